Context: an optimization exercise on an open-source flow, tuned for small area, a short achievable clock period and few clock cycles. The choices shown serve that exercise and are no tape-out recipe. Where RTL was checked, it was by simulation tests only, not by an equivalence proof against the original. The runs stand in the order in which they began. Some may have run side by side, so a run need not build on the results above it, and the first need not be the original design. Not every run is shown, and edits may drop behaviour that the tests do not exercise. Function not checked in runs 4 to 13, 19, 30 and 32 to 34: the RTL went through the layout flow alone. Power and IR drop assume default switching activity.

**flow/config.mk**
```make
export PLATFORM = sky130hd
export DESIGN_NAME = weight_update
export DESIGN_NICKNAME = weight_update
export VERILOG_FILES = /design/flow/design.v
export SDC_FILE = /design/flow/constraint.sdc
export NUM_CORES = 4
export LEC_CHECK = 0
export CAP_MARGIN = 20
export CORE_MARGIN = 2
export CORE_UTILIZATION = 40
export SLEW_MARGIN = 20
```
**flow/constraint.sdc**
```tcl
create_clock -name core_clock -period 6.0 [get_ports {clk}]
set_input_delay 1.2000 -clock core_clock [delete_from_list [all_inputs] [get_ports {clk}]]
set_output_delay 1.2000 -clock core_clock [all_outputs]
set_load 0.01 [all_outputs]
```
**flow/design.v**
```verilog
package wu_pkg;
   localparam int LANES  = 4;
   localparam int LANE_W = 16;
   localparam int WORD_W = LANES * LANE_W;
   localparam int ADDR_W = 24;
   localparam int LG_SLICE_WORDS = 3;
   localparam int SLICE_WORDS    = 1 << LG_SLICE_WORDS;
   localparam int LR_SHIFT = 3;
   localparam int UPDATE_LATENCY = 2;
   localparam int RSP_DEPTH      = 16;
   localparam int RESULT_DEPTH   = 8;
   localparam int RESULT_ALMFULL = RESULT_DEPTH - UPDATE_LATENCY - 1;
   typedef logic        [WORD_W-1:0] word_t;
   typedef logic signed [LANE_W-1:0] lane_t;
   typedef logic        [ADDR_W-1:0] addr_t;
   typedef logic        [7:0]        node_t;
   typedef logic        [31:0]       len_t;
   typedef logic [$clog2(RSP_DEPTH+1)-1:0] rsp_lvl_t;
   typedef enum logic [1:0] {
      WB_IDLE,
      WB_INIT,
      WB_UPDATE
   } wb_state_t;
endpackage
`timescale 1ns/100ps
module sync_fifo #(
   parameter int DW      = 8,
   parameter int DEPTH   = 16,
   parameter int ALMFULL = DEPTH
) (
   input  logic                       clk,
   input  logic                       reset,
   input  logic [DW-1:0]              wr_data,
   input  logic                       wr_en,
   input  logic                       rd_en,
   output logic [DW-1:0]              rd_data,
   output logic                       empty,
   output logic                       full,
   output logic [$clog2(DEPTH+1)-1:0] level,
   output logic                       almfull
);
   localparam int PTR_W = $clog2(DEPTH);
   logic [DW-1:0]              mem [DEPTH];
   logic [PTR_W-1:0]           wr_ptr;
   logic [PTR_W-1:0]           rd_ptr;
   logic [$clog2(DEPTH+1)-1:0] level_n;
   assign rd_data = mem[rd_ptr];
   assign empty   = (level == 0);
   assign full    = (level == DEPTH);
   always_comb begin
      level_n = level;
      if (wr_en && !rd_en) begin
         level_n = level + 1'b1;
      end else if (rd_en && !wr_en) begin
         level_n = level - 1'b1;
      end
   end
   always_ff @(posedge clk) begin
      if (wr_en) begin
         mem[wr_ptr] <= wr_data;
      end
   end
   always_ff @(posedge clk) begin
      if (reset) begin
         wr_ptr  <= '0;
         rd_ptr  <= '0;
         level   <= '0;
         almfull <= 1'b0;
      end else begin
         if (wr_en) wr_ptr <= wr_ptr + 1'b1;
         if (rd_en) rd_ptr <= rd_ptr + 1'b1;
         level   <= level_n;
         almfull <= (level_n >= ALMFULL);
      end
   end
endmodule
`timescale 1ns/100ps
module slice_walker
(
   input  logic  clk,
   input  logic  reset,
   input  logic  start,
   input  logic  step,
   input  wu_pkg::node_t node_id,
   input  wu_pkg::node_t num_node,
   input  wu_pkg::len_t  total_length,
   output logic  addr_valid,
   output wu_pkg::addr_t addr
);
   logic                      active;
   wu_pkg::addr_t                     block_base;
   wu_pkg::addr_t                     block_words;
   wu_pkg::node_t                     slice_idx;
   wu_pkg::node_t                     slice_next;
   wu_pkg::node_t                     first_slice;
   logic [wu_pkg::LG_SLICE_WORDS-1:0] word_cnt;
   logic                      slice_end;
   logic                      block_end;
   logic                      walk_end;
   assign block_words = (wu_pkg::ADDR_W)'(num_node) << wu_pkg::LG_SLICE_WORDS;
   assign slice_next  = (slice_idx == num_node - 1'b1) ? '0 : slice_idx + 1'b1;
   assign first_slice = (node_id == num_node - 1'b1) ? '0 : node_id + 1'b1;
   assign slice_end = (word_cnt == (wu_pkg::LG_SLICE_WORDS)'(wu_pkg::SLICE_WORDS - 1));
   assign block_end = slice_end && (slice_idx == node_id);
   assign walk_end  = block_end &&
                      (32'(block_base) + 32'(block_words) >= total_length);
   assign addr_valid = active;
   assign addr = block_base + ((wu_pkg::ADDR_W)'(slice_idx) << wu_pkg::LG_SLICE_WORDS) + (wu_pkg::ADDR_W)'(word_cnt);
   always_ff @(posedge clk) begin
      if (reset) begin
         active     <= 1'b0;
         block_base <= '0;
         slice_idx  <= '0;
         word_cnt   <= '0;
      end else if (start) begin
         active     <= 1'b1;
         block_base <= '0;
         slice_idx  <= first_slice;
         word_cnt   <= '0;
      end else if (step && active) begin
         word_cnt <= word_cnt + 1'b1;
         if (slice_end) begin
            slice_idx <= slice_next;
         end
         if (block_end) begin
            block_base <= block_base + block_words;
         end
         if (walk_end) begin
            active <= 1'b0;
         end
      end
   end
endmodule
`timescale 1ns/100ps
module mem_port
(
   input  logic     clk,
   input  logic     reset,
   input  logic     rd_valid,
   input  wu_pkg::addr_t    rd_addr,
   output logic     rd_ready,
   input  wu_pkg::rsp_lvl_t rsp_level,
   output wu_pkg::word_t    rsp_data,
   output logic     rsp_en,
   input  logic     wr_valid,
   output logic     wr_ready,
   input  wu_pkg::addr_t    wr_addr,
   input  wu_pkg::word_t    wr_data,
   output wu_pkg::addr_t    avs_address,
   output wu_pkg::word_t    avs_writedata,
   output logic     avs_read,
   output logic     avs_write,
   input  wu_pkg::word_t    avs_readdata,
   input  logic     avs_waitrequest,
   input  logic     avs_readdatavalid
);
   logic                     busy;
   logic                     wr_acc;
   logic                     rd_acc;
   logic                     done;
   wu_pkg::rsp_lvl_t                 rd_out;
   logic [$clog2(wu_pkg::RSP_DEPTH+1):0] credit_used;
   assign busy = avs_read | avs_write;
   assign done = busy && !avs_waitrequest;
   assign credit_used = {1'b0, rd_out} + {1'b0, rsp_level};
   assign wr_ready = !busy;
   assign rd_ready = !busy && !wr_valid && (credit_used < wu_pkg::RSP_DEPTH);
   assign wr_acc = wr_valid && wr_ready;
   assign rd_acc = rd_valid && rd_ready;
   assign rsp_en   = avs_readdatavalid;
   assign rsp_data = avs_readdata;
   always_ff @(posedge clk) begin
      if (reset) begin
         avs_read  <= 1'b0;
         avs_write <= 1'b0;
      end else if (wr_acc) begin
         avs_write <= 1'b1;
      end else if (rd_acc) begin
         avs_read <= 1'b1;
      end else if (done) begin
         avs_read  <= 1'b0;
         avs_write <= 1'b0;
      end
   end
   always_ff @(posedge clk) begin
      if (wr_acc) begin
         avs_address   <= wr_addr;
         avs_writedata <= wr_data;
      end else if (rd_acc) begin
         avs_address <= rd_addr;
      end
   end
   always_ff @(posedge clk) begin
      if (reset) begin
         rd_out <= '0;
      end else if (rd_acc && !avs_readdatavalid) begin
         rd_out <= rd_out + 1'b1;
      end else if (!rd_acc && avs_readdatavalid) begin
         rd_out <= rd_out - 1'b1;
      end
   end
endmodule
`timescale 1ns/100ps
module update_lanes
(
   input  logic  clk,
   input  logic  reset,
   input  wu_pkg::word_t weight_data,
   input  logic  weight_avail,
   output logic  weight_take,
   input  wu_pkg::word_t gradient_in,
   input  logic  gradient_valid,
   output logic  gradient_ready,
   input  logic  result_almfull,
   output wu_pkg::word_t new_data,
   output logic  new_en
);
   wu_pkg::word_t                     upd_word;
   wu_pkg::word_t                     data_pipe [wu_pkg::UPDATE_LATENCY];
   logic [wu_pkg::UPDATE_LATENCY-1:0] vld_pipe;
   logic                      take;
   function automatic logic signed [wu_pkg::LANE_W-1:0] lane_update(input logic signed [wu_pkg::LANE_W-1:0] w,
                                                                   input logic signed [wu_pkg::LANE_W-1:0] g);
      lane_update = w - (g >>> wu_pkg::LR_SHIFT);
   endfunction
   assign gradient_ready = weight_avail && !result_almfull;
   assign take           = gradient_ready && gradient_valid;
   assign weight_take    = take;
   always_comb begin
      for (int i = 0; i < wu_pkg::LANES; i++) begin
         upd_word[i*wu_pkg::LANE_W +: wu_pkg::LANE_W] = lane_update(weight_data[i*wu_pkg::LANE_W +: wu_pkg::LANE_W],
                                                    gradient_in[i*wu_pkg::LANE_W +: wu_pkg::LANE_W]);
      end
   end
   always_ff @(posedge clk) begin
      data_pipe[0] <= upd_word;
      for (int s = 1; s < wu_pkg::UPDATE_LATENCY; s++) begin
         data_pipe[s] <= data_pipe[s-1];
      end
   end
   always_ff @(posedge clk) begin
      if (reset) begin
         vld_pipe <= '0;
      end else begin
         vld_pipe <= {vld_pipe[wu_pkg::UPDATE_LATENCY-2:0], take};
      end
   end
   assign new_data = data_pipe[wu_pkg::UPDATE_LATENCY-1];
   assign new_en   = vld_pipe[wu_pkg::UPDATE_LATENCY-1];
endmodule
`timescale 1ns/100ps
module write_back
(
   input  logic      clk,
   input  logic      reset,
   input  logic      cmd_valid,
   input  logic      cmd_init,
   output logic      cmd_ready,
   input  wu_pkg::word_t     weight_in,
   input  logic      weight_valid,
   output logic      weight_ready,
   input  wu_pkg::word_t     result_data,
   input  logic      result_avail,
   output logic      result_take,
   input  logic      result_ready,
   output logic      result_valid,
   output wu_pkg::word_t     result_out,
   input  wu_pkg::node_t     node_id,
   input  wu_pkg::node_t     num_node,
   input  wu_pkg::len_t      total_length,
   output logic      pass_start,
   output logic      wr_valid,
   input  logic      wr_ready,
   output wu_pkg::addr_t     wr_addr,
   output wu_pkg::word_t     wr_data
);
   wu_pkg::wb_state_t state;
   wu_pkg::wb_state_t state_n;
   wu_pkg::addr_t     init_addr;
   logic      cmd_rdy_q;
   logic      cmd_acc;
   logic      init_xfer;
   logic      init_last;
   logic      walk_valid;
   wu_pkg::addr_t     walk_addr;
   slice_walker i_wr_walker (
      .clk          (clk),
      .reset        (reset),
      .start        (pass_start),
      .step         (result_take),
      .node_id      (node_id),
      .num_node     (num_node),
      .total_length (total_length),
      .addr_valid   (walk_valid),
      .addr         (walk_addr)
   );
   assign cmd_ready = cmd_rdy_q;
   assign cmd_acc   = cmd_valid && cmd_ready;
   assign init_xfer    = (state == wu_pkg::WB_INIT) && weight_valid && wr_ready;
   assign init_last    = init_xfer && (32'(init_addr) == total_length - 1);
   assign weight_ready = (state == wu_pkg::WB_INIT) && wr_ready;
   assign pass_start = (cmd_acc && !cmd_init) || init_last;
   assign result_valid = (state == wu_pkg::WB_UPDATE) && walk_valid && result_avail && wr_ready;
   assign result_take  = result_valid && result_ready;
   assign result_out   = result_data;
   assign wr_valid = (state == wu_pkg::WB_INIT) ? weight_valid : result_take;
   assign wr_addr  = (state == wu_pkg::WB_INIT) ? init_addr : walk_addr;
   assign wr_data  = (state == wu_pkg::WB_INIT) ? weight_in : result_data;
   always_comb begin
      state_n = state;
      case (state)
         wu_pkg::WB_IDLE: begin
            if (cmd_acc) state_n = cmd_init ? wu_pkg::WB_INIT : wu_pkg::WB_UPDATE;
         end
         wu_pkg::WB_INIT: begin
            if (init_last) state_n = wu_pkg::WB_UPDATE;
         end
         wu_pkg::WB_UPDATE: begin
            if (!walk_valid) state_n = wu_pkg::WB_IDLE;
         end
         default: state_n = wu_pkg::WB_IDLE;
      endcase
   end
   always_ff @(posedge clk) begin
      if (reset) begin
         state     <= wu_pkg::WB_IDLE;
         cmd_rdy_q <= 1'b0;
         init_addr <= '0;
      end else begin
         state     <= state_n;
         cmd_rdy_q <= (state_n == wu_pkg::WB_IDLE);
         if (cmd_acc) begin
            init_addr <= '0;
         end else if (init_xfer) begin
            init_addr <= init_addr + 1'b1;
         end
      end
   end
endmodule
`timescale 1ns/100ps
module weight_update
(
   input  logic  clk,
   input  logic  reset,
   input  logic  cmd_valid,
   input  logic  cmd_init,
   output logic  cmd_ready,
   input  wu_pkg::word_t weight_in,
   input  logic  weight_valid,
   output logic  weight_ready,
   input  wu_pkg::word_t gradient_in,
   input  logic  gradient_valid,
   output logic  gradient_ready,
   output wu_pkg::word_t result_out,
   output logic  result_valid,
   input  logic  result_ready,
   input  wu_pkg::len_t  total_length,
   input  wu_pkg::node_t node_id,
   input  wu_pkg::node_t num_node,
   output wu_pkg::addr_t avs_address,
   output wu_pkg::word_t avs_writedata,
   output logic  avs_read,
   output logic  avs_write,
   input  wu_pkg::word_t avs_readdata,
   input  logic  avs_waitrequest,
   input  logic  avs_readdatavalid
);
   logic     pass_start;
   logic     rd_valid;
   logic     rd_req;
   logic     rd_ready;
   wu_pkg::addr_t    rd_addr;
   wu_pkg::word_t    rsp_data;
   logic     rsp_en;
   wu_pkg::word_t    weight_data;
   logic     weight_take;
   logic     rsp_empty;
   wu_pkg::rsp_lvl_t rsp_level;
   wu_pkg::word_t    new_data;
   logic     new_en;
   wu_pkg::word_t    result_data;
   logic     result_empty;
   logic     result_almfull;
   logic     result_take;
   logic     wr_valid;
   logic     wr_ready;
   wu_pkg::addr_t    wr_addr;
   wu_pkg::word_t    wr_data;
   assign rd_req = rd_valid && !result_valid;
   write_back i_write_back (
      .clk (clk), .reset (reset),
      .cmd_valid (cmd_valid), .cmd_init (cmd_init), .cmd_ready (cmd_ready),
      .weight_in (weight_in), .weight_valid (weight_valid), .weight_ready (weight_ready),
      .result_data (result_data), .result_avail (!result_empty),
      .result_take (result_take), .result_ready (result_ready),
      .result_valid (result_valid), .result_out (result_out),
      .node_id (node_id), .num_node (num_node), .total_length (total_length),
      .pass_start (pass_start),
      .wr_valid (wr_valid), .wr_ready (wr_ready), .wr_addr (wr_addr), .wr_data (wr_data)
   );
   slice_walker i_rd_walker (
      .clk (clk), .reset (reset),
      .start (pass_start), .step (rd_req && rd_ready),
      .node_id (node_id), .num_node (num_node), .total_length (total_length),
      .addr_valid (rd_valid), .addr (rd_addr)
   );
   mem_port i_mem_port (
      .clk (clk), .reset (reset),
      .rd_valid (rd_req), .rd_addr (rd_addr), .rd_ready (rd_ready),
      .rsp_level (rsp_level), .rsp_data (rsp_data), .rsp_en (rsp_en),
      .wr_valid (wr_valid), .wr_ready (wr_ready), .wr_addr (wr_addr), .wr_data (wr_data),
      .avs_address (avs_address), .avs_writedata (avs_writedata),
      .avs_read (avs_read), .avs_write (avs_write), .avs_readdata (avs_readdata),
      .avs_waitrequest (avs_waitrequest), .avs_readdatavalid (avs_readdatavalid)
   );
   sync_fifo #(.DW(wu_pkg::WORD_W), .DEPTH(wu_pkg::RSP_DEPTH), .ALMFULL(wu_pkg::RSP_DEPTH)) rsp_fifo (
      .clk (clk), .reset (reset),
      .wr_data (rsp_data), .wr_en (rsp_en), .rd_en (weight_take),
      .rd_data (weight_data), .empty (rsp_empty), .full (),
      .level (rsp_level), .almfull ()
   );
   update_lanes i_update_lanes (
      .clk (clk), .reset (reset),
      .weight_data (weight_data), .weight_avail (!rsp_empty), .weight_take (weight_take),
      .gradient_in (gradient_in), .gradient_valid (gradient_valid),
      .gradient_ready (gradient_ready), .result_almfull (result_almfull),
      .new_data (new_data), .new_en (new_en)
   );
   sync_fifo #(.DW(wu_pkg::WORD_W), .DEPTH(wu_pkg::RESULT_DEPTH), .ALMFULL(wu_pkg::RESULT_ALMFULL)) result_fifo (
      .clk (clk), .reset (reset),
      .wr_data (new_data), .wr_en (new_en), .rd_en (result_take),
      .rd_data (result_data), .empty (result_empty), .full (),
      .level (), .almfull (result_almfull)
   );
endmodule
```
**flow/run.sh**
```bash
#!/bin/bash
# synth_recipe.tcl (not shown) runs the flow's synth.tcl, then flattens the netlist and writes it again
# the make line also repeats each setting of config.mk as NAME=value (left out here)
make -C /OpenROAD-flow-scripts/flow DESIGN_CONFIG=/design/flow/config.mk WORK_HOME=/design/flow/orfs CLKGATE_MAP_FILE= SYNTH_SCRIPT=/design/flow/synth_recipe.tcl finish
```
==> reports/metrics.yaml, run 1 <==
status:
  outcome: "no timing/DRC/antenna violations"
sta:
  tns_ns: 0
  tightest_slew_ns: 1.02
  hold_violations: 0
  maxSlewViolCount: 0
  min_period_ns: 5.16
  fin_crit_sh_pct: 86.0
  rsz0062_at_grt: "no"
  setup_viol: 0
  slew_headroom_pct: 31.6
  clock_skew_ns: 0.0485
  fmax_mhz: 194
detailed_routing:
  vias_per_cell: 5.36
  wl_per_cell_um: 25.5
  dr_total_vias: 40900
  drc: 0
  drt_iter0_markers: 3265
  routed_wl_mm: 195
  antenna_left: 0
  dr.pass1.iters: 7
cells_and_area:
  num-nets-final: 5353
  postLayoutCellArea_um2: 91100
  area.growth.synth_to_final_pct: 17.5
  layout-drive-gt1-share_pct: 18.5
power_and_ir_drop:
  power.leakage_uw: 0.0300
  ir_drop_v: 0.000318
  p_per_area_nw_per_um2: 371
setup_path:
  cp-end-kind: "flop"
  cp_max_fo: 32
  cp.required_ns: 6.76
  crit_path_top_delay_cell: "dfxtp_4"
  crit_family: "compound AO/OA/AOI/OAI gates"
  slowest_delay_ns: 0.77
  arrival_ns: 5.92
  path_buf_inv: 1
  ff2ff_setup_slack_ns: 0.84
  path_cells: "buf_12, mux4_2, mux4_2, ha_1, a21boi_0, o41ai_1, o21ai_0, o41ai_1, o2111ai_1, a21oi_1, xnor2_1"
  cp-start-kind: "flop"
  worstSetupPathType: "flop to flop"
global_routing:
  grt_pass1_vias: 41500
  grt_pass1_wl_mm: 283
  grt_max_degree: 82
  grt_use_total_pct: 19.5
  antenna_found_initial: 31
  grt-ovfl-total: 0
synth:
  avgSynthCellArea_um2: 17.4
  async_reset_ff_share_pct: 0
  synth.yosys.seq_area_share_pct: 69.6
  synth_top_cell_by_area: "edfxtp_1"
  ys_seq_elements: 1885
  synth_warnings: 7
  synth_top_cell_area_share_pct: 62.9
  ys_types: 85
  synthTopCellsByArea: "edfxtp_1, mux4_2, dfxtp_1"
  synth_area_um2: 77600
  ys.flop_type: "edfxtp_1"
  synthCells: 4450
  synth_edf_count: 1624
placement:
  place_hpwl_mm: 122
  gp_congestion: 0.880
  portBuffers: 394
  placed_cell_area_um2: 84800
clock_network:
  ctsHoldBuffers: 0
  cts_tree: "built"
  clkSlewWorstSetupHoldPaths_ns: 0.06
  clockRootBuffer: "clkbuf_16"
  post_cts_buffers: 0
  cts_resized: 0
  clkSinkCount: 1885
  h-tree-depth: 4
  cts_buffers: 195
  clock_latency_ns: 0.84
  clk_path_buf_depth: 3
die:
  die_h_um: 444
  initial_core_util_pct: 40.3
  die_width_um: 444
  rows: 161
  core-area_um2: 193000
  die-area_um2: 197000
  top_level_ports: 407
flow_run:
  cap_violations: 0
worst_hold_path:
  worstHoldPathType: "flop to flop"
cells by family (layout without fill, tap and decap cells):
family	after synthesis	count (layout)	share of synthesized area, %
multiplexers	533	533	14.2
flip-flops	1885	1885	69.6
buffers and inverters	348	996	1.79
other	0	10	0
AO/OA/AOI/OAI	358	358	3.04
adder cells (fa/ha/maj)	177	177	2.95
XOR/XNOR	270	270	3.05
AND/OR/NAND/NOR	879	879	5.34
cell usage after synthesis, drive strengths merged, types with 20 or more instances:
cell    number
edfxtp    1624
mux4       448
nor2       411
dfxtp      261
ha         167
xnor2      160
inv        147
clkbuf     134
nand2      134
xor2       110
a21oi      105
nand3       77
nor3        67
buf         66
mux2        66
o21ai       66
and2        30
a21o        28
nor2b       26
and3        24
or3         24
nand4       23
a211oi      20
worst register-to-register path: cells and delay by family, from the launching register on:
family	cells	cell delay, ns
AO/OA/AOI/OAI	6	2.29
multiplexers	2	1.17
flip-flops	1	0.77
buffers and inverters	1	0.39
adder cells (fa/ha/maj)	1	0.35
XOR/XNOR	1	0.13
registers in the layout, summed over array words and instances (netlist names), 2 cells and up, named ones only:
signal and flops:
i_mem_port.avs_address 24, i_mem_port.avs_writedata 64, i_mem_port.rd_out 5, i_rd_walker.block_base 21
i_rd_walker.slice_idx 8, i_rd_walker.word_cnt 3, i_update_lanes.data_pipe 128, i_update_lanes.vld_pipe 2
i_write_back.i_wr_walker.block_base 21, i_write_back.i_wr_walker.slice_idx 8, i_write_back.i_wr_walker.word_cnt 3, i_write_back.init_addr 24
i_write_back.state 2, result_fifo.level 4, result_fifo.mem 512, result_fifo.rd_ptr 3
result_fifo.wr_ptr 3, rsp_fifo.level 5, rsp_fifo.mem 1024, rsp_fifo.rd_ptr 4
rsp_fifo.wr_ptr 4
per-stage QoR:
stage               utilization (%)  power [uW]  hold WS [ns]  std cells  setup WS [ns]
floorplan                         -       20200         0.310       4450          0.247
global placement               44.0       22300         0.311       7256          0.415
detailed placement             44.0       22400         0.312       7256          0.421
CTS                            47.3       34200         0.321       7624          0.759
global route                   47.3       35200         0.326       7628          0.509
finish                         47.3       33800         0.325       7634          0.840
path summary, 6_finish.rpt:
kind                                         from                               to  cells past startpoint
setup / recovery                             flop  i_update_lanes.data_pipe[0][15]                     11
hold / removal    i_update_lanes.data_pipe[0][46]  i_update_lanes.data_pipe[1][46]                      0
setup reg to reg                             flop  i_update_lanes.data_pipe[0][15]                     11
hold reg to reg   i_update_lanes.data_pipe[0][46]  i_update_lanes.data_pipe[1][46]                      0
where the power goes:
part	total, uW	switching (uW)	internal, uW	leakage [uW]
combinational	5750	2930	2830	0.0101
sequential	16200	753	15500	0.0168
clock	11800	5110	6680	0.00305
total	33800	8780	25000	0.0300
metal layers:
metal | global-route usage [%] | share of wire [%]
met5 | 0 | 0.065
met4 | 5.86 | 3.0
met3 | 3.20 | 4.8
met2 | 32.4 | 49
met1 | 26.5 | 43
cell usage in the layout, fill, tap and decap left out, types with 105 or more instances in the layout:
cell type        netlist  routed
mux4_2               448     448
nor2_1               409     402
nand2_1              134     133
dfxtp_1              261     254
ha_1                 167     167
inv_1                147     146
xnor2_1              160     160
xor2_1               110     110
edfxtp_1            1624    1624
a21oi_1              105     105
clkdlybuf4s50_1        0     393
clkbuf_16              0     198
final cells by class:
| class | count | area (um2) |
|---|---|---|
| clock buffer | 261 | 5300 |
| inverter | 148 | 558 |
| tap | 2526 | 3160 |
| timing repair buffer | 480 | 4780 |
| antenna | 10 | 25.0 |
| clock inverter | 107 | 987 |
| fill | 16200 | 101000 |
| multi-input combinational | 2217 | 22300 |
| sequential | 1885 | 54000 |
Testbench counts, summed over its fixed seeds: cycles 39,646.
==> run 2, diff against run 1 <==
==> flow/design.v (replaced) <==
package wu_pkg;
   localparam int LANES  = 4;
   localparam int LANE_W = 16;
   localparam int WORD_W = LANES * LANE_W;
   localparam int ADDR_W = 24;
   localparam int LG_SLICE_WORDS = 3;
   localparam int SLICE_WORDS    = 1 << LG_SLICE_WORDS;
   localparam int LR_SHIFT = 3;
   localparam int NSLOT = 3;
   typedef logic        [WORD_W-1:0] word_t;
   typedef logic signed [LANE_W-1:0] lane_t;
   typedef logic        [ADDR_W-1:0] addr_t;
   typedef logic        [7:0]        node_t;
   typedef logic        [31:0]       len_t;
endpackage
`timescale 1ns/100ps
module sync_fifo #(
   parameter int DW    = 64,
   parameter int DEPTH = 3
) (
   input  logic          clk,
   input  logic          reset,
   input  logic [DW-1:0] wr_data,
   input  logic          wr_en,
   input  logic          rd_en,
   output logic [DW-1:0] rd_data,
   output logic          empty
);
   localparam int PTR_W = (DEPTH > 1) ? $clog2(DEPTH) : 1;
   logic [DW-1:0]    mem [DEPTH];
   logic [PTR_W-1:0] wr_ptr;
   logic [PTR_W-1:0] rd_ptr;
   logic [PTR_W:0]   level;
   assign rd_data = mem[rd_ptr];
   assign empty   = (level == 0);
   always_ff @(posedge clk) begin
      if (wr_en) mem[wr_ptr] <= wr_data;
   end
   always_ff @(posedge clk) begin
      if (reset) begin
         wr_ptr <= '0;
         rd_ptr <= '0;
         level  <= '0;
      end else begin
         if (wr_en) wr_ptr <= (wr_ptr == PTR_W'(DEPTH - 1)) ? '0 : wr_ptr + 1'b1;
         if (rd_en) rd_ptr <= (rd_ptr == PTR_W'(DEPTH - 1)) ? '0 : rd_ptr + 1'b1;
         if (wr_en && !rd_en) level <= level + 1'b1;
         else if (rd_en && !wr_en) level <= level - 1'b1;
      end
   end
endmodule
`timescale 1ns/100ps
module slice_walker
(
   input  logic  clk,
   input  logic  reset,
   input  logic  start,
   input  logic  step,
   input  wu_pkg::node_t node_id,
   input  wu_pkg::node_t num_node,
   input  wu_pkg::len_t  total_length,
   output logic  addr_valid,
   output wu_pkg::addr_t addr
);
   localparam int HI_W = wu_pkg::ADDR_W - wu_pkg::LG_SLICE_WORDS;
   logic                              active;
   logic [HI_W-1:0]                   block_base;    
   wu_pkg::node_t                     slice_idx;
   logic [wu_pkg::LG_SLICE_WORDS-1:0] word_cnt;
   logic                              last_block;
   wu_pkg::node_t                     slice_next;
   wu_pkg::node_t                     first_slice;
   logic                              slice_end;
   logic                              block_end;
   assign slice_next  = (slice_idx == num_node - 1'b1) ? '0 : slice_idx + 1'b1;
   assign first_slice = (node_id == num_node - 1'b1) ? '0 : node_id + 1'b1;
   assign slice_end = &word_cnt;
   assign block_end = slice_end && (slice_idx == node_id);
   assign addr_valid = active;
   assign addr = {block_base + HI_W'(slice_idx), word_cnt};
   always_ff @(posedge clk) begin
      last_block <= ({(HI_W+1)'(block_base) + (HI_W+1)'(num_node), 3'b000} >= total_length);
      if (reset) begin
         active     <= 1'b0;
         block_base <= '0;
         slice_idx  <= '0;
         word_cnt   <= '0;
      end else if (start) begin
         active     <= 1'b1;
         block_base <= '0;
         slice_idx  <= first_slice;
         word_cnt   <= '0;
      end else if (step && active) begin
         word_cnt <= word_cnt + 1'b1;
         if (slice_end) slice_idx <= slice_next;
         if (block_end) begin
            block_base <= block_base + HI_W'(num_node);
            if (last_block) active <= 1'b0;
         end
      end
   end
endmodule
`timescale 1ns/100ps
module weight_update
(
   input  logic  clk,
   input  logic  reset,
   input  logic  cmd_valid,
   input  logic  cmd_init,
   output logic  cmd_ready,
   input  wu_pkg::word_t weight_in,
   input  logic  weight_valid,
   output logic  weight_ready,
   input  wu_pkg::word_t gradient_in,
   input  logic  gradient_valid,
   output logic  gradient_ready,
   output wu_pkg::word_t result_out,
   output logic  result_valid,
   input  logic  result_ready,
   input  wu_pkg::len_t  total_length,
   input  wu_pkg::node_t node_id,
   input  wu_pkg::node_t num_node,
   output wu_pkg::addr_t avs_address,
   output wu_pkg::word_t avs_writedata,
   output logic  avs_read,
   output logic  avs_write,
   input  wu_pkg::word_t avs_readdata,
   input  logic  avs_waitrequest,
   input  logic  avs_readdatavalid
);
   localparam int CNT_W = $clog2(wu_pkg::NSLOT + 1);
   typedef enum logic [1:0] {S_IDLE, S_INIT, S_WALK} state_t;
   state_t        state;
   logic          cmd_rdy_q;
   logic          init_done;
   wu_pkg::addr_t init_addr;
   logic [CNT_W-1:0] rd_cnt;       
   wu_pkg::word_t upd_q;           
   logic          w_need;          
   logic          res_need;        
   logic          rd_act;
   wu_pkg::addr_t rd_addr;
   logic          wr_act;
   wu_pkg::addr_t wr_addr;
   wu_pkg::word_t head;
   logic          head_empty;
   wu_pkg::word_t upd_word;
   logic bus_free, wr_acc, upd_free, src_ok, load, walk_load;
   logic wr_cand, rd_cand, issue_rd, issue_wr;
   logic walk_start, init_end, walk_end, cmd_acc;
   function automatic logic [wu_pkg::LANE_W-1:0] lane_update(input logic signed [wu_pkg::LANE_W-1:0] w,
                                                             input logic signed [wu_pkg::LANE_W-1:0] g);
      lane_update = w - (g >>> wu_pkg::LR_SHIFT);
   endfunction
   always_comb begin
      for (int i = 0; i < wu_pkg::LANES; i++) begin
         upd_word[i*wu_pkg::LANE_W +: wu_pkg::LANE_W] = lane_update(head[i*wu_pkg::LANE_W +: wu_pkg::LANE_W],
                                                                    gradient_in[i*wu_pkg::LANE_W +: wu_pkg::LANE_W]);
      end
   end
   assign cmd_ready = cmd_rdy_q;
   assign cmd_acc   = cmd_valid && cmd_rdy_q;
   assign bus_free = !(avs_read || avs_write) || !avs_waitrequest;
   assign wr_acc   = avs_write && !avs_waitrequest;
   assign upd_free = (!w_need || wr_acc) && (!res_need || result_ready);
   assign src_ok    = (state == S_INIT) ? (weight_valid && !init_done)
                                        : ((state == S_WALK) && !head_empty && gradient_valid);
   assign load      = upd_free && src_ok;
   assign walk_load = load && (state == S_WALK);
   assign weight_ready   = (state == S_INIT) && !init_done && upd_free;
   assign gradient_ready = (state == S_WALK) && !head_empty && upd_free;
   assign result_valid  = res_need;
   assign result_out    = upd_q;
   assign avs_writedata = upd_q;
   assign wr_cand  = load || (w_need && !avs_write);
   assign rd_cand  = (state == S_WALK) && rd_act && (rd_cnt < CNT_W'(wu_pkg::NSLOT));
   assign issue_rd = bus_free && rd_cand;
   assign issue_wr = bus_free && !rd_cand && wr_cand;
   assign init_end   = (state == S_INIT) && init_done && (!w_need || wr_acc);
   assign walk_start = (cmd_acc && !cmd_init) || init_end;
   assign walk_end   = (state == S_WALK) && !rd_act && (rd_cnt == '0) && upd_free;
   slice_walker i_rd_walker (
      .clk (clk), .reset (reset),
      .start (walk_start), .step (issue_rd),
      .node_id (node_id), .num_node (num_node), .total_length (total_length),
      .addr_valid (rd_act), .addr (rd_addr)
   );
   slice_walker i_wr_walker (
      .clk (clk), .reset (reset),
      .start (walk_start), .step (issue_wr && (state == S_WALK)),
      .node_id (node_id), .num_node (num_node), .total_length (total_length),
      .addr_valid (wr_act), .addr (wr_addr)
   );
   sync_fifo #(.DW(wu_pkg::WORD_W), .DEPTH(wu_pkg::NSLOT)) i_slots (
      .clk (clk), .reset (reset),
      .wr_data (avs_readdata), .wr_en (avs_readdatavalid), .rd_en (walk_load),
      .rd_data (head), .empty (head_empty)
   );
   always_ff @(posedge clk) begin
      if (load) upd_q <= (state == S_INIT) ? weight_in : upd_word;
      if (issue_rd) avs_address <= rd_addr;
      else if (issue_wr) avs_address <= (state == S_INIT) ? init_addr : wr_addr;
   end
   always_ff @(posedge clk) begin
      if (reset) begin
         state     <= S_IDLE;
         cmd_rdy_q <= 1'b0;
         init_done <= 1'b0;
         init_addr <= '0;
         rd_cnt    <= '0;
         w_need    <= 1'b0;
         res_need  <= 1'b0;
         avs_read  <= 1'b0;
         avs_write <= 1'b0;
      end else begin
         if (bus_free) begin
            avs_read  <= issue_rd;
            avs_write <= issue_wr;
         end
         rd_cnt <= rd_cnt + CNT_W'(issue_rd) - CNT_W'(walk_load);
         if (load) begin
            w_need   <= 1'b1;
            res_need <= (state == S_WALK);
         end else begin
            if (wr_acc) w_need <= 1'b0;
            if (result_ready) res_need <= 1'b0;
         end
         if (issue_wr && (state == S_INIT)) init_addr <= init_addr + 1'b1;
         if (load && (state == S_INIT) && (32'(init_addr) + 1 == total_length)) init_done <= 1'b1;
         cmd_rdy_q <= 1'b0;
         case (state)
            S_IDLE: begin
               cmd_rdy_q <= !cmd_acc;
               if (cmd_acc) begin
                  state     <= cmd_init ? S_INIT : S_WALK;
                  init_done <= 1'b0;
                  init_addr <= '0;
               end
            end
            S_INIT: if (init_end) state <= S_WALK;
            S_WALK: if (walk_end) begin
               state     <= S_IDLE;
               cmd_rdy_q <= 1'b1;
            end
            default: state <= S_IDLE;
         endcase
      end
   end
endmodule
==> reports/metrics.yaml, run 2 <==
power_and_ir_drop:
  p_per_area_nw_per_um2: 242
  p_switching_uw: 1840
  p_sw_share_pct: 25.8
  power.leakage_uw: 0.0109
  clkPwrFrac_pct: 41.1
  p_comb_share_pct: 15.7
  power.share.sequential_pct: 43.2
  ir_drop_v: 0.000195
  internal-power_uw: 5300
cells_and_area:
  final_cell_mix: "clkdlybuf4s50_1, edfxtp_1, nor2_1"
  layout.cells.most_common: "clkdlybuf4s50_1"
  register_area_um2: 10600
  multi_input_area_um2: 11700
  area.growth.synth_to_final_pct: 24.8
  fill_cells: 5344
  layout-drive-gt1-share_pct: 4.99
  largestRegisters: "i_slots.mem: 192 flops, upd_q: 64 flops"
  largest_register_ffs: 192
  regMostFlops: "i_slots.mem"
  num-nets-final: 3115
sta:
  rsz0062_at_grt: "no"
  hold_violations: 0
  setup_viol: 0
  fin_ws_ns: 1.16
  fin_crit_sh_pct: 80.6
  slew_headroom_pct: 32.4
  fmax_mhz: 207
  tightest_slew_ns: 1.01
  min_period_ns: 4.84
  maxSlewViolCount: 0
  clock_skew_ns: 0.0257
  tns_ns: 0
clock_network:
  ctsHoldBuffers: 0
  cts_buffers: 45
  clock_latency_ns: 0.60
  clkSinkCount: 391
  cts_resized: 0
  clkSlewWorstSetupHoldPaths_ns: 0.06
  h-tree-depth: 2
  clockRootBuffer: "clkbuf_16"
  cts_tree: "built"
  post_cts_buffers: 0
  clk_path_buf_depth: 3
die:
  core-area_um2: 58700
  top_level_ports: 407
  die-area_um2: 61100
  die_h_um: 247
  die_width_um: 247
  rows: 89
  initial_core_util_pct: 40.3
worst_hold_path:
  worstHoldPathType: "flop to flop"
  min_from: "i_rd_walker.word_cnt[1]"
synth:
  ys_top_cells_by_count: "edfxtp_1, nor2_1, nand2_1"
  ys.flop_type: "edfxtp_1"
  synthTopCellsByArea: "edfxtp_1, dfxtp_1, ha_1"
  synth_area_um2: 23700
  synth_warnings: 3
  synth.yosys.seq_area_share_pct: 44.9
  async_reset_ff_share_pct: 0
  synth_top_cell_area_share_pct: 35.5
  synth_top_cell_by_area: "edfxtp_1"
  avgSynthCellArea_um2: 9.79
  synthMostInstantiatedCell: "edfxtp_1"
  synth_edf_count: 280
  ys_types: 80
  ys_seq_elements: 391
  synthCells: 2417
global_routing:
  grt_pass1_vias: 18300
  grt_max_degree: 66
  antenna_found_initial: 7
  grt_pass1_wl_mm: 107
  grt-ovfl-total: 0
  grt_use_total_pct: 23.0
detailed_routing:
  routed_wl_mm: 72.1
  dr.pass1.iters: 5
  antenna_left: 0
  drc: 0
  vias_per_cell: 5.32
  dr_total_vias: 18700
  wl_per_cell_um: 20.5
  drt_iter0_markers: 1061
placement:
  gp_congestion: 0.903
  portBuffers: 394
  dp_slack_ns: 0.559
  place_hpwl_mm: 54.6
setup_path:
  cp-start-kind: "input pin"
  arrival_ns: 5.31
  cp-end-kind: "flop"
  worstSetupPathType: "input pin to flop"
  crit_start: "num_node[0]"
  cp.required_ns: 6.48
  cp_max_fo: 7
status:
  outcome: "no timing/DRC/antenna violations"
flow_run:
  cap_violations: 0
## run 2: cell types whose count changed after synthesis, moves of 65 or more
cell | before | now
edfxtp_1 | 1624 | 280
nor2_1 | 409 | 221
o21ai_0 | 64 | 143
a21oi_1 | 105 | 170
nand2_1 | 134 | 209
dfxtp_1 | 261 | 111
mux2i_1 | 19 | 84
mux4_2 | 448 | 0
## run 2: per-stage QoR
stage / power (uW) / util [%] / area, um2 / cells / hold WS [ns]
after floorplan: 3790 / - / 23700 / 2417 / 0.453
after global placement: 4240 / 47.6 / 27900 / 3435 / 0.468
after detailed placement: 4260 / 47.6 / 27900 / 3435 / 0.487
after CTS: 7210 / 50.3 / 29500 / 3519 / 0.496
after global routing: 7420 / 50.3 / 29500 / 3523 / 0.519
final: 7140 / 50.3 / 29500 / 3523 / 0.490
## run 2: path summary, 6_finish.rpt
check | end | slack [ns] | cells after the start
setup / recovery | i_wr_walker.last_block | 1.16 | 20
hold / removal | i_rd_walker.word_cnt[1] | 0.49 | 2
setup reg to reg | upd_q[31] | 1.68 | 13
hold reg to reg | i_rd_walker.word_cnt[1] | 0.49 | 2
## run 2: cells by family after synthesis
logic type | synth area share (%)
mux | 3.60
buf+inv | 6.07
flops | 44.9
fa+ha+maj | 8.68
xor+xnor | 9.06
compound gates | 13.1
simple gates | 14.5
## run 2: area by class of cell
| cell class | instances | share of cell area, % |
|---|---|---|
| clock inverters | 26 | 1.18 |
| repair buffers | 421 | 14.1 |
| diodes | 4 | 0.0339 |
| clock buffers | 58 | 4.19 |
| flip-flops and latches | 391 | 36.1 |
| well taps | 773 | 3.28 |
| multi-input cells | 1715 | 39.5 |
| inverters | 135 | 1.72 |
## run 2: worst max-delay path, stage by stage
cell and delay (ns):
clkdlybuf4s50_1 0.62, ha_1 0.34, fa_1 0.41, a21o_1 0.20, a21oi_1 0.21, o21bai_1 0.09
a21oi_1 0.22, o21ai_1 0.13, nand2_1 0.20, nor2_1 0.09, xor2_1 0.15, ha_1 0.32
a21o_1 0.19, a21o_1 0.16, a21oi_1 0.13, nor2b_1 0.05, o21ai_0 0.19, nand3_1 0.10
o221ai_1 0.19, a21oi_1 0.10
## run 2: routing by layer
| metal | part of all wire (%) | global-route usage (%) |
|---|---|---|
| met5 | 0.054 | 0 |
| met4 | 3.2 | 8.01 |
| met3 | 5.8 | 4.11 |
| met2 | 48 | 38.0 |
| met1 | 43 | 30.3 |
## run 2: power by group through the flow
stage	Combinational [uW]	Clock (uW)	Sequential, uW
6_report	1120	2930	3080
5_1_grt	1240	3090	3090
4_1_cts	1130	2990	3080
3_5_place_dp	1120	0	3140
3_3_place_gp	1100	0	3140
2_1_floorplan	649	0	3140
Testbench counts for the RTL of run 2, summed over its fixed seeds: cycles 20,481.
==> run 3, diff against run 2 <==
--- a/flow/config.mk
+++ b/flow/config.mk
@@ -5,7 +5,9 @@
 export SDC_FILE = /design/flow/constraint.sdc
 export NUM_CORES = 4
 export LEC_CHECK = 0
+export ABC_CLOCK_PERIOD_IN_PS = 3000
 export CAP_MARGIN = 20
 export CORE_MARGIN = 2
 export CORE_UTILIZATION = 40
+export SETUP_SLACK_MARGIN = 3.0
 export SLEW_MARGIN = 20
==> reports/metrics.yaml, run 3 <==
status:
  outcome: "no timing/DRC/antenna violations"
sta:
  maxSlewViolCount: 0
  fin_crit_sh_pct: 65.2
  clock_skew_ns: 0.0253
  fmax_mhz: 256
  hold_violations: 0
  tns_ns: 0
  rsz0062_at_grt: "yes"
  min_period_ns: 3.91
  setup_viol: 0
  slew_headroom_pct: 29.5
  tightest_slew_ns: 1.06
synth:
  synth_top_cell_area_share_pct: 35.5
  synth.yosys.seq_area_share_pct: 44.9
  ys_types: 80
  synth_xor_area_share_pct: 9.06
  synthMuxAreaShare_pct: 3.60
  synthAdderAreaFrac_pct: 8.68
  ys_seq_elements: 391
  ys.flop_type: "edfxtp_1"
  synth_edf_count: 280
  synthCells: 2417
  synthTopCellsByArea: "edfxtp_1, dfxtp_1, ha_1"
  ys_top_cells_by_count: "edfxtp_1, nor2_1, nand2_1"
  synth_comb_area_leader: "simple AND/OR/NAND/NOR gates"
  synth_area_um2: 23700
  async_reset_ff_share_pct: 0
  synth_top_cell_by_area: "edfxtp_1"
  synth_warnings: 3
  avgSynthCellArea_um2: 9.79
  synth_simple_gate_area_share_pct: 14.5
  synth_compound_area_share_pct: 13.1
  synthMostInstantiatedCell: "edfxtp_1"
setup_path:
  cp-start-kind: "input pin"
  cp-end-kind: "flop"
  arrival_ns: 4.41
  cp_max_fo: 2
  worstSetupPathType: "input pin to flop"
  cp.required_ns: 6.49
placement:
  portBuffers: 394
  gp_congestion: 0.924
  place_hpwl_mm: 54.2
power_and_ir_drop:
  p_comb_share_pct: 19.4
  ir_drop_v: 0.000237
  p_switching_uw: 2000
  power.share.sequential_pct: 41.6
  clkPwrFrac_pct: 38.9
  internal-power_uw: 5400
  power.leakage_uw: 0.0122
  p_sw_share_pct: 27.0
  p_per_area_nw_per_um2: 226
die:
  core-area_um2: 58700
  die_h_um: 247
  die_width_um: 247
  rows: 89
  initial_core_util_pct: 40.3
  die-area_um2: 61100
  top_level_ports: 407
detailed_routing:
  antenna_left: 0
  drc: 0
  vias_per_cell: 5.39
  routed_wl_mm: 78.4
  dr.pass1.iters: 5
  drt_iter0_markers: 1106
  wl_per_cell_um: 21.2
  dr_total_vias: 19900
cells_and_area:
  layout-drive-gt1-share_pct: 18.9
  area.growth.synth_to_final_pct: 38.5
  regMostFlops: "i_slots.mem"
  layout.cells.most_common: "clkdlybuf4s50_1"
  final_core_util_pct: 55.8
  largestRegisters: "i_slots.mem: 192 flops, upd_q: 64 flops"
  num-nets-final: 3280
  largest_register_ffs: 192
  final_cell_mix: "clkdlybuf4s50_1, edfxtp_1, nor2_1"
clock_network:
  clkSlewWorstSetupHoldPaths_ns: 0.06
  cts_tree: "built"
  clock_latency_ns: 0.62
  clockRootBuffer: "clkbuf_16"
  clkSinkCount: 391
  h-tree-depth: 2
  cts_buffers: 47
  clk_path_buf_depth: 3
global_routing:
  grt_max_degree: 65
  grt_pass1_vias: 19000
  grt-ovfl-total: 0
  grt_pass1_wl_mm: 113
  antenna_found_initial: 22
  grt_use_total_pct: 24.4
flow_run:
  cap_violations: 0
worst_hold_path:
  worstHoldPathType: "flop to flop"
[run 3: cell counts after synthesis]
No cell type changed its count.
[run 3: timing repair]
item / 4_1_cts / 5_1_grt
hold buffers: 0 / 0
cloned: 5 / 2
gates resized for setup: 221 / 157
endpoints found under the setup margin: 136 / 109
setup buffers: 99 / 60
pin swaps: 117 / 140
[run 3: worst paths after layout]
path	startpoint	to	slack, ns	cells after the start
setup / recovery	num_node[0]	i_wr_walker.last_block	2.09	22
hold / removal	i_rd_walker.word_cnt[2]	i_rd_walker.word_cnt[2]	0.48	2
setup reg to reg	i_wr_walker.block_base[1]	i_wr_walker.last_block	2.54	14
hold reg to reg	i_rd_walker.word_cnt[2]	i_rd_walker.word_cnt[2]	0.48	2
[run 3: final cells by class]
cell class	count	area [um2]
Fill cell	5040	25900
Multi-Input combinational cell	1718	13200
Sequential cell	391	10700
Timing Repair Buffer	581	5780
Clock buffer	67	1300
Tap cell	773	967
Inverter	135	539
Clock inverter	21	249
Antenna cell	12	30.0
[run 3: cells by family after synthesis]
kind of cell / Yosys count
xor gates and xnor gates: 240
muxes: 85
buffers and inverters: 311
adders and majority gates: 159
DFF: 391
AOI/OAI and AO/OA: 503
and+or+nand+nor: 728
[run 3: per-stage QoR]
step | worst slack [ns] | cell area (um2) | std cells | total power [uW] | hold WS (ns)
2_1_floorplan | 1.99 | 24300 | 2417 | 3840 | 0.453
3_3_place_gp | 0.900 | 28400 | 3432 | 4300 | 0.459
3_5_place_dp | 0.915 | 28400 | 3432 | 4320 | 0.477
4_1_cts | 2.13 | 31600 | 3624 | 7320 | 0.484
5_1_grt | 1.95 | 32800 | 3697 | 7660 | 0.522
6_report | 2.09 | 32800 | 3698 | 7400 | 0.481
[run 3: per-layer routing]
| layer | track usage, % | share of wire, % |
|---|---|---|
| met5 | 0 | 0.16 |
| met4 | 9.77 | 3.5 |
| met3 | 4.72 | 5.6 |
| met2 | 39.1 | 47 |
| met1 | 32.5 | 44 |
[run 3: worst max-delay path: stages]
cell and delay, ns:
buf_6 0.09, buf_6 0.10, buf_6 0.11, ha_4 0.15, fa_2 0.34, a21o_1 0.18
a21oi_2 0.16, o21bai_1 0.12, a21oi_2 0.21, o21ai_4 0.09, nand2_4 0.09, nor2_4 0.04
xor2_1 0.15, ha_1 0.32, a21o_1 0.16, a21o_1 0.15, a21oi_1 0.12, nor2b_1 0.06
o21ai_1 0.18, nand3_1 0.13, o221ai_2 0.15, a21oi_1 0.09
[run 3: power by group through the flow]
stage | clock network (uW) | logic, uW | registers [uW]
global placement | 0 | 1160 | 3130
floorplan | 0 | 702 | 3140
global route | 3020 | 1550 | 3090
finish | 2880 | 1440 | 3080
CTS | 2920 | 1320 | 3080
detailed placement | 0 | 1190 | 3140
==> run 4, diff against run 3 <==
==> flow/design.v (replaced) <==
package wu_pkg;
   localparam int LANES  = 4;
   localparam int LANE_W = 16;
   localparam int WORD_W = LANES * LANE_W;
   localparam int ADDR_W = 24;
   localparam int LG_SLICE_WORDS = 3;
   localparam int SLICE_WORDS    = 1 << LG_SLICE_WORDS;
   localparam int LR_SHIFT = 3;
   localparam int NSLOT = 3;
   typedef logic        [WORD_W-1:0] word_t;
   typedef logic signed [LANE_W-1:0] lane_t;
   typedef logic        [ADDR_W-1:0] addr_t;
   typedef logic        [7:0]        node_t;
   typedef logic        [31:0]       len_t;
endpackage
`timescale 1ns/100ps
module sync_fifo #(
   parameter int DW    = 64,
   parameter int DEPTH = 3
) (
   input  logic          clk,
   input  logic          reset,
   input  logic [DW-1:0] wr_data,
   input  logic          wr_en,
   input  logic          rd_en,
   output logic [DW-1:0] rd_data,
   output logic          empty,
   output logic          full
);
   localparam int PTR_W = (DEPTH > 1) ? $clog2(DEPTH) : 1;
   logic [DW-1:0]    mem [DEPTH];
   logic [PTR_W-1:0] wr_ptr;
   logic [PTR_W-1:0] rd_ptr;
   logic [PTR_W:0]   level;
   assign rd_data = mem[rd_ptr];
   assign empty   = (level == 0);
   assign full    = (level == (PTR_W+1)'(DEPTH));
   always_ff @(posedge clk) begin
      if (wr_en) mem[wr_ptr] <= wr_data;
   end
   always_ff @(posedge clk) begin
      if (reset) begin
         wr_ptr <= '0;
         rd_ptr <= '0;
         level  <= '0;
      end else begin
         if (wr_en) wr_ptr <= (wr_ptr == PTR_W'(DEPTH - 1)) ? '0 : wr_ptr + 1'b1;
         if (rd_en) rd_ptr <= (rd_ptr == PTR_W'(DEPTH - 1)) ? '0 : rd_ptr + 1'b1;
         if (wr_en && !rd_en) level <= level + 1'b1;
         else if (rd_en && !wr_en) level <= level - 1'b1;
      end
   end
endmodule
`timescale 1ns/100ps
module slice_walker #(
   parameter bit HAS_END = 1'b1
) (
   input  logic  clk,
   input  logic  reset,
   input  logic  start,
   input  logic  step,
   input  logic  lin,
   input  wu_pkg::node_t node_id,
   input  wu_pkg::node_t num_node,
   input  wu_pkg::len_t  total_length,
   output logic  addr_valid,
   output wu_pkg::addr_t addr,
   output logic  len_last       
);
   localparam int HI_W = wu_pkg::ADDR_W - wu_pkg::LG_SLICE_WORDS;
   wu_pkg::node_t node_e, num_e, num_m1, first_slice;
   logic          first0;
   logic                              active;
   logic [HI_W-1:0]                   hi;         
   logic [wu_pkg::LG_SLICE_WORDS-1:0] lo;
   wu_pkg::node_t                     si;         
   logic                              at_own_q;
   logic                              at_last_q;
   logic [8:0]                        xq;         
   logic [HI_W-1:0]                   hi_next;
   logic                              slice_end;
   logic                              last_q;
   assign node_e = lin ? 8'd0 : node_id;
   assign num_e  = lin ? 8'd1 : num_node;
   assign num_m1 = num_e - 1'b1;
   assign first0 = (node_e == num_m1);
   assign first_slice = first0 ? 8'd0 : node_e + 1'b1;
   assign slice_end  = &lo;
   assign addr_valid = active;
   assign addr       = {hi, lo};
   fast_add #(.W(HI_W)) i_hi_add (
      .a (hi), .b ({{(HI_W-9){xq[8]}}, xq}), .cin (1'b1), .sum (hi_next), .cout ()
   );
   always_ff @(posedge clk) begin
      at_own_q  <= (si == node_e);
      at_last_q <= (si == num_m1);
      if (at_own_q) xq <= first0 ? 9'd0 : {1'b0, num_e};
      else if (at_last_q) xq <= ~{1'b0, num_m1};
      else xq <= 9'd0;
   end
   always_ff @(posedge clk) begin
      if (reset) begin
         active <= 1'b0;
         hi     <= '0;
         lo     <= '0;
         si     <= '0;
      end else if (start) begin
         active <= 1'b1;
         hi     <= HI_W'(first_slice);
         lo     <= '0;
         si     <= first_slice;
      end else if (step) begin
         lo <= lo + 1'b1;
         if (slice_end) begin
            hi <= hi_next;
            si <= at_last_q ? 8'd0 : si + 1'b1;
            if (at_own_q && last_q) active <= 1'b0;
         end
      end
   end
   if (HAS_END) begin : g_end
      logic [HI_W-1:0] ns;
      logic [HI_W-1:0] ns_inc;
      logic            nxt_ge;
      logic            ge_cout;
      fast_add #(.W(HI_W)) i_ns_inc (
         .a (ns), .b ('0), .cin (1'b1), .sum (ns_inc), .cout ()
      );
      fast_add #(.W(wu_pkg::ADDR_W)) i_ge (
         .a ({ns_inc, 3'b000}), .b (~total_length[wu_pkg::ADDR_W-1:0]), .cin (1'b1), .sum (), .cout (ge_cout)
      );
      always_ff @(posedge clk) begin
         nxt_ge <= ge_cout && (total_length[31:wu_pkg::ADDR_W] == '0);
         if (start) begin
            ns     <= HI_W'(1);
            last_q <= (total_length <= 32'd8);
         end else if (step && slice_end) begin
            ns     <= ns_inc;
            last_q <= nxt_ge;
         end
      end
      assign len_last = last_q && (lo == total_length[2:0] - 3'd1);
   end else begin : g_noend
      assign last_q   = 1'b0;
      assign len_last = 1'b0;
   end
endmodule
`timescale 1ns/100ps
module fast_add #(
   parameter int W = 16
) (
   input  logic [W-1:0] a,
   input  logic [W-1:0] b,
   input  logic         cin,
   output logic [W-1:0] sum,
   output logic         cout
);
   localparam int LV = (W > 1) ? $clog2(W) : 1;
   logic [W-1:0] p0;
   logic [W-1:0] g [LV+1];
   logic [W-1:0] p [LV+1];
   assign p0   = a ^ b;
   assign g[0] = (a & b) | {{(W-1){1'b0}}, p0[0] & cin};
   assign p[0] = p0;
   for (genvar l = 0; l < LV; l++) begin : g_lv
      for (genvar i = 0; i < W; i++) begin : g_bit
         if ((i >> l) & 1) begin : g_join
            localparam int J = ((i >> l) << l) - 1;
            assign g[l+1][i] = g[l][i] | (p[l][i] & g[l][J]);
            assign p[l+1][i] = p[l][i] & p[l][J];
         end else begin : g_pass
            assign g[l+1][i] = g[l][i];
            assign p[l+1][i] = p[l][i];
         end
      end
   end
   assign sum  = p0 ^ {g[LV][W-2:0], cin};
   assign cout = g[LV][W-1];
endmodule
`timescale 1ns/100ps
module weight_update
(
   input  logic  clk,
   input  logic  reset,
   input  logic  cmd_valid,
   input  logic  cmd_init,
   output logic  cmd_ready,
   input  wu_pkg::word_t weight_in,
   input  logic  weight_valid,
   output logic  weight_ready,
   input  wu_pkg::word_t gradient_in,
   input  logic  gradient_valid,
   output logic  gradient_ready,
   output wu_pkg::word_t result_out,
   output logic  result_valid,
   input  logic  result_ready,
   input  wu_pkg::len_t  total_length,
   input  wu_pkg::node_t node_id,
   input  wu_pkg::node_t num_node,
   output wu_pkg::addr_t avs_address,
   output wu_pkg::word_t avs_writedata,
   output logic  avs_read,
   output logic  avs_write,
   input  wu_pkg::word_t avs_readdata,
   input  logic  avs_waitrequest,
   input  logic  avs_readdatavalid
);
   localparam int CNT_W = $clog2(wu_pkg::NSLOT + 1);
   typedef enum logic [1:0] {S_IDLE, S_INIT, S_WALK} state_t;
   state_t        state;
   logic          cmd_rdy_q;
   logic          init_done;
   logic [CNT_W-1:0] rd_cnt;       
   wu_pkg::word_t upd_q;           
   logic          w_need;          
   logic          res_need;        
   logic          rd_act;
   wu_pkg::addr_t rd_addr;
   logic          wr_act;
   wu_pkg::addr_t wr_addr;
   wu_pkg::word_t head;
   logic          head_empty;
   logic          buf_full;
   wu_pkg::word_t grad;
   wu_pkg::word_t upd_word;
   logic bus_free, wr_acc, upd_free, load, w_take;
   logic wr_cand, rd_cand, issue_rd, issue_wr;
   logic walk_start, init_end, walk_end, cmd_acc;
   logic in_init, in_walk, lin_walk, take_last;
   assign in_init = (state == S_INIT);
   assign in_walk = (state == S_WALK);
   assign grad = in_walk ? gradient_in : '0;
   for (genvar i = 0; i < wu_pkg::LANES; i++) begin : g_lane
      logic [wu_pkg::LANE_W-1:0] gl;
      assign gl = grad[i*wu_pkg::LANE_W +: wu_pkg::LANE_W];
      fast_add #(.W(wu_pkg::LANE_W)) i_sub (
         .a   (head[i*wu_pkg::LANE_W +: wu_pkg::LANE_W]),
         .b   (~{{wu_pkg::LR_SHIFT{gl[wu_pkg::LANE_W-1]}}, gl[wu_pkg::LANE_W-1:wu_pkg::LR_SHIFT]}),
         .cin (1'b1),
         .sum (upd_word[i*wu_pkg::LANE_W +: wu_pkg::LANE_W]),
         .cout ()
      );
   end
   assign cmd_ready = cmd_rdy_q;
   assign cmd_acc   = cmd_valid && cmd_rdy_q;
   assign bus_free = !(avs_read || avs_write) || !avs_waitrequest;
   assign wr_acc   = avs_write && !avs_waitrequest;
   assign upd_free = (!w_need || wr_acc) && (!res_need || result_ready);
   assign weight_ready   = in_init && !init_done && !buf_full;
   assign w_take         = weight_ready && weight_valid;
   assign gradient_ready = in_walk && !head_empty && !w_need && !res_need;
   assign load = in_init ? (!head_empty && upd_free) : (gradient_ready && gradient_valid);
   assign result_valid  = res_need;
   assign result_out    = upd_q;
   assign avs_writedata = upd_q;
   assign wr_cand  = load || (w_need && !avs_write);
   assign rd_cand  = in_walk && rd_act && (rd_cnt < CNT_W'(wu_pkg::NSLOT));
   assign issue_wr = bus_free && wr_cand;
   assign issue_rd = bus_free && !wr_cand && rd_cand;
   assign init_end   = in_init && init_done && head_empty && (!w_need || wr_acc);
   assign walk_start = (cmd_acc && !cmd_init) || init_end;
   assign walk_end   = in_walk && !rd_act && (rd_cnt == '0) && upd_free;
   slice_walker #(.HAS_END(1'b1)) i_rd_walker (
      .clk (clk), .reset (reset),
      .start (walk_start || cmd_acc), .step (in_init ? w_take : issue_rd), .lin (lin_walk),
      .node_id (node_id), .num_node (num_node), .total_length (total_length),
      .addr_valid (rd_act), .addr (rd_addr), .len_last (take_last)
   );
   assign lin_walk    = in_init ? !init_end : ((state == S_IDLE) && cmd_init);
   slice_walker #(.HAS_END(1'b0)) i_wr_walker (
      .clk (clk), .reset (reset),
      .start (walk_start || cmd_acc), .step (issue_wr), .lin (lin_walk),
      .node_id (node_id), .num_node (num_node), .total_length (total_length),
      .addr_valid (wr_act), .addr (wr_addr), .len_last ()
   );
   sync_fifo #(.DW(wu_pkg::WORD_W), .DEPTH(wu_pkg::NSLOT)) i_buf (
      .clk (clk), .reset (reset),
      .wr_data (in_init ? weight_in : avs_readdata), .wr_en (in_init ? w_take : avs_readdatavalid),
      .rd_en (load), .rd_data (head), .empty (head_empty), .full (buf_full)
   );
   always_ff @(posedge clk) begin
      if (load) upd_q <= upd_word;
      if (issue_rd) avs_address <= rd_addr;
      else if (issue_wr) avs_address <= wr_addr;
   end
   always_ff @(posedge clk) begin
      if (reset) begin
         state     <= S_IDLE;
         cmd_rdy_q <= 1'b0;
         init_done <= 1'b0;
         rd_cnt    <= '0;
         w_need    <= 1'b0;
         res_need  <= 1'b0;
         avs_read  <= 1'b0;
         avs_write <= 1'b0;
      end else begin
         if (bus_free) begin
            avs_read  <= issue_rd;
            avs_write <= issue_wr;
         end
         rd_cnt <= rd_cnt + CNT_W'(issue_rd) - CNT_W'(load && in_walk);
         if (load) begin
            w_need   <= 1'b1;
            res_need <= in_walk;
         end else begin
            if (wr_acc) w_need <= 1'b0;
            if (result_ready) res_need <= 1'b0;
         end
         if (w_take && take_last) init_done <= 1'b1;
         cmd_rdy_q <= 1'b0;
         case (state)
            S_IDLE: begin
               cmd_rdy_q <= !cmd_acc;
               if (cmd_acc) begin
                  state     <= cmd_init ? S_INIT : S_WALK;
                  init_done <= 1'b0;
               end
            end
            S_INIT: if (init_end) state <= S_WALK;
            S_WALK: if (walk_end) begin
               state     <= S_IDLE;
               cmd_rdy_q <= 1'b1;
            end
            default: state <= S_IDLE;
         endcase
      end
   end
endmodule
--- a/flow/config.mk
+++ b/flow/config.mk
@@ -5,9 +5,8 @@
 export SDC_FILE = /design/flow/constraint.sdc
 export NUM_CORES = 4
 export LEC_CHECK = 0
-export ABC_CLOCK_PERIOD_IN_PS = 3000
+export ABC_CLOCK_PERIOD_IN_PS = 2800
 export CAP_MARGIN = 20
 export CORE_MARGIN = 2
 export CORE_UTILIZATION = 40
-export SETUP_SLACK_MARGIN = 3.0
 export SLEW_MARGIN = 20
==> reports/metrics.yaml, run 4 <==
die:
  initial_core_util_pct: 40.3
  rows: 87
  top_level_ports: 407
  core-area_um2: 56200
  die-area_um2: 58400
  die_h_um: 242
  die_width_um: 242
cells_and_area:
  fill_cells: 5096
  layout.cells.most_common: "nand2_1"
  largestRegisters: "i_buf.mem: 192 flops, upd_q: 64 flops, avs_address: 24 flops"
  area.growth.synth_to_final_pct: 26.0
  n_antenna_cell: 0
  final_cell_mix: "nand2_1, clkdlybuf4s50_1, edfxtp_1"
  final_cells: 3328
  layout-drive-gt1-share_pct: 6.34
  regMostFlops: "i_buf.mem"
  largest_register_ffs: 192
  num-nets-final: 2941
setup_path:
  crit_path_top_delay_cell: "a2111o_1"
  slowest_delay_ns: 0.51
  cp_max_fo: 12
  cp-start-kind: "input pin"
  worstSetupPathType: "input pin to flop"
  cp.required_ns: 6.48
  cp-end-kind: "flop"
  arrival_ns: 5.04
  path_cells: "clkdlybuf4s50_1, nor2b_2, o211ai_4, a21oi_1, nand2_1, ha_1, nor2b_1, a22o_1, a21oi_1, o221ai_1, a2111o_1, a21o_1, a32o_1, a22o_1"
clock_network:
  clock_latency_ns: 0.59
  cts_buffers: 48
  clockRootBuffer: "clkbuf_16"
  cts_tree: "built"
  clkSinkCount: 409
  h-tree-depth: 2
  post_cts_buffers: 0
  ctsHoldBuffers: 0
  clk_path_buf_depth: 3
  clkSlewWorstSetupHoldPaths_ns: 0.06
  cts_resized: 0
power_and_ir_drop:
  power.share.sequential_pct: 40.8
  p_per_area_nw_per_um2: 314
  p_comb_share_pct: 26.7
  clkPwrFrac_pct: 32.5
  p_sw_share_pct: 30.1
  power_uw: 8940
  internal-power_uw: 6240
  p_switching_uw: 2690
  power.leakage_uw: 0.0109
  ir_drop_v: 0.000212
synth:
  ys_top_cells_by_count: "nand2_1, edfxtp_1, ha_1"
  synth_top_cell_by_area: "edfxtp_1"
  synth_top_cell_area_share_pct: 37.3
  synth.yosys.seq_area_share_pct: 48.6
  ys_seq_elements: 409
  synth_area_um2: 22600
  avgSynthCellArea_um2: 10.2
  synth_edf_count: 281
  synthTopCellsByArea: "edfxtp_1, dfxtp_1, ha_1"
  synthMostInstantiatedCell: "nand2_1"
  async_reset_ff_share_pct: 0
  ys_types: 77
  ys.flop_type: "edfxtp_1"
  synthCells: 2223
  synth_warnings: 13
global_routing:
  grt_max_degree: 81
  grt_pass1_vias: 17300
  grt_use_met3_pct: 3.82
  grt.busiest_layer: "met2"
  grt-ovfl-total: 0
  grt_pass1_wl_mm: 97.4
  antenna_found_initial: 3
  grtUsageMet2_pct: 38.4
  grt_util_met1_pct: 25.7
  grt_use_total_pct: 21.1
detailed_routing:
  dr_total_vias: 17100
  antenna_left: 0
  vias_per_cell: 5.14
  dr.pass1.iters: 5
  drc: 0
  drt_iter0_markers: 861
  routed_wl_mm: 62.5
  wl_per_cell_um: 18.8
sta:
  whs_ns: 0.463
  setup_viol: 0
  rsz0062_at_grt: "no"
  tns_ns: 0
  slew_headroom_pct: 33.0
  hold_violations: 0
  tightest_slew_ns: 1.00
  maxSlewViolCount: 0
  min_period_ns: 4.56
  fin_crit_sh_pct: 75.9
  clock_skew_ns: 0.0148
  fmax_mhz: 219
status:
  outcome: "no timing/DRC/antenna violations"
placement:
  place_inst: 3238
  portBuffers: 394
  gp_congestion: 0.905
  place_hpwl_mm: 45.7
worst_hold_path:
  worstHoldPathType: "flop to flop"
flow_run:
  cap_violations: 0
## run 4: changes by cell type after synthesis, sizes merged, moves of 17 or more
cell and change:
or3 -22, a21oi -68, dfxtp +17, nor3 -22
nor2 -107, xnor2 -55, nand2 +213, nand3 -34
and2 +18, mux2 +22, xor2 -28, fa +18
o21ai -22, inv -22
## run 4: cell type report
type | instances | area (um2) | area share [%]
clock buffer | 61 | 1270 | 4.46
clock inverter | 29 | 302 | 1.06
inverter | 112 | 420 | 1.48
multi-input combinational | 1542 | 10400 | 36.5
sequential | 409 | 11000 | 38.6
tap | 756 | 946 | 3.32
timing repair buffer | 419 | 4140 | 14.5
## run 4: through the flow
step	worst slack, ns	area (um2)	utilization [%]
2_1_floorplan	0.623	22600	-
3_3_place_gp	0.922	26900	47.9
3_5_place_dp	0.878	26900	47.9
4_1_cts	1.49	28500	50.7
5_1_grt	1.19	28500	50.7
6_report	1.44	28500	50.7
## run 4: path summary, 6_finish.rpt
| check | cells after the start | slack, ns | start | endpoint |
|---|---|---|---|---|
| worst max register to register | 13 | 2.01 | i_buf.level[0] | i_wr_walker.xq[3] |
| worst min register to register | 2 | 0.46 | i_rd_walker.g_end.ns[1] | i_rd_walker.g_end.ns[1] |
| worst max-delay path | 14 | 1.44 | avs_waitrequest | i_wr_walker.xq[3] |
| worst min-delay path | 2 | 0.46 | i_rd_walker.g_end.ns[1] | i_rd_walker.g_end.ns[1] |
## run 4: routing by layer
layer	share of wire, %	up-vias
li1	-	8375
met1	43	8225
met2	50	428
met3	5.2	84
met4	1.9	6
met5	0.059	-
## run 4: worst max-delay path: cells and delay by family
kind	cells	cell delay, ns
compound gates	9	2.50
simple gates	3	0.57
buf+inv	1	0.48
fa+ha+maj	1	0.27
## run 4: cells by family after synthesis
family / Yosys count / share of synthesized area (%)
buffers and inverters: 272 / 5.64
AOI/OAI and AO/OA: 396 / 11.1
adders and majority gates: 160 / 9.75
and+or+nand+nor: 733 / 14.4
muxes: 98 / 4.47
xor gates and xnor gates: 155 / 6.06
DFF: 409 / 48.6
## run 4: power by group through the flow
stage / clock [uW] / combinational (uW) / sequential (uW)
6_report: 2910 / 2380 / 3650
5_1_grt: 3100 / 2650 / 3680
4_1_cts: 2990 / 2400 / 3650
3_5_place_dp: 0 / 2390 / 3710
3_3_place_gp: 0 / 2330 / 3700
2_1_floorplan: 0 / 1530 / 3670
==> run 5, diff against run 4 <==
--- a/flow/config.mk
+++ b/flow/config.mk
@@ -9,4 +9,5 @@
 export CAP_MARGIN = 20
 export CORE_MARGIN = 2
 export CORE_UTILIZATION = 40
+export SETUP_SLACK_MARGIN = 3.2
 export SLEW_MARGIN = 20
==> reports/metrics.yaml, run 5 <==
sta:
  setup_viol: 0
  fmax_mhz: 293
  hold_violations: 0
  slew_headroom_pct: 37.9
  clock_skew_ns: 0.0197
  fin_crit_sh_pct: 56.9
  tns_ns: 0
  min_period_ns: 3.41
  tightest_slew_ns: 0.932
  maxSlewViolCount: 0
  rsz0062_at_grt: "yes"
placement:
  place_hpwl_mm: 45.3
  placed_cell_area_um2: 27300
  portBuffers: 394
  place_inst: 3232
  gp_congestion: 0.894
worst_hold_path:
  worstHoldPathType: "flop to flop"
  min_delay_path_depth: 2
global_routing:
  grtUsageMet2_pct: 41.6
  grt_use_met3_pct: 3.29
  grt_pass1_vias: 18500
  grt-ovfl-total: 0
  grt.busiest_layer: "met2"
  grt_pass1_wl_mm: 106
  grt_max_degree: 66
  antenna_found_initial: 2
  grt_util_met1_pct: 29.0
  grt_use_total_pct: 23.3
synth:
  async_reset_ff_share_pct: 0
  ys_top_cells_by_count: "nand2_1, edfxtp_1, ha_1"
  synthCells: 2223
  synth.yosys.seq_area_share_pct: 48.6
  synth_warnings: 13
  synthMostInstantiatedCell: "nand2_1"
  synth_area_um2: 22600
  ys_seq_elements: 409
  ys.flop_type: "edfxtp_1"
  synthTopCellsByArea: "edfxtp_1, dfxtp_1, ha_1"
  avgSynthCellArea_um2: 10.2
  synth_edf_count: 281
  synth_top_cell_area_share_pct: 37.3
  ys_types: 77
  synth_top_cell_by_area: "edfxtp_1"
setup_path:
  worst-r2r-cell-count: 13
  arrival_ns: 3.88
  cp_max_fo: 6
  cp-end-kind: "flop"
  cp-start-kind: "input pin"
  cp.required_ns: 6.47
  ff2ff_setup_slack_ns: 2.82
  worstSetupPathType: "input pin to flop"
cells_and_area:
  largestRegisters: "i_buf.mem: 192 flops, upd_q: 64 flops, avs_address: 24 flops"
  final_cell_mix: "nand2_1, clkdlybuf4s50_1, edfxtp_1"
  multi_input_area_um2: 11600
  register_area_um2: 11000
  regMostFlops: "i_buf.mem"
  postLayoutCellArea_um2: 31700
  final_cells: 3508
  final_core_util_pct: 56.5
  layout.cells.most_common: "nand2_1"
  area.growth.synth_to_final_pct: 40.4
  layout-drive-gt1-share_pct: 21.2
  fill_cells: 4763
  largest_register_ffs: 192
  num-nets-final: 3123
power_and_ir_drop:
  p_per_area_nw_per_um2: 305
  power.leakage_uw: 0.0124
  power_uw: 9680
  ir_drop_v: 0.000208
die:
  die-area_um2: 58400
  top_level_ports: 407
  core-area_um2: 56200
  die_width_um: 242
  die_h_um: 242
  initial_core_util_pct: 40.3
  rows: 87
detailed_routing:
  wl_per_cell_um: 20.5
  dr.pass1.iters: 5
  drc: 0
  drt_iter0_markers: 954
  dr_total_vias: 18300
  antenna_left: 0
  vias_per_cell: 5.20
  routed_wl_mm: 71.9
clock_network:
  cts_buffers: 47
  clock_latency_ns: 0.58
  cts_tree: "built"
  h-tree-depth: 2
  clockRootBuffer: "clkbuf_16"
  clkSinkCount: 409
  clk_path_buf_depth: 3
  clkSlewWorstSetupHoldPaths_ns: 0.06
status:
  outcome: "no timing/DRC/antenna violations"
flow_run:
  cap_violations: 0
-- run 5: cell counts after synthesis --
No cell type changed its count.
-- run 5: worst paths after layout --
path,start,end
setup / recovery,avs_waitrequest,i_wr_walker.xq[5]
hold / removal,i_buf.rd_ptr[1],flop
setup reg to reg,i_buf.level[2],i_wr_walker.xq[5]
hold reg to reg,i_buf.rd_ptr[1],flop
-- run 5: kinds of logic (layout without fill, tap and decap cells) --
family / Yosys count / after routing / share of synthesized area [%]
flip-flops: 409 / 409 / 48.6
multiplexers: 98 / 98 / 4.47
AND/OR/NAND/NOR: 733 / 735 / 14.4
other: 0 / 2 / 0
adder cells (fa/ha/maj): 160 / 160 / 9.75
AO/OA/AOI/OAI: 396 / 396 / 11.1
XOR/XNOR: 155 / 155 / 6.06
buffers and inverters: 272 / 797 / 5.64
-- run 5: report_power, final --
part | leakage (uW) | switching [uW] | internal (uW) | total (uW)
clock network | 0.000735 | 1180 | 1660 | 2850
logic | 0.00805 | 1650 | 1550 | 3200
registers | 0.00364 | 179 | 3460 | 3630
total | 0.0124 | 3010 | 6670 | 9680
-- run 5: final cells by class --
cell class	count	area share (%)
clock inverter	24	0.694
clock buffer	61	4.10
inverter	112	1.36
antenna	2	0.0158
sequential	409	34.8
tap	756	2.98
timing repair buffer	599	19.4
multi-input combinational	1544	36.7
timing repair inverter	1	0.0158
-- run 5: what timing repair did --
| item | CTS | global route |
|---|---|---|
| setup buffers | 119 | 55 |
| pin swaps | 71 | 107 |
| resized for setup | 191 | 133 |
| cloned | 9 | 5 |
| setup endpoints to repair | 506 | 215 |
| hold buffers | 0 | 0 |
-- run 5: metal layers --
metal | up-vias | part of all wire [%] | wire length [um]
li1 | 8728 | - | -
met1 | 8850 | 42 | 30100
met2 | 563 | 50 | 35900
met3 | 111 | 5.2 | 3740
met4 | 2 | 3.0 | 2130
met5 | - | 0.018 | 13
-- run 5: critical path, stage by stage --
cell and delay [ns]:
buf_8 0.10, nor2b_4 0.17, o211ai_4 0.12, a21oi_4 0.18
nand2_4 0.07, ha_4 0.19, nor2b_1 0.12, a22o_1 0.23
a21oi_2 0.13, o221ai_1 0.14, a2111o_1 0.48, a21o_4 0.28
a32o_2 0.27, a22o_1 0.20
-- run 5: through the flow --
stage	worst slack, ns	hold slack [ns]
finish	2.59	0.477
global route	2.50	0.501
CTS	2.56	0.486
detailed placement	1.15	0.462
global placement	1.16	0.446
floorplan	1.74	0.440
==> run 6, diff against run 5 <==
--- a/flow/design.v
+++ b/flow/design.v
@@ -52,19 +52,20 @@
    end
 endmodule
 `timescale 1ns/100ps
-module slice_walker #(
-   parameter bit HAS_END = 1'b1
-) (
+module slice_walker
+(
    input  logic  clk,
    input  logic  reset,
    input  logic  start,
+   input  logic  start_lin,     
+   input  logic  lin,           
    input  logic  step,
-   input  logic  lin,
    input  wu_pkg::node_t node_id,
    input  wu_pkg::node_t num_node,
    input  wu_pkg::len_t  total_length,
    output logic  addr_valid,
    output wu_pkg::addr_t addr,
+   output logic  slice_done,         
    output logic  len_last       
 );
    localparam int HI_W = wu_pkg::ADDR_W - wu_pkg::LG_SLICE_WORDS;
@@ -79,18 +80,26 @@
    logic [8:0]                        xq;         
    logic [HI_W-1:0]                   hi_next;
    logic                              slice_end;
-   logic                              last_q;
+   logic [HI_W:0]                     left;       
+   logic [HI_W:0]                     left_dec;
+   logic                              left_le1;
+   assign first_slice = (start_lin || (node_id == num_node - 1'b1)) ? 8'd0 : node_id + 1'b1;
    assign node_e = lin ? 8'd0 : node_id;
    assign num_e  = lin ? 8'd1 : num_node;
    assign num_m1 = num_e - 1'b1;
    assign first0 = (node_e == num_m1);
-   assign first_slice = first0 ? 8'd0 : node_e + 1'b1;
    assign slice_end  = &lo;
+   assign slice_done      = step && slice_end;
    assign addr_valid = active;
    assign addr       = {hi, lo};
    fast_add #(.W(HI_W)) i_hi_add (
       .a (hi), .b ({{(HI_W-9){xq[8]}}, xq}), .cin (1'b1), .sum (hi_next), .cout ()
    );
+   fast_add #(.W(HI_W+1)) i_left_dec (
+      .a (left), .b ('1), .cin (1'b0), .sum (left_dec), .cout ()
+   );
+   assign left_le1 = (left[HI_W:1] == '0);
+   assign len_last = left_le1 && (lo == total_length[2:0] - 3'd1);
    always_ff @(posedge clk) begin
       at_own_q  <= (si == node_e);
       at_last_q <= (si == num_m1);
@@ -104,45 +113,22 @@
          hi     <= '0;
          lo     <= '0;
          si     <= '0;
+         left   <= '0;
       end else if (start) begin
          active <= 1'b1;
          hi     <= HI_W'(first_slice);
          lo     <= '0;
          si     <= first_slice;
+         left   <= (HI_W+1)'(total_length[wu_pkg::ADDR_W:3]) + (HI_W+1)'(total_length[2:0] != 3'd0);
       end else if (step) begin
          lo <= lo + 1'b1;
          if (slice_end) begin
             hi <= hi_next;
             si <= at_last_q ? 8'd0 : si + 1'b1;
-            if (at_own_q && last_q) active <= 1'b0;
-         end
-      end
-   end
-   if (HAS_END) begin : g_end
-      logic [HI_W-1:0] ns;
-      logic [HI_W-1:0] ns_inc;
-      logic            nxt_ge;
-      logic            ge_cout;
-      fast_add #(.W(HI_W)) i_ns_inc (
-         .a (ns), .b ('0), .cin (1'b1), .sum (ns_inc), .cout ()
-      );
-      fast_add #(.W(wu_pkg::ADDR_W)) i_ge (
-         .a ({ns_inc, 3'b000}), .b (~total_length[wu_pkg::ADDR_W-1:0]), .cin (1'b1), .sum (), .cout (ge_cout)
-      );
-      always_ff @(posedge clk) begin
-         nxt_ge <= ge_cout && (total_length[31:wu_pkg::ADDR_W] == '0);
-         if (start) begin
-            ns     <= HI_W'(1);
-            last_q <= (total_length <= 32'd8);
-         end else if (step && slice_end) begin
-            ns     <= ns_inc;
-            last_q <= nxt_ge;
+            if (!left_le1) left <= left_dec;
+            if (at_own_q && left_le1) active <= 1'b0;
          end
       end
-      assign len_last = last_q && (lo == total_length[2:0] - 3'd1);
-   end else begin : g_noend
-      assign last_q   = 1'b0;
-      assign len_last = 1'b0;
    end
 endmodule
 `timescale 1ns/100ps
@@ -216,8 +202,11 @@
    logic          res_need;        
    logic          rd_act;
    wu_pkg::addr_t rd_addr;
-   logic          wr_act;
    wu_pkg::addr_t wr_addr;
+   logic [wu_pkg::ADDR_W-wu_pkg::LG_SLICE_WORDS-1:0] wr_prev_hi;
+   logic [wu_pkg::LG_SLICE_WORDS-1:0] wr_lo;
+   logic          wr_behind;
+   logic          rd_cross;
    wu_pkg::word_t head;
    logic          head_empty;
    logic          buf_full;
@@ -226,7 +215,7 @@
    logic bus_free, wr_acc, upd_free, load, w_take;
    logic wr_cand, rd_cand, issue_rd, issue_wr;
    logic walk_start, init_end, walk_end, cmd_acc;
-   logic in_init, in_walk, lin_walk, take_last;
+   logic in_init, in_walk, take_last;
    assign in_init = (state == S_INIT);
    assign in_walk = (state == S_WALK);
    assign grad = in_walk ? gradient_in : '0;
@@ -260,19 +249,25 @@
    assign init_end   = in_init && init_done && head_empty && (!w_need || wr_acc);
    assign walk_start = (cmd_acc && !cmd_init) || init_end;
    assign walk_end   = in_walk && !rd_act && (rd_cnt == '0) && upd_free;
-   slice_walker #(.HAS_END(1'b1)) i_rd_walker (
-      .clk (clk), .reset (reset),
-      .start (walk_start || cmd_acc), .step (in_init ? w_take : issue_rd), .lin (lin_walk),
-      .node_id (node_id), .num_node (num_node), .total_length (total_length),
-      .addr_valid (rd_act), .addr (rd_addr), .len_last (take_last)
-   );
-   assign lin_walk    = in_init ? !init_end : ((state == S_IDLE) && cmd_init);
-   slice_walker #(.HAS_END(1'b0)) i_wr_walker (
+   slice_walker i_walker (
       .clk (clk), .reset (reset),
-      .start (walk_start || cmd_acc), .step (issue_wr), .lin (lin_walk),
+      .start (walk_start || cmd_acc), .start_lin ((state == S_IDLE) && cmd_init), .lin (in_init),
+      .step (in_init ? w_take : issue_rd),
       .node_id (node_id), .num_node (num_node), .total_length (total_length),
-      .addr_valid (wr_act), .addr (wr_addr), .len_last ()
+      .addr_valid (rd_act), .addr (rd_addr), .slice_done (rd_cross), .len_last (take_last)
    );
+   assign wr_addr = {wr_behind ? wr_prev_hi : rd_addr[wu_pkg::ADDR_W-1:wu_pkg::LG_SLICE_WORDS], wr_lo};
+   always_ff @(posedge clk) begin
+      if (rd_cross) wr_prev_hi <= rd_addr[wu_pkg::ADDR_W-1:wu_pkg::LG_SLICE_WORDS];
+      if (reset || walk_start || cmd_acc) begin
+         wr_lo     <= '0;
+         wr_behind <= 1'b0;
+      end else begin
+         if (issue_wr) wr_lo <= wr_lo + 1'b1;
+         if (rd_cross) wr_behind <= 1'b1;
+         else if (issue_wr && (&wr_lo)) wr_behind <= 1'b0;
+      end
+   end
    sync_fifo #(.DW(wu_pkg::WORD_W), .DEPTH(wu_pkg::NSLOT)) i_buf (
       .clk (clk), .reset (reset),
       .wr_data (in_init ? weight_in : avs_readdata), .wr_en (in_init ? w_take : avs_readdatavalid),
==> reports/metrics.yaml, run 6 <==
global_routing:
  antenna_found_initial: 3
  grt-ovfl-total: 0
  grt_pass1_vias: 15800
  grt_max_degree: 80
  grt_use_total_pct: 20.9
  grt_pass1_wl_mm: 87.3
synth:
  synth.yosys.seq_area_share_pct: 51.8
  synthMostInstantiatedCell: "nand2_1"
  synth_top_cell_by_area: "edfxtp_1"
  synthTopCellsByArea: "edfxtp_1, dfxtp_1, nand2_1"
  synth_area_um2: 20900
  ys.flop_type: "edfxtp_1"
  synthCells: 1958
  synth_warnings: 12
  async_reset_ff_share_pct: 0
  ys_top_cells_by_count: "nand2_1, edfxtp_1, inv_1"
  synth_edf_count: 301
  synth_top_cell_area_share_pct: 43.3
  ys_types: 83
  ys_seq_elements: 390
  avgSynthCellArea_um2: 10.7
detailed_routing:
  wl_met2_mm: 29.4
  wl_met1_mm: 23.8
  drt_iter0_markers: 741
  drc: 0
  vias_per_cell: 5.10
  dr_total_vias: 15700
  dr.pass1.iters: 5
  antenna_left: 0
  top_layer_used: "met5"
  routed_wl_mm: 57.5
  wl_per_cell_um: 18.6
  wl_met3_mm: 3.01
sta:
  setup_viol: 0
  fmax_mhz: 345
  maxSlewViolCount: 0
  clock_skew_ns: 0.0177
  fin_ws_ns: 3.10
  hold_violations: 0
  fin_crit_sh_pct: 48.3
  tightest_slew_ns: 0.754
  slew_headroom_pct: 49.8
  whs_ns: 0.479
  tns_ns: 0
  rsz0062_at_grt: "yes"
  min_period_ns: 2.90
die:
  top_level_ports: 407
  initial_core_util_pct: 40.6
  die_h_um: 233
  rows: 83
  core-area_um2: 51500
  die-area_um2: 54100
  die_width_um: 233
cells_and_area:
  layout.cells.most_common: "nand2_1"
  final_cell_mix: "nand2_1, clkdlybuf4s50_1, edfxtp_1"
  area.growth.synth_to_final_pct: 37.4
  regMostFlops: "i_buf.mem"
  num-nets-final: 2734
  layout-drive-gt1-share_pct: 19.2
  largest_register_ffs: 192
  largestRegisters: "i_buf.mem: 192 flops, upd_q: 64 flops, avs_address: 24 flops"
setup_path:
  cp-start-kind: "input pin"
  cp-end-kind: "flop"
  slowest_delay_ns: 0.46
  cp.required_ns: 6.33
  path_cells: "clkdlybuf4s50_1, and2_4, inv_2, ha_4, a21o_1, a21o_1, a21oi_2, o21ai_2, a211o_1, a21oi_2, xnor2_1"
  arrival_ns: 3.22
  crit_path_top_delay_cell: "clkdlybuf4s50_1"
  cp_max_fo: 3
  worstSetupPathType: "input pin to flop"
placement:
  place_hpwl_mm: 37.6
  gp_congestion: 0.858
  dp_slack_ns: 1.62
  portBuffers: 387
power_and_ir_drop:
  internal-power_uw: 5770
  clkPwrFrac_pct: 36.1
  power_uw: 7890
  power.share.sequential_pct: 41.4
  p_per_area_nw_per_um2: 275
  p_comb_share_pct: 22.5
  power.leakage_uw: 0.0107
  p_sw_share_pct: 26.9
  p_switching_uw: 2130
  ir_drop_v: 0.000249
clock_network:
  cts_buffers: 44
  cts_tree: "built"
  h-tree-depth: 2
  clkSinkCount: 390
  clkSlewWorstSetupHoldPaths_ns: 0.06
  ctsHoldBuffers: 0
  clk_path_buf_depth: 3
  clockRootBuffer: "clkbuf_16"
  clock_latency_ns: 0.58
worst_hold_path:
  worstHoldPathType: "flop to flop"
flow_run:
  cap_violations: 0
status:
  outcome: "no timing/DRC/antenna violations"
-- run 6: per-stage QoR --
step	util, %	instances	area, um2
after floorplan	-	1958	21300
after global placement	49.0	2888	25300
after detailed placement	49.0	2888	25300
after CTS	54.3	3041	28000
after global routing	55.7	3083	28700
final	55.7	3085	28700
-- run 6: critical path: cells and delay by family --
kind	cells	cell delay, ns
adder cells (fa/ha/maj)	1	0.21
AND/OR/NAND/NOR	1	0.14
buffers and inverters	2	0.50
XOR/XNOR	1	0.07
AO/OA/AOI/OAI	6	1.09
-- run 6: repair_timing --
item / 4_1_cts / 5_1_grt
pin swaps: 72 / 88
gates cloned: 4 / 1
setup endpoints to repair: 474 / 124
hold endpoints to repair: 0 / 0
setup buffers: 68 / 41
gates resized for setup: 179 / 106
-- run 6: layout make-up --
cell class / instances / area (um2)
fill: 4438 / 22800
clock buffer: 52 / 1170
timing repair buffer: 513 / 5110
tap: 680 / 851
inverter: 100 / 412
clock inverter: 29 / 363
multi-input combinational: 1318 / 9940
antenna: 2 / 5.00
timing repair inverter: 1 / 11.3
sequential: 390 / 10800
-- run 6: path summary, 6_finish.rpt --
kind	startpoint	to	slack [ns]	depth (start not counted)
worst min-delay path	i_buf.rd_ptr[1]	flop	0.48	2
worst max register to register	flop	upd_q[63]	3.15	15
worst min register to register	i_buf.rd_ptr[1]	flop	0.48	2
worst max-delay path	gradient_in[43]	upd_q[47]	3.10	11
-- run 6: routing by layer --
layer | track usage (%) | vias to the layer above
met5 | 0 | -
li1 | - | 7704
met2 | 37.9 | 381
met3 | 3.59 | 76
met1 | 25.3 | 7567
met4 | 5.71 | 4
-- run 6: cells by family after synthesis --
family                   share of synthesized area (%)
buffers and inverters                             6.01
multiplexers                                      4.84
AO/OA/AOI/OAI                                     9.47
adder cells (fa/ha/maj)                           7.80
XOR/XNOR                                          5.66
flip-flops                                        51.8
AND/OR/NAND/NOR                                   14.4
-- run 6: power groups by stage --
stage / Sequential [uW] / Clock (uW) / Combinational (uW)
finish: 3270 / 2850 / 1780
global route: 3280 / 3020 / 1950
CTS: 3270 / 2910 / 1680
detailed placement: 3340 / 0 / 1480
global placement: 3330 / 0 / 1440
floorplan: 3320 / 0 / 960
==> run 7, diff against run 6 <==
--- a/flow/config.mk
+++ b/flow/config.mk
@@ -5,9 +5,9 @@
 export SDC_FILE = /design/flow/constraint.sdc
 export NUM_CORES = 4
 export LEC_CHECK = 0
-export ABC_CLOCK_PERIOD_IN_PS = 2800
+export ABC_CLOCK_PERIOD_IN_PS = 2400
 export CAP_MARGIN = 20
 export CORE_MARGIN = 2
 export CORE_UTILIZATION = 40
-export SETUP_SLACK_MARGIN = 3.2
+export SETUP_SLACK_MARGIN = 3.6
 export SLEW_MARGIN = 20
==> reports/metrics.yaml, run 7 <==
status:
  outcome: "no timing/DRC/antenna violations"
sta:
  min_period_ns: 2.90
  hold_violations: 0
  setup_viol: 0
  fin_crit_sh_pct: 48.4
  slew_headroom_pct: 42.3
  fmax_mhz: 344
  tns_ns: 0
  clock_skew_ns: 0.0163
  tightest_slew_ns: 0.866
  maxSlewViolCount: 0
  rsz0062_at_grt: "yes"
clock_network:
  clockRootBuffer: "clkbuf_16"
  cts_tree: "built"
  cts_buffers: 45
  clkSlewWorstSetupHoldPaths_ns: 0.05
  clock_latency_ns: 0.57
  ctsHoldBuffers: 0
  clk_path_buf_depth: 3
  clkSinkCount: 390
  h-tree-depth: 2
setup_path:
  path_cells: "clkdlybuf4s50_1, nand2_2, fa_2, a21oi_2, o211ai_1, nand2_1, o21ai_2, a211o_1, a21oi_2, xnor2_1"
  crit_start: "gradient_in[52]"
  cp.required_ns: 6.32
  slowest_delay_ns: 0.48
  cp-end-kind: "flop"
  path_buf_inv: 1
  cp-start-kind: "input pin"
  crit_path_top_delay_cell: "clkdlybuf4s50_1"
  arrival_ns: 3.22
  cpMostUsedCell: "a21oi_2"
  cp_max_fo: 2
  crit_family: "compound AO/OA/AOI/OAI gates"
  worstSetupPathType: "input pin to flop"
flow_run:
  cap_violations: 0
synth:
  synth_xor_area_share_pct: 5.66
  ys.flop_type: "edfxtp_1"
  synth_top_cell_by_area: "edfxtp_1"
  synth_simple_gate_area_share_pct: 14.4
  ys_top_cells_by_count: "nand2_1, edfxtp_1, inv_1"
  synthCells: 1958
  synthMostInstantiatedCell: "nand2_1"
  avgSynthCellArea_um2: 10.7
  synth_area_um2: 20900
  ys_seq_elements: 390
  synth_edf_count: 301
  synth_comb_area_leader: "simple AND/OR/NAND/NOR gates"
  synth_compound_area_share_pct: 9.47
  synth.yosys.seq_area_share_pct: 51.8
  synthAdderAreaFrac_pct: 7.80
  synth_warnings: 12
  ys_types: 83
  synth_top_cell_area_share_pct: 43.3
  async_reset_ff_share_pct: 0
  synthMuxAreaShare_pct: 4.84
  synthTopCellsByArea: "edfxtp_1, dfxtp_1, nand2_1"
power_and_ir_drop:
  p_per_area_nw_per_um2: 258
  power.leakage_uw: 0.0118
  ir_drop_v: 0.000189
worst_hold_path:
  min_from: "i_buf.rd_ptr[1]"
  worstHoldPathType: "flop to flop"
detailed_routing:
  drt_iter0_markers: 844
  top_layer_used: "met5"
  wl_per_cell_um: 20.1
  wl_met3_mm: 3.47
  dr.pass1.iters: 5
  routed_wl_mm: 64.8
  wl_met1_mm: 26.6
  dr_total_vias: 16800
  drc: 0
  antenna_left: 0
  vias_per_cell: 5.19
  wl_met2_mm: 32.7
global_routing:
  antenna_found_initial: 8
  grt_pass1_vias: 16600
  grt_max_degree: 82
  grt_pass1_wl_mm: 92.9
  grt-ovfl-total: 0
  grt_use_total_pct: 22.5
die:
  initial_core_util_pct: 40.6
  top_level_ports: 407
  rows: 83
  core-area_um2: 51500
  die_width_um: 233
  die-area_um2: 54100
  die_h_um: 233
placement:
  placed_cell_area_um2: 25400
  portBuffers: 387
  gp_congestion: 0.819
  place_hpwl_mm: 38.3
cells_and_area:
  n_antenna_cell: 0
  num-nets-final: 2882
  area.growth.synth_to_final_pct: 45.4
  postLayoutCellArea_um2: 30400
  regMostFlops: "i_buf.mem"
  fill_cells: 4266
  largestRegisters: "i_buf.mem: 192 flops, upd_q: 64 flops, avs_address: 24 flops"
  layout.cells.most_common: "nand2_1"
  largest_register_ffs: 192
  final_cell_mix: "nand2_1, edfxtp_1, clkdlybuf4s50_1"
  layout-drive-gt1-share_pct: 34.2
[run 7: kinds of logic (layout without fill, tap and decap cells)]
family / Yosys count / in the layout
and+or+nand+nor: 660 / 668
muxes: 98 / 98
adders and majority gates: 117 / 117
buffers and inverters: 252 / 832
AOI/OAI and AO/OA: 311 / 312
xor gates and xnor gates: 130 / 130
DFF: 390 / 390
[run 7: cell type report]
cell class | count | area (um2) | share of cell area [%]
multi-input cells | 1325 | 10800 | 35.4
repair inverters | 2 | 27.5 | 0.0906
repair buffers | 652 | 6100 | 20.1
clock buffers | 63 | 1240 | 4.07
inverters | 100 | 404 | 1.33
flip-flops and latches | 390 | 10900 | 35.7
clock inverters | 15 | 149 | 0.490
well taps | 680 | 851 | 2.80
[run 7: routing by layer]
layer  vias up  track usage [%]
met3       125             4.17
met5         -                0
met2       467             39.9
met4        14             7.68
met1      8144             27.3
li1       8002                -
[run 7: worst register-to-register path: stages, from the launching register on]
cell,delay [ns]
dfxtp_4,0.40
buf_12,0.15
mux2i_1,0.21
nor2_1,0.07
a21oi_2,0.17
ha_4,0.16
inv_2,0.03
fa_2,0.35
a21oi_4,0.15
o211ai_1,0.13
nand2_1,0.15
o21ai_2,0.09
a211o_1,0.34
a21oi_2,0.14
xnor2_1,0.07
[run 7: worst paths after layout]
check                           slack [ns]        end  cells after the start
worst max-delay path                  3.10  upd_q[63]                     10
worst min-delay path                  0.48       flop                      2
worst max register to register        3.15  upd_q[47]                     14
worst min register to register        0.48       flop                      2
[run 7: where the power goes]
| group | switching [uW] | internal (uW) | total (uW) |
|---|---|---|---|
| Clock | 1070 | 1560 | 2630 |
| Sequential | 93.4 | 3180 | 3270 |
| Combinational | 994 | 961 | 1950 |
| Total | 2160 | 5690 | 7850 |
[run 7: metrics by stage]
| step | hold slack (ns) | total power, uW | utilization (%) | setup WS [ns] | std cells |
|---|---|---|---|---|---|
| 2_1_floorplan | 0.425 | 4300 | - | 1.70 | 1958 |
| 3_3_place_gp | 0.462 | 4800 | 49.3 | 1.70 | 2892 |
| 3_5_place_dp | 0.472 | 4840 | 49.3 | 1.61 | 2892 |
| 4_1_cts | 0.481 | 7750 | 56.0 | 3.08 | 3147 |
| 5_1_grt | 0.506 | 8200 | 59.0 | 2.99 | 3227 |
| 6_report | 0.477 | 7850 | 59.0 | 3.10 | 3227 |
[run 7: repair_timing]
| action | 4_1_cts | 5_1_grt |
|---|---|---|
| gates resized for setup | 944 | 233 |
| setup buffers | 163 | 65 |
| setup endpoints to repair | 622 | 396 |
| pin swaps | 138 | 132 |
| gates cloned | 14 | 15 |
| endpoints found under the hold margin | 0 | 0 |
==> run 8, diff against run 7 <==
--- a/flow/design.v
+++ b/flow/design.v
@@ -25,16 +25,24 @@
    input  logic          rd_en,
    output logic [DW-1:0] rd_data,
    output logic          empty,
-   output logic          full
+   output logic          full,
+   output logic          empty_n,    
+   output logic          full_n      
 );
    localparam int PTR_W = (DEPTH > 1) ? $clog2(DEPTH) : 1;
    logic [DW-1:0]    mem [DEPTH];
    logic [PTR_W-1:0] wr_ptr;
    logic [PTR_W-1:0] rd_ptr;
    logic [PTR_W:0]   level;
+   logic [PTR_W:0]   level_n;
    assign rd_data = mem[rd_ptr];
-   assign empty   = (level == 0);
-   assign full    = (level == (PTR_W+1)'(DEPTH));
+   always_comb begin
+      level_n = level;
+      if (wr_en && !rd_en) level_n = level + 1'b1;
+      else if (rd_en && !wr_en) level_n = level - 1'b1;
+   end
+   assign empty_n = (level_n == '0);
+   assign full_n  = (level_n == (PTR_W+1)'(DEPTH));
    always_ff @(posedge clk) begin
       if (wr_en) mem[wr_ptr] <= wr_data;
    end
@@ -43,11 +51,14 @@
          wr_ptr <= '0;
          rd_ptr <= '0;
          level  <= '0;
+         empty  <= 1'b1;
+         full   <= 1'b0;
       end else begin
          if (wr_en) wr_ptr <= (wr_ptr == PTR_W'(DEPTH - 1)) ? '0 : wr_ptr + 1'b1;
          if (rd_en) rd_ptr <= (rd_ptr == PTR_W'(DEPTH - 1)) ? '0 : rd_ptr + 1'b1;
-         if (wr_en && !rd_en) level <= level + 1'b1;
-         else if (rd_en && !wr_en) level <= level - 1'b1;
+         level <= level_n;
+         empty <= empty_n;
+         full  <= full_n;
       end
    end
 endmodule
@@ -65,12 +76,14 @@
    input  wu_pkg::len_t  total_length,
    output logic  addr_valid,
    output wu_pkg::addr_t addr,
-   output logic  slice_done,         
+   output logic  slice_done,    
    output logic  len_last       
 );
    localparam int HI_W = wu_pkg::ADDR_W - wu_pkg::LG_SLICE_WORDS;
-   wu_pkg::node_t node_e, num_e, num_m1, first_slice;
-   logic          first0;
+   wu_pkg::node_t first_slice;
+   wu_pkg::node_t num_q;
+   wu_pkg::node_t num_m1_q;
+   logic          first0_q;
    logic                              active;
    logic [HI_W-1:0]                   hi;         
    logic [wu_pkg::LG_SLICE_WORDS-1:0] lo;
@@ -84,12 +97,8 @@
    logic [HI_W:0]                     left_dec;
    logic                              left_le1;
    assign first_slice = (start_lin || (node_id == num_node - 1'b1)) ? 8'd0 : node_id + 1'b1;
-   assign node_e = lin ? 8'd0 : node_id;
-   assign num_e  = lin ? 8'd1 : num_node;
-   assign num_m1 = num_e - 1'b1;
-   assign first0 = (node_e == num_m1);
    assign slice_end  = &lo;
-   assign slice_done      = step && slice_end;
+   assign slice_done = step && slice_end;
    assign addr_valid = active;
    assign addr       = {hi, lo};
    fast_add #(.W(HI_W)) i_hi_add (
@@ -101,10 +110,14 @@
    assign left_le1 = (left[HI_W:1] == '0);
    assign len_last = left_le1 && (lo == total_length[2:0] - 3'd1);
    always_ff @(posedge clk) begin
-      at_own_q  <= (si == node_e);
-      at_last_q <= (si == num_m1);
-      if (at_own_q) xq <= first0 ? 9'd0 : {1'b0, num_e};
-      else if (at_last_q) xq <= ~{1'b0, num_m1};
+      num_q     <= num_node;
+      num_m1_q  <= num_node - 1'b1;
+      first0_q  <= (node_id == num_node - 1'b1);
+      at_own_q  <= (si == node_id);
+      at_last_q <= (si == num_m1_q);
+      if (lin) xq <= 9'd0;
+      else if (at_own_q) xq <= first0_q ? 9'd0 : {1'b0, num_q};
+      else if (at_last_q) xq <= ~{1'b0, num_m1_q};
       else xq <= 9'd0;
    end
    always_ff @(posedge clk) begin
@@ -192,24 +205,27 @@
    input  logic  avs_readdatavalid
 );
    localparam int CNT_W = $clog2(wu_pkg::NSLOT + 1);
+   localparam int HI_W  = wu_pkg::ADDR_W - wu_pkg::LG_SLICE_WORDS;
    typedef enum logic [1:0] {S_IDLE, S_INIT, S_WALK} state_t;
-   state_t        state;
+   state_t        state, state_n;
    logic          cmd_rdy_q;
-   logic          init_done;
+   logic          init_done, init_done_n;
+   logic          wrdy_q;          
+   logic          grdy_q;          
    logic [CNT_W-1:0] rd_cnt;       
    wu_pkg::word_t upd_q;           
-   logic          w_need;          
-   logic          res_need;        
+   logic          w_need, w_need_n;      
+   logic          res_need, res_need_n;  
    logic          rd_act;
    wu_pkg::addr_t rd_addr;
+   logic          rd_cross;
    wu_pkg::addr_t wr_addr;
-   logic [wu_pkg::ADDR_W-wu_pkg::LG_SLICE_WORDS-1:0] wr_prev_hi;
+   logic [HI_W-1:0] wr_prev_hi;
    logic [wu_pkg::LG_SLICE_WORDS-1:0] wr_lo;
    logic          wr_behind;
-   logic          rd_cross;
    wu_pkg::word_t head;
-   logic          head_empty;
-   logic          buf_full;
+   logic          head_empty, head_empty_n;
+   logic          buf_full, buf_full_n;
    wu_pkg::word_t grad;
    wu_pkg::word_t upd_word;
    logic bus_free, wr_acc, upd_free, load, w_take;
@@ -230,18 +246,18 @@
          .cout ()
       );
    end
-   assign cmd_ready = cmd_rdy_q;
-   assign cmd_acc   = cmd_valid && cmd_rdy_q;
+   assign cmd_ready      = cmd_rdy_q;
+   assign cmd_acc        = cmd_valid && cmd_rdy_q;
+   assign weight_ready   = wrdy_q;
+   assign gradient_ready = grdy_q;
+   assign result_valid   = res_need;
+   assign result_out     = upd_q;
+   assign avs_writedata  = upd_q;
    assign bus_free = !(avs_read || avs_write) || !avs_waitrequest;
    assign wr_acc   = avs_write && !avs_waitrequest;
    assign upd_free = (!w_need || wr_acc) && (!res_need || result_ready);
-   assign weight_ready   = in_init && !init_done && !buf_full;
-   assign w_take         = weight_ready && weight_valid;
-   assign gradient_ready = in_walk && !head_empty && !w_need && !res_need;
-   assign load = in_init ? (!head_empty && upd_free) : (gradient_ready && gradient_valid);
-   assign result_valid  = res_need;
-   assign result_out    = upd_q;
-   assign avs_writedata = upd_q;
+   assign w_take = wrdy_q && weight_valid;
+   assign load   = in_init ? (!head_empty && upd_free) : (grdy_q && gradient_valid);
    assign wr_cand  = load || (w_need && !avs_write);
    assign rd_cand  = in_walk && rd_act && (rd_cnt < CNT_W'(wu_pkg::NSLOT));
    assign issue_wr = bus_free && wr_cand;
@@ -271,8 +287,21 @@
    sync_fifo #(.DW(wu_pkg::WORD_W), .DEPTH(wu_pkg::NSLOT)) i_buf (
       .clk (clk), .reset (reset),
       .wr_data (in_init ? weight_in : avs_readdata), .wr_en (in_init ? w_take : avs_readdatavalid),
-      .rd_en (load), .rd_data (head), .empty (head_empty), .full (buf_full)
+      .rd_en (load), .rd_data (head), .empty (head_empty), .full (buf_full),
+      .empty_n (head_empty_n), .full_n (buf_full_n)
    );
+   always_comb begin
+      state_n = state;
+      case (state)
+         S_IDLE:  if (cmd_acc) state_n = cmd_init ? S_INIT : S_WALK;
+         S_INIT:  if (init_end) state_n = S_WALK;
+         S_WALK:  if (walk_end) state_n = S_IDLE;
+         default: state_n = S_IDLE;
+      endcase
+      w_need_n   = load ? 1'b1 : (w_need && !wr_acc);
+      res_need_n = load ? in_walk : (res_need && !result_ready);
+      init_done_n = cmd_acc ? 1'b0 : (init_done || (w_take && take_last));
+   end
    always_ff @(posedge clk) begin
       if (load) upd_q <= upd_word;
       if (issue_rd) avs_address <= rd_addr;
@@ -283,6 +312,8 @@
          state     <= S_IDLE;
          cmd_rdy_q <= 1'b0;
          init_done <= 1'b0;
+         wrdy_q    <= 1'b0;
+         grdy_q    <= 1'b0;
          rd_cnt    <= '0;
          w_need    <= 1'b0;
          res_need  <= 1'b0;
@@ -293,31 +324,14 @@
             avs_read  <= issue_rd;
             avs_write <= issue_wr;
          end
-         rd_cnt <= rd_cnt + CNT_W'(issue_rd) - CNT_W'(load && in_walk);
-         if (load) begin
-            w_need   <= 1'b1;
-            res_need <= in_walk;
-         end else begin
-            if (wr_acc) w_need <= 1'b0;
-            if (result_ready) res_need <= 1'b0;
-         end
-         if (w_take && take_last) init_done <= 1'b1;
-         cmd_rdy_q <= 1'b0;
-         case (state)
-            S_IDLE: begin
-               cmd_rdy_q <= !cmd_acc;
-               if (cmd_acc) begin
-                  state     <= cmd_init ? S_INIT : S_WALK;
-                  init_done <= 1'b0;
-               end
-            end
-            S_INIT: if (init_end) state <= S_WALK;
-            S_WALK: if (walk_end) begin
-               state     <= S_IDLE;
-               cmd_rdy_q <= 1'b1;
-            end
-            default: state <= S_IDLE;
-         endcase
+         rd_cnt    <= rd_cnt + CNT_W'(issue_rd) - CNT_W'(load && in_walk);
+         state     <= state_n;
+         w_need    <= w_need_n;
+         res_need  <= res_need_n;
+         init_done <= init_done_n;
+         cmd_rdy_q <= (state_n == S_IDLE);
+         wrdy_q    <= (state_n == S_INIT) && !init_done_n && !buf_full_n;
+         grdy_q    <= (state_n == S_WALK) && !head_empty_n && !w_need_n && !res_need_n;
       end
    end
 endmodule
--- a/flow/config.mk
+++ b/flow/config.mk
@@ -5,9 +5,9 @@
 export SDC_FILE = /design/flow/constraint.sdc
 export NUM_CORES = 4
 export LEC_CHECK = 0
-export ABC_CLOCK_PERIOD_IN_PS = 2400
+export ABC_CLOCK_PERIOD_IN_PS = 2600
 export CAP_MARGIN = 20
 export CORE_MARGIN = 2
 export CORE_UTILIZATION = 40
-export SETUP_SLACK_MARGIN = 3.6
+export SETUP_SLACK_MARGIN = 3.4
 export SLEW_MARGIN = 20
==> reports/metrics.yaml, run 8 <==
power_and_ir_drop:
  p_sw_share_pct: 25.2
  p_switching_uw: 1890
  ir_drop_v: 0.000218
  p_comb_share_pct: 18.9
  power.share.sequential_pct: 44.2
  p_per_area_nw_per_um2: 252
  internal-power_uw: 5590
  clkPwrFrac_pct: 36.9
  power.leakage_uw: 0.0114
synth:
  synthMostInstantiatedCell: "nand2_1"
  ys.flop_type: "edfxtp_1"
  ys_types: 72
  async_reset_ff_share_pct: 0
  synth.yosys.seq_area_share_pct: 54.3
  synth_area_um2: 20700
  synth_simple_gate_area_share_pct: 14.1
  synth_top_cell_by_area: "edfxtp_1"
  synth_top_cell_area_share_pct: 43.7
  synth_edf_count: 301
  avgSynthCellArea_um2: 10.8
  synthTopCellsByArea: "edfxtp_1, dfxtp_1, nand2_1"
  synth_xor_area_share_pct: 5.55
  synth_compound_area_share_pct: 8.50
  synthCells: 1907
  synth_warnings: 12
  synthAdderAreaFrac_pct: 7.79
  ys_seq_elements: 410
  synth_comb_area_leader: "simple AND/OR/NAND/NOR gates"
  ys_top_cells_by_count: "nand2_1, edfxtp_1, nor2_1"
  synthMuxAreaShare_pct: 4.60
placement:
  dp_slack_ns: 1.84
  place_hpwl_mm: 37.2
  gp_congestion: 0.829
  portBuffers: 387
flow_run:
  cap_violations: 0
worst_hold_path:
  worstHoldPathType: "flop to flop"
  min_delay_path_depth: 2
  holdPathEnd: "avs_read"
  min_from: "avs_read"
sta:
  maxSlewViolCount: 0
  clock_skew_ns: 0.0181
  fin_crit_sh_pct: 53.7
  rsz0062_at_grt: "yes"
  tns_ns: 0
  min_period_ns: 3.22
  fmax_mhz: 311
  hold_violations: 0
  fin_ws_ns: 2.78
  tightest_slew_ns: 1.07
  slew_headroom_pct: 28.9
  setup_viol: 0
  whs_ns: 0.479
status:
  outcome: "no timing/DRC/antenna violations"
setup_path:
  ff2ff_setup_slack_ns: 2.78
  path_cells: "clkdlybuf4s15_1, and2_4, ha_4, inv_4, fa_2, a21o_1, a21oi_2, nand2b_4, nand2b_4, a21oi_4, nor2b_2, o21a_1, nor2_2, fa_2, inv_1"
  arrival_ns: 3.64
  slowest_delay_ns: 0.45
  rr_startpoint: "state[0]"
  worst-r2r-cell-count: 16
  cp_max_fo: 2
  worstSetupPathType: "input pin to flop"
  reg2reg_to: "upd_q[40]"
  cp.required_ns: 6.42
  cp-start-kind: "input pin"
  crit_path_top_delay_cell: "fa_2"
  cp-end-kind: "flop"
clock_network:
  h-tree-depth: 2
  clkSinkCount: 410
  clk_path_buf_depth: 3
  clockRootBuffer: "clkbuf_16"
  clkSlewWorstSetupHoldPaths_ns: 0.06
  cts_tree: "built"
  clock_latency_ns: 0.56
  cts_buffers: 44
  ctsHoldBuffers: 0
cells_and_area:
  final_cell_mix: "nand2_1, edfxtp_1, clkdlybuf4s50_1"
  layout-drive-gt1-share_pct: 23.4
  area.growth.synth_to_final_pct: 43.4
  layout.cells.most_common: "nand2_1"
  largest_register_ffs: 192
  regMostFlops: "i_buf.mem"
  num-nets-final: 2801
  largestRegisters: "i_buf.mem: 192 flops, upd_q: 64 flops, avs_address: 24 flops"
detailed_routing:
  drc: 0
  vias_per_cell: 5.00
  drt_iter0_markers: 709
  dr.pass1.iters: 7
  antenna_left: 0
  dr_total_vias: 15800
  routed_wl_mm: 60.5
  wl_per_cell_um: 19.2
global_routing:
  grt-ovfl-total: 0
  grt_use_total_pct: 21.8
  antenna_found_initial: 3
  grt_pass1_vias: 15700
  grt_max_degree: 62
  grt_pass1_wl_mm: 89.1
die:
  rows: 83
  top_level_ports: 407
  die_h_um: 231
  core-area_um2: 51200
  initial_core_util_pct: 40.4
  die-area_um2: 53500
  die_width_um: 231
## run 8: changes by cell type after synthesis, sizes merged, moves of 10 or more
cell,delta
o21ai,+18
inv,-17
xor2,-15
nand3,-16
nor2b,+10
o211ai,-15
xnor2,+11
buf,-12
nor2,+26
dfxtp,+20
## run 8: metrics by stage
step	utilization [%]	instances	cell area (um2)	power, uW
2_1_floorplan	-	1907	20900	4020
3_3_place_gp	48.9	2859	25100	4420
3_5_place_dp	48.9	2859	25100	4450
4_1_cts	55.4	3082	28400	7390
5_1_grt	57.9	3151	29600	7790
6_report	57.9	3152	29600	7470
## run 8: final cells by class
class / count / area, um2
fillers: 4284 / 21600
flip-flops and latches: 410 / 11200
multi-input cells: 1290 / 9750
repair buffers: 608 / 5980
clock buffers: 50 / 1150
well taps: 680 / 851
inverters: 81 / 328
clock inverters: 29 / 310
repair inverters: 1 / 8.76
diodes: 3 / 7.51
## run 8: worst max-delay path by stage
stage	start	endpoint	slack [ns]	cells past startpoint
CTS	flop	upd_q[56]	2.71	17
finish	gradient_in[35]	upd_q[40]	2.78	15
floorplan	avs_waitrequest	rd_cnt[1]	2.05	11
global route	flop	upd_q[63]	2.64	17
global placement	avs_waitrequest	avs_address[16]	1.88	6
detailed placement	gradient_in[35]	upd_q[40]	1.84	15
## run 8: power by group through the flow
stage	Sequential (uW)	Clock [uW]	Combinational, uW
floorplan	3360	0	655
global placement	3360	0	1060
detailed placement	3370	0	1080
CTS	3300	2840	1250
global route	3310	2940	1540
finish	3300	2760	1410
## run 8: routing by layer
| metal | global-route usage, % | wire [um] |
|---|---|---|
| met1 | 26.2 | 24800 |
| met4 | 7.16 | 1890 |
| met3 | 3.92 | 2820 |
| met5 | 0 | 0 |
| met2 | 39.2 | 30900 |
## run 8: timing repair
item,4_1_cts,5_1_grt
setup buffers,132,63
pin swaps,111,120
gates cloned,12,4
setup endpoints to repair,606,165
resized for setup,448,188
hold endpoints to repair,0,0
## run 8: critical path: cells and delay by family
kind	cells	cell delay (ns)
adders and majority gates	3	0.92
AOI/OAI and AO/OA	4	0.66
and+or+nand+nor	5	0.58
buffers and inverters	3	0.27
## run 8: logic make-up (layout without fill, tap and decap cells)
kind of cell,Yosys count,in the layout
compound gates,291,291
xor+xnor,126,126
fa+ha+maj,116,116
buf+inv,214,769
flops,410,410
mux,92,92
other cells,0,3
simple gates,658,665
==> run 9, diff against run 8 <==
--- a/flow/config.mk
+++ b/flow/config.mk
@@ -5,9 +5,9 @@
 export SDC_FILE = /design/flow/constraint.sdc
 export NUM_CORES = 4
 export LEC_CHECK = 0
-export ABC_CLOCK_PERIOD_IN_PS = 2600
+export ABC_CLOCK_PERIOD_IN_PS = 2300
 export CAP_MARGIN = 20
 export CORE_MARGIN = 2
 export CORE_UTILIZATION = 40
-export SETUP_SLACK_MARGIN = 3.4
+export SETUP_SLACK_MARGIN = 3.7
 export SLEW_MARGIN = 20
==> reports/metrics.yaml, run 9 <==
status:
  outcome: "no timing/DRC/antenna violations"
detailed_routing:
  vias_per_cell: 5.02
  dr_total_vias: 16100
  antenna_left: 0
  drt_iter0_markers: 813
  drc: 0
  wl_per_cell_um: 19.9
  routed_wl_mm: 63.8
  dr.pass1.iters: 5
power_and_ir_drop:
  p_comb_share_pct: 19.8
  power.leakage_uw: 0.0118
  p_switching_uw: 1930
  p_per_area_nw_per_um2: 250
  ir_drop_v: 0.000221
  clkPwrFrac_pct: 36.5
  p_sw_share_pct: 25.6
  power.share.sequential_pct: 43.7
  internal-power_uw: 5630
synth:
  synth_top_cell_area_share_pct: 43.7
  synthMostInstantiatedCell: "nand2_1"
  ys_types: 72
  synth.yosys.seq_area_share_pct: 54.3
  synth_top_cell_by_area: "edfxtp_1"
  ys.flop_type: "edfxtp_1"
  avgSynthCellArea_um2: 10.8
  ys_top_cells_by_count: "nand2_1, edfxtp_1, nor2_1"
  synth_edf_count: 301
  synth_area_um2: 20700
  synth_warnings: 12
  synthTopCellsByArea: "edfxtp_1, dfxtp_1, nand2_1"
  ys_seq_elements: 410
  async_reset_ff_share_pct: 0
  synthCells: 1907
global_routing:
  grt_max_degree: 62
  antenna_found_initial: 4
  grt_pass1_vias: 16300
  grt_pass1_wl_mm: 92.7
  grt_use_total_pct: 22.7
  grt-ovfl-total: 0
cells_and_area:
  num-nets-final: 2855
  multi_input_area_um2: 9960
  regMostFlops: "i_buf.mem"
  largestRegisters: "i_buf.mem: 192 flops, upd_q: 64 flops, avs_address: 24 flops"
  register_area_um2: 11300
  layout.cells.most_common: "nand2_1"
  fill_cells: 4160
  final_cell_mix: "nand2_1, edfxtp_1, clkdlybuf4s50_1"
  area.growth.synth_to_final_pct: 46.2
  layout-drive-gt1-share_pct: 32.5
  largest_register_ffs: 192
clock_network:
  clkSinkCount: 410
  clk_path_buf_depth: 3
  clockRootBuffer: "clkbuf_16"
  cts_buffers: 44
  cts_tree: "built"
  h-tree-depth: 2
  clock_latency_ns: 0.57
  ctsHoldBuffers: 0
  clkSlewWorstSetupHoldPaths_ns: 0.06
setup_path:
  cpMostUsedCell: "buf_4"
  cp_max_fo: 2
  crit_family: "buffers and inverters"
  arrival_ns: 3.57
  worstSetupPathType: "input pin to flop"
  cp-end-kind: "flop"
  crit_start: "gradient_in[51]"
  crit_path_top_delay_cell: "fa_2"
  slowest_delay_ns: 0.52
  cp-start-kind: "input pin"
  path_cells: "dlygate4sd2_1, and2_4, ha_4, inv_2, fa_2, a21o_1, a21oi_2, buf_4, buf_4, buf_4, buf_4, buf_4, buf_4, buf_4, fa_2, inv_2"
  cp.required_ns: 6.32
  path_buf_inv: 10
sta:
  rsz0062_at_grt: "yes"
  tightest_slew_ns: 1.10
  fin_crit_sh_pct: 54.2
  whs_ns: 0.474
  setup_viol: 0
  clock_skew_ns: 0.0207
  hold_violations: 0
  maxSlewViolCount: 0
  tns_ns: 0
  slew_headroom_pct: 26.9
  fmax_mhz: 308
  min_period_ns: 3.25
flow_run:
  cap_violations: 0
worst_hold_path:
  worstHoldPathType: "flop to flop"
  min_from: "avs_read"
placement:
  gp_congestion: 0.829
  portBuffers: 387
  place_hpwl_mm: 37.2
die:
  die_h_um: 231
  core-area_um2: 51200
  top_level_ports: 407
  rows: 83
  initial_core_util_pct: 40.4
  die-area_um2: 53500
  die_width_um: 231
==> run 9: what timing repair did <==
item,4_1_cts,5_1_grt
resized for setup,1113,159
setup buffers,188,48
endpoints found under the setup margin,714,559
endpoints found under the hold margin,0,0
cloned,21,8
pin swaps,179,97
==> run 9: tightest hold or removal path, cell delays in order (launching register included) <==
cell     delay, ns
dfxtp_2       0.33
nand2_1       0.05
a21oi_1       0.05
==> run 9: cell type report <==
cell class / instances / share of cell area, %
Timing Repair inverter: 2 / 0.0828
Multi-Input combinational cell: 1290 / 33.0
Tap cell: 680 / 2.82
Antenna cell: 2 / 0.0166
Clock inverter: 29 / 1.03
Sequential cell: 410 / 37.2
Timing Repair Buffer: 661 / 21.0
Inverter: 81 / 1.09
Clock buffer: 50 / 3.82
==> run 9: power by group through the flow <==
stage                     registers (uW)  clock network, uW  logic, uW
after floorplan                     3360                  0        655
after global placement              3360                  0       1060
after detailed placement            3370                  0       1080
after CTS                           3300               2840       1330
after global routing                3320               2950       1620
final                               3310               2760       1500
==> run 9: cell families (layout without fill, tap and decap cells) <==
group	after synthesis	count (layout)	synth area share [%]
AND/OR/NAND/NOR	658	665	14.1
buffers and inverters	214	823	5.13
other	0	2	0
AO/OA/AOI/OAI	291	291	8.50
flip-flops	410	410	54.3
multiplexers	92	92	4.60
adder cells (fa/ha/maj)	116	116	7.79
XOR/XNOR	126	126	5.55
==> run 9: path summary, 6_finish.rpt <==
| check | to | slack (ns) | cells past startpoint |
|---|---|---|---|
| setup / recovery | upd_q[52] | 2.75 | 16 |
| hold / removal | avs_read | 0.47 | 2 |
| setup reg to reg | upd_q[30] | 2.77 | 18 |
| hold reg to reg | avs_read | 0.47 | 2 |
==> run 9: per-layer routing <==
| metal | GRT usage [%] | vias to the layer above | part of all wire [%] |
|---|---|---|---|
| li1 | - | 7795 | - |
| met1 | 27.3 | 7797 | 40 |
| met2 | 40.7 | 417 | 52 |
| met3 | 4.07 | 91 | 5.1 |
| met4 | 8.00 | 2 | 3.0 |
| met5 | 0 | - | 0.020 |
==> run 9: through the flow <==
stage | power (uW) | cell area (um2) | instances | utilization (%) | setup slack, ns
5_1_grt | 7880 | 30200 | 3205 | 59.0 | 2.61
3_5_place_dp | 4450 | 25100 | 2859 | 48.9 | 1.84
2_1_floorplan | 4020 | 20900 | 1907 | - | 2.05
4_1_cts | 7470 | 29100 | 3147 | 56.9 | 2.71
3_3_place_gp | 4420 | 25100 | 2859 | 48.9 | 1.88
6_report | 7570 | 30200 | 3205 | 59.0 | 2.75
==> run 10, diff against run 9 <==
--- a/flow/design.v
+++ b/flow/design.v
@@ -145,22 +145,30 @@
    end
 endmodule
 `timescale 1ns/100ps
-module fast_add #(
+module add_pg #(
    parameter int W = 16
 ) (
    input  logic [W-1:0] a,
    input  logic [W-1:0] b,
    input  logic         cin,
-   output logic [W-1:0] sum,
-   output logic         cout
+   output logic [W-1:0] p,
+   output logic [W-1:0] g
+);
+   assign p = a ^ b;
+   assign g = (a & b) | {{(W-1){1'b0}}, p[0] & cin};
+endmodule
+module add_tree #(
+   parameter int W = 16
+) (
+   input  logic [W-1:0] p_in,
+   input  logic [W-1:0] g_in,
+   output logic [W-1:0] c       
 );
    localparam int LV = (W > 1) ? $clog2(W) : 1;
-   logic [W-1:0] p0;
    logic [W-1:0] g [LV+1];
    logic [W-1:0] p [LV+1];
-   assign p0   = a ^ b;
-   assign g[0] = (a & b) | {{(W-1){1'b0}}, p0[0] & cin};
-   assign p[0] = p0;
+   assign g[0] = g_in;
+   assign p[0] = p_in;
    for (genvar l = 0; l < LV; l++) begin : g_lv
       for (genvar i = 0; i < W; i++) begin : g_bit
          if ((i >> l) & 1) begin : g_join
@@ -173,8 +181,32 @@
          end
       end
    end
-   assign sum  = p0 ^ {g[LV][W-2:0], cin};
-   assign cout = g[LV][W-1];
+   assign c = g[LV];
+endmodule
+module add_sum #(
+   parameter int W = 16
+) (
+   input  logic [W-1:0] p,
+   input  logic [W-1:0] c,
+   input  logic         cin,
+   output logic [W-1:0] sum
+);
+   assign sum = p ^ {c[W-2:0], cin};
+endmodule
+module fast_add #(
+   parameter int W = 16
+) (
+   input  logic [W-1:0] a,
+   input  logic [W-1:0] b,
+   input  logic         cin,
+   output logic [W-1:0] sum,
+   output logic         cout
+);
+   logic [W-1:0] p, g, c;
+   add_pg   #(.W(W)) i_pg   (.a (a), .b (b), .cin (cin), .p (p), .g (g));
+   add_tree #(.W(W)) i_tree (.p_in (p), .g_in (g), .c (c));
+   add_sum  #(.W(W)) i_sum  (.p (p), .c (c), .cin (cin), .sum (sum));
+   assign cout = c[W-1];
 endmodule
 `timescale 1ns/100ps
 module weight_update
@@ -210,8 +242,6 @@
    state_t        state, state_n;
    logic          cmd_rdy_q;
    logic          init_done, init_done_n;
-   logic          wrdy_q;          
-   logic          grdy_q;          
    logic [CNT_W-1:0] rd_cnt;       
    wu_pkg::word_t upd_q;           
    logic          w_need, w_need_n;      
@@ -234,7 +264,7 @@
    logic in_init, in_walk, take_last;
    assign in_init = (state == S_INIT);
    assign in_walk = (state == S_WALK);
-   assign grad = in_walk ? gradient_in : '0;
+   assign grad = gradient_in;
    for (genvar i = 0; i < wu_pkg::LANES; i++) begin : g_lane
       logic [wu_pkg::LANE_W-1:0] gl;
       assign gl = grad[i*wu_pkg::LANE_W +: wu_pkg::LANE_W];
@@ -248,21 +278,21 @@
    end
    assign cmd_ready      = cmd_rdy_q;
    assign cmd_acc        = cmd_valid && cmd_rdy_q;
-   assign weight_ready   = wrdy_q;
-   assign gradient_ready = grdy_q;
+   assign weight_ready   = in_init && !init_done && upd_free;
+   assign gradient_ready = in_walk && !head_empty && upd_free;
    assign result_valid   = res_need;
    assign result_out     = upd_q;
    assign avs_writedata  = upd_q;
    assign bus_free = !(avs_read || avs_write) || !avs_waitrequest;
    assign wr_acc   = avs_write && !avs_waitrequest;
    assign upd_free = (!w_need || wr_acc) && (!res_need || result_ready);
-   assign w_take = wrdy_q && weight_valid;
-   assign load   = in_init ? (!head_empty && upd_free) : (grdy_q && gradient_valid);
+   assign w_take = weight_ready && weight_valid;
+   assign load   = w_take || (gradient_ready && gradient_valid);
    assign wr_cand  = load || (w_need && !avs_write);
    assign rd_cand  = in_walk && rd_act && (rd_cnt < CNT_W'(wu_pkg::NSLOT));
-   assign issue_wr = bus_free && wr_cand;
-   assign issue_rd = bus_free && !wr_cand && rd_cand;
-   assign init_end   = in_init && init_done && head_empty && (!w_need || wr_acc);
+   assign issue_rd = bus_free && rd_cand;
+   assign issue_wr = bus_free && !rd_cand && wr_cand;
+   assign init_end   = in_init && init_done && (!w_need || wr_acc);
    assign walk_start = (cmd_acc && !cmd_init) || init_end;
    assign walk_end   = in_walk && !rd_act && (rd_cnt == '0) && upd_free;
    slice_walker i_walker (
@@ -280,14 +310,13 @@
          wr_behind <= 1'b0;
       end else begin
          if (issue_wr) wr_lo <= wr_lo + 1'b1;
-         if (rd_cross) wr_behind <= 1'b1;
-         else if (issue_wr && (&wr_lo)) wr_behind <= 1'b0;
+         if (rd_cross != (issue_wr && (&wr_lo))) wr_behind <= rd_cross;
       end
    end
    sync_fifo #(.DW(wu_pkg::WORD_W), .DEPTH(wu_pkg::NSLOT)) i_buf (
       .clk (clk), .reset (reset),
-      .wr_data (in_init ? weight_in : avs_readdata), .wr_en (in_init ? w_take : avs_readdatavalid),
-      .rd_en (load), .rd_data (head), .empty (head_empty), .full (buf_full),
+      .wr_data (avs_readdata), .wr_en (avs_readdatavalid),
+      .rd_en (load && in_walk), .rd_data (head), .empty (head_empty), .full (buf_full),
       .empty_n (head_empty_n), .full_n (buf_full_n)
    );
    always_comb begin
@@ -303,7 +332,7 @@
       init_done_n = cmd_acc ? 1'b0 : (init_done || (w_take && take_last));
    end
    always_ff @(posedge clk) begin
-      if (load) upd_q <= upd_word;
+      if (load) upd_q <= in_init ? weight_in : upd_word;
       if (issue_rd) avs_address <= rd_addr;
       else if (issue_wr) avs_address <= wr_addr;
    end
@@ -312,8 +341,6 @@
          state     <= S_IDLE;
          cmd_rdy_q <= 1'b0;
          init_done <= 1'b0;
-         wrdy_q    <= 1'b0;
-         grdy_q    <= 1'b0;
          rd_cnt    <= '0;
          w_need    <= 1'b0;
          res_need  <= 1'b0;
@@ -330,8 +357,6 @@
          res_need  <= res_need_n;
          init_done <= init_done_n;
          cmd_rdy_q <= (state_n == S_IDLE);
-         wrdy_q    <= (state_n == S_INIT) && !init_done_n && !buf_full_n;
-         grdy_q    <= (state_n == S_WALK) && !head_empty_n && !w_need_n && !res_need_n;
       end
    end
 endmodule
--- a/flow/config.mk
+++ b/flow/config.mk
@@ -5,9 +5,11 @@
 export SDC_FILE = /design/flow/constraint.sdc
 export NUM_CORES = 4
 export LEC_CHECK = 0
-export ABC_CLOCK_PERIOD_IN_PS = 2300
+export ABC_CLOCK_PERIOD_IN_PS = 2600
 export CAP_MARGIN = 20
 export CORE_MARGIN = 2
 export CORE_UTILIZATION = 40
-export SETUP_SLACK_MARGIN = 3.7
+export SETUP_SLACK_MARGIN = 3.4
 export SLEW_MARGIN = 20
+export SYNTH_HIERARCHICAL = 1
+export SYNTH_MINIMUM_KEEP_SIZE = 0
==> reports/metrics.yaml, run 10 <==
placement:
  place_hpwl_mm: 39.9
  portBuffers: 387
  gp_congestion: 0.854
synth:
  synth_area_um2: 21700
  synth_warnings: 18
  avgSynthCellArea_um2: 10.9
  synthCells: 1999
detailed_routing:
  routed_wl_mm: 61.1
  antenna_left: 0
  drc: 0
  top_layer_used: "met5"
  wl_met2_mm: 30.2
  wl_per_cell_um: 19.0
  wl_met1_mm: 25.8
  dr_total_vias: 16200
  drt_iter0_markers: 769
  dr.pass1.iters: 5
  wl_met3_mm: 3.64
  vias_per_cell: 5.04
setup_path:
  crit_path_top_delay_cell: "nor3_4"
  worstSetupPathType: "input pin to primary output"
  slowest_delay_ns: 0.23
  arrival_ns: 1.91
  cp.required_ns: 4.80
  path_buf_inv: 2
  crit_family: "simple AND/OR/NAND/NOR gates"
  worst-r2r-cell-count: 15
  crit_cells: 5
  path_cells: "buf_8, nor2b_4, o21ai_4, nor3_4, buf_6"
  cp-start-kind: "input pin"
  cp_max_fo: 4
  cp-end-kind: "primary output"
flow_run:
  cap_violations: 0
global_routing:
  grt-ovfl-total: 0
  grt_use_total_pct: 21.2
  grt_pass1_vias: 16100
  grt_max_degree: 67
  grt_pass1_wl_mm: 92.1
  antenna_found_initial: 20
power_and_ir_drop:
  ir_drop_v: 0.000173
  p_comb_share_pct: 18.9
  p_switching_uw: 1910
  power.leakage_uw: 0.0124
  clkPwrFrac_pct: 36.7
  p_per_area_nw_per_um2: 243
  power.share.sequential_pct: 44.4
  p_sw_share_pct: 26.0
  power_uw: 7320
  internal-power_uw: 5420
sta:
  maxSlewViolCount: 0
  setup_viol: 0
  rsz0062_at_grt: "yes"
  fin_crit_sh_pct: 51.9
  tns_ns: 0
  min_period_ns: 3.11
  clock_skew_ns: 0.0308
  slew_headroom_pct: 41.8
  tightest_slew_ns: 0.872
  fmax_mhz: 321
  hold_violations: 0
clock_network:
  clock_latency_ns: 0.58
  clockRootBuffer: "clkbuf_16"
  h-tree-depth: 2
  clk_path_buf_depth: 3
  cts_buffers: 45
  clkSinkCount: 408
  clkSlewWorstSetupHoldPaths_ns: 0.06
  cts_tree: "built"
die:
  initial_core_util_pct: 40.4
  top_level_ports: 407
  die_width_um: 237
  core-area_um2: 53800
  die_h_um: 237
  die-area_um2: 56200
  rows: 85
cells_and_area:
  layout-drive-gt1-share_pct: 21.0
  area.growth.synth_to_final_pct: 38.7
  register_area_um2: 11200
  multi_input_area_um2: 10800
  num-nets-final: 2848
  largestRegisters: "i_buf.mem: 192 flops, upd_q: 64 flops, avs_address: 24 flops"
  regMostFlops: "i_buf.mem"
  layout.cells.most_common: "nand2_1"
  largest_register_ffs: 192
  final_cell_mix: "nand2_1, edfxtp_1, clkdlybuf4s50_1"
  fill_cells: 4605
worst_hold_path:
  min_delay_path_depth: 2
  worstHoldPathType: "flop to flop"
status:
  outcome: "no timing/DRC/antenna violations"
run 10: what timing repair did:
| action | CTS | global route |
|---|---|---|
| setup buffers | 102 | 28 |
| hold buffers | 0 | 0 |
| gates cloned | 10 | 2 |
| pin swaps | 82 | 63 |
| setup endpoints to repair | 570 | 144 |
| resized for setup | 416 | 108 |
run 10: final timing paths:
check	slack, ns	endpoint	from
max reg2reg	3.00	upd_q[13]	flop
min	0.43	i_walker.xq[7]	i_walker.num_q[7]
min reg2reg	0.43	i_walker.xq[7]	i_walker.num_q[7]
max	2.89	weight_ready	avs_waitrequest
run 10: layout make-up:
cell class	count	area share, %
Clock buffer	60	4.06
Timing Repair Buffer	540	18.0
Multi-Input combinational cell	1387	35.8
Inverter	95	1.33
Sequential cell	408	37.1
Antenna cell	12	0.0996
Clock inverter	21	0.622
Tap cell	696	2.89
run 10: worst register-to-register path, delay by kind of cell, from the launching register on:
| family | cells | cell delay, ns |
|---|---|---|
| flops | 1 | 0.37 |
| compound gates | 7 | 1.35 |
| xor+xnor | 1 | 0.14 |
| simple gates | 2 | 0.13 |
| buf+inv | 3 | 0.32 |
| mux | 1 | 0.21 |
| fa+ha+maj | 1 | 0.24 |
run 10: per-stage QoR:
| stage | setup WS (ns) | hold WS, ns | util, % | cell area (um2) | std cells |
|---|---|---|---|---|---|
| floorplan | 2.65 | 0.401 | - | 22400 | 2030 |
| global placement | 1.88 | 0.416 | 48.9 | 26300 | 2984 |
| detailed placement | 1.83 | 0.419 | 48.9 | 26300 | 2984 |
| CTS | 2.86 | 0.435 | 54.7 | 29500 | 3177 |
| global route | 2.87 | 0.468 | 56.0 | 30100 | 3216 |
| finish | 2.89 | 0.434 | 56.0 | 30200 | 3219 |
run 10: power by group through the flow:
stage	Sequential, uW	Combinational, uW	Clock, uW
finish	3250	1380	2690
global route	3270	1510	2860
CTS	3250	1310	2740
detailed placement	3320	1180	0
global placement	3310	1160	0
floorplan	3310	767	0
run 10: metal layers:
metal	vias up	GRT usage, %
met3	90	4.74
met4	8	7.30
met5	-	0
met2	389	36.7
li1	7953	-
met1	7773	26.3
==> run 11, diff against run 10 <==
--- a/flow/design.v
+++ b/flow/design.v
@@ -145,30 +145,22 @@
    end
 endmodule
 `timescale 1ns/100ps
-module add_pg #(
+module fast_add #(
    parameter int W = 16
 ) (
    input  logic [W-1:0] a,
    input  logic [W-1:0] b,
    input  logic         cin,
-   output logic [W-1:0] p,
-   output logic [W-1:0] g
-);
-   assign p = a ^ b;
-   assign g = (a & b) | {{(W-1){1'b0}}, p[0] & cin};
-endmodule
-module add_tree #(
-   parameter int W = 16
-) (
-   input  logic [W-1:0] p_in,
-   input  logic [W-1:0] g_in,
-   output logic [W-1:0] c       
+   output logic [W-1:0] sum,
+   output logic         cout
 );
    localparam int LV = (W > 1) ? $clog2(W) : 1;
+   logic [W-1:0] p0;
    logic [W-1:0] g [LV+1];
    logic [W-1:0] p [LV+1];
-   assign g[0] = g_in;
-   assign p[0] = p_in;
+   assign p0   = a ^ b;
+   assign g[0] = (a & b) | {{(W-1){1'b0}}, p0[0] & cin};
+   assign p[0] = p0;
    for (genvar l = 0; l < LV; l++) begin : g_lv
       for (genvar i = 0; i < W; i++) begin : g_bit
          if ((i >> l) & 1) begin : g_join
@@ -181,32 +173,8 @@
          end
       end
    end
-   assign c = g[LV];
-endmodule
-module add_sum #(
-   parameter int W = 16
-) (
-   input  logic [W-1:0] p,
-   input  logic [W-1:0] c,
-   input  logic         cin,
-   output logic [W-1:0] sum
-);
-   assign sum = p ^ {c[W-2:0], cin};
-endmodule
-module fast_add #(
-   parameter int W = 16
-) (
-   input  logic [W-1:0] a,
-   input  logic [W-1:0] b,
-   input  logic         cin,
-   output logic [W-1:0] sum,
-   output logic         cout
-);
-   logic [W-1:0] p, g, c;
-   add_pg   #(.W(W)) i_pg   (.a (a), .b (b), .cin (cin), .p (p), .g (g));
-   add_tree #(.W(W)) i_tree (.p_in (p), .g_in (g), .c (c));
-   add_sum  #(.W(W)) i_sum  (.p (p), .c (c), .cin (cin), .sum (sum));
-   assign cout = c[W-1];
+   assign sum  = p0 ^ {g[LV][W-2:0], cin};
+   assign cout = g[LV][W-1];
 endmodule
 `timescale 1ns/100ps
 module weight_update
--- a/flow/config.mk
+++ b/flow/config.mk
@@ -11,5 +11,3 @@
 export CORE_UTILIZATION = 40
 export SETUP_SLACK_MARGIN = 3.4
 export SLEW_MARGIN = 20
-export SYNTH_HIERARCHICAL = 1
-export SYNTH_MINIMUM_KEEP_SIZE = 0
==> reports/metrics.yaml, run 11 <==
status:
  outcome: "no timing/DRC/antenna violations"
cells_and_area:
  final_cells: 2943
  regMostFlops: "i_buf.mem"
  largestRegisters: "i_buf.mem: 192 flops, upd_q: 64 flops, avs_address: 24 flops"
  largest_register_ffs: 192
  final_cell_mix: "edfxtp_1, clkdlybuf4s50_1, nand2_1"
  layout.cells.most_common: "edfxtp_1"
  num-nets-final: 2593
  layout-drive-gt1-share_pct: 22.3
  area.growth.synth_to_final_pct: 40.3
  fill_cells: 4276
detailed_routing:
  wl_per_cell_um: 19.0
  drc: 0
  routed_wl_mm: 56.1
  dr.pass1.iters: 4
  vias_per_cell: 5.06
  antenna_left: 0
  drt_iter0_markers: 650
  dr_total_vias: 14900
sta:
  min_period_ns: 3.31
  maxSlewViolCount: 0
  hold_violations: 0
  fmax_mhz: 302
  rsz0062_at_grt: "yes"
  setup_viol: 0
  fin_crit_sh_pct: 55.2
  tns_ns: 0
  tightest_slew_ns: 1.03
  slew_headroom_pct: 31.4
  clock_skew_ns: 0.0262
setup_path:
  cp_max_fo: 4
  cp.required_ns: 4.80
  slowest_delay_ns: 0.23
  ff2ff_setup_slack_ns: 2.90
  worst-r2r-cell-count: 14
  reg2reg_to: "upd_q[47]"
  crit_path_top_delay_cell: "a21o_4"
  crit_family: "buffers and inverters"
  arrival_ns: 2.11
  worstSetupPathType: "input pin to primary output"
  cp-start-kind: "input pin"
  path_cells: "buf_8, nand2b_4, a21o_4, buf_6, nor3_4, buf_2"
  path_buf_inv: 3
  cp-end-kind: "primary output"
synth:
  ys_types: 68
  synthMostInstantiatedCell: "edfxtp_1"
  synth_top_cell_area_share_pct: 44.6
  ys_seq_elements: 408
  synthCells: 1803
  synth_edf_count: 301
  ys.flop_type: "edfxtp_1"
  avgSynthCellArea_um2: 11.3
  synth.yosys.seq_area_share_pct: 55.1
  synthTopCellsByArea: "edfxtp_1, dfxtp_1, ha_1"
  async_reset_ff_share_pct: 0
  synth_warnings: 12
  synth_area_um2: 20300
  ys_top_cells_by_count: "edfxtp_1, nand2_1, nor2_1"
  synth_top_cell_by_area: "edfxtp_1"
die:
  top_level_ports: 407
  die_h_um: 229
  die_width_um: 229
  initial_core_util_pct: 40.5
  rows: 82
  core-area_um2: 50100
  die-area_um2: 52500
global_routing:
  grt-ovfl-total: 0
  grt_use_total_pct: 20.8
  grt_pass1_vias: 15300
  antenna_found_initial: 14
  grt_pass1_wl_mm: 85.0
  grt_max_degree: 84
worst_hold_path:
  min_delay_path_depth: 2
  min_from: "i_walker.num_q[0]"
  holdPathEnd: "i_walker.xq[0]"
  worstHoldPathType: "flop to flop"
power_and_ir_drop:
  power.leakage_uw: 0.0106
  ir_drop_v: 0.000197
  p_per_area_nw_per_um2: 259
clock_network:
  clkSinkCount: 408
  ctsHoldBuffers: 0
  clkSlewWorstSetupHoldPaths_ns: 0.06
  clk_path_buf_depth: 3
  clock_latency_ns: 0.58
  cts_buffers: 46
  clockRootBuffer: "clkbuf_16"
  cts_tree: "built"
  h-tree-depth: 2
placement:
  place_hpwl_mm: 37.3
  place_inst: 2742
  portBuffers: 387
  gp_congestion: 0.845
flow_run:
  cap_violations: 0
-- run 11: layout make-up --
cell class	count	area, um2	share of cell area (%)
Timing Repair inverter	1	8.76	0.0308
Sequential cell	408	11200	39.4
Clock inverter	29	318	1.12
Timing Repair Buffer	509	4850	17.0
Tap cell	672	841	2.95
Antenna cell	6	15.0	0.0528
Multi-Input combinational cell	1173	9580	33.7
Clock buffer	56	1230	4.32
Inverter	89	409	1.44
-- run 11: tightest hold or removal path: stages (launching register included) --
cell	delay, ns
dfxtp_1	0.31
a21oi_1	0.05
nor2_1	0.07
-- run 11: logic make-up after synthesis --
kind of cell | synth area share (%)
AO/OA/AOI/OAI | 10.1
XOR/XNOR | 5.87
adder cells (fa/ha/maj) | 7.93
buffers and inverters | 5.35
flip-flops | 55.1
multiplexers | 4.64
AND/OR/NAND/NOR | 11.0
-- run 11: layer usage --
| metal | track usage (%) | vias up | routed length (um) |
|---|---|---|---|
| li1 | - | 7209 | - |
| met1 | 25.8 | 7242 | 23800 |
| met2 | 36.1 | 337 | 27800 |
| met3 | 4.64 | 94 | 3060 |
| met4 | 6.49 | 16 | 1340 |
| met5 | 0 | - | 101 |
-- run 11: how the worst max path moves through the flow --
| stage | slack [ns] | end | cells past startpoint | from |
|---|---|---|---|---|
| finish | 2.69 | weight_ready | 6 | avs_waitrequest |
| CTS | 2.60 | gradient_ready | 5 | avs_waitrequest |
| floorplan | 2.22 | wr_behind | 8 | avs_waitrequest |
| global placement | 1.58 | gradient_ready | 5 | result_ready |
| global route | 2.68 | weight_ready | 6 | avs_waitrequest |
| detailed placement | 1.55 | gradient_ready | 5 | avs_waitrequest |
-- run 11: metrics by stage --
step / total power (uW) / setup slack [ns] / hold WS (ns) / cell area (um2) / util, %
final: 7360 / 2.69 / 0.462 / 28500 / 56.8
after global routing: 7650 / 2.68 / 0.488 / 28500 / 56.8
after CTS: 7360 / 2.60 / 0.470 / 27700 / 55.4
after detailed placement: 4350 / 1.55 / 0.456 / 25000 / 49.9
after global placement: 4320 / 1.58 / 0.443 / 25000 / 49.8
after floorplan: 3910 / 2.22 / 0.431 / 20900 / -
-- run 11: what timing repair did --
action,in CTS,in global routing
cloned,1,2
setup buffers,75,32
gates resized for setup,416,102
setup endpoints to repair,597,260
pin swaps,99,90
-- run 11: power breakdown --
| part | switching (uW) | total [uW] | internal, uW |
|---|---|---|---|
| registers | 63.0 | 3250 | 3190 |
| logic | 618 | 1210 | 589 |
| clock network | 1180 | 2910 | 1720 |
==> run 12, diff against run 11 <==
--- a/flow/design.v
+++ b/flow/design.v
@@ -210,6 +210,8 @@
    state_t        state, state_n;
    logic          cmd_rdy_q;
    logic          init_done, init_done_n;
+   logic          wrdy_q;          
+   logic          grdy_q;          
    logic [CNT_W-1:0] rd_cnt;       
    wu_pkg::word_t upd_q;           
    logic          w_need, w_need_n;      
@@ -224,7 +226,10 @@
    wu_pkg::word_t head;
    logic          head_empty, head_empty_n;
    logic          buf_full, buf_full_n;
-   wu_pkg::word_t grad;
+   localparam int GL_W = wu_pkg::LANE_W - wu_pkg::LR_SHIFT;
+   logic [wu_pkg::LANES*GL_W-1:0] gsh_q;    
+   logic          g_full, g_full_n;
+   logic          g_take;
    wu_pkg::word_t upd_word;
    logic bus_free, wr_acc, upd_free, load, w_take;
    logic wr_cand, rd_cand, issue_rd, issue_wr;
@@ -232,13 +237,12 @@
    logic in_init, in_walk, take_last;
    assign in_init = (state == S_INIT);
    assign in_walk = (state == S_WALK);
-   assign grad = gradient_in;
    for (genvar i = 0; i < wu_pkg::LANES; i++) begin : g_lane
-      logic [wu_pkg::LANE_W-1:0] gl;
-      assign gl = grad[i*wu_pkg::LANE_W +: wu_pkg::LANE_W];
+      logic [GL_W-1:0] gl;
+      assign gl = gsh_q[i*GL_W +: GL_W];
       fast_add #(.W(wu_pkg::LANE_W)) i_sub (
          .a   (head[i*wu_pkg::LANE_W +: wu_pkg::LANE_W]),
-         .b   (~{{wu_pkg::LR_SHIFT{gl[wu_pkg::LANE_W-1]}}, gl[wu_pkg::LANE_W-1:wu_pkg::LR_SHIFT]}),
+         .b   (~{{wu_pkg::LR_SHIFT{gl[GL_W-1]}}, gl}),
          .cin (1'b1),
          .sum (upd_word[i*wu_pkg::LANE_W +: wu_pkg::LANE_W]),
          .cout ()
@@ -246,21 +250,22 @@
    end
    assign cmd_ready      = cmd_rdy_q;
    assign cmd_acc        = cmd_valid && cmd_rdy_q;
-   assign weight_ready   = in_init && !init_done && upd_free;
-   assign gradient_ready = in_walk && !head_empty && upd_free;
+   assign weight_ready   = wrdy_q;
+   assign gradient_ready = grdy_q;
    assign result_valid   = res_need;
    assign result_out     = upd_q;
    assign avs_writedata  = upd_q;
    assign bus_free = !(avs_read || avs_write) || !avs_waitrequest;
    assign wr_acc   = avs_write && !avs_waitrequest;
    assign upd_free = (!w_need || wr_acc) && (!res_need || result_ready);
-   assign w_take = weight_ready && weight_valid;
-   assign load   = w_take || (gradient_ready && gradient_valid);
+   assign w_take = wrdy_q && weight_valid;
+   assign g_take = grdy_q && gradient_valid;
+   assign load   = !head_empty && upd_free && (in_init || (in_walk && g_full));
    assign wr_cand  = load || (w_need && !avs_write);
    assign rd_cand  = in_walk && rd_act && (rd_cnt < CNT_W'(wu_pkg::NSLOT));
    assign issue_rd = bus_free && rd_cand;
    assign issue_wr = bus_free && !rd_cand && wr_cand;
-   assign init_end   = in_init && init_done && (!w_need || wr_acc);
+   assign init_end   = in_init && init_done && head_empty && (!w_need || wr_acc);
    assign walk_start = (cmd_acc && !cmd_init) || init_end;
    assign walk_end   = in_walk && !rd_act && (rd_cnt == '0) && upd_free;
    slice_walker i_walker (
@@ -278,13 +283,14 @@
          wr_behind <= 1'b0;
       end else begin
          if (issue_wr) wr_lo <= wr_lo + 1'b1;
-         if (rd_cross != (issue_wr && (&wr_lo))) wr_behind <= rd_cross;
+         if (rd_cross) wr_behind <= 1'b1;
+         else if (issue_wr && (&wr_lo)) wr_behind <= 1'b0;
       end
    end
    sync_fifo #(.DW(wu_pkg::WORD_W), .DEPTH(wu_pkg::NSLOT)) i_buf (
       .clk (clk), .reset (reset),
-      .wr_data (avs_readdata), .wr_en (avs_readdatavalid),
-      .rd_en (load && in_walk), .rd_data (head), .empty (head_empty), .full (buf_full),
+      .wr_data (in_init ? weight_in : avs_readdata), .wr_en (in_init ? w_take : avs_readdatavalid),
+      .rd_en (load), .rd_data (head), .empty (head_empty), .full (buf_full),
       .empty_n (head_empty_n), .full_n (buf_full_n)
    );
    always_comb begin
@@ -298,9 +304,17 @@
       w_need_n   = load ? 1'b1 : (w_need && !wr_acc);
       res_need_n = load ? in_walk : (res_need && !result_ready);
       init_done_n = cmd_acc ? 1'b0 : (init_done || (w_take && take_last));
+      g_full_n    = g_take || (g_full && !load);
    end
    always_ff @(posedge clk) begin
-      if (load) upd_q <= in_init ? weight_in : upd_word;
+      if (reset || g_take || load) begin
+         for (int i = 0; i < wu_pkg::LANES; i++) begin
+            gsh_q[i*GL_W +: GL_W] <= (g_take && !reset) ? gradient_in[i*wu_pkg::LANE_W + wu_pkg::LR_SHIFT +: GL_W] : '0;
+         end
+      end
+   end
+   always_ff @(posedge clk) begin
+      if (load) upd_q <= upd_word;
       if (issue_rd) avs_address <= rd_addr;
       else if (issue_wr) avs_address <= wr_addr;
    end
@@ -309,6 +323,9 @@
          state     <= S_IDLE;
          cmd_rdy_q <= 1'b0;
          init_done <= 1'b0;
+         wrdy_q    <= 1'b0;
+         grdy_q    <= 1'b0;
+         g_full    <= 1'b0;
          rd_cnt    <= '0;
          w_need    <= 1'b0;
          res_need  <= 1'b0;
@@ -325,6 +342,10 @@
          res_need  <= res_need_n;
          init_done <= init_done_n;
          cmd_rdy_q <= (state_n == S_IDLE);
+         wrdy_q    <= (state_n == S_INIT) && !init_done_n && !buf_full_n;
+         g_full    <= g_full_n;
+         grdy_q    <= (state_n == S_WALK) && !g_full_n &&
+                      ((rd_cnt + CNT_W'(issue_rd) - CNT_W'(load && in_walk)) != '0);
       end
    end
 endmodule
--- a/flow/config.mk
+++ b/flow/config.mk
@@ -5,9 +5,9 @@
 export SDC_FILE = /design/flow/constraint.sdc
 export NUM_CORES = 4
 export LEC_CHECK = 0
-export ABC_CLOCK_PERIOD_IN_PS = 2600
+export ABC_CLOCK_PERIOD_IN_PS = 2300
 export CAP_MARGIN = 20
 export CORE_MARGIN = 2
 export CORE_UTILIZATION = 40
-export SETUP_SLACK_MARGIN = 3.4
+export SETUP_SLACK_MARGIN = 3.7
 export SLEW_MARGIN = 20
==> reports/metrics.yaml, run 12 <==
cells_and_area:
  regMostFlops: "i_buf.mem"
  largestRegisters: "i_buf.mem: 192 flops, upd_q: 64 flops, gsh_q: 52 flops"
  final_cells: 3325
  area.growth.synth_to_final_pct: 38.7
  num-nets-final: 2888
  final_core_util_pct: 56.1
  layout-drive-gt1-share_pct: 29.6
  largest_register_ffs: 192
  fill_cells: 4755
  final_cell_mix: "edfxtp_1, nand2_1, clkdlybuf4s50_1"
  layout.cells.most_common: "edfxtp_1"
detailed_routing:
  dr.pass1.iters: 7
  vias_per_cell: 5.07
  drt_iter0_markers: 895
  wl_per_cell_um: 19.7
  routed_wl_mm: 65.5
  dr_total_vias: 16900
  drc: 0
  antenna_left: 0
die:
  die-area_um2: 58800
  top_level_ports: 407
  initial_core_util_pct: 40.4
  die_width_um: 243
  core-area_um2: 56300
  die_h_um: 243
  rows: 87
placement:
  portBuffers: 387
  place_hpwl_mm: 39.3
  gp_congestion: 0.878
  place_inst: 3035
power_and_ir_drop:
  p_per_area_nw_per_um2: 259
  ir_drop_v: 0.000220
  power.leakage_uw: 0.0121
clock_network:
  clockRootBuffer: "clkbuf_16"
  cts_buffers: 51
  ctsHoldBuffers: 0
  h-tree-depth: 2
  clkSlewWorstSetupHoldPaths_ns: 0.06
  cts_tree: "built"
  clock_latency_ns: 0.59
  clk_path_buf_depth: 3
  clkSinkCount: 463
sta:
  tightest_slew_ns: 1.09
  setup_viol: 0
  rsz0062_at_grt: "yes"
  min_period_ns: 2.96
  whs_ns: 0.471
  fmax_mhz: 337
  tns_ns: 0
  slew_headroom_pct: 27.4
  hold_violations: 0
  maxSlewViolCount: 0
  clock_skew_ns: 0.0248
  fin_crit_sh_pct: 49.4
synth:
  ys.flop_type: "edfxtp_1"
  synth_top_cell_area_share_pct: 46.6
  ys_top_cells_by_count: "edfxtp_1, nand2_1, nor2_1"
  synth.yosys.seq_area_share_pct: 56.3
  synthCells: 2022
  async_reset_ff_share_pct: 0
  synthTopCellsByArea: "edfxtp_1, dfxtp_1, nand2_1"
  avgSynthCellArea_um2: 11.3
  ys_types: 77
  synth_edf_count: 353
  ys_seq_elements: 463
  synth_top_cell_by_area: "edfxtp_1"
  synth_warnings: 12
  synthMostInstantiatedCell: "edfxtp_1"
  synth_area_um2: 22800
global_routing:
  grt_pass1_vias: 17200
  antenna_found_initial: 9
  grt_use_total_pct: 21.6
  grt-ovfl-total: 0
  grt_pass1_wl_mm: 97.4
  grt_max_degree: 65
flow_run:
  cap_violations: 0
worst_hold_path:
  worstHoldPathType: "flop to flop"
setup_path:
  cp.required_ns: 6.35
  worstSetupPathType: "flop to flop"
  arrival_ns: 3.31
  cp-start-kind: "flop"
  cp_max_fo: 5
  cp-end-kind: "flop"
status:
  outcome: "no timing/DRC/antenna violations"
run 12: cell types whose count changed in the layout (fill, tap and decap cells not counted), moves of 33 or more:
| cell | change |
|---|---|
| buf_2 | +132 |
| and2_1 | +49 |
| dlygate4sd2_1 | -158 |
| inv_1 | +33 |
| edfxtp_1 | +52 |
| buf_6 | +39 |
| buf_4 | +38 |
| nand2_1 | +112 |
run 12: kinds of logic after synthesis:
logic type / share of synthesized area, %
compound gates: 8.56
flops: 56.3
xor+xnor: 5.34
simple gates: 13.1
fa+ha+maj: 7.07
mux: 4.32
buf+inv: 5.37
run 12: layout make-up:
| cell class | count | area (um2) | share of cell area (%) |
|---|---|---|---|
| multi-input cells | 1311 | 10400 | 32.9 |
| clock inverters | 33 | 287 | 0.908 |
| clock buffers | 61 | 1340 | 4.23 |
| diodes | 5 | 12.5 | 0.0396 |
| repair inverters | 4 | 33.8 | 0.107 |
| repair buffers | 577 | 5230 | 16.6 |
| well taps | 756 | 946 | 3.00 |
| inverters | 115 | 502 | 1.59 |
| flip-flops and latches | 463 | 12800 | 40.7 |
run 12: power breakdown:
group / switching [uW] / total [uW] / internal, uW
logic: 729 / 1400 / 668
clock network: 1280 / 3040 / 1760
registers: 75.5 / 3730 / 3660
run 12: worst max-delay path, stage by stage (launching register included):
cell	delay, ns
dfxtp_4	0.37
buf_12	0.14
buf_12	0.12
buf_16	0.13
mux2i_1	0.11
nor2_1	0.10
a21oi_1	0.05
ha_2	0.20
fa_2	0.35
nand2b_4	0.16
a21oi_4	0.15
nor2_2	0.05
a21oi_2	0.14
a21oi_2	0.08
fa_2	0.51
inv_1	0.04
run 12: repair_timing:
action	in CTS	in global routing
endpoints found under the setup margin	668	348
setup buffers	114	59
endpoints found under the hold margin	0	0
cloned	17	1
pin swaps	65	92
gates resized for setup	885	171
run 12: path summary, 6_finish.rpt:
check                          from        endpoint  slack (ns)  cells after the start
setup reg to reg               flop       upd_q[40]        3.04                     15
hold / removal    i_walker.num_q[1]  i_walker.xq[1]        0.47                      2
setup / recovery               flop       upd_q[40]        3.04                     15
hold reg to reg   i_walker.num_q[1]  i_walker.xq[1]        0.47                      2
run 12: routing by layer:
layer	vias to the layer above	track usage [%]	wire, um
met5	-	0	68
met4	10	8.10	2290
met3	135	5.20	3980
met2	432	37.4	32300
met1	8216	25.9	26900
li1	8074	-	-
run 12: metrics by stage:
stage,instance area (um2),setup slack (ns),total power (uW)
finish,31600,3.04,8170
global placement,27600,2.03,4910
global route,31600,2.94,8520
CTS,30400,3.10,8130
detailed placement,27600,1.98,4940
floorplan,23700,2.26,4520
==> run 13, diff against run 12 <==
--- a/flow/config.mk
+++ b/flow/config.mk
@@ -5,9 +5,9 @@
 export SDC_FILE = /design/flow/constraint.sdc
 export NUM_CORES = 4
 export LEC_CHECK = 0
-export ABC_CLOCK_PERIOD_IN_PS = 2300
+export ABC_CLOCK_PERIOD_IN_PS = 2600
 export CAP_MARGIN = 20
 export CORE_MARGIN = 2
 export CORE_UTILIZATION = 40
-export SETUP_SLACK_MARGIN = 3.7
+export SETUP_SLACK_MARGIN = 3.4
 export SLEW_MARGIN = 20
==> reports/metrics.yaml, run 13 <==
cells_and_area:
  num-nets-final: 2797
  final_cell_mix: "edfxtp_1, nand2_1, clkdlybuf4s50_1"
  layout.cells.most_common: "edfxtp_1"
  area.growth.synth_to_final_pct: 33.7
  layout-drive-gt1-share_pct: 16.8
  regMostFlops: "i_buf.mem"
  largest_register_ffs: 192
  multi_input_area_um2: 9820
  fill_cells: 4891
  postLayoutCellArea_um2: 30400
  largestRegisters: "i_buf.mem: 192 flops, upd_q: 64 flops, gsh_q: 52 flops"
  register_area_um2: 12800
synth:
  synthMostInstantiatedCell: "edfxtp_1"
  synth_top_cell_by_area: "edfxtp_1"
  synth_area_um2: 22800
  avgSynthCellArea_um2: 11.3
  ys_seq_elements: 463
  ys.flop_type: "edfxtp_1"
  synth_warnings: 12
  ys_types: 77
  ys_top_cells_by_count: "edfxtp_1, nand2_1, nor2_1"
  synth_edf_count: 353
  synth.yosys.seq_area_share_pct: 56.3
  synth_top_cell_area_share_pct: 46.6
  synthTopCellsByArea: "edfxtp_1, dfxtp_1, nand2_1"
  async_reset_ff_share_pct: 0
  synthCells: 2022
power_and_ir_drop:
  power.leakage_uw: 0.0117
  p_per_area_nw_per_um2: 263
  ir_drop_v: 0.000202
detailed_routing:
  vias_per_cell: 5.06
  drc: 0
  top_layer_used: "met5"
  dr_total_vias: 16300
  wl_met2_mm: 31.8
  dr.pass1.iters: 6
  wl_met1_mm: 26.5
  antenna_left: 0
  drt_iter0_markers: 841
  wl_met3_mm: 3.82
  wl_per_cell_um: 19.7
  routed_wl_mm: 63.6
global_routing:
  grt_pass1_wl_mm: 94.9
  grt_use_total_pct: 20.9
  grt_pass1_vias: 16600
  grt-ovfl-total: 0
  grt_max_degree: 76
  antenna_found_initial: 5
sta:
  hold_violations: 0
  clock_skew_ns: 0.0148
  maxSlewViolCount: 0
  fmax_mhz: 347
  setup_viol: 0
  slew_headroom_pct: 34.9
  fin_ws_ns: 3.12
  min_period_ns: 2.88
  fin_crit_sh_pct: 48.0
  rsz0062_at_grt: "yes"
  tightest_slew_ns: 0.977
  tns_ns: 0
  whs_ns: 0.464
placement:
  dp_slack_ns: 2.02
  place_hpwl_mm: 39.6
  placed_cell_area_um2: 27400
  gp_congestion: 0.872
  portBuffers: 387
die:
  rows: 87
  core-area_um2: 56300
  die_h_um: 243
  die_width_um: 243
  initial_core_util_pct: 40.4
  die-area_um2: 58800
  top_level_ports: 407
setup_path:
  cp-start-kind: "flop"
  arrival_ns: 3.22
  crit_path_top_delay_cell: "fa_2"
  path_buf_inv: 2
  slowest_delay_ns: 0.52
  worstSetupPathType: "flop to flop"
  crit_family: "adder cells"
  cp.required_ns: 6.34
  cp-end-kind: "flop"
  cp_max_fo: 6
  path_cells: "buf_12, mux2i_1, nor2_1, a21oi_2, ha_2, fa_2, nand2b_4, a21oi_4, nor4_2, nor2_1, a21oi_2, fa_2, inv_1"
clock_network:
  cts_tree: "built"
  clock_latency_ns: 0.58
  clkSinkCount: 463
  clockRootBuffer: "clkbuf_16"
  clk_path_buf_depth: 3
  h-tree-depth: 2
  cts_buffers: 51
  clkSlewWorstSetupHoldPaths_ns: 0.06
worst_hold_path:
  worstHoldPathType: "flop to flop"
status:
  outcome: "no timing/DRC/antenna violations"
flow_run:
  cap_violations: 0
run 13: timing repair:
action                     CTS  global route
hold buffers                 0             0
setup buffers               74            13
resized for setup          315            68
pin swaps                   46            29
setup endpoints to repair  659           197
gates cloned                12             2
run 13: path summary, 6_finish.rpt:
| path | from | to | slack (ns) | cells after the start |
|---|---|---|---|---|
| min reg2reg | i_walker.num_q[0] | i_walker.xq[0] | 0.46 | 2 |
| max reg2reg | flop | upd_q[56] | 3.12 | 13 |
| min | i_walker.num_q[0] | i_walker.xq[0] | 0.46 | 2 |
| max | flop | upd_q[56] | 3.12 | 13 |
run 13: tightest hold or removal path, stage by stage, from the launching register on:
cell     delay, ns
dfxtp_1       0.31
a21oi_1       0.06
nor2_1        0.07
run 13: layout make-up:
class                   count  share of cell area (%)
multi-input cells        1308                    32.3
well taps                 756                    3.11
repair inverters            4                   0.111
diodes                      1                 0.00823
clock buffers              72                    4.62
repair buffers            489                    15.5
flip-flops and latches    463                    42.2
inverters                 115                    1.61
clock inverters            20                   0.568
run 13: cell families (layout without fill, tap and decap cells):
kind of cell	after synthesis	count (layout)	synth area share (%)
buf+inv	256	700	5.37
mux	95	95	4.32
compound gates	310	314	8.56
xor+xnor	134	134	5.34
simple gates	648	649	13.1
flops	463	463	56.3
fa+ha+maj	116	116	7.07
other cells	0	1	0
run 13: power breakdown:
group          total (uW)  switching (uW)  internal, uW  leakage, uW
Clock                2980            1230          1750     0.000781
Combinational        1290             686           606      0.00669
Sequential           3730            74.6          3660      0.00421
Total                8010            1990          6010       0.0117
run 13: routing by layer:
metal / vias up / GRT usage (%)
met5: - / 0
met1: 7914 / 25.6
met2: 429 / 37.5
met4: 10 / 5.05
li1: 7878 / -
met3: 100 / 4.10
run 13: through the flow:
step	utilization [%]	std cells	total power, uW
after floorplan	-	2022	4500
after global placement	48.7	3034	4900
after detailed placement	48.7	3034	4930
after CTS	53.6	3212	8050
after global routing	54.0	3227	8350
final	54.0	3228	8010
==> run 14, diff against run 13 <==
--- a/flow/design.v
+++ b/flow/design.v
@@ -88,27 +88,38 @@
    logic [HI_W-1:0]                   hi;         
    logic [wu_pkg::LG_SLICE_WORDS-1:0] lo;
    wu_pkg::node_t                     si;         
+   logic                              crossed_q;  
    logic                              at_own_q;
    logic                              at_last_q;
    logic [8:0]                        xq;         
    logic [HI_W-1:0]                   hi_next;
+   logic [HI_W-1:0]                   hi_cur;
    logic                              slice_end;
    logic [HI_W:0]                     left;       
    logic [HI_W:0]                     left_dec;
-   logic                              left_le1;
+   logic [HI_W:0]                     left_nz;    
+   logic                              part;       
+   logic                              le1_q, le2_q, le1;
    assign first_slice = (start_lin || (node_id == num_node - 1'b1)) ? 8'd0 : node_id + 1'b1;
    assign slice_end  = &lo;
    assign slice_done = step && slice_end;
    assign addr_valid = active;
-   assign addr       = {hi, lo};
+   assign hi_cur     = crossed_q ? hi_next : hi;
+   assign addr       = {hi_cur, lo};
    fast_add #(.W(HI_W)) i_hi_add (
       .a (hi), .b ({{(HI_W-9){xq[8]}}, xq}), .cin (1'b1), .sum (hi_next), .cout ()
    );
-   fast_add #(.W(HI_W+1)) i_left_dec (
-      .a (left), .b ('1), .cin (1'b0), .sum (left_dec), .cout ()
-   );
-   assign left_le1 = (left[HI_W:1] == '0);
-   assign len_last = left_le1 && (lo == total_length[2:0] - 3'd1);
+   assign left_nz[0] = left[0];
+   for (genvar i = 1; i <= HI_W; i++) begin : g_dec
+      assign left_nz[i] = |left[i:0];
+      assign left_dec[i] = left[i] ^ !left_nz[i-1];
+   end
+   assign left_dec[0] = !left[0];
+   assign part  = (total_length[2:0] != 3'd0);
+   assign le1_q = (left[HI_W:1] == '0) && !(left[0] && part);
+   assign le2_q = (left[HI_W:2] == '0) && !(left[1] && (left[0] || part));
+   assign le1   = crossed_q ? le2_q : le1_q;
+   assign len_last = le1 && (lo == total_length[2:0] - 3'd1);
    always_ff @(posedge clk) begin
       num_q     <= num_node;
       num_m1_q  <= num_node - 1'b1;
@@ -122,45 +133,63 @@
    end
    always_ff @(posedge clk) begin
       if (reset) begin
-         active <= 1'b0;
-         hi     <= '0;
-         lo     <= '0;
-         si     <= '0;
-         left   <= '0;
+         active    <= 1'b0;
+         crossed_q <= 1'b0;
+         hi        <= '0;
+         lo        <= '0;
+         si        <= '0;
+         left      <= '0;
       end else if (start) begin
-         active <= 1'b1;
-         hi     <= HI_W'(first_slice);
-         lo     <= '0;
-         si     <= first_slice;
-         left   <= (HI_W+1)'(total_length[wu_pkg::ADDR_W:3]) + (HI_W+1)'(total_length[2:0] != 3'd0);
-      end else if (step) begin
-         lo <= lo + 1'b1;
-         if (slice_end) begin
+         active    <= 1'b1;
+         crossed_q <= 1'b0;
+         hi        <= HI_W'(first_slice);
+         lo        <= '0;
+         si        <= first_slice;
+         left      <= total_length[wu_pkg::ADDR_W:3];
+      end else begin
+         if (step) lo <= lo + 1'b1;
+         crossed_q <= step && slice_end;
+         if (step && slice_end && at_own_q && le1) active <= 1'b0;
+         if (crossed_q) begin
             hi <= hi_next;
             si <= at_last_q ? 8'd0 : si + 1'b1;
-            if (!left_le1) left <= left_dec;
-            if (at_own_q && left_le1) active <= 1'b0;
+            if (!le1_q) left <= left_dec;
          end
       end
    end
 endmodule
 `timescale 1ns/100ps
-module fast_add #(
+module add_xor #(
+   parameter int W = 16
+) (
+   input  logic [W-1:0] a,
+   input  logic [W-1:0] b,
+   output logic [W-1:0] y
+);
+   assign y = a ^ b;
+endmodule
+module add_and #(
    parameter int W = 16
 ) (
    input  logic [W-1:0] a,
    input  logic [W-1:0] b,
+   output logic [W-1:0] y
+);
+   assign y = a & b;
+endmodule
+module add_tree #(
+   parameter int W = 16
+) (
+   input  logic [W-1:0] p_in,
+   input  logic [W-1:0] g_in,
    input  logic         cin,
-   output logic [W-1:0] sum,
-   output logic         cout
+   output logic [W-1:0] c       
 );
    localparam int LV = (W > 1) ? $clog2(W) : 1;
-   logic [W-1:0] p0;
    logic [W-1:0] g [LV+1];
    logic [W-1:0] p [LV+1];
-   assign p0   = a ^ b;
-   assign g[0] = (a & b) | {{(W-1){1'b0}}, p0[0] & cin};
-   assign p[0] = p0;
+   assign g[0] = g_in | {{(W-1){1'b0}}, p_in[0] & cin};
+   assign p[0] = p_in;
    for (genvar l = 0; l < LV; l++) begin : g_lv
       for (genvar i = 0; i < W; i++) begin : g_bit
          if ((i >> l) & 1) begin : g_join
@@ -173,8 +202,33 @@
          end
       end
    end
-   assign sum  = p0 ^ {g[LV][W-2:0], cin};
-   assign cout = g[LV][W-1];
+   assign c = g[LV];
+endmodule
+module add_sum #(
+   parameter int W = 16
+) (
+   input  logic [W-1:0] p,
+   input  logic [W-1:0] c,
+   input  logic         cin,
+   output logic [W-1:0] sum
+);
+   assign sum = p ^ {c[W-2:0], cin};
+endmodule
+module fast_add #(
+   parameter int W = 16
+) (
+   input  logic [W-1:0] a,
+   input  logic [W-1:0] b,
+   input  logic         cin,
+   output logic [W-1:0] sum,
+   output logic         cout
+);
+   logic [W-1:0] p, g, c;
+   add_xor  #(.W(W)) i_p    (.a (a), .b (b), .y (p));
+   add_and  #(.W(W)) i_g    (.a (a), .b (b), .y (g));
+   add_tree #(.W(W)) i_tree (.p_in (p), .g_in (g), .cin (cin), .c (c));
+   add_sum  #(.W(W)) i_sum  (.p (p), .c (c), .cin (cin), .sum (sum));
+   assign cout = c[W-1];
 endmodule
 `timescale 1ns/100ps
 module weight_update
@@ -283,8 +337,7 @@
          wr_behind <= 1'b0;
       end else begin
          if (issue_wr) wr_lo <= wr_lo + 1'b1;
-         if (rd_cross) wr_behind <= 1'b1;
-         else if (issue_wr && (&wr_lo)) wr_behind <= 1'b0;
+         if (rd_cross != (issue_wr && (&wr_lo))) wr_behind <= rd_cross;
       end
    end
    sync_fifo #(.DW(wu_pkg::WORD_W), .DEPTH(wu_pkg::NSLOT)) i_buf (
--- a/flow/config.mk
+++ b/flow/config.mk
@@ -5,9 +5,9 @@
 export SDC_FILE = /design/flow/constraint.sdc
 export NUM_CORES = 4
 export LEC_CHECK = 0
-export ABC_CLOCK_PERIOD_IN_PS = 2600
+export ABC_CLOCK_PERIOD_IN_PS = 2500
 export CAP_MARGIN = 20
 export CORE_MARGIN = 2
 export CORE_UTILIZATION = 40
-export SETUP_SLACK_MARGIN = 3.4
+export SETUP_SLACK_MARGIN = 3.5
 export SLEW_MARGIN = 20
==> reports/metrics.yaml, run 14 <==
detailed_routing:
  dr_total_vias: 16400
  dr.pass1.iters: 5
  routed_wl_mm: 63.4
  drt_iter0_markers: 688
  wl_per_cell_um: 19.5
  vias_per_cell: 5.03
  antenna_left: 0
  drc: 0
die:
  die_h_um: 241
  rows: 86
  initial_core_util_pct: 40.6
  top_level_ports: 407
  die_width_um: 241
  die-area_um2: 58100
  core-area_um2: 55300
setup_path:
  ff2ff_setup_slack_ns: 2.91
  cp_max_fo: 6
  arrival_ns: 3.42
  slowest_delay_ns: 0.45
  cp-start-kind: "flop"
  worstSetupPathType: "flop to flop"
  path_cells: "buf_12, buf_12, mux2i_1, o21ai_2, ha_1, nor2b_1, o21ai_2, a21boi_2, o21a_1, o21a_1, o21ai_1, nand2b_1, fa_2, xor2_1"
  cp.required_ns: 6.34
  crit_path_top_delay_cell: "dfxtp_4"
  cp-end-kind: "flop"
  reg2reg_to: "upd_q[41]"
  worst-r2r-cell-count: 14
power_and_ir_drop:
  power.share.sequential_pct: 45.4
  internal-power_uw: 6170
  p_comb_share_pct: 14.9
  p_sw_share_pct: 24.6
  power.leakage_uw: 0.0118
  p_switching_uw: 2010
  clkPwrFrac_pct: 39.8
  ir_drop_v: 0.000238
  p_per_area_nw_per_um2: 264
status:
  outcome: "no timing/DRC/antenna violations"
clock_network:
  clockRootBuffer: "clkbuf_16"
  ctsHoldBuffers: 0
  clkSlewWorstSetupHoldPaths_ns: 0.06
  clk_path_buf_depth: 3
  clkSinkCount: 464
  h-tree-depth: 2
  cts_tree: "built"
  cts_buffers: 51
  clock_latency_ns: 0.62
placement:
  gp_congestion: 0.837
  dp_slack_ns: 2.06
  portBuffers: 387
  place_hpwl_mm: 38.5
synth:
  ys.flop_type: "edfxtp_1"
  ys_seq_elements: 464
  synthCells: 2010
  synth_edf_count: 353
  synthMostInstantiatedCell: "edfxtp_1"
  ys_types: 70
  ys_top_cells_by_count: "edfxtp_1, nand2_1, nor2_1"
  synth.yosys.seq_area_share_pct: 57.1
  avgSynthCellArea_um2: 11.2
  synth_warnings: 9
  synth_area_um2: 22500
  synth_top_cell_by_area: "edfxtp_1"
  synth_top_cell_area_share_pct: 47.2
  async_reset_ff_share_pct: 0
  synthTopCellsByArea: "edfxtp_1, dfxtp_1, nand2_1"
sta:
  min_period_ns: 3.09
  fin_ws_ns: 2.91
  tns_ns: 0
  tightest_slew_ns: 0.748
  rsz0062_at_grt: "yes"
  fmax_mhz: 324
  setup_viol: 0
  clock_skew_ns: 0.0312
  maxSlewViolCount: 0
  hold_violations: 0
  slew_headroom_pct: 50.0
  fin_crit_sh_pct: 51.5
global_routing:
  grt_pass1_wl_mm: 92.1
  grt_pass1_vias: 16100
  grt-ovfl-total: 0
  antenna_found_initial: 5
  grt_use_total_pct: 21.1
  grt_max_degree: 68
cells_and_area:
  largest_register_ffs: 192
  layout-drive-gt1-share_pct: 23.4
  regMostFlops: "i_buf.mem"
  layout.cells.most_common: "edfxtp_1"
  final_cell_mix: "edfxtp_1, nand2_1, clkdlybuf4s50_1"
  largestRegisters: "i_buf.mem: 192 flops, upd_q: 64 flops, gsh_q: 52 flops"
  num-nets-final: 2824
  area.growth.synth_to_final_pct: 37.7
flow_run:
  cap_violations: 0
worst_hold_path:
  worstHoldPathType: "flop to flop"
  min_delay_path_depth: 2
  min_from: "i_walker.num_q[2]"
  holdPathEnd: "i_walker.xq[2]"
[run 14: cell count changes in the layout (fill, tap and decap cells not counted), sizes merged, moves of 15 or more]
cell           previous run  this run
dlygate4sd2             157        13
buf                     103       215
clkdlybuf4s15             5        48
nor2                    120       150
clkbuf                   82       101
nand3                    33        15
mux2                     25         9
o21ai                    85       100
[run 14: cells by family after synthesis]
group	after synthesis	synth area share, %
fa+ha+maj	115	7.09
compound gates	308	8.46
mux	90	4.06
xor+xnor	112	4.68
buf+inv	254	5.35
simple gates	667	13.3
flops	464	57.1
[run 14: power groups by stage]
stage,combinational [uW],sequential [uW],clock (uW)
6_report,1220,3710,3250
5_1_grt,1330,3720,3430
4_1_cts,1160,3710,3320
3_5_place_dp,1010,3780,0
3_3_place_gp,985,3780,0
2_1_floorplan,622,3770,0
[run 14: worst max path at each step]
stage,endpoint,startpoint
final,upd_q[41],flop
after global routing,upd_q[25],flop
after CTS,upd_q[41],flop
after detailed placement,wr_behind,avs_waitrequest
after global placement,wr_behind,avs_waitrequest
after floorplan,i_buf.mem[1][0],weight_valid
[run 14: area by class of cell]
type,count,area (um2)
Clock inverter,34,408
Tap cell,748,936
Inverter,113,474
Sequential cell,464,12800
Multi-Input combinational cell,1295,9790
Fill cell,4700,24400
Timing Repair inverter,3,40.0
Antenna cell,4,10.0
Clock buffer,61,1330
Timing Repair Buffer,533,5120
[run 14: through the flow]
step | std cells | hold WS [ns] | instance area, um2 | power, uW | utilization [%]
floorplan | 2010 | 0.431 | 23000 | 4390 | -
global placement | 3018 | 0.459 | 27100 | 4760 | 49.0
global route | 3254 | 0.475 | 30900 | 8490 | 56.0
detailed placement | 3018 | 0.453 | 27100 | 4790 | 49.0
CTS | 3217 | 0.462 | 30400 | 8190 | 54.9
finish | 3255 | 0.460 | 30900 | 8180 | 56.0
[run 14: layer usage]
metal / routed length [um] / GRT usage, % / vias up
met5: 12 / 0 / -
met4: 1590 / 6.70 / 2
met3: 3280 / 4.05 / 89
met2: 32400 / 37.9 / 409
met1: 26100 / 25.4 / 8001
li1: - / - / 7875
[run 14: what timing repair did]
| action | 4_1_cts | 5_1_grt |
|---|---|---|
| gates cloned | 12 | 2 |
| setup endpoints to repair | 645 | 397 |
| gates resized for setup | 637 | 186 |
| pin swaps | 57 | 75 |
| setup buffers | 92 | 32 |
[run 14: worst max-delay path, delay by kind of cell, from the launching register on]
family,cells,cell delay [ns]
and+or+nand+nor,2,0.24
xor gates and xnor gates,1,0.15
DFF,1,0.45
muxes,1,0.23
adders and majority gates,2,0.62
AOI/OAI and AO/OA,6,0.84
buffers and inverters,2,0.27
Testbench counts for the RTL of run 14, summed over its fixed seeds: cycles 20,526.
==> run 15, diff against run 14 <==
--- a/flow/config.mk
+++ b/flow/config.mk
@@ -11,3 +11,5 @@
 export CORE_UTILIZATION = 40
 export SETUP_SLACK_MARGIN = 3.5
 export SLEW_MARGIN = 20
+export SYNTH_HIERARCHICAL = 1
+export SYNTH_MINIMUM_KEEP_SIZE = 0
==> reports/metrics.yaml, run 15 <==
setup_path:
  cp-start-kind: "flop"
  worst-r2r-cell-count: 11
  arrival_ns: 3.04
  worstSetupPathType: "flop to flop"
  cp.required_ns: 6.32
  cp-end-kind: "flop"
  ff2ff_setup_slack_ns: 3.29
  cp_max_fo: 5
placement:
  dp_slack_ns: 2.07
  portBuffers: 387
  place_inst: 3117
  place_hpwl_mm: 39.3
  gp_congestion: 0.843
  placed_cell_area_um2: 27600
die:
  die_h_um: 244
  top_level_ports: 407
  initial_core_util_pct: 40.6
  die_width_um: 244
  die-area_um2: 59400
  core-area_um2: 56600
  rows: 87
clock_network:
  clock_latency_ns: 0.60
  clkSinkCount: 464
  clk_path_buf_depth: 3
  h-tree-depth: 2
  clockRootBuffer: "clkbuf_16"
  ctsHoldBuffers: 0
  cts_buffers: 53
  clkSlewWorstSetupHoldPaths_ns: 0.06
  cts_tree: "built"
worst_hold_path:
  min_delay_path_depth: 2
  worstHoldPathType: "flop to flop"
cells_and_area:
  layout-drive-gt1-share_pct: 24.8
  area.growth.synth_to_final_pct: 39.3
  largest_register_ffs: 192
  layout.cells.most_common: "edfxtp_1"
  regMostFlops: "i_buf.mem"
  final_core_util_pct: 56.6
  largestRegisters: "i_buf.mem: 192 flops, upd_q: 64 flops, gsh_q: 52 flops"
  num-nets-final: 2872
  postLayoutCellArea_um2: 32000
  final_cells: 3408
  fill_cells: 4775
  final_cell_mix: "edfxtp_1, nand2_1, clkdlybuf4s50_1"
sta:
  min_period_ns: 2.71
  tns_ns: 0
  maxSlewViolCount: 0
  tightest_slew_ns: 1.01
  slew_headroom_pct: 32.4
  fin_ws_ns: 3.29
  rsz0062_at_grt: "yes"
  setup_viol: 0
  fin_crit_sh_pct: 45.2
  clock_skew_ns: 0.0128
  hold_violations: 0
  fmax_mhz: 368
power_and_ir_drop:
  p_sw_share_pct: 24.0
  p_comb_share_pct: 15.7
  power.leakage_uw: 0.0125
  p_per_area_nw_per_um2: 273
  p_switching_uw: 2100
  internal-power_uw: 6640
  clkPwrFrac_pct: 41.6
  power.share.sequential_pct: 42.6
  ir_drop_v: 0.000218
detailed_routing:
  vias_per_cell: 4.95
  routed_wl_mm: 63.8
  drc: 0
  dr_total_vias: 16900
  wl_met1_mm: 26.9
  wl_per_cell_um: 18.7
  drt_iter0_markers: 774
  wl_met3_mm: 2.84
  antenna_left: 0
  top_layer_used: "met5"
  dr.pass1.iters: 5
  wl_met2_mm: 32.3
global_routing:
  grt_use_total_pct: 20.6
  grt_pass1_vias: 16800
  grt_pass1_wl_mm: 94.8
  grt-ovfl-total: 0
  antenna_found_initial: 4
  grt_max_degree: 65
synth:
  synthCells: 2089
  avgSynthCellArea_um2: 11.0
  synth_area_um2: 23000
  synth_warnings: 15
flow_run:
  cap_violations: 0
status:
  outcome: "no timing/DRC/antenna violations"
run 15: per-layer routing:
| metal | global-route usage [%] | up-vias |
|---|---|---|
| li1 | - | 8201 |
| met1 | 25.7 | 8174 |
| met2 | 36.5 | 384 |
| met3 | 3.41 | 99 |
| met4 | 5.99 | 2 |
| met5 | 0 | - |
run 15: timing repair:
item	4_1_cts	5_1_grt
gates resized for setup	580	204
gates cloned	6	3
setup buffers	121	59
endpoints found under the setup margin	775	182
pin swaps	101	93
run 15: area by class of cell:
cell class / instances / area (um2) / share of cell area, %
clock buffers: 70 / 1480 / 4.63
diodes: 4 / 10.0 / 0.0313
clock inverters: 28 / 494 / 1.54
well taps: 756 / 946 / 2.95
flip-flops and latches: 464 / 12800 / 40.1
repair inverters: 1 / 7.51 / 0.0234
repair buffers: 588 / 5540 / 17.3
inverters: 98 / 417 / 1.30
multi-input cells: 1399 / 10300 / 32.1
run 15: worst paths after layout:
check / to / start
setup reg to reg: upd_q[45] / flop
hold / removal: i_walker.xq[3] / i_walker.num_q[3]
hold reg to reg: i_walker.xq[3] / i_walker.num_q[3]
setup / recovery: upd_q[45] / flop
run 15: power by group through the flow:
stage | clock network, uW | logic, uW | registers [uW]
3_5_place_dp | 0 | 1080 | 3790
3_3_place_gp | 0 | 1060 | 3790
6_report | 3640 | 1370 | 3720
4_1_cts | 3710 | 1230 | 3720
5_1_grt | 3840 | 1490 | 3740
2_1_floorplan | 0 | 691 | 3780
run 15: worst max-delay path, cell delays in order (launching register included):
cell and delay [ns]:
dfxtp_4 0.36, buf_12 0.14, buf_16 0.15, buf_4 0.15, buf_12 0.13, mux2i_1 0.10
o21ai_0 0.28, xor2_1 0.30, nand4_1 0.22, buf_4 0.20, o311ai_4 0.27, xor2_1 0.12
run 15: through the flow:
stage / hold WS [ns] / total power (uW)
after floorplan: 0.401 / 4470
final: 0.429 / 8740
after global routing: 0.477 / 9070
after CTS: 0.432 / 8660
after global placement: 0.429 / 4840
after detailed placement: 0.421 / 4880
==> run 16, diff against run 15 <==
--- a/flow/config.mk
+++ b/flow/config.mk
@@ -8,7 +8,7 @@
 export ABC_CLOCK_PERIOD_IN_PS = 2500
 export CAP_MARGIN = 20
 export CORE_MARGIN = 2
-export CORE_UTILIZATION = 40
+export CORE_UTILIZATION = 65
 export SETUP_SLACK_MARGIN = 3.5
 export SLEW_MARGIN = 20
 export SYNTH_HIERARCHICAL = 1
==> reports/metrics.yaml, run 16 <==
status:
  outcome: "no timing/DRC/antenna violations"
global_routing:
  antenna_found_initial: 8
  grt_pass1_wl_mm: 96.6
  grt-ovfl-total: 0
  grt_pass1_vias: 18000
  grt_use_total_pct: 34.4
  grt_max_degree: 65
placement:
  placed_cell_area_um2: 27200
  gp_congestion: 0.917
  portBuffers: 387
  place_hpwl_mm: 37.3
setup_path:
  cp-end-kind: "flop"
  worstSetupPathType: "flop to flop"
  reg2reg_to: "upd_q[61]"
  ff2ff_setup_slack_ns: 3.11
  arrival_ns: 3.15
  cp.required_ns: 6.26
  worst-r2r-cell-count: 10
  cp-start-kind: "flop"
  cp_max_fo: 12
detailed_routing:
  dr_total_vias: 19400
  routed_wl_mm: 76.4
  dr.pass1.iters: 6
  top_layer_used: "met4"
  wl_met1_mm: 25.0
  wl_met3_mm: 7.61
  drc: 0
  wl_per_cell_um: 24.6
  vias_per_cell: 6.23
  wl_met2_mm: 38.7
  drt_iter0_markers: 1763
  antenna_left: 0
power_and_ir_drop:
  power.leakage_uw: 0.0124
  p_per_area_nw_per_um2: 260
  power_uw: 8190
  ir_drop_v: 0.000283
clock_network:
  clock_latency_ns: 0.56
  cts_tree: "built"
  clk_path_buf_depth: 3
  ctsHoldBuffers: 0
  h-tree-depth: 2
  clockRootBuffer: "clkbuf_16"
  cts_buffers: 48
  clkSinkCount: 464
  clkSlewWorstSetupHoldPaths_ns: 0.06
sta:
  maxSlewViolCount: 0
  slew_headroom_pct: 21.8
  fin_crit_sh_pct: 48.2
  fmax_mhz: 346
  rsz0062_at_grt: "yes"
  min_period_ns: 2.89
  clock_skew_ns: 0.0221
  setup_viol: 0
  hold_violations: 0
  tns_ns: 0
  tightest_slew_ns: 1.17
die:
  die_width_um: 192
  rows: 68
  top_level_ports: 407
  initial_core_util_pct: 66.2
  core-area_um2: 34700
  die-area_um2: 36900
  die_h_um: 192
cells_and_area:
  largestRegisters: "i_buf.mem: 192 flops, upd_q: 64 flops, gsh_q: 52 flops"
  area.growth.synth_to_final_pct: 37.0
  postLayoutCellArea_um2: 31500
  num-nets-final: 2869
  layout.cells.most_common: "edfxtp_1"
  largest_register_ffs: 192
  layout-drive-gt1-share_pct: 23.0
  regMostFlops: "i_buf.mem"
  final_cell_mix: "edfxtp_1, nand2_1, clkdlybuf4s50_1"
worst_hold_path:
  worstHoldPathType: "flop to flop"
  holdPathEnd: "i_walker.xq[3]"
  min_from: "i_walker.num_q[3]"
  min_delay_path_depth: 2
synth:
  avgSynthCellArea_um2: 11.0
  synth_area_um2: 23000
  synth_warnings: 15
  synthCells: 2089
flow_run:
  cap_violations: 0
run 16: layout make-up:
| class | count | area (um2) |
|---|---|---|
| Sequential cell | 464 | 12800 |
| Multi-Input combinational cell | 1403 | 10500 |
| Clock buffer | 67 | 1370 |
| Antenna cell | 9 | 22.5 |
| Inverter | 98 | 415 |
| Timing Repair Buffer | 586 | 5630 |
| Clock inverter | 23 | 169 |
| Tap cell | 455 | 569 |
| Timing Repair inverter | 1 | 5.00 |
| Fill cell | 1331 | 3210 |
run 16: routing by layer:
layer / GRT usage (%) / vias up
li1: - / 8206
met1: 39.6 / 9370
met2: 63.0 / 1419
met3: 4.81 / 357
met4: 16.4 / 0
met5: 0 / -
run 16: per-stage QoR:
step | std cells | setup WS (ns) | hold slack, ns | utilization, %
after floorplan | 2097 | 2.32 | 0.401 | -
after global placement | 2813 | 1.78 | 0.435 | 78.4
after detailed placement | 2813 | 2.02 | 0.430 | 78.4
after CTS | 3037 | 3.29 | 0.445 | 87.1
after global routing | 3106 | 3.02 | 0.465 | 90.8
final | 3106 | 3.11 | 0.460 | 90.8
run 16: worst max path at each step:
stage	startpoint	end	slack (ns)	cells after the start
2_1_floorplan	avs_waitrequest	grdy_q	2.32	12
3_3_place_gp	avs_waitrequest	i_walker.left[7]	1.78	7
3_5_place_dp	num_node[1]	i_walker.si[5]	2.02	9
4_1_cts	i_walker.xq[8]	avs_address[18]	3.29	10
5_1_grt	flop	upd_q[61]	3.02	10
6_report	flop	upd_q[61]	3.11	10
run 16: where the power goes:
part | total [uW] | internal (uW) | switching [uW]
Combinational | 1490 | 658 | 834
Sequential | 3740 | 3650 | 85.7
Clock | 2960 | 1680 | 1280
run 16: worst max-delay path, stage by stage, from the launching register on:
cell and delay (ns):
dfxtp_4 0.35, buf_12 0.15, buf_16 0.17, mux2i_1 0.14, o21ai_0 0.33, xor2_1 0.37, nand4_1 0.28, a21oi_4 0.30
nor2_4 0.08, o311ai_2 0.28, xor2_1 0.14
run 16: repair_timing:
item                                    in CTS  in global routing
gates cloned                                10                  0
gates resized for setup                    373                241
pin swaps                                   94                103
setup buffers                              124                 60
endpoints found under the setup margin     707                246
==> run 17, diff against run 16 <==
==> flow/flow/run.sh (new file) <==
#!/bin/bash
# Standard layout, with the smallest buffer as the port buffer instead of
# the default delay buffer; the timing repairs upsize it where needed.
set -euo pipefail
bash standard.sh "BUFFER_PORTS_ARGS=-buffer_cell sky130_fd_sc_hd__buf_1" finish > standard.log 2>&1
==> flow/standard.sh (new file) <==
#!/bin/bash
# synth_recipe.tcl (not shown) runs the flow's synth.tcl, then flattens the netlist and writes it again
# the make line also repeats each setting of config.mk as NAME=value (left out here)
make -C /OpenROAD-flow-scripts/flow DESIGN_CONFIG=/design/flow/config.mk WORK_HOME=/design/flow/orfs CLKGATE_MAP_FILE= SYNTH_SCRIPT=/design/flow/synth_recipe.tcl "${@:-finish}"
--- a/flow/config.mk
+++ b/flow/config.mk
@@ -8,7 +8,7 @@
 export ABC_CLOCK_PERIOD_IN_PS = 2500
 export CAP_MARGIN = 20
 export CORE_MARGIN = 2
-export CORE_UTILIZATION = 65
+export CORE_UTILIZATION = 40
 export SETUP_SLACK_MARGIN = 3.5
 export SLEW_MARGIN = 20
 export SYNTH_HIERARCHICAL = 1
removed: flow/run.sh
==> reports/metrics.yaml, run 17 <==
status:
  outcome: "no timing/DRC/antenna violations"
clock_network:
  clkSinkCount: 464
  cts_buffers: 52
  clock_latency_ns: 0.61
  clk_path_buf_depth: 3
  clockRootBuffer: "clkbuf_16"
  clkSlewWorstSetupHoldPaths_ns: 0.06
  h-tree-depth: 2
  cts_tree: "built"
  ctsHoldBuffers: 0
synth:
  synth_area_um2: 23000
  avgSynthCellArea_um2: 11.0
  synthCells: 2089
  synth_warnings: 15
sta:
  fin_crit_sh_pct: 44.4
  tns_ns: 0
  setup_viol: 0
  slew_headroom_pct: 32.9
  hold_violations: 0
  min_period_ns: 2.66
  maxSlewViolCount: 0
  fmax_mhz: 375
  tightest_slew_ns: 1.01
  clock_skew_ns: 0.0135
  rsz0062_at_grt: "yes"
setup_path:
  worstSetupPathType: "flop to flop"
  crit_path_top_delay_cell: "or3_4"
  cp.required_ns: 6.36
  cp-start-kind: "flop"
  endpoint: "avs_address[18]"
  path_cells: "xor2_1, a21oi_1, o21ai_1, nor2b_2, or3_4, a21o_1, a31o_1, xor2_1, mux2_4, mux2_2"
  cp_max_fo: 4
  ff2ff_setup_slack_ns: 3.34
  crit_start: "i_walker.xq[5]"
  slowest_delay_ns: 0.38
  arrival_ns: 3.02
  worst-r2r-cell-count: 10
  reg2reg_to: "avs_address[18]"
  cp-end-kind: "flop"
  rr_startpoint: "i_walker.xq[5]"
  cpMostUsedCell: "xor2_1"
cells_and_area:
  largestRegisters: "i_buf.mem: 192 flops, upd_q: 64 flops, gsh_q: 52 flops"
  layout.cells.most_common: "buf_1"
  largest_register_ffs: 192
  final_core_util_pct: 51.9
  final_cell_mix: "buf_1, edfxtp_1, nand2_1"
  num-nets-final: 2849
  area.growth.synth_to_final_pct: 27.7
  layout-drive-gt1-share_pct: 20.3
  regMostFlops: "i_buf.mem"
  fill_cells: 4988
worst_hold_path:
  worstHoldPathType: "flop to flop"
  min_delay_path_depth: 2
die:
  die_h_um: 244
  initial_core_util_pct: 40.6
  top_level_ports: 407
  die_width_um: 244
  core-area_um2: 56600
  rows: 87
  die-area_um2: 59400
flow_run:
  cap_violations: 0
global_routing:
  grt_util_met1_pct: 23.9
  grt_max_degree: 65
  grt-ovfl-total: 0
  grt_use_met3_pct: 2.99
  grt_pass1_vias: 16100
  grt_use_total_pct: 19.2
  grtUsageMet2_pct: 34.2
  grt_pass1_wl_mm: 88.9
  grt.busiest_layer: "met2"
  antenna_found_initial: 2
placement:
  portBuffers: 387
  gp_congestion: 0.903
  place_hpwl_mm: 37.5
power_and_ir_drop:
  ir_drop_v: 0.000240
  p_per_area_nw_per_um2: 276
  power.leakage_uw: 0.0111
detailed_routing:
  vias_per_cell: 4.99
  dr_total_vias: 16900
  antenna_left: 0
  drt_iter0_markers: 755
  drc: 0
  routed_wl_mm: 61.5
  wl_per_cell_um: 18.2
  dr.pass1.iters: 5
## run 17: worst min path at each step
stage	startpoint	end	slack, ns
2_1_floorplan	i_walker.num_q[0]	i_walker.xq[0]	0.40
3_3_place_gp	i_walker.num_q[4]	i_walker.xq[4]	0.43
3_5_place_dp	i_walker.num_q[4]	i_walker.xq[4]	0.42
4_1_cts	i_walker.num_q[4]	i_walker.xq[4]	0.44
5_1_grt	i_walker.num_q[3]	i_walker.xq[3]	0.47
6_report	i_walker.num_q[3]	i_walker.xq[3]	0.44
## run 17: power by group
part	switching [uW]	internal, uW
Clock	1300	1860
Combinational	701	516
Sequential	72.6	3650
## run 17: final cells by class
cell class	instances	area [um2]	share of cell area (%)
repair inverters	1	7.51	0.0256
multi-input cells	1400	10200	34.9
well taps	756	946	3.22
repair buffers	565	3230	11.0
inverters	98	410	1.40
flip-flops and latches	464	12800	43.7
clock inverters	26	278	0.946
clock buffers	69	1410	4.79
diodes	2	5.00	0.0170
## run 17: worst max-delay path: cells and delay by family (launching register included)
kind | cells | cell delay (ns)
flip-flops | 1 | 0.31
XOR/XNOR | 2 | 0.37
AO/OA/AOI/OAI | 4 | 0.64
multiplexers | 2 | 0.54
AND/OR/NAND/NOR | 2 | 0.56
## run 17: repair_timing
item | in CTS | in global routing
pin swaps | 59 | 102
setup buffers | 83 | 74
resized for setup | 100 | 183
gates cloned | 6 | 4
endpoints found under the setup margin | 621 | 241
## run 17: through the flow
step	cells	hold slack (ns)	area [um2]	worst slack (ns)	total power, uW
2_1_floorplan	2097	0.401	23500	2.32	4470
3_3_place_gp	3117	0.429	25200	2.27	4710
3_5_place_dp	3117	0.424	25200	2.23	4740
4_1_cts	3301	0.439	28000	3.36	8020
5_1_grt	3380	0.469	29400	3.17	8450
6_report	3381	0.439	29400	3.34	8110
## run 17: metal layers
layer	routed length, um	part of all wire [%]
met5	12	0.020
met4	1630	2.7
met3	2520	4.1
met2	31400	51
met1	25900	42
==> run 18, diff against run 17 <==
==> flow/run.sh (new file) <==
#!/bin/bash
# synth_recipe.tcl (not shown) runs the flow's synth.tcl, then flattens the netlist and writes it again
# the make line also repeats each setting of config.mk as NAME=value (left out here)
make -C /OpenROAD-flow-scripts/flow DESIGN_CONFIG=/design/flow/config.mk WORK_HOME=/design/flow/orfs CLKGATE_MAP_FILE= SYNTH_SCRIPT=/design/flow/synth_recipe.tcl finish
--- a/flow/config.mk
+++ b/flow/config.mk
@@ -9,6 +9,8 @@
 export CAP_MARGIN = 20
 export CORE_MARGIN = 2
 export CORE_UTILIZATION = 40
+export CTS_BUF_LIST = sky130_fd_sc_hd__clkbuf_4 sky130_fd_sc_hd__clkbuf_8
+export CTS_CLUSTER_SIZE = 30
 export SETUP_SLACK_MARGIN = 3.5
 export SLEW_MARGIN = 20
 export SYNTH_HIERARCHICAL = 1
removed: flow/flow/run.sh
removed: flow/standard.sh
==> reports/metrics.yaml, run 18 <==
sta:
  hold_violations: 0
  whs_ns: 0.435
  maxSlewViolCount: 0
  fmax_mhz: 372
  min_period_ns: 2.68
  slew_headroom_pct: 23.4
  tns_ns: 0
  clock_skew_ns: 0.0219
  rsz0062_at_grt: "yes"
  tightest_slew_ns: 1.15
  fin_crit_sh_pct: 44.7
  setup_viol: 0
synth:
  synth_area_um2: 23000
  synthCells: 2089
  synth_warnings: 15
  avgSynthCellArea_um2: 11.0
setup_path:
  arrival_ns: 3.07
  cp.required_ns: 6.39
  cp-start-kind: "flop"
  cp-end-kind: "flop"
  path_cells: "buf_12, xor2_2, nand4_1, nor2b_1, or3_4, a21o_1, a31o_1, xor2_1, mux2_4, mux2_2"
  worst-r2r-cell-count: 10
  worstSetupPathType: "flop to flop"
  cp_max_fo: 8
  slowest_delay_ns: 0.38
  crit_path_top_delay_cell: "or3_4"
clock_network:
  clkSlewWorstSetupHoldPaths_ns: 0.06
  cts_buffers: 83
  clockRootBuffer: "clkbuf_8"
  cts_tree: "built"
  clock_latency_ns: 0.66
  h-tree-depth: 3
  clkSinkCount: 464
  clk_path_buf_depth: 3
global_routing:
  grt_pass1_wl_mm: 95.5
  grt_pass1_vias: 17100
  antenna_found_initial: 7
  grt-ovfl-total: 0
  grt_max_degree: 65
  grt_use_total_pct: 20.9
die:
  die-area_um2: 59400
  rows: 87
  top_level_ports: 407
  core-area_um2: 56600
  initial_core_util_pct: 40.6
  die_width_um: 244
  die_h_um: 244
worst_hold_path:
  min_delay_path_depth: 2
  worstHoldPathType: "flop to flop"
flow_run:
  cap_violations: 0
detailed_routing:
  dr_total_vias: 17100
  dr.pass1.iters: 5
  drc: 0
  wl_met3_mm: 3.12
  routed_wl_mm: 64.4
  wl_met1_mm: 27.4
  antenna_left: 0
  top_layer_used: "met5"
  wl_per_cell_um: 18.7
  vias_per_cell: 4.97
  drt_iter0_markers: 812
  wl_met2_mm: 31.9
cells_and_area:
  final_cell_mix: "edfxtp_1, nand2_1, clkdlybuf4s50_1"
  largestRegisters: "i_buf.mem: 192 flops, upd_q: 64 flops, gsh_q: 52 flops"
  regMostFlops: "i_buf.mem"
  layout-drive-gt1-share_pct: 28.7
  num-nets-final: 2894
  layout.cells.most_common: "edfxtp_1"
  largest_register_ffs: 192
  area.growth.synth_to_final_pct: 35.9
status:
  outcome: "no timing/DRC/antenna violations"
power_and_ir_drop:
  power.leakage_uw: 0.0123
  p_per_area_nw_per_um2: 258
  ir_drop_v: 0.000142
placement:
  place_hpwl_mm: 39.3
  gp_congestion: 0.843
  portBuffers: 387
## run 18: per-stage QoR
step	setup WS, ns	cells	area [um2]	util, %	total power (uW)
after floorplan	2.32	2097	23500	-	4470
after global placement	2.12	3117	27600	48.8	4840
after detailed placement	2.07	3117	27600	48.8	4880
after CTS	3.32	3376	30000	53.0	8030
after global routing	3.21	3443	31200	55.2	8440
final	3.32	3446	31200	55.2	8070
## run 18: path summary, 6_finish.rpt
check,start,end,slack (ns)
worst max-delay path,i_walker.xq[8],avs_address[18],3.32
worst min register to register,i_walker.num_q[3],i_walker.xq[3],0.44
worst max register to register,i_walker.xq[8],avs_address[18],3.32
worst min-delay path,i_walker.num_q[3],i_walker.xq[3],0.44
## run 18: timing repair
action | in CTS | in global routing
gates resized for setup | 775 | 186
endpoints found under the hold margin | 0 | 0
cloned | 8 | 3
hold buffers | 0 | 0
setup buffers | 109 | 61
pin swaps | 69 | 98
setup endpoints to repair | 774 | 194
## run 18: final cells by class
type,instances,area (um2)
timing repair inverter,1,7.51
sequential,464,12900
timing repair buffer,580,5110
clock inverter,36,304
inverter,98,417
clock buffer,106,1350
tap,756,946
multi-input combinational,1399,10200
antenna,6,15.0
fill,4852,25400
## run 18: power breakdown
group	internal, uW	leakage [uW]	switching (uW)
clock	1680	0.000861	1310
combinational	638	0.00731	716
sequential	3650	0.00417	71.3
total	5980	0.0123	2090
## run 18: critical path, delay by kind of cell (launching register included)
family,cells,cell delay [ns]
mux,2,0.54
buf+inv,1,0.16
simple gates,3,0.60
xor+xnor,2,0.36
compound gates,2,0.39
flops,1,0.36
## run 18: per-layer routing
layer  vias to the layer above  global-route usage (%)
met5                         -                       0
met4                         2                    9.38
met3                       104                    3.95
met2                       470                    35.4
met1                      8290                    25.8
li1                       8262                       -
==> run 19, diff against run 18 <==
--- a/flow/design.v
+++ b/flow/design.v
@@ -29,33 +29,34 @@
    output logic          empty_n,    
    output logic          full_n      
 );
-   localparam int PTR_W = (DEPTH > 1) ? $clog2(DEPTH) : 1;
-   logic [DW-1:0]    mem [DEPTH];
-   logic [PTR_W-1:0] wr_ptr;
-   logic [PTR_W-1:0] rd_ptr;
-   logic [PTR_W:0]   level;
-   logic [PTR_W:0]   level_n;
-   assign rd_data = mem[rd_ptr];
+   localparam int LV_W = $clog2(DEPTH + 1);
+   logic [DW-1:0]   mem [DEPTH];
+   logic [LV_W-1:0] level;
+   logic [LV_W-1:0] level_n;
+   logic [LV_W-1:0] wr_pos;       
+   assign rd_data = mem[0];
    always_comb begin
       level_n = level;
       if (wr_en && !rd_en) level_n = level + 1'b1;
       else if (rd_en && !wr_en) level_n = level - 1'b1;
    end
+   assign wr_pos  = rd_en ? level - 1'b1 : level;
    assign empty_n = (level_n == '0);
-   assign full_n  = (level_n == (PTR_W+1)'(DEPTH));
-   always_ff @(posedge clk) begin
-      if (wr_en) mem[wr_ptr] <= wr_data;
+   assign full_n  = (level_n == LV_W'(DEPTH));
+   for (genvar i = 0; i < DEPTH; i++) begin : g_slot
+      logic put;
+      assign put = wr_en && (wr_pos == LV_W'(i));
+      always_ff @(posedge clk) begin
+         if (put) mem[i] <= wr_data;
+         else if (rd_en) mem[i] <= (i < DEPTH - 1) ? mem[(i < DEPTH - 1) ? i + 1 : i] : mem[i];
+      end
    end
    always_ff @(posedge clk) begin
       if (reset) begin
-         wr_ptr <= '0;
-         rd_ptr <= '0;
-         level  <= '0;
-         empty  <= 1'b1;
-         full   <= 1'b0;
+         level <= '0;
+         empty <= 1'b1;
+         full  <= 1'b0;
       end else begin
-         if (wr_en) wr_ptr <= (wr_ptr == PTR_W'(DEPTH - 1)) ? '0 : wr_ptr + 1'b1;
-         if (rd_en) rd_ptr <= (rd_ptr == PTR_W'(DEPTH - 1)) ? '0 : rd_ptr + 1'b1;
          level <= level_n;
          empty <= empty_n;
          full  <= full_n;
@@ -81,9 +82,8 @@
 );
    localparam int HI_W = wu_pkg::ADDR_W - wu_pkg::LG_SLICE_WORDS;
    wu_pkg::node_t first_slice;
-   wu_pkg::node_t num_q;
-   wu_pkg::node_t num_m1_q;
-   logic          first0_q;
+   wu_pkg::node_t num_m1;
+   logic          first0;
    logic                              active;
    logic [HI_W-1:0]                   hi;         
    logic [wu_pkg::LG_SLICE_WORDS-1:0] lo;
@@ -93,19 +93,19 @@
    logic                              at_last_q;
    logic [8:0]                        xq;         
    logic [HI_W-1:0]                   hi_next;
-   logic [HI_W-1:0]                   hi_cur;
    logic                              slice_end;
    logic [HI_W:0]                     left;       
    logic [HI_W:0]                     left_dec;
    logic [HI_W:0]                     left_nz;    
    logic                              part;       
    logic                              le1_q, le2_q, le1;
-   assign first_slice = (start_lin || (node_id == num_node - 1'b1)) ? 8'd0 : node_id + 1'b1;
+   assign num_m1      = num_node - 1'b1;
+   assign first0      = (node_id == num_m1);
+   assign first_slice = (start_lin || first0) ? 8'd0 : node_id + 1'b1;
    assign slice_end  = &lo;
    assign slice_done = step && slice_end;
    assign addr_valid = active;
-   assign hi_cur     = crossed_q ? hi_next : hi;
-   assign addr       = {hi_cur, lo};
+   assign addr       = {hi, lo};
    fast_add #(.W(HI_W)) i_hi_add (
       .a (hi), .b ({{(HI_W-9){xq[8]}}, xq}), .cin (1'b1), .sum (hi_next), .cout ()
    );
@@ -121,14 +121,11 @@
    assign le1   = crossed_q ? le2_q : le1_q;
    assign len_last = le1 && (lo == total_length[2:0] - 3'd1);
    always_ff @(posedge clk) begin
-      num_q     <= num_node;
-      num_m1_q  <= num_node - 1'b1;
-      first0_q  <= (node_id == num_node - 1'b1);
       at_own_q  <= (si == node_id);
-      at_last_q <= (si == num_m1_q);
+      at_last_q <= (si == num_m1);
       if (lin) xq <= 9'd0;
-      else if (at_own_q) xq <= first0_q ? 9'd0 : {1'b0, num_q};
-      else if (at_last_q) xq <= ~{1'b0, num_m1_q};
+      else if (at_own_q) xq <= first0 ? 9'd0 : {1'b0, num_node};
+      else if (at_last_q) xq <= ~{1'b0, num_m1};
       else xq <= 9'd0;
    end
    always_ff @(posedge clk) begin
@@ -149,9 +146,9 @@
       end else begin
          if (step) lo <= lo + 1'b1;
          crossed_q <= step && slice_end;
+         if (step && slice_end) hi <= hi_next;
          if (step && slice_end && at_own_q && le1) active <= 1'b0;
          if (crossed_q) begin
-            hi <= hi_next;
             si <= at_last_q ? 8'd0 : si + 1'b1;
             if (!le1_q) left <= left_dec;
          end
==> flow/flow/run.sh (new file) <==
#!/bin/bash
# Standard layout, with the smallest buffer as the port buffer instead of
# the default delay buffer; the timing repairs upsize it where needed.
set -euo pipefail
bash standard.sh "BUFFER_PORTS_ARGS=-buffer_cell sky130_fd_sc_hd__buf_1" finish > standard.log 2>&1
==> flow/standard.sh (new file) <==
#!/bin/bash
# synth_recipe.tcl (not shown) runs the flow's synth.tcl, then flattens the netlist and writes it again
# the make line also repeats each setting of config.mk as NAME=value (left out here)
make -C /OpenROAD-flow-scripts/flow DESIGN_CONFIG=/design/flow/config.mk WORK_HOME=/design/flow/orfs CLKGATE_MAP_FILE= SYNTH_SCRIPT=/design/flow/synth_recipe.tcl "${@:-finish}"
removed: flow/run.sh
==> reports/metrics.yaml, run 19 <==
placement:
  place_hpwl_mm: 40.9
  portBuffers: 387
  place_inst: 3196
  gp_congestion: 0.835
global_routing:
  grt_pass1_wl_mm: 104
  grt_use_met3_pct: 4.05
  grt-ovfl-total: 0
  grt.busiest_layer: "met2"
  grt_max_degree: 77
  grt_util_met1_pct: 26.6
  antenna_found_initial: 7
  grtUsageMet2_pct: 37.0
  grt_pass1_vias: 18300
  grt_use_total_pct: 21.6
power_and_ir_drop:
  p_per_area_nw_per_um2: 270
  power.leakage_uw: 0.0114
  power_uw: 8050
  ir_drop_v: 0.000136
sta:
  slew_headroom_pct: 53.0
  tns_ns: 0
  fin_crit_sh_pct: 44.1
  maxSlewViolCount: 0
  setup_viol: 0
  clock_skew_ns: 0.0442
  min_period_ns: 2.64
  tightest_slew_ns: 0.705
  whs_ns: 0.486
  rsz0062_at_grt: "yes"
  fmax_mhz: 378
  hold_violations: 0
detailed_routing:
  wl_per_cell_um: 21.3
  vias_per_cell: 5.42
  dr.pass1.iters: 5
  drt_iter0_markers: 1377
  drc: 0
  antenna_left: 0
  routed_wl_mm: 73.4
  dr_total_vias: 18700
cells_and_area:
  final_cells: 3455
  layout.cells.most_common: "buf_1"
  largest_register_ffs: 192
  largestRegisters: "i_buf.mem: 192 flops, upd_q: 64 flops, gsh_q: 52 flops"
  layout-drive-gt1-share_pct: 19.1
  num-nets-final: 2875
  area.growth.synth_to_final_pct: 22.6
  regMostFlops: "i_buf.mem"
  final_cell_mix: "buf_1, edfxtp_1, nand2_1"
clock_network:
  cts_buffers: 79
  clkSlewWorstSetupHoldPaths_ns: 0.06
  cts_tree: "built"
  clkSinkCount: 440
  clock_latency_ns: 0.68
  clk_path_buf_depth: 3
  clockRootBuffer: "clkbuf_8"
  h-tree-depth: 3
setup_path:
  worstSetupPathType: "input pin to flop"
  cp-end-kind: "flop"
  arrival_ns: 3.18
  cp.required_ns: 6.53
  cp_max_fo: 6
  cp-start-kind: "input pin"
flow_run:
  cap_violations: 0
die:
  die_h_um: 250
  rows: 90
  initial_core_util_pct: 40.3
  top_level_ports: 407
  die_width_um: 250
  core-area_um2: 60200
  die-area_um2: 62700
synth:
  avgSynthCellArea_um2: 11.2
  synth_warnings: 16
  synthCells: 2175
  synth_area_um2: 24300
worst_hold_path:
  worstHoldPathType: "flop to flop"
status:
  outcome: "no timing/DRC/antenna violations"
==> run 19: timing repair <==
item	4_1_cts	5_1_grt
hold buffers	0	0
setup buffers	46	30
pin swaps	19	54
setup endpoints to repair	618	432
gates resized for setup	82	99
gates cloned	15	24
==> run 19: path summary, 6_finish.rpt <==
check	depth (start not counted)	slack, ns	to	from
max	10	3.36	i_walker.xq[4]	num_node[0]
min	2	0.49	avs_read	avs_read
max reg2reg	7	3.50	i_buf.mem[2][22]	i_buf.empty
min reg2reg	2	0.49	avs_read	avs_read
==> run 19: report_power, final <==
part	internal (uW)	leakage (uW)	switching, uW
Sequential	3540	0.00398	121
Combinational	671	0.00665	892
Clock	1530	0.000819	1300
==> run 19: critical path: stages <==
cell and delay, ns:
buf_12 0.11, clkinv_8 0.04, ha_4 0.11, nor3b_4 0.32
nor3_2 0.11, a2111oi_4 0.44, o2111ai_4 0.26, buf_6 0.19
o21ai_4 0.22, o211ai_1 0.16
==> run 19: final cells by class <==
cell class              count  area [um2]
clock buffers             108        1370
multi-input cells        1487       11400
flip-flops and latches    440       12400
inverters                 101         439
diodes                      4        10.0
fillers                  5395       30500
clock inverters            32         188
well taps                 782         978
repair buffers            501        3020
==> run 19: stage by stage <==
step / utilization (%) / cell area (um2) / setup slack, ns
final: 49.4 / 29800 / 3.36
after global routing: 49.4 / 29800 / 3.35
after CTS: 47.7 / 28800 / 3.41
after detailed placement: 43.5 / 26200 / 1.66
after global placement: 43.5 / 26200 / 1.71
after floorplan: - / 24700 / 2.05
==> run 19: metal layers <==
layer	up-vias	wire [um]
li1	8751	-
met1	9210	31300
met2	605	35900
met3	146	3830
met4	4	2420
met5	-	27
==> run 20, diff against run 19 <==
--- a/flow/design.v
+++ b/flow/design.v
@@ -33,19 +33,21 @@
    logic [DW-1:0]   mem [DEPTH];
    logic [LV_W-1:0] level;
    logic [LV_W-1:0] level_n;
-   logic [LV_W-1:0] wr_pos;       
+   logic [DEPTH:0]  at_lvl;       
    assign rd_data = mem[0];
    always_comb begin
       level_n = level;
       if (wr_en && !rd_en) level_n = level + 1'b1;
       else if (rd_en && !wr_en) level_n = level - 1'b1;
    end
-   assign wr_pos  = rd_en ? level - 1'b1 : level;
+   for (genvar i = 0; i <= DEPTH; i++) begin : g_lvl
+      assign at_lvl[i] = (level == LV_W'(i));
+   end
    assign empty_n = (level_n == '0);
    assign full_n  = (level_n == LV_W'(DEPTH));
    for (genvar i = 0; i < DEPTH; i++) begin : g_slot
       logic put;
-      assign put = wr_en && (wr_pos == LV_W'(i));
+      assign put = wr_en && (rd_en ? at_lvl[i+1] : at_lvl[i]);
       always_ff @(posedge clk) begin
          if (put) mem[i] <= wr_data;
          else if (rd_en) mem[i] <= (i < DEPTH - 1) ? mem[(i < DEPTH - 1) ? i + 1 : i] : mem[i];
@@ -82,8 +84,9 @@
 );
    localparam int HI_W = wu_pkg::ADDR_W - wu_pkg::LG_SLICE_WORDS;
    wu_pkg::node_t first_slice;
-   wu_pkg::node_t num_m1;
-   logic          first0;
+   wu_pkg::node_t num_q;
+   wu_pkg::node_t num_m1_q;
+   logic          first0_q;
    logic                              active;
    logic [HI_W-1:0]                   hi;         
    logic [wu_pkg::LG_SLICE_WORDS-1:0] lo;
@@ -99,9 +102,7 @@
    logic [HI_W:0]                     left_nz;    
    logic                              part;       
    logic                              le1_q, le2_q, le1;
-   assign num_m1      = num_node - 1'b1;
-   assign first0      = (node_id == num_m1);
-   assign first_slice = (start_lin || first0) ? 8'd0 : node_id + 1'b1;
+   assign first_slice = (start_lin || (node_id == num_node - 1'b1)) ? 8'd0 : node_id + 1'b1;
    assign slice_end  = &lo;
    assign slice_done = step && slice_end;
    assign addr_valid = active;
@@ -121,11 +122,14 @@
    assign le1   = crossed_q ? le2_q : le1_q;
    assign len_last = le1 && (lo == total_length[2:0] - 3'd1);
    always_ff @(posedge clk) begin
+      num_q     <= num_node;
+      num_m1_q  <= num_node - 1'b1;
+      first0_q  <= (node_id == num_node - 1'b1);
       at_own_q  <= (si == node_id);
-      at_last_q <= (si == num_m1);
+      at_last_q <= (si == num_m1_q);
       if (lin) xq <= 9'd0;
-      else if (at_own_q) xq <= first0 ? 9'd0 : {1'b0, num_node};
-      else if (at_last_q) xq <= ~{1'b0, num_m1};
+      else if (at_own_q) xq <= first0_q ? 9'd0 : {1'b0, num_q};
+      else if (at_last_q) xq <= ~{1'b0, num_m1_q};
       else xq <= 9'd0;
    end
    always_ff @(posedge clk) begin
@@ -357,9 +361,9 @@
       g_full_n    = g_take || (g_full && !load);
    end
    always_ff @(posedge clk) begin
-      if (reset || g_take || load) begin
+      if (g_take || (state == S_IDLE)) begin
          for (int i = 0; i < wu_pkg::LANES; i++) begin
-            gsh_q[i*GL_W +: GL_W] <= (g_take && !reset) ? gradient_in[i*wu_pkg::LANE_W + wu_pkg::LR_SHIFT +: GL_W] : '0;
+            gsh_q[i*GL_W +: GL_W] <= (state == S_IDLE) ? '0 : gradient_in[i*wu_pkg::LANE_W + wu_pkg::LR_SHIFT +: GL_W];
          end
       end
    end
--- a/flow/config.mk
+++ b/flow/config.mk
@@ -5,7 +5,7 @@
 export SDC_FILE = /design/flow/constraint.sdc
 export NUM_CORES = 4
 export LEC_CHECK = 0
-export ABC_CLOCK_PERIOD_IN_PS = 2500
+export ABC_CLOCK_PERIOD_IN_PS = 4000
 export CAP_MARGIN = 20
 export CORE_MARGIN = 2
 export CORE_UTILIZATION = 40
==> reports/metrics.yaml, run 20 <==
status:
  outcome: "no timing/DRC/antenna violations"
global_routing:
  grt_pass1_wl_mm: 90.7
  grt_pass1_vias: 15800
  grt_use_total_pct: 19.6
  grt_max_degree: 73
  grt-ovfl-total: 0
  antenna_found_initial: 2
clock_network:
  cts_tree: "built"
  clkSinkCount: 457
  clk_path_buf_depth: 3
  clkSlewWorstSetupHoldPaths_ns: 0.06
  cts_buffers: 81
  clock_latency_ns: 0.67
  h-tree-depth: 3
  clockRootBuffer: "clkbuf_8"
  ctsHoldBuffers: 0
setup_path:
  arrival_ns: 3.02
  cp-start-kind: "input pin"
  cp.required_ns: 6.40
  slowest_delay_ns: 0.51
  worstSetupPathType: "input pin to flop"
  path_cells: "buf_6, nand2b_4, a211oi_4, nand2_2, clkinvlp_4, mux2_8, nand2_8, mux2_4"
  crit_path_top_delay_cell: "mux2_8"
  cp_max_fo: 8
  cp-end-kind: "flop"
  crit_family: "multiplexers"
  path_buf_inv: 2
die:
  die-area_um2: 61200
  top_level_ports: 407
  die_h_um: 247
  initial_core_util_pct: 40.3
  die_width_um: 247
  core-area_um2: 58800
  rows: 89
sta:
  tightest_slew_ns: 1.01
  min_period_ns: 2.61
  hold_violations: 0
  tns_ns: 0
  clock_skew_ns: 0.0397
  slew_headroom_pct: 32.6
  fmax_mhz: 383
  setup_viol: 0
  fin_crit_sh_pct: 43.5
  maxSlewViolCount: 0
  rsz0062_at_grt: "yes"
cells_and_area:
  layout-drive-gt1-share_pct: 20.7
  largestRegisters: "i_buf.mem: 192 flops, upd_q: 64 flops, gsh_q: 52 flops"
  largest_register_ffs: 192
  num-nets-final: 2711
  final_cell_mix: "edfxtp_1, buf_1, nand2_1"
  area.growth.synth_to_final_pct: 20.2
  regMostFlops: "i_buf.mem"
  layout.cells.most_common: "edfxtp_1"
detailed_routing:
  dr_total_vias: 16300
  wl_per_cell_um: 18.9
  routed_wl_mm: 62.1
  antenna_left: 0
  vias_per_cell: 4.98
  drt_iter0_markers: 759
  dr.pass1.iters: 7
  drc: 0
power_and_ir_drop:
  p_per_area_nw_per_um2: 294
  ir_drop_v: 0.000168
  power.leakage_uw: 0.0114
  power_uw: 8380
flow_run:
  cap_violations: 0
synth:
  avgSynthCellArea_um2: 11.8
  synth_area_um2: 23700
  synth_warnings: 16
  synthCells: 2012
placement:
  portBuffers: 387
  place_hpwl_mm: 36.5
  gp_congestion: 0.877
worst_hold_path:
  worstHoldPathType: "flop to flop"
==> run 20: layer usage <==
| metal | up-vias | GRT usage, % | wire [um] |
|---|---|---|---|
| met5 | - | 0 | 0 |
| met4 | 0 | 6.48 | 1620 |
| met3 | 129 | 3.34 | 3150 |
| met2 | 493 | 34.5 | 31000 |
| met1 | 7870 | 24.5 | 26300 |
| li1 | 7834 | - | - |
==> run 20: layout make-up <==
class	count	area, um2
antenna	2	5.00
clock buffer	107	1350
clock inverter	38	240
fill	5301	30300
inverter	99	418
multi-input combinational	1357	10600
sequential	457	12700
tap	773	967
timing repair buffer	446	2260
==> run 20: power by group <==
group	internal, uW	switching, uW	leakage, uW
clock	1550	1320	0.000836
sequential	3720	107	0.00424
combinational	704	970	0.00628
==> run 20: per-stage QoR <==
step	worst slack [ns]	utilization (%)	instance area, um2	hold slack, ns	instances
finish	3.39	48.5	28500	0.434	3279
global route	3.36	48.5	28500	0.457	3279
CTS	3.39	47.7	28100	0.435	3259
detailed placement	1.81	43.4	25500	0.421	3056
global placement	1.87	43.4	25500	0.430	3056
floorplan	1.61	-	24100	0.401	2020
==> run 20: final timing paths <==
kind / startpoint / end / slack (ns) / cells past startpoint
max: avs_waitrequest / i_buf.mem[0][0] / 3.39 / 8
min: i_walker.num_q[2] / i_walker.xq[2] / 0.43 / 2
max reg2reg: i_walker.left[4] / i_walker.left[13] / 3.43 / 9
min reg2reg: i_walker.num_q[2] / i_walker.xq[2] / 0.43 / 2
==> run 20: what timing repair did <==
item                                    CTS  global route
cloned                                   26             3
pin swaps                                25            32
setup buffers                            32            15
gates resized for setup                  74            74
endpoints found under the setup margin  570           299
==> run 20: tightest hold or removal path: cells and delay by family, from the launching register on <==
kind | cells | cell delay, ns
DFF | 1 | 0.30
AOI/OAI and AO/OA | 1 | 0.06
and+or+nand+nor | 1 | 0.04
Testbench counts for the RTL of run 20, summed over its fixed seeds: cycles 20,526.
==> run 21, diff against run 20 <==
--- a/flow/config.mk
+++ b/flow/config.mk
@@ -5,7 +5,7 @@
 export SDC_FILE = /design/flow/constraint.sdc
 export NUM_CORES = 4
 export LEC_CHECK = 0
-export ABC_CLOCK_PERIOD_IN_PS = 4000
+export ABC_CLOCK_PERIOD_IN_PS = 2500
 export CAP_MARGIN = 20
 export CORE_MARGIN = 2
 export CORE_UTILIZATION = 40
==> reports/metrics.yaml, run 21 <==
die:
  initial_core_util_pct: 40.3
  top_level_ports: 407
  die_width_um: 247
  die_h_um: 247
  rows: 89
  die-area_um2: 61200
  core-area_um2: 58800
clock_network:
  h-tree-depth: 3
  clkSlewWorstSetupHoldPaths_ns: 0.06
  clkSinkCount: 457
  ctsHoldBuffers: 0
  cts_buffers: 81
  clk_path_buf_depth: 3
  cts_tree: "built"
  clockRootBuffer: "clkbuf_8"
  clock_latency_ns: 0.67
worst_hold_path:
  worstHoldPathType: "flop to flop"
setup_path:
  slowest_delay_ns: 0.51
  cp-end-kind: "flop"
  arrival_ns: 3.02
  cp-start-kind: "input pin"
  crit_family: "multiplexers"
  crit_path_top_delay_cell: "mux2_8"
  cp.required_ns: 6.40
  cp_max_fo: 8
  worstSetupPathType: "input pin to flop"
  path_buf_inv: 2
  path_cells: "buf_6, nand2b_4, a211oi_4, nand2_2, clkinvlp_4, mux2_8, nand2_8, mux2_4"
power_and_ir_drop:
  power_uw: 8380
  power.leakage_uw: 0.0114
  p_per_area_nw_per_um2: 294
  ir_drop_v: 0.000168
global_routing:
  grt-ovfl-total: 0
  grt_pass1_vias: 15800
  grt_max_degree: 73
  grt_pass1_wl_mm: 90.7
  antenna_found_initial: 2
  grt_use_total_pct: 19.6
detailed_routing:
  vias_per_cell: 4.98
  dr.pass1.iters: 7
  wl_per_cell_um: 18.9
  routed_wl_mm: 62.1
  antenna_left: 0
  drt_iter0_markers: 759
  drc: 0
  dr_total_vias: 16300
cells_and_area:
  regMostFlops: "i_buf.mem"
  area.growth.synth_to_final_pct: 20.2
  largestRegisters: "i_buf.mem: 192 flops, upd_q: 64 flops, gsh_q: 52 flops"
  final_cells: 3279
  largest_register_ffs: 192
  final_cell_mix: "edfxtp_1, buf_1, nand2_1"
  layout.cells.most_common: "edfxtp_1"
  fill_cells: 5301
  layout-drive-gt1-share_pct: 20.7
  num-nets-final: 2711
sta:
  min_period_ns: 2.61
  tightest_slew_ns: 1.01
  tns_ns: 0
  whs_ns: 0.434
  hold_violations: 0
  fin_ws_ns: 3.39
  fmax_mhz: 383
  setup_viol: 0
  rsz0062_at_grt: "yes"
  maxSlewViolCount: 0
  fin_crit_sh_pct: 43.5
  clock_skew_ns: 0.0397
  slew_headroom_pct: 32.6
synth:
  synth_warnings: 16
  synthCells: 2012
  synth_area_um2: 23700
  avgSynthCellArea_um2: 11.8
status:
  outcome: "no timing/DRC/antenna violations"
placement:
  dp_slack_ns: 1.81
  place_hpwl_mm: 36.5
  portBuffers: 387
  place_inst: 3056
  gp_congestion: 0.877
flow_run:
  cap_violations: 0
run 21: final cells by class:
cell class                      count  area, um2  share of cell area (%)
Sequential cell                   457      12700                    44.6
Inverter                           99        418                    1.47
Tap cell                          773        967                    3.39
Multi-Input combinational cell   1357      10600                    37.0
Clock inverter                     38        240                   0.843
Timing Repair Buffer              446       2260                    7.94
Clock buffer                      107       1350                    4.73
Antenna cell                        2       5.00                  0.0176
run 21: report_power, final:
group | switching [uW] | internal [uW]
Combinational | 970 | 704
Sequential | 107 | 3720
Clock | 1320 | 1550
Total | 2400 | 5980
run 21: worst min-delay path, cell delays in order (launching register included):
cell	delay (ns)
dfxtp_1	0.30
nand2_1	0.04
o21ai_0	0.06
run 21: path summary, 6_finish.rpt:
path	startpoint	endpoint	slack [ns]	depth (start not counted)
setup reg to reg	i_walker.left[4]	i_walker.left[13]	3.43	9
hold reg to reg	i_walker.num_q[2]	i_walker.xq[2]	0.43	2
setup / recovery	avs_waitrequest	i_buf.mem[0][0]	3.39	8
hold / removal	i_walker.num_q[2]	i_walker.xq[2]	0.43	2
run 21: through the flow:
| stage | area (um2) | utilization, % |
|---|---|---|
| CTS | 28100 | 47.7 |
| floorplan | 24100 | - |
| finish | 28500 | 48.5 |
| detailed placement | 25500 | 43.4 |
| global placement | 25500 | 43.4 |
| global route | 28500 | 48.5 |
run 21: layer usage:
metal	routed length [um]	GRT usage [%]	vias to the layer above	part of all wire, %
li1	-	-	7834	-
met1	26300	24.5	7870	42
met2	31000	34.5	493	50
met3	3150	3.34	129	5.1
met4	1620	6.48	0	2.6
met5	0	0	-	0
run 21: timing repair:
action	in CTS	in global routing
setup buffers	32	15
pin swaps	25	32
gates resized for setup	74	74
setup endpoints to repair	570	299
cloned	26	3
==> run 22, diff against run 21 <==
==> flow/flow/run.sh (replaced) <==
#!/bin/bash
# Standard layout, with the smallest buffer as the port buffer instead of
# the default delay buffer (the timing repairs upsize it where needed),
# and a clock tree without dummy loads.
set -euo pipefail
bash standard.sh \
  "BUFFER_PORTS_ARGS=-buffer_cell sky130_fd_sc_hd__buf_1" \
  "CTS_ARGS=-sink_clustering_enable -repair_clock_nets -sink_clustering_size 30 -buf_list {sky130_fd_sc_hd__clkbuf_4 sky130_fd_sc_hd__clkbuf_8} -dont_use_dummy_load" \
  finish > standard.log 2>&1
==> reports/metrics.yaml, run 22 <==
status:
  outcome: "no timing/DRC/antenna violations"
detailed_routing:
  antenna_left: 0
  vias_per_cell: 5.00
  dr_total_vias: 16000
  wl_per_cell_um: 18.7
  routed_wl_mm: 59.9
  drt_iter0_markers: 723
  dr.pass1.iters: 5
  drc: 0
clock_network:
  clock_latency_ns: 0.66
  clk_path_buf_depth: 3
  cts_tree: "built"
  cts_buffers: 81
  h-tree-depth: 3
  clkSlewWorstSetupHoldPaths_ns: 0.05
  clockRootBuffer: "clkbuf_8"
  clkSinkCount: 457
  ctsHoldBuffers: 0
die:
  rows: 89
  die_h_um: 247
  core-area_um2: 58800
  initial_core_util_pct: 40.3
  die_width_um: 247
  die-area_um2: 61200
  top_level_ports: 407
global_routing:
  grt_use_total_pct: 19.0
  grt_pass1_wl_mm: 88.2
  grt_pass1_vias: 15600
  grt-ovfl-total: 0
  grt_max_degree: 72
  antenna_found_initial: 1
cells_and_area:
  largest_register_ffs: 192
  final_core_util_pct: 47.3
  final_cell_mix: "edfxtp_1, buf_1, nand2_1"
  area.growth.synth_to_final_pct: 17.5
  final_cells: 3207
  largestRegisters: "i_buf.mem: 192 flops, upd_q: 64 flops, gsh_q: 52 flops"
  layout.cells.most_common: "edfxtp_1"
  layout-drive-gt1-share_pct: 19.2
  regMostFlops: "i_buf.mem"
  num-nets-final: 2704
worst_hold_path:
  worstHoldPathType: "flop to flop"
placement:
  gp_congestion: 0.877
  portBuffers: 387
  place_hpwl_mm: 36.5
  place_inst: 3056
sta:
  tns_ns: 0
  hold_violations: 0
  tightest_slew_ns: 0.989
  setup_viol: 0
  rsz0062_at_grt: "yes"
  slew_headroom_pct: 34.1
  maxSlewViolCount: 0
  fin_crit_sh_pct: 43.5
  whs_ns: 0.434
  clock_skew_ns: 0.0813
  fmax_mhz: 383
  min_period_ns: 2.61
synth:
  synth_area_um2: 23700
  avgSynthCellArea_um2: 11.8
  synth_warnings: 16
  synthCells: 2012
setup_path:
  cp_max_fo: 8
  cp-end-kind: "flop"
  slowest_delay_ns: 0.51
  arrival_ns: 2.96
  cp-start-kind: "input pin"
  ff2ff_setup_slack_ns: 3.47
  worstSetupPathType: "input pin to flop"
  cp.required_ns: 6.35
  crit_path_top_delay_cell: "mux2_8"
  path_cells: "buf_6, nand2b_4, a211oi_4, nand2_2, clkinvlp_4, mux2_8, nand2_8, mux2_4"
power_and_ir_drop:
  p_per_area_nw_per_um2: 280
  power.leakage_uw: 0.0110
  ir_drop_v: 0.000137
flow_run:
  cap_violations: 0
[run 22: final cells by class]
type / instances / area [um2]
Fill cell: 5350 / 31000
Tap cell: 773 / 967
Timing Repair Buffer: 439 / 2040
Inverter: 99 / 425
Multi-Input combinational cell: 1357 / 10600
Antenna cell: 1 / 2.50
Sequential cell: 457 / 12700
Clock buffer: 81 / 1110
[run 22: layer usage]
layer / GRT usage [%] / wire length [um] / vias to the layer above
li1: - / - / 7752
met1: 23.6 / 25500 / 7710
met2: 33.1 / 29800 / 466
met3: 3.72 / 3080 / 118
met4: 6.15 / 1570 / 0
met5: 0 / 0 / -
[run 22: repair_timing]
| action | 4_1_cts | 5_1_grt |
|---|---|---|
| gates resized for setup | 73 | 66 |
| setup buffers | 28 | 15 |
| setup endpoints to repair | 525 | 281 |
| pin swaps | 34 | 20 |
| gates cloned | 24 | 2 |
[run 22: report_power, final]
group / internal (uW) / switching (uW) / total (uW)
sequential: 3730 / 107 / 3840
clock: 1180 / 1150 / 2330
combinational: 682 / 952 / 1630
total: 5590 / 2210 / 7800
[run 22: final timing paths]
path,startpoint,end,cells past startpoint
min reg2reg,i_walker.num_q[2],i_walker.xq[2],2
max,avs_waitrequest,i_buf.mem[1][38],8
min,i_walker.num_q[2],i_walker.xq[2],2
max reg2reg,i_walker.left[4],i_walker.left[13],9
[run 22: critical path: cells and delay by family]
family | cells | cell delay, ns
AOI/OAI and AO/OA | 1 | 0.22
buffers and inverters | 2 | 0.24
muxes | 2 | 0.82
and+or+nand+nor | 3 | 0.45
[run 22: metrics by stage]
| step | power (uW) | setup WS [ns] | instance area [um2] |
|---|---|---|---|
| after floorplan | 5030 | 1.61 | 24100 |
| after global placement | 5310 | 1.87 | 25500 |
| after detailed placement | 5360 | 1.81 | 25500 |
| after CTS | 7880 | 3.40 | 27500 |
| after global routing | 8190 | 3.38 | 27800 |
| final | 7800 | 3.39 | 27800 |
==> run 23, diff against run 22 <==
--- a/flow/design.v
+++ b/flow/design.v
@@ -29,39 +29,57 @@
    output logic          empty_n,    
    output logic          full_n      
 );
-   localparam int LV_W = $clog2(DEPTH + 1);
-   logic [DW-1:0]   mem [DEPTH];
-   logic [LV_W-1:0] level;
-   logic [LV_W-1:0] level_n;
-   logic [DEPTH:0]  at_lvl;       
-   assign rd_data = mem[0];
+   localparam int RD    = DEPTH - 1;                
+   localparam int PTR_W = (RD > 1) ? $clog2(RD) : 1;
+   localparam int CNT_W = $clog2(RD + 1);
+   logic [DW-1:0]    head;
+   logic             head_v;
+   logic [DW-1:0]    mem [RD];
+   logic [PTR_W-1:0] wr_ptr;
+   logic [PTR_W-1:0] rd_ptr;
+   logic [CNT_W-1:0] cnt;          
+   logic             rest_v;       
+   logic             to_head;      
+   logic             head_load;
+   logic             pull;         
+   logic             put;
+   logic [CNT_W-1:0] cnt_n;
+   logic             head_v_n;
+   assign rd_data = head;
+   assign rest_v  = (cnt != '0);
+   assign pull      = rest_v && (rd_en || !head_v);
+   assign to_head   = !rest_v && (rd_en || !head_v);
+   assign head_load = pull || (to_head && wr_en);
+   assign put       = wr_en && !to_head;
    always_comb begin
-      level_n = level;
-      if (wr_en && !rd_en) level_n = level + 1'b1;
-      else if (rd_en && !wr_en) level_n = level - 1'b1;
+      cnt_n = cnt;
+      if (put && !pull) cnt_n = cnt + 1'b1;
+      else if (pull && !put) cnt_n = cnt - 1'b1;
+      head_v_n = head_load || (head_v && !rd_en);
    end
-   for (genvar i = 0; i <= DEPTH; i++) begin : g_lvl
-      assign at_lvl[i] = (level == LV_W'(i));
-   end
-   assign empty_n = (level_n == '0);
-   assign full_n  = (level_n == LV_W'(DEPTH));
-   for (genvar i = 0; i < DEPTH; i++) begin : g_slot
-      logic put;
-      assign put = wr_en && (rd_en ? at_lvl[i+1] : at_lvl[i]);
-      always_ff @(posedge clk) begin
-         if (put) mem[i] <= wr_data;
-         else if (rd_en) mem[i] <= (i < DEPTH - 1) ? mem[(i < DEPTH - 1) ? i + 1 : i] : mem[i];
+   assign empty_n = !head_v_n;
+   assign full_n  = head_v_n && (cnt_n == CNT_W'(RD));
+   always_ff @(posedge clk) begin
+      if (head_load) head <= rest_v ? mem[rd_ptr] : wr_data;
+      for (int i = 0; i < RD; i++) begin
+         if (put && (wr_ptr == PTR_W'(i))) mem[i] <= wr_data;
       end
    end
    always_ff @(posedge clk) begin
       if (reset) begin
-         level <= '0;
-         empty <= 1'b1;
-         full  <= 1'b0;
+         wr_ptr <= '0;
+         rd_ptr <= '0;
+         cnt    <= '0;
+         head_v <= 1'b0;
+         empty  <= 1'b1;
+         full   <= 1'b0;
       end else begin
-         level <= level_n;
-         empty <= empty_n;
-         full  <= full_n;
+         if (put) wr_ptr <= (wr_ptr == PTR_W'(RD - 1)) ? '0 : wr_ptr + 1'b1;
+         if (pull) rd_ptr <= (rd_ptr == PTR_W'(RD - 1)) ? '0 : rd_ptr + 1'b1;
+         cnt    <= cnt_n;
+         head_v <= head_v_n;
+         empty  <= empty_n;
+         full   <= full_n;
       end
    end
 endmodule
==> reports/metrics.yaml, run 23 <==
placement:
  placed_cell_area_um2: 24900
  gp_congestion: 0.864
  place_hpwl_mm: 37.0
  portBuffers: 387
cells_and_area:
  largest_register_ffs: 128
  final_cell_mix: "buf_1, edfxtp_1, nand2_1"
  postLayoutCellArea_um2: 26900
  multi_input_area_um2: 9570
  largestRegisters: "i_buf.mem: 128 flops, i_buf.head: 64 flops, upd_q: 64 flops"
  fill_cells: 5203
  register_area_um2: 12800
  layout-drive-gt1-share_pct: 11.7
  area.growth.synth_to_final_pct: 17.0
  layout.cells.most_common: "buf_1"
  num-nets-final: 2763
  regMostFlops: "i_buf.mem"
setup_path:
  crit_start: "num_node[2]"
  cp.required_ns: 6.46
  ff2ff_setup_slack_ns: 3.58
  arrival_ns: 2.98
  worstSetupPathType: "input pin to flop"
  cp-end-kind: "flop"
  endpoint: "i_walker.si[3]"
  reg2reg_to: "wrdy_q"
  worst-r2r-cell-count: 8
  rr_startpoint: "i_walker.left[7]"
  cp_max_fo: 6
  cp-start-kind: "input pin"
flow_run:
  cap_violations: 0
detailed_routing:
  dr.pass1.iters: 5
  dr_total_vias: 16200
  drt_iter0_markers: 732
  routed_wl_mm: 57.5
  drc: 0
  wl_per_cell_um: 17.7
  vias_per_cell: 4.99
  antenna_left: 0
synth:
  avgSynthCellArea_um2: 10.9
  synth_area_um2: 23000
  synth_warnings: 16
  synthCells: 2099
sta:
  tns_ns: 0
  hold_violations: 0
  clock_skew_ns: 0.0700
  maxSlewViolCount: 0
  tightest_slew_ns: 0.963
  setup_viol: 0
  slew_headroom_pct: 35.6
  min_period_ns: 2.51
  rsz0062_at_grt: "yes"
  fin_crit_sh_pct: 41.9
  fmax_mhz: 398
clock_network:
  cts_buffers: 83
  clockRootBuffer: "clkbuf_8"
  h-tree-depth: 3
  clock_latency_ns: 0.65
  clk_path_buf_depth: 3
  clkSinkCount: 460
  ctsHoldBuffers: 0
  cts_tree: "built"
  clkSlewWorstSetupHoldPaths_ns: 0.05
power_and_ir_drop:
  p_per_area_nw_per_um2: 321
  power.leakage_uw: 0.0101
  ir_drop_v: 0.000182
global_routing:
  grt_max_degree: 95
  grt-ovfl-total: 0
  grt_pass1_wl_mm: 85.4
  grt_use_total_pct: 18.7
  grt_pass1_vias: 15600
  antenna_found_initial: 5
die:
  initial_core_util_pct: 40.6
  die_width_um: 244
  die-area_um2: 59400
  top_level_ports: 407
  core-area_um2: 56600
  die_h_um: 244
  rows: 87
worst_hold_path:
  worstHoldPathType: "flop to flop"
status:
  outcome: "no timing/DRC/antenna violations"
-- run 23: final cells by class --
type	instances	share of cell area [%]
flip-flops and latches	460	47.5
multi-input cells	1408	35.6
repair buffers	436	7.51
clock buffers	83	4.25
well taps	756	3.52
inverters	108	1.62
diodes	2	0.0186
-- run 23: what timing repair did --
action,CTS,global route
endpoints found under the setup margin,469,300
setup buffers,11,21
resized for setup,24,50
pin swaps,4,13
cloned,10,5
-- run 23: worst max-delay path, cell delays in order --
cell,delay [ns]
clkbuf_2,0.14
or3_4,0.42
nor3b_4,0.26
xor3_2,0.39
buf_4,0.18
o311ai_4,0.25
a211oi_1,0.13
-- run 23: power by group --
part	switching [uW]	internal, uW
clock network	1110	1210
logic	1310	860
registers	182	3960
-- run 23: per-stage QoR --
stage               util, %  setup WS, ns  power [uW]  instances  hold slack (ns)
floorplan                 -          1.71        5730       2107            0.401
global placement       44.0          2.12        6170       3121            0.420
detailed placement     44.0          2.08        6240       3121            0.413
CTS                    46.6          3.38        8680       3225            0.424
global route           47.5          3.45        9140       3253            0.445
finish                 47.5          3.49        8630       3253            0.429
-- run 23: worst min path at each step --
| stage | from | to | slack (ns) | depth (start not counted) |
|---|---|---|---|---|
| 2_1_floorplan | i_walker.num_q[0] | i_walker.xq[0] | 0.40 | 2 |
| 3_3_place_gp | i_walker.num_q[4] | i_walker.xq[4] | 0.42 | 2 |
| 3_5_place_dp | i_walker.num_q[4] | i_walker.xq[4] | 0.41 | 2 |
| 4_1_cts | i_walker.num_q[4] | i_walker.xq[4] | 0.42 | 2 |
| 5_1_grt | i_walker.num_q[6] | i_walker.xq[6] | 0.44 | 2 |
| 6_report | i_walker.num_q[6] | i_walker.xq[6] | 0.43 | 2 |
-- run 23: layer usage --
| layer | track usage [%] | vias up | share of wire, % |
|---|---|---|---|
| li1 | - | 7988 | - |
| met1 | 23.3 | 7673 | 43 |
| met2 | 32.4 | 467 | 50 |
| met3 | 3.28 | 93 | 5.1 |
| met4 | 6.51 | 6 | 2.2 |
| met5 | 0 | - | 0.071 |
Testbench counts for the RTL of run 23, summed over its fixed seeds: cycles 20,526.
==> run 24, diff against run 23 <==
--- a/flow/config.mk
+++ b/flow/config.mk
@@ -11,7 +11,7 @@
 export CORE_UTILIZATION = 40
 export CTS_BUF_LIST = sky130_fd_sc_hd__clkbuf_4 sky130_fd_sc_hd__clkbuf_8
 export CTS_CLUSTER_SIZE = 30
-export SETUP_SLACK_MARGIN = 3.5
+export SETUP_SLACK_MARGIN = 3.3
 export SLEW_MARGIN = 20
 export SYNTH_HIERARCHICAL = 1
 export SYNTH_MINIMUM_KEEP_SIZE = 0
==> reports/metrics.yaml, run 24 <==
die:
  die_width_um: 244
  rows: 87
  die-area_um2: 59400
  top_level_ports: 407
  core-area_um2: 56600
  initial_core_util_pct: 40.6
  die_h_um: 244
detailed_routing:
  dr_total_vias: 16000
  vias_per_cell: 4.96
  antenna_left: 0
  wl_per_cell_um: 17.0
  drc: 0
  dr.pass1.iters: 5
  routed_wl_mm: 54.9
  drt_iter0_markers: 750
sta:
  tns_ns: 0
  min_period_ns: 2.67
  slew_headroom_pct: 28.2
  maxSlewViolCount: 0
  fin_crit_sh_pct: 44.6
  tightest_slew_ns: 1.08
  whs_ns: 0.431
  rsz0062_at_grt: "yes"
  hold_violations: 0
  setup_viol: 0
  fmax_mhz: 374
  clock_skew_ns: 0.0632
global_routing:
  grt_use_total_pct: 18.1
  grt_max_degree: 95
  grt_pass1_wl_mm: 83.6
  grt-ovfl-total: 0
  antenna_found_initial: 6
  grt_pass1_vias: 15500
clock_network:
  clk_path_buf_depth: 3
  clkSinkCount: 460
  cts_tree: "built"
  cts_buffers: 82
  clock_latency_ns: 0.65
  h-tree-depth: 3
  clkSlewWorstSetupHoldPaths_ns: 0.05
  clockRootBuffer: "clkbuf_8"
  ctsHoldBuffers: 0
flow_run:
  cap_violations: 0
cells_and_area:
  num-nets-final: 2735
  layout.cells.most_common: "buf_1"
  area.growth.synth_to_final_pct: 14.2
  fill_cells: 5313
  largestRegisters: "i_buf.mem: 128 flops, i_buf.head: 64 flops, upd_q: 64 flops"
  final_cell_mix: "buf_1, edfxtp_1, nand2_1"
  final_core_util_pct: 46.3
  regMostFlops: "i_buf.mem"
  layout-drive-gt1-share_pct: 9.28
  largest_register_ffs: 128
setup_path:
  cp-end-kind: "flop"
  cp.required_ns: 6.26
  arrival_ns: 2.94
  reg2reg_to: "i_buf.mem[0][4]"
  cp_max_fo: 64
  rr_startpoint: "state[1]"
  ff2ff_setup_slack_ns: 3.36
  worstSetupPathType: "input pin to flop"
  worst-r2r-cell-count: 9
  cp-start-kind: "input pin"
synth:
  synth_area_um2: 23000
  avgSynthCellArea_um2: 10.9
  synthCells: 2099
  synth_warnings: 16
placement:
  portBuffers: 387
  gp_congestion: 0.861
  place_hpwl_mm: 36.7
power_and_ir_drop:
  power_uw: 8490
  p_per_area_nw_per_um2: 323
  power.leakage_uw: 0.00990
  ir_drop_v: 0.000162
status:
  outcome: "no timing/DRC/antenna violations"
worst_hold_path:
  worstHoldPathType: "flop to flop"
  min_delay_path_depth: 2
  holdPathEnd: "i_walker.xq[4]"
  min_from: "i_walker.num_q[4]"
run 24: cell type report:
type                            count  area [um2]  share of cell area [%]
Timing Repair Buffer              413        1690                    6.44
Inverter                          108         409                    1.56
Sequential cell                   460       12800                    48.6
Tap cell                          756         946                    3.61
Antenna cell                        3        7.51                  0.0286
Clock buffer                       82        1130                    4.30
Multi-Input combinational cell   1404        9300                    35.5
run 24: worst max-delay path by stage:
stage,start,endpoint,slack [ns],cells after the start
after floorplan,avs_waitrequest,i_buf.mem[0][0],1.71,7
after global placement,weight_valid,i_buf.mem[1][25],2.00,7
after detailed placement,weight_valid,i_buf.mem[1][25],1.94,7
after CTS,avs_waitrequest,i_walker.left[13],3.32,8
after global routing,state[1],i_buf.mem[0][7],3.25,9
final,avs_waitrequest,i_buf.mem[0][4],3.33,9
run 24: timing repair:
item | in CTS | in global routing
cloned | 5 | 1
setup buffers | 3 | 10
endpoints found under the setup margin | 376 | 127
gates resized for setup | 16 | 13
pin swaps | 1 | 3
run 24: power by group:
group	switching, uW	internal, uW	total [uW]
Clock	1110	1200	2300
Combinational	1260	789	2050
Sequential	177	3960	4140
run 24: routing by layer:
layer,global-route usage [%],part of all wire (%),vias up
met5,0,0.018,-
met4,5.86,2.3,2
met3,3.73,5.4,92
met2,31.0,49,425
met1,22.9,43,7567
li1,-,-,7920
run 24: per-stage QoR:
step	area, um2	worst slack (ns)	instances
after floorplan	23200	1.71	2107
after global placement	24900	2.00	3122
after detailed placement	24900	1.94	3122
after CTS	26100	3.32	3212
after global routing	26200	3.25	3226
final	26200	3.33	3226
run 24: critical path: stages:
cell	delay, ns
buf_1	0.13
nand2b_4	0.19
a211oi_4	0.08
nand2_2	0.13
clkinvlp_4	0.11
nand2b_4	0.17
a21oi_4	0.28
nor2b_4	0.22
clkbuf_16	0.32
==> run 25, diff against run 24 <==
==> flow/flow/run.sh (replaced) <==
#!/bin/bash
# Standard layout, with the smallest buffer as the port buffer instead of
# the default delay buffer (the timing repairs upsize it where needed),
# and a clock tree without dummy loads.
set -euo pipefail
bash standard.sh \
  "BUFFER_PORTS_ARGS=-buffer_cell sky130_fd_sc_hd__buf_1" \
  "CTS_ARGS=-sink_clustering_enable -repair_clock_nets -sink_clustering_size 30 -buf_list {sky130_fd_sc_hd__clkbuf_4 sky130_fd_sc_hd__clkbuf_8} -dont_use_dummy_load -distance_between_buffers 150" \
  finish > standard.log 2>&1
--- a/flow/config.mk
+++ b/flow/config.mk
@@ -11,7 +11,7 @@
 export CORE_UTILIZATION = 40
 export CTS_BUF_LIST = sky130_fd_sc_hd__clkbuf_4 sky130_fd_sc_hd__clkbuf_8
 export CTS_CLUSTER_SIZE = 30
-export SETUP_SLACK_MARGIN = 3.3
+export SETUP_SLACK_MARGIN = 3.5
 export SLEW_MARGIN = 20
 export SYNTH_HIERARCHICAL = 1
 export SYNTH_MINIMUM_KEEP_SIZE = 0
==> reports/metrics.yaml, run 25 <==
synth:
  avgSynthCellArea_um2: 10.9
  synthCells: 2099
  synth_area_um2: 23000
  synth_warnings: 16
die:
  initial_core_util_pct: 40.6
  die-area_um2: 59400
  rows: 87
  core-area_um2: 56600
  die_width_um: 244
  die_h_um: 244
  top_level_ports: 407
clock_network:
  clock_latency_ns: 0.65
  clk_path_buf_depth: 3
  h-tree-depth: 3
  cts_tree: "built"
  cts_buffers: 83
  ctsHoldBuffers: 0
  clkSinkCount: 460
  clkSlewWorstSetupHoldPaths_ns: 0.05
  clockRootBuffer: "clkbuf_8"
detailed_routing:
  dr.pass1.iters: 5
  routed_wl_mm: 57.5
  vias_per_cell: 4.99
  antenna_left: 0
  drt_iter0_markers: 732
  dr_total_vias: 16200
  drc: 0
  wl_per_cell_um: 17.7
setup_path:
  crit_family: "simple AND/OR/NAND/NOR gates"
  slowest_delay_ns: 0.42
  cp_max_fo: 6
  cp.required_ns: 6.46
  rr_startpoint: "i_walker.left[7]"
  arrival_ns: 2.98
  cp-start-kind: "input pin"
  worstSetupPathType: "input pin to flop"
  path_cells: "clkbuf_2, or3_4, nor3b_4, xor3_2, buf_4, o311ai_4, a211oi_1"
  path_buf_inv: 2
  crit_start: "num_node[2]"
  cp-end-kind: "flop"
  crit_path_top_delay_cell: "or3_4"
global_routing:
  grt_pass1_vias: 15600
  grt-ovfl-total: 0
  antenna_found_initial: 5
  grt_pass1_wl_mm: 85.4
  grt_max_degree: 95
  grt_use_total_pct: 18.7
power_and_ir_drop:
  power.leakage_uw: 0.0101
  internal-power_uw: 6030
  p_sw_share_pct: 30.1
  p_switching_uw: 2600
  power_uw: 8630
  ir_drop_v: 0.000182
  p_per_area_nw_per_um2: 321
  p_comb_share_pct: 25.2
  clkPwrFrac_pct: 26.9
  power.share.sequential_pct: 48.0
sta:
  maxSlewViolCount: 0
  clock_skew_ns: 0.0700
  fin_crit_sh_pct: 41.9
  setup_viol: 0
  tns_ns: 0
  hold_violations: 0
  fmax_mhz: 398
  tightest_slew_ns: 0.963
  whs_ns: 0.429
  slew_headroom_pct: 35.6
  rsz0062_at_grt: "yes"
  min_period_ns: 2.51
placement:
  gp_congestion: 0.864
  place_hpwl_mm: 37.0
  portBuffers: 387
cells_and_area:
  area.growth.synth_to_final_pct: 17.0
  num-nets-final: 2763
  largestRegisters: "i_buf.mem: 128 flops, i_buf.head: 64 flops, upd_q: 64 flops"
  layout-drive-gt1-share_pct: 11.7
  layout.cells.most_common: "buf_1"
  largest_register_ffs: 128
  final_core_util_pct: 47.5
  regMostFlops: "i_buf.mem"
  final_cell_mix: "buf_1, edfxtp_1, nand2_1"
worst_hold_path:
  worstHoldPathType: "flop to flop"
  min_from: "i_walker.num_q[6]"
status:
  outcome: "no timing/DRC/antenna violations"
flow_run:
  cap_violations: 0
==> run 25: final timing paths <==
| kind | to | slack (ns) | depth (start not counted) |
|---|---|---|---|
| worst min register to register | i_walker.xq[6] | 0.43 | 2 |
| worst max-delay path | i_walker.si[3] | 3.49 | 7 |
| worst min-delay path | i_walker.xq[6] | 0.43 | 2 |
| worst max register to register | wrdy_q | 3.58 | 8 |
==> run 25: power groups by stage <==
stage	Sequential (uW)	Clock (uW)	Combinational, uW
3_3_place_gp	4190	0	1980
6_report	4140	2320	2170
5_1_grt	4180	2530	2430
3_5_place_dp	4210	0	2040
2_1_floorplan	4140	0	1590
4_1_cts	4140	2410	2120
==> run 25: routing by layer <==
layer / up-vias / share of wire, % / GRT usage [%]
met5: - / 0.071 / 0
met4: 6 / 2.2 / 6.51
li1: 7988 / - / -
met2: 467 / 50 / 32.4
met3: 93 / 5.1 / 3.28
met1: 7673 / 43 / 23.3
==> run 25: area by class of cell <==
type / instances / area [um2]
Multi-Input combinational cell: 1408 / 9570
Antenna cell: 2 / 5.00
Timing Repair Buffer: 436 / 2020
Fill cell: 5203 / 29700
Inverter: 108 / 434
Tap cell: 756 / 946
Clock buffer: 83 / 1140
Sequential cell: 460 / 12800
==> run 25: timing repair <==
| action | CTS | global route |
|---|---|---|
| gates cloned | 10 | 5 |
| pin swaps | 4 | 13 |
| setup buffers | 11 | 21 |
| endpoints found under the setup margin | 469 | 300 |
| endpoints found under the hold margin | 0 | 0 |
| resized for setup | 24 | 50 |
==> run 25: stage by stage <==
stage / cells / worst slack [ns] / instance area (um2)
floorplan: 2107 / 1.71 / 23300
global placement: 3121 / 2.12 / 24900
detailed placement: 3121 / 2.08 / 24900
CTS: 3225 / 3.38 / 26400
global route: 3253 / 3.45 / 26900
finish: 3253 / 3.49 / 26900
==> run 25: worst reg2reg max path, delay by kind of cell (launching register included) <==
kind             cells  cell delay [ns]
flip-flops           1             0.35
AND/OR/NAND/NOR      7             1.79
AO/OA/AOI/OAI        1             0.13
==> run 26, diff against run 25 <==
==> flow/flow/run.sh (replaced) <==
#!/bin/bash
# Standard layout, with the smallest buffer as the port buffer instead of
# the default delay buffer (the timing repairs upsize it where needed),
# and a clock tree without dummy loads.
set -euo pipefail
bash standard.sh \
  "BUFFER_PORTS_ARGS=-buffer_cell sky130_fd_sc_hd__buf_1" \
  "CTS_ARGS=-sink_clustering_enable -repair_clock_nets -sink_clustering_size 30 -buf_list {sky130_fd_sc_hd__clkbuf_4 sky130_fd_sc_hd__clkbuf_8} -dont_use_dummy_load" \
  finish > standard.log 2>&1
--- a/flow/config.mk
+++ b/flow/config.mk
@@ -11,7 +11,7 @@
 export CORE_UTILIZATION = 40
 export CTS_BUF_LIST = sky130_fd_sc_hd__clkbuf_4 sky130_fd_sc_hd__clkbuf_8
 export CTS_CLUSTER_SIZE = 30
-export SETUP_SLACK_MARGIN = 3.5
+export SETUP_SLACK_MARGIN = 3.7
 export SLEW_MARGIN = 20
 export SYNTH_HIERARCHICAL = 1
 export SYNTH_MINIMUM_KEEP_SIZE = 0
==> reports/metrics.yaml, run 26 <==
status:
  outcome: "no timing/DRC/antenna violations"
clock_network:
  clock_latency_ns: 0.65
  clkSlewWorstSetupHoldPaths_ns: 0.05
  cts_buffers: 84
  h-tree-depth: 3
  clockRootBuffer: "clkbuf_8"
  cts_tree: "built"
  clk_path_buf_depth: 3
  clkSinkCount: 460
placement:
  place_hpwl_mm: 37.3
  portBuffers: 387
  dp_slack_ns: 1.77
  gp_congestion: 0.840
detailed_routing:
  wl_met1_mm: 25.9
  top_layer_used: "met4"
  antenna_left: 0
  drt_iter0_markers: 752
  dr.pass1.iters: 5
  routed_wl_mm: 61.8
  wl_met2_mm: 31.6
  vias_per_cell: 5.02
  wl_met3_mm: 2.84
  drc: 0
  wl_per_cell_um: 18.7
  dr_total_vias: 16600
sta:
  tightest_slew_ns: 1.06
  clock_skew_ns: 0.0413
  maxSlewViolCount: 0
  rsz0062_at_grt: "yes"
  fin_crit_sh_pct: 41.3
  tns_ns: 0
  slew_headroom_pct: 29.5
  min_period_ns: 2.48
  fin_ws_ns: 3.52
  fmax_mhz: 403
  setup_viol: 0
  hold_violations: 0
cells_and_area:
  layout.cells.most_common: "edfxtp_1"
  largest_register_ffs: 128
  final_core_util_pct: 50.1
  fill_cells: 5095
  layout-drive-gt1-share_pct: 20.2
  num-nets-final: 2815
  largestRegisters: "i_buf.mem: 128 flops, i_buf.head: 64 flops, upd_q: 64 flops"
  area.growth.synth_to_final_pct: 23.5
  final_cell_mix: "edfxtp_1, nand2_1, buf_1"
  regMostFlops: "i_buf.mem"
global_routing:
  grt_pass1_vias: 16000
  grt-ovfl-total: 0
  grt_use_total_pct: 19.7
  grt_pass1_wl_mm: 89.4
  antenna_found_initial: 1
  grt_max_degree: 89
setup_path:
  worstSetupPathType: "flop to primary output"
  worst-r2r-cell-count: 11
  cp-end-kind: "primary output"
  crit_path_top_delay_cell: "edfxtp_1"
  cp_max_fo: 2
  cp.required_ns: 4.80
  arrival_ns: 1.28
  slowest_delay_ns: 0.46
  path_cells: "clkbuf_2"
  path_buf_inv: 1
  crit_family: "flip-flops"
  cp-start-kind: "flop"
  crit_cells: 1
die:
  die_width_um: 244
  top_level_ports: 407
  die_h_um: 244
  initial_core_util_pct: 40.6
  rows: 87
  die-area_um2: 59400
  core-area_um2: 56600
synth:
  synthCells: 2099
  synth_warnings: 16
  avgSynthCellArea_um2: 10.9
  synth_area_um2: 23000
flow_run:
  cap_violations: 0
power_and_ir_drop:
  power.leakage_uw: 0.0110
  ir_drop_v: 0.000131
  p_per_area_nw_per_um2: 314
worst_hold_path:
  worstHoldPathType: "flop to flop"
  min_delay_path_depth: 2
-- run 26: path summary, 6_finish.rpt --
kind                                   startpoint         endpoint  slack [ns]
worst max-delay path                    upd_q[54]   result_out[54]        3.52
worst min-delay path            i_walker.num_q[5]   i_walker.xq[5]        0.43
worst max register to register     i_walker.xq[8]  i_walker.hi[15]        3.63
worst min register to register  i_walker.num_q[5]   i_walker.xq[5]        0.43
-- run 26: repair_timing --
action                                  4_1_cts  5_1_grt
hold buffers                                  0        0
gates cloned                                 16        9
setup buffers                                54       20
gates resized for setup                     124      206
pin swaps                                    28       38
endpoints found under the setup margin      788      419
-- run 26: cell type report --
| class | instances | area (um2) | area share (%) |
|---|---|---|---|
| timing repair buffer | 488 | 3140 | 11.1 |
| timing repair inverter | 1 | 7.51 | 0.0265 |
| clock buffer | 84 | 1160 | 4.08 |
| sequential | 460 | 12800 | 45.1 |
| inverter | 108 | 453 | 1.60 |
| antenna | 1 | 2.50 | 0.00882 |
| tap | 756 | 946 | 3.34 |
| multi-input combinational | 1406 | 9870 | 34.8 |
-- run 26: where the power goes --
group	internal [uW]	switching, uW	total, uW
combinational	1000	1390	2390
sequential	3960	185	4140
clock	1220	1150	2370
-- run 26: worst min-delay path, delay by kind of cell, from the launching register on --
family | cells | cell delay, ns
AND/OR/NAND/NOR | 1 | 0.04
flip-flops | 1 | 0.31
AO/OA/AOI/OAI | 1 | 0.05
-- run 26: per-layer routing --
metal | vias to the layer above | track usage, %
met5 | - | 0
met4 | 0 | 6.08
met3 | 101 | 3.78
met2 | 428 | 35.0
met1 | 7976 | 24.2
li1 | 8071 | -
-- run 26: through the flow --
step	cells	total power, uW	instance area, um2	hold slack, ns
floorplan	2107	5730	23300	0.401
global placement	3120	6170	24900	0.424
detailed placement	3120	6240	24900	0.422
CTS	3274	8880	27400	0.435
global route	3304	9420	28400	0.447
finish	3304	8900	28400	0.432
==> run 27, diff against run 26 <==
--- a/flow/config.mk
+++ b/flow/config.mk
@@ -8,10 +8,10 @@
 export ABC_CLOCK_PERIOD_IN_PS = 2500
 export CAP_MARGIN = 20
 export CORE_MARGIN = 2
-export CORE_UTILIZATION = 40
+export CORE_UTILIZATION = 55
 export CTS_BUF_LIST = sky130_fd_sc_hd__clkbuf_4 sky130_fd_sc_hd__clkbuf_8
 export CTS_CLUSTER_SIZE = 30
-export SETUP_SLACK_MARGIN = 3.7
+export SETUP_SLACK_MARGIN = 3.5
 export SLEW_MARGIN = 20
 export SYNTH_HIERARCHICAL = 1
 export SYNTH_MINIMUM_KEEP_SIZE = 0
==> reports/metrics.yaml, run 27 <==
status:
  outcome: "no timing/DRC/antenna violations"
sta:
  tns_ns: 0
  fin_crit_sh_pct: 42.0
  whs_ns: 0.426
  setup_viol: 0
  rsz0062_at_grt: "yes"
  tightest_slew_ns: 1.00
  hold_violations: 0
  maxSlewViolCount: 0
  min_period_ns: 2.52
  fmax_mhz: 396
  slew_headroom_pct: 33.3
  clock_skew_ns: 0.0222
die:
  initial_core_util_pct: 56.0
  top_level_ports: 407
  die_h_um: 208
  core-area_um2: 41000
  die-area_um2: 43400
  rows: 74
  die_width_um: 208
global_routing:
  grt_max_degree: 97
  grt-ovfl-total: 0
  grt_use_total_pct: 24.7
  antenna_found_initial: 4
  grt_pass1_wl_mm: 83.4
  grt_pass1_vias: 15600
cells_and_area:
  fill_cells: 3324
  largest_register_ffs: 128
  final_cell_mix: "buf_1, edfxtp_1, nand2_1"
  layout-drive-gt1-share_pct: 11.2
  largestRegisters: "i_buf.mem: 128 flops, i_buf.head: 64 flops, upd_q: 64 flops"
  layout.cells.most_common: "buf_1"
  regMostFlops: "i_buf.mem"
  area.growth.synth_to_final_pct: 14.9
  num-nets-final: 2749
setup_path:
  endpoint: "i_walker.si[5]"
  cp.required_ns: 6.45
  worstSetupPathType: "input pin to flop"
  cp-end-kind: "flop"
  crit_start: "num_node[1]"
  path_cells: "buf_6, or3_4, nor3b_4, buf_6, xor3_2, o311ai_4, a211oi_2"
  cp-start-kind: "input pin"
  cpMostUsedCell: "buf_6"
  crit_cells: 7
  arrival_ns: 2.98
  crit_family: "simple AND/OR/NAND/NOR gates"
  cp_max_fo: 4
  worst-r2r-cell-count: 10
  rr_startpoint: "state[1]"
  crit_path_top_delay_cell: "o311ai_4"
  slowest_delay_ns: 0.42
  reg2reg_to: "grdy_q"
  ff2ff_setup_slack_ns: 3.62
  path_buf_inv: 2
clock_network:
  clk_path_buf_depth: 3
  cts_buffers: 77
  clock_latency_ns: 0.61
  clkSlewWorstSetupHoldPaths_ns: 0.05
  clkSinkCount: 460
  clockRootBuffer: "clkbuf_8"
  h-tree-depth: 3
  cts_tree: "built"
detailed_routing:
  routed_wl_mm: 54.4
  antenna_left: 0
  drc: 0
  vias_per_cell: 5.38
  wl_per_cell_um: 18.1
  dr_total_vias: 16200
  dr.pass1.iters: 5
  drt_iter0_markers: 887
power_and_ir_drop:
  ir_drop_v: 0.000197
  p_per_area_nw_per_um2: 320
  power.leakage_uw: 0.0100
worst_hold_path:
  worstHoldPathType: "flop to flop"
  min_from: "i_walker.num_q[1]"
synth:
  synth_warnings: 16
  synth_area_um2: 23000
  avgSynthCellArea_um2: 10.9
  synthCells: 2099
flow_run:
  cap_violations: 0
placement:
  place_hpwl_mm: 35.6
  gp_congestion: 0.902
  portBuffers: 387
==> run 27: where the power goes <==
group          switching, uW  internal [uW]  leakage, uW
Combinational           1280            826      0.00521
Clock                   1080           1130     0.000554
Sequential               180           3960      0.00426
Total                   2530           5910       0.0100
==> run 27: worst min-delay path, delay by kind of cell, from the launching register on <==
kind | cells | cell delay (ns)
compound gates | 1 | 0.06
simple gates | 1 | 0.04
flops | 1 | 0.30
==> run 27: metal layers <==
layer	routed length (um)	vias up	part of all wire (%)	global-route usage, %
li1	-	7971	-	-
met1	22800	7683	42	31.6
met2	26900	452	49	41.9
met3	3000	106	5.5	4.36
met4	1740	4	3.2	9.45
met5	22	-	0.040	0
==> run 27: per-stage QoR <==
| stage | power (uW) | cells | instance area, um2 | setup slack [ns] | utilization [%] |
|---|---|---|---|---|---|
| CTS | 8510 | 3006 | 26100 | 3.50 | 63.8 |
| global route | 8930 | 3013 | 26400 | 3.47 | 64.3 |
| finish | 8440 | 3014 | 26400 | 3.48 | 64.3 |
| detailed placement | 6210 | 2898 | 24600 | 1.69 | 60.1 |
| global placement | 6150 | 2898 | 24600 | 1.74 | 60.1 |
| floorplan | 5730 | 2107 | 23300 | 1.71 | - |
==> run 27: cell type report <==
class | count | area [um2] | area share [%]
sequential | 460 | 12800 | 48.3
multi-input combinational | 1407 | 9590 | 36.3
timing repair buffer | 429 | 1880 | 7.11
clock buffer | 77 | 1060 | 4.02
tap | 532 | 666 | 2.52
inverter | 108 | 434 | 1.65
antenna | 1 | 2.50 | 0.00948
==> run 27: how the worst min path moves through the flow <==
stage                           to  slack [ns]  cells after the start
floorplan           i_walker.xq[0]        0.40                      2
global placement    i_walker.xq[3]        0.42                      2
detailed placement  i_walker.xq[3]        0.41                      2
CTS                 i_walker.xq[0]        0.43                      2
global route        i_walker.xq[1]        0.46                      2
finish              i_walker.xq[1]        0.43                      2
==> run 27: timing repair <==
| action | 4_1_cts | 5_1_grt |
|---|---|---|
| hold buffers | 0 | 0 |
| setup buffers | 22 | 7 |
| pin swaps | 10 | 16 |
| gates cloned | 9 | 0 |
| gates resized for setup | 40 | 40 |
| hold endpoints to repair | 0 | 0 |
| setup endpoints to repair | 478 | 146 |
==> run 28, diff against run 27 <==
==> flow/flow/run.sh (replaced) <==
#!/bin/bash
# Standard layout, with the smallest buffer as the port buffer instead of
# the default delay buffer (the timing repairs upsize it where needed),
# and a clock tree without dummy loads.
set -euo pipefail
bash standard.sh \
  "BUFFER_PORTS_ARGS=-buffer_cell sky130_fd_sc_hd__buf_1" \
  "CTS_ARGS=-sink_clustering_enable -repair_clock_nets -sink_clustering_size 16 -sink_clustering_max_diameter 60 -buf_list {sky130_fd_sc_hd__clkbuf_4 sky130_fd_sc_hd__clkbuf_8 sky130_fd_sc_hd__clkbuf_16} -dont_use_dummy_load" \
  finish > standard.log 2>&1
--- a/flow/config.mk
+++ b/flow/config.mk
@@ -8,7 +8,7 @@
 export ABC_CLOCK_PERIOD_IN_PS = 2500
 export CAP_MARGIN = 20
 export CORE_MARGIN = 2
-export CORE_UTILIZATION = 55
+export CORE_UTILIZATION = 40
 export CTS_BUF_LIST = sky130_fd_sc_hd__clkbuf_4 sky130_fd_sc_hd__clkbuf_8
 export CTS_CLUSTER_SIZE = 30
 export SETUP_SLACK_MARGIN = 3.5
==> reports/metrics.yaml, run 28 <==
status:
  outcome: "no timing/DRC/antenna violations"
cells_and_area:
  num-nets-final: 2738
  final_cells: 3227
  final_core_util_pct: 47.7
  area.growth.synth_to_final_pct: 17.5
  final_cell_mix: "buf_1, edfxtp_1, nand2_1"
  layout-drive-gt1-share_pct: 10.9
  largest_register_ffs: 128
  regMostFlops: "i_buf.mem"
  largestRegisters: "i_buf.mem: 128 flops, i_buf.head: 64 flops, upd_q: 64 flops"
  postLayoutCellArea_um2: 27000
  layout.cells.most_common: "buf_1"
sta:
  tightest_slew_ns: 0.904
  slew_headroom_pct: 39.7
  whs_ns: 0.430
  setup_viol: 0
  clock_skew_ns: 0.0430
  fin_crit_sh_pct: 42.0
  min_period_ns: 2.52
  hold_violations: 0
  maxSlewViolCount: 0
  fmax_mhz: 397
  tns_ns: 0
  rsz0062_at_grt: "yes"
clock_network:
  h-tree-depth: 2
  clock_latency_ns: 0.57
  clockRootBuffer: "clkbuf_16"
  clk_path_buf_depth: 3
  cts_tree: "built"
  ctsHoldBuffers: 0
  cts_buffers: 45
  clkSlewWorstSetupHoldPaths_ns: 0.07
  clkSinkCount: 460
synth:
  synth_area_um2: 23000
  avgSynthCellArea_um2: 10.9
  synth_warnings: 16
  synthCells: 2099
detailed_routing:
  vias_per_cell: 5.01
  dr_total_vias: 16200
  antenna_left: 0
  routed_wl_mm: 57.3
  wl_per_cell_um: 17.7
  drc: 0
  drt_iter0_markers: 788
  dr.pass1.iters: 5
setup_path:
  cp_max_fo: 7
  cp-end-kind: "flop"
  worstSetupPathType: "input pin to flop"
  cp.required_ns: 6.39
  arrival_ns: 2.91
  cp-start-kind: "input pin"
power_and_ir_drop:
  clkPwrFrac_pct: 27.6
  p_comb_share_pct: 24.8
  ir_drop_v: 0.000226
  power.leakage_uw: 0.0102
  internal-power_uw: 6110
  p_per_area_nw_per_um2: 322
  p_switching_uw: 2580
  p_sw_share_pct: 29.7
  power.share.sequential_pct: 47.6
global_routing:
  grt_pass1_wl_mm: 85.6
  grt-ovfl-total: 0
  antenna_found_initial: 3
  grt_pass1_vias: 15400
  grt_max_degree: 95
  grt_use_total_pct: 18.6
die:
  top_level_ports: 407
  die-area_um2: 59400
  rows: 87
  die_width_um: 244
  initial_core_util_pct: 40.6
  die_h_um: 244
  core-area_um2: 56600
worst_hold_path:
  worstHoldPathType: "flop to flop"
placement:
  gp_congestion: 0.864
  portBuffers: 387
  place_hpwl_mm: 37.0
  place_inst: 3121
  placed_cell_area_um2: 24900
flow_run:
  cap_violations: 0
==> run 28: per-layer routing <==
| metal | wire length, um | global-route usage, % |
|---|---|---|
| met1 | 24900 | 23.8 |
| met2 | 28500 | 32.6 |
| met3 | 2610 | 2.88 |
| met4 | 1220 | 4.95 |
| met5 | 27 | 0 |
==> run 28: worst max-delay path: stages <==
cell	delay, ns
buf_2	0.15
inv_12	0.06
ha_4	0.13
ha_4	0.16
nor2b_4	0.05
nor4b_4	0.41
a21boi_4	0.16
buf_4	0.17
buf_4	0.14
a211oi_2	0.21
a2111oi_1	0.08
==> run 28: power by group through the flow <==
| stage | combinational (uW) | sequential [uW] | clock (uW) |
|---|---|---|---|
| 3_5_place_dp | 2040 | 4210 | 0 |
| 3_3_place_gp | 1980 | 4190 | 0 |
| 5_1_grt | 2420 | 4170 | 2580 |
| 6_report | 2160 | 4140 | 2400 |
| 4_1_cts | 2150 | 4140 | 2490 |
| 2_1_floorplan | 1590 | 4140 | 0 |
==> run 28: final cells by class <==
type,count,area [um2]
Fill cell,5158,29600
Antenna cell,1,2.50
Multi-Input combinational cell,1408,9620
Tap cell,756,946
Timing Repair Buffer,449,2100
Clock buffer,45,1130
Inverter,108,437
Sequential cell,460,12800
==> run 28: path summary, 6_finish.rpt <==
check | from | endpoint | slack, ns | cells after the start
setup / recovery | total_length[1] | i_walker.left[3] | 3.48 | 11
hold / removal | i_walker.num_q[6] | i_walker.xq[6] | 0.43 | 2
setup reg to reg | i_walker.left[12] | wrdy_q | 3.61 | 8
hold reg to reg | i_walker.num_q[6] | i_walker.xq[6] | 0.43 | 2
==> run 28: per-stage QoR <==
step	power [uW]	setup slack, ns
floorplan	5730	1.71
global placement	6170	2.12
detailed placement	6240	2.08
CTS	8780	3.50
global route	9170	3.40
finish	8690	3.48
==> run 28: what timing repair did <==
item	CTS	global route
endpoints found under the setup margin	443	233
cloned	12	2
gates resized for setup	45	45
setup buffers	26	20
pin swaps	15	16
==> run 29, diff against run 28 <==
==> flow/flow/run.sh (replaced) <==
#!/bin/bash
# Standard layout, with the smallest buffer as the port buffer instead of
# the default delay buffer (the timing repairs upsize it where needed),
# and a clock tree without dummy loads.
set -euo pipefail
bash standard.sh \
  "BUFFER_PORTS_ARGS=-buffer_cell sky130_fd_sc_hd__buf_1" \
  "CTS_ARGS=-sink_clustering_enable -repair_clock_nets -sink_clustering_size 20 -sink_clustering_max_diameter 80 -buf_list {sky130_fd_sc_hd__clkbuf_8 sky130_fd_sc_hd__clkbuf_16} -dont_use_dummy_load" \
  finish > standard.log 2>&1
--- a/flow/config.mk
+++ b/flow/config.mk
@@ -8,7 +8,7 @@
 export ABC_CLOCK_PERIOD_IN_PS = 2500
 export CAP_MARGIN = 20
 export CORE_MARGIN = 2
-export CORE_UTILIZATION = 40
+export CORE_UTILIZATION = 55
 export CTS_BUF_LIST = sky130_fd_sc_hd__clkbuf_4 sky130_fd_sc_hd__clkbuf_8
 export CTS_CLUSTER_SIZE = 30
 export SETUP_SLACK_MARGIN = 3.5
==> reports/metrics.yaml, run 29 <==
status:
  outcome: "no timing/DRC/antenna violations"
setup_path:
  cp_max_fo: 4
  cp.required_ns: 6.47
  cp-end-kind: "flop"
  worstSetupPathType: "input pin to flop"
  ff2ff_setup_slack_ns: 3.52
  cp-start-kind: "input pin"
  reg2reg_to: "grdy_q"
  rr_startpoint: "state[1]"
  worst-r2r-cell-count: 10
  arrival_ns: 3.03
global_routing:
  grt_use_met3_pct: 2.99
  grt.busiest_layer: "met2"
  grt_util_met1_pct: 31.4
  grt_use_total_pct: 24.2
  grt-ovfl-total: 0
  grt_pass1_wl_mm: 82.2
  antenna_found_initial: 3
  grt_pass1_vias: 15200
  grt_max_degree: 97
  grtUsageMet2_pct: 41.7
worst_hold_path:
  min_delay_path_depth: 2
  min_from: "i_walker.num_q[0]"
  worstHoldPathType: "flop to flop"
  holdPathEnd: "i_walker.xq[0]"
placement:
  place_hpwl_mm: 35.6
  gp_congestion: 0.902
  dp_slack_ns: 1.69
  placed_cell_area_um2: 24600
  portBuffers: 387
clock_network:
  clk_path_buf_depth: 3
  clkSlewWorstSetupHoldPaths_ns: 0.08
  clkSinkCount: 460
  ctsHoldBuffers: 0
  clock_latency_ns: 0.58
  cts_buffers: 28
  h-tree-depth: 1
  cts_tree: "built"
  clockRootBuffer: "clkbuf_16"
power_and_ir_drop:
  p_switching_uw: 2440
  p_comb_share_pct: 26.2
  power.share.sequential_pct: 51.3
  p_sw_share_pct: 30.4
  power.leakage_uw: 0.00983
  p_per_area_nw_per_um2: 308
  ir_drop_v: 0.000245
  internal-power_uw: 5600
  clkPwrFrac_pct: 22.5
detailed_routing:
  routed_wl_mm: 53.9
  dr_total_vias: 15900
  dr.pass1.iters: 6
  drc: 0
  wl_per_cell_um: 18.2
  vias_per_cell: 5.36
  drt_iter0_markers: 841
  antenna_left: 0
synth:
  synth_warnings: 16
  avgSynthCellArea_um2: 10.9
  synth_area_um2: 23000
  synthCells: 2099
die:
  top_level_ports: 407
  die_width_um: 208
  die-area_um2: 43400
  die_h_um: 208
  core-area_um2: 41000
  rows: 74
  initial_core_util_pct: 56.0
flow_run:
  cap_violations: 0
cells_and_area:
  largestRegisters: "i_buf.mem: 128 flops, i_buf.head: 64 flops, upd_q: 64 flops"
  largest_register_ffs: 128
  num-nets-final: 2701
  regMostFlops: "i_buf.mem"
  final_core_util_pct: 63.6
  area.growth.synth_to_final_pct: 13.6
  layout-drive-gt1-share_pct: 9.45
  fill_cells: 3337
  n_antenna_cell: 0
  layout.cells.most_common: "buf_1"
  postLayoutCellArea_um2: 26100
  final_cell_mix: "buf_1, edfxtp_1, nand2_1"
sta:
  fin_crit_sh_pct: 42.6
  tightest_slew_ns: 1.07
  tns_ns: 0
  setup_viol: 0
  fmax_mhz: 391
  hold_violations: 0
  rsz0062_at_grt: "yes"
  whs_ns: 0.430
  fin_ws_ns: 3.44
  slew_headroom_pct: 28.9
  min_period_ns: 2.56
  maxSlewViolCount: 0
  clock_skew_ns: 0.0442
## run 29: power by group through the flow
stage | Sequential [uW] | Clock [uW] | Combinational (uW)
floorplan | 4140 | 0 | 1590
finish | 4130 | 1810 | 2110
global route | 4160 | 1950 | 2360
global placement | 4190 | 0 | 1960
CTS | 4130 | 1850 | 2090
detailed placement | 4200 | 0 | 2020
## run 29: how the worst max path moves through the flow
| stage | slack, ns | cells past startpoint | to | from |
|---|---|---|---|---|
| after floorplan | 1.71 | 7 | i_buf.mem[0][0] | avs_waitrequest |
| after global placement | 1.74 | 7 | i_buf.mem[0][34] | weight_valid |
| after detailed placement | 1.69 | 7 | i_buf.mem[0][40] | weight_valid |
| after CTS | 3.44 | 7 | i_walker.hi[4] | num_node[0] |
| after global routing | 3.40 | 11 | grdy_q | avs_waitrequest |
| final | 3.44 | 11 | grdy_q | avs_waitrequest |
## run 29: layout make-up
cell class                      count  area (um2)  area share [%]
Clock buffer                       28         701            2.69
Timing Repair Buffer              430        1920            7.35
Inverter                          108         439            1.68
Sequential cell                   460       12800            48.9
Tap cell                          532         666            2.55
Multi-Input combinational cell   1406        9600            36.8
Timing Repair inverter              1        8.76          0.0336
## run 29: stage by stage
step,std cells,total power [uW]
final,2965,8040
after global routing,2965,8470
after CTS,2955,8070
after detailed placement,2898,6210
after global placement,2898,6150
after floorplan,2107,5730
## run 29: layer usage
metal	part of all wire, %	up-vias	wire length [um]
met5	0.065	-	35
li1	-	7849	-
met4	3.7	6	2010
met1	42	7539	22900
met2	49	412	26500
met3	4.5	98	2440
## run 29: timing repair
action,4_1_cts,5_1_grt
setup endpoints to repair,487,153
resized for setup,46,38
cloned,8,1
pin swaps,16,12
setup buffers,21,9
## run 29: worst max-delay path, stage by stage
cell and delay (ns):
buf_4 0.13, nand2b_4 0.16, a211oi_4 0.26, and3_4 0.25
ha_4 0.20, inv_1 0.08, ha_4 0.14, xor2_2 0.16
and2_4 0.16, nor3_2 0.04, o211a_1 0.24
==> run 30, diff against run 29 <==
--- a/flow/design.v
+++ b/flow/design.v
@@ -299,10 +299,7 @@
    wu_pkg::word_t head;
    logic          head_empty, head_empty_n;
    logic          buf_full, buf_full_n;
-   localparam int GL_W = wu_pkg::LANE_W - wu_pkg::LR_SHIFT;
-   logic [wu_pkg::LANES*GL_W-1:0] gsh_q;    
-   logic          g_full, g_full_n;
-   logic          g_take;
+   wu_pkg::word_t grad;
    wu_pkg::word_t upd_word;
    logic bus_free, wr_acc, upd_free, load, w_take;
    logic wr_cand, rd_cand, issue_rd, issue_wr;
@@ -311,11 +308,11 @@
    assign in_init = (state == S_INIT);
    assign in_walk = (state == S_WALK);
    for (genvar i = 0; i < wu_pkg::LANES; i++) begin : g_lane
-      logic [GL_W-1:0] gl;
-      assign gl = gsh_q[i*GL_W +: GL_W];
+      logic [wu_pkg::LANE_W-1:0] gl;
+      assign gl = grad[i*wu_pkg::LANE_W +: wu_pkg::LANE_W];
       fast_add #(.W(wu_pkg::LANE_W)) i_sub (
          .a   (head[i*wu_pkg::LANE_W +: wu_pkg::LANE_W]),
-         .b   (~{{wu_pkg::LR_SHIFT{gl[GL_W-1]}}, gl}),
+         .b   (~{{wu_pkg::LR_SHIFT{gl[wu_pkg::LANE_W-1]}}, gl[wu_pkg::LANE_W-1:wu_pkg::LR_SHIFT]}),
          .cin (1'b1),
          .sum (upd_word[i*wu_pkg::LANE_W +: wu_pkg::LANE_W]),
          .cout ()
@@ -332,12 +329,12 @@
    assign wr_acc   = avs_write && !avs_waitrequest;
    assign upd_free = (!w_need || wr_acc) && (!res_need || result_ready);
    assign w_take = wrdy_q && weight_valid;
-   assign g_take = grdy_q && gradient_valid;
-   assign load   = !head_empty && upd_free && (in_init || (in_walk && g_full));
+   assign grad = in_walk ? gradient_in : '0;
+   assign load = in_init ? (!head_empty && upd_free) : (grdy_q && gradient_valid);
    assign wr_cand  = load || (w_need && !avs_write);
    assign rd_cand  = in_walk && rd_act && (rd_cnt < CNT_W'(wu_pkg::NSLOT));
-   assign issue_rd = bus_free && rd_cand;
-   assign issue_wr = bus_free && !rd_cand && wr_cand;
+   assign issue_wr = bus_free && wr_cand;
+   assign issue_rd = bus_free && !wr_cand && rd_cand;
    assign init_end   = in_init && init_done && head_empty && (!w_need || wr_acc);
    assign walk_start = (cmd_acc && !cmd_init) || init_end;
    assign walk_end   = in_walk && !rd_act && (rd_cnt == '0) && upd_free;
@@ -376,14 +373,6 @@
       w_need_n   = load ? 1'b1 : (w_need && !wr_acc);
       res_need_n = load ? in_walk : (res_need && !result_ready);
       init_done_n = cmd_acc ? 1'b0 : (init_done || (w_take && take_last));
-      g_full_n    = g_take || (g_full && !load);
-   end
-   always_ff @(posedge clk) begin
-      if (g_take || (state == S_IDLE)) begin
-         for (int i = 0; i < wu_pkg::LANES; i++) begin
-            gsh_q[i*GL_W +: GL_W] <= (state == S_IDLE) ? '0 : gradient_in[i*wu_pkg::LANE_W + wu_pkg::LR_SHIFT +: GL_W];
-         end
-      end
    end
    always_ff @(posedge clk) begin
       if (load) upd_q <= upd_word;
@@ -397,7 +386,6 @@
          init_done <= 1'b0;
          wrdy_q    <= 1'b0;
          grdy_q    <= 1'b0;
-         g_full    <= 1'b0;
          rd_cnt    <= '0;
          w_need    <= 1'b0;
          res_need  <= 1'b0;
@@ -415,9 +403,7 @@
          init_done <= init_done_n;
          cmd_rdy_q <= (state_n == S_IDLE);
          wrdy_q    <= (state_n == S_INIT) && !init_done_n && !buf_full_n;
-         g_full    <= g_full_n;
-         grdy_q    <= (state_n == S_WALK) && !g_full_n &&
-                      ((rd_cnt + CNT_W'(issue_rd) - CNT_W'(load && in_walk)) != '0);
+         grdy_q    <= (state_n == S_WALK) && !head_empty_n && !w_need_n && !res_need_n;
       end
    end
 endmodule
--- a/flow/config.mk
+++ b/flow/config.mk
@@ -8,7 +8,7 @@
 export ABC_CLOCK_PERIOD_IN_PS = 2500
 export CAP_MARGIN = 20
 export CORE_MARGIN = 2
-export CORE_UTILIZATION = 55
+export CORE_UTILIZATION = 40
 export CTS_BUF_LIST = sky130_fd_sc_hd__clkbuf_4 sky130_fd_sc_hd__clkbuf_8
 export CTS_CLUSTER_SIZE = 30
 export SETUP_SLACK_MARGIN = 3.5
==> reports/metrics.yaml, run 30 <==
cells_and_area:
  largest_register_ffs: 128
  num-nets-final: 2654
  layout-drive-gt1-share_pct: 17.6
  final_cells: 3068
  area.growth.synth_to_final_pct: 24.2
  regMostFlops: "i_buf.mem"
  layout.cells.most_common: "buf_1"
  final_cell_mix: "buf_1, nand2_1, edfxtp_1"
  largestRegisters: "i_buf.mem: 128 flops, i_buf.head: 64 flops, upd_q: 64 flops"
  postLayoutCellArea_um2: 26000
sta:
  hold_violations: 0
  clock_skew_ns: 0.0473
  fin_crit_sh_pct: 43.2
  fmax_mhz: 386
  slew_headroom_pct: 39.6
  setup_viol: 0
  tightest_slew_ns: 0.906
  whs_ns: 0.444
  rsz0062_at_grt: "yes"
  tns_ns: 0
  min_period_ns: 2.59
  maxSlewViolCount: 0
worst_hold_path:
  holdPathEnd: "i_walker.xq[0]"
  min_from: "i_walker.num_q[0]"
  worstHoldPathType: "flop to flop"
  min_delay_path_depth: 2
global_routing:
  grt-ovfl-total: 0
  grt_pass1_wl_mm: 80.1
  grt_max_degree: 100
  grt_pass1_vias: 14600
  antenna_found_initial: 3
  grt_use_total_pct: 19.1
detailed_routing:
  vias_per_cell: 5.02
  drt_iter0_markers: 755
  drc: 0
  dr.pass1.iters: 5
  wl_per_cell_um: 18.2
  dr_total_vias: 15400
  antenna_left: 0
  routed_wl_mm: 55.8
setup_path:
  cp.required_ns: 6.31
  ff2ff_setup_slack_ns: 3.41
  worst-r2r-cell-count: 11
  arrival_ns: 2.90
  cp-start-kind: "input pin"
  rr_startpoint: "state[1]"
  reg2reg_to: "rd_cnt[1]"
  path_buf_inv: 4
  cp-end-kind: "flop"
  crit_path_top_delay_cell: "a2111oi_4"
  slowest_delay_ns: 0.38
  path_cells: "buf_6, nand2b_4, a2111oi_4, or2_4, nand2b_4, a21oi_4, nor2b_4, buf_12, buf_12, buf_16"
  worstSetupPathType: "input pin to flop"
  cp_max_fo: 12
  crit_family: "simple AND/OR/NAND/NOR gates"
synth:
  avgSynthCellArea_um2: 10.6
  synth_area_um2: 20900
  synth_warnings: 16
  synthCells: 1977
power_and_ir_drop:
  power.leakage_uw: 0.00969
  ir_drop_v: 0.000165
  p_per_area_nw_per_um2: 293
  power_uw: 7610
die:
  die-area_um2: 54100
  top_level_ports: 407
  die_h_um: 233
  rows: 83
  die_width_um: 233
  core-area_um2: 51500
  initial_core_util_pct: 40.6
placement:
  place_inst: 2919
  gp_congestion: 0.828
  placed_cell_area_um2: 22700
  place_hpwl_mm: 33.9
  portBuffers: 387
clock_network:
  clk_path_buf_depth: 3
  clockRootBuffer: "clkbuf_16"
  clock_latency_ns: 0.56
  clkSinkCount: 407
  cts_tree: "built"
  h-tree-depth: 1
  clkSlewWorstSetupHoldPaths_ns: 0.08
  cts_buffers: 26
status:
  outcome: "no timing/DRC/antenna violations"
flow_run:
  cap_violations: 0
-- run 30: worst max-delay path by stage --
stage / from / endpoint / slack, ns / cells after the start
floorplan: avs_waitrequest / i_buf.head[0] / 1.93 / 6
global placement: result_ready / i_buf.head[4] / 1.86 / 7
detailed placement: result_ready / i_buf.head[4] / 1.79 / 7
CTS: result_ready / rd_cnt[1] / 3.39 / 11
global route: avs_waitrequest / i_buf.mem[0][28] / 3.37 / 10
finish: avs_waitrequest / i_buf.mem[0][28] / 3.41 / 10
-- run 30: area by class of cell --
cell class | count | area [um2]
clock buffer | 26 | 651
multi-input combinational | 1404 | 10100
antenna | 2 | 5.00
tap | 680 | 851
sequential | 407 | 11200
inverter | 45 | 225
timing repair buffer | 500 | 2930
fill | 4612 | 25600
timing repair inverter | 4 | 61.3
-- run 30: worst reg2reg max path: cells and delay by family, from the launching register on --
family | cells | cell delay, ns
flops | 1 | 0.36
fa+ha+maj | 2 | 0.45
xor+xnor | 2 | 0.27
buf+inv | 3 | 0.35
simple gates | 4 | 1.02
-- run 30: power breakdown --
part | switching (uW) | internal (uW)
clock network | 875 | 766
logic | 1290 | 964
registers | 207 | 3500
total | 2380 | 5230
-- run 30: timing repair --
item | CTS | global route
setup buffers | 46 | 44
hold buffers | 0 | 0
gates cloned | 21 | 10
endpoints found under the setup margin | 610 | 310
gates resized for setup | 120 | 188
pin swaps | 43 | 106
-- run 30: per-stage QoR --
step / utilization (%) / worst slack (ns)
floorplan: - / 1.93
global placement: 44.0 / 1.86
detailed placement: 44.0 / 1.79
CTS: 47.6 / 3.39
global route: 50.4 / 3.37
finish: 50.4 / 3.41
-- run 30: metal layers --
metal  share of wire (%)  wire length [um]  vias up  GRT usage, %
met5               0.023                13        -             0
met4                 2.5              1420        2          5.47
met3                 4.7              2610       75          2.38
met2                  50             28000      394          33.9
met1                  43             23700     7357          24.2
li1                    -                 -     7586             -
==> run 31, diff against run 30 <==
==> flow/design.v: back to that of run 23 <==
==> reports/metrics.yaml, run 31 <==
global_routing:
  grt_use_total_pct: 18.2
  grt_use_met3_pct: 2.27
  grt_util_met1_pct: 23.7
  antenna_found_initial: 4
  grt_pass1_wl_mm: 84.5
  grt-ovfl-total: 0
  grt_max_degree: 95
  grtUsageMet2_pct: 32.2
  grt.busiest_layer: "met2"
  grt_pass1_vias: 15200
detailed_routing:
  drt_iter0_markers: 865
  dr.pass1.iters: 5
  routed_wl_mm: 56.4
  wl_per_cell_um: 17.7
  antenna_left: 0
  drc: 0
  dr_total_vias: 16000
  vias_per_cell: 5.01
sta:
  fmax_mhz: 399
  min_period_ns: 2.51
  fin_crit_sh_pct: 41.8
  clock_skew_ns: 0.0420
  maxSlewViolCount: 0
  fin_ws_ns: 3.49
  tightest_slew_ns: 0.854
  slew_headroom_pct: 43.0
  rsz0062_at_grt: "yes"
  hold_violations: 0
  tns_ns: 0
  setup_viol: 0
clock_network:
  cts_tree: "built"
  cts_buffers: 31
  ctsHoldBuffers: 0
  clock_latency_ns: 0.60
  h-tree-depth: 1
  clkSlewWorstSetupHoldPaths_ns: 0.09
  clockRootBuffer: "clkbuf_16"
  clk_path_buf_depth: 3
  clkSinkCount: 460
die:
  initial_core_util_pct: 40.6
  die_width_um: 244
  die-area_um2: 59400
  top_level_ports: 407
  rows: 87
  die_h_um: 244
  core-area_um2: 56600
cells_and_area:
  layout.cells.most_common: "buf_1"
  final_core_util_pct: 46.8
  final_cell_mix: "buf_1, edfxtp_1, nand2_1"
  largest_register_ffs: 128
  largestRegisters: "i_buf.mem: 128 flops, i_buf.head: 64 flops, upd_q: 64 flops"
  num-nets-final: 2708
  layout-drive-gt1-share_pct: 9.67
  area.growth.synth_to_final_pct: 15.4
  regMostFlops: "i_buf.mem"
placement:
  dp_slack_ns: 2.08
  gp_congestion: 0.864
  place_hpwl_mm: 37.0
  portBuffers: 387
setup_path:
  worstSetupPathType: "input pin to flop"
  cp.required_ns: 6.46
  cp_max_fo: 6
  arrival_ns: 2.97
  worst-r2r-cell-count: 9
  reg2reg_to: "i_buf.mem[0][12]"
  cp-end-kind: "flop"
  rr_startpoint: "state[0]"
  cp-start-kind: "input pin"
  ff2ff_setup_slack_ns: 3.63
power_and_ir_drop:
  p_per_area_nw_per_um2: 309
  ir_drop_v: 0.000216
  power.leakage_uw: 0.00991
  power_uw: 8190
status:
  outcome: "no timing/DRC/antenna violations"
worst_hold_path:
  worstHoldPathType: "flop to flop"
  min_from: "i_walker.num_q[6]"
  min_delay_path_depth: 2
  holdPathEnd: "i_walker.xq[6]"
synth:
  synth_warnings: 16
  synthCells: 2099
  avgSynthCellArea_um2: 10.9
  synth_area_um2: 23000
flow_run:
  cap_violations: 0
==> run 31: changes by cell type in the layout (fill, tap and decap cells not counted), moves of 13 or more <==
| cell | delta |
|---|---|
| buf_4 | -31 |
| buf_12 | -14 |
| buf_6 | -13 |
| edfxtp_1 | +52 |
| xor2_1 | +39 |
| o21ai_0 | +24 |
| nand2_1 | -18 |
| nor2b_1 | +51 |
| inv_1 | +64 |
| nand2_2 | -14 |
| xor2_2 | -40 |
==> run 31: critical path, stage by stage <==
cell,delay (ns)
buf_4,0.14
or3_4,0.40
nor3b_4,0.25
xor3_2,0.36
buf_4,0.18
o311ai_4,0.31
a211oi_1,0.12
==> run 31: worst max path at each step <==
| stage | from | endpoint | slack (ns) |
|---|---|---|---|
| floorplan | avs_waitrequest | i_buf.mem[0][0] | 1.71 |
| global placement | weight_valid | i_buf.head[30] | 2.12 |
| detailed placement | weight_valid | i_buf.head[30] | 2.08 |
| CTS | weight_valid | i_buf.mem[0][58] | 3.39 |
| global route | avs_waitrequest | i_buf.head[32] | 3.46 |
| finish | num_node[2] | i_walker.hi[0] | 3.49 |
==> run 31: where the power goes <==
part	total (uW)	internal [uW]	switching, uW
Sequential	4130	3950	183
Clock	1910	906	1010
Combinational	2150	848	1310
Total	8190	5700	2490
==> run 31: repair_timing <==
| action | in CTS | in global routing |
|---|---|---|
| pin swaps | 9 | 22 |
| setup endpoints to repair | 447 | 334 |
| setup buffers | 13 | 19 |
| resized for setup | 35 | 48 |
| cloned | 10 | 2 |
==> run 31: cell type report <==
type                       count  area [um2]
antenna                        1        2.50
clock buffer                  31         776
fill                        5195       30100
inverter                     108         437
multi-input combinational   1407        9600
sequential                   460       12800
tap                          756         946
timing repair buffer         434        1990
==> run 31: stage by stage <==
step | instance area (um2) | hold slack, ns | std cells
after floorplan | 23300 | 0.401 | 2107
after global placement | 24900 | 0.420 | 3121
after detailed placement | 24900 | 0.413 | 3121
after CTS | 26100 | 0.429 | 3175
after global routing | 26500 | 0.448 | 3197
final | 26500 | 0.429 | 3197
==> run 31: per-layer routing <==
layer | wire, um | up-vias
met1 | 24500 | 7644
met3 | 2520 | 72
met2 | 28100 | 392
met5 | 41 | -
li1 | - | 7892
met4 | 1210 | 6
Testbench counts for the RTL of run 31, summed over its fixed seeds: cycles 20,526.
==> run 32, diff against run 31 <==
--- a/flow/design.v
+++ b/flow/design.v
@@ -120,7 +120,7 @@
    logic [HI_W:0]                     left_nz;    
    logic                              part;       
    logic                              le1_q, le2_q, le1;
-   assign first_slice = (start_lin || (node_id == num_node - 1'b1)) ? 8'd0 : node_id + 1'b1;
+   assign first_slice = (start_lin || first0_q) ? 8'd0 : node_id + 1'b1;
    assign slice_end  = &lo;
    assign slice_done = step && slice_end;
    assign addr_valid = active;
@@ -307,6 +307,9 @@
    logic bus_free, wr_acc, upd_free, load, w_take;
    logic wr_cand, rd_cand, issue_rd, issue_wr;
    logic walk_start, init_end, walk_end, cmd_acc;
+   logic start_pend;               
+   logic walker_start;
+   logic rd_cnt_nz_n;
    logic in_init, in_walk, take_last;
    assign in_init = (state == S_INIT);
    assign in_walk = (state == S_WALK);
@@ -339,11 +342,12 @@
    assign issue_rd = bus_free && rd_cand;
    assign issue_wr = bus_free && !rd_cand && wr_cand;
    assign init_end   = in_init && init_done && head_empty && (!w_need || wr_acc);
-   assign walk_start = (cmd_acc && !cmd_init) || init_end;
-   assign walk_end   = in_walk && !rd_act && (rd_cnt == '0) && upd_free;
+   assign walk_start   = start_pend || init_end;
+   assign walker_start = walk_start || (cmd_acc && cmd_init);
+   assign walk_end     = in_walk && !start_pend && !rd_act && (rd_cnt == '0) && upd_free;
    slice_walker i_walker (
       .clk (clk), .reset (reset),
-      .start (walk_start || cmd_acc), .start_lin ((state == S_IDLE) && cmd_init), .lin (in_init),
+      .start (walker_start), .start_lin (state == S_IDLE), .lin (in_init),
       .step (in_init ? w_take : issue_rd),
       .node_id (node_id), .num_node (num_node), .total_length (total_length),
       .addr_valid (rd_act), .addr (rd_addr), .slice_done (rd_cross), .len_last (take_last)
@@ -351,7 +355,7 @@
    assign wr_addr = {wr_behind ? wr_prev_hi : rd_addr[wu_pkg::ADDR_W-1:wu_pkg::LG_SLICE_WORDS], wr_lo};
    always_ff @(posedge clk) begin
       if (rd_cross) wr_prev_hi <= rd_addr[wu_pkg::ADDR_W-1:wu_pkg::LG_SLICE_WORDS];
-      if (reset || walk_start || cmd_acc) begin
+      if (reset || walker_start) begin
          wr_lo     <= '0;
          wr_behind <= 1'b0;
       end else begin
@@ -366,6 +370,11 @@
       .empty_n (head_empty_n), .full_n (buf_full_n)
    );
    always_comb begin
+      if (rd_cnt > CNT_W'(1)) rd_cnt_nz_n = 1'b1;
+      else if (rd_cnt == CNT_W'(1)) rd_cnt_nz_n = issue_rd || !(load && in_walk);
+      else rd_cnt_nz_n = issue_rd;
+   end
+   always_comb begin
       state_n = state;
       case (state)
          S_IDLE:  if (cmd_acc) state_n = cmd_init ? S_INIT : S_WALK;
@@ -399,6 +408,7 @@
          grdy_q    <= 1'b0;
          g_full    <= 1'b0;
          rd_cnt    <= '0;
+         start_pend <= 1'b0;
          w_need    <= 1'b0;
          res_need  <= 1'b0;
          avs_read  <= 1'b0;
@@ -409,6 +419,7 @@
             avs_write <= issue_wr;
          end
          rd_cnt    <= rd_cnt + CNT_W'(issue_rd) - CNT_W'(load && in_walk);
+         start_pend <= cmd_acc && !cmd_init;
          state     <= state_n;
          w_need    <= w_need_n;
          res_need  <= res_need_n;
@@ -417,7 +428,7 @@
          wrdy_q    <= (state_n == S_INIT) && !init_done_n && !buf_full_n;
          g_full    <= g_full_n;
          grdy_q    <= (state_n == S_WALK) && !g_full_n &&
-                      ((rd_cnt + CNT_W'(issue_rd) - CNT_W'(load && in_walk)) != '0);
+                      rd_cnt_nz_n;
       end
    end
 endmodule
==> reports/metrics.yaml, run 32 <==
status:
  outcome: "no timing/DRC/antenna violations"
clock_network:
  cts_tree: "built"
  clk_path_buf_depth: 3
  clkSinkCount: 461
  clockRootBuffer: "clkbuf_16"
  h-tree-depth: 1
  clkSlewWorstSetupHoldPaths_ns: 0.08
  ctsHoldBuffers: 0
  cts_buffers: 30
  clock_latency_ns: 0.59
cells_and_area:
  regMostFlops: "i_buf.mem"
  largestRegisters: "i_buf.mem: 128 flops, i_buf.head: 64 flops, upd_q: 64 flops"
  fill_cells: 5210
  num-nets-final: 2743
  n_antenna_cell: 0
  layout-drive-gt1-share_pct: 10.7
  final_cell_mix: "buf_1, edfxtp_1, nand2_1"
  largest_register_ffs: 128
  layout.cells.most_common: "buf_1"
  postLayoutCellArea_um2: 26900
  area.growth.synth_to_final_pct: 17.8
global_routing:
  grt_max_degree: 88
  grt_pass1_vias: 15600
  grt_use_total_pct: 18.6
  grt_pass1_wl_mm: 86.2
  grt-ovfl-total: 0
  antenna_found_initial: 0
power_and_ir_drop:
  power.share.sequential_pct: 49.5
  p_sw_share_pct: 30.6
  internal-power_uw: 5790
  power.leakage_uw: 0.00994
  ir_drop_v: 0.000211
  p_per_area_nw_per_um2: 310
  p_comb_share_pct: 27.8
  clkPwrFrac_pct: 22.6
  p_switching_uw: 2550
sta:
  maxSlewViolCount: 0
  fmax_mhz: 372
  fin_crit_sh_pct: 44.8
  hold_violations: 0
  clock_skew_ns: 0.0326
  rsz0062_at_grt: "yes"
  tightest_slew_ns: 0.930
  slew_headroom_pct: 38.0
  tns_ns: 0
  min_period_ns: 2.69
  setup_viol: 0
worst_hold_path:
  worstHoldPathType: "flop to flop"
  min_delay_path_depth: 2
placement:
  portBuffers: 387
  place_hpwl_mm: 36.7
  gp_congestion: 0.847
  placed_cell_area_um2: 24700
setup_path:
  cp-start-kind: "input pin"
  worst-r2r-cell-count: 10
  arrival_ns: 3.02
  cp-end-kind: "flop"
  cp.required_ns: 6.33
  worstSetupPathType: "input pin to flop"
  cp_max_fo: 8
detailed_routing:
  routed_wl_mm: 59.4
  antenna_left: 0
  dr.pass1.iters: 5
  drc: 0
  drt_iter0_markers: 991
  dr_total_vias: 16400
  vias_per_cell: 5.07
  wl_per_cell_um: 18.4
synth:
  synth_area_um2: 22900
  synthCells: 2106
  synth_warnings: 16
  avgSynthCellArea_um2: 10.9
die:
  core-area_um2: 56500
  rows: 87
  die-area_um2: 59100
  die_width_um: 243
  die_h_um: 243
  top_level_ports: 407
  initial_core_util_pct: 40.5
flow_run:
  cap_violations: 0
==> run 32: worst paths after layout <==
path | startpoint | endpoint | slack, ns
max | avs_waitrequest | i_buf.mem[0][2] | 3.31
min | i_walker.num_q[4] | i_walker.xq[4] | 0.45
max reg2reg | state[1] | i_buf.mem[0][2] | 3.41
min reg2reg | i_walker.num_q[4] | i_walker.xq[4] | 0.45
==> run 32: area by class of cell <==
| cell class | count | area (um2) | share of cell area [%] |
|---|---|---|---|
| inverter | 106 | 453 | 1.68 |
| tap | 756 | 946 | 3.51 |
| sequential | 461 | 12800 | 47.5 |
| multi-input combinational | 1414 | 9450 | 35.1 |
| clock buffer | 30 | 751 | 2.79 |
| timing repair inverter | 1 | 8.76 | 0.0325 |
| timing repair buffer | 462 | 2540 | 9.45 |
==> run 32: metrics by stage <==
step / instances / utilization [%] / hold slack (ns) / setup slack [ns] / power, uW
floorplan: 2114 / - / 0.401 / 1.51 / 5750
global placement: 3123 / 43.7 / 0.427 / 1.67 / 6180
detailed placement: 3123 / 43.7 / 0.436 / 1.69 / 6260
CTS: 3190 / 46.2 / 0.462 / 3.35 / 8270
global route: 3230 / 47.7 / 0.491 / 3.26 / 8810
finish: 3230 / 47.7 / 0.455 / 3.31 / 8350
==> run 32: power groups by stage <==
stage          clock, uW  combinational, uW  sequential [uW]
3_5_place_dp           0               2050             4210
2_1_floorplan          0               1600             4150
3_3_place_gp           0               1990             4200
6_report            1890               2320             4140
4_1_cts             1960               2180             4140
5_1_grt             2060               2580             4170
==> run 32: critical path: stages <==
cell,delay [ns]
buf_6,0.09
nand2b_4,0.13
and2_4,0.14
or4_4,0.50
clkinvlp_4,0.13
buf_12,0.11
nand2b_4,0.13
a21oi_4,0.06
nor2b_4,0.17
buf_12,0.20
buf_16,0.15
==> run 32: timing repair <==
action / CTS / global route
setup buffers: 25 / 23
endpoints found under the hold margin: 0 / 0
pin swaps: 11 / 18
resized for setup: 56 / 86
endpoints found under the setup margin: 461 / 286
gates cloned: 12 / 17
==> run 32: per-layer routing <==
metal | track usage [%] | up-vias | part of all wire [%]
li1 | - | 7971 | -
met1 | 23.4 | 7920 | 42
met2 | 34.6 | 409 | 52
met3 | 1.99 | 62 | 3.6
met4 | 3.63 | 0 | 2.0
met5 | 0 | - | 0
==> run 33, diff against run 32 <==
--- a/flow/design.v
+++ b/flow/design.v
@@ -62,7 +62,7 @@
    always_ff @(posedge clk) begin
       if (head_load) head <= rest_v ? mem[rd_ptr] : wr_data;
       for (int i = 0; i < RD; i++) begin
-         if (put && (wr_ptr == PTR_W'(i))) mem[i] <= wr_data;
+         if (wr_en && (wr_ptr == PTR_W'(i))) mem[i] <= wr_data;
       end
    end
    always_ff @(posedge clk) begin
@@ -74,8 +74,8 @@
          empty  <= 1'b1;
          full   <= 1'b0;
       end else begin
-         if (put) wr_ptr <= (wr_ptr == PTR_W'(RD - 1)) ? '0 : wr_ptr + 1'b1;
-         if (pull) rd_ptr <= (rd_ptr == PTR_W'(RD - 1)) ? '0 : rd_ptr + 1'b1;
+         if (wr_en) wr_ptr <= (wr_ptr == PTR_W'(RD - 1)) ? '0 : wr_ptr + 1'b1;
+         if (pull || (wr_en && to_head)) rd_ptr <= (rd_ptr == PTR_W'(RD - 1)) ? '0 : rd_ptr + 1'b1;
          cnt    <= cnt_n;
          head_v <= head_v_n;
          empty  <= empty_n;
==> reports/metrics.yaml, run 33 <==
cells_and_area:
  final_cells: 3202
  largestRegisters: "i_buf.mem: 128 flops, i_buf.head: 64 flops, upd_q: 64 flops"
  final_cell_mix: "buf_1, edfxtp_1, nand2_1"
  fill_cells: 5202
  layout.cells.most_common: "buf_1"
  register_area_um2: 12800
  multi_input_area_um2: 9300
  postLayoutCellArea_um2: 26300
  layout-drive-gt1-share_pct: 9.29
  regMostFlops: "i_buf.mem"
  num-nets-final: 2712
  area.growth.synth_to_final_pct: 15.1
  largest_register_ffs: 128
clock_network:
  clkSinkCount: 461
  h-tree-depth: 1
  clockRootBuffer: "clkbuf_16"
  clkSlewWorstSetupHoldPaths_ns: 0.08
  clk_path_buf_depth: 3
  cts_tree: "built"
  cts_buffers: 31
  clock_latency_ns: 0.61
  ctsHoldBuffers: 0
sta:
  maxSlewViolCount: 0
  hold_violations: 0
  clock_skew_ns: 0.0461
  slew_headroom_pct: 34.5
  tightest_slew_ns: 0.983
  tns_ns: 0
  fin_crit_sh_pct: 42.5
  fmax_mhz: 392
  setup_viol: 0
  rsz0062_at_grt: "yes"
  fin_ws_ns: 3.45
  min_period_ns: 2.55
detailed_routing:
  dr.pass1.iters: 5
  drc: 0
  drt_iter0_markers: 1054
  antenna_left: 0
  wl_per_cell_um: 17.9
  vias_per_cell: 5.07
  dr_total_vias: 16200
  routed_wl_mm: 57.3
placement:
  place_hpwl_mm: 37.5
  dp_slack_ns: 1.85
  gp_congestion: 0.871
  place_inst: 3122
  portBuffers: 387
  placed_cell_area_um2: 24700
global_routing:
  grt_pass1_wl_mm: 87.3
  grt_max_degree: 69
  grt-ovfl-total: 0
  grt_pass1_vias: 15800
  grt_use_total_pct: 18.8
  antenna_found_initial: 5
setup_path:
  crit_path_top_delay_cell: "or3_4"
  arrival_ns: 3.08
  slowest_delay_ns: 0.44
  path_cells: "buf_8, nand2b_4, buf_6, a211oi_4, or3_4, buf_12, clkinv_16, or3_4, a21oi_4, o21ai_0, a21oi_1"
  cp-end-kind: "flop"
  cp_max_fo: 7
  cp-start-kind: "input pin"
  cp.required_ns: 6.53
  cpMostUsedCell: "or3_4"
  worstSetupPathType: "input pin to flop"
die:
  rows: 87
  core-area_um2: 56500
  die_h_um: 243
  top_level_ports: 407
  die-area_um2: 59100
  initial_core_util_pct: 40.5
  die_width_um: 243
power_and_ir_drop:
  p_per_area_nw_per_um2: 305
  p_sw_share_pct: 30.1
  ir_drop_v: 0.000252
  power.share.sequential_pct: 50.7
  internal-power_uw: 5620
  p_comb_share_pct: 25.2
  clkPwrFrac_pct: 24.1
  power.leakage_uw: 0.00979
  p_switching_uw: 2420
flow_run:
  cap_violations: 0
status:
  outcome: "no timing/DRC/antenna violations"
synth:
  synth_area_um2: 22900
  synthCells: 2103
  avgSynthCellArea_um2: 10.9
  synth_warnings: 16
worst_hold_path:
  worstHoldPathType: "flop to flop"
-- run 33: worst paths after layout --
kind	startpoint	end	slack [ns]	cells after the start
setup / recovery	avs_waitrequest	i_walker.si[7]	3.45	11
hold / removal	i_walker.num_q[0]	i_walker.xq[0]	0.43	2
setup reg to reg	state[1]	rd_cnt[1]	3.56	14
hold reg to reg	i_walker.num_q[0]	i_walker.xq[0]	0.43	2
-- run 33: power by group through the flow --
stage / Combinational (uW) / Clock (uW) / Sequential (uW)
after detailed placement: 1890 / 0 / 4150
after CTS: 2030 / 2000 / 4080
after floorplan: 1480 / 0 / 4080
after global routing: 2270 / 2100 / 4110
final: 2030 / 1930 / 4070
after global placement: 1840 / 0 / 4140
-- run 33: timing repair --
action | 4_1_cts | 5_1_grt
setup buffers | 21 | 12
cloned | 11 | 2
gates resized for setup | 53 | 39
endpoints found under the setup margin | 467 | 181
pin swaps | 12 | 17
-- run 33: area by class of cell --
class,instances,area share (%)
Multi-Input combinational cell,1408,35.3
Tap cell,756,3.59
Inverter,106,1.66
Timing Repair Buffer,436,7.84
Clock buffer,31,2.95
Antenna cell,3,0.0285
Sequential cell,461,48.6
Timing Repair inverter,1,0.0428
-- run 33: worst max-delay path, delay by kind of cell --
kind | cells | cell delay (ns)
AND/OR/NAND/NOR | 3 | 0.77
AO/OA/AOI/OAI | 4 | 0.71
buffers and inverters | 4 | 0.42
-- run 33: stage by stage --
stage / utilization, % / hold slack, ns / total power, uW
4_1_cts: 46.1 / 0.434 / 8100
5_1_grt: 46.6 / 0.469 / 8470
3_3_place_gp: 43.7 / 0.415 / 5980
3_5_place_dp: 43.7 / 0.413 / 6040
6_report: 46.6 / 0.432 / 8040
2_1_floorplan: - / 0.401 / 5570
-- run 33: per-layer routing --
metal / global-route usage [%] / share of wire, % / up-vias
li1: - / - / 7898
met3: 3.01 / 5.0 / 69
met2: 33.8 / 51 / 381
met4: 4.94 / 2.6 / 6
met5: 0 / 0.077 / -
met1: 23.3 / 42 / 7867
==> run 34, diff against run 33 <==
--- a/flow/config.mk
+++ b/flow/config.mk
@@ -8,7 +8,7 @@
 export ABC_CLOCK_PERIOD_IN_PS = 2500
 export CAP_MARGIN = 20
 export CORE_MARGIN = 2
-export CORE_UTILIZATION = 40
+export CORE_UTILIZATION = 50
 export CTS_BUF_LIST = sky130_fd_sc_hd__clkbuf_4 sky130_fd_sc_hd__clkbuf_8
 export CTS_CLUSTER_SIZE = 30
 export SETUP_SLACK_MARGIN = 3.5
==> reports/metrics.yaml, run 34 <==
status:
  outcome: "no timing/DRC/antenna violations"
power_and_ir_drop:
  power.share.sequential_pct: 50.5
  p_comb_share_pct: 25.7
  clkPwrFrac_pct: 23.8
  ir_drop_v: 0.000232
  p_switching_uw: 2400
  p_per_area_nw_per_um2: 303
  internal-power_uw: 5660
  p_sw_share_pct: 29.8
  power.leakage_uw: 0.00993
  power_uw: 8060
detailed_routing:
  routed_wl_mm: 56.4
  dr.pass1.iters: 6
  drc: 0
  drt_iter0_markers: 990
  dr_total_vias: 16300
  wl_per_cell_um: 18.5
  vias_per_cell: 5.33
  antenna_left: 0
sta:
  fin_crit_sh_pct: 44.9
  setup_viol: 0
  maxSlewViolCount: 0
  clock_skew_ns: 0.0256
  hold_violations: 0
  tightest_slew_ns: 0.810
  slew_headroom_pct: 46.0
  rsz0062_at_grt: "yes"
  min_period_ns: 2.69
  fmax_mhz: 371
  tns_ns: 0
clock_network:
  clock_latency_ns: 0.60
  clkSinkCount: 461
  clockRootBuffer: "clkbuf_16"
  clk_path_buf_depth: 3
  h-tree-depth: 1
  clkSlewWorstSetupHoldPaths_ns: 0.08
  cts_tree: "built"
  cts_buffers: 31
global_routing:
  grt_max_degree: 72
  grt_pass1_vias: 15700
  grt_use_total_pct: 22.8
  antenna_found_initial: 2
  grt-ovfl-total: 0
  grt_pass1_wl_mm: 84.1
die:
  die-area_um2: 47500
  initial_core_util_pct: 50.5
  die_width_um: 218
  top_level_ports: 407
  rows: 78
  core-area_um2: 45300
  die_h_um: 218
synth:
  synth_warnings: 16
  avgSynthCellArea_um2: 10.9
  synth_area_um2: 22900
  synthCells: 2103
cells_and_area:
  final_cells: 3056
  largestRegisters: "i_buf.mem: 128 flops, i_buf.head: 64 flops, upd_q: 64 flops"
  layout.cells.most_common: "buf_1"
  regMostFlops: "i_buf.mem"
  fill_cells: 3882
  area.growth.synth_to_final_pct: 16.3
  largest_register_ffs: 128
  n_antenna_cell: 0
  num-nets-final: 2725
  layout-drive-gt1-share_pct: 10.4
  final_core_util_pct: 58.7
  final_cell_mix: "buf_1, edfxtp_1, nand2_1"
setup_path:
  worstSetupPathType: "input pin to flop"
  cp.required_ns: 6.46
  arrival_ns: 3.15
  cp_max_fo: 2
  cp-end-kind: "flop"
  slowest_delay_ns: 0.50
  cp-start-kind: "input pin"
  cpMostUsedCell: "ha_4"
  crit_path_top_delay_cell: "or4_4"
  path_cells: "buf_6, nand2b_4, and2_4, or4_4, clkinvlp_4, clkbuf_16, nand2_8, inv_6, ha_4, inv_4, ha_4, xor2_2, xnor2_1, nor2_1"
placement:
  portBuffers: 387
  place_hpwl_mm: 35.9
  place_inst: 2965
  gp_congestion: 0.869
flow_run:
  cap_violations: 0
worst_hold_path:
  worstHoldPathType: "flop to flop"
## run 34: area by class of cell
type	count	area, um2	area share, %
sequential	461	12800	48.1
tap	600	751	2.82
timing repair inverter	1	11.3	0.0424
timing repair buffer	450	2380	8.94
inverter	106	458	1.72
clock buffer	31	776	2.92
multi-input combinational	1407	9430	35.5
## run 34: worst paths after layout
check                                  startpoint        endpoint  slack, ns  depth (start not counted)
worst min-delay path            i_walker.num_q[0]  i_walker.xq[0]       0.45                          2
worst min register to register  i_walker.num_q[0]  i_walker.xq[0]       0.45                          2
worst max-delay path              avs_waitrequest       rd_cnt[1]       3.31                         14
worst max register to register           state[0]       rd_cnt[1]       3.41                         13
## run 34: metrics by stage
| step | instance area [um2] | hold WS (ns) | setup WS, ns |
|---|---|---|---|
| final | 26600 | 0.448 | 3.31 |
| after global routing | 26600 | 0.474 | 3.27 |
| after CTS | 25900 | 0.450 | 3.37 |
| after detailed placement | 24500 | 0.430 | 1.72 |
| after global placement | 24500 | 0.423 | 1.77 |
| after floorplan | 23000 | 0.401 | 1.54 |
## run 34: repair_timing
action,4_1_cts,5_1_grt
gates resized for setup,76,75
gates cloned,9,11
pin swaps,19,25
setup buffers,26,13
setup endpoints to repair,496,194
hold buffers,0,0
## run 34: critical path: cells and delay by family
family                     cells  cell delay [ns]
xor gates and xnor gates       2             0.30
adders and majority gates      2             0.32
buffers and inverters          5             0.45
and+or+nand+nor                5             0.87
## run 34: metal layers
layer	GRT usage [%]	vias up	part of all wire [%]
met2	40.0	415	49
met5	0	-	0.041
met1	28.7	7857	42
li1	-	7923	-
met4	7.51	4	2.9
met3	3.49	100	5.3
## run 34: power by group through the flow
stage	logic, uW	registers [uW]	clock network (uW)
floorplan	1480	4080	0
global placement	1830	4140	0
detailed placement	1880	4140	0
CTS	1970	4070	1970
global route	2310	4100	2080
finish	2070	4070	1920
==> run 35, diff against run 34 <==
--- a/flow/design.v
+++ b/flow/design.v
@@ -338,11 +338,11 @@
    assign g_take = grdy_q && gradient_valid;
    assign load   = !head_empty && upd_free && (in_init || (in_walk && g_full));
    assign wr_cand  = load || (w_need && !avs_write);
-   assign rd_cand  = in_walk && rd_act && (rd_cnt < CNT_W'(wu_pkg::NSLOT));
+   assign rd_cand  = in_walk && !start_pend && rd_act && (rd_cnt < CNT_W'(wu_pkg::NSLOT));
    assign issue_rd = bus_free && rd_cand;
    assign issue_wr = bus_free && !rd_cand && wr_cand;
    assign init_end   = in_init && init_done && head_empty && (!w_need || wr_acc);
-   assign walk_start   = start_pend || init_end;
+   assign walk_start   = start_pend;
    assign walker_start = walk_start || (cmd_acc && cmd_init);
    assign walk_end     = in_walk && !start_pend && !rd_act && (rd_cnt == '0) && upd_free;
    slice_walker i_walker (
@@ -419,7 +419,7 @@
             avs_write <= issue_wr;
          end
          rd_cnt    <= rd_cnt + CNT_W'(issue_rd) - CNT_W'(load && in_walk);
-         start_pend <= cmd_acc && !cmd_init;
+         start_pend <= (cmd_acc && !cmd_init) || init_end;
          state     <= state_n;
          w_need    <= w_need_n;
          res_need  <= res_need_n;
--- a/flow/config.mk
+++ b/flow/config.mk
@@ -8,7 +8,7 @@
 export ABC_CLOCK_PERIOD_IN_PS = 2500
 export CAP_MARGIN = 20
 export CORE_MARGIN = 2
-export CORE_UTILIZATION = 50
+export CORE_UTILIZATION = 40
 export CTS_BUF_LIST = sky130_fd_sc_hd__clkbuf_4 sky130_fd_sc_hd__clkbuf_8
 export CTS_CLUSTER_SIZE = 30
 export SETUP_SLACK_MARGIN = 3.5
==> reports/metrics.yaml, run 35 <==
detailed_routing:
  routed_wl_mm: 54.2
  drc: 0
  wl_per_cell_um: 17.1
  antenna_left: 0
  dr.pass1.iters: 5
  vias_per_cell: 4.99
  drt_iter0_markers: 851
  dr_total_vias: 15800
global_routing:
  grt-ovfl-total: 0
  grtUsageMet2_pct: 30.8
  grt_pass1_wl_mm: 82.4
  grt_max_degree: 91
  antenna_found_initial: 4
  grt_use_total_pct: 17.4
  grt.busiest_layer: "met2"
  grt_use_met3_pct: 2.81
  grt_util_met1_pct: 22.4
  grt_pass1_vias: 15200
setup_path:
  arrival_ns: 2.99
  path_buf_inv: 3
  cp_max_fo: 36
  path_cells: "buf_1, a31o_2, buf_12, inv_6, or3_4, a21oi_1, o21ai_0, a21oi_1"
  worstSetupPathType: "input pin to flop"
  cp-end-kind: "flop"
  crit_family: "compound AO/OA/AOI/OAI gates"
  cp-start-kind: "input pin"
  slowest_delay_ns: 0.49
  crit_path_top_delay_cell: "or3_4"
  cp.required_ns: 6.54
  crit_start: "cmd_valid"
  cpMostUsedCell: "a21oi_1"
  rr_startpoint: "i_walker.xq[8]"
placement:
  place_hpwl_mm: 36.7
  portBuffers: 387
  placed_cell_area_um2: 24900
  gp_congestion: 0.862
cells_and_area:
  area.growth.synth_to_final_pct: 13.0
  fill_cells: 5279
  layout-drive-gt1-share_pct: 8.27
  regMostFlops: "i_buf.mem"
  largest_register_ffs: 128
  num-nets-final: 2686
  multi_input_area_um2: 9390
  layout.cells.most_common: "buf_1"
  largestRegisters: "i_buf.mem: 128 flops, i_buf.head: 64 flops, upd_q: 64 flops"
  register_area_um2: 12800
  final_cell_mix: "buf_1, edfxtp_1, nand2_1"
  postLayoutCellArea_um2: 26000
worst_hold_path:
  min_from: "i_walker.num_q[7]"
  worstHoldPathType: "flop to flop"
power_and_ir_drop:
  p_switching_uw: 2430
  internal-power_uw: 5630
  ir_drop_v: 0.000215
  p_per_area_nw_per_um2: 310
  clkPwrFrac_pct: 23.8
  power.leakage_uw: 0.00964
  power.share.sequential_pct: 51.0
  p_comb_share_pct: 25.3
  p_sw_share_pct: 30.1
synth:
  synthCells: 2104
  synth_warnings: 16
  avgSynthCellArea_um2: 10.9
  synth_area_um2: 23000
clock_network:
  h-tree-depth: 1
  clockRootBuffer: "clkbuf_16"
  clk_path_buf_depth: 3
  cts_buffers: 31
  cts_tree: "built"
  clkSinkCount: 461
  clkSlewWorstSetupHoldPaths_ns: 0.08
  clock_latency_ns: 0.60
  ctsHoldBuffers: 0
die:
  rows: 87
  initial_core_util_pct: 40.7
  die_width_um: 244
  top_level_ports: 407
  core-area_um2: 56600
  die_h_um: 244
  die-area_um2: 59500
sta:
  tightest_slew_ns: 1.03
  tns_ns: 0
  clock_skew_ns: 0.0436
  fmax_mhz: 407
  setup_viol: 0
  maxSlewViolCount: 0
  rsz0062_at_grt: "yes"
  hold_violations: 0
  slew_headroom_pct: 31.3
  min_period_ns: 2.46
  fin_crit_sh_pct: 40.9
flow_run:
  cap_violations: 0
status:
  outcome: "no timing/DRC/antenna violations"
run 35: worst paths after layout:
path	to	depth (start not counted)	slack [ns]
setup / recovery	i_walker.si[7]	8	3.54
hold / removal	i_walker.xq[7]	2	0.40
setup reg to reg	i_walker.hi[14]	10	3.66
hold reg to reg	i_walker.xq[7]	2	0.40
run 35: area by class of cell:
type / instances / share of cell area, %
clock buffer: 31 / 2.98
tap: 756 / 3.64
antenna: 2 / 0.0192
sequential: 461 / 49.1
multi-input combinational: 1409 / 36.1
timing repair buffer: 411 / 6.55
inverter: 105 / 1.62
run 35: power groups by stage:
stage / Sequential (uW) / Clock, uW / Combinational, uW
after floorplan: 4120 / 0 / 1580
after global placement: 4170 / 0 / 1950
after detailed placement: 4180 / 0 / 2020
after CTS: 4110 / 2000 / 2040
after global routing: 4140 / 2090 / 2290
final: 4100 / 1910 / 2040
run 35: worst register-to-register path, stage by stage, from the launching register on:
cell	delay, ns
dfxtp_4	0.41
buf_4	0.20
and2_1	0.18
a21oi_1	0.12
o21ai_0	0.14
or3_4	0.43
a21o_1	0.22
a21o_1	0.20
xor2_1	0.17
nand2_1	0.07
a21oi_1	0.14
run 35: stage by stage:
step	setup WS, ns	power (uW)	util (%)	hold WS (ns)	std cells
final	3.54	8060	46.0	0.403	3175
after global routing	3.48	8510	46.0	0.432	3175
after CTS	3.51	8140	45.5	0.413	3162
after detailed placement	1.85	6190	43.9	0.420	3124
after global placement	1.90	6120	43.9	0.420	3124
after floorplan	2.07	5700	-	0.401	2112
run 35: repair_timing:
item,4_1_cts,5_1_grt
pin swaps,2,11
setup endpoints to repair,516,123
resized for setup,24,33
setup buffers,4,9
cloned,3,2
run 35: routing by layer:
| layer | wire length [um] | part of all wire [%] | up-vias |
|---|---|---|---|
| met2 | 26800 | 49 | 381 |
| met1 | 23700 | 44 | 7558 |
| met3 | 2710 | 5.0 | 63 |
| li1 | - | - | 7835 |
| met5 | 13 | 0.024 | - |
| met4 | 1040 | 1.9 | 2 |
Testbench counts for the RTL of run 35, summed over its fixed seeds: cycles 20,566.
==> run 36, diff against run 35 <==
--- a/flow/config.mk
+++ b/flow/config.mk
@@ -11,7 +11,7 @@
 export CORE_UTILIZATION = 40
 export CTS_BUF_LIST = sky130_fd_sc_hd__clkbuf_4 sky130_fd_sc_hd__clkbuf_8
 export CTS_CLUSTER_SIZE = 30
-export SETUP_SLACK_MARGIN = 3.5
+export SETUP_SLACK_MARGIN = 3.9
 export SLEW_MARGIN = 20
 export SYNTH_HIERARCHICAL = 1
 export SYNTH_MINIMUM_KEEP_SIZE = 0
==> reports/metrics.yaml, run 36 <==
status:
  outcome: "no timing/DRC/antenna violations"
placement:
  place_inst: 3123
  portBuffers: 387
  gp_congestion: 0.870
  dp_slack_ns: 1.91
  place_hpwl_mm: 37.2
global_routing:
  grt_max_degree: 75
  grt_pass1_wl_mm: 88.2
  grt_pass1_vias: 15500
  grt-ovfl-total: 0
  antenna_found_initial: 6
  grt_use_total_pct: 19.0
worst_hold_path:
  worstHoldPathType: "flop to flop"
synth:
  avgSynthCellArea_um2: 10.9
  synth_warnings: 16
  synthCells: 2104
  synth_area_um2: 23000
setup_path:
  path_buf_inv: 1
  arrival_ns: 1.26
  cp-end-kind: "primary output"
  cp.required_ns: 4.80
  slowest_delay_ns: 0.49
  path_cells: "buf_1"
  cp-start-kind: "flop"
  crit_family: "flip-flops"
  cp_max_fo: 2
  crit_path_top_delay_cell: "edfxtp_1"
  worstSetupPathType: "flop to primary output"
die:
  die-area_um2: 59500
  top_level_ports: 407
  die_h_um: 244
  core-area_um2: 56600
  die_width_um: 244
  initial_core_util_pct: 40.7
  rows: 87
detailed_routing:
  wl_per_cell_um: 18.5
  dr.pass1.iters: 5
  drc: 0
  routed_wl_mm: 60.7
  dr_total_vias: 16500
  drt_iter0_markers: 817
  antenna_left: 0
  vias_per_cell: 5.03
sta:
  hold_violations: 0
  fin_crit_sh_pct: 41.0
  tns_ns: 0
  slew_headroom_pct: 47.8
  fin_ws_ns: 3.54
  tightest_slew_ns: 0.782
  min_period_ns: 2.46
  maxSlewViolCount: 0
  fmax_mhz: 406
  setup_viol: 0
  rsz0062_at_grt: "yes"
  clock_skew_ns: 0.0464
cells_and_area:
  layout.cells.most_common: "edfxtp_1"
  area.growth.synth_to_final_pct: 22.9
  fill_cells: 5101
  layout-drive-gt1-share_pct: 21.1
  largestRegisters: "i_buf.mem: 128 flops, i_buf.head: 64 flops, upd_q: 64 flops"
  regMostFlops: "i_buf.mem"
  num-nets-final: 2796
  largest_register_ffs: 128
  n_antenna_cell: 0
  final_cells: 3283
  final_cell_mix: "edfxtp_1, nand2_1, buf_1"
clock_network:
  clkSlewWorstSetupHoldPaths_ns: 0.08
  h-tree-depth: 1
  cts_tree: "built"
  clock_latency_ns: 0.61
  clk_path_buf_depth: 3
  clockRootBuffer: "clkbuf_16"
  clkSinkCount: 461
  cts_buffers: 31
power_and_ir_drop:
  p_per_area_nw_per_um2: 298
  power.leakage_uw: 0.0109
  ir_drop_v: 0.000206
flow_run:
  cap_violations: 0
[run 36: cell count changes in the layout (fill, tap and decap cells not counted), sizes merged, moves of 2 or more]
cell / delta
clkbuf: +104
nand2: +2
buf: -2
and2: +3
clkinv: +2
diode: -2
[run 36: metrics by stage]
step / hold slack [ns] / util [%] / instance area, um2 / total power (uW)
final: 0.400 / 50.0 / 28300 / 8430
after global routing: 0.416 / 50.0 / 28300 / 8900
after floorplan: 0.401 / - / 23300 / 5700
after detailed placement: 0.417 / 44.0 / 24900 / 6190
after CTS: 0.403 / 48.0 / 27200 / 8340
after global placement: 0.418 / 44.0 / 24900 / 6120
[run 36: timing repair]
item,in CTS,in global routing
hold buffers,0,0
setup endpoints to repair,777,425
gates cloned,19,5
setup buffers,55,50
resized for setup,189,222
endpoints found under the hold margin,0,0
pin swaps,56,63
[run 36: area by class of cell]
class	count	area, um2	share of cell area [%]
Sequential cell	461	12800	45.3
Multi-Input combinational cell	1415	10100	35.6
Timing Repair Buffer	514	3240	11.5
Tap cell	756	946	3.34
Clock buffer	31	776	2.74
Inverter	105	454	1.60
Timing Repair inverter	1	8.76	0.0309
[run 36: metal layers]
layer | global-route usage (%) | vias to the layer above | part of all wire, %
met5 | 0 | - | 0.10
met4 | 3.62 | 8 | 1.8
met2 | 33.8 | 400 | 51
li1 | - | 8056 | -
met3 | 3.00 | 80 | 5.2
met1 | 24.4 | 7958 | 42
[run 36: final timing paths]
| check | cells after the start | slack [ns] | end | startpoint |
|---|---|---|---|---|
| setup reg to reg | 10 | 3.68 | i_walker.hi[15] | i_walker.hi[2] |
| setup / recovery | 1 | 3.54 | avs_writedata[1] | upd_q[1] |
| hold reg to reg | 2 | 0.40 | i_walker.xq[5] | i_walker.num_q[5] |
| hold / removal | 2 | 0.40 | i_walker.xq[5] | i_walker.num_q[5] |
[run 36: power breakdown]
part	switching [uW]	internal, uW
logic	1390	1020
clock network	1010	907
registers	176	3930
total	2580	5850
==> run 37, diff against run 36 <==
--- a/flow/config.mk
+++ b/flow/config.mk
@@ -11,7 +11,7 @@
 export CORE_UTILIZATION = 40
 export CTS_BUF_LIST = sky130_fd_sc_hd__clkbuf_4 sky130_fd_sc_hd__clkbuf_8
 export CTS_CLUSTER_SIZE = 30
-export SETUP_SLACK_MARGIN = 3.9
+export SETUP_SLACK_MARGIN = 3.75
 export SLEW_MARGIN = 20
 export SYNTH_HIERARCHICAL = 1
 export SYNTH_MINIMUM_KEEP_SIZE = 0
==> reports/metrics.yaml, run 37 <==
status:
  outcome: "no timing/DRC/antenna violations"
cells_and_area:
  final_cell_mix: "edfxtp_1, nand2_1, buf_1"
  fill_cells: 5223
  largest_register_ffs: 128
  final_core_util_pct: 47.8
  largestRegisters: "i_buf.mem: 128 flops, i_buf.head: 64 flops, upd_q: 64 flops"
  layout.cells.most_common: "edfxtp_1"
  num-nets-final: 2731
  n_antenna_cell: 0
  postLayoutCellArea_um2: 27100
  layout-drive-gt1-share_pct: 16.6
  area.growth.synth_to_final_pct: 17.5
  regMostFlops: "i_buf.mem"
power_and_ir_drop:
  p_comb_share_pct: 26.8
  p_sw_share_pct: 30.3
  p_per_area_nw_per_um2: 303
  power.leakage_uw: 0.0103
  p_switching_uw: 2490
  ir_drop_v: 0.000214
  clkPwrFrac_pct: 23.5
  power_uw: 8210
  power.share.sequential_pct: 49.7
  internal-power_uw: 5720
detailed_routing:
  vias_per_cell: 5.00
  routed_wl_mm: 56.4
  antenna_left: 0
  wl_per_cell_um: 17.5
  drt_iter0_markers: 881
  dr.pass1.iters: 5
  dr_total_vias: 16100
  drc: 0
sta:
  whs_ns: 0.437
  min_period_ns: 2.45
  fmax_mhz: 409
  maxSlewViolCount: 0
  slew_headroom_pct: 23.1
  hold_violations: 0
  tns_ns: 0
  tightest_slew_ns: 1.15
  fin_crit_sh_pct: 40.8
  setup_viol: 0
  clock_skew_ns: 0.0339
  rsz0062_at_grt: "yes"
clock_network:
  cts_tree: "built"
  clock_latency_ns: 0.60
  clockRootBuffer: "clkbuf_16"
  clkSlewWorstSetupHoldPaths_ns: 0.08
  ctsHoldBuffers: 0
  clk_path_buf_depth: 3
  cts_buffers: 31
  clkSinkCount: 461
  h-tree-depth: 1
setup_path:
  cp_max_fo: 2
  arrival_ns: 1.25
  worstSetupPathType: "flop to primary output"
  path_cells: "clkbuf_2"
  crit_path_top_delay_cell: "edfxtp_1"
  cp-end-kind: "primary output"
  cp.required_ns: 4.80
  cp-start-kind: "flop"
  path_buf_inv: 1
  slowest_delay_ns: 0.48
  crit_family: "flip-flops"
placement:
  place_hpwl_mm: 36.5
  gp_congestion: 0.868
  portBuffers: 387
  placed_cell_area_um2: 24900
global_routing:
  grt_max_degree: 70
  grt_pass1_wl_mm: 85.2
  grt_use_total_pct: 18.1
  grt.busiest_layer: "met2"
  antenna_found_initial: 3
  grt_pass1_vias: 15400
  grt_util_met1_pct: 23.8
  grtUsageMet2_pct: 31.8
  grt-ovfl-total: 0
  grt_use_met3_pct: 2.64
die:
  top_level_ports: 407
  die-area_um2: 59500
  die_h_um: 244
  rows: 87
  initial_core_util_pct: 40.7
  die_width_um: 244
  core-area_um2: 56600
synth:
  synth_warnings: 16
  avgSynthCellArea_um2: 10.9
  synth_area_um2: 23000
  synthCells: 2104
flow_run:
  cap_violations: 0
worst_hold_path:
  worstHoldPathType: "flop to flop"
==> run 37: layout make-up <==
| type | instances | area (um2) | area share, % |
|---|---|---|---|
| inverters | 105 | 444 | 1.64 |
| well taps | 756 | 946 | 3.50 |
| multi-input cells | 1410 | 9620 | 35.5 |
| flip-flops and latches | 461 | 12800 | 47.3 |
| clock buffers | 31 | 776 | 2.87 |
| repair buffers | 455 | 2460 | 9.10 |
==> run 37: path summary, 6_finish.rpt <==
kind,from,to,slack [ns],cells past startpoint
worst max-delay path,upd_q[2],result_out[2],3.55,1
worst min-delay path,i_walker.num_q[7],i_walker.xq[7],0.44,2
worst max register to register,i_walker.hi[0],i_walker.hi[7],3.70,11
worst min register to register,i_walker.num_q[7],i_walker.xq[7],0.44,2
==> run 37: timing repair <==
| action | in CTS | in global routing |
|---|---|---|
| endpoints found under the setup margin | 735 | 394 |
| pin swaps | 25 | 33 |
| gates cloned | 9 | 2 |
| gates resized for setup | 103 | 182 |
| setup buffers | 27 | 25 |
==> run 37: power groups by stage <==
stage / logic [uW] / clock network [uW] / registers [uW]
finish: 2200 / 1930 / 4080
detailed placement: 2030 / 0 / 4160
global route: 2470 / 2090 / 4120
global placement: 1970 / 0 / 4150
CTS: 2150 / 2000 / 4090
floorplan: 1580 / 0 / 4120
==> run 37: per-layer routing <==
metal  vias to the layer above  wire, um
li1                       7940         -
met1                      7715     24400
met2                       375     28100
met3                        64      2660
met4                         4      1140
met5                         -        27
==> run 37: metrics by stage <==
stage | setup slack, ns | cells
2_1_floorplan | 2.07 | 2112
3_3_place_gp | 1.80 | 3124
3_5_place_dp | 1.69 | 3124
4_1_cts | 3.54 | 3191
5_1_grt | 3.52 | 3218
6_report | 3.55 | 3218
==> run 38, diff against run 37 <==
--- a/flow/config.mk
+++ b/flow/config.mk
@@ -11,7 +11,7 @@
 export CORE_UTILIZATION = 40
 export CTS_BUF_LIST = sky130_fd_sc_hd__clkbuf_4 sky130_fd_sc_hd__clkbuf_8
 export CTS_CLUSTER_SIZE = 30
-export SETUP_SLACK_MARGIN = 3.75
+export SETUP_SLACK_MARGIN = 3.6
 export SLEW_MARGIN = 20
 export SYNTH_HIERARCHICAL = 1
 export SYNTH_MINIMUM_KEEP_SIZE = 0
==> reports/metrics.yaml, run 38 <==
setup_path:
  worstSetupPathType: "flop to primary output"
  slowest_delay_ns: 0.47
  cp-start-kind: "flop"
  path_cells: "buf_1"
  worst-r2r-cell-count: 10
  cp_max_fo: 2
  cp.required_ns: 4.80
  crit_family: "flip-flops"
  cp-end-kind: "primary output"
  crit_cells: 1
  crit_path_top_delay_cell: "edfxtp_1"
  path_buf_inv: 1
  arrival_ns: 1.23
global_routing:
  grt_util_met1_pct: 23.4
  grt-ovfl-total: 0
  grt_pass1_vias: 15500
  grt_max_degree: 89
  grt_use_total_pct: 17.9
  grt_use_met3_pct: 2.17
  grt.busiest_layer: "met2"
  grtUsageMet2_pct: 31.9
  antenna_found_initial: 4
  grt_pass1_wl_mm: 84.6
die:
  die_h_um: 244
  initial_core_util_pct: 40.7
  core-area_um2: 56600
  top_level_ports: 407
  rows: 87
  die-area_um2: 59500
  die_width_um: 244
clock_network:
  clkSinkCount: 461
  clk_path_buf_depth: 3
  clkSlewWorstSetupHoldPaths_ns: 0.08
  h-tree-depth: 1
  clockRootBuffer: "clkbuf_16"
  clock_latency_ns: 0.60
  cts_tree: "built"
  cts_buffers: 30
sta:
  slew_headroom_pct: 32.1
  maxSlewViolCount: 0
  fin_crit_sh_pct: 40.5
  rsz0062_at_grt: "yes"
  min_period_ns: 2.43
  tightest_slew_ns: 1.02
  clock_skew_ns: 0.0685
  hold_violations: 0
  fin_ws_ns: 3.57
  fmax_mhz: 411
  setup_viol: 0
  tns_ns: 0
power_and_ir_drop:
  power_uw: 8100
  ir_drop_v: 0.000229
  power.leakage_uw: 0.00990
  p_per_area_nw_per_um2: 306
cells_and_area:
  postLayoutCellArea_um2: 26400
  area.growth.synth_to_final_pct: 14.8
  final_cell_mix: "edfxtp_1, nand2_1, buf_1"
  num-nets-final: 2707
  layout.cells.most_common: "edfxtp_1"
  fill_cells: 5321
  largestRegisters: "i_buf.mem: 128 flops, i_buf.head: 64 flops, upd_q: 64 flops"
  regMostFlops: "i_buf.mem"
  final_core_util_pct: 46.7
  layout-drive-gt1-share_pct: 11.7
  largest_register_ffs: 128
synth:
  synth_warnings: 16
  synthCells: 2104
  avgSynthCellArea_um2: 10.9
  synth_area_um2: 23000
status:
  outcome: "no timing/DRC/antenna violations"
detailed_routing:
  vias_per_cell: 5.00
  routed_wl_mm: 56.3
  drt_iter0_markers: 749
  dr.pass1.iters: 5
  dr_total_vias: 16000
  antenna_left: 0
  drc: 0
  wl_per_cell_um: 17.6
placement:
  dp_slack_ns: 2.39
  placed_cell_area_um2: 24900
  portBuffers: 387
  place_hpwl_mm: 37.6
  gp_congestion: 0.853
worst_hold_path:
  min_delay_path_depth: 2
  worstHoldPathType: "flop to flop"
flow_run:
  cap_violations: 0
## run 38: cell types whose count changed in the layout (fill, tap and decap cells not counted), sizes merged
cell    before  now
clkbuf     140   72
buf        345  390
diode        0    3
a21oi       67   68
bufbuf       1    0
clkinv       1    2
nor2b       66   65
or3          6    5
## run 38: cell type report
cell class | count | area (um2) | area share, %
antenna | 3 | 7.51 | 0.0284
clock buffer | 30 | 751 | 2.84
inverter | 105 | 437 | 1.65
multi-input combinational | 1409 | 9500 | 35.9
sequential | 461 | 12800 | 48.4
tap | 756 | 946 | 3.58
timing repair buffer | 432 | 1990 | 7.54
timing repair inverter | 1 | 8.76 | 0.0331
## run 38: worst min-delay path: stages, from the launching register on
cell and delay, ns:
dfxtp_1 0.31, nand2_1 0.04, o21ai_0 0.05
## run 38: stage by stage
stage | cells | hold slack, ns
after floorplan | 2112 | 0.401
after global placement | 3125 | 0.416
after detailed placement | 3125 | 0.421
after CTS | 3178 | 0.439
after global routing | 3195 | 0.485
final | 3197 | 0.434
## run 38: where the power goes
group | leakage, uW | total, uW | switching, uW | internal, uW
clock network | 0.000370 | 1880 | 1010 | 879
logic | 0.00524 | 2110 | 1280 | 827
registers | 0.00429 | 4110 | 182 | 3930
## run 38: routing by layer
layer | vias up | part of all wire (%) | routed length [um]
met3 | 63 | 5.1 | 2860
met1 | 7634 | 43 | 24000
li1 | 7892 | - | -
met5 | - | 0.023 | 13
met2 | 388 | 50 | 28200
met4 | 2 | 2.2 | 1210
## run 38: path summary, 6_finish.rpt
check                         start                to  slack [ns]
setup / recovery           upd_q[1]  avs_writedata[1]        3.57
hold / removal    i_walker.num_q[7]    i_walker.xq[7]        0.43
setup reg to reg           state[0]            wrdy_q        3.67
hold reg to reg   i_walker.num_q[7]    i_walker.xq[7]        0.43
## run 38: what timing repair did
item | in CTS | in global routing
pin swaps | 10 | 15
hold buffers | 0 | 0
gates resized for setup | 44 | 83
setup buffers | 18 | 13
endpoints found under the setup margin | 614 | 281
cloned | 5 | 3
==> run 39, diff against run 38 <==
==> flow/flow/run.sh (replaced) <==
#!/bin/bash
# Standard layout, with the smallest buffer as the port buffer instead of
# the default delay buffer (the timing repairs upsize it where needed),
# and a clock tree without dummy loads.
set -euo pipefail
bash standard.sh \
  "BUFFER_PORTS_ARGS=-buffer_cell sky130_fd_sc_hd__buf_1" \
  "CTS_ARGS=-sink_clustering_enable -repair_clock_nets -sink_clustering_size 30 -sink_clustering_max_diameter 100 -buf_list {sky130_fd_sc_hd__clkbuf_8 sky130_fd_sc_hd__clkbuf_16} -dont_use_dummy_load" \
  finish > standard.log 2>&1
==> reports/metrics.yaml, run 39 <==
flow_run:
  cap_violations: 0
sta:
  fin_crit_sh_pct: 40.3
  tns_ns: 0
  tightest_slew_ns: 1.03
  slew_headroom_pct: 31.1
  min_period_ns: 2.42
  maxSlewViolCount: 0
  setup_viol: 0
  rsz0062_at_grt: "yes"
  fmax_mhz: 413
  clock_skew_ns: 0.0414
  hold_violations: 0
  whs_ns: 0.443
placement:
  portBuffers: 387
  place_hpwl_mm: 37.6
  gp_congestion: 0.853
  placed_cell_area_um2: 24900
die:
  die-area_um2: 59500
  rows: 87
  top_level_ports: 407
  initial_core_util_pct: 40.7
  core-area_um2: 56600
  die_h_um: 244
  die_width_um: 244
detailed_routing:
  vias_per_cell: 4.97
  drt_iter0_markers: 904
  dr.pass1.iters: 5
  top_layer_used: "met4"
  wl_met3_mm: 2.71
  wl_met2_mm: 28.0
  antenna_left: 0
  dr_total_vias: 15900
  wl_met1_mm: 23.6
  wl_per_cell_um: 17.4
  drc: 0
  routed_wl_mm: 55.6
cells_and_area:
  largestRegisters: "i_buf.mem: 128 flops, i_buf.head: 64 flops, upd_q: 64 flops"
  postLayoutCellArea_um2: 26300
  final_cell_mix: "buf_1, edfxtp_1, nand2_1"
  layout-drive-gt1-share_pct: 10.5
  num-nets-final: 2708
  regMostFlops: "i_buf.mem"
  layout.cells.most_common: "buf_1"
  largest_register_ffs: 128
  area.growth.synth_to_final_pct: 14.2
  fill_cells: 5331
setup_path:
  worst-r2r-cell-count: 7
  cp-start-kind: "flop"
  path_buf_inv: 1
  worstSetupPathType: "flop to primary output"
  crit_path_top_delay_cell: "edfxtp_1"
  ff2ff_setup_slack_ns: 3.61
  cp.required_ns: 4.80
  cp-end-kind: "primary output"
  path_cells: "clkbuf_2"
  rr_startpoint: "i_walker.left[8]"
  reg2reg_to: "wrdy_q"
  cp_max_fo: 2
  crit_family: "flip-flops"
  arrival_ns: 1.22
  slowest_delay_ns: 0.49
power_and_ir_drop:
  p_switching_uw: 2400
  ir_drop_v: 0.000168
  p_comb_share_pct: 27.2
  clkPwrFrac_pct: 20.2
  power_uw: 7800
  internal-power_uw: 5400
  p_per_area_nw_per_um2: 297
  power.share.sequential_pct: 52.7
  power.leakage_uw: 0.00976
  p_sw_share_pct: 30.8
synth:
  avgSynthCellArea_um2: 10.9
  synth_area_um2: 23000
  synthCells: 2104
  synth_warnings: 16
global_routing:
  grt-ovfl-total: 0
  antenna_found_initial: 3
  grt_pass1_wl_mm: 84.5
  grt_use_total_pct: 17.9
  grt_max_degree: 89
  grt_pass1_vias: 15400
clock_network:
  clkSlewWorstSetupHoldPaths_ns: 0.11
  cts_buffers: 21
  clk_path_buf_depth: 3
  clock_latency_ns: 0.56
  clkSinkCount: 461
  clockRootBuffer: "clkbuf_16"
  cts_tree: "built"
  h-tree-depth: 1
worst_hold_path:
  min_delay_path_depth: 2
  worstHoldPathType: "flop to flop"
  holdPathEnd: "i_walker.xq[7]"
  min_from: "i_walker.num_q[7]"
status:
  outcome: "no timing/DRC/antenna violations"
==> run 39: through the flow <==
stage          instances  setup WS (ns)  utilization (%)
6_report            3198           3.58             46.4
5_1_grt             3196           3.48             46.4
3_5_place_dp        3125           2.39             44.0
4_1_cts             3181           3.56             45.8
3_3_place_gp        3125           2.40             44.0
2_1_floorplan       2112           2.07                -
==> run 39: how the worst max path moves through the flow <==
stage,startpoint,to,cells after the start
finish,upd_q[3],avs_writedata[3],1
global route,total_length[0],wrdy_q,11
CTS,weight_valid,i_buf.head[39],8
detailed placement,avs_waitrequest,i_buf.rd_ptr,9
global placement,avs_waitrequest,i_buf.rd_ptr,9
floorplan,avs_waitrequest,i_buf.head[0],6
==> run 39: final cells by class <==
| class | instances | area [um2] | area share (%) |
|---|---|---|---|
| Sequential cell | 461 | 12800 | 48.7 |
| Multi-Input combinational cell | 1410 | 9500 | 36.1 |
| Timing Repair Buffer | 442 | 2070 | 7.88 |
| Tap cell | 756 | 946 | 3.60 |
| Clock buffer | 21 | 526 | 2.00 |
| Inverter | 105 | 434 | 1.65 |
| Antenna cell | 3 | 7.51 | 0.0286 |
==> run 39: what timing repair did <==
item,CTS,global route
hold buffers,0,0
setup endpoints to repair,593,190
gates cloned,7,2
resized for setup,47,55
setup buffers,28,12
pin swaps,14,15
==> run 39: power groups by stage <==
stage | Combinational (uW) | Clock [uW] | Sequential (uW)
finish | 2120 | 1570 | 4110
floorplan | 1580 | 0 | 4120
detailed placement | 2030 | 0 | 4180
global route | 2390 | 1740 | 4140
CTS | 2120 | 1640 | 4110
global placement | 1960 | 0 | 4170
==> run 39: routing by layer <==
metal  vias up  track usage [%]
met5         -                0
met4         0             4.09
met3        55             2.09
met2       383             31.9
met1      7572             23.3
li1       7885                -
==> run 40, diff against run 39 <==
==> flow/flow/run.sh (replaced) <==
#!/bin/bash
# Standard layout, with the smallest buffer as the port buffer instead of
# the default delay buffer (the timing repairs upsize it where needed),
# and a clock tree without dummy loads.
set -euo pipefail
bash standard.sh \
  "BUFFER_PORTS_ARGS=-buffer_cell sky130_fd_sc_hd__buf_1" \
  "CTS_ARGS=-sink_clustering_enable -repair_clock_nets -sink_clustering_size 25 -sink_clustering_max_diameter 80 -buf_list {sky130_fd_sc_hd__clkbuf_16} -dont_use_dummy_load" \
  finish > standard.log 2>&1
==> reports/metrics.yaml, run 40 <==
clock_network:
  clkSinkCount: 461
  clock_latency_ns: 0.60
  clkSlewWorstSetupHoldPaths_ns: 0.09
  clk_path_buf_depth: 3
  clockRootBuffer: "clkbuf_16"
  h-tree-depth: 1
  ctsHoldBuffers: 0
  cts_buffers: 29
  cts_tree: "built"
global_routing:
  grt-ovfl-total: 0
  grt_pass1_vias: 15400
  antenna_found_initial: 4
  grt_pass1_wl_mm: 84.9
  grt_use_total_pct: 18.1
  grt_max_degree: 89
detailed_routing:
  dr_total_vias: 15900
  antenna_left: 0
  vias_per_cell: 4.99
  routed_wl_mm: 55.9
  drc: 0
  drt_iter0_markers: 835
  wl_per_cell_um: 17.5
  dr.pass1.iters: 5
power_and_ir_drop:
  power.leakage_uw: 0.00984
  ir_drop_v: 0.000202
  p_per_area_nw_per_um2: 305
  power_uw: 8060
die:
  top_level_ports: 407
  die-area_um2: 59500
  die_h_um: 244
  core-area_um2: 56600
  initial_core_util_pct: 40.7
  die_width_um: 244
  rows: 87
sta:
  fmax_mhz: 409
  maxSlewViolCount: 0
  tns_ns: 0
  min_period_ns: 2.44
  slew_headroom_pct: 30.7
  rsz0062_at_grt: "yes"
  fin_crit_sh_pct: 40.7
  hold_violations: 0
  clock_skew_ns: 0.0621
  setup_viol: 0
  tightest_slew_ns: 1.04
  fin_ws_ns: 3.56
setup_path:
  reg2reg_to: "i_walker.hi[7]"
  crit_family: "flip-flops"
  crit_start: "upd_q[3]"
  worstSetupPathType: "flop to primary output"
  worst-r2r-cell-count: 11
  ff2ff_setup_slack_ns: 3.69
  crit_path_top_delay_cell: "edfxtp_1"
  slowest_delay_ns: 0.47
  endpoint: "avs_writedata[3]"
  path_cells: "clkbuf_2"
  cp.required_ns: 4.80
  arrival_ns: 1.24
  cp-start-kind: "flop"
  path_buf_inv: 1
  cp_max_fo: 2
  rr_startpoint: "i_walker.hi[1]"
  crit_cells: 1
  cp-end-kind: "primary output"
status:
  outcome: "no timing/DRC/antenna violations"
placement:
  dp_slack_ns: 2.39
  gp_congestion: 0.853
  portBuffers: 387
  place_hpwl_mm: 37.6
flow_run:
  cap_violations: 0
synth:
  synth_area_um2: 23000
  synthCells: 2104
  avgSynthCellArea_um2: 10.9
  synth_warnings: 16
worst_hold_path:
  worstHoldPathType: "flop to flop"
  min_from: "i_walker.num_q[7]"
  min_delay_path_depth: 2
cells_and_area:
  final_core_util_pct: 46.6
  regMostFlops: "i_buf.mem"
  area.growth.synth_to_final_pct: 14.6
  layout-drive-gt1-share_pct: 11.3
  layout.cells.most_common: "edfxtp_1"
  final_cell_mix: "edfxtp_1, buf_1, nand2_1"
  largestRegisters: "i_buf.mem: 128 flops, i_buf.head: 64 flops, upd_q: 64 flops"
  largest_register_ffs: 128
  num-nets-final: 2703
[run 40: layout make-up]
type	instances	area, um2
inverter	105	437
multi-input combinational	1409	9510
clock buffer	29	726
tap	756	946
antenna	2	5.00
timing repair buffer	429	1950
fill	5340	30200
sequential	461	12800
timing repair inverter	1	8.76
[run 40: timing repair]
action / 4_1_cts / 5_1_grt
pin swaps: 11 / 14
cloned: 6 / 2
setup buffers: 20 / 8
endpoints found under the setup margin: 602 / 198
resized for setup: 44 / 76
[run 40: how the worst min path moves through the flow]
| stage | to |
|---|---|
| after detailed placement | i_walker.xq[7] |
| after global routing | i_walker.xq[4] |
| after global placement | i_walker.xq[3] |
| final | i_walker.xq[7] |
| after CTS | i_walker.xq[7] |
| after floorplan | i_walker.xq[0] |
[run 40: routing by layer]
metal	global-route usage [%]	part of all wire, %
met5	0	0.023
met2	31.7	50
met3	2.31	5.5
met1	23.4	42
met4	4.81	2.4
[run 40: worst reg2reg max path: cells and delay by family, from the launching register on]
family / cells / cell delay [ns]
compound gates: 6 / 1.15
simple gates: 4 / 0.54
flops: 1 / 0.38
xor+xnor: 1 / 0.16
[run 40: where the power goes]
part	internal, uW	switching, uW
sequential	3930	182
clock	852	996
combinational	827	1270
total	5610	2450
[run 40: through the flow]
step           instances  instance area, um2  hold slack (ns)
2_1_floorplan       2112               23300            0.401
3_3_place_gp        3125               24900            0.416
3_5_place_dp        3125               24900            0.421
4_1_cts             3180               26000            0.442
5_1_grt             3191               26400            0.488
6_report            3192               26400            0.438
==> run 41, diff against run 40 <==
--- a/flow/design.v
+++ b/flow/design.v
@@ -102,7 +102,6 @@
 );
    localparam int HI_W = wu_pkg::ADDR_W - wu_pkg::LG_SLICE_WORDS;
    wu_pkg::node_t first_slice;
-   wu_pkg::node_t num_q;
    wu_pkg::node_t num_m1_q;
    logic          first0_q;
    logic                              active;
@@ -140,13 +139,12 @@
    assign le1   = crossed_q ? le2_q : le1_q;
    assign len_last = le1 && (lo == total_length[2:0] - 3'd1);
    always_ff @(posedge clk) begin
-      num_q     <= num_node;
       num_m1_q  <= num_node - 1'b1;
       first0_q  <= (node_id == num_node - 1'b1);
       at_own_q  <= (si == node_id);
       at_last_q <= (si == num_m1_q);
       if (lin) xq <= 9'd0;
-      else if (at_own_q) xq <= first0_q ? 9'd0 : {1'b0, num_q};
+      else if (at_own_q) xq <= first0_q ? 9'd0 : {1'b0, num_node};
       else if (at_last_q) xq <= ~{1'b0, num_m1_q};
       else xq <= 9'd0;
    end
==> reports/metrics.yaml, run 41 <==
power_and_ir_drop:
  ir_drop_v: 0.000198
  p_sw_share_pct: 30.6
  internal-power_uw: 5580
  p_comb_share_pct: 26.6
  clkPwrFrac_pct: 23.3
  power.leakage_uw: 0.00984
  p_per_area_nw_per_um2: 305
  power.share.sequential_pct: 50.1
  p_switching_uw: 2460
sta:
  whs_ns: 0.467
  setup_viol: 0
  maxSlewViolCount: 0
  clock_skew_ns: 0.0629
  tns_ns: 0
  fin_ws_ns: 3.52
  hold_violations: 0
  fmax_mhz: 403
  min_period_ns: 2.48
  rsz0062_at_grt: "yes"
  tightest_slew_ns: 0.956
  fin_crit_sh_pct: 41.3
  slew_headroom_pct: 36.3
setup_path:
  path_cells: "buf_6"
  cp-start-kind: "flop"
  crit_path_top_delay_cell: "edfxtp_1"
  cp_max_fo: 2
  cp-end-kind: "primary output"
  slowest_delay_ns: 0.49
  path_buf_inv: 1
  worstSetupPathType: "flop to primary output"
  cp.required_ns: 4.80
  crit_family: "flip-flops"
  arrival_ns: 1.28
clock_network:
  ctsHoldBuffers: 0
  cts_tree: "built"
  cts_buffers: 30
  h-tree-depth: 1
  clk_path_buf_depth: 3
  clock_latency_ns: 0.60
  clkSlewWorstSetupHoldPaths_ns: 0.11
  clkSinkCount: 453
  clockRootBuffer: "clkbuf_16"
cells_and_area:
  regMostFlops: "i_buf.mem"
  register_area_um2: 12600
  area.growth.synth_to_final_pct: 15.3
  largest_register_ffs: 128
  final_cells: 3185
  largestRegisters: "i_buf.mem: 128 flops, i_buf.head: 64 flops, upd_q: 64 flops"
  multi_input_area_um2: 9590
  fill_cells: 5187
  final_cell_mix: "edfxtp_1, nand2_1, buf_1"
  num-nets-final: 2697
  layout-drive-gt1-share_pct: 12.4
  layout.cells.most_common: "edfxtp_1"
detailed_routing:
  dr.pass1.iters: 5
  drc: 0
  vias_per_cell: 5.00
  dr_total_vias: 15900
  antenna_left: 0
  routed_wl_mm: 56.4
  wl_per_cell_um: 17.7
  drt_iter0_markers: 895
status:
  outcome: "no timing/DRC/antenna violations"
synth:
  synthCells: 2084
  synth_warnings: 16
  synth_area_um2: 22900
  avgSynthCellArea_um2: 11.0
global_routing:
  grt_pass1_vias: 15200
  antenna_found_initial: 5
  grt-ovfl-total: 0
  grt_max_degree: 91
  grt_use_total_pct: 18.3
  grt_pass1_wl_mm: 85.3
placement:
  portBuffers: 387
  dp_slack_ns: 1.55
  place_hpwl_mm: 37.3
  place_inst: 3104
  gp_congestion: 0.859
die:
  die_h_um: 243
  top_level_ports: 407
  initial_core_util_pct: 40.5
  rows: 87
  die-area_um2: 59200
  core-area_um2: 56500
  die_width_um: 243
flow_run:
  cap_violations: 0
worst_hold_path:
  worstHoldPathType: "flop to flop"
[run 41: metal layers]
layer / share of wire, % / track usage (%) / routed length [um] / vias up
met1: 43 / 23.8 / 24400 / 7627
met3: 4.7 / 2.88 / 2670 / 72
met4: 2.5 / 4.38 / 1390 / 6
li1: - / - / - / 7837
met5: 0.073 / 0 / 41 / -
met2: 49 / 32.1 / 27900 / 384
[run 41: timing repair]
item	in CTS	in global routing
gates cloned	7	0
endpoints found under the setup margin	620	147
pin swaps	14	24
hold endpoints to repair	0	0
setup buffers	24	19
resized for setup	54	102
[run 41: per-stage QoR]
step                instance area, um2  power, uW  util [%]
finish                           26400       8050      46.7
global route                     26400       8500      46.7
CTS                              25900       8100      45.9
detailed placement               24800       6160      43.9
global placement                 24800       6090      43.9
floorplan                        23200       5670         -
[run 41: power groups by stage]
stage | Combinational (uW) | Sequential, uW | Clock [uW]
after floorplan | 1610 | 4060 | 0
after global placement | 2000 | 4090 | 0
after detailed placement | 2060 | 4100 | 0
after CTS | 2120 | 4040 | 1940
after global routing | 2390 | 4070 | 2040
final | 2140 | 4030 | 1880
[run 41: layout make-up]
class,instances,area share [%]
Antenna cell,1,0.00948
Tap cell,756,3.58
Inverter,101,1.59
Multi-Input combinational cell,1405,36.3
Clock buffer,30,2.84
Timing Repair Buffer,439,7.82
Sequential cell,453,47.8
[run 41: worst paths after layout]
path	from	to	slack, ns	cells past startpoint
worst min register to register	i_walker.hi[2]	wr_prev_hi[2]	0.47	0
worst max register to register	i_walker.hi[3]	i_walker.hi[7]	3.67	11
worst min-delay path	i_walker.hi[2]	wr_prev_hi[2]	0.47	0
worst max-delay path	upd_q[0]	result_out[0]	3.52	1
Testbench counts for the RTL of run 41, summed over its fixed seeds: cycles 20,566.
==> run 42, diff against run 41 <==
==> flow/flow/run.sh (replaced) <==
#!/bin/bash
# Standard layout, with the smallest buffer as the port buffer instead of
# the default delay buffer (the timing repairs upsize it where needed),
# and a clock tree without dummy loads.
set -euo pipefail
bash standard.sh \
  "BUFFER_PORTS_ARGS=-buffer_cell sky130_fd_sc_hd__buf_1" \
  "CTS_ARGS=-sink_clustering_enable -repair_clock_nets -sink_clustering_size 20 -sink_clustering_max_diameter 80 -buf_list {sky130_fd_sc_hd__clkbuf_8 sky130_fd_sc_hd__clkbuf_16} -dont_use_dummy_load" \
  finish > standard.log 2>&1
==> reports/metrics.yaml, run 42 <==
cells_and_area:
  multi_input_area_um2: 9590
  largestRegisters: "i_buf.mem: 128 flops, i_buf.head: 64 flops, upd_q: 64 flops"
  layout-drive-gt1-share_pct: 12.4
  final_cells: 3189
  fill_cells: 5174
  register_area_um2: 12600
  largest_register_ffs: 128
  area.growth.synth_to_final_pct: 15.4
  regMostFlops: "i_buf.mem"
  final_cell_mix: "edfxtp_1, nand2_1, buf_1"
  postLayoutCellArea_um2: 26400
  layout.cells.most_common: "edfxtp_1"
  num-nets-final: 2698
sta:
  min_period_ns: 2.44
  fin_crit_sh_pct: 40.7
  clock_skew_ns: 0.0415
  maxSlewViolCount: 0
  rsz0062_at_grt: "yes"
  tightest_slew_ns: 0.962
  whs_ns: 0.472
  tns_ns: 0
  setup_viol: 0
  slew_headroom_pct: 35.8
  hold_violations: 0
  fmax_mhz: 410
setup_path:
  worst-r2r-cell-count: 10
  cp.required_ns: 4.80
  cp-end-kind: "primary output"
  cp-start-kind: "flop"
  slowest_delay_ns: 0.48
  cp_max_fo: 2
  path_buf_inv: 1
  arrival_ns: 1.24
  crit_family: "flip-flops"
  crit_cells: 1
  worstSetupPathType: "flop to primary output"
  path_cells: "buf_6"
  crit_path_top_delay_cell: "edfxtp_1"
die:
  initial_core_util_pct: 40.5
  die-area_um2: 59200
  die_h_um: 243
  core-area_um2: 56500
  die_width_um: 243
  rows: 87
  top_level_ports: 407
placement:
  place_inst: 3104
  gp_congestion: 0.859
  place_hpwl_mm: 37.3
  placed_cell_area_um2: 24800
  portBuffers: 387
clock_network:
  clkSlewWorstSetupHoldPaths_ns: 0.08
  h-tree-depth: 1
  cts_buffers: 30
  clockRootBuffer: "clkbuf_16"
  clk_path_buf_depth: 3
  cts_tree: "built"
  clock_latency_ns: 0.59
  clkSinkCount: 453
  ctsHoldBuffers: 0
flow_run:
  cap_violations: 0
global_routing:
  grt_pass1_wl_mm: 85.4
  grt_max_degree: 91
  grt-ovfl-total: 0
  antenna_found_initial: 5
  grt_pass1_vias: 15300
  grt_use_total_pct: 18.3
detailed_routing:
  wl_per_cell_um: 17.6
  dr_total_vias: 15800
  drt_iter0_markers: 959
  vias_per_cell: 4.97
  dr.pass1.iters: 5
  antenna_left: 0
  drc: 0
  routed_wl_mm: 56.3
power_and_ir_drop:
  ir_drop_v: 0.000224
  power_uw: 8060
  p_per_area_nw_per_um2: 305
  power.leakage_uw: 0.00981
synth:
  synth_warnings: 16
  synthCells: 2084
  avgSynthCellArea_um2: 11.0
  synth_area_um2: 22900
status:
  outcome: "no timing/DRC/antenna violations"
worst_hold_path:
  worstHoldPathType: "flop to flop"
  min_delay_path_depth: 2
==> run 42: cell types whose count changed in the layout (fill, tap and decap cells not counted), sizes merged <==
| cell | before | now |
|---|---|---|
| buf | 399 | 400 |
| diode | 1 | 4 |
==> run 42: path summary, 6_finish.rpt <==
kind	from	endpoint	slack [ns]
max	upd_q[0]	result_out[0]	3.56
min	i_walker.left[13]	i_walker.left[13]	0.47
max reg2reg	state[0]	wrdy_q	3.69
min reg2reg	i_walker.left[13]	i_walker.left[13]	0.47
==> run 42: final cells by class <==
type                            instances  share of cell area (%)
Antenna cell                            4                  0.0379
Clock buffer                           30                    2.84
Inverter                              101                    1.59
Multi-Input combinational cell       1405                    36.3
Sequential cell                       453                    47.8
Tap cell                              756                    3.58
Timing Repair Buffer                  440                    7.86
==> run 42: report_power, final <==
group	leakage (uW)	total (uW)	internal, uW	switching [uW]
Combinational	0.00522	2140	834	1310
Sequential	0.00423	4030	3870	161
Clock	0.000370	1880	880	1010
==> run 42: timing repair <==
action / CTS / global route
setup buffers: 24 / 20
endpoints found under the setup margin: 606 / 307
gates cloned: 7 / 0
pin swaps: 14 / 26
resized for setup: 59 / 102
==> run 42: routing by layer <==
layer | global-route usage (%) | routed length (um) | part of all wire [%] | vias up
li1 | - | - | - | 7844
met1 | 23.9 | 24800 | 44 | 7601
met2 | 31.9 | 27600 | 49 | 341
met3 | 3.11 | 2600 | 4.6 | 59
met4 | 4.11 | 1300 | 2.3 | 2
met5 | 0 | 10 | 0.018 | -
==> run 42: metrics by stage <==
stage	util, %	setup slack [ns]
after CTS	46.0	3.50
after detailed placement	43.9	1.55
final	46.8	3.56
after global routing	46.8	3.52
after floorplan	-	2.07
after global placement	43.9	1.60

[afterwards: timing with drivers on the ports]
Ports are ideal in the flow. The routed layouts listed here were re-timed in OpenROAD.
Step 1 assumes that a clkbuf_16 drives the clock port and a buf_2 every other input.
Step 2, shift: input delay + t, output delay - t, t = (earliest + latest rising clock arrival at the registers) / 2. This alone moves slack from input paths to output paths.
Three values: ideal, step 1, step 2; two values: the first two.
run	t, ns	setup WS [ns]	hold WS [ns]
run 1	0.903	0.840 / 0.840 / 0.235	0.325 / 0.325 / 0.325
run 2	0.650	1.162 / 1.201 / 0.551	0.490 / 0.490 / 0.490
run 3	0.661	2.087 / 2.109 / 1.449	0.481 / 0.481 / 0.481
run 4	0.645	1.443 / 1.465 / 0.819	0.463 / 0.463 / 0.463
run 5	0.623	2.589 / 2.538 / 1.915	0.477 / 0.477 / 0.477
run 6	0.632	3.101 / 3.121 / 2.489	0.479 / 0.479 / 0.479
run 7	0.620	3.095 / 3.063 / 2.448	0.477 / 0.477 / 0.477
run 8	0.617	2.781 / 2.763 / 2.146	0.479 / 0.479 / 0.479
run 9	0.617	2.749 / 2.771 / 2.166	0.474 / 0.474 / 0.474
run 10	0.624	2.887 / 2.802 / 2.387	0.434 / 0.434 / 0.434
run 11	0.632	2.689 / 2.622 / 2.322	0.462 / 0.462 / 0.462
run 12	0.642	3.037 / 3.037 / 2.916	0.471 / 0.471 / 0.471
run 13	0.635	3.120 / 3.120 / 2.817	0.464 / 0.464 / 0.464
run 14	0.655	2.912 / 2.912 / 2.726	0.460 / 0.460 / 0.460
run 15	0.645	3.286 / 3.286 / 2.921	0.429 / 0.429 / 0.429
run 16	0.607	3.110 / 3.110 / 2.670	0.460 / 0.460 / 0.460
run 17	0.654	3.336 / 3.336 / 2.931	0.439 / 0.439 / 0.439
run 18	0.702	3.315 / 3.315 / 2.851	0.435 / 0.435 / 0.435
run 19	0.714	3.355 / 3.351 / 2.637	0.486 / 0.486 / 0.486
run 20	0.705	3.389 / 3.389 / 2.684	0.434 / 0.434 / 0.434
run 21	0.705	3.389 / 3.389 / 2.684	0.434 / 0.434 / 0.434
run 22	0.671	3.389 / 3.388 / 2.716	0.434 / 0.434 / 0.434
run 23	0.669	3.485 / 3.449 / 2.847	0.429 / 0.429 / 0.429
run 24	0.674	3.327 / 3.320 / 2.646	0.431 / 0.431 / 0.431
run 25	0.669	3.485 / 3.449 / 2.847	0.429 / 0.429 / 0.429
run 26	0.682	3.519 / 3.469 / 2.925	0.432 / 0.432 / 0.432
run 27	0.651	3.478 / 3.500 / 2.851	0.426 / 0.426 / 0.426
run 28	0.609	3.482 / 3.493 / 2.890	0.430 / 0.430 / 0.430
run 29	0.621	3.443 / 3.453 / 2.832	0.430 / 0.430 / 0.430
run 30	0.602	3.408 / 3.404 / 2.802	0.444 / 0.444 / 0.444
run 31	0.637	3.493 / 3.463 / 2.888	0.429 / 0.429 / 0.429
run 32	0.631	3.309 / 3.303 / 2.672	0.455 / 0.455 / 0.455
run 33	0.640	3.452 / 3.440 / 2.800	0.432 / 0.432 / 0.432
run 34	0.639	3.307 / 3.296 / 2.657	0.448 / 0.448 / 0.448
run 35	0.639	3.543 / 3.496 / 2.857	0.403 / 0.403 / 0.403
run 36	0.643	3.538 / 3.479 / 2.983	0.400 / 0.400 / 0.400
run 37	0.643	3.554 / 3.493 / 3.042	0.437 / 0.437 / 0.437
run 38	0.629	3.569 / 3.512 / 2.964	0.434 / 0.434 / 0.434
run 39	0.597	3.581 / 3.525 / 2.966	0.443 / 0.443 / 0.443
run 40	0.630	3.556 / 3.499 / 2.955	0.438 / 0.438 / 0.438
run 41	0.629	3.521 / 3.466 / 2.983	0.467 / 0.467 / 0.467
run 42	0.625	3.561 / 3.506 / 2.967	0.472 / 0.472 / 0.472
After both steps every run listed still meets setup and hold. The setup slack of run 19, which loses most, moves by -0.004 ns with the drivers and by -0.718 ns with both steps.
